What follows belongs to an exercise in optimizing a design on an open flow for small area, a short achievable clock period and few clock cycles per item; a production flow would make more cautious choices.
RTL that was checked went through simulation tests only; none was proved equivalent to the original.
The runs stand in the order in which they began. Some may have run side by side, so a run need not build on the results above it, and the first need not be the original design.
Some runs may be left out. An edit can pass the tests and still lose a function that they never use.
The RTL of runs 3 to 6, 8, 10, 11, 15, 19 and 21 was laid out without a check of its function.
Power is estimated from default activity; no workload was simulated.

[design.v]
`default_nettype none
package adsr_pkg;
  localparam int FRAC_BITS  = 15;
  localparam int LEVEL_W    = 16;
  localparam int LEN_W      = 24;
  localparam int SAMPLE_W   = 16;
  localparam int ADV_W      = 8;
  localparam int PROD_W     = LEN_W + LEVEL_W;
  localparam int DIV_STEPS  = LEVEL_W;
  localparam int DIV_CNT_W  = $clog2(DIV_STEPS);
  localparam int IN_DATA_W  = 24;
  localparam int OUT_DATA_W = 40;
  localparam int CFG_DATA_W = 32;
  localparam int CFG_ADDR_W = 4;
  localparam logic [LEVEL_W-1:0] UNITY = LEVEL_W'(32'd1 << FRAC_BITS);
  localparam logic [LEN_W-1:0]   ATTACK_RESET  = LEN_W'(480);
  localparam logic [LEN_W-1:0]   DECAY_RESET   = LEN_W'(12000);
  localparam logic [LEVEL_W-1:0] SUSTAIN_RESET = LEVEL_W'(8192);
  localparam logic [LEN_W-1:0]   RELEASE_RESET = LEN_W'(24000);
  typedef enum logic [2:0] {
    PH_OFF     = 3'd0,
    PH_ATTACK  = 3'd1,
    PH_DECAY   = 3'd2,
    PH_SUSTAIN = 3'd3,
    PH_RELEASE = 3'd4
  } phase_t;
  typedef enum logic [1:0] {
    KIND_SAMPLE  = 2'd0,
    KIND_ATTACK  = 2'd1,
    KIND_RELEASE = 2'd2,
    KIND_OFF     = 2'd3
  } kind_t;
  typedef enum logic [1:0] {
    REG_ATTACK  = 2'd0,
    REG_DECAY   = 2'd1,
    REG_SUSTAIN = 2'd2,
    REG_RELEASE = 2'd3
  } reg_idx_t;
  typedef enum logic [2:0] {
    ST_IDLE,
    ST_MUL,
    ST_DIV,
    ST_LEVEL,
    ST_WRITE
  } ctrl_state_t;
  typedef struct packed {
    logic [LEN_W-1:0]   attack_length;
    logic [LEN_W-1:0]   decay_length;
    logic [LEVEL_W-1:0] sustain_level;
    logic [LEN_W-1:0]   release_length;
  } cfg_t;
  typedef struct packed {
    logic accept;
    logic mul_en;
    logic div_step;
    logic level_en;
    logic write_en;
  } ctrl_cmd_t;
  typedef struct packed {
    logic in_is_sample;
    logic out_free;
  } ctrl_sts_t;
endpackage
`default_nettype wire
`default_nettype none
module adsr_regs (
  input  wire                                 clk,
  input  wire                                 rst,
  input  wire                                 psel,
  input  wire                                 penable,
  input  wire                                 pwrite,
  input  wire  [adsr_pkg::CFG_ADDR_W-1:0]     paddr,
  input  wire  [adsr_pkg::CFG_DATA_W-1:0]     pwdata,
  output logic [adsr_pkg::CFG_DATA_W-1:0]     prdata,
  output logic                                pready,
  output adsr_pkg::cfg_t                      cfg
);
  adsr_pkg::reg_idx_t idx;
  logic     wr;
  assign idx    = adsr_pkg::reg_idx_t'(paddr[3:2]);
  assign pready = 1'b1;
  assign wr     = psel && penable && pwrite && pready;
  always_ff @(posedge clk) begin
    if (rst) begin
      cfg.attack_length  <= adsr_pkg::ATTACK_RESET;
      cfg.decay_length   <= adsr_pkg::DECAY_RESET;
      cfg.sustain_level  <= adsr_pkg::SUSTAIN_RESET;
      cfg.release_length <= adsr_pkg::RELEASE_RESET;
    end else if (wr) begin
      case (idx)
        adsr_pkg::REG_ATTACK:  cfg.attack_length  <= pwdata[adsr_pkg::LEN_W-1:0];
        adsr_pkg::REG_DECAY:   cfg.decay_length   <= pwdata[adsr_pkg::LEN_W-1:0];
        adsr_pkg::REG_SUSTAIN: cfg.sustain_level  <= pwdata[adsr_pkg::LEVEL_W-1:0];
        adsr_pkg::REG_RELEASE: cfg.release_length <= pwdata[adsr_pkg::LEN_W-1:0];
        default: ;
      endcase
    end
  end
  always_comb begin
    case (idx)
      adsr_pkg::REG_ATTACK:  prdata = adsr_pkg::CFG_DATA_W'(cfg.attack_length);
      adsr_pkg::REG_DECAY:   prdata = adsr_pkg::CFG_DATA_W'(cfg.decay_length);
      adsr_pkg::REG_SUSTAIN: prdata = adsr_pkg::CFG_DATA_W'(cfg.sustain_level);
      adsr_pkg::REG_RELEASE: prdata = adsr_pkg::CFG_DATA_W'(cfg.release_length);
      default:     prdata = '0;
    endcase
  end
endmodule
`default_nettype wire
`default_nettype none
module adsr_ctrl (
  input  wire                  clk,
  input  wire                  rst,
  input  wire                  s_axis_tvalid,
  output logic                 s_axis_tready,
  input  adsr_pkg::ctrl_sts_t  sts,
  output adsr_pkg::ctrl_cmd_t  cmd
);
  adsr_pkg::ctrl_state_t          state;
  adsr_pkg::ctrl_state_t          state_next;
  logic [adsr_pkg::DIV_CNT_W-1:0] div_cnt;
  logic                 div_last;
  assign div_last = (div_cnt == adsr_pkg::DIV_CNT_W'(adsr_pkg::DIV_STEPS - 1));
  always_ff @(posedge clk) begin
    if (rst) begin
      state   <= adsr_pkg::ST_IDLE;
      div_cnt <= '0;
    end else begin
      state <= state_next;
      if (state == adsr_pkg::ST_DIV) begin
        div_cnt <= div_cnt + adsr_pkg::DIV_CNT_W'(1);
      end else begin
        div_cnt <= '0;
      end
    end
  end
  always_comb begin
    state_next = state;
    case (state)
      adsr_pkg::ST_IDLE: begin
        if (s_axis_tvalid && sts.in_is_sample) state_next = adsr_pkg::ST_MUL;
      end
      adsr_pkg::ST_MUL:   state_next = adsr_pkg::ST_DIV;
      adsr_pkg::ST_DIV: begin
        if (div_last) state_next = adsr_pkg::ST_LEVEL;
      end
      adsr_pkg::ST_LEVEL: state_next = adsr_pkg::ST_WRITE;
      adsr_pkg::ST_WRITE: begin
        if (sts.out_free) state_next = adsr_pkg::ST_IDLE;
      end
      default:  state_next = adsr_pkg::ST_IDLE;
    endcase
  end
  always_comb begin
    cmd           = '0;
    s_axis_tready = 1'b0;
    case (state)
      adsr_pkg::ST_IDLE: begin
        s_axis_tready = 1'b1;
        cmd.accept    = s_axis_tvalid;
      end
      adsr_pkg::ST_MUL:   cmd.mul_en   = 1'b1;
      adsr_pkg::ST_DIV:   cmd.div_step = 1'b1;
      adsr_pkg::ST_LEVEL: cmd.level_en = 1'b1;
      adsr_pkg::ST_WRITE: cmd.write_en = sts.out_free;
      default: ;
    endcase
  end
endmodule
`default_nettype wire
`default_nettype none
module adsr_dp #(
  parameter int POSITION_BITS = 24
) (
  input  wire                                  clk,
  input  wire                                  rst,
  input  adsr_pkg::cfg_t                       cfg,
  input  adsr_pkg::ctrl_cmd_t                  cmd,
  output adsr_pkg::ctrl_sts_t                  sts,
  input  wire  [adsr_pkg::IN_DATA_W-1:0]       s_axis_tdata,
  input  wire  [1:0]                           s_axis_tuser,
  output logic                                 m_axis_tvalid,
  input  wire                                  m_axis_tready,
  output logic [adsr_pkg::OUT_DATA_W-1:0]      m_axis_tdata
);
  localparam int CMP_W = (POSITION_BITS > adsr_pkg::LEN_W) ? POSITION_BITS : adsr_pkg::LEN_W;
  adsr_pkg::phase_t                    phase_reg;
  logic [POSITION_BITS-1:0]  position;
  logic [adsr_pkg::LEVEL_W-1:0]        current_level;
  logic [adsr_pkg::LEVEL_W-1:0]        release_start_level;
  logic signed [adsr_pkg::SAMPLE_W-1:0] sample_r;
  logic [adsr_pkg::ADV_W-1:0]           advance_r;
  adsr_pkg::phase_t                     phase_before;
  logic [adsr_pkg::LEN_W-1:0]           rem;
  logic [adsr_pkg::LEVEL_W-1:0]         quo;
  logic [adsr_pkg::LEVEL_W-1:0]         level_r;
  adsr_pkg::kind_t                      kind;
  logic [adsr_pkg::LEN_W-1:0]           len_sel;
  logic                       len_zero;
  logic [CMP_W-1:0]           pos_ext;
  logic [CMP_W-1:0]           len_ext;
  logic [adsr_pkg::LEN_W-1:0]           p_cl;
  logic [adsr_pkg::LEVEL_W-1:0]         s_cl;
  logic [adsr_pkg::LEN_W-1:0]           mul_a;
  logic [adsr_pkg::LEVEL_W-1:0]         mul_b;
  logic [adsr_pkg::PROD_W-1:0]          prod;
  logic [adsr_pkg::LEN_W:0]             trial;
  logic                       trial_ge;
  logic [adsr_pkg::LEVEL_W-1:0]         level_sel;
  logic [POSITION_BITS:0]     pos_sum;
  logic [POSITION_BITS-1:0]   pos_sat;
  logic [CMP_W-1:0]           pos_sat_ext;
  logic                       phase_done;
  adsr_pkg::phase_t                     phase_next;
  logic [POSITION_BITS-1:0]   pos_next;
  logic signed [adsr_pkg::SAMPLE_W+adsr_pkg::LEVEL_W:0] scaled;
  assign kind             = adsr_pkg::kind_t'(s_axis_tuser);
  assign sts.in_is_sample = (kind == adsr_pkg::KIND_SAMPLE);
  assign sts.out_free     = !m_axis_tvalid || m_axis_tready;
  always_comb begin
    case (phase_reg)
      adsr_pkg::PH_ATTACK:  len_sel = cfg.attack_length;
      adsr_pkg::PH_DECAY:   len_sel = cfg.decay_length;
      adsr_pkg::PH_RELEASE: len_sel = cfg.release_length;
      default:    len_sel = '0;
    endcase
  end
  assign len_zero = (len_sel == '0);
  assign pos_ext  = CMP_W'(position);
  assign len_ext  = CMP_W'(len_sel);
  assign p_cl     = (pos_ext > len_ext) ? len_sel : pos_ext[adsr_pkg::LEN_W-1:0];
  assign s_cl     = (cfg.sustain_level > adsr_pkg::UNITY) ? adsr_pkg::UNITY : cfg.sustain_level;
  always_comb begin
    case (phase_reg)
      adsr_pkg::PH_ATTACK: begin
        mul_a = p_cl;
        mul_b = adsr_pkg::UNITY;
      end
      adsr_pkg::PH_DECAY: begin
        mul_a = p_cl;
        mul_b = adsr_pkg::UNITY - s_cl;
      end
      adsr_pkg::PH_RELEASE: begin
        mul_a = len_sel - p_cl;
        mul_b = release_start_level;
      end
      default: begin
        mul_a = '0;
        mul_b = '0;
      end
    endcase
  end
  assign prod = adsr_pkg::PROD_W'(mul_a) * adsr_pkg::PROD_W'(mul_b);
  assign trial    = {rem, quo[adsr_pkg::LEVEL_W-1]};
  assign trial_ge = (trial >= {1'b0, len_sel});
  always_comb begin
    case (phase_reg)
      adsr_pkg::PH_ATTACK:  level_sel = len_zero ? adsr_pkg::UNITY : quo;
      adsr_pkg::PH_DECAY:   level_sel = len_zero ? adsr_pkg::UNITY : (adsr_pkg::UNITY - quo);
      adsr_pkg::PH_SUSTAIN: level_sel = s_cl;
      adsr_pkg::PH_RELEASE: level_sel = len_zero ? '0 : quo;
      default:    level_sel = '0;
    endcase
  end
  assign pos_sum     = {1'b0, position} + (POSITION_BITS + 1)'(advance_r);
  assign pos_sat     = pos_sum[POSITION_BITS] ? '1 : pos_sum[POSITION_BITS-1:0];
  assign pos_sat_ext = CMP_W'(pos_sat);
  assign phase_done  = (pos_sat_ext >= len_ext);
  always_comb begin
    phase_next = phase_reg;
    pos_next   = pos_sat;
    case (phase_reg)
      adsr_pkg::PH_ATTACK: begin
        if (phase_done) begin
          phase_next = adsr_pkg::PH_DECAY;
          pos_next   = '0;
        end
      end
      adsr_pkg::PH_DECAY: begin
        if (phase_done) begin
          phase_next = adsr_pkg::PH_SUSTAIN;
          pos_next   = '0;
        end
      end
      adsr_pkg::PH_RELEASE: begin
        if (phase_done) begin
          phase_next = adsr_pkg::PH_OFF;
          pos_next   = '0;
        end
      end
      default: ;
    endcase
  end
  assign scaled = sample_r * $signed({1'b0, level_r});
  always_ff @(posedge clk) begin
    if (rst) begin
      phase_reg           <= adsr_pkg::PH_OFF;
      position            <= '0;
      current_level       <= '0;
      release_start_level <= '0;
      m_axis_tvalid       <= 1'b0;
    end else begin
      if (cmd.accept) begin
        case (kind)
          adsr_pkg::KIND_ATTACK: begin
            phase_reg     <= adsr_pkg::PH_ATTACK;
            current_level <= '0;
            position      <= '0;
          end
          adsr_pkg::KIND_RELEASE: begin
            phase_reg           <= adsr_pkg::PH_RELEASE;
            release_start_level <= current_level;
            position            <= '0;
          end
          adsr_pkg::KIND_OFF: begin
            phase_reg <= adsr_pkg::PH_OFF;
            position  <= '0;
          end
          default: ;
        endcase
      end
      if (cmd.write_en) begin
        current_level <= level_r;
        phase_reg     <= phase_next;
        position      <= pos_next;
        m_axis_tvalid <= 1'b1;
      end else if (m_axis_tready) begin
        m_axis_tvalid <= 1'b0;
      end
    end
  end
  always_ff @(posedge clk) begin
    if (cmd.accept) begin
      sample_r     <= s_axis_tdata[adsr_pkg::SAMPLE_W-1:0];
      advance_r    <= s_axis_tdata[adsr_pkg::SAMPLE_W +: adsr_pkg::ADV_W];
      phase_before <= phase_reg;
    end
    if (cmd.mul_en) begin
      rem <= prod[adsr_pkg::PROD_W-1:adsr_pkg::LEVEL_W];
      quo <= prod[adsr_pkg::LEVEL_W-1:0];
    end
    if (cmd.div_step) begin
      rem <= trial_ge ? adsr_pkg::LEN_W'(trial - {1'b0, len_sel}) : trial[adsr_pkg::LEN_W-1:0];
      quo <= {quo[adsr_pkg::LEVEL_W-2:0], trial_ge};
    end
    if (cmd.level_en) begin
      level_r <= level_sel;
    end
    if (cmd.write_en) begin
      m_axis_tdata <= {4'b0, (phase_next != adsr_pkg::PH_OFF), phase_before, level_r,
                       scaled[adsr_pkg::FRAC_BITS+adsr_pkg::SAMPLE_W-1:adsr_pkg::FRAC_BITS]};
    end
  end
endmodule
`default_nettype wire
`default_nettype none
module adsr_envelope_generator #(
  parameter int POSITION_BITS = 24
) (
  input  wire         clk,
  input  wire         rst,
  input  wire         psel,
  input  wire         penable,
  input  wire         pwrite,
  input  wire  [3:0]  paddr,
  input  wire  [31:0] pwdata,
  output logic [31:0] prdata,
  output logic        pready,
  input  wire         s_axis_tvalid,
  output logic        s_axis_tready,
  input  wire  [23:0] s_axis_tdata,   
  input  wire  [1:0]  s_axis_tuser,   
  output logic        m_axis_tvalid,
  input  wire         m_axis_tready,
  output logic [39:0] m_axis_tdata    
);
  adsr_pkg::cfg_t      cfg;
  adsr_pkg::ctrl_cmd_t cmd;
  adsr_pkg::ctrl_sts_t sts;
  adsr_regs u_regs (
    .clk     (clk),
    .rst     (rst),
    .psel    (psel),
    .penable (penable),
    .pwrite  (pwrite),
    .paddr   (paddr),
    .pwdata  (pwdata),
    .prdata  (prdata),
    .pready  (pready),
    .cfg     (cfg)
  );
  adsr_ctrl u_ctrl (
    .clk           (clk),
    .rst           (rst),
    .s_axis_tvalid (s_axis_tvalid),
    .s_axis_tready (s_axis_tready),
    .sts           (sts),
    .cmd           (cmd)
  );
  adsr_dp #(
    .POSITION_BITS (POSITION_BITS)
  ) u_dp (
    .clk           (clk),
    .rst           (rst),
    .cfg           (cfg),
    .cmd           (cmd),
    .sts           (sts),
    .s_axis_tdata  (s_axis_tdata),
    .s_axis_tuser  (s_axis_tuser),
    .m_axis_tvalid (m_axis_tvalid),
    .m_axis_tready (m_axis_tready),
    .m_axis_tdata  (m_axis_tdata)
  );
endmodule
`default_nettype wire
[run.sh]
#!/bin/bash
# synth_recipe.tcl (not shown) runs the flow's synth.tcl, then flattens the netlist and writes it again
# the make line also repeats each setting of config.mk as NAME=value (left out here)
make -C /OpenROAD-flow-scripts/flow DESIGN_CONFIG=/design/flow/config.mk WORK_HOME=/design/flow/orfs CLKGATE_MAP_FILE= SYNTH_SCRIPT=/design/flow/synth_recipe.tcl finish
[config.mk]
export PLATFORM = sky130hd
export DESIGN_NAME = adsr_envelope_generator
export DESIGN_NICKNAME = adsr_envelope_generator
export VERILOG_FILES = /design/flow/design.v
export SDC_FILE = /design/flow/constraint.sdc
export NUM_CORES = 4
export LEC_CHECK = 0
export CAP_MARGIN = 20
export CORE_MARGIN = 2
export CORE_UTILIZATION = 40
export SLEW_MARGIN = 20
[constraint.sdc]
create_clock -name core_clock -period 13.0 [get_ports {clk}]
set_input_delay 2.6000 -clock core_clock [delete_from_list [all_inputs] [get_ports {clk}]]
set_output_delay 2.6000 -clock core_clock [all_outputs]
set_load 0.01 [all_outputs]
==> results.py, run 1 <==
metrics = {
    "floorplan": {
        "die_x_um": 307,
        "die_y_um": 307,
        "core_um2": 90400,
        "pin_count": 144,
        "die_area_um2": 94000,
        "start_util_pct": 40.5,
        "rows": 110,
    },
    "yosys": {
        "async_flop_share_pct": 0,
        "synth.avg_cell_area_um2": 8.72,
        "yosys.area_share.simple_pct": 17.0,
        "synth_edf_count": 119,
        "synth_xor_area_share_pct": 2.75,
        "ys_seq_area_share_pct": 18.2,
        "ys_ff_latch": 274,
        "syn_inst": 4201,
        "synthAdderAreaFrac_pct": 38.7,
        "ys.warnings.count": 3,
        "synthFlopType": "dfxtp_1",
        "synth-compound-area-share_pct": 12.0,
        "synth_cell_types": 93,
        "synth_area_um2": 36600,
        "synth_comb_area_leader": "adder cells",
        "muxShareOfSynthArea_pct": 2.38,
    },
    "layout": {
        "fillCellCount": 8877,
        "drive_above_1_share_pct": 6.28,
        "largest-register": "u_regs.cfg",
        "final_area_um2": 40500,
        "reg_top3": "u_regs.cfg (88), u_dp.m_axis_tdata (36)",
        "stdcell_count": 5493,
        "fin_util_pct": 44.8,
        "area_delta_synth_final_pct": 10.7,
        "largest_register_ffs": 88,
        "fin_nets": 5193,
    },
    "placed_design": {
        "port-buffer-count": 120,
        "pre_cts_slack_ps": 520,
        "dp_cells": 5436,
        "finalWeightedCongestion": 0.907,
        "dp_hpwl_mm": 80.7,
        "place_area_um2": 39400,
    },
    "route": {
        "wl_per_cell_um": 19.2,
        "ant_nets": 0,
        "drtIter0Drc": 1978,
        "detail_route.vias_per_cell": 5.36,
        "drc": 0,
        "first_pass_iters": 5,
        "drt-total-wl_mm": 105,
        "num_vias": 29400,
    },
    "power": {
        "p_total_mw": 3.30,
        "p_leak_nw": 18.4,
        "power_frac_clock_pct": 27.7,
        "p_comb_share_pct": 41.9,
        "p_per_area_nw_per_um2": 81.5,
        "ir_worst_vdd_uv": 125,
        "p_sw_mw": 1.20,
        "switching_share_pct": 36.2,
        "p_seq_share_pct": 30.4,
        "internal-power_mw": 2.11,
    },
    "cts": {
        "ctsHoldBuffers": 0,
        "cts_made_buffers": 30,
        "insertion_delay_ps": 600,
        "clockBufferDepth": 3,
        "clk_pin_slew_ps": 70,
        "cts_sinks": 274,
        "cts_setup_buffers": 0,
        "cts_htree_levels": 1,
        "cts-root-buf": "clkbuf_16",
        "tritoncts": "built",
    },
    "critical_path": {
        "crit_type": "flop to flop",
        "path_common_cell": "fa_1",
        "start_kind": "flop",
        "cp.required_ps": 13320,
        "cpPeakStageDelay_ps": 540,
        "crit_arrival_ps": 12480,
        "cpMaxStageDelayCell": "fa_1",
        "end_kind": "flop",
        "worst-path-max-fanout": 17,
    },
    "global_route": {
        "grt_start_max_net_pins": 67,
        "antenna_found_initial": 2,
        "grt_first_pass_wirelength_mm": 167,
        "grt_overflow_total": 0,
        "grt_pass1_vias": 30100,
        "grt_util_all_layers_pct": 22.6,
    },
    "timing": {
        "hold_violations": 0,
        "setup_slack_ps": 844,
        "worstMarginPinSlew_ps": 1140,
        "fmax_ghz": 0.0823,
        "setup_tns_ps": 0,
        "fin_hold_ws_ps": 423,
        "rsz0062_at_grt": "no",
        "fin_crit_sh_pct": 93.5,
        "slew_violations": 0,
        "fin_crit_ps": 12160,
        "finalClockSkew_ps": 12.2,
        "maxSlewHeadroom_pct": 23.5,
        "finalSetupViolCount": 0,
    },
    "outcome": {
        "status": "no timing/DRC/antenna violations",
    },
    "flow_run": {
        "drv_cap": 0,
    },
    "min_path": {
        "min-delay-path-class": "flop to flop",
    },
}
[critical path, delay by kind of cell (launching register included)]
kind | cells | cell delay [ps]
AOI/OAI and AO/OA | 20 | 4170
xor gates and xnor gates | 2 | 410
DFF | 1 | 350
buffers and inverters | 11 | 1510
and+or+nand+nor | 7 | 1140
adders and majority gates | 10 | 4280
[worst paths after layout]
path,from,end,slack [ps],cells past startpoint
min,u_dp.phase_before[2],u_dp.m_axis_tdata[34],420,0
max,u_dp.phase_reg[1],u_dp.rem[23],840,50
min reg2reg,u_dp.phase_before[2],u_dp.m_axis_tdata[34],420,0
max reg2reg,u_dp.phase_reg[1],u_dp.rem[23],840,50
[final cells by class]
type	instances	area [µm²]	share of cell area, %
flip-flops and latches	274	6680	16.5
clock buffers	40	892	2.20
repair buffers	248	2190	5.41
multi-input cells	3110	26800	66.1
inverters	628	2360	5.82
diodes	1	2.50	0.00618
clock inverters	16	151	0.374
well taps	1176	1470	3.63
[synth_stat cells (10+ instances only)]
library cell | count | area (µm²)
nand2_1 | 710 | 2670
inv_1 | 628 | 2360
fa_1 | 502 | 10000
ha_1 | 330 | 4130
nor2_1 | 294 | 1100
a21oi_1 | 231 | 1160
dfxtp_1 | 155 | 3100
and2_1 | 132 | 826
clkbuf_1 | 131 | 492
o21ai_0 | 127 | 636
edfxtp_1 | 119 | 3570
xnor2_1 | 74 | 648
a21o_1 | 72 | 541
a22oi_1 | 55 | 413
nand3_1 | 52 | 260
nand2b_1 | 44 | 275
mux2i_1 | 42 | 420
xor2_1 | 41 | 359
buf_2 | 39 | 195
nor3_1 | 34 | 170
nand4_1 | 30 | 188
nor2b_1 | 30 | 188
o21a_1 | 29 | 218
a22o_1 | 21 | 184
buf_4 | 19 | 143
a31oi_1 | 17 | 106
mux4_2 | 16 | 360
o211ai_1 | 16 | 120
o21ai_1 | 13 | 65.1
nor4_1 | 12 | 75.1
or2_2 | 11 | 68.8
and3_1 | 10 | 62.6
o31ai_1 | 10 | 75.1
or3_1 | 10 | 62.6
[cell families (layout without fill, tap and decap cells)]
family	after synthesis	count (layout)
mux	66	66
flops	274	274
fa+ha+maj	832	832
other cells	2	14
compound gates	685	685
buf+inv	828	932
xor+xnor	115	115
simple gates	1399	1399
[power groups by stage]
stage	registers [mW]	clock network [mW]	logic, mW
after floorplan	1.00	0	1.06
after global placement	1.02	0	1.36
after detailed placement	1.02	0	1.39
after CTS	1.00	0.933	1.40
after global routing	1.00	0.967	1.59
final	1.00	0.916	1.38
[cells in the final DEF, fill, tap and decap left out, types with 13 or more instances in the layout]
master / Yosys / final
a21o_1: 72 / 72
a21oi_1: 231 / 229
a22o_1: 21 / 18
a22oi_1: 55 / 55
a31oi_1: 17 / 17
and2_1: 132 / 129
buf_4: 19 / 124
clkbuf_16: 0 / 33
clkdlybuf4s50_1: 0 / 118
conb_1: 2 / 13
dfxtp_1: 155 / 155
edfxtp_1: 119 / 119
fa_1: 502 / 502
ha_1: 330 / 330
inv_1: 628 / 627
mux2i_1: 42 / 42
mux4_2: 16 / 16
nand2_1: 710 / 710
nand2b_1: 44 / 44
nand3_1: 52 / 52
nand4_1: 30 / 30
nor2_1: 294 / 293
nor2b_1: 30 / 28
nor3_1: 34 / 33
o211ai_1: 16 / 16
o21a_1: 29 / 29
o21ai_0: 127 / 121
o21ai_1: 13 / 17
xnor2_1: 74 / 74
xor2_1: 41 / 41
[metal layers]
metal  part of all wire [%]  track usage (%)  vias to the layer above
li1                       -                -                    13700
met1                     43             30.1                    14600
met2                     48             37.9                      884
met3                    6.2             3.46                      172
met4                    3.2             6.78                        2
met5                 0.0095                0                        -
[timing repair]
item / CTS / global route
resized for setup: 0 / 14
setup endpoints to repair: 0 / 12
endpoints found under the hold margin: 0 / 0
Testbench counts, summed over its fixed seeds: cycles 869,639, items 43,471.
==> run 2: changes to the inputs <==
==> design.v (replaced) <==
`default_nettype none
package adsr_pkg;
  localparam int LEVEL_W = 16;
  localparam int LEN_W   = 24;
  localparam logic [LEVEL_W-1:0] UNITY = 16'h8000;
  localparam logic [LEN_W-1:0]   ATTACK_RESET  = 24'd480;
  localparam logic [LEN_W-1:0]   DECAY_RESET   = 24'd12000;
  localparam logic [LEVEL_W-1:0] SUSTAIN_RESET = 16'd8192;
  localparam logic [LEN_W-1:0]   RELEASE_RESET = 24'd24000;
  localparam logic [2:0] PH_OFF     = 3'd0;
  localparam logic [2:0] PH_ATTACK  = 3'd1;
  localparam logic [2:0] PH_DECAY   = 3'd2;
  localparam logic [2:0] PH_SUSTAIN = 3'd3;
  localparam logic [2:0] PH_RELEASE = 3'd4;
  localparam logic [1:0] KIND_SAMPLE  = 2'd0;
  localparam logic [1:0] KIND_ATTACK  = 2'd1;
  localparam logic [1:0] KIND_RELEASE = 2'd2;
  localparam logic [1:0] KIND_OFF     = 2'd3;
  localparam logic [1:0] JOB_A = 2'd1;
  localparam logic [1:0] JOB_D = 2'd2;
  localparam logic [1:0] JOB_R = 2'd3;
endpackage
`default_nettype wire
`default_nettype none
module adsr_regs (
  input  wire         clk,
  input  wire         rst,
  input  wire         psel,
  input  wire         penable,
  input  wire         pwrite,
  input  wire  [3:0]  paddr,
  input  wire  [31:0] pwdata,
  output logic [31:0] prdata,
  output logic        pready,
  output logic [23:0] att_len,
  output logic [23:0] dec_len,
  output logic [15:0] sus_lvl,
  output logic [23:0] rel_len,
  output logic        cfg_wr
);
  logic [23:0] rd_q;
  assign pready = 1'b1;
  assign cfg_wr = psel && penable && pwrite;
  always_ff @(posedge clk) begin
    if (rst) begin
      att_len <= adsr_pkg::ATTACK_RESET;
      dec_len <= adsr_pkg::DECAY_RESET;
      sus_lvl <= adsr_pkg::SUSTAIN_RESET;
      rel_len <= adsr_pkg::RELEASE_RESET;
    end else if (cfg_wr) begin
      case (paddr[3:2])
        2'd0: att_len <= pwdata[23:0];
        2'd1: dec_len <= pwdata[23:0];
        2'd2: sus_lvl <= pwdata[15:0];
        default: rel_len <= pwdata[23:0];
      endcase
    end
  end
  always_ff @(posedge clk) begin
    case (paddr[3:2])
      2'd0: rd_q <= att_len;
      2'd1: rd_q <= dec_len;
      2'd2: rd_q <= {8'd0, sus_lvl};
      default: rd_q <= rel_len;
    endcase
  end
  assign prdata = {8'd0, rd_q};
endmodule
`default_nettype wire
`default_nettype none
module adsr_div (
  input  wire         clk,
  input  wire         start,
  input  wire  [15:0] m,
  input  wire  [23:0] len,
  input  wire         run,
  output logic [15:0] q,
  output logic [23:0] r
);
  logic [24:0] t;
  logic        ge;
  assign t  = {r, q[15]};
  assign ge = (t >= {1'b0, len});
  always_ff @(posedge clk) begin
    if (start) begin
      q <= m;
      r <= '0;
    end else if (run) begin
      r <= ge ? 24'(t - {1'b0, len}) : t[23:0];
      q <= {q[14:0], ge};
    end
  end
endmodule
`default_nettype wire
`default_nettype none
module adsr_dp (
  input  wire         clk,
  input  wire         rst,
  input  wire  [23:0] att_len,
  input  wire  [23:0] dec_len,
  input  wire  [15:0] sus_lvl,
  input  wire  [23:0] rel_len,
  input  wire         cfg_wr,
  input  wire         s_axis_tvalid,
  output logic        s_axis_tready,
  input  wire  [23:0] s_axis_tdata,
  input  wire  [1:0]  s_axis_tuser,
  output logic        m_axis_tvalid,
  input  wire         m_axis_tready,
  output logic [39:0] m_axis_tdata
);
  localparam logic [15:0] UNITY = adsr_pkg::UNITY;
  logic [2:0]  phase;
  logic [23:0] pos;
  logic [15:0] q;
  logic [23:0] r;
  logic [15:0] cur_level;
  logic [15:0] rsl;
  logic [15:0] st_q;
  logic [23:0] st_r;
  logic        cur_ok;
  logic        eng_busy;
  logic        eng_ok;
  logic [1:0]  eng_tag;
  logic [3:0]  eng_cnt;
  logic [15:0] eng_q;
  logic [23:0] eng_r;
  logic        need_sync;
  logic        sync_on;
  logic        sync_dbl;
  logic [4:0]  sync_idx;
  logic        chg;
  logic [15:0] s_cl;
  assign s_cl = (sus_lvl > UNITY) ? UNITY : sus_lvl;
  logic ramp;
  assign ramp = (phase == adsr_pkg::PH_ATTACK) || (phase == adsr_pkg::PH_DECAY) ||
                (phase == adsr_pkg::PH_RELEASE);
  logic [23:0] len;
  always_comb begin
    case (phase)
      adsr_pkg::PH_ATTACK:  len = att_len;
      adsr_pkg::PH_DECAY:   len = dec_len;
      adsr_pkg::PH_RELEASE: len = rel_len;
      default:              len = '0;
    endcase
  end
  logic [25:0] a0, a1;    
  logic        a0_v, a1_v;
  logic        take;      
  assign s_axis_tready = !a1_v;
  logic push, pop;
  assign push = s_axis_tvalid && !a1_v && !rst;
  assign pop  = take && a0_v;
  always_ff @(posedge clk) begin
    if (rst) begin
      a0_v <= 1'b0;
      a1_v <= 1'b0;
    end else begin
      if (pop || !a0_v) begin
        a0_v <= a1_v || push;
        a1_v <= 1'b0;
      end else if (push) begin
        a1_v <= 1'b1;
      end
    end
  end
  always_ff @(posedge clk) begin
    if (pop || !a0_v) a0 <= a1_v ? a1 : {s_axis_tuser, s_axis_tdata};
    if (!a1_v) a1 <= {s_axis_tuser, s_axis_tdata};
  end
  logic        bc_v;
  logic [1:0]  bc_kind;
  logic [7:0]  bc_a;        
  logic [15:0] bc_smp;
  logic        bc_first;    
  logic [2:0]  bc_ae;       
  logic [23:0] bc_rho;      
  logic [15:0] bc_dq;       
  logic        c_fire;      
  logic        c_done;      
  logic [7:0]  b_a;
  logic [2:0]  b_ae;
  logic [26:0] b_t;
  logic [27:0] b_d1, b_d2, b_d3;
  logic [23:0] b_rho;
  logic [1:0]  b_k;
  logic [15:0] b_aq;
  assign take = !bc_v || c_done;
  always_comb begin
    if (take)        b_a = a0[23:16];
    else if (c_fire) b_a = bc_a - 8'd4;
    else             b_a = bc_a;
    if (sync_on)           b_ae = 3'd1;
    else if (b_a > 8'd4)   b_ae = 3'd4;
    else                   b_ae = b_a[2:0];
    case (b_ae)
      3'd1:    b_t = 27'(st_r);
      3'd2:    b_t = 27'({st_r, 1'b0});
      3'd3:    b_t = 27'(st_r) + 27'({st_r, 1'b0});
      3'd4:    b_t = 27'({st_r, 2'b0});
      default: b_t = '0;
    endcase
    case (b_ae)
      3'd1:    b_aq = st_q;
      3'd2:    b_aq = {st_q[14:0], 1'b0};
      3'd3:    b_aq = st_q + {st_q[14:0], 1'b0};
      3'd4:    b_aq = {st_q[13:0], 2'b0};
      default: b_aq = '0;
    endcase
    b_d1 = {1'b0, b_t} - 28'(len);
    b_d2 = {1'b0, b_t} - 28'({len, 1'b0});
    b_d3 = {1'b0, b_t} - (28'(len) + 28'({len, 1'b0}));
    if (!b_d3[27])      begin b_k = 2'd3; b_rho = b_d3[23:0]; end
    else if (!b_d2[27]) begin b_k = 2'd2; b_rho = b_d2[23:0]; end
    else if (!b_d1[27]) begin b_k = 2'd1; b_rho = b_d1[23:0]; end
    else                begin b_k = 2'd0; b_rho = b_t[23:0]; end
  end
  always_ff @(posedge clk) begin
    if (rst) begin
      bc_v <= 1'b0;
    end else if (take) begin
      bc_v <= a0_v;
    end
  end
  always_ff @(posedge clk) begin
    if (take) begin
      bc_kind  <= a0[25:24];
      bc_smp   <= a0[15:0];
      bc_first <= 1'b1;
    end else if (c_fire) begin
      bc_first <= 1'b0;
    end
    bc_a   <= b_a;
    bc_ae  <= b_ae;
    bc_rho <= b_rho;
    bc_dq  <= b_aq + 16'(b_k);
  end
  logic        hold;
  logic        is_smp;
  logic        c_ok;
  logic [24:0] p_sum;
  logic        p_end;
  logic [2:0]  ph_next;
  logic        last_part;
  assign hold   = m_axis_tvalid && !m_axis_tready;
  assign is_smp = (bc_kind == adsr_pkg::KIND_SAMPLE);
  assign c_ok   = !is_smp || !ramp || (cur_ok && !need_sync && !chg);
  assign c_fire = bc_v && !hold && !sync_on && c_ok;
  assign p_sum = {1'b0, pos} + 25'(bc_ae);
  assign p_end = (p_sum >= {1'b0, len});
  assign last_part = !ramp || p_end || (bc_a <= 8'd4);
  assign c_done = c_fire && (!is_smp || last_part);
  always_comb begin
    ph_next = phase;
    if (p_end) begin
      case (phase)
        adsr_pkg::PH_ATTACK:  ph_next = adsr_pkg::PH_DECAY;
        adsr_pkg::PH_DECAY:   ph_next = adsr_pkg::PH_SUSTAIN;
        adsr_pkg::PH_RELEASE: ph_next = adsr_pkg::PH_OFF;
        default: ;
      endcase
    end
  end
  logic [23:0] x_r;
  logic [15:0] x_q;
  logic [24:0] s0;
  logic [25:0] s1;
  logic        s_c;
  logic [23:0] r_new;
  logic [15:0] q_new;
  assign x_r   = (sync_on && sync_dbl) ? r : bc_rho;
  assign x_q   = (sync_on && sync_dbl) ? q : bc_dq;
  assign s0    = {1'b0, r} + {1'b0, x_r};
  assign s1    = {2'b0, r} + {2'b0, x_r} - {2'b0, len};
  assign s_c   = !s1[25];
  assign r_new = s_c ? s1[23:0] : s0[23:0];
  assign q_new = q + x_q + 16'(s_c);
  logic        len_z;
  logic [15:0] level;
  assign len_z = (len == '0);
  always_comb begin
    case (phase)
      adsr_pkg::PH_ATTACK:  level = len_z ? UNITY : q;
      adsr_pkg::PH_DECAY:   level = len_z ? UNITY : 16'(UNITY - q);
      adsr_pkg::PH_SUSTAIN: level = s_cl;
      adsr_pkg::PH_RELEASE: level = len_z ? 16'd0 : 16'(rsl - q - 16'(r != '0));
      default:              level = '0;
    endcase
  end
  logic        div_start;
  logic [1:0]  job;
  logic [15:0] job_m;
  logic [23:0] div_len;
  logic [1:0]  need_tag;
  logic        need_cur;
  logic        take_eng;
  assign need_tag = (phase == adsr_pkg::PH_ATTACK) ? adsr_pkg::JOB_A :
                    (phase == adsr_pkg::PH_DECAY)  ? adsr_pkg::JOB_D : adsr_pkg::JOB_R;
  assign need_cur = ramp && !cur_ok;
  assign take_eng = need_cur && eng_ok && (eng_tag == need_tag);
  assign job      = need_cur ? need_tag :
                    ((phase == adsr_pkg::PH_ATTACK) ? adsr_pkg::JOB_D : adsr_pkg::JOB_A);
  assign div_start = !take_eng && !((eng_busy || eng_ok) && (eng_tag == job));
  always_comb begin
    case (job)
      adsr_pkg::JOB_A: job_m = UNITY;
      adsr_pkg::JOB_D: job_m = 16'(UNITY - s_cl);
      default:         job_m = rsl;
    endcase
    case (eng_tag)
      adsr_pkg::JOB_A: div_len = att_len;
      adsr_pkg::JOB_D: div_len = dec_len;
      default:         div_len = rel_len;
    endcase
  end
  adsr_div u_div (
    .clk   (clk),
    .start (div_start),
    .m     (job_m),
    .len   (div_len),
    .run   (eng_busy),
    .q     (eng_q),
    .r     (eng_r)
  );
  logic        cd_v;
  logic [15:0] cd_smp;
  logic [15:0] cd_lvl;
  logic [2:0]  cd_ph;
  logic        cd_act;
  logic        sync_start;
  assign sync_start = !sync_on && need_sync && ramp && cur_ok &&
                      !(bc_v && !is_smp);
  always_ff @(posedge clk) begin
    if (rst) begin
      phase     <= adsr_pkg::PH_OFF;
      cur_level <= '0;
      cur_ok    <= 1'b0;
      eng_busy  <= 1'b0;
      eng_ok    <= 1'b0;
      eng_tag   <= 2'd0;
      eng_cnt   <= '0;
      need_sync <= 1'b0;
      sync_on   <= 1'b0;
      chg       <= 1'b1;
    end else begin
      chg <= 1'b0;
      if (eng_busy) begin
        eng_cnt <= eng_cnt + 4'd1;
        if (eng_cnt == 4'd15) begin
          eng_busy <= 1'b0;
          eng_ok   <= 1'b1;
        end
      end
      if (take_eng) begin
        st_q   <= eng_q;
        st_r   <= eng_r;
        cur_ok <= 1'b1;
        eng_ok <= 1'b0;
        chg    <= 1'b1;
      end else if (div_start) begin
        eng_busy <= 1'b1;
        eng_ok   <= 1'b0;
        eng_tag  <= job;
        eng_cnt  <= '0;
      end
      if (need_sync && !ramp) need_sync <= 1'b0;
      if (sync_start) begin
        sync_on   <= 1'b1;
        sync_dbl  <= 1'b1;
        sync_idx  <= 5'd23;
        need_sync <= 1'b0;
        q         <= '0;
        r         <= '0;
        if ({1'b0, pos} > {1'b0, len}) pos <= len;
        chg       <= 1'b1;
      end
      if (sync_on) begin
        sync_dbl <= !sync_dbl;
        if (sync_dbl || pos[sync_idx]) begin
          q <= q_new;
          r <= r_new;
        end
        if (!sync_dbl) begin
          sync_idx <= sync_idx - 5'd1;
          if (sync_idx == 5'd0) begin
            sync_on <= 1'b0;
            chg     <= 1'b1;
          end
        end
      end
      if (c_fire) begin
        case (bc_kind)
          adsr_pkg::KIND_ATTACK: begin
            phase     <= adsr_pkg::PH_ATTACK;
            cur_level <= '0;
            pos       <= '0;
            q         <= '0;
            r         <= '0;
            need_sync <= 1'b0;
            chg       <= 1'b1;
            if (eng_ok && eng_tag == adsr_pkg::JOB_A) begin
              st_q   <= eng_q;
              st_r   <= eng_r;
              cur_ok <= 1'b1;
              eng_ok <= 1'b0;
            end else begin
              cur_ok <= 1'b0;
            end
          end
          adsr_pkg::KIND_RELEASE: begin
            phase     <= adsr_pkg::PH_RELEASE;
            rsl       <= cur_level;
            pos       <= '0;
            q         <= '0;
            r         <= '0;
            need_sync <= 1'b0;
            chg       <= 1'b1;
            cur_ok    <= 1'b0;
            if (eng_tag == adsr_pkg::JOB_R) begin
              eng_busy <= 1'b0;
              eng_ok   <= 1'b0;
            end
          end
          adsr_pkg::KIND_OFF: begin
            phase     <= adsr_pkg::PH_OFF;
            need_sync <= 1'b0;
            chg       <= 1'b1;
          end
          default: begin
            if (bc_first) cur_level <= level;
            if (ramp) begin
              if (p_end) begin
                phase <= ph_next;
                pos   <= '0;
                q     <= '0;
                r     <= '0;
                chg   <= 1'b1;
                if (phase == adsr_pkg::PH_ATTACK && eng_ok && eng_tag == adsr_pkg::JOB_D) begin
                  st_q   <= eng_q;
                  st_r   <= eng_r;
                  cur_ok <= 1'b1;
                  eng_ok <= 1'b0;
                end else begin
                  cur_ok <= 1'b0;
                end
              end else begin
                pos <= p_sum[23:0];
                q   <= q_new;
                r   <= r_new;
              end
            end
          end
        endcase
      end
      if (cfg_wr) begin
        cur_ok    <= 1'b0;
        eng_busy  <= 1'b0;
        eng_ok    <= 1'b0;
        sync_on   <= 1'b0;
        need_sync <= 1'b1;
        chg       <= 1'b1;
      end
    end
  end
  always_ff @(posedge clk) begin
    if (rst) begin
      cd_v <= 1'b0;
    end else if (!hold) begin
      cd_v <= c_done && is_smp;
    end
  end
  always_ff @(posedge clk) begin
    if (c_done && is_smp) begin
      cd_smp <= bc_smp;
      cd_lvl <= bc_first ? level : cur_level;
      cd_ph  <= phase;
      cd_act <= (ph_next != adsr_pkg::PH_OFF);
    end
  end
  logic signed [32:0] scaled;
  assign scaled = $signed(cd_smp) * $signed({1'b0, cd_lvl});
  always_ff @(posedge clk) begin
    if (rst) begin
      m_axis_tvalid <= 1'b0;
    end else if (!hold) begin
      m_axis_tvalid <= cd_v;
    end
  end
  always_ff @(posedge clk) begin
    if (!hold) begin
      m_axis_tdata <= {4'b0, cd_act, cd_ph, cd_lvl, scaled[30:15]};
    end
  end
endmodule
`default_nettype wire
`default_nettype none
module adsr_envelope_generator #(
  parameter int POSITION_BITS = 24
) (
  input  wire         clk,
  input  wire         rst,
  input  wire         psel,
  input  wire         penable,
  input  wire         pwrite,
  input  wire  [3:0]  paddr,
  input  wire  [31:0] pwdata,
  output logic [31:0] prdata,
  output logic        pready,
  input  wire         s_axis_tvalid,
  output logic        s_axis_tready,
  input  wire  [23:0] s_axis_tdata,   
  input  wire  [1:0]  s_axis_tuser,   
  output logic        m_axis_tvalid,
  input  wire         m_axis_tready,
  output logic [39:0] m_axis_tdata    
);
  logic [23:0] att_len, dec_len, rel_len;
  logic [15:0] sus_lvl;
  logic        cfg_wr;
  adsr_regs u_regs (
    .clk     (clk),
    .rst     (rst),
    .psel    (psel),
    .penable (penable),
    .pwrite  (pwrite),
    .paddr   (paddr),
    .pwdata  (pwdata),
    .prdata  (prdata),
    .pready  (pready),
    .att_len (att_len),
    .dec_len (dec_len),
    .sus_lvl (sus_lvl),
    .rel_len (rel_len),
    .cfg_wr  (cfg_wr)
  );
  adsr_dp u_dp (
    .clk           (clk),
    .rst           (rst),
    .att_len       (att_len),
    .dec_len       (dec_len),
    .sus_lvl       (sus_lvl),
    .rel_len       (rel_len),
    .cfg_wr        (cfg_wr),
    .s_axis_tvalid (s_axis_tvalid),
    .s_axis_tready (s_axis_tready),
    .s_axis_tdata  (s_axis_tdata),
    .s_axis_tuser  (s_axis_tuser),
    .m_axis_tvalid (m_axis_tvalid),
    .m_axis_tready (m_axis_tready),
    .m_axis_tdata  (m_axis_tdata)
  );
endmodule
`default_nettype wire
==> run 2 against run 1 <==
Net effect: still clean; wire length rose by 22%; via count rose by 26%; clock skew rose by 88 ps; critical endpoint is now u_dp.bc_dq[14]; largest cell class unchanged.
==> results.py, run 2 <==
metrics = {
    "outcome": {
        "status": "no timing/DRC/antenna violations",
    },
    "layout": {
        "layout_commonest_cell": "nand2_1",
        "layout_common_cells": "nand2_1, ha_1, inv_1, a21oi_1, nor2_1",
        "largest_register_ffs": 36,
        "drive_above_1_share_pct": 6.80,
        "area_delta_synth_final_pct": 11.3,
        "fin_util_pct": 44.7,
        "reg_top3": "u_dp.m_axis_tdata (36), u_dp.a0 (26), u_dp.a1 (26)",
        "final_area_um2": 49300,
        "largest-register": "u_dp.m_axis_tdata",
        "fin_nets": 5738,
    },
    "yosys": {
        "synth_cell_types": 89,
        "synth_edf_count": 258,
        "synth_comb_area_leader": "adder cells",
        "synth_top_cell_area_share_pct": 17.5,
        "synth-compound-area-share_pct": 17.8,
        "synth.avg_cell_area_um2": 8.91,
        "ys.warnings.count": 3,
        "async_flop_share_pct": 0,
        "ys_top_cells_by_area": "edfxtp_1, ha_1, dfxtp_1, fa_1, nand2_1",
        "yosysMostFrequentCell": "nand2_1",
        "synth_area_um2": 44300,
        "synth_xor_area_share_pct": 4.91,
        "yosys.area_share.simple_pct": 16.5,
        "synthFlopType": "edfxtp_1",
        "syn_inst": 4970,
        "synthAdderAreaFrac_pct": 21.8,
        "ys_seq_area_share_pct": 28.8,
        "synth_top_area_cell": "edfxtp_1",
        "ys_ff_latch": 508,
        "muxShareOfSynthArea_pct": 4.73,
        "yosys-top-cells-count": "nand2_1, ha_1, inv_1",
    },
    "critical_path": {
        "crit_arrival_ps": 12170,
        "start_kind": "flop",
        "ff2ff_setup_slack_ps": 1380,
        "end_kind": "flop",
        "worst-path-max-fanout": 23,
        "cp.required_ps": 13550,
        "ff2ff_path_depth": 35,
        "cpMaxStageDelayCell": "a221oi_1",
        "cpPeakStageDelay_ps": 930,
        "crit_type": "flop to flop",
        "timing.rr.start": "u_dp.pos[0]",
        "r2r-end": "u_dp.bc_dq[14]",
    },
    "min_path": {
        "min-delay-path-class": "flop to flop",
        "holdPathEnd": "u_dp.cd_smp[8]",
        "hold_path.startpoint": "u_dp.bc_smp[8]",
        "min_delay_path_depth": 0,
    },
    "cts": {
        "insertion_delay_ps": 710,
        "cts_made_buffers": 59,
        "clockBufferDepth": 3,
        "ctsHoldBuffers": 0,
        "cts_htree_levels": 2,
        "cts-root-buf": "clkbuf_16",
        "cts_sinks": 508,
        "cts_setup_buffers": 0,
        "clk_pin_slew_ps": 70,
        "cts_resized": 0,
        "tritoncts": "built",
    },
    "placed_design": {
        "dp_hpwl_mm": 96.2,
        "finalWeightedCongestion": 0.908,
        "place_area_um2": 47200,
        "port-buffer-count": 120,
    },
    "route": {
        "num_vias": 37000,
        "ant_nets": 0,
        "detail_route.vias_per_cell": 5.64,
        "first_pass_iters": 6,
        "drt-total-wl_mm": 129,
        "drc": 0,
        "wl_per_cell_um": 19.6,
        "drtIter0Drc": 2860,
    },
    "global_route": {
        "grt_start_max_net_pins": 89,
        "grt_overflow_total": 0,
        "grt_first_pass_wirelength_mm": 203,
        "antenna_found_initial": 1,
        "grt_util_all_layers_pct": 22.6,
        "grt_pass1_vias": 35700,
    },
    "floorplan": {
        "die_y_um": 337,
        "rows": 122,
        "pin_count": 144,
        "die_x_um": 337,
        "start_util_pct": 40.2,
        "core_um2": 110000,
        "die_area_um2": 113000,
    },
    "power": {
        "p_seq_share_pct": 28.4,
        "p_comb_share_pct": 46.9,
        "power_frac_clock_pct": 24.7,
        "ir_worst_vdd_uv": 115,
        "internal-power_mw": 4.43,
        "switching_share_pct": 38.4,
        "p_per_area_nw_per_um2": 146,
        "p_leak_nw": 20.4,
        "p_sw_mw": 2.76,
        "p_total_mw": 7.20,
    },
    "timing": {
        "hold_violations": 0,
        "setup_tns_ps": 0,
        "fin_crit_ps": 11620,
        "slew_violations": 0,
        "fin_crit_sh_pct": 89.4,
        "fmax_ghz": 0.0861,
        "maxSlewHeadroom_pct": 27.2,
        "finalClockSkew_ps": 101,
        "rsz0062_at_grt": "no",
        "finalSetupViolCount": 0,
        "worstMarginPinSlew_ps": 1090,
    },
    "flow_run": {
        "drv_cap": 0,
    },
}
[run 2: cell types whose count changed in the layout (fill, tap and decap cells not counted), sizes merged, moves of 109 or more]
cell / change
ha: +109
nand2: -120
fa: -294
edfxtp: +139
a21oi: +125
inv: -225
[run 2: worst max-delay path: cells and delay by family (launching register included)]
kind / cells / cell delay, ps
xor gates and xnor gates: 2 / 290
AOI/OAI and AO/OA: 11 / 4110
buffers and inverters: 3 / 630
and+or+nand+nor: 12 / 3640
adders and majority gates: 6 / 2010
DFF: 1 / 390
muxes: 1 / 420
[run 2: metal layers]
metal / wire length, µm / global-route usage (%) / vias up
met5: 0 / 0 / -
met4: 4840 / 8.41 / 0
met3: 6990 / 2.81 / 244
met2: 59900 / 38.1 / 1045
met1: 56900 / 29.5 / 17900
li1: - / - / 17700
[run 2: metrics by stage]
stage	setup WS, ps	hold WS [ps]	cells
after detailed placement	1640	405	6448
after CTS	1600	410	6560
after global routing	735	426	6561
final	1380	409	6562
after global placement	1760	404	6447
after floorplan	3010	400	4981
[run 2: logic make-up (layout without fill, tap and decap cells)]
family                     count (synthesis)  count (layout)
AOI/OAI and AO/OA                       1205            1205
xor gates and xnor gates                 248             248
adders and majority gates                647             647
buffers and inverters                    628             720
DFF                                      508             508
muxes                                    170             170
other                                      2              14
and+or+nand+nor                         1562            1562
[run 2: cell type report]
class / count / area, µm²
tap: 1488 / 1860
antenna: 1 / 2.50
sequential: 508 / 12800
clock inverter: 33 / 420
inverter: 406 / 1530
timing repair buffer: 202 / 1810
multi-input combinational: 3845 / 29200
clock buffer: 79 / 1650
fill: 10900 / 60900
[run 2: worst max-delay path by stage]
| stage | end | cells after the start | start |
|---|---|---|---|
| detailed placement | u_dp.bc_dq[14] | 25 | m_axis_tready |
| CTS | u_dp.bc_dq[14] | 30 | flop |
| global route | u_dp.bc_dq[14] | 35 | u_dp.pos[1] |
| global placement | u_dp.bc_dq[14] | 25 | m_axis_tready |
| finish | u_dp.bc_dq[14] | 35 | u_dp.pos[0] |
| floorplan | u_dp.bc_dq[14] | 31 | m_axis_tready |
[run 2: power groups by stage]
stage / Combinational [mW] / Sequential (mW) / Clock [mW]
2_1_floorplan: 2.61 / 2.03 / 0
3_3_place_gp: 3.31 / 2.08 / 0
3_5_place_dp: 3.36 / 2.08 / 0
4_1_cts: 3.38 / 2.04 / 1.81
5_1_grt: 3.84 / 2.06 / 1.87
6_report: 3.37 / 2.04 / 1.78
Testbench counts for the RTL of run 2, summed over its fixed seeds: cycles 46,157, items 43,471.
==> run 3: changes to the inputs <==
--- a/design.v
+++ b/design.v
@@ -127,7 +127,7 @@
   logic [23:0] eng_r;
   logic        need_sync;
   logic        sync_on;
-  logic        sync_dbl;
+  logic [1:0]  sync_ph;     
   logic [4:0]  sync_idx;
   logic        chg;
   logic [15:0] s_cl;
@@ -175,6 +175,7 @@
   logic        bc_first;    
   logic [2:0]  bc_ae;       
   logic [23:0] bc_rho;      
+  logic [24:0] bc_rhom;     
   logic [15:0] bc_dq;       
   logic        c_fire;      
   logic        c_done;      
@@ -185,41 +186,56 @@
   logic [23:0] b_rho;
   logic [1:0]  b_k;
   logic [15:0] b_aq;
-  assign take = !bc_v || c_done;
+  logic b_blk, b_part, b_self, bc_ld;
+  assign b_blk  = bc_v && (sync_on || ((bc_kind == adsr_pkg::KIND_SAMPLE) && ramp &&
+                                       (chg || !cur_ok || need_sync)));
+  assign b_part = bc_v && (bc_kind == adsr_pkg::KIND_SAMPLE) && ramp && (bc_a > 8'd4);
+  assign b_self = b_blk || b_part;
+  assign take   = !b_self && (!bc_v || c_done);
+  assign bc_ld  = take || b_blk || c_fire;
+  logic [15:0] b_q;
+  logic [23:0] b_r;
+  logic [27:0] b_d4;
+  logic [24:0] b_rhom;
   always_comb begin
-    if (take)        b_a = a0[23:16];
-    else if (c_fire) b_a = bc_a - 8'd4;
-    else             b_a = bc_a;
-    if (sync_on)           b_ae = 3'd1;
+    if (!b_self)     b_a = a0[23:16];
+    else if (b_blk)  b_a = bc_a;
+    else             b_a = bc_a - 8'd4;
+    if (sync_on)           b_ae = (sync_ph == 2'd0) ? 3'd2 : 3'd1;
     else if (b_a > 8'd4)   b_ae = 3'd4;
     else                   b_ae = b_a[2:0];
+    b_q = (sync_on && sync_ph == 2'd0) ? q : st_q;
+    b_r = (sync_on && sync_ph == 2'd0) ? r : st_r;
     case (b_ae)
-      3'd1:    b_t = 27'(st_r);
-      3'd2:    b_t = 27'({st_r, 1'b0});
-      3'd3:    b_t = 27'(st_r) + 27'({st_r, 1'b0});
-      3'd4:    b_t = 27'({st_r, 2'b0});
+      3'd1:    b_t = 27'(b_r);
+      3'd2:    b_t = 27'({b_r, 1'b0});
+      3'd3:    b_t = 27'(b_r) + 27'({b_r, 1'b0});
+      3'd4:    b_t = 27'({b_r, 2'b0});
       default: b_t = '0;
     endcase
     case (b_ae)
-      3'd1:    b_aq = st_q;
-      3'd2:    b_aq = {st_q[14:0], 1'b0};
-      3'd3:    b_aq = st_q + {st_q[14:0], 1'b0};
-      3'd4:    b_aq = {st_q[13:0], 2'b0};
+      3'd1:    b_aq = b_q;
+      3'd2:    b_aq = {b_q[14:0], 1'b0};
+      3'd3:    b_aq = b_q + {b_q[14:0], 1'b0};
+      3'd4:    b_aq = {b_q[13:0], 2'b0};
       default: b_aq = '0;
     endcase
     b_d1 = {1'b0, b_t} - 28'(len);
     b_d2 = {1'b0, b_t} - 28'({len, 1'b0});
     b_d3 = {1'b0, b_t} - (28'(len) + 28'({len, 1'b0}));
-    if (!b_d3[27])      begin b_k = 2'd3; b_rho = b_d3[23:0]; end
-    else if (!b_d2[27]) begin b_k = 2'd2; b_rho = b_d2[23:0]; end
-    else if (!b_d1[27]) begin b_k = 2'd1; b_rho = b_d1[23:0]; end
-    else                begin b_k = 2'd0; b_rho = b_t[23:0]; end
+    b_d4 = {1'b0, b_t} - 28'({len, 2'b0});
+    if (!b_d3[27])      begin b_k = 2'd3; b_rho = b_d3[23:0]; b_rhom = b_d4[24:0]; end
+    else if (!b_d2[27]) begin b_k = 2'd2; b_rho = b_d2[23:0]; b_rhom = b_d3[24:0]; end
+    else if (!b_d1[27]) begin b_k = 2'd1; b_rho = b_d1[23:0]; b_rhom = b_d2[24:0]; end
+    else                begin b_k = 2'd0; b_rho = b_t[23:0];  b_rhom = b_d1[24:0]; end
   end
   always_ff @(posedge clk) begin
     if (rst) begin
       bc_v <= 1'b0;
     end else if (take) begin
       bc_v <= a0_v;
+    end else if (c_done) begin
+      bc_v <= 1'b0;
     end
   end
   always_ff @(posedge clk) begin
@@ -230,22 +246,23 @@
     end else if (c_fire) begin
       bc_first <= 1'b0;
     end
-    bc_a   <= b_a;
-    bc_ae  <= b_ae;
-    bc_rho <= b_rho;
-    bc_dq  <= b_aq + 16'(b_k);
+    if (bc_ld) begin
+      bc_a   <= b_a;
+      bc_ae  <= b_ae;
+      bc_rho <= b_rho;
+      bc_rhom <= b_rhom;
+      bc_dq  <= b_aq + 16'(b_k);
+    end
   end
   logic        hold;
   logic        is_smp;
-  logic        c_ok;
   logic [24:0] p_sum;
   logic        p_end;
   logic [2:0]  ph_next;
   logic        last_part;
   assign hold   = m_axis_tvalid && !m_axis_tready;
   assign is_smp = (bc_kind == adsr_pkg::KIND_SAMPLE);
-  assign c_ok   = !is_smp || !ramp || (cur_ok && !need_sync && !chg);
-  assign c_fire = bc_v && !hold && !sync_on && c_ok;
+  assign c_fire = bc_v && !hold && !b_blk;
   assign p_sum = {1'b0, pos} + 25'(bc_ae);
   assign p_end = (p_sum >= {1'b0, len});
   assign last_part = !ramp || p_end || (bc_a <= 8'd4);
@@ -261,20 +278,18 @@
       endcase
     end
   end
-  logic [23:0] x_r;
-  logic [15:0] x_q;
   logic [24:0] s0;
   logic [25:0] s1;
   logic        s_c;
   logic [23:0] r_new;
-  logic [15:0] q_new;
-  assign x_r   = (sync_on && sync_dbl) ? r : bc_rho;
-  assign x_q   = (sync_on && sync_dbl) ? q : bc_dq;
-  assign s0    = {1'b0, r} + {1'b0, x_r};
-  assign s1    = {2'b0, r} + {2'b0, x_r} - {2'b0, len};
+  logic [15:0] q_a, q_b, q_new;
+  assign s0    = {1'b0, r} + {1'b0, bc_rho};
+  assign s1    = {2'b0, r} + {bc_rhom[24], bc_rhom};
   assign s_c   = !s1[25];
   assign r_new = s_c ? s1[23:0] : s0[23:0];
-  assign q_new = q + x_q + 16'(s_c);
+  assign q_a   = q + bc_dq;
+  assign q_b   = q + bc_dq + 16'd1;
+  assign q_new = s_c ? q_b : q_a;
   logic        len_z;
   logic [15:0] level;
   assign len_z = (len == '0);
@@ -366,7 +381,7 @@
       if (need_sync && !ramp) need_sync <= 1'b0;
       if (sync_start) begin
         sync_on   <= 1'b1;
-        sync_dbl  <= 1'b1;
+        sync_ph   <= 2'd0;
         sync_idx  <= 5'd23;
         need_sync <= 1'b0;
         q         <= '0;
@@ -375,18 +390,26 @@
         chg       <= 1'b1;
       end
       if (sync_on) begin
-        sync_dbl <= !sync_dbl;
-        if (sync_dbl || pos[sync_idx]) begin
-          q <= q_new;
-          r <= r_new;
-        end
-        if (!sync_dbl) begin
-          sync_idx <= sync_idx - 5'd1;
-          if (sync_idx == 5'd0) begin
-            sync_on <= 1'b0;
-            chg     <= 1'b1;
+        case (sync_ph)
+          2'd0: sync_ph <= 2'd1;
+          2'd1: begin
+            q       <= bc_dq;
+            r       <= bc_rho;
+            sync_ph <= 2'd2;
           end
-        end
+          default: begin
+            if (pos[sync_idx]) begin
+              q <= q_new;
+              r <= r_new;
+            end
+            sync_ph  <= 2'd0;
+            sync_idx <= sync_idx - 5'd1;
+            if (sync_idx == 5'd0) begin
+              sync_on <= 1'b0;
+              chg     <= 1'b1;
+            end
+          end
+        endcase
       end
       if (c_fire) begin
         case (bc_kind)
--- a/config.mk
+++ b/config.mk
@@ -5,7 +5,9 @@
 export SDC_FILE = /design/flow/constraint.sdc
 export NUM_CORES = 4
 export LEC_CHECK = 0
+export ABC_AREA = 1
 export CAP_MARGIN = 20
 export CORE_MARGIN = 2
 export CORE_UTILIZATION = 40
+export SETUP_SLACK_MARGIN = 5
 export SLEW_MARGIN = 20
==> run 3 against run 2 <==
Net effect: wire length is 27% higher; register-to-register slack better by 4000 ps; critical path type unchanged; setup slack better by 4000 ps; cell count is 26% higher; core utilization is 0.32 points higher; highest routed layer is now met5; still clean on timing, DRC and antenna; combinational power is 15% lower; worst hold slack worse by 0.96 ps; critical endpoint is now u_dp.bc_dq[14]; count of clock-buffer cells in the layout is 12 higher.
==> results.py, run 3 <==
metrics = {
    "outcome": {
        "status": "no timing/DRC/antenna violations",
    },
    "yosys": {
        "yosys-top-cells-count": "nand2_1, inv_1, o21ai_0",
        "yosysMostFrequentCell": "nand2_1",
        "synth_top_cell_area_share_pct": 20.3,
        "synth_top_area_cell": "edfxtp_1",
        "ys.warnings.count": 3,
        "ys_seq_area_share_pct": 28.3,
        "synthFlopType": "edfxtp_1",
        "synth_cell_types": 70,
        "synth_edf_count": 335,
        "synth_area_um2": 49600,
        "ys_ff_latch": 534,
        "synth.avg_cell_area_um2": 7.58,
        "ys_top_cells_by_area": "edfxtp_1, nand2_1, ha_1, fa_1, dfxtp_1",
        "async_flop_share_pct": 0,
        "syn_inst": 6537,
    },
    "layout": {
        "largest_register_ffs": 36,
        "layout_commonest_cell": "nand2_1",
        "final_area_um2": 55500,
        "diodes": 0,
        "reg_top3": "u_dp.m_axis_tdata (36), u_dp.a0 (26), u_dp.a1 (26)",
        "fin_nets": 7304,
        "ff_latch_area_um2": 14000,
        "multi_input_area_um2": 31600,
        "largest-register": "u_dp.m_axis_tdata",
        "drive_above_1_share_pct": 5.71,
        "layout_common_cells": "nand2_1, inv_1, o21ai_0, a21oi_1, ha_1",
        "area_delta_synth_final_pct": 12.0,
        "fillCellCount": 12400,
    },
    "route": {
        "drt-total-wl_mm": 163,
        "first_pass_iters": 6,
        "wl_per_cell_um": 19.7,
        "detail_route.vias_per_cell": 5.56,
        "drtIter0Drc": 3798,
        "num_vias": 45900,
        "drc": 0,
        "ant_nets": 0,
    },
    "timing": {
        "maxSlewHeadroom_pct": 20.1,
        "hold_violations": 0,
        "worstMarginPinSlew_ps": 1190,
        "rsz0062_at_grt": "no",
        "slew_violations": 0,
        "fmax_ghz": 0.131,
        "fin_hold_ws_ps": 408,
        "setup_slack_ps": 5390,
        "finalSetupViolCount": 0,
        "fin_crit_ps": 7610,
        "fin_crit_sh_pct": 58.5,
        "finalClockSkew_ps": 66.0,
        "setup_tns_ps": 0,
    },
    "flow_run": {
        "drv_cap": 0,
    },
    "cts": {
        "cts_sinks": 534,
        "cts_made_buffers": 67,
        "cts-root-buf": "clkbuf_16",
        "insertion_delay_ps": 680,
        "clk_pin_slew_ps": 60,
        "tritoncts": "built",
        "clockBufferDepth": 3,
        "cts_htree_levels": 3,
        "ctsHoldBuffers": 0,
    },
    "floorplan": {
        "die_area_um2": 127000,
        "core_um2": 123000,
        "die_x_um": 356,
        "die_y_um": 356,
        "rows": 129,
        "pin_count": 144,
        "start_util_pct": 40.2,
    },
    "global_route": {
        "antenna_found_initial": 2,
        "grt_util_all_layers_pct": 25.1,
        "grt_overflow_total": 0,
        "grt_first_pass_wirelength_mm": 251,
        "grt_start_max_net_pins": 101,
        "grt_pass1_vias": 43900,
    },
    "critical_path": {
        "cp.required_ps": 13360,
        "start_kind": "flop",
        "cpMaxStageDelayCell": "fa_1",
        "crit_type": "flop to flop",
        "path_common_cell": "nand2_1",
        "cpPeakStageDelay_ps": 500,
        "worst-path-max-fanout": 52,
        "crit_arrival_ps": 7970,
        "critPathBufInv": 6,
        "crit_family": "simple AND/OR/NAND/NOR gates",
        "end_kind": "flop",
    },
    "placed_design": {
        "place_area_um2": 52300,
        "finalWeightedCongestion": 0.930,
        "port-buffer-count": 120,
        "pre_cts_slack_ps": 3320,
        "dp_hpwl_mm": 119,
    },
    "power": {
        "p_leak_nw": 24.9,
        "p_per_area_nw_per_um2": 128,
        "ir_worst_vdd_uv": 98.2,
    },
    "min_path": {
        "min-delay-path-class": "flop to flop",
    },
}
==> run 3: per-stage QoR <==
stage | cells | utilization, % | power, mW
after floorplan | 6548 | - | 4.23
after global placement | 8097 | 42.4 | 5.01
after detailed placement | 8098 | 42.4 | 5.05
after CTS | 8236 | 44.6 | 7.09
after global routing | 8257 | 45.0 | 7.58
final | 8257 | 45.0 | 7.11
==> run 3: layout make-up <==
class                           count  share of cell area, %
Timing Repair Buffer              230                   3.97
Clock buffer                       91                   3.44
Inverter                          860                   5.87
Multi-Input combinational cell   4874                   56.9
Sequential cell                   534                   25.3
Tap cell                         1637                   3.69
Clock inverter                     31                  0.820
==> run 3: cells by family (layout without fill, tap and decap cells) <==
group / after synthesis / count (layout) / share of synthesized area, %
AND/OR/NAND/NOR: 2456 / 2459 / 20.3
AO/OA/AOI/OAI: 1495 / 1495 / 17.8
buffers and inverters: 1143 / 1212 / 9.00
adder cells (fa/ha/maj): 668 / 668 / 20.3
flip-flops: 534 / 534 / 28.3
XOR/XNOR: 238 / 238 / 4.20
other: 2 / 13 / 0.0151
multiplexers: 1 / 1 / 0.0202
==> run 3: worst reg2reg max path: cells and delay by family, from the launching register on <==
family                     cells  cell delay (ps)
AOI/OAI and AO/OA             12             1900
xor gates and xnor gates       1              130
adders and majority gates      5             1790
buffers and inverters          6              900
DFF                            1              430
and+or+nand+nor               20             2170
==> run 3: repair_timing <==
item | in CTS | in global routing
pin swaps | 6 | 15
hold endpoints to repair | 0 | 0
cloned | 2 | 4
resized for setup | 48 | 73
setup buffers | 14 | 14
endpoints found under the setup margin | 65 | 52
==> run 3: per-layer routing <==
layer  vias up  GRT usage, %  routed length, µm
met5         -             0                 13
met2      1665          42.0              75500
met3       321          2.93              10500
met4         2          10.2               6940
li1      22000             -                  -
met1     21900          32.9              69900
==> run 3: path summary, 6_finish.rpt <==
kind | depth (start not counted) | endpoint | slack (ps) | start
worst max-delay path | 44 | u_dp.bc_dq[14] | 5390 | u_dp.bc_kind[0]
worst min register to register | 0 | u_dp.cd_smp[15] | 410 | u_dp.bc_smp[15]
worst max register to register | 44 | u_dp.bc_dq[14] | 5390 | u_dp.bc_kind[0]
worst min-delay path | 0 | u_dp.cd_smp[15] | 410 | u_dp.bc_smp[15]
==> run 3: where the power goes <==
part	total, mW	switching [mW]	internal (mW)
registers	2.23	0.184	2.05
clock network	2.01	0.850	1.16
logic	2.87	1.79	1.08
==> run 4: changes to the inputs <==
--- a/config.mk
+++ b/config.mk
@@ -5,7 +5,6 @@
 export SDC_FILE = /design/flow/constraint.sdc
 export NUM_CORES = 4
 export LEC_CHECK = 0
-export ABC_AREA = 1
 export CAP_MARGIN = 20
 export CORE_MARGIN = 2
 export CORE_UTILIZATION = 40
==> run 4 against run 3 <==
Net effect: first-iteration DRC count down 4.2%; critical path type unchanged; largest power group unchanged; sequential cell count is the same; via count down 11%; still clean on timing, DRC and antenna.
==> results.py, run 4 <==
metrics = {
    "outcome": {
        "status": "no timing/DRC/antenna violations",
    },
    "critical_path": {
        "crit_type": "flop to flop",
        "cpMaxStageDelayCell": "or4_4",
        "end_kind": "flop",
        "crit_family": "simple AND/OR/NAND/NOR gates",
        "critPathBufInv": 7,
        "cpPeakStageDelay_ps": 570,
        "crit_arrival_ps": 8270,
        "start_kind": "flop",
        "worst-path-max-fanout": 6,
        "cp.required_ps": 13400,
    },
    "floorplan": {
        "rows": 126,
        "die_area_um2": 122000,
        "start_util_pct": 40.4,
        "pin_count": 144,
        "die_y_um": 350,
        "core_um2": 118000,
        "die_x_um": 350,
    },
    "global_route": {
        "grt_util_all_layers_pct": 23.5,
        "grt_overflow_total": 0,
        "grt_first_pass_wirelength_mm": 227,
        "antenna_found_initial": 1,
        "grt_start_max_net_pins": 80,
        "grt_pass1_vias": 39500,
    },
    "flow_run": {
        "drv_cap": 0,
    },
    "route": {
        "drc": 0,
        "drtIter0Drc": 3638,
        "first_pass_iters": 7,
        "num_vias": 41000,
        "drt-total-wl_mm": 148,
        "ant_nets": 0,
        "wl_per_cell_um": 20.9,
        "detail_route.vias_per_cell": 5.79,
    },
    "cts": {
        "cts_made_buffers": 61,
        "cts_htree_levels": 2,
        "cts_sinks": 534,
        "clk_pin_slew_ps": 70,
        "clockBufferDepth": 3,
        "tritoncts": "built",
        "cts-root-buf": "clkbuf_16",
        "insertion_delay_ps": 710,
    },
    "min_path": {
        "min-delay-path-class": "flop to flop",
    },
    "layout": {
        "diodes": 0,
        "area_delta_synth_final_pct": 13.7,
        "multi_input_area_um2": 31900,
        "fin_util_pct": 46.0,
        "ff_latch_area_um2": 14100,
        "fin_nets": 6224,
        "largest-register": "u_dp.m_axis_tdata",
        "layout_commonest_cell": "nand2_1",
        "largest_register_ffs": 36,
        "drive_above_1_share_pct": 9.61,
        "stdcell_count": 7074,
        "layout_common_cells": "nand2_1, a21oi_1, inv_1, ha_1, nor2_1",
        "fillCellCount": 11400,
        "reg_top3": "u_dp.m_axis_tdata (36), u_dp.a0 (26), u_dp.a1 (26)",
    },
    "placed_design": {
        "dp_cells": 6866,
        "finalWeightedCongestion": 0.925,
        "dp_hpwl_mm": 108,
        "pre_cts_slack_ps": 2680,
        "port-buffer-count": 120,
    },
    "yosys": {
        "synth_top_cell_area_share_pct": 21.0,
        "async_flop_share_pct": 0,
        "ys_seq_area_share_pct": 29.4,
        "syn_inst": 5373,
        "ys.warnings.count": 3,
        "synth_edf_count": 335,
        "ys_top_cells_by_area": "edfxtp_1, ha_1, fa_1, dfxtp_1, nand2_1",
        "yosys-top-cells-count": "nand2_1, ha_1, a21oi_1",
        "ys_ff_latch": 534,
        "synthFlopType": "edfxtp_1",
        "synth_area_um2": 47800,
        "synth_cell_types": 93,
        "synth_top_area_cell": "edfxtp_1",
        "synth.avg_cell_area_um2": 8.90,
        "yosysMostFrequentCell": "nand2_1",
    },
    "timing": {
        "maxSlewHeadroom_pct": 23.4,
        "setup_tns_ps": 0,
        "fmax_ghz": 0.127,
        "finalSetupViolCount": 0,
        "fin_hold_ws_ps": 415,
        "worstMarginPinSlew_ps": 1150,
        "slew_violations": 0,
        "finalClockSkew_ps": 53.7,
        "hold_violations": 0,
        "fin_crit_sh_pct": 60.5,
        "fin_crit_ps": 7870,
        "setup_slack_ps": 5130,
        "rsz0062_at_grt": "yes",
    },
    "power": {
        "ir_worst_vdd_uv": 140,
        "p_leak_nw": 22.6,
        "p_per_area_nw_per_um2": 141,
    },
}
## run 4: cell types whose count changed in the layout (fill, tap and decap cells not counted), sizes merged, moves of 74 or more
cell / delta
nand2: -979
inv: -416
o21ai: -285
nand3: -144
and2: +126
mux2i: +91
a21o: +90
xnor2: +79
a22oi: +74
buf: +74
## run 4: kinds of logic after synthesis
group | share of synthesized area (%)
xor gates and xnor gates | 5.06
adders and majority gates | 21.1
DFF | 29.4
AOI/OAI and AO/OA | 19.1
muxes | 4.05
and+or+nand+nor | 15.7
buffers and inverters | 5.69
other | 0.0157
## run 4: layout make-up
class	instances	area share [%]
clock buffers	75	3.06
clock inverters	39	0.757
inverters	435	3.05
multi-input cells	4151	58.7
flip-flops and latches	534	25.9
well taps	1536	3.54
repair buffers	303	5.05
repair inverters	1	0.0161
## run 4: report_power, final
group	switching, mW	leakage [nW]	internal, mW	total, mW
Sequential	0.199	5.02	2.09	2.29
Combinational	1.99	16.5	1.55	3.54
Clock	0.789	1.02	1.02	1.81
Total	2.98	22.6	4.66	7.64
## run 4: repair_timing
| action | 4_1_cts | 5_1_grt |
|---|---|---|
| hold buffers | 0 | 0 |
| gates cloned | 2 | 4 |
| setup buffers | 34 | 54 |
| gates resized for setup | 73 | 98 |
| pin swaps | 26 | 52 |
| setup endpoints to repair | 65 | 58 |
## run 4: worst paths after layout
| path | slack (ps) | end | startpoint | cells past startpoint |
|---|---|---|---|---|
| max | 5130 | u_dp.bc_dq[12] | u_dp.bc_a[2] | 37 |
| min | 420 | u_dp.cd_smp[13] | u_dp.bc_smp[13] | 0 |
| max reg2reg | 5130 | u_dp.bc_dq[12] | u_dp.bc_a[2] | 37 |
| min reg2reg | 420 | u_dp.cd_smp[13] | u_dp.bc_smp[13] | 0 |
## run 4: per-layer routing
metal	track usage, %	up-vias	part of all wire [%]	wire length (µm)
li1	-	19300	-	-
met1	31.0	19900	43	63400
met2	39.1	1373	47	68800
met3	3.43	289	6.3	9350
met4	8.88	4	4.0	5900
met5	0	-	0.083	122
## run 4: metrics by stage
step                area [µm²]  total power [mW]
floorplan                47900              4.88
global placement         50700              5.68
detailed placement       50700              5.75
CTS                      53400              7.62
global route             54300              8.21
finish                   54300              7.64
==> run 5: changes to the inputs <==
--- a/design.v
+++ b/design.v
@@ -93,6 +93,652 @@
 endmodule
 `default_nettype wire
 `default_nettype none
+module adsr_mul (
+  input  wire [15:0] s,
+  input  wire [15:0] l,
+  output wire [15:0] y
+);
+  wire t0 = (l[0] & s[0]);
+  wire t1 = (l[0] & s[1]);
+  wire t2 = (l[1] & s[0]);
+  wire t3 = (l[0] & s[2]);
+  wire t4 = (l[1] & s[1]);
+  wire t5 = (l[2] & s[0]);
+  wire t6 = (l[0] & s[3]);
+  wire t7 = (l[1] & s[2]);
+  wire t8 = (l[2] & s[1]);
+  wire t9 = (l[3] & s[0]);
+  wire t10 = (l[0] & s[4]);
+  wire t11 = (l[1] & s[3]);
+  wire t12 = (l[2] & s[2]);
+  wire t13 = (l[3] & s[1]);
+  wire t14 = (l[4] & s[0]);
+  wire t15 = (l[0] & s[5]);
+  wire t16 = (l[1] & s[4]);
+  wire t17 = (l[2] & s[3]);
+  wire t18 = (l[3] & s[2]);
+  wire t19 = (l[4] & s[1]);
+  wire t20 = (l[5] & s[0]);
+  wire t21 = (l[0] & s[6]);
+  wire t22 = (l[1] & s[5]);
+  wire t23 = (l[2] & s[4]);
+  wire t24 = (l[3] & s[3]);
+  wire t25 = (l[4] & s[2]);
+  wire t26 = (l[5] & s[1]);
+  wire t27 = (l[6] & s[0]);
+  wire t28 = (l[0] & s[7]);
+  wire t29 = (l[1] & s[6]);
+  wire t30 = (l[2] & s[5]);
+  wire t31 = (l[3] & s[4]);
+  wire t32 = (l[4] & s[3]);
+  wire t33 = (l[5] & s[2]);
+  wire t34 = (l[6] & s[1]);
+  wire t35 = (l[7] & s[0]);
+  wire t36 = (l[0] & s[8]);
+  wire t37 = (l[1] & s[7]);
+  wire t38 = (l[2] & s[6]);
+  wire t39 = (l[3] & s[5]);
+  wire t40 = (l[4] & s[4]);
+  wire t41 = (l[5] & s[3]);
+  wire t42 = (l[6] & s[2]);
+  wire t43 = (l[7] & s[1]);
+  wire t44 = (l[8] & s[0]);
+  wire t45 = (l[0] & s[9]);
+  wire t46 = (l[1] & s[8]);
+  wire t47 = (l[2] & s[7]);
+  wire t48 = (l[3] & s[6]);
+  wire t49 = (l[4] & s[5]);
+  wire t50 = (l[5] & s[4]);
+  wire t51 = (l[6] & s[3]);
+  wire t52 = (l[7] & s[2]);
+  wire t53 = (l[8] & s[1]);
+  wire t54 = (l[9] & s[0]);
+  wire t55 = (l[0] & s[10]);
+  wire t56 = (l[1] & s[9]);
+  wire t57 = (l[2] & s[8]);
+  wire t58 = (l[3] & s[7]);
+  wire t59 = (l[4] & s[6]);
+  wire t60 = (l[5] & s[5]);
+  wire t61 = (l[6] & s[4]);
+  wire t62 = (l[7] & s[3]);
+  wire t63 = (l[8] & s[2]);
+  wire t64 = (l[9] & s[1]);
+  wire t65 = (l[10] & s[0]);
+  wire t66 = (l[0] & s[11]);
+  wire t67 = (l[1] & s[10]);
+  wire t68 = (l[2] & s[9]);
+  wire t69 = (l[3] & s[8]);
+  wire t70 = (l[4] & s[7]);
+  wire t71 = (l[5] & s[6]);
+  wire t72 = (l[6] & s[5]);
+  wire t73 = (l[7] & s[4]);
+  wire t74 = (l[8] & s[3]);
+  wire t75 = (l[9] & s[2]);
+  wire t76 = (l[10] & s[1]);
+  wire t77 = (l[11] & s[0]);
+  wire t78 = (l[0] & s[12]);
+  wire t79 = (l[1] & s[11]);
+  wire t80 = (l[2] & s[10]);
+  wire t81 = (l[3] & s[9]);
+  wire t82 = (l[4] & s[8]);
+  wire t83 = (l[5] & s[7]);
+  wire t84 = (l[6] & s[6]);
+  wire t85 = (l[7] & s[5]);
+  wire t86 = (l[8] & s[4]);
+  wire t87 = (l[9] & s[3]);
+  wire t88 = (l[10] & s[2]);
+  wire t89 = (l[11] & s[1]);
+  wire t90 = (l[12] & s[0]);
+  wire t91 = (l[0] & s[13]);
+  wire t92 = (l[1] & s[12]);
+  wire t93 = (l[2] & s[11]);
+  wire t94 = (l[3] & s[10]);
+  wire t95 = (l[4] & s[9]);
+  wire t96 = (l[5] & s[8]);
+  wire t97 = (l[6] & s[7]);
+  wire t98 = (l[7] & s[6]);
+  wire t99 = (l[8] & s[5]);
+  wire t100 = (l[9] & s[4]);
+  wire t101 = (l[10] & s[3]);
+  wire t102 = (l[11] & s[2]);
+  wire t103 = (l[12] & s[1]);
+  wire t104 = (l[13] & s[0]);
+  wire t105 = (l[0] & s[14]);
+  wire t106 = (l[1] & s[13]);
+  wire t107 = (l[2] & s[12]);
+  wire t108 = (l[3] & s[11]);
+  wire t109 = (l[4] & s[10]);
+  wire t110 = (l[5] & s[9]);
+  wire t111 = (l[6] & s[8]);
+  wire t112 = (l[7] & s[7]);
+  wire t113 = (l[8] & s[6]);
+  wire t114 = (l[9] & s[5]);
+  wire t115 = (l[10] & s[4]);
+  wire t116 = (l[11] & s[3]);
+  wire t117 = (l[12] & s[2]);
+  wire t118 = (l[13] & s[1]);
+  wire t119 = (l[14] & s[0]);
+  wire t120 = ~(l[0] & s[15]);
+  wire t121 = (l[1] & s[14]);
+  wire t122 = (l[2] & s[13]);
+  wire t123 = (l[3] & s[12]);
+  wire t124 = (l[4] & s[11]);
+  wire t125 = (l[5] & s[10]);
+  wire t126 = (l[6] & s[9]);
+  wire t127 = (l[7] & s[8]);
+  wire t128 = (l[8] & s[7]);
+  wire t129 = (l[9] & s[6]);
+  wire t130 = (l[10] & s[5]);
+  wire t131 = (l[11] & s[4]);
+  wire t132 = (l[12] & s[3]);
+  wire t133 = (l[13] & s[2]);
+  wire t134 = (l[14] & s[1]);
+  wire t135 = 1'b1;
+  wire t136 = ~(l[1] & s[15]);
+  wire t137 = (l[2] & s[14]);
+  wire t138 = (l[3] & s[13]);
+  wire t139 = (l[4] & s[12]);
+  wire t140 = (l[5] & s[11]);
+  wire t141 = (l[6] & s[10]);
+  wire t142 = (l[7] & s[9]);
+  wire t143 = (l[8] & s[8]);
+  wire t144 = (l[9] & s[7]);
+  wire t145 = (l[10] & s[6]);
+  wire t146 = (l[11] & s[5]);
+  wire t147 = (l[12] & s[4]);
+  wire t148 = (l[13] & s[3]);
+  wire t149 = (l[14] & s[2]);
+  wire t150 = ~(l[2] & s[15]);
+  wire t151 = (l[3] & s[14]);
+  wire t152 = (l[4] & s[13]);
+  wire t153 = (l[5] & s[12]);
+  wire t154 = (l[6] & s[11]);
+  wire t155 = (l[7] & s[10]);
+  wire t156 = (l[8] & s[9]);
+  wire t157 = (l[9] & s[8]);
+  wire t158 = (l[10] & s[7]);
+  wire t159 = (l[11] & s[6]);
+  wire t160 = (l[12] & s[5]);
+  wire t161 = (l[13] & s[4]);
+  wire t162 = (l[14] & s[3]);
+  wire t163 = ~(l[3] & s[15]);
+  wire t164 = (l[4] & s[14]);
+  wire t165 = (l[5] & s[13]);
+  wire t166 = (l[6] & s[12]);
+  wire t167 = (l[7] & s[11]);
+  wire t168 = (l[8] & s[10]);
+  wire t169 = (l[9] & s[9]);
+  wire t170 = (l[10] & s[8]);
+  wire t171 = (l[11] & s[7]);
+  wire t172 = (l[12] & s[6]);
+  wire t173 = (l[13] & s[5]);
+  wire t174 = (l[14] & s[4]);
+  wire t175 = ~(l[4] & s[15]);
+  wire t176 = (l[5] & s[14]);
+  wire t177 = (l[6] & s[13]);
+  wire t178 = (l[7] & s[12]);
+  wire t179 = (l[8] & s[11]);
+  wire t180 = (l[9] & s[10]);
+  wire t181 = (l[10] & s[9]);
+  wire t182 = (l[11] & s[8]);
+  wire t183 = (l[12] & s[7]);
+  wire t184 = (l[13] & s[6]);
+  wire t185 = (l[14] & s[5]);
+  wire t186 = ~(l[5] & s[15]);
+  wire t187 = (l[6] & s[14]);
+  wire t188 = (l[7] & s[13]);
+  wire t189 = (l[8] & s[12]);
+  wire t190 = (l[9] & s[11]);
+  wire t191 = (l[10] & s[10]);
+  wire t192 = (l[11] & s[9]);
+  wire t193 = (l[12] & s[8]);
+  wire t194 = (l[13] & s[7]);
+  wire t195 = (l[14] & s[6]);
+  wire t196 = ~(l[6] & s[15]);
+  wire t197 = (l[7] & s[14]);
+  wire t198 = (l[8] & s[13]);
+  wire t199 = (l[9] & s[12]);
+  wire t200 = (l[10] & s[11]);
+  wire t201 = (l[11] & s[10]);
+  wire t202 = (l[12] & s[9]);
+  wire t203 = (l[13] & s[8]);
+  wire t204 = (l[14] & s[7]);
+  wire t205 = ~(l[7] & s[15]);
+  wire t206 = (l[8] & s[14]);
+  wire t207 = (l[9] & s[13]);
+  wire t208 = (l[10] & s[12]);
+  wire t209 = (l[11] & s[11]);
+  wire t210 = (l[12] & s[10]);
+  wire t211 = (l[13] & s[9]);
+  wire t212 = (l[14] & s[8]);
+  wire t213 = ~(l[8] & s[15]);
+  wire t214 = (l[9] & s[14]);
+  wire t215 = (l[10] & s[13]);
+  wire t216 = (l[11] & s[12]);
+  wire t217 = (l[12] & s[11]);
+  wire t218 = (l[13] & s[10]);
+  wire t219 = (l[14] & s[9]);
+  wire t220 = ~(l[9] & s[15]);
+  wire t221 = (l[10] & s[14]);
+  wire t222 = (l[11] & s[13]);
+  wire t223 = (l[12] & s[12]);
+  wire t224 = (l[13] & s[11]);
+  wire t225 = (l[14] & s[10]);
+  wire t226 = ~(l[10] & s[15]);
+  wire t227 = (l[11] & s[14]);
+  wire t228 = (l[12] & s[13]);
+  wire t229 = (l[13] & s[12]);
+  wire t230 = (l[14] & s[11]);
+  wire t231 = ~(l[11] & s[15]);
+  wire t232 = (l[12] & s[14]);
+  wire t233 = (l[13] & s[13]);
+  wire t234 = (l[14] & s[12]);
+  wire t235 = ~(l[12] & s[15]);
+  wire t236 = (l[13] & s[14]);
+  wire t237 = (l[14] & s[13]);
+  wire t238 = ~(l[13] & s[15]);
+  wire t239 = (l[14] & s[14]);
+  wire t240 = ~(l[14] & s[15]);
+  wire t241 = 1'b1;
+  wire t242 = t91 ^ t92;
+  wire t243 = t91 & t92;
+  wire t244 = t105 ^ t106 ^ t107;
+  wire t245 = (t105 & t106) | (t105 & t107) | (t106 & t107);
+  wire t246 = t108 ^ t109;
+  wire t247 = t108 & t109;
+  wire t248 = t120 ^ t121 ^ t122;
+  wire t249 = (t120 & t121) | (t120 & t122) | (t121 & t122);
+  wire t250 = t123 ^ t124 ^ t125;
+  wire t251 = (t123 & t124) | (t123 & t125) | (t124 & t125);
+  wire t252 = t126 ^ t127;
+  wire t253 = t126 & t127;
+  wire t254 = t136 ^ t137 ^ t138;
+  wire t255 = (t136 & t137) | (t136 & t138) | (t137 & t138);
+  wire t256 = t139 ^ t140 ^ t141;
+  wire t257 = (t139 & t140) | (t139 & t141) | (t140 & t141);
+  wire t258 = t150 ^ t151 ^ t152;
+  wire t259 = (t150 & t151) | (t150 & t152) | (t151 & t152);
+  wire t260 = t45 ^ t46;
+  wire t261 = t45 & t46;
+  wire t262 = t55 ^ t56 ^ t57;
+  wire t263 = (t55 & t56) | (t55 & t57) | (t56 & t57);
+  wire t264 = t58 ^ t59;
+  wire t265 = t58 & t59;
+  wire t266 = t66 ^ t67 ^ t68;
+  wire t267 = (t66 & t67) | (t66 & t68) | (t67 & t68);
+  wire t268 = t69 ^ t70 ^ t71;
+  wire t269 = (t69 & t70) | (t69 & t71) | (t70 & t71);
+  wire t270 = t72 ^ t73;
+  wire t271 = t72 & t73;
+  wire t272 = t78 ^ t79 ^ t80;
+  wire t273 = (t78 & t79) | (t78 & t80) | (t79 & t80);
+  wire t274 = t81 ^ t82 ^ t83;
+  wire t275 = (t81 & t82) | (t81 & t83) | (t82 & t83);
+  wire t276 = t84 ^ t85 ^ t86;
+  wire t277 = (t84 & t85) | (t84 & t86) | (t85 & t86);
+  wire t278 = t87 ^ t88;
+  wire t279 = t87 & t88;
+  wire t280 = t242 ^ t93 ^ t94;
+  wire t281 = (t242 & t93) | (t242 & t94) | (t93 & t94);
+  wire t282 = t95 ^ t96 ^ t97;
+  wire t283 = (t95 & t96) | (t95 & t97) | (t96 & t97);
+  wire t284 = t98 ^ t99 ^ t100;
+  wire t285 = (t98 & t99) | (t98 & t100) | (t99 & t100);
+  wire t286 = t101 ^ t102 ^ t103;
+  wire t287 = (t101 & t102) | (t101 & t103) | (t102 & t103);
+  wire t288 = t243 ^ t244 ^ t246;
+  wire t289 = (t243 & t244) | (t243 & t246) | (t244 & t246);
+  wire t290 = t110 ^ t111 ^ t112;
+  wire t291 = (t110 & t111) | (t110 & t112) | (t111 & t112);
+  wire t292 = t113 ^ t114 ^ t115;
+  wire t293 = (t113 & t114) | (t113 & t115) | (t114 & t115);
+  wire t294 = t116 ^ t117 ^ t118;
+  wire t295 = (t116 & t117) | (t116 & t118) | (t117 & t118);
+  wire t296 = t245 ^ t247 ^ t248;
+  wire t297 = (t245 & t247) | (t245 & t248) | (t247 & t248);
+  wire t298 = t250 ^ t252 ^ t128;
+  wire t299 = (t250 & t252) | (t250 & t128) | (t252 & t128);
+  wire t300 = t129 ^ t130 ^ t131;
+  wire t301 = (t129 & t130) | (t129 & t131) | (t130 & t131);
+  wire t302 = t132 ^ t133 ^ t134;
+  wire t303 = (t132 & t133) | (t132 & t134) | (t133 & t134);
+  wire t304 = t249 ^ t251 ^ t253;
+  wire t305 = (t249 & t251) | (t249 & t253) | (t251 & t253);
+  wire t306 = t254 ^ t256 ^ t142;
+  wire t307 = (t254 & t256) | (t254 & t142) | (t256 & t142);
+  wire t308 = t143 ^ t144 ^ t145;
+  wire t309 = (t143 & t144) | (t143 & t145) | (t144 & t145);
+  wire t310 = t146 ^ t147 ^ t148;
+  wire t311 = (t146 & t147) | (t146 & t148) | (t147 & t148);
+  wire t312 = t255 ^ t257 ^ t258;
+  wire t313 = (t255 & t257) | (t255 & t258) | (t257 & t258);
+  wire t314 = t153 ^ t154 ^ t155;
+  wire t315 = (t153 & t154) | (t153 & t155) | (t154 & t155);
+  wire t316 = t156 ^ t157 ^ t158;
+  wire t317 = (t156 & t157) | (t156 & t158) | (t157 & t158);
+  wire t318 = t159 ^ t160 ^ t161;
+  wire t319 = (t159 & t160) | (t159 & t161) | (t160 & t161);
+  wire t320 = t259 ^ t163 ^ t164;
+  wire t321 = (t259 & t163) | (t259 & t164) | (t163 & t164);
+  wire t322 = t165 ^ t166 ^ t167;
+  wire t323 = (t165 & t166) | (t165 & t167) | (t166 & t167);
+  wire t324 = t168 ^ t169 ^ t170;
+  wire t325 = (t168 & t169) | (t168 & t170) | (t169 & t170);
+  wire t326 = t171 ^ t172 ^ t173;
+  wire t327 = (t171 & t172) | (t171 & t173) | (t172 & t173);
+  wire t328 = t175 ^ t176 ^ t177;
+  wire t329 = (t175 & t176) | (t175 & t177) | (t176 & t177);
+  wire t330 = t178 ^ t179 ^ t180;
+  wire t331 = (t178 & t179) | (t178 & t180) | (t179 & t180);
+  wire t332 = t181 ^ t182 ^ t183;
+  wire t333 = (t181 & t182) | (t181 & t183) | (t182 & t183);
+  wire t334 = t186 ^ t187 ^ t188;
+  wire t335 = (t186 & t187) | (t186 & t188) | (t187 & t188);
+  wire t336 = t189 ^ t190 ^ t191;
+  wire t337 = (t189 & t190) | (t189 & t191) | (t190 & t191);
+  wire t338 = t196 ^ t197 ^ t198;
+  wire t339 = (t196 & t197) | (t196 & t198) | (t197 & t198);
+  wire t340 = t21 ^ t22;
+  wire t341 = t21 & t22;
+  wire t342 = t28 ^ t29 ^ t30;
+  wire t343 = (t28 & t29) | (t28 & t30) | (t29 & t30);
+  wire t344 = t31 ^ t32;
+  wire t345 = t31 & t32;
+  wire t346 = t36 ^ t37 ^ t38;
+  wire t347 = (t36 & t37) | (t36 & t38) | (t37 & t38);
+  wire t348 = t39 ^ t40 ^ t41;
+  wire t349 = (t39 & t40) | (t39 & t41) | (t40 & t41);
+  wire t350 = t42 ^ t43;
+  wire t351 = t42 & t43;
+  wire t352 = t260 ^ t47 ^ t48;
+  wire t353 = (t260 & t47) | (t260 & t48) | (t47 & t48);
+  wire t354 = t49 ^ t50 ^ t51;
+  wire t355 = (t49 & t50) | (t49 & t51) | (t50 & t51);
+  wire t356 = t52 ^ t53 ^ t54;
+  wire t357 = (t52 & t53) | (t52 & t54) | (t53 & t54);
+  wire t358 = t261 ^ t262 ^ t264;
+  wire t359 = (t261 & t262) | (t261 & t264) | (t262 & t264);
+  wire t360 = t60 ^ t61 ^ t62;
+  wire t361 = (t60 & t61) | (t60 & t62) | (t61 & t62);
+  wire t362 = t63 ^ t64 ^ t65;
+  wire t363 = (t63 & t64) | (t63 & t65) | (t64 & t65);
+  wire t364 = t263 ^ t265 ^ t266;
+  wire t365 = (t263 & t265) | (t263 & t266) | (t265 & t266);
+  wire t366 = t268 ^ t270 ^ t74;
+  wire t367 = (t268 & t270) | (t268 & t74) | (t270 & t74);
+  wire t368 = t75 ^ t76 ^ t77;
+  wire t369 = (t75 & t76) | (t75 & t77) | (t76 & t77);
+  wire t370 = t267 ^ t269 ^ t271;
+  wire t371 = (t267 & t269) | (t267 & t271) | (t269 & t271);
+  wire t372 = t272 ^ t274 ^ t276;
+  wire t373 = (t272 & t274) | (t272 & t276) | (t274 & t276);
+  wire t374 = t278 ^ t89 ^ t90;
+  wire t375 = (t278 & t89) | (t278 & t90) | (t89 & t90);
+  wire t376 = t273 ^ t275 ^ t277;
+  wire t377 = (t273 & t275) | (t273 & t277) | (t275 & t277);
+  wire t378 = t279 ^ t280 ^ t282;
+  wire t379 = (t279 & t280) | (t279 & t282) | (t280 & t282);
+  wire t380 = t284 ^ t286 ^ t104;
+  wire t381 = (t284 & t286) | (t284 & t104) | (t286 & t104);
+  wire t382 = t281 ^ t283 ^ t285;
+  wire t383 = (t281 & t283) | (t281 & t285) | (t283 & t285);
+  wire t384 = t287 ^ t288 ^ t290;
+  wire t385 = (t287 & t288) | (t287 & t290) | (t288 & t290);
+  wire t386 = t292 ^ t294 ^ t119;
+  wire t387 = (t292 & t294) | (t292 & t119) | (t294 & t119);
+  wire t388 = t289 ^ t291 ^ t293;
+  wire t389 = (t289 & t291) | (t289 & t293) | (t291 & t293);
+  wire t390 = t295 ^ t296 ^ t298;
+  wire t391 = (t295 & t296) | (t295 & t298) | (t296 & t298);
+  wire t392 = t300 ^ t302 ^ t135;
+  wire t393 = (t300 & t302) | (t300 & t135) | (t302 & t135);
+  wire t394 = t297 ^ t299 ^ t301;
+  wire t395 = (t297 & t299) | (t297 & t301) | (t299 & t301);
+  wire t396 = t303 ^ t304 ^ t306;
+  wire t397 = (t303 & t304) | (t303 & t306) | (t304 & t306);
+  wire t398 = t308 ^ t310 ^ t149;
+  wire t399 = (t308 & t310) | (t308 & t149) | (t310 & t149);
+  wire t400 = t305 ^ t307 ^ t309;
+  wire t401 = (t305 & t307) | (t305 & t309) | (t307 & t309);
+  wire t402 = t311 ^ t312 ^ t314;
+  wire t403 = (t311 & t312) | (t311 & t314) | (t312 & t314);
+  wire t404 = t316 ^ t318 ^ t162;
+  wire t405 = (t316 & t318) | (t316 & t162) | (t318 & t162);
+  wire t406 = t313 ^ t315 ^ t317;
+  wire t407 = (t313 & t315) | (t313 & t317) | (t315 & t317);
+  wire t408 = t319 ^ t320 ^ t322;
+  wire t409 = (t319 & t320) | (t319 & t322) | (t320 & t322);
+  wire t410 = t324 ^ t326 ^ t174;
+  wire t411 = (t324 & t326) | (t324 & t174) | (t326 & t174);
+  wire t412 = t321 ^ t323 ^ t325;
+  wire t413 = (t321 & t323) | (t321 & t325) | (t323 & t325);
+  wire t414 = t327 ^ t328 ^ t330;
+  wire t415 = (t327 & t328) | (t327 & t330) | (t328 & t330);
+  wire t416 = t332 ^ t184 ^ t185;
+  wire t417 = (t332 & t184) | (t332 & t185) | (t184 & t185);
+  wire t418 = t329 ^ t331 ^ t333;
+  wire t419 = (t329 & t331) | (t329 & t333) | (t331 & t333);
+  wire t420 = t334 ^ t336 ^ t192;
+  wire t421 = (t334 & t336) | (t334 & t192) | (t336 & t192);
+  wire t422 = t193 ^ t194 ^ t195;
+  wire t423 = (t193 & t194) | (t193 & t195) | (t194 & t195);
+  wire t424 = t335 ^ t337 ^ t338;
+  wire t425 = (t335 & t337) | (t335 & t338) | (t337 & t338);
+  wire t426 = t199 ^ t200 ^ t201;
+  wire t427 = (t199 & t200) | (t199 & t201) | (t200 & t201);
+  wire t428 = t202 ^ t203 ^ t204;
+  wire t429 = (t202 & t203) | (t202 & t204) | (t203 & t204);
+  wire t430 = t339 ^ t205 ^ t206;
+  wire t431 = (t339 & t205) | (t339 & t206) | (t205 & t206);
+  wire t432 = t207 ^ t208 ^ t209;
+  wire t433 = (t207 & t208) | (t207 & t209) | (t208 & t209);
+  wire t434 = t210 ^ t211 ^ t212;
+  wire t435 = (t210 & t211) | (t210 & t212) | (t211 & t212);
+  wire t436 = t213 ^ t214 ^ t215;
+  wire t437 = (t213 & t214) | (t213 & t215) | (t214 & t215);
+  wire t438 = t216 ^ t217 ^ t218;
+  wire t439 = (t216 & t217) | (t216 & t218) | (t217 & t218);
+  wire t440 = t220 ^ t221 ^ t222;
+  wire t441 = (t220 & t221) | (t220 & t222) | (t221 & t222);
+  wire t442 = t10 ^ t11;
+  wire t443 = t10 & t11;
+  wire t444 = t15 ^ t16 ^ t17;
+  wire t445 = (t15 & t16) | (t15 & t17) | (t16 & t17);
+  wire t446 = t18 ^ t19;
+  wire t447 = t18 & t19;
+  wire t448 = t340 ^ t23 ^ t24;
+  wire t449 = (t340 & t23) | (t340 & t24) | (t23 & t24);
+  wire t450 = t25 ^ t26 ^ t27;
+  wire t451 = (t25 & t26) | (t25 & t27) | (t26 & t27);
+  wire t452 = t341 ^ t342 ^ t344;
+  wire t453 = (t341 & t342) | (t341 & t344) | (t342 & t344);
+  wire t454 = t33 ^ t34 ^ t35;
+  wire t455 = (t33 & t34) | (t33 & t35) | (t34 & t35);
+  wire t456 = t343 ^ t345 ^ t346;
+  wire t457 = (t343 & t345) | (t343 & t346) | (t345 & t346);
+  wire t458 = t348 ^ t350 ^ t44;
+  wire t459 = (t348 & t350) | (t348 & t44) | (t350 & t44);
+  wire t460 = t347 ^ t349 ^ t351;
+  wire t461 = (t347 & t349) | (t347 & t351) | (t349 & t351);
+  wire t462 = t352 ^ t354 ^ t356;
+  wire t463 = (t352 & t354) | (t352 & t356) | (t354 & t356);
+  wire t464 = t353 ^ t355 ^ t357;
+  wire t465 = (t353 & t355) | (t353 & t357) | (t355 & t357);
+  wire t466 = t358 ^ t360 ^ t362;
+  wire t467 = (t358 & t360) | (t358 & t362) | (t360 & t362);
+  wire t468 = t359 ^ t361 ^ t363;
+  wire t469 = (t359 & t361) | (t359 & t363) | (t361 & t363);
+  wire t470 = t364 ^ t366 ^ t368;
+  wire t471 = (t364 & t366) | (t364 & t368) | (t366 & t368);
+  wire t472 = t365 ^ t367 ^ t369;
+  wire t473 = (t365 & t367) | (t365 & t369) | (t367 & t369);
+  wire t474 = t370 ^ t372 ^ t374;
+  wire t475 = (t370 & t372) | (t370 & t374) | (t372 & t374);
+  wire t476 = t371 ^ t373 ^ t375;
+  wire t477 = (t371 & t373) | (t371 & t375) | (t373 & t375);
+  wire t478 = t376 ^ t378 ^ t380;
+  wire t479 = (t376 & t378) | (t376 & t380) | (t378 & t380);
+  wire t480 = t377 ^ t379 ^ t381;
+  wire t481 = (t377 & t379) | (t377 & t381) | (t379 & t381);
+  wire t482 = t382 ^ t384 ^ t386;
+  wire t483 = (t382 & t384) | (t382 & t386) | (t384 & t386);
+  wire t484 = t383 ^ t385 ^ t387;
+  wire t485 = (t383 & t385) | (t383 & t387) | (t385 & t387);
+  wire t486 = t388 ^ t390 ^ t392;
+  wire t487 = (t388 & t390) | (t388 & t392) | (t390 & t392);
+  wire t488 = t389 ^ t391 ^ t393;
+  wire t489 = (t389 & t391) | (t389 & t393) | (t391 & t393);
+  wire t490 = t394 ^ t396 ^ t398;
+  wire t491 = (t394 & t396) | (t394 & t398) | (t396 & t398);
+  wire t492 = t395 ^ t397 ^ t399;
+  wire t493 = (t395 & t397) | (t395 & t399) | (t397 & t399);
+  wire t494 = t400 ^ t402 ^ t404;
+  wire t495 = (t400 & t402) | (t400 & t404) | (t402 & t404);
+  wire t496 = t401 ^ t403 ^ t405;
+  wire t497 = (t401 & t403) | (t401 & t405) | (t403 & t405);
+  wire t498 = t406 ^ t408 ^ t410;
+  wire t499 = (t406 & t408) | (t406 & t410) | (t408 & t410);
+  wire t500 = t407 ^ t409 ^ t411;
+  wire t501 = (t407 & t409) | (t407 & t411) | (t409 & t411);
+  wire t502 = t412 ^ t414 ^ t416;
+  wire t503 = (t412 & t414) | (t412 & t416) | (t414 & t416);
+  wire t504 = t413 ^ t415 ^ t417;
+  wire t505 = (t413 & t415) | (t413 & t417) | (t415 & t417);
+  wire t506 = t418 ^ t420 ^ t422;
+  wire t507 = (t418 & t420) | (t418 & t422) | (t420 & t422);
+  wire t508 = t419 ^ t421 ^ t423;
+  wire t509 = (t419 & t421) | (t419 & t423) | (t421 & t423);
+  wire t510 = t424 ^ t426 ^ t428;
+  wire t511 = (t424 & t426) | (t424 & t428) | (t426 & t428);
+  wire t512 = t425 ^ t427 ^ t429;
+  wire t513 = (t425 & t427) | (t425 & t429) | (t427 & t429);
+  wire t514 = t430 ^ t432 ^ t434;
+  wire t515 = (t430 & t432) | (t430 & t434) | (t432 & t434);
+  wire t516 = t431 ^ t433 ^ t435;
+  wire t517 = (t431 & t433) | (t431 & t435) | (t433 & t435);
+  wire t518 = t436 ^ t438 ^ t219;
+  wire t519 = (t436 & t438) | (t436 & t219) | (t438 & t219);
+  wire t520 = t437 ^ t439 ^ t440;
+  wire t521 = (t437 & t439) | (t437 & t440) | (t439 & t440);
+  wire t522 = t223 ^ t224 ^ t225;
+  wire t523 = (t223 & t224) | (t223 & t225) | (t224 & t225);
+  wire t524 = t441 ^ t226 ^ t227;
+  wire t525 = (t441 & t226) | (t441 & t227) | (t226 & t227);
+  wire t526 = t228 ^ t229 ^ t230;
+  wire t527 = (t228 & t229) | (t228 & t230) | (t229 & t230);
+  wire t528 = t231 ^ t232 ^ t233;
+  wire t529 = (t231 & t232) | (t231 & t233) | (t232 & t233);
+  wire t530 = t6 ^ t7;
+  wire t531 = t6 & t7;
+  wire t532 = t442 ^ t12 ^ t13;
+  wire t533 = (t442 & t12) | (t442 & t13) | (t12 & t13);
+  wire t534 = t443 ^ t444 ^ t446;
+  wire t535 = (t443 & t444) | (t443 & t446) | (t444 & t446);
+  wire t536 = t445 ^ t447 ^ t448;
+  wire t537 = (t445 & t447) | (t445 & t448) | (t447 & t448);
+  wire t538 = t449 ^ t451 ^ t452;
+  wire t539 = (t449 & t451) | (t449 & t452) | (t451 & t452);
+  wire t540 = t453 ^ t455 ^ t456;
+  wire t541 = (t453 & t455) | (t453 & t456) | (t455 & t456);
+  wire t542 = t457 ^ t459 ^ t460;
+  wire t543 = (t457 & t459) | (t457 & t460) | (t459 & t460);
+  wire t544 = t461 ^ t463 ^ t464;
+  wire t545 = (t461 & t463) | (t461 & t464) | (t463 & t464);
+  wire t546 = t465 ^ t467 ^ t468;
+  wire t547 = (t465 & t467) | (t465 & t468) | (t467 & t468);
+  wire t548 = t469 ^ t471 ^ t472;
+  wire t549 = (t469 & t471) | (t469 & t472) | (t471 & t472);
+  wire t550 = t473 ^ t475 ^ t476;
+  wire t551 = (t473 & t475) | (t473 & t476) | (t475 & t476);
+  wire t552 = t477 ^ t479 ^ t480;
+  wire t553 = (t477 & t479) | (t477 & t480) | (t479 & t480);
+  wire t554 = t481 ^ t483 ^ t484;
+  wire t555 = (t481 & t483) | (t481 & t484) | (t483 & t484);
+  wire t556 = t485 ^ t487 ^ t488;
+  wire t557 = (t485 & t487) | (t485 & t488) | (t487 & t488);
+  wire t558 = t489 ^ t491 ^ t492;
+  wire t559 = (t489 & t491) | (t489 & t492) | (t491 & t492);
+  wire t560 = t493 ^ t495 ^ t496;
+  wire t561 = (t493 & t495) | (t493 & t496) | (t495 & t496);
+  wire t562 = t497 ^ t499 ^ t500;
+  wire t563 = (t497 & t499) | (t497 & t500) | (t499 & t500);
+  wire t564 = t501 ^ t503 ^ t504;
+  wire t565 = (t501 & t503) | (t501 & t504) | (t503 & t504);
+  wire t566 = t505 ^ t507 ^ t508;
+  wire t567 = (t505 & t507) | (t505 & t508) | (t507 & t508);
+  wire t568 = t509 ^ t511 ^ t512;
+  wire t569 = (t509 & t511) | (t509 & t512) | (t511 & t512);
+  wire t570 = t513 ^ t515 ^ t516;
+  wire t571 = (t513 & t515) | (t513 & t516) | (t515 & t516);
+  wire t572 = t517 ^ t519 ^ t520;
+  wire t573 = (t517 & t519) | (t517 & t520) | (t519 & t520);
+  wire t574 = t521 ^ t523 ^ t524;
+  wire t575 = (t521 & t523) | (t521 & t524) | (t523 & t524);
+  wire t576 = t525 ^ t527 ^ t528;
+  wire t577 = (t525 & t527) | (t525 & t528) | (t527 & t528);
+  wire t578 = t529 ^ t235 ^ t236;
+  wire t579 = (t529 & t235) | (t529 & t236) | (t235 & t236);
+  wire t580 = t3 ^ t4;
+  wire t581 = t3 & t4;
+  wire t582 = t530 ^ t8 ^ t9;
+  wire t583 = (t530 & t8) | (t530 & t9) | (t8 & t9);
+  wire t584 = t531 ^ t532 ^ t14;
+  wire t585 = (t531 & t532) | (t531 & t14) | (t532 & t14);
+  wire t586 = t533 ^ t534 ^ t20;
+  wire t587 = (t533 & t534) | (t533 & t20) | (t534 & t20);
+  wire t588 = t535 ^ t536 ^ t450;
+  wire t589 = (t535 & t536) | (t535 & t450) | (t536 & t450);
+  wire t590 = t537 ^ t538 ^ t454;
+  wire t591 = (t537 & t538) | (t537 & t454) | (t538 & t454);
+  wire t592 = t539 ^ t540 ^ t458;
+  wire t593 = (t539 & t540) | (t539 & t458) | (t540 & t458);
+  wire t594 = t541 ^ t542 ^ t462;
+  wire t595 = (t541 & t542) | (t541 & t462) | (t542 & t462);
+  wire t596 = t543 ^ t544 ^ t466;
+  wire t597 = (t543 & t544) | (t543 & t466) | (t544 & t466);
+  wire t598 = t545 ^ t546 ^ t470;
+  wire t599 = (t545 & t546) | (t545 & t470) | (t546 & t470);
+  wire t600 = t547 ^ t548 ^ t474;
+  wire t601 = (t547 & t548) | (t547 & t474) | (t548 & t474);
+  wire t602 = t549 ^ t550 ^ t478;
+  wire t603 = (t549 & t550) | (t549 & t478) | (t550 & t478);
+  wire t604 = t551 ^ t552 ^ t482;
+  wire t605 = (t551 & t552) | (t551 & t482) | (t552 & t482);
+  wire t606 = t553 ^ t554 ^ t486;
+  wire t607 = (t553 & t554) | (t553 & t486) | (t554 & t486);
+  wire t608 = t555 ^ t556 ^ t490;
+  wire t609 = (t555 & t556) | (t555 & t490) | (t556 & t490);
+  wire t610 = t557 ^ t558 ^ t494;
+  wire t611 = (t557 & t558) | (t557 & t494) | (t558 & t494);
+  wire t612 = t559 ^ t560 ^ t498;
+  wire t613 = (t559 & t560) | (t559 & t498) | (t560 & t498);
+  wire t614 = t561 ^ t562 ^ t502;
+  wire t615 = (t561 & t562) | (t561 & t502) | (t562 & t502);
+  wire t616 = t563 ^ t564 ^ t506;
+  wire t617 = (t563 & t564) | (t563 & t506) | (t564 & t506);
+  wire t618 = t565 ^ t566 ^ t510;
+  wire t619 = (t565 & t566) | (t565 & t510) | (t566 & t510);
+  wire t620 = t567 ^ t568 ^ t514;
+  wire t621 = (t567 & t568) | (t567 & t514) | (t568 & t514);
+  wire t622 = t569 ^ t570 ^ t518;
+  wire t623 = (t569 & t570) | (t569 & t518) | (t570 & t518);
+  wire t624 = t571 ^ t572 ^ t522;
+  wire t625 = (t571 & t572) | (t571 & t522) | (t572 & t522);
+  wire t626 = t573 ^ t574 ^ t526;
+  wire t627 = (t573 & t574) | (t573 & t526) | (t574 & t526);
+  wire t628 = t575 ^ t576 ^ t234;
+  wire t629 = (t575 & t576) | (t575 & t234) | (t576 & t234);
+  wire t630 = t577 ^ t578 ^ t237;
+  wire t631 = (t577 & t578) | (t577 & t237) | (t578 & t237);
+  wire t632 = t579 ^ t238 ^ t239;
+  wire t633 = (t579 & t238) | (t579 & t239) | (t238 & t239);
+  wire [30:0] ra = {t241, t633, t631, t629, t627, t625, t623, t621, t619, t617, t615, t613, t611, t609, t607, t605, t603, t601, t599, t597, t595, t593, t591, t589, t587, t585, t583, t581, t580, t1, t0};
+  wire [30:0] rb = {1'b0, t240, t632, t630, t628, t626, t624, t622, t620, t618, t616, t614, t612, t610, t608, t606, t604, t602, t600, t598, t596, t594, t592, t590, t588, t586, t584, t582, t5, t2, 1'b0};
+  wire [30:0] p = ra + rb;
+  assign y = l[15] ? s : p[30:15];
+endmodule
+`default_nettype wire
+`default_nettype none
 module adsr_dp (
   input  wire         clk,
   input  wire         rst,
@@ -500,8 +1146,12 @@
       cd_act <= (ph_next != adsr_pkg::PH_OFF);
     end
   end
-  logic signed [32:0] scaled;
-  assign scaled = $signed(cd_smp) * $signed({1'b0, cd_lvl});
+  logic [15:0] scaled;
+  adsr_mul u_mul (
+    .s (cd_smp),
+    .l (cd_lvl),
+    .y (scaled)
+  );
   always_ff @(posedge clk) begin
     if (rst) begin
       m_axis_tvalid <= 1'b0;
@@ -511,7 +1161,7 @@
   end
   always_ff @(posedge clk) begin
     if (!hold) begin
-      m_axis_tdata <= {4'b0, cd_act, cd_ph, cd_lvl, scaled[30:15]};
+      m_axis_tdata <= {4'b0, cd_act, cd_ph, cd_lvl, scaled};
     end
   end
 endmodule
==> flow/run.sh (new file) <==
#!/bin/bash
# standard synthesis, then the standard layout with a larger setup margin for repair_timing
set -euo pipefail
bash standard.sh synth > synth.log 2>&1
bash standard.sh SETUP_SLACK_MARGIN=7 finish > layout.log 2>&1
==> standard.sh (new file) <==
#!/bin/bash
# synth_recipe.tcl (not shown) runs the flow's synth.tcl, then flattens the netlist and writes it again
# the make line also repeats each setting of config.mk as NAME=value (left out here)
make -C /OpenROAD-flow-scripts/flow DESIGN_CONFIG=/design/flow/config.mk WORK_HOME=/design/flow/orfs CLKGATE_MAP_FILE= SYNTH_SCRIPT=/design/flow/synth_recipe.tcl "${@:-finish}"
--- a/config.mk
+++ b/config.mk
@@ -8,5 +8,4 @@
 export CAP_MARGIN = 20
 export CORE_MARGIN = 2
 export CORE_UTILIZATION = 40
-export SETUP_SLACK_MARGIN = 5
 export SLEW_MARGIN = 20
removed: run.sh
==> run 5 against run 4 <==
Net effect: wire length is 5.1% higher; area after synthesis decreased by 2.6%; core utilization is 2.3 points higher; final area up 2.9%; critical path depth down 3; sequential share of layout area fell by 0.71 points; register-to-register slack gained 220 ps; count of clock-buffer cells in the layout is 9 higher; combinational power decreased by 4%; global-route usage grew 1.9 points; worst hold slack got worse by 3.9 ps; largest cell class unchanged.
==> results.py, run 5 <==
metrics = {
    "yosys": {
        "synth_area_um2": 46600,
        "ys.warnings.count": 3,
        "synth_top_area_cell": "edfxtp_1",
        "ys_seq_area_share_pct": 30.2,
        "ys_top_cells_by_area": "edfxtp_1, ha_1, fa_1, dfxtp_1, nand2_1",
        "syn_inst": 5203,
        "synth_edf_count": 335,
        "yosysMostFrequentCell": "nand2_1",
        "synth_cell_types": 102,
        "yosys-top-cells-count": "nand2_1, a21oi_1, ha_1, inv_1, nor2_1",
        "async_flop_share_pct": 0,
        "synth_top_cell_area_share_pct": 21.6,
        "synth.avg_cell_area_um2": 8.95,
        "ys_ff_latch": 534,
        "synthFlopType": "edfxtp_1",
    },
    "timing": {
        "slew_violations": 0,
        "finalClockSkew_ps": 40.2,
        "finalSetupViolCount": 0,
        "worstMarginPinSlew_ps": 1140,
        "hold_violations": 0,
        "setup_slack_ps": 5350,
        "maxSlewHeadroom_pct": 23.3,
        "fin_crit_sh_pct": 58.8,
        "rsz0062_at_grt": "yes",
        "fmax_ghz": 0.131,
        "fin_crit_ps": 7650,
        "setup_tns_ps": 0,
    },
    "cts": {
        "cts-root-buf": "clkbuf_16",
        "cts_htree_levels": 3,
        "clk_pin_slew_ps": 60,
        "clockBufferDepth": 3,
        "insertion_delay_ps": 660,
        "tritoncts": "built",
        "ctsHoldBuffers": 0,
        "cts_made_buffers": 66,
        "cts_sinks": 534,
    },
    "critical_path": {
        "crit_family": "compound AO/OA/AOI/OAI gates",
        "end_kind": "flop",
        "ff2ff_path_depth": 34,
        "crit_type": "flop to flop",
        "crit_arrival_ps": 8020,
        "cp.required_ps": 13370,
        "r2r-end": "u_dp.bc_dq[15]",
        "critPathBufInv": 7,
        "timing.rr.start": "u_dp.bc_kind[0]",
        "start_kind": "flop",
        "cpPeakStageDelay_ps": 520,
        "cpMaxStageDelayCell": "or4_4",
        "ff2ff_setup_slack_ps": 5350,
        "worst-path-max-fanout": 6,
    },
    "floorplan": {
        "core_um2": 116000,
        "die_y_um": 345,
        "pin_count": 144,
        "die_area_um2": 119000,
        "start_util_pct": 40.2,
        "die_x_um": 345,
        "rows": 125,
    },
    "power": {
        "p_per_area_nw_per_um2": 136,
        "ir_worst_vdd_uv": 95.5,
        "p_leak_nw": 22.9,
    },
    "route": {
        "wl_per_cell_um": 22.0,
        "num_vias": 41200,
        "ant_nets": 0,
        "detail_route.vias_per_cell": 5.86,
        "drc": 0,
        "first_pass_iters": 6,
        "drt-total-wl_mm": 155,
        "drtIter0Drc": 3529,
    },
    "global_route": {
        "grt_first_pass_wirelength_mm": 238,
        "met2_usage_pct": 42.8,
        "grtUsageMet3_pct": 4.05,
        "grt_start_max_net_pins": 82,
        "grt_util_all_layers_pct": 25.5,
        "grtUsageMet1_pct": 33.1,
        "grt_overflow_total": 0,
        "busiest_layer": "met2",
        "antenna_found_initial": 3,
        "grt_pass1_vias": 39900,
    },
    "min_path": {
        "min_delay_path_depth": 0,
        "hold_path.startpoint": "u_dp.bc_smp[4]",
        "holdPathEnd": "u_dp.cd_smp[4]",
        "min-delay-path-class": "flop to flop",
    },
    "placed_design": {
        "place_area_um2": 50000,
        "finalWeightedCongestion": 0.915,
        "dp_hpwl_mm": 106,
        "pre_cts_slack_ps": 3300,
        "port-buffer-count": 120,
    },
    "flow_run": {
        "drv_cap": 0,
    },
    "layout": {
        "largest-register": "u_dp.m_axis_tdata",
        "layout_commonest_cell": "nand2_1",
        "fin_nets": 6124,
        "drive_above_1_share_pct": 14.6,
        "reg_top3": "u_dp.m_axis_tdata (36), u_dp.a0 (26), u_dp.a1 (26)",
        "largest_register_ffs": 36,
        "layout_common_cells": "nand2_1, a21oi_1, nor2_1, inv_1, ha_1",
        "final_area_um2": 55900,
        "area_delta_synth_final_pct": 20.1,
    },
    "outcome": {
        "status": "no timing/DRC/antenna violations",
    },
}
-- run 5: cell types whose count changed in the layout (fill, tap and decap cells not counted), sizes merged, moves of 14 or more --
cell	change
and2	+88
inv	-54
ha	-64
o21ai	+19
o211ai	+18
a211oi	-14
nand2	-56
nor2	-23
buf	+127
o22ai	-14
-- run 5: repair_timing --
item | CTS | global route
setup endpoints to repair | 96 | 203
gates resized for setup | 220 | 71
pin swaps | 110 | 66
setup buffers | 192 | 27
cloned | 19 | 1
-- run 5: kinds of logic after synthesis --
kind of cell | count (synthesis) | synth area share (%)
simple gates | 1611 | 16.3
compound gates | 1410 | 19.8
buf+inv | 639 | 5.38
fa+ha+maj | 592 | 19.4
flops | 534 | 30.2
xor+xnor | 270 | 5.08
mux | 145 | 3.85
other cells | 2 | 0.0161
-- run 5: layout make-up --
| type | count | area (µm²) |
|---|---|---|
| Timing Repair Buffer | 438 | 4380 |
| Timing Repair inverter | 3 | 23.8 |
| Fill cell | 10900 | 60000 |
| Antenna cell | 1 | 2.50 |
| Inverter | 377 | 1460 |
| Clock buffer | 84 | 1770 |
| Sequential cell | 534 | 14100 |
| Clock inverter | 38 | 556 |
| Tap cell | 1524 | 1910 |
| Multi-Input combinational cell | 4043 | 31700 |
-- run 5: where the power goes --
part,internal (mW),switching (mW)
logic,1.56,1.85
clock network,1.20,0.819
registers,2.03,0.169
total,4.79,2.84
-- run 5: worst max-delay path by stage --
stage | start | end | slack, ps | depth (start not counted)
after CTS | u_dp.sync_ph[1] | u_dp.bc_dq[15] | 5420 | 39
after global placement | u_dp.phase[2] | u_dp.bc_dq[13] | 3450 | 35
final | u_dp.bc_kind[0] | u_dp.bc_dq[15] | 5350 | 34
after floorplan | u_dp.sync_ph[1] | u_dp.bc_dq[13] | 5840 | 39
after detailed placement | u_dp.phase[2] | u_dp.bc_dq[13] | 3300 | 35
after global routing | u_dp.bc_kind[1] | u_dp.bc_dq[15] | 5060 | 36
-- run 5: through the flow --
| step | utilization, % | cells | hold slack, ps | power, mW |
|---|---|---|---|---|
| 2_1_floorplan | - | 5214 | 400 | 4.52 |
| 3_3_place_gp | 43.1 | 6680 | 402 | 5.23 |
| 3_5_place_dp | 43.1 | 6680 | 405 | 5.28 |
| 4_1_cts | 47.7 | 7013 | 414 | 7.52 |
| 5_1_grt | 48.2 | 7041 | 422 | 8.11 |
| 6_report | 48.2 | 7042 | 411 | 7.62 |
-- run 5: layer usage --
metal	routed length [µm]	vias up
li1	-	19100
met1	65200	20200
met2	72800	1569
met3	10900	312
met4	6210	0
met5	0	-
==> run 6: changes to the inputs <==
==> run.sh (new file) <==
#!/bin/bash
# synth_recipe.tcl (not shown) runs the flow's synth.tcl, then flattens the netlist and writes it again
# the make line also repeats each setting of config.mk as NAME=value (left out here)
make -C /OpenROAD-flow-scripts/flow DESIGN_CONFIG=/design/flow/config.mk WORK_HOME=/design/flow/orfs CLKGATE_MAP_FILE= SYNTH_SCRIPT=/design/flow/synth_recipe.tcl finish
--- a/config.mk
+++ b/config.mk
@@ -8,4 +8,5 @@
 export CAP_MARGIN = 20
 export CORE_MARGIN = 2
 export CORE_UTILIZATION = 40
+export SETUP_SLACK_MARGIN = 5
 export SLEW_MARGIN = 20
removed: flow/run.sh
removed: standard.sh
==> run 6 against run 5 <==
Net effect: synthesized cell count did not move; sequential power about the same; global-route usage shrank 1.2 points; first-iteration DRC count down 1.1%; register-to-register slack worse by 210 ps; sequential cell count did not move.
==> results.py, run 6 <==
metrics = {
    "floorplan": {
        "core_um2": 116000,
        "pin_count": 144,
        "die_x_um": 345,
        "rows": 125,
        "start_util_pct": 40.2,
        "die_y_um": 345,
        "die_area_um2": 119000,
    },
    "global_route": {
        "grt_util_all_layers_pct": 24.3,
        "grt_overflow_total": 0,
        "grtUsageMet3_pct": 3.73,
        "grt_start_max_net_pins": 83,
        "met2_usage_pct": 39.8,
        "grtUsageMet1_pct": 31.8,
        "antenna_found_initial": 1,
        "busiest_layer": "met2",
        "grt_pass1_vias": 38700,
        "grt_first_pass_wirelength_mm": 228,
    },
    "yosys": {
        "yosysMostFrequentCell": "nand2_1",
        "synth_top_cell_area_share_pct": 21.6,
        "synth_area_um2": 46600,
        "async_flop_share_pct": 0,
        "synth_edf_count": 335,
        "ys_ff_latch": 534,
        "yosys-top-cells-count": "nand2_1, a21oi_1, ha_1, inv_1, nor2_1",
        "syn_inst": 5203,
        "synth_cell_types": 102,
        "synthFlopType": "edfxtp_1",
        "synth.avg_cell_area_um2": 8.95,
        "ys_seq_area_share_pct": 30.2,
        "ys_top_cells_by_area": "edfxtp_1, ha_1, fa_1, dfxtp_1, nand2_1",
        "synth_top_area_cell": "edfxtp_1",
        "ys.warnings.count": 3,
    },
    "cts": {
        "cts_htree_levels": 3,
        "clk_pin_slew_ps": 60,
        "cts-root-buf": "clkbuf_16",
        "cts_made_buffers": 66,
        "clockBufferDepth": 3,
        "tritoncts": "built",
        "cts_sinks": 534,
        "insertion_delay_ps": 660,
    },
    "timing": {
        "worstMarginPinSlew_ps": 1110,
        "maxSlewHeadroom_pct": 25.7,
        "slew_violations": 0,
        "finalSetupViolCount": 0,
        "fmax_ghz": 0.127,
        "hold_violations": 0,
        "fin_crit_ps": 7860,
        "fin_crit_sh_pct": 60.4,
        "setup_tns_ps": 0,
        "rsz0062_at_grt": "yes",
        "finalClockSkew_ps": 47.4,
    },
    "layout": {
        "largest-register": "u_dp.m_axis_tdata",
        "fin_util_pct": 46.5,
        "ff_latch_area_um2": 14100,
        "largest_register_ffs": 36,
        "area_delta_synth_final_pct": 15.7,
        "layout_common_cells": "nand2_1, a21oi_1, inv_1, nor2_1, ha_1",
        "reg_top3": "u_dp.m_axis_tdata (36), u_dp.a0 (26), u_dp.a1 (26)",
        "layout_commonest_cell": "nand2_1",
        "fillCellCount": 11200,
        "multi_input_area_um2": 31100,
        "fin_nets": 5999,
        "drive_above_1_share_pct": 10.6,
        "diodes": 0,
    },
    "route": {
        "detail_route.vias_per_cell": 5.84,
        "num_vias": 40400,
        "drc": 0,
        "drtIter0Drc": 3491,
        "wl_per_cell_um": 21.7,
        "ant_nets": 0,
        "first_pass_iters": 7,
        "drt-total-wl_mm": 150,
    },
    "power": {
        "ir_worst_vdd_uv": 85.5,
        "p_total_mw": 7.27,
        "p_leak_nw": 22.0,
        "p_per_area_nw_per_um2": 135,
    },
    "min_path": {
        "min-delay-path-class": "flop to flop",
    },
    "critical_path": {
        "cp.required_ps": 13370,
        "crit_arrival_ps": 8220,
        "end_kind": "flop",
        "crit_type": "flop to flop",
        "cpMaxStageDelayCell": "edfxtp_1",
        "worst-path-max-fanout": 5,
        "cpPeakStageDelay_ps": 430,
        "start_kind": "flop",
    },
    "placed_design": {
        "port-buffer-count": 120,
        "finalWeightedCongestion": 0.933,
        "dp_hpwl_mm": 105,
    },
    "outcome": {
        "status": "no timing/DRC/antenna violations",
    },
    "flow_run": {
        "drv_cap": 0,
    },
}
==> run 6: cell counts after synthesis <==
No cell type changed its count.
==> run 6: worst max-delay path: cells and delay by family (launching register included) <==
kind	cells	cell delay, ps
AND/OR/NAND/NOR	11	1900
buffers and inverters	9	1200
AO/OA/AOI/OAI	15	2450
multiplexers	1	250
XOR/XNOR	2	350
flip-flops	1	430
adder cells (fa/ha/maj)	4	1020
==> run 6: layout make-up <==
cell class | instances | share of cell area, %
clock buffer | 79 | 3.31
sequential | 534 | 26.1
multi-input combinational | 4041 | 57.8
inverter | 377 | 2.66
clock inverter | 41 | 0.848
timing repair buffer | 318 | 5.71
tap | 1524 | 3.54
==> run 6: power by group <==
part	switching (mW)	leakage (nW)	internal, mW
registers	0.180	5.02	2.03
clock network	0.797	1.09	1.15
logic	1.77	15.9	1.35
==> run 6: path summary, 6_finish.rpt <==
check | startpoint | slack (ps) | cells after the start | to
setup / recovery | u_dp.sync_ph[0] | 5140 | 42 | u_dp.bc_dq[13]
setup reg to reg | u_dp.sync_ph[0] | 5140 | 42 | u_dp.bc_dq[13]
hold reg to reg | u_dp.bc_smp[4] | 410 | 0 | u_dp.cd_smp[4]
hold / removal | u_dp.bc_smp[4] | 410 | 0 | u_dp.cd_smp[4]
==> run 6: repair_timing <==
action | CTS | global route
setup endpoints to repair | 65 | 36
hold endpoints to repair | 0 | 0
setup buffers | 62 | 38
resized for setup | 135 | 98
hold buffers | 0 | 0
cloned | 7 | 2
pin swaps | 40 | 56
==> run 6: kinds of logic after synthesis <==
kind of cell             Yosys count  share of synthesized area [%]
buffers and inverters            639                           5.38
AND/OR/NAND/NOR                 1611                           16.3
adder cells (fa/ha/maj)          592                           19.4
multiplexers                     145                           3.85
other                              2                         0.0161
AO/OA/AOI/OAI                   1410                           19.8
flip-flops                       534                           30.2
XOR/XNOR                         270                           5.08
==> run 6: per-stage QoR <==
stage          cells  hold WS, ps  cell area [µm²]  setup WS, ps
3_3_place_gp    6684          402            49400          2510
6_report        6914          415            53900          5140
3_5_place_dp    6684          405            49400          2340
5_1_grt         6914          415            53900          4900
2_1_floorplan   5214          400            46600          5000
4_1_cts         6873          413            53000          5010
==> run 6: layer usage <==
| metal | vias up | share of wire, % |
|---|---|---|
| met5 | - | 0 |
| met4 | 0 | 4.5 |
| met3 | 311 | 6.5 |
| met2 | 1424 | 47 |
| met1 | 19800 | 42 |
| li1 | 18900 | - |
==> run 7: changes to the inputs <==
--- a/design.v
+++ b/design.v
@@ -38,7 +38,6 @@
   output logic [23:0] rel_len,
   output logic        cfg_wr
 );
-  logic [23:0] rd_q;
   assign pready = 1'b1;
   assign cfg_wr = psel && penable && pwrite;
   always_ff @(posedge clk) begin
@@ -56,15 +55,14 @@
       endcase
     end
   end
-  always_ff @(posedge clk) begin
+  always_comb begin
     case (paddr[3:2])
-      2'd0: rd_q <= att_len;
-      2'd1: rd_q <= dec_len;
-      2'd2: rd_q <= {8'd0, sus_lvl};
-      default: rd_q <= rel_len;
+      2'd0: prdata = {8'd0, att_len};
+      2'd1: prdata = {8'd0, dec_len};
+      2'd2: prdata = {16'd0, sus_lvl};
+      default: prdata = {8'd0, rel_len};
     endcase
   end
-  assign prdata = {8'd0, rd_q};
 endmodule
 `default_nettype wire
 `default_nettype none
@@ -758,10 +756,10 @@
   localparam logic [15:0] UNITY = adsr_pkg::UNITY;
   logic [2:0]  phase;
   logic [23:0] pos;
-  logic [15:0] q;
+  logic [15:0] lvl;         
   logic [23:0] r;
-  logic [15:0] cur_level;
   logic [15:0] rsl;
+  logic        lvl0;        
   logic [15:0] st_q;
   logic [23:0] st_r;
   logic        cur_ok;
@@ -771,16 +769,23 @@
   logic [3:0]  eng_cnt;
   logic [15:0] eng_q;
   logic [23:0] eng_r;
+  logic [15:0] k_q;
+  logic [23:0] k_r;
+  logic [7:0]  k_a;
+  logic        k_ok;
+  logic        k_busy;
+  logic        k_add;       
+  logic [4:0]  k_j;         
   logic        need_sync;
-  logic        sync_on;
+  logic        sync_on;     
   logic [1:0]  sync_ph;     
-  logic [4:0]  sync_idx;
-  logic        chg;
   logic [15:0] s_cl;
   assign s_cl = (sus_lvl > UNITY) ? UNITY : sus_lvl;
-  logic ramp;
-  assign ramp = (phase == adsr_pkg::PH_ATTACK) || (phase == adsr_pkg::PH_DECAY) ||
-                (phase == adsr_pkg::PH_RELEASE);
+  logic ramp, is_att, is_dec, is_rel;
+  assign is_att = (phase == adsr_pkg::PH_ATTACK);
+  assign is_dec = (phase == adsr_pkg::PH_DECAY);
+  assign is_rel = (phase == adsr_pkg::PH_RELEASE);
+  assign ramp   = is_att || is_dec || is_rel;
   logic [23:0] len;
   always_comb begin
     case (phase)
@@ -790,129 +795,65 @@
       default:              len = '0;
     endcase
   end
-  logic [25:0] a0, a1;    
-  logic        a0_v, a1_v;
-  logic        take;      
-  assign s_axis_tready = !a1_v;
-  logic push, pop;
-  assign push = s_axis_tvalid && !a1_v && !rst;
-  assign pop  = take && a0_v;
-  always_ff @(posedge clk) begin
-    if (rst) begin
-      a0_v <= 1'b0;
-      a1_v <= 1'b0;
-    end else begin
-      if (pop || !a0_v) begin
-        a0_v <= a1_v || push;
-        a1_v <= 1'b0;
-      end else if (push) begin
-        a1_v <= 1'b1;
-      end
-    end
-  end
-  always_ff @(posedge clk) begin
-    if (pop || !a0_v) a0 <= a1_v ? a1 : {s_axis_tuser, s_axis_tdata};
-    if (!a1_v) a1 <= {s_axis_tuser, s_axis_tdata};
-  end
+  logic [34:0] out_d;       
+  logic        out_act;
+  logic [15:0] cur_level;
+  assign cur_level = lvl0 ? 16'd0 : out_d[31:16];
   logic        bc_v;
   logic [1:0]  bc_kind;
-  logic [7:0]  bc_a;        
+  logic [7:0]  bc_a;
   logic [15:0] bc_smp;
-  logic        bc_first;    
-  logic [2:0]  bc_ae;       
-  logic [23:0] bc_rho;      
-  logic [24:0] bc_rhom;     
-  logic [15:0] bc_dq;       
-  logic        c_fire;      
-  logic        c_done;      
-  logic [7:0]  b_a;
-  logic [2:0]  b_ae;
-  logic [26:0] b_t;
-  logic [27:0] b_d1, b_d2, b_d3;
-  logic [23:0] b_rho;
-  logic [1:0]  b_k;
-  logic [15:0] b_aq;
-  logic b_blk, b_part, b_self, bc_ld;
-  assign b_blk  = bc_v && (sync_on || ((bc_kind == adsr_pkg::KIND_SAMPLE) && ramp &&
-                                       (chg || !cur_ok || need_sync)));
-  assign b_part = bc_v && (bc_kind == adsr_pkg::KIND_SAMPLE) && ramp && (bc_a > 8'd4);
-  assign b_self = b_blk || b_part;
-  assign take   = !b_self && (!bc_v || c_done);
-  assign bc_ld  = take || b_blk || c_fire;
-  logic [15:0] b_q;
-  logic [23:0] b_r;
-  logic [27:0] b_d4;
-  logic [24:0] b_rhom;
-  always_comb begin
-    if (!b_self)     b_a = a0[23:16];
-    else if (b_blk)  b_a = bc_a;
-    else             b_a = bc_a - 8'd4;
-    if (sync_on)           b_ae = (sync_ph == 2'd0) ? 3'd2 : 3'd1;
-    else if (b_a > 8'd4)   b_ae = 3'd4;
-    else                   b_ae = b_a[2:0];
-    b_q = (sync_on && sync_ph == 2'd0) ? q : st_q;
-    b_r = (sync_on && sync_ph == 2'd0) ? r : st_r;
-    case (b_ae)
-      3'd1:    b_t = 27'(b_r);
-      3'd2:    b_t = 27'({b_r, 1'b0});
-      3'd3:    b_t = 27'(b_r) + 27'({b_r, 1'b0});
-      3'd4:    b_t = 27'({b_r, 2'b0});
-      default: b_t = '0;
-    endcase
-    case (b_ae)
-      3'd1:    b_aq = b_q;
-      3'd2:    b_aq = {b_q[14:0], 1'b0};
-      3'd3:    b_aq = b_q + {b_q[14:0], 1'b0};
-      3'd4:    b_aq = {b_q[13:0], 2'b0};
-      default: b_aq = '0;
-    endcase
-    b_d1 = {1'b0, b_t} - 28'(len);
-    b_d2 = {1'b0, b_t} - 28'({len, 1'b0});
-    b_d3 = {1'b0, b_t} - (28'(len) + 28'({len, 1'b0}));
-    b_d4 = {1'b0, b_t} - 28'({len, 2'b0});
-    if (!b_d3[27])      begin b_k = 2'd3; b_rho = b_d3[23:0]; b_rhom = b_d4[24:0]; end
-    else if (!b_d2[27]) begin b_k = 2'd2; b_rho = b_d2[23:0]; b_rhom = b_d3[24:0]; end
-    else if (!b_d1[27]) begin b_k = 2'd1; b_rho = b_d1[23:0]; b_rhom = b_d2[24:0]; end
-    else                begin b_k = 2'd0; b_rho = b_t[23:0];  b_rhom = b_d1[24:0]; end
-  end
+  logic        c_fire;
+  logic        is_smp;
+  logic        hold;
+  logic        blk;
+  assign is_smp = (bc_kind == adsr_pkg::KIND_SAMPLE);
+  assign hold   = m_axis_tvalid && !m_axis_tready;
+  assign blk    = sync_on || (is_smp && (need_sync || (ramp && !(k_ok && k_a == bc_a))));
+  assign c_fire = bc_v && !hold && !blk;
+  assign s_axis_tready = !bc_v || c_fire;
   always_ff @(posedge clk) begin
     if (rst) begin
       bc_v <= 1'b0;
-    end else if (take) begin
-      bc_v <= a0_v;
-    end else if (c_done) begin
-      bc_v <= 1'b0;
+    end else if (s_axis_tready) begin
+      bc_v <= s_axis_tvalid;
     end
   end
   always_ff @(posedge clk) begin
-    if (take) begin
-      bc_kind  <= a0[25:24];
-      bc_smp   <= a0[15:0];
-      bc_first <= 1'b1;
-    end else if (c_fire) begin
-      bc_first <= 1'b0;
+    if (s_axis_tready) begin
+      bc_kind <= s_axis_tuser;
+      bc_a    <= s_axis_tdata[23:16];
+      bc_smp  <= s_axis_tdata[15:0];
     end
-    if (bc_ld) begin
-      bc_a   <= b_a;
-      bc_ae  <= b_ae;
-      bc_rho <= b_rho;
-      bc_rhom <= b_rhom;
-      bc_dq  <= b_aq + 16'(b_k);
+  end
+  logic [23:0] k_n;
+  logic [4:0]  k_msb;
+  logic        k_go_item, k_go;
+  logic [15:0] k_yq;
+  logic [23:0] k_yr;
+  logic [24:0] k_t0;
+  logic [25:0] k_t1;
+  logic        k_wrap;
+  assign k_n = sync_on ? pos : {16'd0, bc_a};
+  always_comb begin
+    k_msb = '0;
+    for (int i = 0; i < 24; i++) begin
+      if (k_n[i]) k_msb = 5'(i);
     end
   end
-  logic        hold;
-  logic        is_smp;
+  assign k_go_item = bc_v && is_smp && ramp && cur_ok && !need_sync && !sync_on &&
+                     !(k_ok && k_a == bc_a) && !k_busy;
+  assign k_go = k_go_item || (sync_on && sync_ph == 2'd0 && !k_busy && !k_ok);
+  assign k_yq   = k_add ? st_q : k_q;
+  assign k_yr   = k_add ? st_r : k_r;
+  assign k_t0   = {1'b0, k_r} + {1'b0, k_yr};
+  assign k_t1   = {2'b0, k_r} + {2'b0, k_yr} - {2'b0, len};
+  assign k_wrap = !k_t1[25];
   logic [24:0] p_sum;
   logic        p_end;
   logic [2:0]  ph_next;
-  logic        last_part;
-  assign hold   = m_axis_tvalid && !m_axis_tready;
-  assign is_smp = (bc_kind == adsr_pkg::KIND_SAMPLE);
-  assign c_fire = bc_v && !hold && !b_blk;
-  assign p_sum = {1'b0, pos} + 25'(bc_ae);
+  assign p_sum = {1'b0, pos} + 25'(bc_a);
   assign p_end = (p_sum >= {1'b0, len});
-  assign last_part = !ramp || p_end || (bc_a <= 8'd4);
-  assign c_done = c_fire && (!is_smp || last_part);
   always_comb begin
     ph_next = phase;
     if (p_end) begin
@@ -924,28 +865,32 @@
       endcase
     end
   end
-  logic [24:0] s0;
-  logic [25:0] s1;
-  logic        s_c;
+  logic        up_r, up_l;
+  logic [25:0] x_rho, x_len, cs_s, cs_c;
+  logic [25:0] s0, s1;
+  logic        wrap;
   logic [23:0] r_new;
-  logic [15:0] q_a, q_b, q_new;
-  assign s0    = {1'b0, r} + {1'b0, bc_rho};
-  assign s1    = {2'b0, r} + {bc_rhom[24], bc_rhom};
-  assign s_c   = !s1[25];
-  assign r_new = s_c ? s1[23:0] : s0[23:0];
-  assign q_a   = q + bc_dq;
-  assign q_b   = q + bc_dq + 16'd1;
-  assign q_new = s_c ? q_b : q_a;
-  logic        len_z;
-  logic [15:0] level;
-  assign len_z = (len == '0);
+  logic [15:0] l_d, l_a, l_b, lvl_new;
+  assign up_r  = !is_rel;
+  assign up_l  = is_att;
+  assign x_rho = up_r ? {2'b0, k_r} : ~{2'b0, k_r};
+  assign x_len = up_r ? ~{2'b0, len} : {2'b0, len};
+  assign s0    = {2'b0, r} + x_rho + 26'(!up_r);
+  assign cs_s  = {2'b0, r} ^ x_rho ^ x_len;
+  assign cs_c  = {(({2'b0, r} & x_rho) | ({2'b0, r} & x_len) | (x_rho & x_len)), 1'b0};
+  assign s1    = cs_s + cs_c + 26'd1;
+  assign wrap  = up_r ? !s1[25] : s0[25];
+  assign r_new = wrap ? s1[23:0] : s0[23:0];
+  assign l_d   = up_l ? k_q : ~k_q;
+  assign l_a   = lvl + l_d;
+  assign l_b   = lvl + l_d + 16'd1;
+  assign lvl_new = (wrap == up_l) ? l_b : l_a;
+  logic [15:0] lvl_entry;
   always_comb begin
     case (phase)
-      adsr_pkg::PH_ATTACK:  level = len_z ? UNITY : q;
-      adsr_pkg::PH_DECAY:   level = len_z ? UNITY : 16'(UNITY - q);
-      adsr_pkg::PH_SUSTAIN: level = s_cl;
-      adsr_pkg::PH_RELEASE: level = len_z ? 16'd0 : 16'(rsl - q - 16'(r != '0));
-      default:              level = '0;
+      adsr_pkg::PH_ATTACK:  lvl_entry = (att_len == '0) ? UNITY : 16'd0;
+      adsr_pkg::PH_DECAY:   lvl_entry = UNITY;
+      default:              lvl_entry = (rel_len == '0) ? 16'd0 : rsl;
     endcase
   end
   logic        div_start;
@@ -955,12 +900,10 @@
   logic [1:0]  need_tag;
   logic        need_cur;
   logic        take_eng;
-  assign need_tag = (phase == adsr_pkg::PH_ATTACK) ? adsr_pkg::JOB_A :
-                    (phase == adsr_pkg::PH_DECAY)  ? adsr_pkg::JOB_D : adsr_pkg::JOB_R;
+  assign need_tag = is_att ? adsr_pkg::JOB_A : is_dec ? adsr_pkg::JOB_D : adsr_pkg::JOB_R;
   assign need_cur = ramp && !cur_ok;
   assign take_eng = need_cur && eng_ok && (eng_tag == need_tag);
-  assign job      = need_cur ? need_tag :
-                    ((phase == adsr_pkg::PH_ATTACK) ? adsr_pkg::JOB_D : adsr_pkg::JOB_A);
+  assign job      = need_cur ? need_tag : (is_att ? adsr_pkg::JOB_D : adsr_pkg::JOB_A);
   assign div_start = !take_eng && !((eng_busy || eng_ok) && (eng_tag == job));
   always_comb begin
     case (job)
@@ -983,28 +926,24 @@
     .q     (eng_q),
     .r     (eng_r)
   );
-  logic        cd_v;
-  logic [15:0] cd_smp;
-  logic [15:0] cd_lvl;
-  logic [2:0]  cd_ph;
-  logic        cd_act;
-  logic        sync_start;
-  assign sync_start = !sync_on && need_sync && ramp && cur_ok &&
-                      !(bc_v && !is_smp);
+  logic sync_start, len_z;
+  assign len_z = (len == '0);
+  assign sync_start = !sync_on && need_sync && ramp && cur_ok && !(bc_v && !is_smp);
   always_ff @(posedge clk) begin
     if (rst) begin
       phase     <= adsr_pkg::PH_OFF;
-      cur_level <= '0;
+      lvl       <= '0;
+      lvl0      <= 1'b1;
       cur_ok    <= 1'b0;
       eng_busy  <= 1'b0;
       eng_ok    <= 1'b0;
       eng_tag   <= 2'd0;
       eng_cnt   <= '0;
+      k_ok      <= 1'b0;
+      k_busy    <= 1'b0;
       need_sync <= 1'b0;
       sync_on   <= 1'b0;
-      chg       <= 1'b1;
     end else begin
-      chg <= 1'b0;
       if (eng_busy) begin
         eng_cnt <= eng_cnt + 4'd1;
         if (eng_cnt == 4'd15) begin
@@ -1017,43 +956,65 @@
         st_r   <= eng_r;
         cur_ok <= 1'b1;
         eng_ok <= 1'b0;
-        chg    <= 1'b1;
       end else if (div_start) begin
         eng_busy <= 1'b1;
         eng_ok   <= 1'b0;
         eng_tag  <= job;
         eng_cnt  <= '0;
       end
-      if (need_sync && !ramp) need_sync <= 1'b0;
+      if (k_go) begin
+        k_a   <= bc_a;
+        k_add <= 1'b0;
+        k_j   <= k_msb - 5'd1;
+        if (k_n == '0) begin
+          k_q  <= '0;
+          k_r  <= '0;
+        end else begin
+          k_q  <= st_q;
+          k_r  <= st_r;
+        end
+        k_ok   <= (k_msb == '0);
+        k_busy <= (k_msb != '0);
+      end else if (k_busy) begin
+        k_q <= k_q + k_yq + 16'(k_wrap);
+        k_r <= k_wrap ? k_t1[23:0] : k_t0[23:0];
+        if (!k_add && k_n[k_j]) begin
+          k_add <= 1'b1;
+        end else begin
+          k_add <= 1'b0;
+          k_j   <= k_j - 5'd1;
+          if (k_j == '0) begin
+            k_busy <= 1'b0;
+            k_ok   <= 1'b1;
+          end
+        end
+      end
+      if (take_eng) k_ok <= 1'b0;
+      if (need_sync && !ramp) begin
+        need_sync <= 1'b0;
+        if (phase == adsr_pkg::PH_SUSTAIN) lvl <= s_cl;
+      end
       if (sync_start) begin
-        sync_on   <= 1'b1;
-        sync_ph   <= 2'd0;
-        sync_idx  <= 5'd23;
         need_sync <= 1'b0;
-        q         <= '0;
+        lvl       <= lvl_entry;
         r         <= '0;
         if ({1'b0, pos} > {1'b0, len}) pos <= len;
-        chg       <= 1'b1;
+        sync_on   <= !len_z;
+        sync_ph   <= 2'd0;
+        k_ok      <= 1'b0;
+        k_busy    <= 1'b0;
       end
       if (sync_on) begin
         case (sync_ph)
-          2'd0: sync_ph <= 2'd1;
+          2'd0: if (k_ok) sync_ph <= 2'd1;
           2'd1: begin
-            q       <= bc_dq;
-            r       <= bc_rho;
+            lvl     <= lvl_new;
+            r       <= r_new;
             sync_ph <= 2'd2;
           end
           default: begin
-            if (pos[sync_idx]) begin
-              q <= q_new;
-              r <= r_new;
-            end
-            sync_ph  <= 2'd0;
-            sync_idx <= sync_idx - 5'd1;
-            if (sync_idx == 5'd0) begin
-              sync_on <= 1'b0;
-              chg     <= 1'b1;
-            end
+            sync_on <= 1'b0;
+            k_ok    <= 1'b0;
           end
         endcase
       end
@@ -1061,12 +1022,12 @@
         case (bc_kind)
           adsr_pkg::KIND_ATTACK: begin
             phase     <= adsr_pkg::PH_ATTACK;
-            cur_level <= '0;
+            lvl       <= (att_len == '0) ? UNITY : 16'd0;
+            lvl0      <= 1'b1;
             pos       <= '0;
-            q         <= '0;
             r         <= '0;
             need_sync <= 1'b0;
-            chg       <= 1'b1;
+            k_ok      <= 1'b0;
             if (eng_ok && eng_tag == adsr_pkg::JOB_A) begin
               st_q   <= eng_q;
               st_r   <= eng_r;
@@ -1079,11 +1040,11 @@
           adsr_pkg::KIND_RELEASE: begin
             phase     <= adsr_pkg::PH_RELEASE;
             rsl       <= cur_level;
+            lvl       <= (rel_len == '0) ? 16'd0 : cur_level;
             pos       <= '0;
-            q         <= '0;
             r         <= '0;
             need_sync <= 1'b0;
-            chg       <= 1'b1;
+            k_ok      <= 1'b0;
             cur_ok    <= 1'b0;
             if (eng_tag == adsr_pkg::JOB_R) begin
               eng_busy <= 1'b0;
@@ -1092,19 +1053,23 @@
           end
           adsr_pkg::KIND_OFF: begin
             phase     <= adsr_pkg::PH_OFF;
+            lvl       <= '0;
             need_sync <= 1'b0;
-            chg       <= 1'b1;
           end
           default: begin
-            if (bc_first) cur_level <= level;
+            lvl0 <= 1'b0;
             if (ramp) begin
               if (p_end) begin
                 phase <= ph_next;
                 pos   <= '0;
-                q     <= '0;
                 r     <= '0;
-                chg   <= 1'b1;
-                if (phase == adsr_pkg::PH_ATTACK && eng_ok && eng_tag == adsr_pkg::JOB_D) begin
+                k_ok  <= 1'b0;
+                case (phase)
+                  adsr_pkg::PH_ATTACK: lvl <= UNITY;
+                  adsr_pkg::PH_DECAY:  lvl <= s_cl;
+                  default:             lvl <= '0;
+                endcase
+                if (is_att && eng_ok && eng_tag == adsr_pkg::JOB_D) begin
                   st_q   <= eng_q;
                   st_r   <= eng_r;
                   cur_ok <= 1'b1;
@@ -1114,7 +1079,7 @@
                 end
               end else begin
                 pos <= p_sum[23:0];
-                q   <= q_new;
+                lvl <= lvl_new;
                 r   <= r_new;
               end
             end
@@ -1125,45 +1090,33 @@
         cur_ok    <= 1'b0;
         eng_busy  <= 1'b0;
         eng_ok    <= 1'b0;
+        k_ok      <= 1'b0;
+        k_busy    <= 1'b0;
         sync_on   <= 1'b0;
         need_sync <= 1'b1;
-        chg       <= 1'b1;
       end
     end
   end
-  always_ff @(posedge clk) begin
-    if (rst) begin
-      cd_v <= 1'b0;
-    end else if (!hold) begin
-      cd_v <= c_done && is_smp;
-    end
-  end
-  always_ff @(posedge clk) begin
-    if (c_done && is_smp) begin
-      cd_smp <= bc_smp;
-      cd_lvl <= bc_first ? level : cur_level;
-      cd_ph  <= phase;
-      cd_act <= (ph_next != adsr_pkg::PH_OFF);
-    end
-  end
   logic [15:0] scaled;
   adsr_mul u_mul (
-    .s (cd_smp),
-    .l (cd_lvl),
+    .s (bc_smp),
+    .l (lvl),
     .y (scaled)
   );
   always_ff @(posedge clk) begin
     if (rst) begin
       m_axis_tvalid <= 1'b0;
     end else if (!hold) begin
-      m_axis_tvalid <= cd_v;
+      m_axis_tvalid <= c_fire && is_smp;
     end
   end
   always_ff @(posedge clk) begin
-    if (!hold) begin
-      m_axis_tdata <= {4'b0, cd_act, cd_ph, cd_lvl, scaled};
+    if (c_fire && is_smp) begin
+      out_d   <= {phase, lvl, scaled};
+      out_act <= (ph_next != adsr_pkg::PH_OFF);
     end
   end
+  assign m_axis_tdata = {4'd0, out_act, out_d};
 endmodule
 `default_nettype wire
 `default_nettype none
==> run 7 against run 6 <==
Net effect: still clean; synthesized cell count decreased by 17%; wire length decreased by 13%; critical path depth is 35 lower; setup slack better by 110 ps; fmax up 1.5%; worst hold slack improved by 92 ps; largest cell class unchanged; largest power group unchanged.
==> results.py, run 7 <==
metrics = {
    "outcome": {
        "status": "no timing/DRC/antenna violations",
    },
    "timing": {
        "finalClockSkew_ps": 31.9,
        "fin_crit_ps": 7740,
        "worstMarginPinSlew_ps": 1150,
        "fmax_ghz": 0.129,
        "fin_crit_sh_pct": 59.6,
        "setup_tns_ps": 0,
        "rsz0062_at_grt": "no",
        "maxSlewHeadroom_pct": 23.2,
        "slew_violations": 0,
        "hold_violations": 0,
        "finalSetupViolCount": 0,
    },
    "critical_path": {
        "path_common_cell": "clkdlybuf4s50_1",
        "worst-path-max-fanout": 11,
        "crit_family": "simple AND/OR/NAND/NOR gates",
        "cp.depth": 7,
        "start_kind": "primary input",
        "path_cells": "clkdlybuf4s50_1 > nand2b_1 > nand3b_1 > nor2_2 > nor2_1 > nand2_2 > clkdlybuf4s50_1",
        "cpPeakStageDelay_ps": 610,
        "crit_type": "primary input to output pin",
        "cpMaxStageDelayCell": "clkdlybuf4s50_1",
        "critPathBufInv": 2,
        "ff2ff_path_depth": 34,
        "cp.required_ps": 10400,
        "crit_arrival_ps": 5140,
        "end_kind": "output pin",
    },
    "global_route": {
        "grtUsageMet3_pct": 4.15,
        "met2_usage_pct": 43.9,
        "grt_first_pass_wirelength_mm": 196,
        "grt_util_all_layers_pct": 26.9,
        "grt_overflow_total": 0,
        "grt_start_max_net_pins": 75,
        "busiest_layer": "met2",
        "grt_pass1_vias": 31500,
        "antenna_found_initial": 1,
        "grtUsageMet1_pct": 35.6,
    },
    "power": {
        "ir_worst_vdd_uv": 99.1,
        "p_per_area_nw_per_um2": 132,
        "p_leak_nw": 16.5,
    },
    "layout": {
        "drive_above_1_share_pct": 7.14,
        "area_delta_synth_final_pct": 11.4,
        "layout_common_cells": "nand2_1, a21oi_1, nor2_1, inv_1, ha_1",
        "largest-register": "u_dp.out_d",
        "fillCellCount": 9095,
        "fin_nets": 4857,
        "largest_register_ffs": 35,
        "layout_commonest_cell": "nand2_1",
        "final_area_um2": 41600,
    },
    "floorplan": {
        "rows": 112,
        "start_util_pct": 40.2,
        "die_y_um": 310,
        "die_area_um2": 95800,
        "die_x_um": 310,
        "core_um2": 92900,
        "pin_count": 144,
    },
    "cts": {
        "cts_sinks": 385,
        "cts_made_buffers": 48,
        "tritoncts": "built",
        "cts_htree_levels": 2,
        "clk_pin_slew_ps": 70,
        "insertion_delay_ps": 630,
        "cts-root-buf": "clkbuf_16",
        "clockBufferDepth": 3,
    },
    "yosys": {
        "synth_cell_types": 92,
        "syn_inst": 4295,
        "synth.avg_cell_area_um2": 8.69,
        "synth_top_cell_area_share_pct": 19.1,
        "synthFlopType": "edfxtp_1",
        "synth_top_area_cell": "edfxtp_1",
        "yosys-top-cells-count": "nand2_1, a21oi_1, nor2_1",
        "ys.warnings.count": 3,
        "synth_edf_count": 238,
        "ys_seq_area_share_pct": 27.0,
        "yosysMostFrequentCell": "nand2_1",
        "synth_area_um2": 37300,
        "ys_top_cells_by_area": "edfxtp_1, fa_1, ha_1, dfxtp_1, nand2_1",
        "async_flop_share_pct": 0,
        "ys_ff_latch": 385,
    },
    "placed_design": {
        "place_area_um2": 39900,
        "dp_hpwl_mm": 95.1,
        "finalWeightedCongestion": 0.949,
        "port-buffer-count": 120,
    },
    "route": {
        "ant_nets": 0,
        "drc": 0,
        "detail_route.vias_per_cell": 5.87,
        "drt-total-wl_mm": 131,
        "wl_per_cell_um": 23.3,
        "drtIter0Drc": 3066,
        "first_pass_iters": 7,
        "num_vias": 32900,
    },
    "flow_run": {
        "drv_cap": 0,
    },
    "min_path": {
        "min_delay_path_depth": 2,
        "min-delay-path-class": "flop to flop",
    },
}
## run 7: changes by cell type after synthesis, sizes merged, moves of 24 or more
cell    change
ha        -116
inv       -114
edfxtp     -97
a21oi      -79
nand2      -76
o21ai      -70
dfxtp      -52
nor2       -50
mux2i      -41
a21o       -36
nor3       -36
nand3      +24
or3        -24
## run 7: kinds of logic after synthesis
| logic type | after synthesis | synth area share, % |
|---|---|---|
| multiplexers | 107 | 3.82 |
| buffers and inverters | 518 | 5.42 |
| other | 2 | 0.0201 |
| AO/OA/AOI/OAI | 1119 | 19.5 |
| flip-flops | 385 | 27.0 |
| AND/OR/NAND/NOR | 1461 | 18.6 |
| adder cells (fa/ha/maj) | 473 | 20.2 |
| XOR/XNOR | 230 | 5.39 |
## run 7: layout make-up
cell class	count	area (µm²)	area share [%]
clock buffer	70	1420	3.41
sequential	385	10100	24.2
inverter	262	986	2.37
tap	1254	1570	3.77
multi-input combinational	3403	25400	61.1
antenna	1	2.50	0.00601
clock inverter	20	191	0.460
timing repair buffer	215	1930	4.64
## run 7: metrics by stage
stage / power (mW) / worst slack (ps) / utilization [%] / std cells / hold slack (ps)
floorplan: 3.35 / 5590 / - / 4306 / 403
global placement: 4.04 / 4150 / 42.9 / 5512 / 486
detailed placement: 4.06 / 4110 / 42.9 / 5512 / 495
CTS: 5.49 / 5010 / 44.7 / 5604 / 506
global route: 5.83 / 4960 / 44.8 / 5609 / 537
finish: 5.50 / 5260 / 44.8 / 5610 / 507
## run 7: final timing paths
path / start / to / slack (ps)
max: m_axis_tready / s_axis_tready / 5260
max reg2reg: u_dp.k_add / u_dp.k_q[14] / 5450
min reg2reg: u_regs.dec_len[3] / u_regs.dec_len[3] / 510
min: u_regs.dec_len[3] / u_regs.dec_len[3] / 510
## run 7: routing by layer
metal | part of all wire, % | vias to the layer above
met5 | 0 | -
met4 | 4.5 | 0
met3 | 7.6 | 285
met2 | 47 | 1334
met1 | 41 | 16000
li1 | - | 15300
## run 7: repair_timing
action	4_1_cts	5_1_grt
pin swaps	0	3
resized for setup	5	16
setup buffers	2	4
hold buffers	0	0
endpoints found under the setup margin	11	6
## run 7: worst register-to-register path: cells and delay by family, from the launching register on
kind	cells	cell delay, ps
compound gates	18	3390
fa+ha+maj	5	1540
buf+inv	3	640
simple gates	5	640
flops	1	410
mux	1	360
xor+xnor	2	320
## run 7: power breakdown
group	leakage [nW]	switching [mW]	internal, mW
clock network	0.800	0.591	0.819
registers	3.51	0.146	1.47
logic	12.2	1.44	1.03
Testbench counts for the RTL of run 7, summed over its fixed seeds: cycles 46,442, items 43,471.
==> run 8: changes to the inputs <==
--- a/design.v
+++ b/design.v
@@ -76,15 +76,17 @@
   output logic [23:0] r
 );
   logic [24:0] t;
+  logic [25:0] d;
   logic        ge;
   assign t  = {r, q[15]};
-  assign ge = (t >= {1'b0, len});
+  assign d  = {1'b0, t} - {2'b0, len};
+  assign ge = !d[25];
   always_ff @(posedge clk) begin
     if (start) begin
       q <= m;
       r <= '0;
     end else if (run) begin
-      r <= ge ? 24'(t - {1'b0, len}) : t[23:0];
+      r <= ge ? d[23:0] : t[23:0];
       q <= {q[14:0], ge};
     end
   end
@@ -760,8 +762,6 @@
   logic [23:0] r;
   logic [15:0] rsl;
   logic        lvl0;        
-  logic [15:0] st_q;
-  logic [23:0] st_r;
   logic        cur_ok;
   logic        eng_busy;
   logic        eng_ok;
@@ -844,8 +844,8 @@
   assign k_go_item = bc_v && is_smp && ramp && cur_ok && !need_sync && !sync_on &&
                      !(k_ok && k_a == bc_a) && !k_busy;
   assign k_go = k_go_item || (sync_on && sync_ph == 2'd0 && !k_busy && !k_ok);
-  assign k_yq   = k_add ? st_q : k_q;
-  assign k_yr   = k_add ? st_r : k_r;
+  assign k_yq   = k_add ? eng_q : k_q;
+  assign k_yr   = k_add ? eng_r : k_r;
   assign k_t0   = {1'b0, k_r} + {1'b0, k_yr};
   assign k_t1   = {2'b0, k_r} + {2'b0, k_yr} - {2'b0, len};
   assign k_wrap = !k_t1[25];
@@ -870,7 +870,7 @@
   logic [25:0] s0, s1;
   logic        wrap;
   logic [23:0] r_new;
-  logic [15:0] l_d, l_a, l_b, lvl_new;
+  logic [15:0] l_d, lvl_new;
   assign up_r  = !is_rel;
   assign up_l  = is_att;
   assign x_rho = up_r ? {2'b0, k_r} : ~{2'b0, k_r};
@@ -882,9 +882,7 @@
   assign wrap  = up_r ? !s1[25] : s0[25];
   assign r_new = wrap ? s1[23:0] : s0[23:0];
   assign l_d   = up_l ? k_q : ~k_q;
-  assign l_a   = lvl + l_d;
-  assign l_b   = lvl + l_d + 16'd1;
-  assign lvl_new = (wrap == up_l) ? l_b : l_a;
+  assign lvl_new = lvl + l_d + 16'(wrap == up_l);
   logic [15:0] lvl_entry;
   always_comb begin
     case (phase)
@@ -898,13 +896,13 @@
   logic [15:0] job_m;
   logic [23:0] div_len;
   logic [1:0]  need_tag;
-  logic        need_cur;
-  logic        take_eng;
+  logic        k_need;
   assign need_tag = is_att ? adsr_pkg::JOB_A : is_dec ? adsr_pkg::JOB_D : adsr_pkg::JOB_R;
-  assign need_cur = ramp && !cur_ok;
-  assign take_eng = need_cur && eng_ok && (eng_tag == need_tag);
-  assign job      = need_cur ? need_tag : (is_att ? adsr_pkg::JOB_D : adsr_pkg::JOB_A);
-  assign div_start = !take_eng && !((eng_busy || eng_ok) && (eng_tag == job));
+  assign cur_ok   = ramp && eng_ok && (eng_tag == need_tag);
+  assign k_need   = ramp && (k_busy || sync_on || need_sync ||
+                             (bc_v && is_smp && !(k_ok && k_a == bc_a)));
+  assign job      = k_need ? need_tag : (is_att ? adsr_pkg::JOB_D : adsr_pkg::JOB_A);
+  assign div_start = !((eng_busy || eng_ok) && (eng_tag == job));
   always_comb begin
     case (job)
       adsr_pkg::JOB_A: job_m = UNITY;
@@ -934,7 +932,6 @@
       phase     <= adsr_pkg::PH_OFF;
       lvl       <= '0;
       lvl0      <= 1'b1;
-      cur_ok    <= 1'b0;
       eng_busy  <= 1'b0;
       eng_ok    <= 1'b0;
       eng_tag   <= 2'd0;
@@ -951,12 +948,7 @@
           eng_ok   <= 1'b1;
         end
       end
-      if (take_eng) begin
-        st_q   <= eng_q;
-        st_r   <= eng_r;
-        cur_ok <= 1'b1;
-        eng_ok <= 1'b0;
-      end else if (div_start) begin
+      if (div_start) begin
         eng_busy <= 1'b1;
         eng_ok   <= 1'b0;
         eng_tag  <= job;
@@ -970,8 +962,8 @@
           k_q  <= '0;
           k_r  <= '0;
         end else begin
-          k_q  <= st_q;
-          k_r  <= st_r;
+          k_q  <= eng_q;
+          k_r  <= eng_r;
         end
         k_ok   <= (k_msb == '0);
         k_busy <= (k_msb != '0);
@@ -989,7 +981,6 @@
           end
         end
       end
-      if (take_eng) k_ok <= 1'b0;
       if (need_sync && !ramp) begin
         need_sync <= 1'b0;
         if (phase == adsr_pkg::PH_SUSTAIN) lvl <= s_cl;
@@ -1028,14 +1019,6 @@
             r         <= '0;
             need_sync <= 1'b0;
             k_ok      <= 1'b0;
-            if (eng_ok && eng_tag == adsr_pkg::JOB_A) begin
-              st_q   <= eng_q;
-              st_r   <= eng_r;
-              cur_ok <= 1'b1;
-              eng_ok <= 1'b0;
-            end else begin
-              cur_ok <= 1'b0;
-            end
           end
           adsr_pkg::KIND_RELEASE: begin
             phase     <= adsr_pkg::PH_RELEASE;
@@ -1045,7 +1028,6 @@
             r         <= '0;
             need_sync <= 1'b0;
             k_ok      <= 1'b0;
-            cur_ok    <= 1'b0;
             if (eng_tag == adsr_pkg::JOB_R) begin
               eng_busy <= 1'b0;
               eng_ok   <= 1'b0;
@@ -1069,14 +1051,6 @@
                   adsr_pkg::PH_DECAY:  lvl <= s_cl;
                   default:             lvl <= '0;
                 endcase
-                if (is_att && eng_ok && eng_tag == adsr_pkg::JOB_D) begin
-                  st_q   <= eng_q;
-                  st_r   <= eng_r;
-                  cur_ok <= 1'b1;
-                  eng_ok <= 1'b0;
-                end else begin
-                  cur_ok <= 1'b0;
-                end
               end else begin
                 pos <= p_sum[23:0];
                 lvl <= lvl_new;
@@ -1087,7 +1061,6 @@
         endcase
       end
       if (cfg_wr) begin
-        cur_ok    <= 1'b0;
         eng_busy  <= 1'b0;
         eng_ok    <= 1'b0;
         k_ok      <= 1'b0;
--- a/config.mk
+++ b/config.mk
@@ -7,6 +7,6 @@
 export LEC_CHECK = 0
 export CAP_MARGIN = 20
 export CORE_MARGIN = 2
-export CORE_UTILIZATION = 40
+export CORE_UTILIZATION = 60
 export SETUP_SLACK_MARGIN = 5
 export SLEW_MARGIN = 20
==> run 8 against run 7 <==
Net effect: area after synthesis fell by 5.3%; count of clock-buffer cells in the layout down 10; die area down 36%; via count shrank 0.70%; setup slack lost 140 ps; largest cell class unchanged.
==> results.py, run 8 <==
metrics = {
    "power": {
        "ir_worst_vdd_uv": 126,
        "p_total_mw": 5.06,
        "p_leak_nw": 15.5,
        "p_per_area_nw_per_um2": 130,
    },
    "route": {
        "num_vias": 32700,
        "wl_per_cell_um": 24.7,
        "drt-total-wl_mm": 121,
        "ant_nets": 0,
        "drc": 0,
        "first_pass_iters": 6,
        "drtIter0Drc": 3563,
        "detail_route.vias_per_cell": 6.65,
    },
    "yosys": {
        "ys_top_cells_by_area": "edfxtp_1, fa_1, ha_1, dfxtp_1, nand2_1",
        "muxShareOfSynthArea_pct": 5.05,
        "synth_edf_count": 198,
        "synthAdderAreaFrac_pct": 21.3,
        "synth_top_cell_area_share_pct": 16.8,
        "syn_inst": 4084,
        "synth_area_um2": 35400,
        "async_flop_share_pct": 0,
        "synth.avg_cell_area_um2": 8.66,
        "synth_xor_area_share_pct": 4.63,
        "ys.warnings.count": 3,
        "ys_ff_latch": 344,
        "synth_top_area_cell": "edfxtp_1",
        "synth_comb_area_leader": "adder cells",
        "yosysMostFrequentCell": "nand2_1",
        "synthFlopType": "edfxtp_1",
        "yosys.area_share.simple_pct": 19.7,
        "synth-compound-area-share_pct": 18.7,
        "ys_seq_area_share_pct": 25.1,
        "yosys-top-cells-count": "nand2_1, a21oi_1, inv_1",
        "synth_cell_types": 91,
    },
    "placed_design": {
        "dp_hpwl_mm": 89.5,
        "port-buffer-count": 120,
        "finalWeightedCongestion": 0.984,
        "pre_cts_slack_ps": 4550,
    },
    "outcome": {
        "status": "no timing/DRC/antenna violations",
    },
    "min_path": {
        "hold_path.startpoint": "u_regs.dec_len[1]",
        "min-delay-path-class": "flop to flop",
    },
    "critical_path": {
        "critPathBufInv": 3,
        "cp.required_ps": 10400,
        "critPathLaunch": "m_axis_tready",
        "cpPeakStageDelay_ps": 640,
        "timing.rr.start": "u_dp.k_r[0]",
        "start_kind": "primary input",
        "cpMaxStageDelayCell": "nor2_1",
        "path_cells": "clkdlybuf4s50_1 > nand2b_1 > nand3b_1 > nor2_1 > o21a_1 > nor2_1 > nand2_1 > buf_6 > clkdlybuf4s50_1",
        "crit_type": "primary input to output pin",
        "worst-path-max-fanout": 27,
        "end_kind": "output pin",
        "crit_arrival_ps": 5280,
        "crit_family": "simple AND/OR/NAND/NOR gates",
    },
    "timing": {
        "rsz0062_at_grt": "no",
        "hold_violations": 0,
        "finalClockSkew_ps": 23.6,
        "setup_slack_ps": 5120,
        "fin_crit_sh_pct": 60.6,
        "setup_tns_ps": 0,
        "slew_violations": 0,
        "maxSlewHeadroom_pct": 23.6,
        "fin_crit_ps": 7880,
        "worstMarginPinSlew_ps": 1150,
        "fmax_ghz": 0.127,
        "finalSetupViolCount": 0,
    },
    "global_route": {
        "grt_overflow_total": 0,
        "grt_start_max_net_pins": 76,
        "grt_pass1_vias": 31900,
        "busiest_layer": "met2",
        "grtUsageMet3_pct": 8.18,
        "grt_util_all_layers_pct": 39.5,
        "antenna_found_initial": 3,
        "grt_first_pass_wirelength_mm": 185,
        "grtUsageMet1_pct": 50.0,
        "met2_usage_pct": 62.2,
    },
    "cts": {
        "clockBufferDepth": 3,
        "cts-root-buf": "clkbuf_16",
        "cts_sinks": 344,
        "cts_htree_levels": 2,
        "clk_pin_slew_ps": 60,
        "insertion_delay_ps": 620,
        "cts_made_buffers": 43,
        "tritoncts": "built",
    },
    "layout": {
        "area_delta_synth_final_pct": 10.2,
        "fin_nets": 4648,
        "layout_commonest_cell": "nand2_1",
        "layout_common_cells": "nand2_1, a21oi_1, inv_1, ha_1, nor2_1",
        "largest_register_ffs": 35,
        "drive_above_1_share_pct": 7.00,
        "largest-register": "u_dp.out_d",
        "fillCellCount": 4825,
    },
    "flow_run": {
        "drv_cap": 0,
    },
    "floorplan": {
        "start_util_pct": 60.3,
        "core_um2": 58700,
        "rows": 89,
        "pin_count": 144,
        "die_y_um": 247,
        "die_x_um": 247,
        "die_area_um2": 60900,
    },
}
[run 8: final cells by class]
class,instances,area [µm²],area share (%)
clock buffer,60,1250,3.21
multi-input combinational,3256,24700,63.4
inverter,272,1020,2.62
timing repair buffer,190,1790,4.58
tap,773,967,2.48
antenna,3,7.51,0.0193
clock inverter,20,352,0.902
sequential,344,8870,22.8
[run 8: final timing paths]
path              slack (ps)  depth (start not counted)                 to
setup / recovery        5120                          9      s_axis_tready
hold / removal           490                          2  u_regs.dec_len[1]
hold reg to reg          490                          2  u_regs.dec_len[1]
setup reg to reg        5380                         32       u_dp.k_q[12]
[run 8: worst register-to-register path: cells and delay by family, from the launching register on]
family,cells,cell delay (ps)
XOR/XNOR,1,180
AO/OA/AOI/OAI,20,3770
flip-flops,1,560
adder cells (fa/ha/maj),5,1950
AND/OR/NAND/NOR,3,470
buffers and inverters,3,500
[run 8: routing by layer]
metal / routed length (µm) / vias to the layer above
met1: 46100 / 15900
li1: - / 14600
met3: 12200 / 415
met4: 8320 / 0
met2: 54600 / 1809
met5: 0 / -
[run 8: kinds of logic (layout without fill, tap and decap cells)]
group | after synthesis | after routing
adders and majority gates | 472 | 472
AOI/OAI and AO/OA | 1016 | 1016
and+or+nand+nor | 1428 | 1428
buffers and inverters | 495 | 542
DFF | 344 | 344
other | 2 | 16
xor gates and xnor gates | 187 | 187
muxes | 140 | 140
[run 8: metrics by stage]
step	cells	hold slack (ps)	util [%]	cell area (µm²)
final	4918	488	66.4	39000
after global routing	4918	514	66.4	39000
after CTS	4912	488	66.2	38900
after detailed placement	4832	480	63.4	37200
after global placement	4831	470	63.4	37200
after floorplan	4095	460	-	35400
[run 8: power by group]
part | total (mW) | leakage [nW] | switching (mW) | internal [mW]
registers | 1.41 | 3.11 | 0.122 | 1.29
logic | 2.27 | 11.6 | 1.34 | 0.924
clock network | 1.38 | 0.785 | 0.555 | 0.824
total | 5.06 | 15.5 | 2.02 | 3.04
[run 8: repair_timing]
| item | in CTS | in global routing |
|---|---|---|
| hold buffers | 0 | 0 |
| setup endpoints to repair | 10 | 19 |
| setup buffers | 0 | 2 |
| pin swaps | 0 | 4 |
| resized for setup | 12 | 25 |
| cloned | 0 | 1 |
==> run 9: changes to the inputs <==
--- a/design.v
+++ b/design.v
@@ -901,13 +901,15 @@
   assign cur_ok   = ramp && eng_ok && (eng_tag == need_tag);
   assign k_need   = ramp && (k_busy || sync_on || need_sync ||
                              (bc_v && is_smp && !(k_ok && k_a == bc_a)));
-  assign job      = k_need ? need_tag : (is_att ? adsr_pkg::JOB_D : adsr_pkg::JOB_A);
+  assign job      = k_need ? need_tag :
+                    is_att ? adsr_pkg::JOB_D :
+                    (phase == adsr_pkg::PH_SUSTAIN) ? adsr_pkg::JOB_R : adsr_pkg::JOB_A;
   assign div_start = !((eng_busy || eng_ok) && (eng_tag == job));
   always_comb begin
     case (job)
       adsr_pkg::JOB_A: job_m = UNITY;
       adsr_pkg::JOB_D: job_m = 16'(UNITY - s_cl);
-      default:         job_m = rsl;
+      default:         job_m = (phase == adsr_pkg::PH_SUSTAIN) ? s_cl : rsl;
     endcase
     case (eng_tag)
       adsr_pkg::JOB_A: div_len = att_len;
@@ -1028,7 +1030,8 @@
             r         <= '0;
             need_sync <= 1'b0;
             k_ok      <= 1'b0;
-            if (eng_tag == adsr_pkg::JOB_R) begin
+            if (!(eng_tag == adsr_pkg::JOB_R && phase == adsr_pkg::PH_SUSTAIN &&
+                  cur_level == s_cl)) begin
               eng_busy <= 1'b0;
               eng_ok   <= 1'b0;
             end
--- a/config.mk
+++ b/config.mk
@@ -7,6 +7,6 @@
 export LEC_CHECK = 0
 export CAP_MARGIN = 20
 export CORE_MARGIN = 2
-export CORE_UTILIZATION = 60
+export CORE_UTILIZATION = 40
 export SETUP_SLACK_MARGIN = 5
 export SLEW_MARGIN = 20
==> run 9 against run 8 <==
Net effect: clock skew is 27 ps higher; non-clock buffer count increased by 15; die area is 51% higher; final area increased by 2.3%; critical path depth unchanged; sequential cell count unchanged; via count fell by 2.8%; still clean; setup slack better by 140 ps; sequential share of layout area down 0.52 points; highest routed layer is now met5; total power down 4.8%; count of clock-buffer cells in the layout rose by 4; wire length increased by 1.6%.
==> results.py, run 9 <==
metrics = {
    "outcome": {
        "status": "no timing/DRC/antenna violations",
    },
    "critical_path": {
        "cpMaxStageDelayCell": "clkdlybuf4s50_1",
        "crit_type": "primary input to output pin",
        "critPathBufInv": 4,
        "end_kind": "output pin",
        "crit_family": "buffers and inverters",
        "timing.rr.start": "u_dp.phase[2]",
        "r2r-end": "u_dp.lvl[12]",
        "cpPeakStageDelay_ps": 610,
        "worst-path-max-fanout": 27,
        "path_cells": "clkdlybuf4s50_1 > nand2b_1 > nand3b_1 > nor2_1 > nor2_1 > buf_4 > nand2_2 > buf_6 > clkdlybuf4s50_1",
        "cp.required_ps": 10400,
        "crit_arrival_ps": 5140,
        "ff2ff_setup_slack_ps": 5290,
        "ff2ff_path_depth": 28,
        "start_kind": "primary input",
    },
    "route": {
        "drc": 0,
        "ant_nets": 0,
        "met2_length_mm": 57.5,
        "wl_per_cell_um": 22.7,
        "drtIter0Drc": 3012,
        "detail_route.vias_per_cell": 5.87,
        "met3_length_mm": 7.76,
        "drt-total-wl_mm": 123,
        "first_pass_iters": 6,
        "num_vias": 31800,
        "wl_met1_mm": 51.1,
        "topRoutingLayerUsed": "met5",
    },
    "timing": {
        "finalSetupViolCount": 0,
        "hold_violations": 0,
        "fin_crit_ps": 7740,
        "setup_tns_ps": 0,
        "worstMarginPinSlew_ps": 1170,
        "rsz0062_at_grt": "yes",
        "slew_violations": 0,
        "fin_crit_sh_pct": 59.6,
        "setup_slack_ps": 5260,
        "fmax_ghz": 0.129,
        "maxSlewHeadroom_pct": 22.0,
        "finalClockSkew_ps": 50.5,
    },
    "yosys": {
        "synth_top_cell_area_share_pct": 16.6,
        "synthFlopType": "edfxtp_1",
        "synth_area_um2": 35800,
        "syn_inst": 4195,
        "ys_seq_area_share_pct": 24.8,
        "ys_top_cells_by_area": "edfxtp_1, fa_1, ha_1, dfxtp_1, a21oi_1",
        "ys_ff_latch": 344,
        "yosysMostFrequentCell": "nand2_1",
        "async_flop_share_pct": 0,
        "synth.avg_cell_area_um2": 8.54,
        "synth_top_area_cell": "edfxtp_1",
        "synth_edf_count": 198,
        "synth_cell_types": 106,
        "ys.warnings.count": 3,
        "yosys-top-cells-count": "nand2_1, a21oi_1, nor2_1",
    },
    "min_path": {
        "min_delay_path_depth": 2,
        "holdPathEnd": "u_regs.dec_len[15]",
        "min-delay-path-class": "flop to flop",
        "hold_path.startpoint": "u_regs.dec_len[15]",
    },
    "power": {
        "p_total_mw": 4.81,
        "ir_worst_vdd_uv": 120,
        "internal-power_mw": 2.93,
        "p_sw_mw": 1.88,
        "switching_share_pct": 39.1,
        "p_seq_share_pct": 29.5,
        "p_comb_share_pct": 42.1,
        "p_per_area_nw_per_um2": 121,
        "p_leak_nw": 15.8,
        "power_frac_clock_pct": 28.4,
    },
    "cts": {
        "clockBufferDepth": 3,
        "clk_pin_slew_ps": 50,
        "insertion_delay_ps": 630,
        "cts-root-buf": "clkbuf_16",
        "cts_made_buffers": 47,
        "tritoncts": "built",
        "cts_htree_levels": 2,
        "cts_sinks": 344,
    },
    "global_route": {
        "grt_overflow_total": 0,
        "grt_util_all_layers_pct": 26.4,
        "grt_first_pass_wirelength_mm": 187,
        "antenna_found_initial": 5,
        "grt_start_max_net_pins": 70,
        "grt_pass1_vias": 30500,
    },
    "placed_design": {
        "dp_cells": 5325,
        "port-buffer-count": 120,
        "pre_cts_slack_ps": 4330,
        "finalWeightedCongestion": 0.937,
        "dp_hpwl_mm": 90.0,
    },
    "layout": {
        "largest_register_ffs": 35,
        "area_delta_synth_final_pct": 11.4,
        "fin_nets": 4755,
        "drive_above_1_share_pct": 7.10,
        "stdcell_count": 5418,
        "largest-register": "u_dp.out_d",
        "layout_commonest_cell": "nand2_1",
        "fin_util_pct": 45.1,
        "layout_common_cells": "nand2_1, a21oi_1, nor2_1, ha_1, inv_1",
        "diodes": 0,
    },
    "floorplan": {
        "start_util_pct": 40.5,
        "pin_count": 144,
        "die_area_um2": 92000,
        "die_y_um": 303,
        "die_x_um": 303,
        "core_um2": 88500,
        "rows": 109,
    },
    "flow_run": {
        "drv_cap": 0,
    },
}
==> run 9: cell count changes in the layout (fill, tap and decap cells not counted), sizes merged, moves of 16 or more <==
cell and change:
a21oi +122, nor3 -34, o211ai -17, o22ai +27, mux2i -17, nor2 +63
xnor2 +25, inv -19, o21ai +16
==> run 9: per-layer routing <==
layer | track usage (%) | up-vias
li1 | - | 14900
met3 | 3.00 | 284
met1 | 34.5 | 15400
met5 | 0 | -
met2 | 43.2 | 1183
met4 | 13.6 | 4
==> run 9: final cells by class <==
cell class	instances	area (µm²)
Clock buffer	64	1290
Clock inverter	24	315
Fill cell	8658	48600
Inverter	252	948
Multi-Input combinational cell	3364	25100
Sequential cell	344	8870
Tap cell	1165	1460
Timing Repair Buffer	205	1870
==> run 9: logic make-up after synthesis <==
family                   Yosys count  share of synthesized area [%]
AO/OA/AOI/OAI                   1128                           19.8
buffers and inverters            498                           5.59
AND/OR/NAND/NOR                 1416                           19.2
adder cells (fa/ha/maj)          472                           21.0
multiplexers                     110                           4.10
flip-flops                       344                           24.8
other                              2                         0.0210
XOR/XNOR                         225                           5.52
==> run 9: tightest hold or removal path, stage by stage (launching register included) <==
cell     delay (ps)
dfxtp_1         330
nand2_1          60
a21oi_1          50
==> run 9: power groups by stage <==
stage / clock, mW / combinational (mW) / sequential, mW
2_1_floorplan: 0 / 1.53 / 1.37
3_3_place_gp: 0 / 1.97 / 1.44
3_5_place_dp: 0 / 1.99 / 1.44
4_1_cts: 1.39 / 2.01 / 1.41
5_1_grt: 1.43 / 2.25 / 1.43
6_report: 1.37 / 2.03 / 1.42
==> run 9: timing repair <==
action,CTS,global route
setup buffers,3,1
resized for setup,8,16
hold buffers,0,0
setup endpoints to repair,12,8
cloned,0,0
pin swaps,1,5
==> run 9: worst max path at each step <==
stage	from	end	slack (ps)	depth (start not counted)
floorplan	flop	u_dp.lvl[12]	5670	31
global placement	u_dp.phase[2]	u_dp.lvl[12]	4390	28
detailed placement	u_dp.phase[2]	u_dp.lvl[12]	4330	28
CTS	u_dp.k_add	u_dp.k_q[14]	5060	32
global route	u_dp.k_add	u_dp.k_q[14]	4940	33
finish	m_axis_tready	s_axis_tready	5260	9
==> run 9: metrics by stage <==
| stage | cell area, µm² | hold slack (ps) |
|---|---|---|
| finish | 39900 | 493 |
| global route | 39900 | 511 |
| CTS | 39800 | 492 |
| floorplan | 35900 | 406 |
| detailed placement | 38200 | 484 |
| global placement | 38200 | 478 |
Testbench counts for the RTL of run 9, summed over its fixed seeds: cycles 45,576, items 43,471.
==> run 10: changes to the inputs <==
--- a/design.v
+++ b/design.v
@@ -55,14 +55,16 @@
       endcase
     end
   end
-  always_comb begin
+  logic [23:0] rd_q;
+  always_ff @(posedge clk) begin
     case (paddr[3:2])
-      2'd0: prdata = {8'd0, att_len};
-      2'd1: prdata = {8'd0, dec_len};
-      2'd2: prdata = {16'd0, sus_lvl};
-      default: prdata = {8'd0, rel_len};
+      2'd0: rd_q <= att_len;
+      2'd1: rd_q <= dec_len;
+      2'd2: rd_q <= {8'd0, sus_lvl};
+      default: rd_q <= rel_len;
     endcase
   end
+  assign prdata = {8'd0, rd_q};
 endmodule
 `default_nettype wire
 `default_nettype none
@@ -811,19 +813,28 @@
   assign hold   = m_axis_tvalid && !m_axis_tready;
   assign blk    = sync_on || (is_smp && (need_sync || (ramp && !(k_ok && k_a == bc_a))));
   assign c_fire = bc_v && !hold && !blk;
-  assign s_axis_tready = !bc_v || c_fire;
+  logic        sk_v;
+  logic [25:0] sk_d;
+  logic        bc_free;
+  logic        acc;
+  assign s_axis_tready = !sk_v;
+  assign acc     = s_axis_tvalid && !sk_v && !rst;
+  assign bc_free = !bc_v || c_fire;
   always_ff @(posedge clk) begin
     if (rst) begin
       bc_v <= 1'b0;
-    end else if (s_axis_tready) begin
-      bc_v <= s_axis_tvalid;
+      sk_v <= 1'b0;
+    end else if (bc_free) begin
+      bc_v <= sk_v || acc;
+      sk_v <= 1'b0;
+    end else if (acc) begin
+      sk_v <= 1'b1;
     end
   end
   always_ff @(posedge clk) begin
-    if (s_axis_tready) begin
-      bc_kind <= s_axis_tuser;
-      bc_a    <= s_axis_tdata[23:16];
-      bc_smp  <= s_axis_tdata[15:0];
+    if (!sk_v) sk_d <= {s_axis_tuser, s_axis_tdata};
+    if (bc_free) begin
+      {bc_kind, bc_a, bc_smp} <= sk_v ? sk_d : {s_axis_tuser, s_axis_tdata};
     end
   end
   logic [23:0] k_n;
@@ -846,9 +857,17 @@
   assign k_go = k_go_item || (sync_on && sync_ph == 2'd0 && !k_busy && !k_ok);
   assign k_yq   = k_add ? eng_q : k_q;
   assign k_yr   = k_add ? eng_r : k_r;
+  logic [25:0] k_xl, k_cs, k_cc;
+  logic [15:0] k_qa, k_qb;
+  assign k_xl   = ~{2'b0, len};
+  assign k_cs   = {2'b0, k_r} ^ {2'b0, k_yr} ^ k_xl;
+  assign k_cc   = {(({2'b0, k_r} & {2'b0, k_yr}) | ({2'b0, k_r} & k_xl) |
+                    ({2'b0, k_yr} & k_xl)), 1'b0};
   assign k_t0   = {1'b0, k_r} + {1'b0, k_yr};
-  assign k_t1   = {2'b0, k_r} + {2'b0, k_yr} - {2'b0, len};
+  assign k_t1   = k_cs + k_cc + 26'd1;
   assign k_wrap = !k_t1[25];
+  assign k_qa   = k_q + k_yq;
+  assign k_qb   = k_q + k_yq + 16'd1;
   logic [24:0] p_sum;
   logic        p_end;
   logic [2:0]  ph_next;
@@ -970,7 +989,7 @@
         k_ok   <= (k_msb == '0);
         k_busy <= (k_msb != '0);
       end else if (k_busy) begin
-        k_q <= k_q + k_yq + 16'(k_wrap);
+        k_q <= k_wrap ? k_qb : k_qa;
         k_r <= k_wrap ? k_t1[23:0] : k_t0[23:0];
         if (!k_add && k_n[k_j]) begin
           k_add <= 1'b1;
==> flow/run.sh (new file) <==
#!/bin/bash
# standard synthesis, then the standard layout with a larger setup margin for repair_timing
set -euo pipefail
bash standard.sh synth > synth.log 2>&1
bash standard.sh SETUP_SLACK_MARGIN=7 finish > layout.log 2>&1
==> standard.sh (new file) <==
#!/bin/bash
# synth_recipe.tcl (not shown) runs the flow's synth.tcl, then flattens the netlist and writes it again
# the make line also repeats each setting of config.mk as NAME=value (left out here)
make -C /OpenROAD-flow-scripts/flow DESIGN_CONFIG=/design/flow/config.mk WORK_HOME=/design/flow/orfs CLKGATE_MAP_FILE= SYNTH_SCRIPT=/design/flow/synth_recipe.tcl "${@:-finish}"
--- a/config.mk
+++ b/config.mk
@@ -7,6 +7,5 @@
 export LEC_CHECK = 0
 export CAP_MARGIN = 20
 export CORE_MARGIN = 2
-export CORE_UTILIZATION = 40
-export SETUP_SLACK_MARGIN = 5
+export CORE_UTILIZATION = 60
 export SLEW_MARGIN = 20
removed: run.sh
==> run 10 against run 9 <==
Net effect: still clean on timing, DRC and antenna; fmax increased by 18%; via count up 7.9%; register-to-register slack improved by 1100 ps; combinational power hardly changed; setup slack improved by 1200 ps; critical path depth up 23; clock skew is 23 ps lower; critical endpoint is now u_dp.lvl[14].
==> results.py, run 10 <==
metrics = {
    "timing": {
        "hold_violations": 0,
        "slew_violations": 0,
        "fin_crit_ps": 6570,
        "fin_hold_ws_ps": 470,
        "finalSetupViolCount": 0,
        "setup_tns_ps": 0,
        "maxSlewHeadroom_pct": 23.9,
        "finalClockSkew_ps": 27.4,
        "fmax_ghz": 0.152,
        "rsz0062_at_grt": "yes",
        "fin_crit_sh_pct": 50.5,
        "worstMarginPinSlew_ps": 1140,
    },
    "critical_path": {
        "crit_type": "flop to flop",
        "start_kind": "flop",
        "cpMaxStageDelayCell": "fa_1",
        "worst-path-max-fanout": 7,
        "cpPeakStageDelay_ps": 440,
        "critPathBufInv": 5,
        "path_common_cell": "a21o_1",
        "cp.required_ps": 13560,
        "end_kind": "flop",
        "crit_arrival_ps": 7130,
        "critPathLaunch": "u_dp.phase[2]",
        "crit_family": "compound AO/OA/AOI/OAI gates",
        "timing.rr.start": "u_dp.phase[2]",
    },
    "cts": {
        "clk_pin_slew_ps": 80,
        "cts_made_buffers": 48,
        "cts-root-buf": "clkbuf_16",
        "cts_htree_levels": 2,
        "tritoncts": "built",
        "insertion_delay_ps": 640,
        "clockBufferDepth": 3,
        "cts_sinks": 395,
    },
    "route": {
        "drtIter0Drc": 4031,
        "first_pass_iters": 6,
        "wl_per_cell_um": 23.7,
        "ant_nets": 0,
        "detail_route.vias_per_cell": 6.33,
        "num_vias": 34300,
        "drc": 0,
        "drt-total-wl_mm": 129,
    },
    "floorplan": {
        "die_area_um2": 65700,
        "die_x_um": 256,
        "start_util_pct": 60.6,
        "rows": 92,
        "die_y_um": 256,
        "core_um2": 63000,
        "pin_count": 144,
    },
    "layout": {
        "fin_util_pct": 69.2,
        "fin_nets": 5101,
        "reg_top3": "u_dp.out_d (35), u_dp.sk_d (26)",
        "area_delta_synth_final_pct": 14.1,
        "layout_common_cells": "nand2_1, inv_1, a21oi_1, nor2_1, ha_1",
        "drive_above_1_share_pct": 11.5,
        "largest-register": "u_dp.out_d",
        "layout_commonest_cell": "nand2_1",
        "largest_register_ffs": 35,
    },
    "yosys": {
        "ys.warnings.count": 3,
        "synth.avg_cell_area_um2": 8.65,
        "synth_top_cell_area_share_pct": 15.6,
        "synth_edf_count": 198,
        "yosysMostFrequentCell": "nand2_1",
        "synthFlopType": "edfxtp_1",
        "synth_cell_types": 105,
        "async_flop_share_pct": 0,
        "syn_inst": 4415,
        "ys_ff_latch": 395,
        "synth_area_um2": 38200,
        "ys_seq_area_share_pct": 25.9,
        "yosys-top-cells-count": "nand2_1, a21oi_1, inv_1",
        "ys_top_cells_by_area": "edfxtp_1, fa_1, dfxtp_1, ha_1, a21oi_1",
        "synth_top_area_cell": "edfxtp_1",
    },
    "min_path": {
        "hold_path.startpoint": "u_dp.sk_d[11]",
        "min-delay-path-class": "flop to flop",
    },
    "power": {
        "internal-power_mw": 3.15,
        "power_frac_clock_pct": 28.4,
        "p_sw_mw": 1.92,
        "p_per_area_nw_per_um2": 116,
        "p_leak_nw": 18.0,
        "p_comb_share_pct": 40.7,
        "ir_worst_vdd_uv": 119,
        "switching_share_pct": 37.8,
        "p_seq_share_pct": 30.9,
    },
    "placed_design": {
        "finalWeightedCongestion": 1.00,
        "dp_hpwl_mm": 92.9,
        "port-buffer-count": 120,
    },
    "global_route": {
        "grt_pass1_vias": 32600,
        "grt_util_all_layers_pct": 38.4,
        "grt_overflow_total": 0,
        "antenna_found_initial": 1,
        "grt_start_max_net_pins": 76,
        "grt_first_pass_wirelength_mm": 195,
    },
    "outcome": {
        "status": "no timing/DRC/antenna violations",
    },
    "flow_run": {
        "drv_cap": 0,
    },
}
==> run 10: worst paths after layout <==
kind / cells past startpoint / slack [ps] / endpoint
max reg2reg: 32 / 6430 / u_dp.lvl[14]
min reg2reg: 1 / 470 / u_dp.sk_d[11]
min: 1 / 470 / u_dp.sk_d[11]
max: 32 / 6430 / u_dp.lvl[14]
==> run 10: through the flow <==
step / instances / instance area (µm²) / power, mW / worst slack (ps)
after floorplan: 4426 / 38500 / 2.97 / 6840
after global placement: 5233 / 40300 / 3.43 / 5390
after detailed placement: 5233 / 40300 / 3.45 / 5350
after CTS: 5404 / 43100 / 4.98 / 6600
after global routing: 5422 / 43600 / 5.32 / 6250
final: 5422 / 43600 / 5.07 / 6430
==> run 10: cell type report <==
cell class	instances	area (µm²)
clock inverters	25	248
well taps	846	1060
inverters	378	1430
multi-input cells	3412	26700
clock buffers	64	1410
diodes	1	2.50
flip-flops and latches	395	9910
fillers	5226	19400
repair buffers	301	2810
==> run 10: worst reg2reg max path, delay by kind of cell (launching register included) <==
family                     cells  cell delay [ps]
buffers and inverters          5              690
DFF                            1              330
AOI/OAI and AO/OA             17             3310
xor gates and xnor gates       2              300
and+or+nand+nor                4              500
adders and majority gates      4             1390
==> run 10: power groups by stage <==
stage	clock, mW	sequential, mW	combinational [mW]
after floorplan	0	1.53	1.44
after global placement	0	1.60	1.83
after detailed placement	0	1.60	1.85
after CTS	1.45	1.56	1.97
after global routing	1.49	1.57	2.26
final	1.44	1.56	2.06
==> run 10: layer usage <==
metal,vias up,part of all wire (%),global-route usage (%)
met5,-,0,0.146
met4,0,7.5,24.7
met3,374,8.8,5.98
met2,1712,44,59.9
met1,16600,39,50.1
li1,15600,-,-
==> run 10: logic make-up after synthesis <==
family / Yosys count / share of synthesized area [%]
buf+inv: 621 / 6.47
simple gates: 1415 / 17.9
fa+ha+maj: 496 / 20.9
other cells: 2 / 0.0197
mux: 141 / 4.69
flops: 395 / 25.9
compound gates: 1103 / 18.6
xor+xnor: 242 / 5.55
==> run 10: repair_timing <==
item / 4_1_cts / 5_1_grt
resized for setup: 96 / 75
setup endpoints to repair: 54 / 45
pin swaps: 52 / 58
gates cloned: 5 / 1
setup buffers: 77 / 16
hold buffers: 0 / 0
==> run 11: changes to the inputs <==
==> run.sh (new file) <==
#!/bin/bash
# synth_recipe.tcl (not shown) runs the flow's synth.tcl, then flattens the netlist and writes it again
# the make line also repeats each setting of config.mk as NAME=value (left out here)
make -C /OpenROAD-flow-scripts/flow DESIGN_CONFIG=/design/flow/config.mk WORK_HOME=/design/flow/orfs CLKGATE_MAP_FILE= SYNTH_SCRIPT=/design/flow/synth_recipe.tcl finish
--- a/config.mk
+++ b/config.mk
@@ -8,4 +8,5 @@
 export CAP_MARGIN = 20
 export CORE_MARGIN = 2
 export CORE_UTILIZATION = 60
+export SETUP_SLACK_MARGIN = 5
 export SLEW_MARGIN = 20
removed: flow/run.sh
removed: standard.sh
==> run 11 against run 10 <==
Net effect: worst hold slack is essentially flat; highest routed layer unchanged; critical endpoint is now u_dp.lvl[13]; global-route usage down 0.84 points; still clean on timing, DRC and antenna; synthesized cell count unchanged; die area unchanged; cell count decreased by 1.8%.
==> results.py, run 11 <==
metrics = {
    "yosys": {
        "muxShareOfSynthArea_pct": 4.69,
        "synth_top_cell_area_share_pct": 15.6,
        "syn_inst": 4415,
        "synth_top_area_cell": "edfxtp_1",
        "synthFlopType": "edfxtp_1",
        "ys_top_cells_by_area": "edfxtp_1, fa_1, dfxtp_1, ha_1, a21oi_1",
        "synth.avg_cell_area_um2": 8.65,
        "yosys.area_share.simple_pct": 17.9,
        "yosysMostFrequentCell": "nand2_1",
        "synth_xor_area_share_pct": 5.55,
        "ys_seq_area_share_pct": 25.9,
        "synth-compound-area-share_pct": 18.6,
        "ys_ff_latch": 395,
        "synth_cell_types": 105,
        "synth_edf_count": 198,
        "async_flop_share_pct": 0,
        "yosys-top-cells-count": "nand2_1, a21oi_1, inv_1",
        "synth_area_um2": 38200,
        "ys.warnings.count": 3,
        "synthAdderAreaFrac_pct": 20.9,
        "synth_comb_area_leader": "adder cells",
    },
    "floorplan": {
        "core_um2": 63000,
        "die_y_um": 256,
        "rows": 92,
        "die_x_um": 256,
        "die_area_um2": 65700,
        "start_util_pct": 60.6,
        "pin_count": 144,
    },
    "layout": {
        "multi_input_area_um2": 26000,
        "fillCellCount": 5430,
        "largest-register": "u_dp.out_d",
        "final_area_um2": 41900,
        "drive_above_1_share_pct": 7.39,
        "area_delta_synth_final_pct": 9.85,
        "fin_nets": 5005,
        "layout_commonest_cell": "nand2_1",
        "reg_top3": "u_dp.out_d (35), u_dp.sk_d (26)",
        "layout_common_cells": "nand2_1, a21oi_1, inv_1, nor2_1, ha_1",
        "largest_register_ffs": 35,
        "ff_latch_area_um2": 9900,
    },
    "critical_path": {
        "ff2ff_setup_slack_ps": 5410,
        "cp.required_ps": 13450,
        "crit_arrival_ps": 8040,
        "crit_type": "flop to flop",
        "cpPeakStageDelay_ps": 520,
        "cpMaxStageDelayCell": "dfxtp_2",
        "start_kind": "flop",
        "end_kind": "flop",
        "path_common_cell": "a21o_1",
        "worst-path-max-fanout": 43,
    },
    "cts": {
        "cts-root-buf": "clkbuf_16",
        "ctsHoldBuffers": 0,
        "cts_sinks": 395,
        "cts_made_buffers": 48,
        "tritoncts": "built",
        "clockBufferDepth": 3,
        "clk_pin_slew_ps": 70,
        "insertion_delay_ps": 620,
        "cts_htree_levels": 2,
    },
    "power": {
        "p_comb_share_pct": 37.9,
        "p_leak_nw": 17.4,
        "p_per_area_nw_per_um2": 117,
        "p_seq_share_pct": 32.2,
        "ir_worst_vdd_uv": 105,
        "internal-power_mw": 3.07,
        "p_sw_mw": 1.85,
        "switching_share_pct": 37.7,
        "power_frac_clock_pct": 29.9,
    },
    "timing": {
        "slew_violations": 0,
        "rsz0062_at_grt": "no",
        "fin_hold_ws_ps": 470,
        "fin_crit_ps": 7590,
        "finalClockSkew_ps": 24.0,
        "hold_violations": 0,
        "fin_crit_sh_pct": 58.4,
        "setup_slack_ps": 5410,
        "fmax_ghz": 0.132,
        "worstMarginPinSlew_ps": 1170,
        "finalSetupViolCount": 0,
        "maxSlewHeadroom_pct": 22.0,
        "setup_tns_ps": 0,
    },
    "flow_run": {
        "drv_cap": 0,
    },
    "route": {
        "ant_nets": 0,
        "drtIter0Drc": 3330,
        "first_pass_iters": 9,
        "wl_per_cell_um": 23.4,
        "drt-total-wl_mm": 125,
        "num_vias": 33400,
        "detail_route.vias_per_cell": 6.27,
        "drc": 0,
    },
    "placed_design": {
        "pre_cts_slack_ps": 4270,
        "dp_hpwl_mm": 92.4,
        "place_area_um2": 40100,
        "port-buffer-count": 120,
        "finalWeightedCongestion": 0.975,
    },
    "global_route": {
        "grt_pass1_vias": 32700,
        "grt_util_all_layers_pct": 37.6,
        "grtUsageMet3_pct": 6.54,
        "met2_usage_pct": 60.6,
        "grt_first_pass_wirelength_mm": 192,
        "busiest_layer": "met2",
        "grt_overflow_total": 0,
        "antenna_found_initial": 0,
        "grtUsageMet1_pct": 47.2,
        "grt_start_max_net_pins": 57,
    },
    "min_path": {
        "min-delay-path-class": "flop to flop",
    },
    "outcome": {
        "status": "no timing/DRC/antenna violations",
    },
}
run 11: cell counts after synthesis:
No cell type changed its count.
run 11: final timing paths:
kind,startpoint,cells after the start,endpoint
setup reg to reg,u_dp.phase[2],29,u_dp.lvl[13]
hold / removal,u_dp.sk_d[21],1,u_dp.sk_d[21]
hold reg to reg,u_dp.sk_d[21],1,u_dp.sk_d[21]
setup / recovery,u_dp.phase[2],29,u_dp.lvl[13]
run 11: cell type report:
class,count,area share [%]
clock buffer,60,3.32
tap,846,2.52
inverter,378,3.38
antenna,1,0.00597
timing repair buffer,207,4.43
multi-input combinational,3410,62.0
clock inverter,30,0.779
sequential,395,23.6
run 11: repair_timing:
action	CTS	global route
setup buffers	0	3
gates cloned	0	0
endpoints found under the setup margin	9	8
pin swaps	0	1
gates resized for setup	5	9
hold endpoints to repair	0	0
run 11: critical path: cells and delay by family (launching register included):
kind / cells / cell delay (ps)
compound gates: 19 / 4430
simple gates: 3 / 380
flops: 1 / 520
fa+ha+maj: 3 / 1280
buf+inv: 3 / 610
xor+xnor: 1 / 150
run 11: per-stage QoR:
stage          instances  util (%)  power, mW
2_1_floorplan       4426         -       2.93
3_3_place_gp        5232      63.7       3.40
3_5_place_dp        5232      63.7       3.43
4_1_cts             5322      66.5       4.89
5_1_grt             5326      66.6       5.18
6_report            5327      66.6       4.92
run 11: layer usage:
metal / share of wire, % / wire length [µm]
met1: 39 / 48200
met2: 45 / 56700
met3: 8.7 / 10800
met4: 7.2 / 8950
met5: 0 / 0
run 11: logic make-up after synthesis:
logic type                 Yosys count
and+or+nand+nor                   1415
AOI/OAI and AO/OA                 1103
buffers and inverters              621
adders and majority gates          496
DFF                                395
xor gates and xnor gates           242
muxes                              141
other                                2
run 11: power groups by stage:
| stage | sequential [mW] | clock, mW | combinational (mW) |
|---|---|---|---|
| CTS | 1.58 | 1.48 | 1.83 |
| finish | 1.58 | 1.47 | 1.87 |
| global placement | 1.60 | 0 | 1.80 |
| global route | 1.59 | 1.52 | 2.06 |
| detailed placement | 1.61 | 0 | 1.82 |
| floorplan | 1.53 | 0 | 1.40 |
==> run 12: changes to the inputs <==
--- a/design.v
+++ b/design.v
@@ -889,7 +889,7 @@
   logic [25:0] s0, s1;
   logic        wrap;
   logic [23:0] r_new;
-  logic [15:0] l_d, lvl_new;
+  logic [15:0] l_d, l_a, l_b, lvl_new;
   assign up_r  = !is_rel;
   assign up_l  = is_att;
   assign x_rho = up_r ? {2'b0, k_r} : ~{2'b0, k_r};
@@ -901,7 +901,9 @@
   assign wrap  = up_r ? !s1[25] : s0[25];
   assign r_new = wrap ? s1[23:0] : s0[23:0];
   assign l_d   = up_l ? k_q : ~k_q;
-  assign lvl_new = lvl + l_d + 16'(wrap == up_l);
+  assign l_a   = lvl + l_d;
+  assign l_b   = lvl + l_d + 16'd1;
+  assign lvl_new = (wrap == up_l) ? l_b : l_a;
   logic [15:0] lvl_entry;
   always_comb begin
     case (phase)
==> flow/run.sh (new file) <==
#!/bin/bash
# standard synthesis, then the standard layout with a larger setup margin for repair_timing
set -euo pipefail
bash standard.sh synth > synth.log 2>&1
bash standard.sh SETUP_SLACK_MARGIN=7.5 finish > layout.log 2>&1
==> standard.sh (new file) <==
#!/bin/bash
# synth_recipe.tcl (not shown) runs the flow's synth.tcl, then flattens the netlist and writes it again
# the make line also repeats each setting of config.mk as NAME=value (left out here)
make -C /OpenROAD-flow-scripts/flow DESIGN_CONFIG=/design/flow/config.mk WORK_HOME=/design/flow/orfs CLKGATE_MAP_FILE= SYNTH_SCRIPT=/design/flow/synth_recipe.tcl "${@:-finish}"
--- a/config.mk
+++ b/config.mk
@@ -8,5 +8,4 @@
 export CAP_MARGIN = 20
 export CORE_MARGIN = 2
 export CORE_UTILIZATION = 60
-export SETUP_SLACK_MARGIN = 5
 export SLEW_MARGIN = 20
removed: run.sh
==> run 12 against run 11 <==
Net effect: setup slack improved by 1800 ps; sequential cell count unchanged; area after synthesis about the same; critical endpoint is now u_dp.out_d[9]; largest cell class unchanged; largest power group unchanged.
==> results.py, run 12 <==
metrics = {
    "route": {
        "detail_route.vias_per_cell": 6.33,
        "num_vias": 34600,
        "drc": 0,
        "drtIter0Drc": 3903,
        "first_pass_iters": 6,
        "wl_per_cell_um": 23.6,
        "drt-total-wl_mm": 129,
        "ant_nets": 0,
    },
    "power": {
        "switching_share_pct": 36.8,
        "p_per_area_nw_per_um2": 115,
        "p_sw_mw": 1.85,
        "internal-power_mw": 3.17,
        "power_frac_clock_pct": 29.4,
        "p_seq_share_pct": 30.4,
        "p_leak_nw": 18.1,
        "ir_worst_vdd_uv": 152,
        "p_comb_share_pct": 40.3,
    },
    "yosys": {
        "synth_area_um2": 38200,
        "ys_seq_area_share_pct": 25.9,
        "synth_top_area_cell": "edfxtp_1",
        "synthAdderAreaFrac_pct": 20.9,
        "ys.warnings.count": 3,
        "synth.avg_cell_area_um2": 8.54,
        "synthFlopType": "edfxtp_1",
        "synth_edf_count": 198,
        "muxShareOfSynthArea_pct": 4.69,
        "synth_xor_area_share_pct": 5.84,
        "synth_cell_types": 87,
        "syn_inst": 4474,
        "synth-compound-area-share_pct": 18.2,
        "yosys-top-cells-count": "nand2_1, inv_1, a21oi_1",
        "synth_comb_area_leader": "adder cells",
        "ys_top_cells_by_area": "edfxtp_1, fa_1, dfxtp_1, ha_1, nand2_1",
        "async_flop_share_pct": 0,
        "yosys.area_share.simple_pct": 18.0,
        "synth_top_cell_area_share_pct": 15.6,
        "ys_ff_latch": 395,
        "yosysMostFrequentCell": "nand2_1",
    },
    "critical_path": {
        "cp.required_ps": 13340,
        "ff2ff_setup_slack_ps": 7200,
        "start_kind": "flop",
        "crit_type": "flop to flop",
        "timing.rr.start": "u_dp.bc_smp[13]",
        "worst-path-max-fanout": 6,
        "end_kind": "flop",
        "crit_arrival_ps": 6140,
        "critPathLaunch": "u_dp.bc_smp[13]",
    },
    "flow_run": {
        "drv_cap": 0,
    },
    "cts": {
        "tritoncts": "built",
        "insertion_delay_ps": 640,
        "cts_htree_levels": 2,
        "cts_sinks": 395,
        "clockBufferDepth": 3,
        "cts-root-buf": "clkbuf_16",
        "cts_made_buffers": 48,
        "clk_pin_slew_ps": 60,
        "ctsHoldBuffers": 0,
    },
    "floorplan": {
        "die_x_um": 256,
        "die_y_um": 256,
        "die_area_um2": 65700,
        "start_util_pct": 60.7,
        "pin_count": 144,
        "rows": 92,
        "core_um2": 63000,
    },
    "timing": {
        "hold_violations": 0,
        "setup_tns_ps": 0,
        "finalSetupViolCount": 0,
        "worstMarginPinSlew_ps": 1150,
        "rsz0062_at_grt": "yes",
        "fmax_ghz": 0.172,
        "finalClockSkew_ps": 40.9,
        "slew_violations": 0,
        "maxSlewHeadroom_pct": 23.1,
        "fin_crit_ps": 5800,
        "fin_crit_sh_pct": 44.6,
    },
    "layout": {
        "drive_above_1_share_pct": 11.6,
        "fin_nets": 5136,
        "reg_top3": "u_dp.out_d (35), u_dp.sk_d (26)",
        "largest_register_ffs": 35,
        "stdcell_count": 5456,
        "diodes": 0,
        "fillCellCount": 5275,
        "final_area_um2": 43600,
        "area_delta_synth_final_pct": 14.1,
        "multi_input_area_um2": 26700,
        "layout_commonest_cell": "nand2_1",
        "layout_common_cells": "nand2_1, inv_1, a21oi_1, nor2_1, ha_1",
        "largest-register": "u_dp.out_d",
        "ff_latch_area_um2": 9930,
    },
    "placed_design": {
        "place_area_um2": 40100,
        "dp_hpwl_mm": 91.9,
        "finalWeightedCongestion": 0.979,
        "port-buffer-count": 120,
        "dp_cells": 5261,
    },
    "global_route": {
        "grt_overflow_total": 0,
        "grt_first_pass_wirelength_mm": 194,
        "grt_pass1_vias": 32500,
        "grt_util_all_layers_pct": 38.0,
        "grt_start_max_net_pins": 87,
        "antenna_found_initial": 4,
    },
    "min_path": {
        "min-delay-path-class": "flop to flop",
        "hold_path.startpoint": "u_dp.sk_d[0]",
    },
    "outcome": {
        "status": "no timing/DRC/antenna violations",
    },
}
==> run 12: kinds of logic after synthesis <==
kind of cell    Yosys count
fa+ha+maj               497
other cells               2
compound gates         1103
buf+inv                 636
flops                   395
xor+xnor                253
simple gates           1448
mux                     140
==> run 12: worst paths after layout <==
| check | end | depth (start not counted) |
|---|---|---|
| hold / removal | u_dp.sk_d[0] | 1 |
| setup reg to reg | u_dp.out_d[9] | 21 |
| setup / recovery | u_dp.out_d[9] | 21 |
| hold reg to reg | u_dp.sk_d[0] | 1 |
==> run 12: worst max-delay path: stages, from the launching register on <==
cell,delay [ps]
edfxtp_1,550
and2_4,230
ha_4,250
fa_2,570
fa_2,450
fa_2,350
fa_1,530
fa_1,450
ha_4,290
nand4_1,140
nor2_1,190
o21ai_2,90
nor2b_4,140
a31o_4,230
o211a_4,260
buf_4,140
buf_6,110
buf_6,110
nand2b_4,90
a31o_4,160
xnor2_2,100
o21ai_2,80
==> run 12: timing repair <==
item	CTS	global route
resized for setup	125	105
pin swaps	82	31
setup buffers	64	32
gates cloned	1	6
endpoints found under the setup margin	120	110
==> run 12: final cells by class <==
cell class | count | share of cell area (%)
clock buffer | 74 | 3.58
clock inverter | 16 | 0.442
inverter | 381 | 3.30
multi-input combinational | 3456 | 61.2
sequential | 395 | 22.8
tap | 846 | 2.43
timing repair buffer | 288 | 6.24
==> run 12: metrics by stage <==
step | total power, mW | utilization (%) | hold slack (ps) | setup slack, ps
6_report | 5.02 | 69.2 | 472 | 7200
3_3_place_gp | 3.21 | 63.6 | 453 | 5250
2_1_floorplan | 2.79 | - | 403 | 7500
4_1_cts | 4.87 | 68.0 | 473 | 7250
3_5_place_dp | 3.24 | 63.6 | 457 | 5210
5_1_grt | 5.27 | 69.2 | 490 | 7000
==> run 12: power by group through the flow <==
stage,clock [mW],sequential [mW],combinational [mW]
floorplan,0,1.50,1.30
global placement,0,1.56,1.65
global route,1.53,1.53,2.21
detailed placement,0,1.56,1.68
finish,1.47,1.52,2.02
CTS,1.48,1.52,1.87
==> run 12: layer usage <==
layer	vias to the layer above	share of wire [%]	track usage (%)
met5	-	0.028	0
met4	6	4.0	14.1
met2	1801	43	57.6
li1	15700	-	-
met3	314	11	7.33
met1	16700	42	54.1
Testbench counts for the RTL of run 12, summed over its fixed seeds: cycles 45,576, items 43,471.
==> run 13: changes to the inputs <==
==> flow/run.sh (replaced) <==
#!/bin/bash
# standard synthesis, then the standard layout with a larger setup margin for repair_timing
set -euo pipefail
bash standard.sh synth > synth.log 2>&1
bash standard.sh SETUP_SLACK_MARGIN=8.5 finish > layout.log 2>&1
==> run 13 against run 12 <==
Net effect: via count rose by 5.8%; highest routed layer unchanged; still clean; core utilization grew 6.5 points; register-to-register slack gained 30 ps; final area rose by 9.3%; critical endpoint is now u_dp.out_d[15]; global-route usage is 3.4 points higher; fmax up 0.47%.
==> results.py, run 13 <==
metrics = {
    "yosys": {
        "ys_top_cells_by_area": "edfxtp_1, fa_1, dfxtp_1, ha_1, nand2_1",
        "synth_top_cell_area_share_pct": 15.6,
        "synth_top_area_cell": "edfxtp_1",
        "syn_inst": 4474,
        "synth_edf_count": 198,
        "ys_seq_area_share_pct": 25.9,
        "synthFlopType": "edfxtp_1",
        "yosys-top-cells-count": "nand2_1, inv_1, a21oi_1",
        "async_flop_share_pct": 0,
        "synth_area_um2": 38200,
        "ys.warnings.count": 3,
        "yosysMostFrequentCell": "nand2_1",
        "synth_cell_types": 87,
        "synth.avg_cell_area_um2": 8.54,
        "ys_ff_latch": 395,
    },
    "timing": {
        "maxSlewHeadroom_pct": 23.8,
        "worstMarginPinSlew_ps": 1140,
        "setup_tns_ps": 0,
        "rsz0062_at_grt": "yes",
        "fmax_ghz": 0.173,
        "fin_crit_sh_pct": 44.4,
        "slew_violations": 0,
        "finalSetupViolCount": 0,
        "fin_hold_ws_ps": 472,
        "finalClockSkew_ps": 51.0,
        "hold_violations": 0,
        "fin_crit_ps": 5770,
    },
    "route": {
        "ant_nets": 0,
        "detail_route.vias_per_cell": 6.43,
        "drtIter0Drc": 4219,
        "wl_per_cell_um": 24.9,
        "drc": 0,
        "first_pass_iters": 6,
        "drt-total-wl_mm": 142,
        "num_vias": 36600,
    },
    "critical_path": {
        "crit_type": "flop to flop",
        "critPathLaunch": "u_dp.bc_smp[13]",
        "crit_arrival_ps": 6130,
        "timing.rr.start": "u_dp.bc_smp[13]",
        "cp.required_ps": 13350,
        "end_kind": "flop",
        "worst-path-max-fanout": 6,
        "start_kind": "flop",
    },
    "cts": {
        "cts_made_buffers": 48,
        "insertion_delay_ps": 650,
        "clk_pin_slew_ps": 70,
        "clockBufferDepth": 3,
        "cts_htree_levels": 2,
        "cts-root-buf": "clkbuf_16",
        "ctsHoldBuffers": 0,
        "cts_sinks": 395,
        "tritoncts": "built",
    },
    "outcome": {
        "status": "no timing/DRC/antenna violations",
    },
    "floorplan": {
        "die_x_um": 256,
        "core_um2": 63000,
        "die_area_um2": 65700,
        "pin_count": 144,
        "die_y_um": 256,
        "rows": 92,
        "start_util_pct": 60.7,
    },
    "layout": {
        "multi_input_area_um2": 28400,
        "drive_above_1_share_pct": 20.8,
        "ff_latch_area_um2": 9930,
        "layout_common_cells": "nand2_1, inv_1, a21oi_1, nor2_1, buf_4",
        "layout_commonest_cell": "nand2_1",
        "area_delta_synth_final_pct": 24.7,
        "largest_register_ffs": 35,
        "largest-register": "u_dp.out_d",
        "fin_nets": 5364,
        "reg_top3": "u_dp.out_d (35), u_dp.sk_d (26)",
        "fillCellCount": 4565,
        "stdcell_count": 5685,
        "final_area_um2": 47600,
    },
    "global_route": {
        "grt_util_all_layers_pct": 41.4,
        "grt_first_pass_wirelength_mm": 210,
        "antenna_found_initial": 5,
        "grt_start_max_net_pins": 81,
        "grt_pass1_vias": 35000,
        "grt_overflow_total": 0,
    },
    "power": {
        "p_leak_nw": 19.7,
        "p_total_mw": 5.39,
        "ir_worst_vdd_uv": 102,
        "p_per_area_nw_per_um2": 113,
    },
    "flow_run": {
        "drv_cap": 0,
    },
    "min_path": {
        "min-delay-path-class": "flop to flop",
        "hold_path.startpoint": "u_dp.sk_d[19]",
    },
    "placed_design": {
        "dp_hpwl_mm": 93.0,
        "finalWeightedCongestion": 0.968,
        "dp_cells": 5255,
        "port-buffer-count": 120,
        "place_area_um2": 40500,
    },
}
==> run 13: cell count changes in the layout (fill, tap and decap cells not counted), sizes merged <==
cell / delta
buf: +217
clkbuf: -13
clkinv: +9
clkinvlp: +8
inv: -8
bufinv: +6
bufbuf: +4
nand2: +3
and2: +1
clkdlybuf4s15: -1
diode: +1
nand3: +1
nor2: +1
==> run 13: cell type report <==
class	instances	area share, %
clock buffers	61	2.89
multi-input cells	3462	59.5
repair buffers	508	10.6
inverters	381	3.07
flip-flops and latches	395	20.8
clock inverters	29	0.772
repair inverters	2	0.0315
diodes	1	0.00525
well taps	846	2.22
==> run 13: where the power goes <==
part,switching [mW],internal (mW),total (mW)
Combinational,1.29,1.06,2.35
Sequential,0.0978,1.42,1.52
Clock,0.622,0.891,1.51
Total,2.01,3.38,5.39
==> run 13: per-stage QoR <==
step / utilization, % / worst slack (ps)
2_1_floorplan: - / 7610
4_1_cts: 72.9 / 7230
3_5_place_dp: 64.3 / 6330
6_report: 75.7 / 7230
3_3_place_gp: 64.2 / 6450
5_1_grt: 75.7 / 7060
==> run 13: kinds of logic after synthesis <==
kind of cell | share of synthesized area [%]
simple gates | 18.0
compound gates | 18.2
buf+inv | 6.43
fa+ha+maj | 20.9
flops | 25.9
xor+xnor | 5.84
mux | 4.69
other cells | 0.0197
==> run 13: worst max-delay path, cell delays in order, from the launching register on <==
cell and delay, ps:
edfxtp_1 540, nand2_2 100, fa_1 570, fa_1 420, inv_1 100, fa_2 460, fa_2 370, inv_1 90
fa_1 420, inv_1 80, fa_1 450, ha_4 300, nand2_1 60, nor2_1 100, nand2_1 100, a31o_4 270
o211a_4 240, o31a_1 300, a21oi_2 220, a211oi_2 100, a21o_1 170
==> run 13: path summary, 6_finish.rpt <==
kind	endpoint	slack, ps	cells past startpoint
max	u_dp.out_d[15]	7230	20
min	u_dp.sk_d[19]	470	1
max reg2reg	u_dp.out_d[15]	7230	20
min reg2reg	u_dp.sk_d[19]	470	1
==> run 13: timing repair <==
action | in CTS | in global routing
gates cloned | 19 | 5
setup endpoints to repair | 188 | 196
setup buffers | 218 | 97
pin swaps | 132 | 136
resized for setup | 390 | 209
==> run 13: per-layer routing <==
layer  share of wire (%)  GRT usage [%]  vias to the layer above
met1                  39           55.7                    17600
met5               0.029              0                        -
met3                  12           10.9                      492
li1                    -              -                    16200
met4                 5.7           19.1                        6
met2                  43           62.5                     2247
==> run 14: changes to the inputs <==
==> flow/run.sh (replaced) <==
#!/bin/bash
# standard synthesis, then the standard layout with small port buffers and a
# larger setup margin for repair_timing
set -euo pipefail
bash standard.sh synth > synth.log 2>&1
bash standard.sh "BUFFER_PORTS_ARGS=-buffer_cell sky130_fd_sc_hd__buf_2" SETUP_SLACK_MARGIN=7.5 finish > layout.log 2>&1
--- a/config.mk
+++ b/config.mk
@@ -8,4 +8,5 @@
 export CAP_MARGIN = 20
 export CORE_MARGIN = 2
 export CORE_UTILIZATION = 60
+export CTS_BUF_LIST = sky130_fd_sc_hd__clkbuf_4 sky130_fd_sc_hd__clkbuf_8
 export SLEW_MARGIN = 20
==> run 14 against run 13 <==
Net effect: fmax up 0.54%; via count shrank 5.3%; count of clock-buffer cells in the layout increased by 48; total power fell by 9.3%; final area is 10% lower; register-to-register slack improved by 30 ps; setup slack better by 31 ps; sequential share of layout area up 2.3 points; still clean; global-route usage shrank 3.9 points; core utilization is 7.6 points lower.
==> results.py, run 14 <==
metrics = {
    "timing": {
        "fin_hold_ws_ps": 472,
        "fin_crit_sh_pct": 44.2,
        "setup_tns_ps": 0,
        "finalSetupViolCount": 0,
        "fin_crit_ps": 5740,
        "worstMarginPinSlew_ps": 1170,
        "finalClockSkew_ps": 52.0,
        "hold_violations": 0,
        "fmax_ghz": 0.174,
        "maxSlewHeadroom_pct": 22.2,
        "slew_violations": 0,
        "rsz0062_at_grt": "yes",
        "setup_slack_ps": 7260,
    },
    "global_route": {
        "grt_first_pass_wirelength_mm": 191,
        "antenna_found_initial": 3,
        "grt_start_max_net_pins": 82,
        "grt_util_all_layers_pct": 37.5,
        "grt_pass1_vias": 32300,
        "grt_overflow_total": 0,
    },
    "floorplan": {
        "die_area_um2": 65700,
        "rows": 92,
        "die_x_um": 256,
        "die_y_um": 256,
        "start_util_pct": 60.7,
        "core_um2": 63000,
        "pin_count": 144,
    },
    "yosys": {
        "synth_edf_count": 198,
        "ys.warnings.count": 3,
        "synth_top_cell_area_share_pct": 15.6,
        "synth_top_area_cell": "edfxtp_1",
        "ys_seq_area_share_pct": 25.9,
        "async_flop_share_pct": 0,
        "syn_inst": 4474,
        "yosysMostFrequentCell": "nand2_1",
        "ys_top_cells_by_area": "edfxtp_1, fa_1, dfxtp_1, ha_1, nand2_1",
        "synth_cell_types": 87,
        "synthFlopType": "edfxtp_1",
        "synth_area_um2": 38200,
        "synth.avg_cell_area_um2": 8.54,
        "yosys-top-cells-count": "nand2_1, inv_1, a21oi_1",
        "ys_ff_latch": 395,
    },
    "cts": {
        "insertion_delay_ps": 730,
        "clockBufferDepth": 3,
        "cts-root-buf": "clkbuf_8",
        "tritoncts": "built",
        "ctsHoldBuffers": 0,
        "cts_sinks": 395,
        "cts_made_buffers": 73,
        "clk_pin_slew_ps": 60,
        "cts_htree_levels": 3,
    },
    "critical_path": {
        "critPathLaunch": "u_dp.bc_smp[12]",
        "end_kind": "flop",
        "worst-path-max-fanout": 6,
        "start_kind": "flop",
        "cp.required_ps": 13460,
        "ff2ff_setup_slack_ps": 7260,
        "crit_arrival_ps": 6200,
        "timing.rr.start": "u_dp.bc_smp[12]",
        "crit_type": "flop to flop",
    },
    "layout": {
        "layout_commonest_cell": "nand2_1",
        "fin_util_pct": 68.0,
        "multi_input_area_um2": 26600,
        "fillCellCount": 5312,
        "reg_top3": "u_dp.out_d (35), u_dp.sk_d (26)",
        "drive_above_1_share_pct": 15.1,
        "layout_common_cells": "nand2_1, inv_1, a21oi_1, nor2_1, ha_1",
        "fin_nets": 5169,
        "area_delta_synth_final_pct": 12.2,
        "ff_latch_area_um2": 9920,
        "stdcell_count": 5509,
        "largest_register_ffs": 35,
        "largest-register": "u_dp.out_d",
    },
    "power": {
        "p_leak_nw": 18.2,
        "ir_worst_vdd_uv": 161,
        "p_per_area_nw_per_um2": 114,
    },
    "route": {
        "drc": 0,
        "wl_per_cell_um": 23.0,
        "drt-total-wl_mm": 127,
        "drtIter0Drc": 3856,
        "first_pass_iters": 9,
        "num_vias": 34600,
        "ant_nets": 0,
        "detail_route.vias_per_cell": 6.28,
    },
    "placed_design": {
        "dp_cells": 5263,
        "finalWeightedCongestion": 0.947,
        "port-buffer-count": 120,
        "dp_hpwl_mm": 90.8,
        "pre_cts_slack_ps": 5550,
    },
    "outcome": {
        "status": "no timing/DRC/antenna violations",
    },
    "flow_run": {
        "drv_cap": 0,
    },
    "min_path": {
        "hold_path.startpoint": "u_dp.sk_d[9]",
        "min-delay-path-class": "flop to flop",
    },
}
run 14: kinds of logic after synthesis:
group                      after synthesis  synth area share, %
muxes                                  140                 4.69
DFF                                    395                 25.9
AOI/OAI and AO/OA                     1103                 18.2
adders and majority gates              497                 20.9
buffers and inverters                  636                 6.43
xor gates and xnor gates               253                 5.84
and+or+nand+nor                       1448                 18.0
other                                    2               0.0197
run 14: where the power goes:
part | internal, mW | total [mW] | switching (mW)
Combinational | 0.843 | 1.94 | 1.10
Clock | 0.812 | 1.42 | 0.612
Sequential | 1.42 | 1.52 | 0.0957
run 14: layout make-up:
| class | count | share of cell area, % |
|---|---|---|
| diodes | 2 | 0.0117 |
| clock buffers | 109 | 3.22 |
| clock inverters | 24 | 0.771 |
| inverters | 381 | 3.35 |
| multi-input cells | 3459 | 62.2 |
| flip-flops and latches | 395 | 23.2 |
| well taps | 846 | 2.47 |
| repair buffers | 293 | 4.84 |
run 14: worst paths after layout:
kind / end / cells past startpoint
max reg2reg: u_dp.out_d[15] / 21
max: u_dp.out_d[15] / 21
min: u_dp.sk_d[9] / 1
min reg2reg: u_dp.sk_d[9] / 1
run 14: worst max-delay path, cell delays in order, from the launching register on:
cell	delay, ps
edfxtp_1	570
buf_6	160
nand2_4	50
fa_1	550
inv_2	40
fa_1	490
inv_2	40
fa_2	530
inv_2	40
fa_2	330
fa_1	520
fa_1	460
ha_4	300
nor3_2	40
nor2_1	70
inv_1	50
a31o_4	220
o211a_4	250
o31a_1	300
a21oi_2	210
a211oi_2	90
a21o_1	170
run 14: timing repair:
item	in CTS	in global routing
pin swaps	37	53
gates cloned	3	4
resized for setup	102	102
endpoints found under the setup margin	118	118
endpoints found under the hold margin	0	0
setup buffers	55	47
run 14: routing by layer:
layer	global-route usage [%]	vias to the layer above	routed length, µm
met5	0	-	13
met3	6.84	313	12900
li1	-	15800	-
met1	53.9	16700	53900
met4	12.9	2	4560
met2	56.9	1770	55100
run 14: through the flow:
step | power (mW) | area, µm²
CTS | 4.73 | 42000
finish | 4.88 | 42800
global route | 5.15 | 42800
global placement | 3.19 | 39500
floorplan | 2.79 | 38300
detailed placement | 3.21 | 39500
==> run 15: changes to the inputs <==
==> design.v (replaced) <==
`default_nettype none
package adsr_pkg;
  localparam int LEVEL_W = 16;
  localparam int LEN_W   = 24;
  localparam logic [LEVEL_W-1:0] UNITY = 16'h8000;
  localparam logic [LEN_W-1:0]   ATTACK_RESET  = 24'd480;
  localparam logic [LEN_W-1:0]   DECAY_RESET   = 24'd12000;
  localparam logic [LEVEL_W-1:0] SUSTAIN_RESET = 16'd8192;
  localparam logic [LEN_W-1:0]   RELEASE_RESET = 24'd24000;
  localparam logic [2:0] PH_OFF     = 3'd0;
  localparam logic [2:0] PH_ATTACK  = 3'd1;
  localparam logic [2:0] PH_DECAY   = 3'd2;
  localparam logic [2:0] PH_SUSTAIN = 3'd3;
  localparam logic [2:0] PH_RELEASE = 3'd4;
  localparam logic [1:0] KIND_SAMPLE  = 2'd0;
  localparam logic [1:0] KIND_ATTACK  = 2'd1;
  localparam logic [1:0] KIND_RELEASE = 2'd2;
  localparam logic [1:0] KIND_OFF     = 2'd3;
  localparam logic [1:0] JOB_A = 2'd1;
  localparam logic [1:0] JOB_D = 2'd2;
  localparam logic [1:0] JOB_R = 2'd3;
endpackage
`default_nettype wire
`default_nettype none
module adsr_regs (
  input  wire         clk,
  input  wire         rst,
  input  wire         psel,
  input  wire         penable,
  input  wire         pwrite,
  input  wire  [3:0]  paddr,
  input  wire  [31:0] pwdata,
  output logic [31:0] prdata,
  output logic        pready,
  output logic [23:0] att_len,
  output logic [23:0] dec_len,
  output logic [15:0] sus_lvl,
  output logic [23:0] rel_len,
  output logic        cfg_wr
);
  assign pready = 1'b1;
  assign cfg_wr = psel && penable && pwrite;
  always_ff @(posedge clk) begin
    if (rst) begin
      att_len <= adsr_pkg::ATTACK_RESET;
      dec_len <= adsr_pkg::DECAY_RESET;
      sus_lvl <= adsr_pkg::SUSTAIN_RESET;
      rel_len <= adsr_pkg::RELEASE_RESET;
    end else if (cfg_wr) begin
      case (paddr[3:2])
        2'd0: att_len <= pwdata[23:0];
        2'd1: dec_len <= pwdata[23:0];
        2'd2: sus_lvl <= pwdata[15:0];
        default: rel_len <= pwdata[23:0];
      endcase
    end
  end
  logic [23:0] rd_q;
  always_ff @(posedge clk) begin
    case (paddr[3:2])
      2'd0: rd_q <= att_len;
      2'd1: rd_q <= dec_len;
      2'd2: rd_q <= {8'd0, sus_lvl};
      default: rd_q <= rel_len;
    endcase
  end
  assign prdata = {8'd0, rd_q};
endmodule
`default_nettype wire
`default_nettype none
module adsr_div (
  input  wire         clk,
  input  wire         start,
  input  wire  [15:0] m,
  input  wire  [23:0] len,
  input  wire         run,
  output logic [15:0] q,
  output logic [23:0] r
);
  logic [24:0] t;
  logic [25:0] d;
  logic        ge;
  assign t  = {r, q[15]};
  assign d  = {1'b0, t} - {2'b0, len};
  assign ge = !d[25];
  always_ff @(posedge clk) begin
    if (start) begin
      q <= m;
      r <= '0;
    end else if (run) begin
      r <= ge ? d[23:0] : t[23:0];
      q <= {q[14:0], ge};
    end
  end
endmodule
`default_nettype wire
`default_nettype none
module adsr_mul (
  input  wire [15:0] s,
  input  wire [15:0] l,
  output wire [15:0] ha,
  output wire [15:0] hb,
  output wire        c15
);
  wire t0 = (l[0] & s[0]);
  wire t1 = (l[0] & s[1]);
  wire t2 = (l[1] & s[0]);
  wire t3 = (l[0] & s[2]);
  wire t4 = (l[1] & s[1]);
  wire t5 = (l[2] & s[0]);
  wire t6 = (l[0] & s[3]);
  wire t7 = (l[1] & s[2]);
  wire t8 = (l[2] & s[1]);
  wire t9 = (l[3] & s[0]);
  wire t10 = (l[0] & s[4]);
  wire t11 = (l[1] & s[3]);
  wire t12 = (l[2] & s[2]);
  wire t13 = (l[3] & s[1]);
  wire t14 = (l[4] & s[0]);
  wire t15 = (l[0] & s[5]);
  wire t16 = (l[1] & s[4]);
  wire t17 = (l[2] & s[3]);
  wire t18 = (l[3] & s[2]);
  wire t19 = (l[4] & s[1]);
  wire t20 = (l[5] & s[0]);
  wire t21 = (l[0] & s[6]);
  wire t22 = (l[1] & s[5]);
  wire t23 = (l[2] & s[4]);
  wire t24 = (l[3] & s[3]);
  wire t25 = (l[4] & s[2]);
  wire t26 = (l[5] & s[1]);
  wire t27 = (l[6] & s[0]);
  wire t28 = (l[0] & s[7]);
  wire t29 = (l[1] & s[6]);
  wire t30 = (l[2] & s[5]);
  wire t31 = (l[3] & s[4]);
  wire t32 = (l[4] & s[3]);
  wire t33 = (l[5] & s[2]);
  wire t34 = (l[6] & s[1]);
  wire t35 = (l[7] & s[0]);
  wire t36 = (l[0] & s[8]);
  wire t37 = (l[1] & s[7]);
  wire t38 = (l[2] & s[6]);
  wire t39 = (l[3] & s[5]);
  wire t40 = (l[4] & s[4]);
  wire t41 = (l[5] & s[3]);
  wire t42 = (l[6] & s[2]);
  wire t43 = (l[7] & s[1]);
  wire t44 = (l[8] & s[0]);
  wire t45 = (l[0] & s[9]);
  wire t46 = (l[1] & s[8]);
  wire t47 = (l[2] & s[7]);
  wire t48 = (l[3] & s[6]);
  wire t49 = (l[4] & s[5]);
  wire t50 = (l[5] & s[4]);
  wire t51 = (l[6] & s[3]);
  wire t52 = (l[7] & s[2]);
  wire t53 = (l[8] & s[1]);
  wire t54 = (l[9] & s[0]);
  wire t55 = (l[0] & s[10]);
  wire t56 = (l[1] & s[9]);
  wire t57 = (l[2] & s[8]);
  wire t58 = (l[3] & s[7]);
  wire t59 = (l[4] & s[6]);
  wire t60 = (l[5] & s[5]);
  wire t61 = (l[6] & s[4]);
  wire t62 = (l[7] & s[3]);
  wire t63 = (l[8] & s[2]);
  wire t64 = (l[9] & s[1]);
  wire t65 = (l[10] & s[0]);
  wire t66 = (l[0] & s[11]);
  wire t67 = (l[1] & s[10]);
  wire t68 = (l[2] & s[9]);
  wire t69 = (l[3] & s[8]);
  wire t70 = (l[4] & s[7]);
  wire t71 = (l[5] & s[6]);
  wire t72 = (l[6] & s[5]);
  wire t73 = (l[7] & s[4]);
  wire t74 = (l[8] & s[3]);
  wire t75 = (l[9] & s[2]);
  wire t76 = (l[10] & s[1]);
  wire t77 = (l[11] & s[0]);
  wire t78 = (l[0] & s[12]);
  wire t79 = (l[1] & s[11]);
  wire t80 = (l[2] & s[10]);
  wire t81 = (l[3] & s[9]);
  wire t82 = (l[4] & s[8]);
  wire t83 = (l[5] & s[7]);
  wire t84 = (l[6] & s[6]);
  wire t85 = (l[7] & s[5]);
  wire t86 = (l[8] & s[4]);
  wire t87 = (l[9] & s[3]);
  wire t88 = (l[10] & s[2]);
  wire t89 = (l[11] & s[1]);
  wire t90 = (l[12] & s[0]);
  wire t91 = (l[0] & s[13]);
  wire t92 = (l[1] & s[12]);
  wire t93 = (l[2] & s[11]);
  wire t94 = (l[3] & s[10]);
  wire t95 = (l[4] & s[9]);
  wire t96 = (l[5] & s[8]);
  wire t97 = (l[6] & s[7]);
  wire t98 = (l[7] & s[6]);
  wire t99 = (l[8] & s[5]);
  wire t100 = (l[9] & s[4]);
  wire t101 = (l[10] & s[3]);
  wire t102 = (l[11] & s[2]);
  wire t103 = (l[12] & s[1]);
  wire t104 = (l[13] & s[0]);
  wire t105 = (l[0] & s[14]);
  wire t106 = (l[1] & s[13]);
  wire t107 = (l[2] & s[12]);
  wire t108 = (l[3] & s[11]);
  wire t109 = (l[4] & s[10]);
  wire t110 = (l[5] & s[9]);
  wire t111 = (l[6] & s[8]);
  wire t112 = (l[7] & s[7]);
  wire t113 = (l[8] & s[6]);
  wire t114 = (l[9] & s[5]);
  wire t115 = (l[10] & s[4]);
  wire t116 = (l[11] & s[3]);
  wire t117 = (l[12] & s[2]);
  wire t118 = (l[13] & s[1]);
  wire t119 = (l[14] & s[0]);
  wire t120 = ~(l[0] & s[15]);
  wire t121 = (l[1] & s[14]);
  wire t122 = (l[2] & s[13]);
  wire t123 = (l[3] & s[12]);
  wire t124 = (l[4] & s[11]);
  wire t125 = (l[5] & s[10]);
  wire t126 = (l[6] & s[9]);
  wire t127 = (l[7] & s[8]);
  wire t128 = (l[8] & s[7]);
  wire t129 = (l[9] & s[6]);
  wire t130 = (l[10] & s[5]);
  wire t131 = (l[11] & s[4]);
  wire t132 = (l[12] & s[3]);
  wire t133 = (l[13] & s[2]);
  wire t134 = (l[14] & s[1]);
  wire t135 = (l[15] & s[0]);
  wire t136 = 1'b1;
  wire t137 = ~(l[1] & s[15]);
  wire t138 = (l[2] & s[14]);
  wire t139 = (l[3] & s[13]);
  wire t140 = (l[4] & s[12]);
  wire t141 = (l[5] & s[11]);
  wire t142 = (l[6] & s[10]);
  wire t143 = (l[7] & s[9]);
  wire t144 = (l[8] & s[8]);
  wire t145 = (l[9] & s[7]);
  wire t146 = (l[10] & s[6]);
  wire t147 = (l[11] & s[5]);
  wire t148 = (l[12] & s[4]);
  wire t149 = (l[13] & s[3]);
  wire t150 = (l[14] & s[2]);
  wire t151 = (l[15] & s[1]);
  wire t152 = ~(l[2] & s[15]);
  wire t153 = (l[3] & s[14]);
  wire t154 = (l[4] & s[13]);
  wire t155 = (l[5] & s[12]);
  wire t156 = (l[6] & s[11]);
  wire t157 = (l[7] & s[10]);
  wire t158 = (l[8] & s[9]);
  wire t159 = (l[9] & s[8]);
  wire t160 = (l[10] & s[7]);
  wire t161 = (l[11] & s[6]);
  wire t162 = (l[12] & s[5]);
  wire t163 = (l[13] & s[4]);
  wire t164 = (l[14] & s[3]);
  wire t165 = (l[15] & s[2]);
  wire t166 = ~(l[3] & s[15]);
  wire t167 = (l[4] & s[14]);
  wire t168 = (l[5] & s[13]);
  wire t169 = (l[6] & s[12]);
  wire t170 = (l[7] & s[11]);
  wire t171 = (l[8] & s[10]);
  wire t172 = (l[9] & s[9]);
  wire t173 = (l[10] & s[8]);
  wire t174 = (l[11] & s[7]);
  wire t175 = (l[12] & s[6]);
  wire t176 = (l[13] & s[5]);
  wire t177 = (l[14] & s[4]);
  wire t178 = (l[15] & s[3]);
  wire t179 = ~(l[4] & s[15]);
  wire t180 = (l[5] & s[14]);
  wire t181 = (l[6] & s[13]);
  wire t182 = (l[7] & s[12]);
  wire t183 = (l[8] & s[11]);
  wire t184 = (l[9] & s[10]);
  wire t185 = (l[10] & s[9]);
  wire t186 = (l[11] & s[8]);
  wire t187 = (l[12] & s[7]);
  wire t188 = (l[13] & s[6]);
  wire t189 = (l[14] & s[5]);
  wire t190 = (l[15] & s[4]);
  wire t191 = ~(l[5] & s[15]);
  wire t192 = (l[6] & s[14]);
  wire t193 = (l[7] & s[13]);
  wire t194 = (l[8] & s[12]);
  wire t195 = (l[9] & s[11]);
  wire t196 = (l[10] & s[10]);
  wire t197 = (l[11] & s[9]);
  wire t198 = (l[12] & s[8]);
  wire t199 = (l[13] & s[7]);
  wire t200 = (l[14] & s[6]);
  wire t201 = (l[15] & s[5]);
  wire t202 = ~(l[6] & s[15]);
  wire t203 = (l[7] & s[14]);
  wire t204 = (l[8] & s[13]);
  wire t205 = (l[9] & s[12]);
  wire t206 = (l[10] & s[11]);
  wire t207 = (l[11] & s[10]);
  wire t208 = (l[12] & s[9]);
  wire t209 = (l[13] & s[8]);
  wire t210 = (l[14] & s[7]);
  wire t211 = (l[15] & s[6]);
  wire t212 = ~(l[7] & s[15]);
  wire t213 = (l[8] & s[14]);
  wire t214 = (l[9] & s[13]);
  wire t215 = (l[10] & s[12]);
  wire t216 = (l[11] & s[11]);
  wire t217 = (l[12] & s[10]);
  wire t218 = (l[13] & s[9]);
  wire t219 = (l[14] & s[8]);
  wire t220 = (l[15] & s[7]);
  wire t221 = ~(l[8] & s[15]);
  wire t222 = (l[9] & s[14]);
  wire t223 = (l[10] & s[13]);
  wire t224 = (l[11] & s[12]);
  wire t225 = (l[12] & s[11]);
  wire t226 = (l[13] & s[10]);
  wire t227 = (l[14] & s[9]);
  wire t228 = (l[15] & s[8]);
  wire t229 = ~(l[9] & s[15]);
  wire t230 = (l[10] & s[14]);
  wire t231 = (l[11] & s[13]);
  wire t232 = (l[12] & s[12]);
  wire t233 = (l[13] & s[11]);
  wire t234 = (l[14] & s[10]);
  wire t235 = (l[15] & s[9]);
  wire t236 = ~(l[10] & s[15]);
  wire t237 = (l[11] & s[14]);
  wire t238 = (l[12] & s[13]);
  wire t239 = (l[13] & s[12]);
  wire t240 = (l[14] & s[11]);
  wire t241 = (l[15] & s[10]);
  wire t242 = ~(l[11] & s[15]);
  wire t243 = (l[12] & s[14]);
  wire t244 = (l[13] & s[13]);
  wire t245 = (l[14] & s[12]);
  wire t246 = (l[15] & s[11]);
  wire t247 = ~(l[12] & s[15]);
  wire t248 = (l[13] & s[14]);
  wire t249 = (l[14] & s[13]);
  wire t250 = (l[15] & s[12]);
  wire t251 = ~(l[13] & s[15]);
  wire t252 = (l[14] & s[14]);
  wire t253 = (l[15] & s[13]);
  wire t254 = ~(l[14] & s[15]);
  wire t255 = (l[15] & s[14]);
  wire t256 = ~(l[15] & s[15]);
  wire t257 = t91 ^ t92;
  wire t258 = t91 & t92;
  wire t259 = t105 ^ t106 ^ t107;
  wire t260 = (t105 & t106) | (t105 & t107) | (t106 & t107);
  wire t261 = t108 ^ t109;
  wire t262 = t108 & t109;
  wire t263 = t120 ^ t121 ^ t122;
  wire t264 = (t120 & t121) | (t120 & t122) | (t121 & t122);
  wire t265 = t123 ^ t124 ^ t125;
  wire t266 = (t123 & t124) | (t123 & t125) | (t124 & t125);
  wire t267 = t126 ^ t127 ^ t128;
  wire t268 = (t126 & t127) | (t126 & t128) | (t127 & t128);
  wire t269 = t137 ^ t138 ^ t139;
  wire t270 = (t137 & t138) | (t137 & t139) | (t138 & t139);
  wire t271 = t140 ^ t141 ^ t142;
  wire t272 = (t140 & t141) | (t140 & t142) | (t141 & t142);
  wire t273 = t143 ^ t144;
  wire t274 = t143 & t144;
  wire t275 = t152 ^ t153 ^ t154;
  wire t276 = (t152 & t153) | (t152 & t154) | (t153 & t154);
  wire t277 = t155 ^ t156 ^ t157;
  wire t278 = (t155 & t156) | (t155 & t157) | (t156 & t157);
  wire t279 = t166 ^ t167 ^ t168;
  wire t280 = (t166 & t167) | (t166 & t168) | (t167 & t168);
  wire t281 = t45 ^ t46;
  wire t282 = t45 & t46;
  wire t283 = t55 ^ t56 ^ t57;
  wire t284 = (t55 & t56) | (t55 & t57) | (t56 & t57);
  wire t285 = t58 ^ t59;
  wire t286 = t58 & t59;
  wire t287 = t66 ^ t67 ^ t68;
  wire t288 = (t66 & t67) | (t66 & t68) | (t67 & t68);
  wire t289 = t69 ^ t70 ^ t71;
  wire t290 = (t69 & t70) | (t69 & t71) | (t70 & t71);
  wire t291 = t72 ^ t73;
  wire t292 = t72 & t73;
  wire t293 = t78 ^ t79 ^ t80;
  wire t294 = (t78 & t79) | (t78 & t80) | (t79 & t80);
  wire t295 = t81 ^ t82 ^ t83;
  wire t296 = (t81 & t82) | (t81 & t83) | (t82 & t83);
  wire t297 = t84 ^ t85 ^ t86;
  wire t298 = (t84 & t85) | (t84 & t86) | (t85 & t86);
  wire t299 = t87 ^ t88;
  wire t300 = t87 & t88;
  wire t301 = t257 ^ t93 ^ t94;
  wire t302 = (t257 & t93) | (t257 & t94) | (t93 & t94);
  wire t303 = t95 ^ t96 ^ t97;
  wire t304 = (t95 & t96) | (t95 & t97) | (t96 & t97);
  wire t305 = t98 ^ t99 ^ t100;
  wire t306 = (t98 & t99) | (t98 & t100) | (t99 & t100);
  wire t307 = t101 ^ t102 ^ t103;
  wire t308 = (t101 & t102) | (t101 & t103) | (t102 & t103);
  wire t309 = t258 ^ t259 ^ t261;
  wire t310 = (t258 & t259) | (t258 & t261) | (t259 & t261);
  wire t311 = t110 ^ t111 ^ t112;
  wire t312 = (t110 & t111) | (t110 & t112) | (t111 & t112);
  wire t313 = t113 ^ t114 ^ t115;
  wire t314 = (t113 & t114) | (t113 & t115) | (t114 & t115);
  wire t315 = t116 ^ t117 ^ t118;
  wire t316 = (t116 & t117) | (t116 & t118) | (t117 & t118);
  wire t317 = t260 ^ t262 ^ t263;
  wire t318 = (t260 & t262) | (t260 & t263) | (t262 & t263);
  wire t319 = t265 ^ t267 ^ t129;
  wire t320 = (t265 & t267) | (t265 & t129) | (t267 & t129);
  wire t321 = t130 ^ t131 ^ t132;
  wire t322 = (t130 & t131) | (t130 & t132) | (t131 & t132);
  wire t323 = t133 ^ t134 ^ t135;
  wire t324 = (t133 & t134) | (t133 & t135) | (t134 & t135);
  wire t325 = t264 ^ t266 ^ t268;
  wire t326 = (t264 & t266) | (t264 & t268) | (t266 & t268);
  wire t327 = t269 ^ t271 ^ t273;
  wire t328 = (t269 & t271) | (t269 & t273) | (t271 & t273);
  wire t329 = t145 ^ t146 ^ t147;
  wire t330 = (t145 & t146) | (t145 & t147) | (t146 & t147);
  wire t331 = t148 ^ t149 ^ t150;
  wire t332 = (t148 & t149) | (t148 & t150) | (t149 & t150);
  wire t333 = t270 ^ t272 ^ t274;
  wire t334 = (t270 & t272) | (t270 & t274) | (t272 & t274);
  wire t335 = t275 ^ t277 ^ t158;
  wire t336 = (t275 & t277) | (t275 & t158) | (t277 & t158);
  wire t337 = t159 ^ t160 ^ t161;
  wire t338 = (t159 & t160) | (t159 & t161) | (t160 & t161);
  wire t339 = t162 ^ t163 ^ t164;
  wire t340 = (t162 & t163) | (t162 & t164) | (t163 & t164);
  wire t341 = t276 ^ t278 ^ t279;
  wire t342 = (t276 & t278) | (t276 & t279) | (t278 & t279);
  wire t343 = t169 ^ t170 ^ t171;
  wire t344 = (t169 & t170) | (t169 & t171) | (t170 & t171);
  wire t345 = t172 ^ t173 ^ t174;
  wire t346 = (t172 & t173) | (t172 & t174) | (t173 & t174);
  wire t347 = t175 ^ t176 ^ t177;
  wire t348 = (t175 & t176) | (t175 & t177) | (t176 & t177);
  wire t349 = t280 ^ t179 ^ t180;
  wire t350 = (t280 & t179) | (t280 & t180) | (t179 & t180);
  wire t351 = t181 ^ t182 ^ t183;
  wire t352 = (t181 & t182) | (t181 & t183) | (t182 & t183);
  wire t353 = t184 ^ t185 ^ t186;
  wire t354 = (t184 & t185) | (t184 & t186) | (t185 & t186);
  wire t355 = t187 ^ t188 ^ t189;
  wire t356 = (t187 & t188) | (t187 & t189) | (t188 & t189);
  wire t357 = t191 ^ t192 ^ t193;
  wire t358 = (t191 & t192) | (t191 & t193) | (t192 & t193);
  wire t359 = t194 ^ t195 ^ t196;
  wire t360 = (t194 & t195) | (t194 & t196) | (t195 & t196);
  wire t361 = t197 ^ t198 ^ t199;
  wire t362 = (t197 & t198) | (t197 & t199) | (t198 & t199);
  wire t363 = t202 ^ t203 ^ t204;
  wire t364 = (t202 & t203) | (t202 & t204) | (t203 & t204);
  wire t365 = t205 ^ t206 ^ t207;
  wire t366 = (t205 & t206) | (t205 & t207) | (t206 & t207);
  wire t367 = t212 ^ t213 ^ t214;
  wire t368 = (t212 & t213) | (t212 & t214) | (t213 & t214);
  wire t369 = t21 ^ t22;
  wire t370 = t21 & t22;
  wire t371 = t28 ^ t29 ^ t30;
  wire t372 = (t28 & t29) | (t28 & t30) | (t29 & t30);
  wire t373 = t31 ^ t32;
  wire t374 = t31 & t32;
  wire t375 = t36 ^ t37 ^ t38;
  wire t376 = (t36 & t37) | (t36 & t38) | (t37 & t38);
  wire t377 = t39 ^ t40 ^ t41;
  wire t378 = (t39 & t40) | (t39 & t41) | (t40 & t41);
  wire t379 = t42 ^ t43;
  wire t380 = t42 & t43;
  wire t381 = t281 ^ t47 ^ t48;
  wire t382 = (t281 & t47) | (t281 & t48) | (t47 & t48);
  wire t383 = t49 ^ t50 ^ t51;
  wire t384 = (t49 & t50) | (t49 & t51) | (t50 & t51);
  wire t385 = t52 ^ t53 ^ t54;
  wire t386 = (t52 & t53) | (t52 & t54) | (t53 & t54);
  wire t387 = t282 ^ t283 ^ t285;
  wire t388 = (t282 & t283) | (t282 & t285) | (t283 & t285);
  wire t389 = t60 ^ t61 ^ t62;
  wire t390 = (t60 & t61) | (t60 & t62) | (t61 & t62);
  wire t391 = t63 ^ t64 ^ t65;
  wire t392 = (t63 & t64) | (t63 & t65) | (t64 & t65);
  wire t393 = t284 ^ t286 ^ t287;
  wire t394 = (t284 & t286) | (t284 & t287) | (t286 & t287);
  wire t395 = t289 ^ t291 ^ t74;
  wire t396 = (t289 & t291) | (t289 & t74) | (t291 & t74);
  wire t397 = t75 ^ t76 ^ t77;
  wire t398 = (t75 & t76) | (t75 & t77) | (t76 & t77);
  wire t399 = t288 ^ t290 ^ t292;
  wire t400 = (t288 & t290) | (t288 & t292) | (t290 & t292);
  wire t401 = t293 ^ t295 ^ t297;
  wire t402 = (t293 & t295) | (t293 & t297) | (t295 & t297);
  wire t403 = t299 ^ t89 ^ t90;
  wire t404 = (t299 & t89) | (t299 & t90) | (t89 & t90);
  wire t405 = t294 ^ t296 ^ t298;
  wire t406 = (t294 & t296) | (t294 & t298) | (t296 & t298);
  wire t407 = t300 ^ t301 ^ t303;
  wire t408 = (t300 & t301) | (t300 & t303) | (t301 & t303);
  wire t409 = t305 ^ t307 ^ t104;
  wire t410 = (t305 & t307) | (t305 & t104) | (t307 & t104);
  wire t411 = t302 ^ t304 ^ t306;
  wire t412 = (t302 & t304) | (t302 & t306) | (t304 & t306);
  wire t413 = t308 ^ t309 ^ t311;
  wire t414 = (t308 & t309) | (t308 & t311) | (t309 & t311);
  wire t415 = t313 ^ t315 ^ t119;
  wire t416 = (t313 & t315) | (t313 & t119) | (t315 & t119);
  wire t417 = t310 ^ t312 ^ t314;
  wire t418 = (t310 & t312) | (t310 & t314) | (t312 & t314);
  wire t419 = t316 ^ t317 ^ t319;
  wire t420 = (t316 & t317) | (t316 & t319) | (t317 & t319);
  wire t421 = t321 ^ t323 ^ t136;
  wire t422 = (t321 & t323) | (t321 & t136) | (t323 & t136);
  wire t423 = t318 ^ t320 ^ t322;
  wire t424 = (t318 & t320) | (t318 & t322) | (t320 & t322);
  wire t425 = t324 ^ t325 ^ t327;
  wire t426 = (t324 & t325) | (t324 & t327) | (t325 & t327);
  wire t427 = t329 ^ t331 ^ t151;
  wire t428 = (t329 & t331) | (t329 & t151) | (t331 & t151);
  wire t429 = t326 ^ t328 ^ t330;
  wire t430 = (t326 & t328) | (t326 & t330) | (t328 & t330);
  wire t431 = t332 ^ t333 ^ t335;
  wire t432 = (t332 & t333) | (t332 & t335) | (t333 & t335);
  wire t433 = t337 ^ t339 ^ t165;
  wire t434 = (t337 & t339) | (t337 & t165) | (t339 & t165);
  wire t435 = t334 ^ t336 ^ t338;
  wire t436 = (t334 & t336) | (t334 & t338) | (t336 & t338);
  wire t437 = t340 ^ t341 ^ t343;
  wire t438 = (t340 & t341) | (t340 & t343) | (t341 & t343);
  wire t439 = t345 ^ t347 ^ t178;
  wire t440 = (t345 & t347) | (t345 & t178) | (t347 & t178);
  wire t441 = t342 ^ t344 ^ t346;
  wire t442 = (t342 & t344) | (t342 & t346) | (t344 & t346);
  wire t443 = t348 ^ t349 ^ t351;
  wire t444 = (t348 & t349) | (t348 & t351) | (t349 & t351);
  wire t445 = t353 ^ t355 ^ t190;
  wire t446 = (t353 & t355) | (t353 & t190) | (t355 & t190);
  wire t447 = t350 ^ t352 ^ t354;
  wire t448 = (t350 & t352) | (t350 & t354) | (t352 & t354);
  wire t449 = t356 ^ t357 ^ t359;
  wire t450 = (t356 & t357) | (t356 & t359) | (t357 & t359);
  wire t451 = t361 ^ t200 ^ t201;
  wire t452 = (t361 & t200) | (t361 & t201) | (t200 & t201);
  wire t453 = t358 ^ t360 ^ t362;
  wire t454 = (t358 & t360) | (t358 & t362) | (t360 & t362);
  wire t455 = t363 ^ t365 ^ t208;
  wire t456 = (t363 & t365) | (t363 & t208) | (t365 & t208);
  wire t457 = t209 ^ t210 ^ t211;
  wire t458 = (t209 & t210) | (t209 & t211) | (t210 & t211);
  wire t459 = t364 ^ t366 ^ t367;
  wire t460 = (t364 & t366) | (t364 & t367) | (t366 & t367);
  wire t461 = t215 ^ t216 ^ t217;
  wire t462 = (t215 & t216) | (t215 & t217) | (t216 & t217);
  wire t463 = t218 ^ t219 ^ t220;
  wire t464 = (t218 & t219) | (t218 & t220) | (t219 & t220);
  wire t465 = t368 ^ t221 ^ t222;
  wire t466 = (t368 & t221) | (t368 & t222) | (t221 & t222);
  wire t467 = t223 ^ t224 ^ t225;
  wire t468 = (t223 & t224) | (t223 & t225) | (t224 & t225);
  wire t469 = t226 ^ t227 ^ t228;
  wire t470 = (t226 & t227) | (t226 & t228) | (t227 & t228);
  wire t471 = t229 ^ t230 ^ t231;
  wire t472 = (t229 & t230) | (t229 & t231) | (t230 & t231);
  wire t473 = t232 ^ t233 ^ t234;
  wire t474 = (t232 & t233) | (t232 & t234) | (t233 & t234);
  wire t475 = t236 ^ t237 ^ t238;
  wire t476 = (t236 & t237) | (t236 & t238) | (t237 & t238);
  wire t477 = t10 ^ t11;
  wire t478 = t10 & t11;
  wire t479 = t15 ^ t16 ^ t17;
  wire t480 = (t15 & t16) | (t15 & t17) | (t16 & t17);
  wire t481 = t18 ^ t19;
  wire t482 = t18 & t19;
  wire t483 = t369 ^ t23 ^ t24;
  wire t484 = (t369 & t23) | (t369 & t24) | (t23 & t24);
  wire t485 = t25 ^ t26 ^ t27;
  wire t486 = (t25 & t26) | (t25 & t27) | (t26 & t27);
  wire t487 = t370 ^ t371 ^ t373;
  wire t488 = (t370 & t371) | (t370 & t373) | (t371 & t373);
  wire t489 = t33 ^ t34 ^ t35;
  wire t490 = (t33 & t34) | (t33 & t35) | (t34 & t35);
  wire t491 = t372 ^ t374 ^ t375;
  wire t492 = (t372 & t374) | (t372 & t375) | (t374 & t375);
  wire t493 = t377 ^ t379 ^ t44;
  wire t494 = (t377 & t379) | (t377 & t44) | (t379 & t44);
  wire t495 = t376 ^ t378 ^ t380;
  wire t496 = (t376 & t378) | (t376 & t380) | (t378 & t380);
  wire t497 = t381 ^ t383 ^ t385;
  wire t498 = (t381 & t383) | (t381 & t385) | (t383 & t385);
  wire t499 = t382 ^ t384 ^ t386;
  wire t500 = (t382 & t384) | (t382 & t386) | (t384 & t386);
  wire t501 = t387 ^ t389 ^ t391;
  wire t502 = (t387 & t389) | (t387 & t391) | (t389 & t391);
  wire t503 = t388 ^ t390 ^ t392;
  wire t504 = (t388 & t390) | (t388 & t392) | (t390 & t392);
  wire t505 = t393 ^ t395 ^ t397;
  wire t506 = (t393 & t395) | (t393 & t397) | (t395 & t397);
  wire t507 = t394 ^ t396 ^ t398;
  wire t508 = (t394 & t396) | (t394 & t398) | (t396 & t398);
  wire t509 = t399 ^ t401 ^ t403;
  wire t510 = (t399 & t401) | (t399 & t403) | (t401 & t403);
  wire t511 = t400 ^ t402 ^ t404;
  wire t512 = (t400 & t402) | (t400 & t404) | (t402 & t404);
  wire t513 = t405 ^ t407 ^ t409;
  wire t514 = (t405 & t407) | (t405 & t409) | (t407 & t409);
  wire t515 = t406 ^ t408 ^ t410;
  wire t516 = (t406 & t408) | (t406 & t410) | (t408 & t410);
  wire t517 = t411 ^ t413 ^ t415;
  wire t518 = (t411 & t413) | (t411 & t415) | (t413 & t415);
  wire t519 = t412 ^ t414 ^ t416;
  wire t520 = (t412 & t414) | (t412 & t416) | (t414 & t416);
  wire t521 = t417 ^ t419 ^ t421;
  wire t522 = (t417 & t419) | (t417 & t421) | (t419 & t421);
  wire t523 = t418 ^ t420 ^ t422;
  wire t524 = (t418 & t420) | (t418 & t422) | (t420 & t422);
  wire t525 = t423 ^ t425 ^ t427;
  wire t526 = (t423 & t425) | (t423 & t427) | (t425 & t427);
  wire t527 = t424 ^ t426 ^ t428;
  wire t528 = (t424 & t426) | (t424 & t428) | (t426 & t428);
  wire t529 = t429 ^ t431 ^ t433;
  wire t530 = (t429 & t431) | (t429 & t433) | (t431 & t433);
  wire t531 = t430 ^ t432 ^ t434;
  wire t532 = (t430 & t432) | (t430 & t434) | (t432 & t434);
  wire t533 = t435 ^ t437 ^ t439;
  wire t534 = (t435 & t437) | (t435 & t439) | (t437 & t439);
  wire t535 = t436 ^ t438 ^ t440;
  wire t536 = (t436 & t438) | (t436 & t440) | (t438 & t440);
  wire t537 = t441 ^ t443 ^ t445;
  wire t538 = (t441 & t443) | (t441 & t445) | (t443 & t445);
  wire t539 = t442 ^ t444 ^ t446;
  wire t540 = (t442 & t444) | (t442 & t446) | (t444 & t446);
  wire t541 = t447 ^ t449 ^ t451;
  wire t542 = (t447 & t449) | (t447 & t451) | (t449 & t451);
  wire t543 = t448 ^ t450 ^ t452;
  wire t544 = (t448 & t450) | (t448 & t452) | (t450 & t452);
  wire t545 = t453 ^ t455 ^ t457;
  wire t546 = (t453 & t455) | (t453 & t457) | (t455 & t457);
  wire t547 = t454 ^ t456 ^ t458;
  wire t548 = (t454 & t456) | (t454 & t458) | (t456 & t458);
  wire t549 = t459 ^ t461 ^ t463;
  wire t550 = (t459 & t461) | (t459 & t463) | (t461 & t463);
  wire t551 = t460 ^ t462 ^ t464;
  wire t552 = (t460 & t462) | (t460 & t464) | (t462 & t464);
  wire t553 = t465 ^ t467 ^ t469;
  wire t554 = (t465 & t467) | (t465 & t469) | (t467 & t469);
  wire t555 = t466 ^ t468 ^ t470;
  wire t556 = (t466 & t468) | (t466 & t470) | (t468 & t470);
  wire t557 = t471 ^ t473 ^ t235;
  wire t558 = (t471 & t473) | (t471 & t235) | (t473 & t235);
  wire t559 = t472 ^ t474 ^ t475;
  wire t560 = (t472 & t474) | (t472 & t475) | (t474 & t475);
  wire t561 = t239 ^ t240 ^ t241;
  wire t562 = (t239 & t240) | (t239 & t241) | (t240 & t241);
  wire t563 = t476 ^ t242 ^ t243;
  wire t564 = (t476 & t242) | (t476 & t243) | (t242 & t243);
  wire t565 = t244 ^ t245 ^ t246;
  wire t566 = (t244 & t245) | (t244 & t246) | (t245 & t246);
  wire t567 = t247 ^ t248 ^ t249;
  wire t568 = (t247 & t248) | (t247 & t249) | (t248 & t249);
  wire t569 = t6 ^ t7;
  wire t570 = t6 & t7;
  wire t571 = t477 ^ t12 ^ t13;
  wire t572 = (t477 & t12) | (t477 & t13) | (t12 & t13);
  wire t573 = t478 ^ t479 ^ t481;
  wire t574 = (t478 & t479) | (t478 & t481) | (t479 & t481);
  wire t575 = t480 ^ t482 ^ t483;
  wire t576 = (t480 & t482) | (t480 & t483) | (t482 & t483);
  wire t577 = t484 ^ t486 ^ t487;
  wire t578 = (t484 & t486) | (t484 & t487) | (t486 & t487);
  wire t579 = t488 ^ t490 ^ t491;
  wire t580 = (t488 & t490) | (t488 & t491) | (t490 & t491);
  wire t581 = t492 ^ t494 ^ t495;
  wire t582 = (t492 & t494) | (t492 & t495) | (t494 & t495);
  wire t583 = t496 ^ t498 ^ t499;
  wire t584 = (t496 & t498) | (t496 & t499) | (t498 & t499);
  wire t585 = t500 ^ t502 ^ t503;
  wire t586 = (t500 & t502) | (t500 & t503) | (t502 & t503);
  wire t587 = t504 ^ t506 ^ t507;
  wire t588 = (t504 & t506) | (t504 & t507) | (t506 & t507);
  wire t589 = t508 ^ t510 ^ t511;
  wire t590 = (t508 & t510) | (t508 & t511) | (t510 & t511);
  wire t591 = t512 ^ t514 ^ t515;
  wire t592 = (t512 & t514) | (t512 & t515) | (t514 & t515);
  wire t593 = t516 ^ t518 ^ t519;
  wire t594 = (t516 & t518) | (t516 & t519) | (t518 & t519);
  wire t595 = t520 ^ t522 ^ t523;
  wire t596 = (t520 & t522) | (t520 & t523) | (t522 & t523);
  wire t597 = t524 ^ t526 ^ t527;
  wire t598 = (t524 & t526) | (t524 & t527) | (t526 & t527);
  wire t599 = t528 ^ t530 ^ t531;
  wire t600 = (t528 & t530) | (t528 & t531) | (t530 & t531);
  wire t601 = t532 ^ t534 ^ t535;
  wire t602 = (t532 & t534) | (t532 & t535) | (t534 & t535);
  wire t603 = t536 ^ t538 ^ t539;
  wire t604 = (t536 & t538) | (t536 & t539) | (t538 & t539);
  wire t605 = t540 ^ t542 ^ t543;
  wire t606 = (t540 & t542) | (t540 & t543) | (t542 & t543);
  wire t607 = t544 ^ t546 ^ t547;
  wire t608 = (t544 & t546) | (t544 & t547) | (t546 & t547);
  wire t609 = t548 ^ t550 ^ t551;
  wire t610 = (t548 & t550) | (t548 & t551) | (t550 & t551);
  wire t611 = t552 ^ t554 ^ t555;
  wire t612 = (t552 & t554) | (t552 & t555) | (t554 & t555);
  wire t613 = t556 ^ t558 ^ t559;
  wire t614 = (t556 & t558) | (t556 & t559) | (t558 & t559);
  wire t615 = t560 ^ t562 ^ t563;
  wire t616 = (t560 & t562) | (t560 & t563) | (t562 & t563);
  wire t617 = t564 ^ t566 ^ t567;
  wire t618 = (t564 & t566) | (t564 & t567) | (t566 & t567);
  wire t619 = t568 ^ t251 ^ t252;
  wire t620 = (t568 & t251) | (t568 & t252) | (t251 & t252);
  wire t621 = t3 ^ t4;
  wire t622 = t3 & t4;
  wire t623 = t569 ^ t8 ^ t9;
  wire t624 = (t569 & t8) | (t569 & t9) | (t8 & t9);
  wire t625 = t570 ^ t571 ^ t14;
  wire t626 = (t570 & t571) | (t570 & t14) | (t571 & t14);
  wire t627 = t572 ^ t573 ^ t20;
  wire t628 = (t572 & t573) | (t572 & t20) | (t573 & t20);
  wire t629 = t574 ^ t575 ^ t485;
  wire t630 = (t574 & t575) | (t574 & t485) | (t575 & t485);
  wire t631 = t576 ^ t577 ^ t489;
  wire t632 = (t576 & t577) | (t576 & t489) | (t577 & t489);
  wire t633 = t578 ^ t579 ^ t493;
  wire t634 = (t578 & t579) | (t578 & t493) | (t579 & t493);
  wire t635 = t580 ^ t581 ^ t497;
  wire t636 = (t580 & t581) | (t580 & t497) | (t581 & t497);
  wire t637 = t582 ^ t583 ^ t501;
  wire t638 = (t582 & t583) | (t582 & t501) | (t583 & t501);
  wire t639 = t584 ^ t585 ^ t505;
  wire t640 = (t584 & t585) | (t584 & t505) | (t585 & t505);
  wire t641 = t586 ^ t587 ^ t509;
  wire t642 = (t586 & t587) | (t586 & t509) | (t587 & t509);
  wire t643 = t588 ^ t589 ^ t513;
  wire t644 = (t588 & t589) | (t588 & t513) | (t589 & t513);
  wire t645 = t590 ^ t591 ^ t517;
  wire t646 = (t590 & t591) | (t590 & t517) | (t591 & t517);
  wire t647 = t592 ^ t593 ^ t521;
  wire t648 = (t592 & t593) | (t592 & t521) | (t593 & t521);
  wire t649 = t594 ^ t595 ^ t525;
  wire t650 = (t594 & t595) | (t594 & t525) | (t595 & t525);
  wire t651 = t596 ^ t597 ^ t529;
  wire t652 = (t596 & t597) | (t596 & t529) | (t597 & t529);
  wire t653 = t598 ^ t599 ^ t533;
  wire t654 = (t598 & t599) | (t598 & t533) | (t599 & t533);
  wire t655 = t600 ^ t601 ^ t537;
  wire t656 = (t600 & t601) | (t600 & t537) | (t601 & t537);
  wire t657 = t602 ^ t603 ^ t541;
  wire t658 = (t602 & t603) | (t602 & t541) | (t603 & t541);
  wire t659 = t604 ^ t605 ^ t545;
  wire t660 = (t604 & t605) | (t604 & t545) | (t605 & t545);
  wire t661 = t606 ^ t607 ^ t549;
  wire t662 = (t606 & t607) | (t606 & t549) | (t607 & t549);
  wire t663 = t608 ^ t609 ^ t553;
  wire t664 = (t608 & t609) | (t608 & t553) | (t609 & t553);
  wire t665 = t610 ^ t611 ^ t557;
  wire t666 = (t610 & t611) | (t610 & t557) | (t611 & t557);
  wire t667 = t612 ^ t613 ^ t561;
  wire t668 = (t612 & t613) | (t612 & t561) | (t613 & t561);
  wire t669 = t614 ^ t615 ^ t565;
  wire t670 = (t614 & t615) | (t614 & t565) | (t615 & t565);
  wire t671 = t616 ^ t617 ^ t250;
  wire t672 = (t616 & t617) | (t616 & t250) | (t617 & t250);
  wire t673 = t618 ^ t619 ^ t253;
  wire t674 = (t618 & t619) | (t618 & t253) | (t619 & t253);
  wire t675 = t620 ^ t254 ^ t255;
  wire t676 = (t620 & t254) | (t620 & t255) | (t254 & t255);
  wire [30:0] ra = {t676, t674, t672, t670, t668, t666, t664, t662, t660, t658, t656, t654, t652, t650, t648, t646, t644, t642, t640, t638, t636, t634, t632, t630, t628, t626, t624, t622, t621, t1, t0};
  wire [30:0] rb = {t256, t675, t673, t671, t669, t667, t665, t663, t661, t659, t657, t655, t653, t651, t649, t647, t645, t643, t641, t639, t637, t635, t633, t631, t629, t627, t625, t623, t5, t2, 1'b0};
  wire [15:0] lo = {1'b0, ra[14:0]} + {1'b0, rb[14:0]};
  assign ha  = ra[30:15];
  assign hb  = rb[30:15];
  assign c15 = lo[15];
endmodule
`default_nettype wire
`default_nettype none
module adsr_dp (
  input  wire         clk,
  input  wire         rst,
  input  wire  [23:0] att_len,
  input  wire  [23:0] dec_len,
  input  wire  [15:0] sus_lvl,
  input  wire  [23:0] rel_len,
  input  wire         cfg_wr,
  input  wire         s_axis_tvalid,
  output logic        s_axis_tready,
  input  wire  [23:0] s_axis_tdata,
  input  wire  [1:0]  s_axis_tuser,
  output logic        m_axis_tvalid,
  input  wire         m_axis_tready,
  output logic [39:0] m_axis_tdata
);
  localparam logic [15:0] UNITY = adsr_pkg::UNITY;
  logic [2:0]  phase;
  logic [23:0] pos;
  logic [15:0] lvl;         
  logic [23:0] r;
  logic [15:0] rsl;
  logic        lvl0;        
  logic        cur_ok;
  logic        eng_busy;
  logic        eng_ok;
  logic [1:0]  eng_tag;
  logic [3:0]  eng_cnt;
  logic [15:0] eng_q;
  logic [23:0] eng_r;
  logic [15:0] k_q;
  logic [23:0] k_r;
  logic [7:0]  k_a;
  logic        k_ok;
  logic        k_busy;
  logic        k_add;       
  logic [4:0]  k_j;         
  logic        need_sync;
  logic        sync_on;     
  logic [1:0]  sync_ph;     
  logic [15:0] s_cl;
  assign s_cl = (sus_lvl > UNITY) ? UNITY : sus_lvl;
  logic ramp, is_att, is_dec, is_rel;
  assign is_att = (phase == adsr_pkg::PH_ATTACK);
  assign is_dec = (phase == adsr_pkg::PH_DECAY);
  assign is_rel = (phase == adsr_pkg::PH_RELEASE);
  assign ramp   = is_att || is_dec || is_rel;
  logic [23:0] len;
  always_comb begin
    case (phase)
      adsr_pkg::PH_ATTACK:  len = att_len;
      adsr_pkg::PH_DECAY:   len = dec_len;
      adsr_pkg::PH_RELEASE: len = rel_len;
      default:              len = '0;
    endcase
  end
  logic [35:0] out_d;       
  logic        md_v;        
  logic [19:0] md_d;        
  logic [15:0] md_ha, md_hb;
  logic        md_c;
  logic [15:0] cur_level;   
  assign cur_level = lvl0 ? 16'd0 : md_v ? md_d[15:0] : out_d[31:16];
  logic        bc_v;
  logic [1:0]  bc_kind;
  logic [7:0]  bc_a;
  logic [15:0] bc_smp;
  logic        c_fire;
  logic        is_smp;
  logic        hold;
  logic        blk;
  assign is_smp = (bc_kind == adsr_pkg::KIND_SAMPLE);
  assign hold   = m_axis_tvalid && !m_axis_tready;
  assign blk    = sync_on || (is_smp && (need_sync || (ramp && !(k_ok && k_a == bc_a))));
  assign c_fire = bc_v && !hold && !blk;
  logic        sk_v;
  logic [25:0] sk_d;
  logic        bc_free;
  logic        acc;
  assign s_axis_tready = !sk_v;
  assign acc     = s_axis_tvalid && !sk_v && !rst;
  assign bc_free = !bc_v || c_fire;
  always_ff @(posedge clk) begin
    if (rst) begin
      bc_v <= 1'b0;
      sk_v <= 1'b0;
    end else if (bc_free) begin
      bc_v <= sk_v || acc;
      sk_v <= 1'b0;
    end else if (acc) begin
      sk_v <= 1'b1;
    end
  end
  always_ff @(posedge clk) begin
    if (!sk_v) sk_d <= {s_axis_tuser, s_axis_tdata};
    if (bc_free) begin
      {bc_kind, bc_a, bc_smp} <= sk_v ? sk_d : {s_axis_tuser, s_axis_tdata};
    end
  end
  logic [23:0] k_n;
  logic [4:0]  k_msb;
  logic        k_go_item, k_go;
  logic [15:0] k_yq;
  logic [23:0] k_yr;
  logic [24:0] k_t0;
  logic [25:0] k_t1;
  logic        k_wrap;
  assign k_n = sync_on ? pos : {16'd0, bc_a};
  always_comb begin
    k_msb = '0;
    for (int i = 0; i < 24; i++) begin
      if (k_n[i]) k_msb = 5'(i);
    end
  end
  assign k_go_item = bc_v && is_smp && ramp && cur_ok && !need_sync && !sync_on &&
                     !(k_ok && k_a == bc_a) && !k_busy;
  assign k_go = k_go_item || (sync_on && sync_ph == 2'd0 && !k_busy && !k_ok);
  assign k_yq   = k_add ? eng_q : k_q;
  assign k_yr   = k_add ? eng_r : k_r;
  logic [25:0] k_xl, k_cs, k_cc;
  logic [15:0] k_qa, k_qb;
  assign k_xl   = ~{2'b0, len};
  assign k_cs   = {2'b0, k_r} ^ {2'b0, k_yr} ^ k_xl;
  assign k_cc   = {(({2'b0, k_r} & {2'b0, k_yr}) | ({2'b0, k_r} & k_xl) |
                    ({2'b0, k_yr} & k_xl)), 1'b0};
  assign k_t0   = {1'b0, k_r} + {1'b0, k_yr};
  assign k_t1   = k_cs + k_cc + 26'd1;
  assign k_wrap = !k_t1[25];
  assign k_qa   = k_q + k_yq;
  assign k_qb   = k_q + k_yq + 16'd1;
  logic [24:0] p_sum;
  logic        p_end;
  logic [2:0]  ph_next;
  assign p_sum = {1'b0, pos} + 25'(bc_a);
  assign p_end = (p_sum >= {1'b0, len});
  always_comb begin
    ph_next = phase;
    if (p_end) begin
      case (phase)
        adsr_pkg::PH_ATTACK:  ph_next = adsr_pkg::PH_DECAY;
        adsr_pkg::PH_DECAY:   ph_next = adsr_pkg::PH_SUSTAIN;
        adsr_pkg::PH_RELEASE: ph_next = adsr_pkg::PH_OFF;
        default: ;
      endcase
    end
  end
  logic        up_r, up_l;
  logic [25:0] x_rho, x_len, cs_s, cs_c;
  logic [25:0] s0, s1;
  logic        wrap;
  logic [23:0] r_new;
  logic [15:0] l_d, l_a, l_b, lvl_new;
  assign up_r  = !is_rel;
  assign up_l  = is_att;
  assign x_rho = up_r ? {2'b0, k_r} : ~{2'b0, k_r};
  assign x_len = up_r ? ~{2'b0, len} : {2'b0, len};
  assign s0    = {2'b0, r} + x_rho + 26'(!up_r);
  assign cs_s  = {2'b0, r} ^ x_rho ^ x_len;
  assign cs_c  = {(({2'b0, r} & x_rho) | ({2'b0, r} & x_len) | (x_rho & x_len)), 1'b0};
  assign s1    = cs_s + cs_c + 26'd1;
  assign wrap  = up_r ? !s1[25] : s0[25];
  assign r_new = wrap ? s1[23:0] : s0[23:0];
  assign l_d   = up_l ? k_q : ~k_q;
  assign l_a   = lvl + l_d;
  assign l_b   = lvl + l_d + 16'd1;
  assign lvl_new = (wrap == up_l) ? l_b : l_a;
  logic [15:0] lvl_entry;
  always_comb begin
    case (phase)
      adsr_pkg::PH_ATTACK:  lvl_entry = (att_len == '0) ? UNITY : 16'd0;
      adsr_pkg::PH_DECAY:   lvl_entry = UNITY;
      default:              lvl_entry = (rel_len == '0) ? 16'd0 : rsl;
    endcase
  end
  logic        div_start;
  logic [1:0]  job;
  logic [15:0] job_m;
  logic [23:0] div_len;
  logic [1:0]  need_tag;
  logic        k_need;
  assign need_tag = is_att ? adsr_pkg::JOB_A : is_dec ? adsr_pkg::JOB_D : adsr_pkg::JOB_R;
  assign cur_ok   = ramp && eng_ok && (eng_tag == need_tag);
  assign k_need   = ramp && (k_busy || sync_on || need_sync ||
                             (bc_v && is_smp && !(k_ok && k_a == bc_a)));
  assign job      = k_need ? need_tag :
                    is_att ? adsr_pkg::JOB_D :
                    (phase == adsr_pkg::PH_SUSTAIN) ? adsr_pkg::JOB_R : adsr_pkg::JOB_A;
  assign div_start = !((eng_busy || eng_ok) && (eng_tag == job));
  always_comb begin
    case (job)
      adsr_pkg::JOB_A: job_m = UNITY;
      adsr_pkg::JOB_D: job_m = 16'(UNITY - s_cl);
      default:         job_m = (phase == adsr_pkg::PH_SUSTAIN) ? s_cl : rsl;
    endcase
    case (eng_tag)
      adsr_pkg::JOB_A: div_len = att_len;
      adsr_pkg::JOB_D: div_len = dec_len;
      default:         div_len = rel_len;
    endcase
  end
  adsr_div u_div (
    .clk   (clk),
    .start (div_start),
    .m     (job_m),
    .len   (div_len),
    .run   (eng_busy),
    .q     (eng_q),
    .r     (eng_r)
  );
  logic sync_start, len_z;
  assign len_z = (len == '0);
  assign sync_start = !sync_on && need_sync && ramp && cur_ok && !(bc_v && !is_smp);
  always_ff @(posedge clk) begin
    if (rst) begin
      phase     <= adsr_pkg::PH_OFF;
      lvl       <= '0;
      lvl0      <= 1'b1;
      eng_busy  <= 1'b0;
      eng_ok    <= 1'b0;
      eng_tag   <= 2'd0;
      eng_cnt   <= '0;
      k_ok      <= 1'b0;
      k_busy    <= 1'b0;
      need_sync <= 1'b0;
      sync_on   <= 1'b0;
    end else begin
      if (eng_busy) begin
        eng_cnt <= eng_cnt + 4'd1;
        if (eng_cnt == 4'd15) begin
          eng_busy <= 1'b0;
          eng_ok   <= 1'b1;
        end
      end
      if (div_start) begin
        eng_busy <= 1'b1;
        eng_ok   <= 1'b0;
        eng_tag  <= job;
        eng_cnt  <= '0;
      end
      if (k_go) begin
        k_a   <= bc_a;
        k_add <= 1'b0;
        k_j   <= k_msb - 5'd1;
        if (k_n == '0) begin
          k_q  <= '0;
          k_r  <= '0;
        end else begin
          k_q  <= eng_q;
          k_r  <= eng_r;
        end
        k_ok   <= (k_msb == '0);
        k_busy <= (k_msb != '0);
      end else if (k_busy) begin
        k_q <= k_wrap ? k_qb : k_qa;
        k_r <= k_wrap ? k_t1[23:0] : k_t0[23:0];
        if (!k_add && k_n[k_j]) begin
          k_add <= 1'b1;
        end else begin
          k_add <= 1'b0;
          k_j   <= k_j - 5'd1;
          if (k_j == '0) begin
            k_busy <= 1'b0;
            k_ok   <= 1'b1;
          end
        end
      end
      if (need_sync && !ramp) begin
        need_sync <= 1'b0;
        if (phase == adsr_pkg::PH_SUSTAIN) lvl <= s_cl;
      end
      if (sync_start) begin
        need_sync <= 1'b0;
        lvl       <= lvl_entry;
        r         <= '0;
        if ({1'b0, pos} > {1'b0, len}) pos <= len;
        sync_on   <= !len_z;
        sync_ph   <= 2'd0;
        k_ok      <= 1'b0;
        k_busy    <= 1'b0;
      end
      if (sync_on) begin
        case (sync_ph)
          2'd0: if (k_ok) sync_ph <= 2'd1;
          2'd1: begin
            lvl     <= lvl_new;
            r       <= r_new;
            sync_ph <= 2'd2;
          end
          default: begin
            sync_on <= 1'b0;
            k_ok    <= 1'b0;
          end
        endcase
      end
      if (c_fire) begin
        case (bc_kind)
          adsr_pkg::KIND_ATTACK: begin
            phase     <= adsr_pkg::PH_ATTACK;
            lvl       <= (att_len == '0) ? UNITY : 16'd0;
            lvl0      <= 1'b1;
            pos       <= '0;
            r         <= '0;
            need_sync <= 1'b0;
            k_ok      <= 1'b0;
          end
          adsr_pkg::KIND_RELEASE: begin
            phase     <= adsr_pkg::PH_RELEASE;
            rsl       <= cur_level;
            lvl       <= (rel_len == '0) ? 16'd0 : cur_level;
            pos       <= '0;
            r         <= '0;
            need_sync <= 1'b0;
            k_ok      <= 1'b0;
            if (!(eng_tag == adsr_pkg::JOB_R && phase == adsr_pkg::PH_SUSTAIN &&
                  cur_level == s_cl)) begin
              eng_busy <= 1'b0;
              eng_ok   <= 1'b0;
            end
          end
          adsr_pkg::KIND_OFF: begin
            phase     <= adsr_pkg::PH_OFF;
            lvl       <= '0;
            need_sync <= 1'b0;
          end
          default: begin
            lvl0 <= 1'b0;
            if (ramp) begin
              if (p_end) begin
                phase <= ph_next;
                pos   <= '0;
                r     <= '0;
                k_ok  <= 1'b0;
                case (phase)
                  adsr_pkg::PH_ATTACK: lvl <= UNITY;
                  adsr_pkg::PH_DECAY:  lvl <= s_cl;
                  default:             lvl <= '0;
                endcase
              end else begin
                pos <= p_sum[23:0];
                lvl <= lvl_new;
                r   <= r_new;
              end
            end
          end
        endcase
      end
      if (cfg_wr) begin
        eng_busy  <= 1'b0;
        eng_ok    <= 1'b0;
        k_ok      <= 1'b0;
        k_busy    <= 1'b0;
        sync_on   <= 1'b0;
        need_sync <= 1'b1;
      end
    end
  end
  logic [15:0] mul_ha, mul_hb;
  logic        mul_c;
  adsr_mul u_mul (
    .s   (bc_smp),
    .l   (lvl),
    .ha  (mul_ha),
    .hb  (mul_hb),
    .c15 (mul_c)
  );
  always_ff @(posedge clk) begin
    if (rst) begin
      md_v          <= 1'b0;
      m_axis_tvalid <= 1'b0;
    end else if (!hold) begin
      md_v          <= c_fire && is_smp;
      m_axis_tvalid <= md_v;
    end
  end
  always_ff @(posedge clk) begin
    if (c_fire && is_smp) begin
      md_d  <= {(ph_next != adsr_pkg::PH_OFF), phase, lvl};
      md_ha <= mul_ha;
      md_hb <= mul_hb;
      md_c  <= mul_c;
    end
    if (!hold && md_v) begin
      out_d   <= {md_d, 16'(md_ha + md_hb + 16'(md_c))};
    end
  end
  assign m_axis_tdata = {4'd0, out_d};
endmodule
`default_nettype wire
`default_nettype none
module adsr_envelope_generator #(
  parameter int POSITION_BITS = 24
) (
  input  wire         clk,
  input  wire         rst,
  input  wire         psel,
  input  wire         penable,
  input  wire         pwrite,
  input  wire  [3:0]  paddr,
  input  wire  [31:0] pwdata,
  output logic [31:0] prdata,
  output logic        pready,
  input  wire         s_axis_tvalid,
  output logic        s_axis_tready,
  input  wire  [23:0] s_axis_tdata,   
  input  wire  [1:0]  s_axis_tuser,   
  output logic        m_axis_tvalid,
  input  wire         m_axis_tready,
  output logic [39:0] m_axis_tdata    
);
  logic [23:0] att_len, dec_len, rel_len;
  logic [15:0] sus_lvl;
  logic        cfg_wr;
  adsr_regs u_regs (
    .clk     (clk),
    .rst     (rst),
    .psel    (psel),
    .penable (penable),
    .pwrite  (pwrite),
    .paddr   (paddr),
    .pwdata  (pwdata),
    .prdata  (prdata),
    .pready  (pready),
    .att_len (att_len),
    .dec_len (dec_len),
    .sus_lvl (sus_lvl),
    .rel_len (rel_len),
    .cfg_wr  (cfg_wr)
  );
  adsr_dp u_dp (
    .clk           (clk),
    .rst           (rst),
    .att_len       (att_len),
    .dec_len       (dec_len),
    .sus_lvl       (sus_lvl),
    .rel_len       (rel_len),
    .cfg_wr        (cfg_wr),
    .s_axis_tvalid (s_axis_tvalid),
    .s_axis_tready (s_axis_tready),
    .s_axis_tdata  (s_axis_tdata),
    .s_axis_tuser  (s_axis_tuser),
    .m_axis_tvalid (m_axis_tvalid),
    .m_axis_tready (m_axis_tready),
    .m_axis_tdata  (m_axis_tdata)
  );
endmodule
`default_nettype wire
==> flow/run.sh (replaced) <==
#!/bin/bash
# standard synthesis, then the standard layout with small port buffers and a
# larger setup margin for repair_timing
set -euo pipefail
bash standard.sh synth > synth.log 2>&1
bash standard.sh "BUFFER_PORTS_ARGS=-buffer_cell sky130_fd_sc_hd__buf_2" SETUP_SLACK_MARGIN=8 finish > layout.log 2>&1
==> run 15 against run 14 <==
Net effect: worst hold slack worse by 46 ps; critical path type unchanged; register-to-register slack better by 820 ps; combinational power is 11% lower; setup slack better by 820 ps.
==> results.py, run 15 <==
metrics = {
    "power": {
        "internal-power_mw": 3.17,
        "p_sw_mw": 1.81,
        "p_per_area_nw_per_um2": 109,
        "p_comb_share_pct": 34.7,
        "switching_share_pct": 36.3,
        "power_frac_clock_pct": 30.4,
        "p_seq_share_pct": 35.0,
        "ir_worst_vdd_uv": 98.4,
        "p_leak_nw": 19.1,
    },
    "yosys": {
        "yosysMostFrequentCell": "nand2_1",
        "async_flop_share_pct": 0,
        "synthAdderAreaFrac_pct": 20.4,
        "syn_inst": 4656,
        "synth_xor_area_share_pct": 5.34,
        "synth_cell_types": 109,
        "synth_edf_count": 251,
        "synth.avg_cell_area_um2": 8.76,
        "ys_seq_area_share_pct": 28.2,
        "muxShareOfSynthArea_pct": 4.43,
        "synth-compound-area-share_pct": 17.2,
        "synth_comb_area_leader": "adder cells",
        "yosys-top-cells-count": "nand2_1, inv_1, nor2_1",
        "synth_top_cell_area_share_pct": 18.5,
        "ys_top_cells_by_area": "edfxtp_1, fa_1, dfxtp_1, ha_1, nand2_1",
        "synth_area_um2": 40800,
        "synthFlopType": "edfxtp_1",
        "yosys.area_share.simple_pct": 17.9,
        "ys.warnings.count": 3,
        "ys_ff_latch": 449,
        "synth_top_area_cell": "edfxtp_1",
    },
    "floorplan": {
        "die_area_um2": 70100,
        "core_um2": 67300,
        "rows": 95,
        "die_x_um": 265,
        "die_y_um": 265,
        "start_util_pct": 60.6,
        "pin_count": 144,
    },
    "global_route": {
        "antenna_found_initial": 10,
        "grt_overflow_total": 0,
        "grt_util_all_layers_pct": 36.3,
        "grt_start_max_net_pins": 90,
        "grt_pass1_vias": 33700,
        "grt_first_pass_wirelength_mm": 197,
    },
    "route": {
        "wl_per_cell_um": 22.7,
        "detail_route.vias_per_cell": 6.22,
        "first_pass_iters": 8,
        "drt-total-wl_mm": 130,
        "drtIter0Drc": 3855,
        "num_vias": 35700,
        "drc": 0,
        "ant_nets": 0,
    },
    "layout": {
        "fin_nets": 5362,
        "area_delta_synth_final_pct": 11.5,
        "final_area_um2": 45500,
        "stdcell_count": 5731,
        "layout_commonest_cell": "nand2_1",
        "largest_register_ffs": 36,
        "reg_top3": "u_dp.out_d (36), u_dp.sk_d (26)",
        "fillCellCount": 5759,
        "largest-register": "u_dp.out_d",
        "drive_above_1_share_pct": 13.8,
        "layout_common_cells": "nand2_1, inv_1, nor2_1, a21oi_1, fa_1",
    },
    "placed_design": {
        "dp_cells": 5488,
        "dp_hpwl_mm": 93.9,
        "place_area_um2": 42200,
        "port-buffer-count": 120,
        "finalWeightedCongestion": 0.936,
    },
    "min_path": {
        "min-delay-path-class": "flop to flop",
    },
    "timing": {
        "slew_violations": 0,
        "setup_tns_ps": 0,
        "maxSlewHeadroom_pct": 25.3,
        "finalClockSkew_ps": 30.5,
        "finalSetupViolCount": 0,
        "fin_crit_ps": 4920,
        "rsz0062_at_grt": "yes",
        "fmax_ghz": 0.203,
        "worstMarginPinSlew_ps": 1120,
        "hold_violations": 0,
        "fin_crit_sh_pct": 37.9,
        "fin_hold_ws_ps": 426,
    },
    "cts": {
        "cts_made_buffers": 82,
        "cts-root-buf": "clkbuf_8",
        "clk_pin_slew_ps": 70,
        "cts_htree_levels": 3,
        "clockBufferDepth": 3,
        "tritoncts": "built",
        "cts_sinks": 449,
        "insertion_delay_ps": 700,
    },
    "outcome": {
        "status": "no timing/DRC/antenna violations",
    },
    "critical_path": {
        "end_kind": "flop",
        "worst-path-max-fanout": 7,
        "crit_type": "flop to flop",
        "start_kind": "flop",
        "crit_arrival_ps": 5450,
        "cp.required_ps": 13530,
    },
    "flow_run": {
        "drv_cap": 0,
    },
}
[run 15: final cells by class]
| class | count | area, µm² | area share, % |
|---|---|---|---|
| inverters | 436 | 1640 | 3.61 |
| clock inverters | 30 | 298 | 0.655 |
| multi-input cells | 3531 | 27400 | 60.2 |
| clock buffers | 122 | 1500 | 3.29 |
| flip-flops and latches | 449 | 11500 | 25.3 |
| well taps | 873 | 1090 | 2.40 |
| diodes | 9 | 22.5 | 0.0495 |
| repair buffers | 281 | 2050 | 4.51 |
[run 15: timing repair]
item	CTS	global route
setup buffers	34	40
gates resized for setup	71	104
pin swaps	17	52
gates cloned	3	4
hold endpoints to repair	0	0
setup endpoints to repair	111	99
hold buffers	0	0
[run 15: kinds of logic after synthesis]
logic type / count (synthesis)
AOI/OAI and AO/OA: 1090
xor gates and xnor gates: 248
adders and majority gates: 512
buffers and inverters: 689
DFF: 449
muxes: 141
other: 2
and+or+nand+nor: 1525
[run 15: final timing paths]
kind                  from              to  slack, ps  depth (start not counted)
min          u_dp.md_d[17]  u_dp.out_d[33]        430                          0
max            u_dp.pos[1]    u_dp.pos[11]       8080                         23
min reg2reg  u_dp.md_d[17]  u_dp.out_d[33]        430                          0
max reg2reg    u_dp.pos[1]    u_dp.pos[11]       8080                         23
[run 15: routing by layer]
metal	vias to the layer above	share of wire [%]	global-route usage [%]	wire length (µm)
met5	-	0.069	0	90
li1	16500	-	-	-
met1	17200	42	51.0	54200
met2	1636	44	56.5	57800
met4	14	4.0	13.9	5150
met3	304	9.8	6.28	12700
[run 15: through the flow]
step | setup WS [ps] | utilization [%] | power [mW]
2_1_floorplan | 8020 | - | 2.92
3_3_place_gp | 6540 | 62.7 | 3.33
3_5_place_dp | 6480 | 62.7 | 3.35
4_1_cts | 7980 | 66.3 | 4.90
5_1_grt | 7910 | 67.6 | 5.24
6_report | 8080 | 67.6 | 4.98
[run 15: power groups by stage]
stage	Combinational [mW]	Sequential (mW)	Clock [mW]
after floorplan	1.22	1.70	0
after global placement	1.57	1.76	0
after detailed placement	1.59	1.76	0
after CTS	1.64	1.73	1.53
after global routing	1.91	1.75	1.58
final	1.73	1.74	1.51
[run 15: critical path: stages (launching register included)]
cell and delay, ps:
edfxtp_1 460, buf_6 160, fa_2 390, a21oi_2 160
nor2_1 70, a311o_1 340, o31a_1 280, and2_4 210
nand2_4 100, inv_2 60, nand3_2 80, xnor2_2 80
ha_1 360, nand4_1 180, nor4_1 70, a221o_1 340
a311o_2 400, buf_12 160, buf_6 110, nand2b_4 230
buf_12 200, nor2_4 80, a22oi_2 60, o221ai_1 160
==> run 16: changes to the inputs <==
--- a/design.v
+++ b/design.v
@@ -1001,6 +1001,134 @@
   assign len_z = (len == '0);
   assign sync_start = !sync_on && need_sync && ramp && cur_ok && !(bc_v && !is_smp);
   always_ff @(posedge clk) begin
+    if (eng_busy) begin
+      eng_cnt <= eng_cnt + 4'd1;
+      if (eng_cnt == 4'd15) begin
+        eng_busy <= 1'b0;
+        eng_ok   <= 1'b1;
+      end
+    end
+    if (div_start) begin
+      eng_busy <= 1'b1;
+      eng_ok   <= 1'b0;
+      eng_tag  <= job;
+      eng_cnt  <= '0;
+    end
+    if (k_go) begin
+      k_a   <= bc_a;
+      k_add <= 1'b0;
+      k_j   <= k_msb - 5'd1;
+      if (k_n == '0) begin
+        k_q  <= '0;
+        k_r  <= '0;
+      end else begin
+        k_q  <= eng_q;
+        k_r  <= eng_r;
+      end
+      k_ok   <= (k_msb == '0);
+      k_busy <= (k_msb != '0);
+    end else if (k_busy) begin
+      k_q <= k_wrap ? k_qb : k_qa;
+      k_r <= k_wrap ? k_t1[23:0] : k_t0[23:0];
+      if (!k_add && k_n[k_j]) begin
+        k_add <= 1'b1;
+      end else begin
+        k_add <= 1'b0;
+        k_j   <= k_j - 5'd1;
+        if (k_j == '0) begin
+          k_busy <= 1'b0;
+          k_ok   <= 1'b1;
+        end
+      end
+    end
+    if (need_sync && !ramp) begin
+      need_sync <= 1'b0;
+      if (phase == adsr_pkg::PH_SUSTAIN) lvl <= s_cl;
+    end
+    if (sync_start) begin
+      need_sync <= 1'b0;
+      lvl       <= lvl_entry;
+      r         <= '0;
+      if ({1'b0, pos} > {1'b0, len}) pos <= len;
+      sync_on   <= !len_z;
+      sync_ph   <= 2'd0;
+      k_ok      <= 1'b0;
+      k_busy    <= 1'b0;
+    end
+    if (sync_on) begin
+      case (sync_ph)
+        2'd0: if (k_ok) sync_ph <= 2'd1;
+        2'd1: begin
+          lvl     <= lvl_new;
+          r       <= r_new;
+          sync_ph <= 2'd2;
+        end
+        default: begin
+          sync_on <= 1'b0;
+          k_ok    <= 1'b0;
+        end
+      endcase
+    end
+    if (c_fire) begin
+      case (bc_kind)
+        adsr_pkg::KIND_ATTACK: begin
+          phase     <= adsr_pkg::PH_ATTACK;
+          lvl       <= (att_len == '0) ? UNITY : 16'd0;
+          lvl0      <= 1'b1;
+          pos       <= '0;
+          r         <= '0;
+          need_sync <= 1'b0;
+          k_ok      <= 1'b0;
+        end
+        adsr_pkg::KIND_RELEASE: begin
+          phase     <= adsr_pkg::PH_RELEASE;
+          rsl       <= cur_level;
+          lvl       <= (rel_len == '0) ? 16'd0 : cur_level;
+          pos       <= '0;
+          r         <= '0;
+          need_sync <= 1'b0;
+          k_ok      <= 1'b0;
+          if (!(eng_tag == adsr_pkg::JOB_R && phase == adsr_pkg::PH_SUSTAIN &&
+                cur_level == s_cl)) begin
+            eng_busy <= 1'b0;
+            eng_ok   <= 1'b0;
+          end
+        end
+        adsr_pkg::KIND_OFF: begin
+          phase     <= adsr_pkg::PH_OFF;
+          lvl       <= '0;
+          need_sync <= 1'b0;
+        end
+        default: begin
+          lvl0 <= 1'b0;
+          if (ramp) begin
+            if (p_end) begin
+              phase <= ph_next;
+              pos   <= '0;
+              r     <= '0;
+              k_ok  <= 1'b0;
+              case (phase)
+                adsr_pkg::PH_ATTACK: lvl <= UNITY;
+                adsr_pkg::PH_DECAY:  lvl <= s_cl;
+                default:             lvl <= '0;
+              endcase
+            end else begin
+              pos <= p_sum[23:0];
+              lvl <= lvl_new;
+              r   <= r_new;
+            end
+          end
+        end
+      endcase
+    end
+    if (cfg_wr) begin
+      eng_busy  <= 1'b0;
+      eng_ok    <= 1'b0;
+      k_ok      <= 1'b0;
+      k_busy    <= 1'b0;
+      sync_on   <= 1'b0;
+      need_sync <= 1'b1;
+    end
     if (rst) begin
       phase     <= adsr_pkg::PH_OFF;
       lvl       <= '0;
@@ -1013,135 +1141,6 @@
       k_busy    <= 1'b0;
       need_sync <= 1'b0;
       sync_on   <= 1'b0;
-    end else begin
-      if (eng_busy) begin
-        eng_cnt <= eng_cnt + 4'd1;
-        if (eng_cnt == 4'd15) begin
-          eng_busy <= 1'b0;
-          eng_ok   <= 1'b1;
-        end
-      end
-      if (div_start) begin
-        eng_busy <= 1'b1;
-        eng_ok   <= 1'b0;
-        eng_tag  <= job;
-        eng_cnt  <= '0;
-      end
-      if (k_go) begin
-        k_a   <= bc_a;
-        k_add <= 1'b0;
-        k_j   <= k_msb - 5'd1;
-        if (k_n == '0) begin
-          k_q  <= '0;
-          k_r  <= '0;
-        end else begin
-          k_q  <= eng_q;
-          k_r  <= eng_r;
-        end
-        k_ok   <= (k_msb == '0);
-        k_busy <= (k_msb != '0);
-      end else if (k_busy) begin
-        k_q <= k_wrap ? k_qb : k_qa;
-        k_r <= k_wrap ? k_t1[23:0] : k_t0[23:0];
-        if (!k_add && k_n[k_j]) begin
-          k_add <= 1'b1;
-        end else begin
-          k_add <= 1'b0;
-          k_j   <= k_j - 5'd1;
-          if (k_j == '0) begin
-            k_busy <= 1'b0;
-            k_ok   <= 1'b1;
-          end
-        end
-      end
-      if (need_sync && !ramp) begin
-        need_sync <= 1'b0;
-        if (phase == adsr_pkg::PH_SUSTAIN) lvl <= s_cl;
-      end
-      if (sync_start) begin
-        need_sync <= 1'b0;
-        lvl       <= lvl_entry;
-        r         <= '0;
-        if ({1'b0, pos} > {1'b0, len}) pos <= len;
-        sync_on   <= !len_z;
-        sync_ph   <= 2'd0;
-        k_ok      <= 1'b0;
-        k_busy    <= 1'b0;
-      end
-      if (sync_on) begin
-        case (sync_ph)
-          2'd0: if (k_ok) sync_ph <= 2'd1;
-          2'd1: begin
-            lvl     <= lvl_new;
-            r       <= r_new;
-            sync_ph <= 2'd2;
-          end
-          default: begin
-            sync_on <= 1'b0;
-            k_ok    <= 1'b0;
-          end
-        endcase
-      end
-      if (c_fire) begin
-        case (bc_kind)
-          adsr_pkg::KIND_ATTACK: begin
-            phase     <= adsr_pkg::PH_ATTACK;
-            lvl       <= (att_len == '0) ? UNITY : 16'd0;
-            lvl0      <= 1'b1;
-            pos       <= '0;
-            r         <= '0;
-            need_sync <= 1'b0;
-            k_ok      <= 1'b0;
-          end
-          adsr_pkg::KIND_RELEASE: begin
-            phase     <= adsr_pkg::PH_RELEASE;
-            rsl       <= cur_level;
-            lvl       <= (rel_len == '0) ? 16'd0 : cur_level;
-            pos       <= '0;
-            r         <= '0;
-            need_sync <= 1'b0;
-            k_ok      <= 1'b0;
-            if (!(eng_tag == adsr_pkg::JOB_R && phase == adsr_pkg::PH_SUSTAIN &&
-                  cur_level == s_cl)) begin
-              eng_busy <= 1'b0;
-              eng_ok   <= 1'b0;
-            end
-          end
-          adsr_pkg::KIND_OFF: begin
-            phase     <= adsr_pkg::PH_OFF;
-            lvl       <= '0;
-            need_sync <= 1'b0;
-          end
-          default: begin
-            lvl0 <= 1'b0;
-            if (ramp) begin
-              if (p_end) begin
-                phase <= ph_next;
-                pos   <= '0;
-                r     <= '0;
-                k_ok  <= 1'b0;
-                case (phase)
-                  adsr_pkg::PH_ATTACK: lvl <= UNITY;
-                  adsr_pkg::PH_DECAY:  lvl <= s_cl;
-                  default:             lvl <= '0;
-                endcase
-              end else begin
-                pos <= p_sum[23:0];
-                lvl <= lvl_new;
-                r   <= r_new;
-              end
-            end
-          end
-        endcase
-      end
-      if (cfg_wr) begin
-        eng_busy  <= 1'b0;
-        eng_ok    <= 1'b0;
-        k_ok      <= 1'b0;
-        k_busy    <= 1'b0;
-        sync_on   <= 1'b0;
-        need_sync <= 1'b1;
-      end
     end
   end
   logic [15:0] mul_ha, mul_hb;
==> flow/run.sh (replaced) <==
#!/bin/bash
# standard synthesis, then the standard layout with small port buffers and a
# larger setup margin for repair_timing
set -euo pipefail
bash standard.sh synth > synth.log 2>&1
bash standard.sh "BUFFER_PORTS_ARGS=-buffer_cell sky130_fd_sc_hd__buf_2" SETUP_SLACK_MARGIN=9 finish > layout.log 2>&1
==> run 16 against run 15 <==
Net effect: register-to-register slack lost 220 ps; sequential cell count unchanged; critical path type unchanged; final area up 9.4%.
==> results.py, run 16 <==
metrics = {
    "global_route": {
        "grt_util_all_layers_pct": 40.2,
        "grtUsageMet3_pct": 9.30,
        "antenna_found_initial": 7,
        "grt_start_max_net_pins": 94,
        "grt_first_pass_wirelength_mm": 212,
        "grt_overflow_total": 0,
        "busiest_layer": "met2",
        "grtUsageMet1_pct": 52.9,
        "met2_usage_pct": 60.3,
        "grt_pass1_vias": 34900,
    },
    "layout": {
        "drive_above_1_share_pct": 25.4,
        "fillCellCount": 4807,
        "ff_latch_area_um2": 11100,
        "fin_nets": 5532,
        "largest_register_ffs": 36,
        "layout_commonest_cell": "nand2_1",
        "fin_util_pct": 75.4,
        "area_delta_synth_final_pct": 24.1,
        "reg_top3": "u_dp.out_d (36), u_dp.sk_d (26)",
        "layout_common_cells": "nand2_1, inv_1, a21oi_1, nor2_1, buf_4",
        "largest-register": "u_dp.out_d",
        "multi_input_area_um2": 29700,
    },
    "yosys": {
        "synth_area_um2": 40100,
        "synth_top_area_cell": "edfxtp_1",
        "syn_inst": 4585,
        "synth.avg_cell_area_um2": 8.75,
        "synth_edf_count": 200,
        "synthFlopType": "dfxtp_1",
        "yosysMostFrequentCell": "nand2_1",
        "async_flop_share_pct": 0,
        "ys_ff_latch": 449,
        "synth_top_cell_area_share_pct": 15.0,
        "synth_cell_types": 99,
        "ys.warnings.count": 3,
        "ys_top_cells_by_area": "edfxtp_1, fa_1, dfxtp_1, ha_1, nand2_1",
        "ys_seq_area_share_pct": 27.4,
        "yosys-top-cells-count": "nand2_1, inv_1, a21oi_1",
    },
    "route": {
        "drc": 0,
        "drt-total-wl_mm": 147,
        "wl_per_cell_um": 24.9,
        "drtIter0Drc": 4053,
        "num_vias": 37700,
        "first_pass_iters": 8,
        "detail_route.vias_per_cell": 6.41,
        "ant_nets": 0,
    },
    "placed_design": {
        "pre_cts_slack_ps": 6610,
        "finalWeightedCongestion": 0.981,
        "port-buffer-count": 120,
        "dp_hpwl_mm": 94.8,
    },
    "timing": {
        "slew_violations": 0,
        "maxSlewHeadroom_pct": 16.3,
        "finalClockSkew_ps": 42.3,
        "fin_crit_ps": 5150,
        "setup_slack_ps": 7850,
        "fin_hold_ws_ps": 419,
        "finalSetupViolCount": 0,
        "fmax_ghz": 0.194,
        "worstMarginPinSlew_ps": 1250,
        "fin_crit_sh_pct": 39.6,
        "hold_violations": 0,
        "setup_tns_ps": 0,
        "rsz0062_at_grt": "yes",
    },
    "critical_path": {
        "critPathLaunch": "u_dp.phase[1]",
        "worst-path-max-fanout": 8,
        "cp.required_ps": 13590,
        "timing.rr.start": "u_dp.phase[1]",
        "crit_type": "flop to flop",
        "crit_arrival_ps": 5730,
        "start_kind": "flop",
        "end_kind": "flop",
        "ff2ff_path_depth": 23,
    },
    "floorplan": {
        "die_area_um2": 68900,
        "die_x_um": 263,
        "core_um2": 66000,
        "pin_count": 144,
        "rows": 94,
        "start_util_pct": 60.8,
        "die_y_um": 263,
    },
    "power": {
        "p_sw_mw": 3.41,
        "ir_worst_vdd_uv": 115,
        "p_leak_nw": 21.1,
        "switching_share_pct": 43.2,
        "p_total_mw": 7.90,
        "power_frac_clock_pct": 19.3,
        "p_per_area_nw_per_um2": 159,
        "p_comb_share_pct": 57.6,
        "internal-power_mw": 4.49,
        "p_seq_share_pct": 23.1,
    },
    "cts": {
        "tritoncts": "built",
        "clockBufferDepth": 3,
        "ctsHoldBuffers": 0,
        "cts_htree_levels": 3,
        "cts-root-buf": "clkbuf_8",
        "clk_pin_slew_ps": 70,
        "cts_made_buffers": 82,
        "cts_sinks": 449,
        "insertion_delay_ps": 740,
    },
    "flow_run": {
        "drv_cap": 0,
    },
    "min_path": {
        "min_delay_path_depth": 0,
        "hold_path.startpoint": "u_dp.md_d[18]",
        "min-delay-path-class": "flop to flop",
    },
    "outcome": {
        "status": "no timing/DRC/antenna violations",
    },
}
[run 16: changes by cell type after synthesis, moves of 19 or more]
| cell | before | now |
|---|---|---|
| a21oi_1 | 341 | 373 |
| dfxtp_1 | 198 | 249 |
| edfxtp_1 | 251 | 200 |
| inv_1 | 434 | 389 |
| nand3_1 | 151 | 82 |
| nand3b_1 | 10 | 30 |
| nor2_1 | 348 | 323 |
| nor3_1 | 85 | 63 |
| o211ai_1 | 13 | 32 |
| o221ai_1 | 33 | 1 |
[run 16: final timing paths]
path,to,slack [ps]
worst max-delay path,u_dp.r[0],7850
worst min-delay path,u_dp.out_d[34],420
worst max register to register,u_dp.r[0],7850
worst min register to register,u_dp.out_d[34],420
[run 16: stage by stage]
stage	instances	cell area, µm²
floorplan	4596	40900
global placement	5387	41800
detailed placement	5387	41800
CTS	5779	47700
global route	5881	49800
finish	5882	49800
[run 16: worst max-delay path, stage by stage, from the launching register on]
cell	delay (ps)
dfxtp_4	390
nor2b_4	160
buf_6	140
buf_16	130
a22oi_2	510
o21a_4	280
inv_6	70
o21ai_4	130
fa_1	450
ha_4	290
and3_4	190
and3_4	170
o211ai_1	100
buf_4	180
nand3_4	90
a21oi_4	70
o31ai_4	220
buf_4	170
o21ai_4	50
buf_12	160
o21ai_1	430
o22ai_1	210
a22oi_1	280
o22ai_2	110
[run 16: cell families after synthesis]
group / count (synthesis) / synth area share [%]
other: 2 / 0.0187
multiplexers: 155 / 4.78
buffers and inverters: 642 / 6.23
adder cells (fa/ha/maj): 512 / 20.7
flip-flops: 449 / 27.4
AO/OA/AOI/OAI: 1113 / 17.8
AND/OR/NAND/NOR: 1466 / 17.7
XOR/XNOR: 246 / 5.37
[run 16: final cells by class]
cell class              instances  share of cell area [%]
diodes                          2                  0.0101
multi-input cells            3516                    59.6
clock buffers                 118                    2.95
repair buffers                512                    9.33
clock inverters                31                   0.691
flip-flops and latches        449                    22.2
inverters                     390                    3.06
well taps                     864                    2.17
[run 16: power by group through the flow]
stage / Combinational (mW) / Sequential, mW / Clock (mW)
3_3_place_gp: 3.08 / 1.87 / 0
2_1_floorplan: 2.44 / 1.77 / 0
6_report: 4.55 / 1.82 / 1.53
3_5_place_dp: 3.12 / 1.87 / 0
4_1_cts: 3.95 / 1.81 / 1.54
5_1_grt: 4.87 / 1.82 / 1.59
[run 16: what timing repair did]
action | in CTS | in global routing
gates cloned | 27 | 4
pin swaps | 210 | 196
resized for setup | 461 | 260
endpoints found under the setup margin | 274 | 200
setup buffers | 216 | 95
[run 16: metal layers]
metal | vias to the layer above | routed length (µm) | share of wire [%]
met4 | 8 | 11200 | 7.7
met2 | 2281 | 62900 | 43
met5 | - | 59 | 0.040
met1 | 18100 | 55300 | 38
li1 | 16700 | - | -
met3 | 583 | 17000 | 12
Testbench counts for the RTL of run 16, summed over its fixed seeds: cycles 45,584, items 43,471.
==> run 17: changes to the inputs <==
==> flow/run.sh (replaced) <==
#!/bin/bash
# standard synthesis, then the standard layout with small port buffers and a
# larger setup margin for repair_timing
set -euo pipefail
bash standard.sh synth > synth.log 2>&1
bash standard.sh "BUFFER_PORTS_ARGS=-buffer_cell sky130_fd_sc_hd__buf_2" SETUP_SLACK_MARGIN=8 finish > layout.log 2>&1
==> run 17 against run 16 <==
Net effect: critical endpoint is now u_dp.k_q[14]; via count decreased by 6.1%; register-to-register slack improved by 230 ps; die area stayed put; still clean on timing, DRC and antenna; largest power group unchanged; synthesized cell count is the same; first-iteration DRC count is 9.7% lower; wire length down 10%; total power fell by 15%; area after synthesis did not move; fmax grew 4.7%; clock power shrank 3%; final area down 9.9%.
==> results.py, run 17 <==
metrics = {
    "route": {
        "detail_route.vias_per_cell": 6.27,
        "drtIter0Drc": 3661,
        "num_vias": 35400,
        "wl_met1_mm": 53.1,
        "drc": 0,
        "wl_per_cell_um": 23.3,
        "first_pass_iters": 10,
        "met2_length_mm": 57.8,
        "met3_length_mm": 12.6,
        "topRoutingLayerUsed": "met4",
        "drt-total-wl_mm": 131,
        "ant_nets": 0,
    },
    "yosys": {
        "synth_cell_types": 99,
        "ys.warnings.count": 3,
        "synth_edf_count": 200,
        "async_flop_share_pct": 0,
        "synthFlopType": "dfxtp_1",
        "yosys-top-cells-count": "nand2_1, inv_1, a21oi_1",
        "ys_seq_area_share_pct": 27.4,
        "ys_top_cells_by_area": "edfxtp_1, fa_1, dfxtp_1, ha_1, nand2_1",
        "ys_ff_latch": 449,
        "synth.avg_cell_area_um2": 8.75,
        "synth_top_cell_area_share_pct": 15.0,
        "synth_top_area_cell": "edfxtp_1",
        "synth_area_um2": 40100,
        "yosysMostFrequentCell": "nand2_1",
        "syn_inst": 4585,
    },
    "cts": {
        "insertion_delay_ps": 740,
        "cts-root-buf": "clkbuf_8",
        "cts_made_buffers": 84,
        "tritoncts": "built",
        "cts_sinks": 449,
        "cts_htree_levels": 3,
        "clk_pin_slew_ps": 60,
        "clockBufferDepth": 3,
    },
    "floorplan": {
        "die_x_um": 263,
        "die_area_um2": 68900,
        "rows": 94,
        "start_util_pct": 60.8,
        "core_um2": 66000,
        "pin_count": 144,
        "die_y_um": 263,
    },
    "layout": {
        "layout_commonest_cell": "nand2_1",
        "final_area_um2": 44900,
        "layout_common_cells": "nand2_1, inv_1, a21oi_1, nor2_1, fa_1",
        "drive_above_1_share_pct": 14.6,
        "reg_top3": "u_dp.out_d (36), u_dp.sk_d (26)",
        "stdcell_count": 5641,
        "fin_nets": 5288,
        "fin_util_pct": 68.0,
        "largest-register": "u_dp.out_d",
        "area_delta_synth_final_pct": 11.9,
        "largest_register_ffs": 36,
    },
    "placed_design": {
        "dp_hpwl_mm": 96.2,
        "port-buffer-count": 120,
        "place_area_um2": 41400,
        "pre_cts_slack_ps": 6230,
        "dp_cells": 5397,
        "finalWeightedCongestion": 0.963,
    },
    "power": {
        "ir_worst_vdd_uv": 169,
        "p_total_mw": 6.71,
        "p_leak_nw": 19.1,
        "p_per_area_nw_per_um2": 149,
    },
    "critical_path": {
        "end_kind": "flop",
        "path_cells": "nor2b_4 > buf_6 > a22oi_1 > nor2_2 > a21oi_4 > inv_2 > fa_1 > inv_2 > ha_4 > a211oi_2 > o21bai_2 > o311a_1 > o22a_2 > o221a_4 > o211ai_1 > nor4_2 > and4_1 > nor3b_2 > xnor2_1 > o21ai_0",
        "start_kind": "flop",
        "cp.required_ps": 13430,
        "crit_arrival_ps": 5350,
        "cpMaxStageDelayCell": "fa_1",
        "worst-path-max-fanout": 19,
        "path_common_cell": "inv_2",
        "crit_type": "flop to flop",
        "cpPeakStageDelay_ps": 580,
    },
    "timing": {
        "finalClockSkew_ps": 55.3,
        "rsz0062_at_grt": "yes",
        "fin_crit_ps": 4920,
        "finalSetupViolCount": 0,
        "worstMarginPinSlew_ps": 1270,
        "maxSlewHeadroom_pct": 15.5,
        "fmax_ghz": 0.203,
        "hold_violations": 0,
        "setup_tns_ps": 0,
        "setup_slack_ps": 8080,
        "slew_violations": 0,
        "fin_crit_sh_pct": 37.8,
        "fin_hold_ws_ps": 419,
    },
    "global_route": {
        "grt_util_all_layers_pct": 37.3,
        "grt_pass1_vias": 33400,
        "antenna_found_initial": 2,
        "grt_overflow_total": 0,
        "grt_start_max_net_pins": 77,
        "grt_first_pass_wirelength_mm": 199,
    },
    "flow_run": {
        "drv_cap": 0,
    },
    "min_path": {
        "min-delay-path-class": "flop to flop",
    },
    "outcome": {
        "status": "no timing/DRC/antenna violations",
    },
}
==> run 17: logic make-up after synthesis <==
family,after synthesis,share of synthesized area [%]
buffers and inverters,642,6.23
AND/OR/NAND/NOR,1466,17.7
multiplexers,155,4.78
flip-flops,449,27.4
adder cells (fa/ha/maj),512,20.7
XOR/XNOR,246,5.37
other,2,0.0187
AO/OA/AOI/OAI,1113,17.8
==> run 17: metal layers <==
metal	up-vias	global-route usage, %
met5	-	0
met4	0	19.0
met3	348	7.40
met2	1698	57.3
met1	17200	50.1
li1	16200	-
==> run 17: power by group <==
| part | switching (mW) | internal (mW) |
|---|---|---|
| clock network | 0.694 | 0.798 |
| logic | 2.02 | 1.35 |
| registers | 0.169 | 1.67 |
==> run 17: final timing paths <==
check	startpoint	end	slack [ps]	cells past startpoint
max reg2reg	u_dp.phase[1]	u_dp.k_q[14]	8080	20
min	u_dp.md_d[16]	u_dp.out_d[32]	420	0
min reg2reg	u_dp.md_d[16]	u_dp.out_d[32]	420	0
max	u_dp.phase[1]	u_dp.k_q[14]	8080	20
==> run 17: final cells by class <==
cell class | instances | area [µm²]
antenna | 1 | 2.50
clock buffer | 118 | 1470
clock inverter | 37 | 298
fill | 5487 | 21100
inverter | 390 | 1480
multi-input combinational | 3505 | 27500
sequential | 449 | 11000
tap | 864 | 1080
timing repair buffer | 277 | 1980
==> run 17: worst max-delay path, delay by kind of cell, from the launching register on <==
kind,cells,cell delay [ps]
XOR/XNOR,1,190
AO/OA/AOI/OAI,9,2120
flip-flops,1,400
adder cells (fa/ha/maj),2,820
buffers and inverters,3,320
AND/OR/NAND/NOR,5,770
==> run 17: what timing repair did <==
item	4_1_cts	5_1_grt
pin swaps	20	53
gates cloned	3	2
resized for setup	116	97
setup endpoints to repair	131	90
hold buffers	0	0
setup buffers	37	42
==> run 18: changes to the inputs <==
--- a/config.mk
+++ b/config.mk
@@ -7,6 +7,6 @@
 export LEC_CHECK = 0
 export CAP_MARGIN = 20
 export CORE_MARGIN = 2
-export CORE_UTILIZATION = 60
+export CORE_UTILIZATION = 70
 export CTS_BUF_LIST = sky130_fd_sc_hd__clkbuf_4 sky130_fd_sc_hd__clkbuf_8
 export SLEW_MARGIN = 20
==> run 18 against run 17 <==
Net effect: setup slack worse by 130 ps; die area is 14% lower; total power increased by 3.2%; worst hold slack got worse by 9.7 ps; first-iteration DRC count increased by 12%; largest cell class unchanged; highest routed layer is now met5; clock power rose by 7%; sequential share of layout area is 0.095 points lower.
==> results.py, run 18 <==
metrics = {
    "cts": {
        "cts_sinks": 449,
        "insertion_delay_ps": 710,
        "cts_made_buffers": 79,
        "clockBufferDepth": 3,
        "cts_htree_levels": 3,
        "tritoncts": "built",
        "cts-root-buf": "clkbuf_8",
        "clk_pin_slew_ps": 70,
    },
    "layout": {
        "fin_nets": 5285,
        "fillCellCount": 3823,
        "largest_register_ffs": 36,
        "largest-register": "u_dp.out_d",
        "layout_common_cells": "nand2_1, inv_1, a21oi_1, nor2_1, fa_1",
        "drive_above_1_share_pct": 15.2,
        "fin_util_pct": 79.7,
        "reg_top3": "u_dp.out_d (36), u_dp.sk_d (26)",
        "layout_commonest_cell": "nand2_1",
        "area_delta_synth_final_pct": 12.3,
    },
    "critical_path": {
        "worst-path-max-fanout": 8,
        "crit_family": "compound AO/OA/AOI/OAI gates",
        "end_kind": "flop",
        "cpMaxStageDelayCell": "fa_2",
        "path_cells": "buf_6 > nor3b_4 > buf_12 > buf_6 > buf_4 > a21oi_4 > inv_2 > fa_2 > inv_2 > ha_4 > a211oi_2 > o21bai_1 > o311a_1 > o22a_2 > o221a_4 > o211ai_1 > nor4_2 > and4_1 > nor3b_2 > xnor2_1 > o21ai_0",
        "critPathBufInv": 6,
        "cp.required_ps": 13430,
        "crit_arrival_ps": 5470,
        "start_kind": "flop",
        "cpPeakStageDelay_ps": 580,
        "crit_type": "flop to flop",
        "ff2ff_setup_slack_ps": 7950,
    },
    "timing": {
        "setup_slack_ps": 7950,
        "setup_tns_ps": 0,
        "hold_violations": 0,
        "rsz0062_at_grt": "yes",
        "fin_crit_sh_pct": 38.8,
        "fin_crit_ps": 5050,
        "finalClockSkew_ps": 37.1,
        "fmax_ghz": 0.198,
        "worstMarginPinSlew_ps": 1290,
        "finalSetupViolCount": 0,
        "fin_hold_ws_ps": 409,
        "maxSlewHeadroom_pct": 14.0,
        "slew_violations": 0,
    },
    "yosys": {
        "synth_top_area_cell": "edfxtp_1",
        "yosys-top-cells-count": "nand2_1, inv_1, a21oi_1",
        "yosysMostFrequentCell": "nand2_1",
        "synth.avg_cell_area_um2": 8.75,
        "ys.warnings.count": 3,
        "synth_top_cell_area_share_pct": 15.0,
        "ys_ff_latch": 449,
        "synth_edf_count": 200,
        "synth_cell_types": 99,
        "syn_inst": 4585,
        "ys_top_cells_by_area": "edfxtp_1, fa_1, dfxtp_1, ha_1, nand2_1",
        "ys_seq_area_share_pct": 27.4,
        "synthFlopType": "dfxtp_1",
        "async_flop_share_pct": 0,
        "synth_area_um2": 40100,
    },
    "global_route": {
        "grt_pass1_vias": 34400,
        "grt_util_all_layers_pct": 42.9,
        "grt_first_pass_wirelength_mm": 197,
        "antenna_found_initial": 2,
        "grt_overflow_total": 0,
        "grt_start_max_net_pins": 98,
    },
    "route": {
        "wl_per_cell_um": 23.6,
        "ant_nets": 0,
        "detail_route.vias_per_cell": 6.60,
        "drt-total-wl_mm": 130,
        "num_vias": 36500,
        "drtIter0Drc": 4115,
        "drc": 0,
        "first_pass_iters": 9,
    },
    "floorplan": {
        "die_x_um": 243,
        "start_util_pct": 71.0,
        "pin_count": 144,
        "die_area_um2": 59200,
        "core_um2": 56500,
        "rows": 87,
        "die_y_um": 243,
    },
    "placed_design": {
        "dp_hpwl_mm": 91.4,
        "pre_cts_slack_ps": 6300,
        "port-buffer-count": 120,
        "finalWeightedCongestion": 1.01,
    },
    "outcome": {
        "status": "no timing/DRC/antenna violations",
    },
    "power": {
        "p_total_mw": 6.92,
        "p_leak_nw": 19.2,
        "ir_worst_vdd_uv": 158,
        "p_per_area_nw_per_um2": 154,
    },
    "min_path": {
        "min-delay-path-class": "flop to flop",
    },
    "flow_run": {
        "drv_cap": 0,
    },
}
[run 18: changes by cell type in the layout (fill, tap and decap cells not counted), sizes merged]
| cell | delta |
|---|---|
| bufbuf | +1 |
| clkinv | -9 |
| nor3b | +1 |
| or3b | +1 |
| clkbuf | -12 |
| clkinvlp | +2 |
| diode | +1 |
| bufinv | +8 |
[run 18: cell families (layout without fill, tap and decap cells)]
| kind of cell | count (synthesis) | after routing | share of synthesized area [%] |
|---|---|---|---|
| AOI/OAI and AO/OA | 1113 | 1113 | 17.8 |
| xor gates and xnor gates | 246 | 246 | 5.37 |
| adders and majority gates | 512 | 512 | 20.7 |
| buffers and inverters | 642 | 812 | 6.23 |
| DFF | 449 | 449 | 27.4 |
| muxes | 155 | 155 | 4.78 |
| other | 2 | 15 | 0.0187 |
| and+or+nand+nor | 1466 | 1468 | 17.7 |
[run 18: final timing paths]
check                              startpoint              to  depth (start not counted)
worst max-delay path                     flop    u_dp.k_q[14]                         21
worst min-delay path            u_dp.md_d[18]  u_dp.out_d[34]                          0
worst max register to register           flop    u_dp.k_q[14]                         21
worst min register to register  u_dp.md_d[18]  u_dp.out_d[34]                          0
[run 18: timing repair]
item                       in CTS  in global routing
gates resized for setup       129                131
setup buffers                  40                 53
gates cloned                    5                  0
setup endpoints to repair     133                125
pin swaps                      22                 61
hold buffers                    0                  0
[run 18: stage by stage]
stage | std cells | instance area [µm²]
2_1_floorplan | 4596 | 40200
3_3_place_gp | 5280 | 41200
3_5_place_dp | 5280 | 41200
4_1_cts | 5470 | 44000
5_1_grt | 5525 | 45000
6_report | 5526 | 45000
[run 18: cell type report]
class                   count  area (µm²)  share of cell area [%]
multi-input cells        3507       27700                    61.6
well taps                 756         946                    2.10
clock inverters            38         489                    1.09
diodes                      2        5.00                  0.0111
flip-flops and latches    449       11000                    24.4
inverters                 390        1490                    3.30
repair buffers            277        2000                    4.43
clock buffers             107        1370                    3.05
[run 18: routing by layer]
layer | part of all wire, % | vias up | global-route usage, %
li1 | - | 16200 | -
met1 | 37 | 17400 | 55.9
met2 | 43 | 2330 | 63.5
met3 | 12 | 555 | 11.2
met4 | 7.4 | 4 | 27.5
met5 | 0.064 | - | 0
[run 18: power by group]
part | internal [mW] | switching [mW] | total, mW
registers | 1.67 | 0.178 | 1.85
clock network | 0.913 | 0.676 | 1.59
logic | 1.40 | 2.08 | 3.49
total | 3.99 | 2.94 | 6.92
[run 18: worst register-to-register path: stages (launching register included)]
cell      delay (ps)
dfxtp_4          410
buf_6            160
nor3b_4           60
buf_12           140
buf_6            150
buf_4            170
a21oi_4          310
inv_2            110
fa_2             580
inv_2             60
ha_4             240
a211oi_2         230
o21bai_1         120
o311a_1          400
o22a_2           310
o221a_4          310
o211ai_1         210
nor4_2            90
and4_1           250
nor3b_2          170
xnor2_1          200
o21ai_0          110
==> run 19: changes to the inputs <==
--- a/design.v
+++ b/design.v
@@ -921,8 +921,14 @@
   logic [24:0] p_sum;
   logic        p_end;
   logic [2:0]  ph_next;
+  logic [25:0] pe_x, pe_s, pe_c, pe_t;
   assign p_sum = {1'b0, pos} + 25'(bc_a);
-  assign p_end = (p_sum >= {1'b0, len});
+  assign pe_x  = ~{2'b0, len};
+  assign pe_s  = {2'b0, pos} ^ {18'd0, bc_a} ^ pe_x;
+  assign pe_c  = {(({2'b0, pos} & {18'd0, bc_a}) | ({2'b0, pos} & pe_x) |
+                   ({18'd0, bc_a} & pe_x)), 1'b0};
+  assign pe_t  = pe_s + pe_c + 26'd1;
+  assign p_end = !pe_t[25];
   always_comb begin
     ph_next = phase;
     if (p_end) begin
--- a/config.mk
+++ b/config.mk
@@ -7,6 +7,6 @@
 export LEC_CHECK = 0
 export CAP_MARGIN = 20
 export CORE_MARGIN = 2
-export CORE_UTILIZATION = 70
+export CORE_UTILIZATION = 60
 export CTS_BUF_LIST = sky130_fd_sc_hd__clkbuf_4 sky130_fd_sc_hd__clkbuf_8
 export SLEW_MARGIN = 20
==> run 19 against run 18 <==
Net effect: non-clock buffer count fell by 65; critical path depth is the same; worst hold slack better by 32 ps; critical path type unchanged; still clean.
==> results.py, run 19 <==
metrics = {
    "critical_path": {
        "cpMaxStageDelayCell": "fa_1",
        "worst-path-max-fanout": 15,
        "crit_type": "flop to flop",
        "end_kind": "flop",
        "path_common_cell": "buf_4",
        "crit_arrival_ps": 5380,
        "start_kind": "flop",
        "path_cells": "nor3b_4 > buf_12 > buf_6 > buf_4 > clkbuf_16 > a21oi_2 > inv_1 > fa_1 > inv_1 > ha_1 > or3_1 > a311oi_2 > buf_4 > o31ai_1 > buf_4 > a2111oi_4 > clkbuf_16 > nor2_2 > and4b_1 > xnor2_1 > o21ai_0",
        "cp.required_ps": 13400,
        "cpPeakStageDelay_ps": 520,
    },
    "route": {
        "num_vias": 34800,
        "drc": 0,
        "wl_per_cell_um": 22.2,
        "ant_nets": 0,
        "drtIter0Drc": 2969,
        "detail_route.vias_per_cell": 6.18,
        "drt-total-wl_mm": 125,
        "first_pass_iters": 6,
    },
    "floorplan": {
        "die_area_um2": 69100,
        "start_util_pct": 60.9,
        "die_x_um": 263,
        "die_y_um": 263,
        "pin_count": 144,
        "core_um2": 66100,
        "rows": 94,
    },
    "cts": {
        "ctsHoldBuffers": 0,
        "clockBufferDepth": 3,
        "insertion_delay_ps": 760,
        "cts_made_buffers": 81,
        "cts-root-buf": "clkbuf_8",
        "cts_sinks": 449,
        "cts_htree_levels": 3,
        "tritoncts": "built",
        "clk_pin_slew_ps": 70,
    },
    "yosys": {
        "ys_seq_area_share_pct": 27.3,
        "async_flop_share_pct": 0,
        "synthFlopType": "dfxtp_1",
        "synth_cell_types": 103,
        "synth_edf_count": 200,
        "synth_area_um2": 40200,
        "ys_ff_latch": 449,
        "ys.warnings.count": 3,
        "synth.avg_cell_area_um2": 8.71,
        "synth_top_area_cell": "edfxtp_1",
        "ys_top_cells_by_area": "edfxtp_1, fa_1, dfxtp_1, ha_1, nand2_1",
        "yosys-top-cells-count": "nand2_1, inv_1, a21oi_1",
        "synth_top_cell_area_share_pct": 14.9,
        "syn_inst": 4620,
        "yosysMostFrequentCell": "nand2_1",
    },
    "layout": {
        "layout_common_cells": "nand2_1, inv_1, a21oi_1, nor2_1, fa_1",
        "drive_above_1_share_pct": 12.3,
        "final_area_um2": 44300,
        "area_delta_synth_final_pct": 10.2,
        "largest_register_ffs": 36,
        "largest-register": "u_dp.out_d",
        "fin_nets": 5287,
        "layout_commonest_cell": "nand2_1",
        "reg_top3": "u_dp.out_d (36), u_dp.sk_d (26)",
    },
    "timing": {
        "fin_crit_ps": 4980,
        "setup_tns_ps": 0,
        "setup_slack_ps": 8020,
        "hold_violations": 0,
        "rsz0062_at_grt": "yes",
        "fin_crit_sh_pct": 38.3,
        "finalSetupViolCount": 0,
        "slew_violations": 0,
        "maxSlewHeadroom_pct": 25.0,
        "worstMarginPinSlew_ps": 1120,
        "fmax_ghz": 0.201,
        "finalClockSkew_ps": 80.0,
    },
    "global_route": {
        "grt_util_all_layers_pct": 35.3,
        "antenna_found_initial": 2,
        "grt_first_pass_wirelength_mm": 190,
        "grt_overflow_total": 0,
        "grt_start_max_net_pins": 84,
        "grt_pass1_vias": 33500,
    },
    "placed_design": {
        "finalWeightedCongestion": 0.994,
        "place_area_um2": 41400,
        "dp_hpwl_mm": 91.1,
        "port-buffer-count": 120,
        "pre_cts_slack_ps": 6830,
    },
    "power": {
        "p_leak_nw": 18.6,
        "ir_worst_vdd_uv": 112,
        "p_per_area_nw_per_um2": 132,
    },
    "outcome": {
        "status": "no timing/DRC/antenna violations",
    },
    "min_path": {
        "min-delay-path-class": "flop to flop",
    },
    "flow_run": {
        "drv_cap": 0,
    },
}
run 19: cell count changes after synthesis, sizes merged, moves of 12 or more:
cell / before / now
inv: 389 / 439
o21ai: 233 / 265
nand3: 82 / 113
mux2i: 79 / 49
nor2: 324 / 294
nor3: 64 / 92
a21oi: 374 / 351
nand3b: 30 / 7
fa: 253 / 269
clkbuf: 200 / 185
xor2: 94 / 80
o21a: 58 / 71
nand2b: 44 / 32
run 19: timing repair:
action	CTS	global route
gates resized for setup	57	85
pin swaps	10	18
setup buffers	19	18
hold endpoints to repair	0	0
setup endpoints to repair	115	82
gates cloned	4	8
run 19: per-layer routing:
layer  global-route usage, %  vias up  routed length, µm
li1                        -    16200                  -
met1                    42.3    16700              48100
met2                    58.7     1455              58300
met3                    5.39      420               9020
met4                    24.1        0               9520
met5                       0        -                  0
run 19: final timing paths:
| path | end | cells after the start | from | slack (ps) |
|---|---|---|---|---|
| worst max-delay path | u_dp.k_q[8] | 21 | u_dp.phase[2] | 8020 |
| worst min register to register | u_dp.out_d[24] | 0 | u_dp.md_d[8] | 440 |
| worst max register to register | u_dp.k_q[8] | 21 | u_dp.phase[2] | 8020 |
| worst min-delay path | u_dp.out_d[24] | 0 | u_dp.md_d[8] | 440 |
run 19: cell families after synthesis:
kind of cell	after synthesis	share of synthesized area, %
AO/OA/AOI/OAI	1119	17.6
XOR/XNOR	240	5.22
adder cells (fa/ha/maj)	526	21.4
buffers and inverters	680	6.58
flip-flops	449	27.3
multiplexers	122	3.97
other	2	0.0187
AND/OR/NAND/NOR	1482	17.9
run 19: layout make-up:
class                      instances  area, µm²
clock inverter                    24        213
clock buffer                     127       1600
tap                              864       1080
multi-input combinational       3506      27200
inverter                         442       1670
fill                            5715      21800
timing repair buffer             212       1570
sequential                       449      11000
antenna                            3       7.51
run 19: worst max-delay path, delay by kind of cell, from the launching register on:
| kind | cells | cell delay (ps) |
|---|---|---|
| buffers and inverters | 9 | 1490 |
| AO/OA/AOI/OAI | 5 | 1060 |
| AND/OR/NAND/NOR | 4 | 890 |
| adder cells (fa/ha/maj) | 2 | 740 |
| flip-flops | 1 | 370 |
| XOR/XNOR | 1 | 120 |
run 19: metrics by stage:
step | total power [mW] | util [%] | std cells | hold slack, ps
3_3_place_gp | 4.13 | 62.7 | 5422 | 414
4_1_cts | 5.73 | 66.0 | 5596 | 436
6_report | 5.87 | 67.1 | 5627 | 441
5_1_grt | 6.23 | 67.1 | 5625 | 455
2_1_floorplan | 3.55 | - | 4631 | 400
3_5_place_dp | 4.17 | 62.7 | 5422 | 421
run 19: where the power goes:
part | total, mW | leakage [nW] | internal (mW) | switching [mW]
clock network | 1.51 | 0.976 | 0.821 | 0.690
logic | 2.53 | 13.7 | 1.03 | 1.51
registers | 1.83 | 3.91 | 1.62 | 0.205
==> run 20: changes to the inputs <==
--- a/design.v
+++ b/design.v
@@ -921,14 +921,8 @@
   logic [24:0] p_sum;
   logic        p_end;
   logic [2:0]  ph_next;
-  logic [25:0] pe_x, pe_s, pe_c, pe_t;
   assign p_sum = {1'b0, pos} + 25'(bc_a);
-  assign pe_x  = ~{2'b0, len};
-  assign pe_s  = {2'b0, pos} ^ {18'd0, bc_a} ^ pe_x;
-  assign pe_c  = {(({2'b0, pos} & {18'd0, bc_a}) | ({2'b0, pos} & pe_x) |
-                   ({18'd0, bc_a} & pe_x)), 1'b0};
-  assign pe_t  = pe_s + pe_c + 26'd1;
-  assign p_end = !pe_t[25];
+  assign p_end = (p_sum >= {1'b0, len});
   always_comb begin
     ph_next = phase;
     if (p_end) begin
--- a/config.mk
+++ b/config.mk
@@ -10,3 +10,4 @@
 export CORE_UTILIZATION = 60
 export CTS_BUF_LIST = sky130_fd_sc_hd__clkbuf_4 sky130_fd_sc_hd__clkbuf_8
 export SLEW_MARGIN = 20
+export TNS_END_PERCENT = 10
==> run 20 against run 19 <==
Net effect: clock power is essentially flat; core utilization increased by 0.48 points; wire length is 4.5% higher; still clean.
==> results.py, run 20 <==
metrics = {
    "critical_path": {
        "timing.rr.start": "u_dp.phase[1]",
        "end_kind": "flop",
        "start_kind": "flop",
        "crit_arrival_ps": 5440,
        "ff2ff_setup_slack_ps": 7990,
        "r2r-end": "u_dp.k_q[14]",
        "worst-path-max-fanout": 19,
        "crit_type": "flop to flop",
        "cp.required_ps": 13430,
        "ff2ff_path_depth": 18,
    },
    "layout": {
        "area_delta_synth_final_pct": 11.1,
        "largest_register_ffs": 36,
        "fin_nets": 5269,
        "drive_above_1_share_pct": 13.7,
        "largest-register": "u_dp.out_d",
        "layout_common_cells": "nand2_1, inv_1, a21oi_1, nor2_1",
        "final_area_um2": 44600,
        "reg_top3": "u_dp.out_d (36), u_dp.sk_d (26)",
        "layout_commonest_cell": "nand2_1",
    },
    "timing": {
        "fin_crit_ps": 5010,
        "fin_crit_sh_pct": 38.6,
        "worstMarginPinSlew_ps": 1200,
        "fmax_ghz": 0.199,
        "hold_violations": 0,
        "maxSlewHeadroom_pct": 19.7,
        "finalClockSkew_ps": 55.0,
        "rsz0062_at_grt": "yes",
        "slew_violations": 0,
        "setup_tns_ps": 0,
        "finalSetupViolCount": 0,
        "fin_hold_ws_ps": 420,
    },
    "route": {
        "drt-total-wl_mm": 131,
        "detail_route.vias_per_cell": 6.27,
        "wl_per_cell_um": 23.2,
        "drtIter0Drc": 3700,
        "first_pass_iters": 8,
        "num_vias": 35300,
        "drc": 0,
        "ant_nets": 0,
    },
    "min_path": {
        "min_delay_path_depth": 0,
        "min-delay-path-class": "flop to flop",
        "hold_path.startpoint": "u_dp.md_d[16]",
        "holdPathEnd": "u_dp.out_d[32]",
    },
    "yosys": {
        "synth_area_um2": 40100,
        "synth_edf_count": 200,
        "yosysMostFrequentCell": "nand2_1",
        "ys_ff_latch": 449,
        "synth.avg_cell_area_um2": 8.75,
        "ys_seq_area_share_pct": 27.4,
        "ys.warnings.count": 3,
        "syn_inst": 4585,
        "synth_top_area_cell": "edfxtp_1",
        "async_flop_share_pct": 0,
        "ys_top_cells_by_area": "edfxtp_1, fa_1, dfxtp_1, ha_1, nand2_1",
        "synth_cell_types": 99,
        "synthFlopType": "dfxtp_1",
        "yosys-top-cells-count": "nand2_1, inv_1, a21oi_1",
        "synth_top_cell_area_share_pct": 15.0,
    },
    "power": {
        "p_per_area_nw_per_um2": 149,
        "p_total_mw": 6.66,
        "ir_worst_vdd_uv": 185,
        "p_leak_nw": 19.0,
    },
    "cts": {
        "cts-root-buf": "clkbuf_8",
        "insertion_delay_ps": 740,
        "tritoncts": "built",
        "cts_sinks": 449,
        "clockBufferDepth": 3,
        "cts_made_buffers": 84,
        "cts_htree_levels": 3,
        "clk_pin_slew_ps": 60,
    },
    "floorplan": {
        "die_area_um2": 68900,
        "start_util_pct": 60.8,
        "core_um2": 66000,
        "rows": 94,
        "die_y_um": 263,
        "pin_count": 144,
        "die_x_um": 263,
    },
    "global_route": {
        "antenna_found_initial": 2,
        "grt_first_pass_wirelength_mm": 199,
        "grt_overflow_total": 0,
        "grt_pass1_vias": 33300,
        "grt_util_all_layers_pct": 37.2,
        "grt_start_max_net_pins": 77,
    },
    "placed_design": {
        "finalWeightedCongestion": 0.963,
        "port-buffer-count": 120,
        "place_area_um2": 41400,
        "dp_hpwl_mm": 96.2,
    },
    "flow_run": {
        "drv_cap": 0,
    },
    "outcome": {
        "status": "no timing/DRC/antenna violations",
    },
}
[run 20: what timing repair did]
item | 4_1_cts | 5_1_grt
setup buffers | 33 | 27
endpoints found under the setup margin | 131 | 93
hold buffers | 0 | 0
gates resized for setup | 109 | 66
pin swaps | 18 | 34
gates cloned | 3 | 2
[run 20: final cells by class]
cell class,instances,area (µm²)
Sequential cell,449,11000
Multi-Input combinational cell,3505,27400
Inverter,390,1480
Clock buffer,118,1470
Antenna cell,1,2.50
Fill cell,5504,21400
Timing Repair Buffer,258,1840
Tap cell,864,1080
Clock inverter,37,298
[run 20: worst max-delay path by stage]
stage / start / endpoint / slack [ps] / depth (start not counted)
floorplan: flop / u_dp.k_r[4] / 8010 / 22
global placement: u_dp.phase[2] / u_dp.lvl[0] / 6350 / 20
detailed placement: u_dp.phase[2] / u_dp.lvl[0] / 6230 / 20
CTS: u_dp.eng_tag[0] / u_dp.u_div.r[4] / 7880 / 18
global route: u_dp.bc_a[0] / u_dp.lvl[15] / 7870 / 23
finish: u_dp.phase[1] / u_dp.k_q[14] / 7990 / 18
[run 20: where the power goes]
group	internal [mW]	switching [mW]
Sequential	1.67	0.168
Combinational	1.33	2.00
Clock	0.798	0.691
[run 20: through the flow]
step / worst slack (ps) / std cells / util (%)
4_1_cts: 7880 / 5588 / 66.6
2_1_floorplan: 8010 / 4596 / -
6_report: 7990 / 5622 / 67.5
5_1_grt: 7870 / 5622 / 67.5
3_3_place_gp: 6350 / 5397 / 62.8
3_5_place_dp: 6230 / 5397 / 62.8
[run 20: logic make-up (layout without fill, tap and decap cells)]
kind of cell | Yosys count | count (layout) | synth area share, %
AND/OR/NAND/NOR | 1466 | 1466 | 17.7
AO/OA/AOI/OAI | 1113 | 1113 | 17.8
buffers and inverters | 642 | 803 | 6.23
adder cells (fa/ha/maj) | 512 | 512 | 20.7
flip-flops | 449 | 449 | 27.4
XOR/XNOR | 246 | 246 | 5.37
multiplexers | 155 | 155 | 4.78
other | 2 | 14 | 0.0187
[run 20: worst max-delay path, stage by stage, from the launching register on]
cell	delay, ps
dfxtp_4	400
nor2b_4	170
buf_8	160
a22oi_1	300
nor2_1	140
a21oi_4	300
inv_1	160
fa_1	500
inv_1	40
ha_1	350
a21oi_2	230
or4b_2	640
o221a_4	320
o211ai_1	230
nor4_2	90
and4_1	250
nor3b_2	170
xnor2_1	160
o21ai_0	90
[run 20: per-layer routing]
metal	wire, µm	global-route usage [%]	part of all wire (%)	up-vias
li1	-	-	-	16200
met3	12700	7.56	9.7	345
met2	57100	57.0	44	1685
met4	8190	19.5	6.3	0
met5	0	0	0	-
met1	52700	50.1	40	17100
Testbench counts for the RTL of run 20, summed over its fixed seeds: cycles 45,584, items 43,471.
==> run 21: changes to the inputs <==
--- a/design.v
+++ b/design.v
@@ -921,8 +921,14 @@
   logic [24:0] p_sum;
   logic        p_end;
   logic [2:0]  ph_next;
+  logic [25:0] pe_x, pe_s, pe_c, pe_t;
   assign p_sum = {1'b0, pos} + 25'(bc_a);
-  assign p_end = (p_sum >= {1'b0, len});
+  assign pe_x  = ~{2'b0, len};
+  assign pe_s  = {2'b0, pos} ^ {18'd0, bc_a} ^ pe_x;
+  assign pe_c  = {(({2'b0, pos} & {18'd0, bc_a}) | ({2'b0, pos} & pe_x) |
+                   ({18'd0, bc_a} & pe_x)), 1'b0};
+  assign pe_t  = pe_s + pe_c + 26'd1;
+  assign p_end = !pe_t[25];
   always_comb begin
     ph_next = phase;
     if (p_end) begin
==> run 21 against run 20 <==
Net effect: area after synthesis grew 0.34%; worst hold slack gained 23 ps; total power shrank 12%; core utilization shrank 0.64 points; die area grew 0.34%; clock skew grew 27 ps; setup slack lost 20 ps.
==> results.py, run 21 <==
metrics = {
    "floorplan": {
        "pin_count": 144,
        "core_um2": 66100,
        "rows": 94,
        "die_area_um2": 69100,
        "die_y_um": 263,
        "die_x_um": 263,
        "start_util_pct": 60.9,
    },
    "global_route": {
        "grt_util_all_layers_pct": 35.3,
        "grt_pass1_vias": 33500,
        "grt_first_pass_wirelength_mm": 190,
        "antenna_found_initial": 2,
        "grt_start_max_net_pins": 84,
        "grt_overflow_total": 0,
    },
    "critical_path": {
        "ff2ff_setup_slack_ps": 7970,
        "crit_type": "flop to flop",
        "r2r-end": "u_dp.lvl[12]",
        "cp.required_ps": 13580,
        "ff2ff_path_depth": 18,
        "end_kind": "flop",
        "cpPeakStageDelay_ps": 560,
        "cpMaxStageDelayCell": "fa_1",
        "worst-path-max-fanout": 8,
        "start_kind": "flop",
        "path_cells": "nor2b_4 > buf_12 > a22oi_1 > o21a_2 > inv_2 > o21ai_1 > fa_1 > ha_4 > and4_4 > o2111ai_1 > a21o_1 > a21boi_2 > a32o_2 > o21ba_4 > mux2_4 > or4_4 > a41oi_2 > o41ai_2",
        "crit_arrival_ps": 5620,
    },
    "cts": {
        "clockBufferDepth": 3,
        "cts-root-buf": "clkbuf_8",
        "clk_pin_slew_ps": 70,
        "insertion_delay_ps": 760,
        "cts_sinks": 449,
        "ctsHoldBuffers": 0,
        "tritoncts": "built",
        "cts_htree_levels": 3,
        "cts_made_buffers": 81,
    },
    "layout": {
        "layout_common_cells": "nand2_1, inv_1, a21oi_1, nor2_1, fa_1",
        "fin_nets": 5282,
        "final_area_um2": 44200,
        "layout_commonest_cell": "nand2_1",
        "area_delta_synth_final_pct": 9.90,
        "drive_above_1_share_pct": 11.9,
        "largest_register_ffs": 36,
        "reg_top3": "u_dp.out_d (36), u_dp.sk_d (26)",
        "fin_util_pct": 66.9,
        "largest-register": "u_dp.out_d",
    },
    "route": {
        "met2_length_mm": 58.3,
        "wl_per_cell_um": 22.2,
        "num_vias": 34800,
        "drc": 0,
        "ant_nets": 0,
        "met3_length_mm": 8.89,
        "first_pass_iters": 9,
        "topRoutingLayerUsed": "met4",
        "drtIter0Drc": 3038,
        "wl_met1_mm": 48.1,
        "drt-total-wl_mm": 125,
        "detail_route.vias_per_cell": 6.19,
    },
    "min_path": {
        "hold_path.startpoint": "u_dp.md_d[8]",
        "min-delay-path-class": "flop to flop",
        "min_delay_path_depth": 0,
        "holdPathEnd": "u_dp.out_d[24]",
    },
    "yosys": {
        "synth_top_area_cell": "edfxtp_1",
        "ys_ff_latch": 449,
        "synth.avg_cell_area_um2": 8.71,
        "ys_top_cells_by_area": "edfxtp_1, fa_1, dfxtp_1, ha_1, nand2_1",
        "yosys-top-cells-count": "nand2_1, inv_1, a21oi_1",
        "syn_inst": 4620,
        "synth_top_cell_area_share_pct": 14.9,
        "yosysMostFrequentCell": "nand2_1",
        "ys_seq_area_share_pct": 27.3,
        "async_flop_share_pct": 0,
        "ys.warnings.count": 3,
        "synthFlopType": "dfxtp_1",
        "synth_area_um2": 40200,
        "synth_cell_types": 103,
        "synth_edf_count": 200,
    },
    "timing": {
        "maxSlewHeadroom_pct": 23.1,
        "fmax_ghz": 0.199,
        "worstMarginPinSlew_ps": 1150,
        "fin_crit_ps": 5030,
        "hold_violations": 0,
        "slew_violations": 0,
        "fin_crit_sh_pct": 38.7,
        "finalClockSkew_ps": 81.6,
        "setup_tns_ps": 0,
        "rsz0062_at_grt": "yes",
        "finalSetupViolCount": 0,
    },
    "placed_design": {
        "dp_hpwl_mm": 91.1,
        "place_area_um2": 41400,
        "port-buffer-count": 120,
        "finalWeightedCongestion": 0.994,
    },
    "power": {
        "ir_worst_vdd_uv": 115,
        "p_leak_nw": 18.5,
        "p_per_area_nw_per_um2": 133,
    },
    "outcome": {
        "status": "no timing/DRC/antenna violations",
    },
    "flow_run": {
        "drv_cap": 0,
    },
}
-- run 21: worst max-delay path, delay by kind of cell (launching register included) --
kind	cells	cell delay, ps
AOI/OAI and AO/OA	10	1810
adders and majority gates	2	880
buffers and inverters	2	310
DFF	1	410
muxes	1	360
and+or+nand+nor	3	1100
-- run 21: cell type report --
type | count | area, µm²
Antenna cell | 2 | 5.00
Sequential cell | 449 | 11000
Inverter | 442 | 1670
Fill cell | 5743 | 21900
Timing Repair Buffer | 207 | 1500
Clock buffer | 127 | 1600
Tap cell | 864 | 1080
Clock inverter | 24 | 213
Multi-Input combinational cell | 3506 | 27100
-- run 21: logic make-up after synthesis --
kind of cell / count (synthesis) / synth area share, %
simple gates: 1482 / 17.9
compound gates: 1119 / 17.6
buf+inv: 680 / 6.58
fa+ha+maj: 526 / 21.4
flops: 449 / 27.3
xor+xnor: 240 / 5.22
mux: 122 / 3.97
other cells: 2 / 0.0187
-- run 21: stage by stage --
step / setup WS (ps) / std cells / power [mW] / hold WS [ps]
floorplan: 7980 / 4631 / 3.55 / 400
global placement: 6920 / 5422 / 4.13 / 414
detailed placement: 6830 / 5422 / 4.17 / 421
CTS: 7870 / 5596 / 5.72 / 436
global route: 7890 / 5620 / 6.24 / 455
finish: 7970 / 5621 / 5.88 / 442
-- run 21: worst max-delay path by stage --
stage                     slack, ps           from            to  cells past startpoint
after CTS                      7870           flop    u_dp.r[22]                     18
after detailed placement       6830  u_dp.phase[2]    u_dp.r[22]                     17
final                          7970           flop  u_dp.lvl[12]                     18
after global routing           7890           flop  u_dp.lvl[15]                     19
after global placement         6920  u_dp.phase[2]    u_dp.r[22]                     17
after floorplan                7980  m_axis_tready    u_dp.r[22]                      9
-- run 21: repair_timing --
item	4_1_cts	5_1_grt
endpoints found under the hold margin	0	0
pin swaps	9	18
setup endpoints to repair	115	93
setup buffers	19	13
resized for setup	48	72
gates cloned	4	8
-- run 21: metal layers --
layer / vias to the layer above / track usage (%)
li1: 16200 / -
met1: 16800 / 42.2
met2: 1419 / 58.8
met3: 418 / 5.50
met4: 0 / 24.1
met5: - / 0
-- run 21: where the power goes --
part | internal, mW | switching [mW] | leakage, nW | total [mW]
combinational | 1.03 | 1.51 | 13.7 | 2.54
clock | 0.821 | 0.690 | 0.976 | 1.51
sequential | 1.62 | 0.205 | 3.91 | 1.83

==> what the ideal ports hide <==
Ports are ideal in the flow. The routed layouts listed here were re-timed in OpenROAD.
Step 1: set_driving_cell puts a clkbuf_16 on clk and a buf_2 on each other input, an assumption about the parent block.
Step 2, shift: input delay + t, output delay - t, t = (earliest + latest rising clock arrival at the registers) / 2. This alone moves slack from input paths to output paths.
Slacks: ideal ports / drivers / drivers and shift; pairs: ideal ports / drivers.
run	t, ns	slack for setup (ns)	worst setup path at the end	pins driven straight from the clock port
run 1	0.657	0.844 / 0.844 / 0.844	register to register	1
run 2	0.729	1.380 / 1.380 / 1.380	register to register	1
run 3	0.727	5.391 / 5.391 / 5.391	register to register	1
run 4	0.759	5.133 / 5.133 / 5.133	register to register	1
run 5	0.718	5.351 / 5.351 / 5.351	register to register	1
run 6	0.714	5.143 / 5.143 / 5.143	register to register	1
run 7	0.682	5.256 / 5.226 / 5.226	input to output	1
run 8	0.678	5.118 / 5.095 / 5.095	input to output	1
run 9	0.674	5.257 / 5.231 / 5.231	input to output	1
run 10	0.691	6.429 / 6.429 / 6.429	register to register	1
run 11	0.683	5.410 / 5.410 / 5.410	register to register	1
run 12	0.688	7.200 / 7.200 / 7.088	input to register	1
run 13	0.689	7.227 / 7.227 / 7.227	register to register	1
run 14	0.768	7.258 / 7.258 / 7.258	register to register	1
run 15	0.754	8.075 / 8.075 / 7.521	input to register	1
run 16	0.776	7.851 / 7.851 / 7.576	input to register	1
run 17	0.776	8.082 / 8.082 / 7.366	input to register	1
run 18	0.766	7.951 / 7.951 / 7.239	input to register	1
run 19	0.784	8.019 / 8.019 / 7.452	input to register	1
run 20	0.776	7.986 / 7.986 / 7.362	input to register	1
run 21	0.785	7.966 / 7.966 / 7.469	input to register	1
After both steps every run listed still meets setup and hold. The setup slack of run 17, which loses most, moves by 0.000 ns with the drivers and by -0.716 ns with both steps.
